Background: an optimization exercise with open tools, aiming at small area, a short achievable clock period and few clock cycles per item. Do not read the settings as production practice.
RTL that was checked went through simulation tests only; none was proved equivalent to the original.
Runs are listed by start time; runs that overlapped did not see each other's results, and the first one shown may already differ from the original design.
Some runs may be left out. An edit can pass the tests and still lose a function that they never use.
No functional check of the RTL was part of runs 8, 10, 11, 16, 19, 21, 22 and 27.

--- design.v ---
module sub_bytes_engine #(
   parameter int WORD_BYTES = 16,
   parameter int LANES      = 1,
   parameter int INVERSE_EN = 1
) (
   input  logic                    clk,
   input  logic                    rst_n,
   input  logic                    in_valid,
   output logic                    in_ready,
   input  logic [8*WORD_BYTES-1:0] in_data,
   input  logic                    in_inv,
   output logic                    out_valid,
   input  logic                    out_ready,
   output logic [8*WORD_BYTES-1:0] out_data,
   output logic                    busy
);
   localparam int GROUPS = (LANES > 0) ? WORD_BYTES / LANES : 1;
   localparam int CNT_W  = (GROUPS > 1) ? $clog2(GROUPS) : 1;
   if (LANES == 0) begin : g_bad_lanes
      $error("sub_bytes_engine: LANES must be nonzero");
   end else if (WORD_BYTES % LANES != 0) begin : g_bad_ratio
      $error("sub_bytes_engine: WORD_BYTES must be a multiple of LANES");
   end
   localparam logic [2047:0] FWD_TABLE = {
      128'h637c777bf26b6fc53001672bfed7ab76, 128'hca82c97dfa5947f0add4a2af9ca472c0,
      128'hb7fd9326363ff7cc34a5e5f171d83115, 128'h04c723c31896059a071280e2eb27b275,
      128'h09832c1a1b6e5aa0523bd6b329e32f84, 128'h53d100ed20fcb15b6acbbe394a4c58cf,
      128'hd0efaafb434d338545f9027f503c9fa8, 128'h51a3408f929d38f5bcb6da2110fff3d2,
      128'hcd0c13ec5f974417c4a77e3d645d1973, 128'h60814fdc222a908846eeb814de5e0bdb,
      128'he0323a0a4906245cc2d3ac629195e479, 128'he7c8376d8dd54ea96c56f4ea657aae08,
      128'hba78252e1ca6b4c6e8dd741f4bbd8b8a, 128'h703eb5664803f60e613557b986c11d9e,
      128'he1f8981169d98e949b1e87e9ce5528df, 128'h8ca1890dbfe6426841992d0fb054bb16
   };
   localparam logic [2047:0] INV_TABLE = {
      128'h52096ad53036a538bf40a39e81f3d7fb, 128'h7ce339829b2fff87348e4344c4dee9cb,
      128'h547b9432a6c2233dee4c950b42fac34e, 128'h082ea16628d924b2765ba2496d8bd125,
      128'h72f8f66486689816d4a45ccc5d65b692, 128'h6c704850fdedb9da5e154657a78d9d84,
      128'h90d8ab008cbcd30af7e45805b8b34506, 128'hd02c1e8fca3f0f02c1afbd0301138a6b,
      128'h3a9111414f67dcea97f2cfcef0b4e673, 128'h96ac7422e7ad3585e2f937e81c75df6e,
      128'h47f11a711d29c5896fb7620eaa18be1b, 128'hfc563e4bc6d279209adbc0fe78cd5af4,
      128'h1fdda8338807c731b11210592780ec5f, 128'h60517fa919b54a0d2de57a9f93c99cef,
      128'ha0e03b4dae2af5b0c8ebbb3c83539961, 128'h172b047eba77d626e169146355210c7d
   };
   function automatic logic [7:0] sub_byte(input logic [7:0] b, input logic inv);
      if (INVERSE_EN != 0 && inv) sub_byte = INV_TABLE[2047 - 8*b -: 8];
      else sub_byte = FWD_TABLE[2047 - 8*b -: 8];
   endfunction
   typedef enum logic [1:0] {IDLE, SUB, DONE} state_t;
   state_t                  state_q, state_d;
   logic [CNT_W-1:0]        cnt_q, cnt_d;
   logic [8*WORD_BYTES-1:0] data_q, data_d;
   logic                    inv_q, inv_d;
   always_comb begin
      int idx;
      state_d = state_q;
      cnt_d   = cnt_q;
      data_d  = data_q;
      inv_d   = inv_q;
      idx     = 0;
      unique case (state_q)
         IDLE: begin
            if (in_valid) begin
               data_d  = in_data;
               inv_d   = in_inv & (INVERSE_EN != 0);
               cnt_d   = '0;
               state_d = SUB;
            end
         end
         SUB: begin
            for (int l = 0; l < LANES; l++) begin
               idx = cnt_q * LANES + l;
               data_d[8*idx +: 8] = sub_byte(data_q[8*idx +: 8], inv_q);
            end
            cnt_d = cnt_q + CNT_W'(1);
            if (cnt_q == GROUPS - 1) state_d = DONE;
         end
         DONE: begin
            if (out_ready) state_d = IDLE;
         end
         default: state_d = IDLE;
      endcase
   end
   always_ff @(posedge clk or negedge rst_n) begin
      if (!rst_n) begin
         state_q <= IDLE;
         cnt_q   <= '0;
         data_q  <= '0;
         inv_q   <= 1'b0;
      end else begin
         state_q <= state_d;
         cnt_q   <= cnt_d;
         data_q  <= data_d;
         inv_q   <= inv_d;
      end
   end
   assign in_ready  = (state_q == IDLE);
   assign out_valid = (state_q == DONE);
   assign busy      = (state_q != IDLE);
   assign out_data  = data_q;
endmodule
--- run.sh ---
#!/bin/bash
# synth_recipe.tcl (not shown) runs the flow's synth.tcl, then flattens the netlist and writes it again
# the make line also repeats each setting of config.mk as NAME=value (left out here)
make -C /OpenROAD-flow-scripts/flow DESIGN_CONFIG=/design/flow/config.mk WORK_HOME=/design/flow/orfs CLKGATE_MAP_FILE= SYNTH_SCRIPT=/design/flow/synth_recipe.tcl finish
--- config.mk ---
export PLATFORM = sky130hd
export DESIGN_NAME = sub_bytes_engine
export DESIGN_NICKNAME = sub_bytes_engine
export VERILOG_FILES = /design/flow/design.v
export SDC_FILE = /design/flow/constraint.sdc
export NUM_CORES = 4
export LEC_CHECK = 0
export CAP_MARGIN = 20
export CORE_MARGIN = 2
export CORE_UTILIZATION = 40
export SLEW_MARGIN = 20
--- constraint.sdc ---
create_clock -name core_clock -period 7.5 [get_ports {clk}]
set_input_delay 1.5000 -clock core_clock [delete_from_list [all_inputs] [get_ports {clk}]]
set_output_delay 1.5000 -clock core_clock [all_outputs]
set_load 0.01 [all_outputs]
==> metrics.log, run 1 <==
[metrics] clock tree root buffer cell: sky130_fd_sc_hd__clkbuf_16
[metrics] most frequent standard cell in the layout excluding fill and tap cells: sky130_fd_sc_hd__clkdlybuf4s50_1
[metrics] number of I/O pins: 264
[metrics] Final Skew: 10.9 ps
[metrics] # DRC: 0
[metrics] fin crit share: 93.2%
[metrics] cell area after synthesis: 14,700 um2
[metrics] max-slew violation count: 0
[metrics] final core utilization: 50.7%
[metrics] TritonCTS clock tree: done
[metrics] number of enable flip-flop cells after synthesis: 0
[metrics] row cnt: 70
[metrics] crit path time final: 6990 ps
[metrics] share of layout cells above drive strength 1: 10.7%
[metrics] number of optimization iterations in the first detailed-route pass: 8
[metrics] clock buffer depth: 2
[metrics] final net count: 2,274
[metrics] required time at the endpoint of the critical path: 7840 ps
[metrics] antenna violation net count after detailed routing: 0
[metrics] Synthesized Nets: 2,089
[metrics] global-route congestion overflow total: 0
[metrics] width of the die: 196 um
[metrics] maximum level of the CTS H-tree: 4
[metrics] Worst Min Path Start: data_q[90]
[metrics] hold path endpoint: data_q[90]
[metrics] detailed-route wire length: 95,900 um
[metrics] number of warnings reported in the yosys synthesis log: 1
[metrics] count of unique library cells instantiated by Yosys: 101
[metrics] insertion delay to the later sink of the worst-skew pair: 440 ps
[metrics] post-cts gate resize count: 0
[metrics] RSZ-0062 raised after global routing: false
[metrics] number of instances in the synthesized netlist: 1,927
[metrics] Synth area leaders: sky130_fd_sc_hd__dfrtp_1 (23%), sky130_fd_sc_hd__a22oi_1 (6.4%), sky130_fd_sc_hd__o21ai_0 (5.7%)
[metrics] most instantiated flip-flop cell in the synthesis netlist: sky130_fd_sc_hd__dfrtp_1
[metrics] hold crit path type: register to register
[metrics] effective utilization at floorplan: 40.4%
[metrics] global-route total usage across every layer: 49.1%
[metrics] Layout Area Growth over Synthesis: 25.5%
[metrics] end of the worst register-to-register path: data_q[57]
[metrics] max_slew headroom: 11.8%
[metrics] Final Wtd Congestion: 1.16
[metrics] Final Instance Area: 18,400 um2
[metrics] floorplan core area: 36,300 um2
[metrics] Final Hold Viols: 0
[metrics] Clk pin slew, worst setup/hold paths: 60 ps
[metrics] number of cells on the worst reg-to-reg path: 15
[metrics] type of origin of the critical path: register
[metrics] pin count of the biggest net entering global routing: 178
[metrics] sort of element at the end of the critical path: register
[metrics] Post-CTS Hold Fix Bufs: 0
[metrics] Setup Buffers After CTS: 0
[metrics] number of synthesized register bits: 135
[metrics] dominant cell type by area after synthesis: sky130_fd_sc_hd__dfrtp_1
[metrics] clock buffers created by TritonCTS: 17
[metrics] number of vias per cell after detailed routing: 7.74
[metrics] Wirelength per Cell: 37.0 um
[metrics] WHS Path Cells: 2
[metrics] Max stage delay on crit path: 1020 ps
[metrics] detailed router's first-iteration violation count: 4,191
[metrics] Max Clk Rate: 143 MHz
[metrics] biggest fanout along the worst timing path: 128
[metrics] highest-count cells in the layout ignoring fill and taps: sky130_fd_sc_hd__clkdlybuf4s50_1 (262), sky130_fd_sc_hd__nand2_1 (211), sky130_fd_sc_hd__o21ai_0 (166)
[metrics] vias in the first global route: 18,917
[metrics] launch point of the worst reg-to-reg path: cnt_q[0]
[metrics] sequential fraction of the synthesis area: 23.0%
[metrics] Total Die Area: 38,300 um2
[metrics] total via count in the routed design: 20,062
[metrics] max-cap violation count: 0
[metrics] number of buffer cells added on primary ports: 263
[metrics] initial antenna violation count: 6
[metrics] share of the synthesized area in the top cell type: 23.0%
[metrics] R2R setup slack: 510 ps
[metrics] Fin Setup TNS: 0 ps
[metrics] DIE HEIGHT: 196 um
[metrics] share of synthesized registers carrying an async set or reset: 100%
[metrics] smallest hold slack: 541 ps
[metrics] Worst Tran Pin Value: 1320 ps
[metrics] standard cell area after detailed placement: 17,900 um2
[metrics] critical-path cell with the highest stage delay: sky130_fd_sc_hd__dfrtp_2
[metrics] status: complete, no violations
[metrics] # clock sinks: 135
[metrics] Critical Path AT: 7330 ps
[metrics] Detailed Place HPWL: 69,400 um
[metrics] global-route wire length before repair: 137,000 um
[metrics] average instance area after synthesis: 7.62 um2
[metrics] cells traversed along the worst timing path: mux4_1 -> nand3_1 -> and4_1 -> ha_1 -> buf_4 -> ha_4 -> buf_12 -> or2_2 -> a21oi_1 -> a31oi_1 -> o21ai_0 -> o31a_1 -> a211oi_2 -> o311ai_0 -> a22oi_1
[metrics] Final Setup Violations: 0
[metrics] startpoint-to-endpoint class of the critical path: register to register
[critical path: cells and delay by family (launching register included)]
kind / cells / cell delay [ps]
and+or+nand+nor: 3 / 1140
adders and majority gates: 2 / 420
DFF: 1 / 1020
muxes: 1 / 650
buffers and inverters: 2 / 660
AOI/OAI and AO/OA: 7 / 2870
[state kept, by name (all words and copies together), names as in the netlist]
signal / flops
data_q: 128
cnt_q: 4
inv_q: 1
state_q: 2
[layout make-up]
cell class	count	area, um2
Antenna cell	1	2.50
Clock buffer	19	443
Clock inverter	12	120
Fill cell	3535	17900
Inverter	17	66.3
Multi-Input combinational cell	1578	10400
Sequential cell	135	3380
Tap cell	468	586
Timing Repair Buffer	363	3420
[metrics by stage]
step,instances,worst slack (ps)
6_report,2593,510
5_1_grt,2592,474
4_1_cts,2591,901
3_5_place_dp,2560,967
3_3_place_gp,2560,1020
2_1_floorplan,1927,1900
[worst max path at each step]
| stage | to | slack [ps] | start | cells past startpoint |
|---|---|---|---|---|
| 2_1_floorplan | data_q[124] | 1900 | cnt_q[0] | 24 |
| 3_3_place_gp | data_q[57] | 1020 | cnt_q[0] | 15 |
| 3_5_place_dp | data_q[57] | 970 | cnt_q[0] | 15 |
| 4_1_cts | data_q[57] | 900 | cnt_q[0] | 15 |
| 5_1_grt | data_q[57] | 470 | cnt_q[0] | 15 |
| 6_report | data_q[57] | 510 | cnt_q[0] | 15 |
[cells in the mapped netlist, types with 9 or more instances]
library cell,count
sky130_fd_sc_hd__mux4_2,15
sky130_fd_sc_hd__mux2i_1,53
sky130_fd_sc_hd__or2_2,11
sky130_fd_sc_hd__o31ai_1,39
sky130_fd_sc_hd__nand4_1,28
sky130_fd_sc_hd__dfrtp_1,135
sky130_fd_sc_hd__mux4_1,10
sky130_fd_sc_hd__o211ai_1,35
sky130_fd_sc_hd__o221ai_1,15
sky130_fd_sc_hd__and2_1,13
sky130_fd_sc_hd__a31oi_1,69
sky130_fd_sc_hd__nor2b_1,19
sky130_fd_sc_hd__nor2_1,130
sky130_fd_sc_hd__a22oi_1,125
sky130_fd_sc_hd__inv_1,14
sky130_fd_sc_hd__o2111ai_1,17
sky130_fd_sc_hd__buf_4,23
sky130_fd_sc_hd__a221oi_1,10
sky130_fd_sc_hd__a21oi_1,147
sky130_fd_sc_hd__o22ai_1,19
sky130_fd_sc_hd__o21ai_0,166
sky130_fd_sc_hd__nor3_1,47
sky130_fd_sc_hd__a311oi_1,19
sky130_fd_sc_hd__or3_1,14
sky130_fd_sc_hd__o21ai_2,11
sky130_fd_sc_hd__buf_1,13
sky130_fd_sc_hd__a211o_1,9
sky130_fd_sc_hd__nand3_1,66
sky130_fd_sc_hd__o32ai_1,10
sky130_fd_sc_hd__o21ai_1,20
sky130_fd_sc_hd__a211oi_1,33
sky130_fd_sc_hd__xnor2_1,12
sky130_fd_sc_hd__and3_1,9
sky130_fd_sc_hd__o311ai_0,19
sky130_fd_sc_hd__nand2_1,211
sky130_fd_sc_hd__ha_1,29
sky130_fd_sc_hd__buf_2,34
sky130_fd_sc_hd__nand2b_1,18
sky130_fd_sc_hd__clkbuf_1,118
sky130_fd_sc_hd__a32oi_1,9
[per-layer routing]
| layer | up-vias | share of wire [%] | track usage, % |
|---|---|---|---|
| met4 | 12 | 7.2 | 27.4 |
| li1 | 7880 | - | - |
| met5 | - | 0.11 | 0.639 |
| met2 | 2136 | 39 | 66.6 |
| met3 | 541 | 17 | 23.2 |
| met1 | 9493 | 37 | 63.4 |
[logic make-up after synthesis]
group / Yosys count / synth area share (%)
flops: 135 / 23.0
compound gates: 844 / 38.9
xor+xnor: 15 / 1.07
fa+ha+maj: 29 / 2.47
buf+inv: 214 / 6.80
mux: 84 / 8.16
simple gates: 606 / 19.6
Testbench counts, summed over its fixed seeds: cycles 28,800, items 1,600.
Power of run 1 is not shown: default switching activity piles up to over one toggle a cycle in this logic, so the estimate is an artifact.
==> run 2: changes to the inputs <==
==> design.v (replaced) <==
module sub_bytes_engine #(
   parameter int WORD_BYTES = 16,
   parameter int LANES      = 1,
   parameter int INVERSE_EN = 1
) (
   input  logic                    clk,
   input  logic                    rst_n,
   input  logic                    in_valid,
   output logic                    in_ready,
   input  logic [8*WORD_BYTES-1:0] in_data,
   input  logic                    in_inv,
   output logic                    out_valid,
   input  logic                    out_ready,
   output logic [8*WORD_BYTES-1:0] out_data,
   output logic                    busy
);
   logic                    valid_q;
   logic                    inv_q;
   logic                    in_inv_e;
   logic [12*WORD_BYTES-1:0] st_d, st_q;
   assign in_inv_e = in_inv & (INVERSE_EN != 0);
   for (genvar i = 0; i < WORD_BYTES; i++) begin : g_byte
      sb_front u_front (.x(in_data[8*i +: 8]), .inv(in_inv_e), .z(st_d[12*i +: 12]));
      sb_back  u_back  (.z(st_q[12*i +: 12]), .inv(inv_q), .y(out_data[8*i +: 8]));
   end
   assign in_ready  = ~valid_q | out_ready;
   assign out_valid = valid_q;
   assign busy      = valid_q;
   always_ff @(posedge clk or negedge rst_n) begin
      if (!rst_n) valid_q <= 1'b0;
      else if (in_ready) valid_q <= in_valid;
   end
   always_ff @(posedge clk) begin
      if (in_ready) begin
         inv_q <= in_inv_e;
         st_q  <= st_d;
      end
   end
endmodule
module sb_front(x, inv, z);
  input [7:0] x;
  wire [7:0] x;
  input inv;
  wire inv;
  output [11:0] z;
  wire [11:0] z;
  wire _000_;
  wire _001_;
  wire _002_;
  wire _003_;
  wire _004_;
  wire _005_;
  wire _006_;
  wire _007_;
  wire _008_;
  wire _009_;
  wire _010_;
  wire _011_;
  wire _012_;
  wire _013_;
  wire _014_;
  wire _015_;
  wire _016_;
  wire _017_;
  wire _018_;
  wire _019_;
  wire _020_;
  wire _021_;
  wire _022_;
  wire _023_;
  wire _024_;
  wire _025_;
  wire _026_;
  wire _027_;
  wire _028_;
  wire _029_;
  wire _030_;
  wire _031_;
  wire _032_;
  wire _033_;
  wire _034_;
  wire _035_;
  wire _036_;
  wire _037_;
  wire _038_;
  wire _039_;
  wire _040_;
  wire _041_;
  wire _042_;
  wire _043_;
  wire _044_;
  wire _045_;
  wire _046_;
  wire _047_;
  wire _048_;
  wire _049_;
  wire _050_;
  wire _051_;
  wire _052_;
  wire _053_;
  wire _054_;
  wire _055_;
  wire _056_;
  wire _057_;
  wire _058_;
  wire _059_;
  wire _060_;
  wire _061_;
  wire _062_;
  wire _063_;
  wire _064_;
  wire _065_;
  wire _066_;
  wire _067_;
  wire _068_;
  wire _069_;
  wire _070_;
  wire _071_;
  wire _072_;
  wire _073_;
  wire _074_;
  wire _075_;
  wire _076_;
  wire _077_;
  wire _078_;
  wire _079_;
  wire _080_;
  wire _081_;
  wire _082_;
  wire _083_;
  wire _084_;
  wire _085_;
  wire _086_;
  wire _087_;
  wire _088_;
  wire _089_;
  wire _090_;
  wire _091_;
  wire _092_;
  wire _093_;
  wire _094_;
  wire _095_;
  wire _096_;
  wire _097_;
  wire _098_;
  wire _099_;
  wire _100_;
  wire _101_;
  wire _102_;
  wire _103_;
  wire _104_;
  wire _105_;
  wire _106_;
  wire _107_;
  wire _108_;
  wire _109_;
  wire _110_;
  wire _111_;
  wire _112_;
  wire _113_;
  wire _114_;
  wire _115_;
  c_clkinv_1 _116_ (
    .A(x[2]),
    .Y(_045_)
  );
  c_xnor2_1 _117_ (
    .A(x[1]),
    .B(x[0]),
    .Y(_046_)
  );
  c_xor2_1 _118_ (
    .A(_045_),
    .B(_046_),
    .X(_047_)
  );
  c_clkinv_1 _119_ (
    .A(_047_),
    .Y(_048_)
  );
  c_clkinv_1 _120_ (
    .A(x[6]),
    .Y(_049_)
  );
  c_or2_2 _121_ (
    .A(x[5]),
    .B(_049_),
    .X(_050_)
  );
  c_nand2_1 _122_ (
    .A(_049_),
    .B(x[5]),
    .Y(_051_)
  );
  c_nand2_1 _123_ (
    .A(_050_),
    .B(_051_),
    .Y(_052_)
  );
  c_nand2_1 _124_ (
    .A(_048_),
    .B(_052_),
    .Y(_053_)
  );
  c_clkinv_1 _125_ (
    .A(inv),
    .Y(_054_)
  );
  c_nand3_1 _126_ (
    .A(_047_),
    .B(_050_),
    .C(_051_),
    .Y(_055_)
  );
  c_nand3_1 _127_ (
    .A(_053_),
    .B(_054_),
    .C(_055_),
    .Y(_056_)
  );
  c_clkinv_1 _128_ (
    .A(x[4]),
    .Y(_057_)
  );
  c_nand2_1 _129_ (
    .A(_057_),
    .B(inv),
    .Y(_058_)
  );
  c_nand2_1 _130_ (
    .A(_056_),
    .B(_058_),
    .Y(_059_)
  );
  c_nand2_1 _131_ (
    .A(_059_),
    .B(x[7]),
    .Y(_060_)
  );
  c_clkinv_1 _132_ (
    .A(x[7]),
    .Y(_061_)
  );
  c_nand3_1 _133_ (
    .A(_056_),
    .B(_061_),
    .C(_058_),
    .Y(_062_)
  );
  c_nand2_1 _134_ (
    .A(_060_),
    .B(_062_),
    .Y(z[2])
  );
  c_xor2_1 _135_ (
    .A(x[5]),
    .B(_046_),
    .X(_063_)
  );
  c_o21ai_0 _136_ (
    .A1(inv),
    .A2(_063_),
    .B1(_058_),
    .Y(_064_)
  );
  c_xor2_1 _137_ (
    .A(_049_),
    .B(_064_),
    .X(_065_)
  );
  c_clkinv_1 _138_ (
    .A(_065_),
    .Y(z[0])
  );
  c_xnor2_1 _139_ (
    .A(x[4]),
    .B(x[7]),
    .Y(_066_)
  );
  c_clkinv_1 _140_ (
    .A(x[3]),
    .Y(_067_)
  );
  c_xor2_1 _141_ (
    .A(_067_),
    .B(_046_),
    .X(_068_)
  );
  c_nand2_1 _142_ (
    .A(x[6]),
    .B(inv),
    .Y(_069_)
  );
  c_o21ai_0 _143_ (
    .A1(inv),
    .A2(_068_),
    .B1(_069_),
    .Y(_070_)
  );
  c_xor2_1 _144_ (
    .A(_066_),
    .B(_070_),
    .X(z[6])
  );
  c_xnor2_1 _145_ (
    .A(x[4]),
    .B(x[0]),
    .Y(_071_)
  );
  c_o21ai_0 _146_ (
    .A1(_067_),
    .A2(_071_),
    .B1(inv),
    .Y(_072_)
  );
  c_a21oi_1 _147_ (
    .A1(_067_),
    .A2(_071_),
    .B1(_072_),
    .Y(_073_)
  );
  c_xor2_1 _148_ (
    .A(x[0]),
    .B(_052_),
    .X(_074_)
  );
  c_nor2_1 _149_ (
    .A(inv),
    .B(_074_),
    .Y(_075_)
  );
  c_nor2_1 _150_ (
    .A(_073_),
    .B(_075_),
    .Y(z[4])
  );
  c_a21oi_1 _151_ (
    .A1(_048_),
    .A2(x[3]),
    .B1(inv),
    .Y(_076_)
  );
  c_o21ai_0 _152_ (
    .A1(x[3]),
    .A2(_048_),
    .B1(_076_),
    .Y(_077_)
  );
  c_xor2_1 _153_ (
    .A(x[4]),
    .B(_046_),
    .X(_078_)
  );
  c_a21oi_1 _154_ (
    .A1(_078_),
    .A2(x[5]),
    .B1(_054_),
    .Y(_079_)
  );
  c_o21ai_0 _155_ (
    .A1(x[5]),
    .A2(_078_),
    .B1(_079_),
    .Y(_080_)
  );
  c_nand2_1 _156_ (
    .A(_077_),
    .B(_080_),
    .Y(_081_)
  );
  c_nand2_1 _157_ (
    .A(_081_),
    .B(_049_),
    .Y(_082_)
  );
  c_nand3_1 _158_ (
    .A(_077_),
    .B(x[6]),
    .C(_080_),
    .Y(_083_)
  );
  c_nand2_1 _159_ (
    .A(_082_),
    .B(_083_),
    .Y(_084_)
  );
  c_clkinv_1 _160_ (
    .A(_084_),
    .Y(z[5])
  );
  c_xor2_1 _161_ (
    .A(_061_),
    .B(_074_),
    .X(_085_)
  );
  c_nand2_1 _162_ (
    .A(_085_),
    .B(_054_),
    .Y(_086_)
  );
  c_xor2_1 _163_ (
    .A(x[6]),
    .B(_068_),
    .X(_087_)
  );
  c_nand2_1 _164_ (
    .A(_087_),
    .B(inv),
    .Y(_088_)
  );
  c_nand2_1 _165_ (
    .A(_086_),
    .B(_088_),
    .Y(_089_)
  );
  c_clkinv_1 _166_ (
    .A(_089_),
    .Y(z[1])
  );
  c_xnor2_1 _167_ (
    .A(x[5]),
    .B(x[7]),
    .Y(_090_)
  );
  c_nor2_1 _168_ (
    .A(_045_),
    .B(_090_),
    .Y(_091_)
  );
  c_nand2_1 _169_ (
    .A(_090_),
    .B(_045_),
    .Y(_092_)
  );
  c_nand3b_1 _170_ (
    .A_N(_091_),
    .B(inv),
    .C(_092_),
    .Y(_093_)
  );
  c_o21ai_0 _171_ (
    .A1(x[0]),
    .A2(inv),
    .B1(_093_),
    .Y(_094_)
  );
  c_clkinv_1 _172_ (
    .A(_094_),
    .Y(z[7])
  );
  c_clkinv_1 _173_ (
    .A(z[4]),
    .Y(_095_)
  );
  c_nand2_1 _174_ (
    .A(z[1]),
    .B(_095_),
    .Y(_096_)
  );
  c_nand2_1 _175_ (
    .A(_096_),
    .B(z[5]),
    .Y(_097_)
  );
  c_o21ai_0 _176_ (
    .A1(_065_),
    .A2(_095_),
    .B1(_096_),
    .Y(_098_)
  );
  c_o21ai_0 _177_ (
    .A1(z[0]),
    .A2(_084_),
    .B1(_098_),
    .Y(_099_)
  );
  c_o21ai_0 _178_ (
    .A1(z[0]),
    .A2(_097_),
    .B1(_099_),
    .Y(_100_)
  );
  c_xor2_1 _179_ (
    .A(z[4]),
    .B(z[6]),
    .X(_101_)
  );
  c_clkinv_1 _180_ (
    .A(_101_),
    .Y(_102_)
  );
  c_xor2_1 _181_ (
    .A(_065_),
    .B(z[2]),
    .X(_103_)
  );
  c_nor2_1 _182_ (
    .A(_102_),
    .B(_103_),
    .Y(_104_)
  );
  c_nor2_1 _183_ (
    .A(x[5]),
    .B(inv),
    .Y(_105_)
  );
  c_a21oi_1 _184_ (
    .A1(x[1]),
    .A2(inv),
    .B1(_105_),
    .Y(_106_)
  );
  c_xnor2_1 _185_ (
    .A(_106_),
    .B(_071_),
    .Y(_107_)
  );
  c_xor2_1 _186_ (
    .A(_049_),
    .B(_107_),
    .X(_108_)
  );
  c_xor2_1 _187_ (
    .A(_108_),
    .B(_089_),
    .X(_109_)
  );
  c_clkinv_1 _188_ (
    .A(_109_),
    .Y(_110_)
  );
  c_xor2_1 _189_ (
    .A(_094_),
    .B(_084_),
    .X(_111_)
  );
  c_clkinv_1 _190_ (
    .A(_111_),
    .Y(_112_)
  );
  c_nor2_1 _191_ (
    .A(_110_),
    .B(_112_),
    .Y(_113_)
  );
  c_xor2_1 _192_ (
    .A(_104_),
    .B(_113_),
    .X(_114_)
  );
  c_xnor2_1 _193_ (
    .A(_100_),
    .B(_114_),
    .Y(_115_)
  );
  c_nand2_1 _194_ (
    .A(_089_),
    .B(_095_),
    .Y(_000_)
  );
  c_nand2_1 _195_ (
    .A(_084_),
    .B(_065_),
    .Y(_001_)
  );
  c_nand2_1 _196_ (
    .A(z[5]),
    .B(z[1]),
    .Y(_002_)
  );
  c_nand3_1 _197_ (
    .A(_002_),
    .B(_000_),
    .C(_001_),
    .Y(_003_)
  );
  c_o21ai_0 _198_ (
    .A1(_000_),
    .A2(_001_),
    .B1(_003_),
    .Y(_004_)
  );
  c_clkinv_1 _199_ (
    .A(_103_),
    .Y(_005_)
  );
  c_nor2_1 _200_ (
    .A(_102_),
    .B(_109_),
    .Y(_006_)
  );
  c_nor2_1 _201_ (
    .A(_101_),
    .B(_005_),
    .Y(_007_)
  );
  c_a211oi_1 _202_ (
    .A1(_112_),
    .A2(_005_),
    .B1(_006_),
    .C1(_007_),
    .Y(_008_)
  );
  c_a31o_2 _203_ (
    .A1(_112_),
    .A2(_005_),
    .A3(_006_),
    .B1(_008_),
    .X(_009_)
  );
  c_xor2_1 _204_ (
    .A(_004_),
    .B(_009_),
    .X(_010_)
  );
  c_clkinv_1 _205_ (
    .A(_010_),
    .Y(_011_)
  );
  c_nand2_1 _206_ (
    .A(z[2]),
    .B(z[6]),
    .Y(_012_)
  );
  c_xor2_1 _207_ (
    .A(z[7]),
    .B(z[6]),
    .X(_013_)
  );
  c_clkinv_1 _208_ (
    .A(_108_),
    .Y(z[3])
  );
  c_nand2_1 _209_ (
    .A(z[2]),
    .B(z[3]),
    .Y(_014_)
  );
  c_nand3_1 _210_ (
    .A(_060_),
    .B(_062_),
    .C(_108_),
    .Y(_015_)
  );
  c_nand3_1 _211_ (
    .A(_013_),
    .B(_014_),
    .C(_015_),
    .Y(_016_)
  );
  c_xor2_1 _212_ (
    .A(_012_),
    .B(_016_),
    .X(_017_)
  );
  c_nor2_1 _213_ (
    .A(_094_),
    .B(_108_),
    .Y(_018_)
  );
  c_nor2_1 _214_ (
    .A(z[7]),
    .B(z[3]),
    .Y(_019_)
  );
  c_nor2_1 _215_ (
    .A(_018_),
    .B(_019_),
    .Y(_020_)
  );
  c_nand2_1 _216_ (
    .A(_084_),
    .B(_089_),
    .Y(_021_)
  );
  c_nand2_1 _217_ (
    .A(_002_),
    .B(_021_),
    .Y(_022_)
  );
  c_xor2_1 _218_ (
    .A(_020_),
    .B(_022_),
    .X(_023_)
  );
  c_xor2_1 _219_ (
    .A(_017_),
    .B(_023_),
    .X(_024_)
  );
  c_xnor2_1 _220_ (
    .A(_009_),
    .B(_024_),
    .Y(_025_)
  );
  c_o21ai_0 _221_ (
    .A1(_115_),
    .A2(_025_),
    .B1(_011_),
    .Y(_026_)
  );
  c_clkinv_1 _222_ (
    .A(_025_),
    .Y(_027_)
  );
  c_o21ai_0 _223_ (
    .A1(z[6]),
    .A2(z[2]),
    .B1(_018_),
    .Y(_028_)
  );
  c_o21ai_0 _224_ (
    .A1(_018_),
    .A2(_016_),
    .B1(_028_),
    .Y(_029_)
  );
  c_xor2_1 _225_ (
    .A(_007_),
    .B(_113_),
    .X(_030_)
  );
  c_xnor2_1 _226_ (
    .A(_029_),
    .B(_030_),
    .Y(_031_)
  );
  c_nand2_1 _227_ (
    .A(_027_),
    .B(_031_),
    .Y(_032_)
  );
  c_clkinv_1 _228_ (
    .A(_031_),
    .Y(_033_)
  );
  c_nand2_1 _229_ (
    .A(_033_),
    .B(_025_),
    .Y(_034_)
  );
  c_nand2_1 _230_ (
    .A(_032_),
    .B(_034_),
    .Y(_035_)
  );
  c_clkinv_1 _231_ (
    .A(_115_),
    .Y(_036_)
  );
  c_nor2_1 _232_ (
    .A(_010_),
    .B(_036_),
    .Y(_037_)
  );
  c_nor2_1 _233_ (
    .A(_115_),
    .B(_011_),
    .Y(_038_)
  );
  c_a21oi_1 _234_ (
    .A1(_035_),
    .A2(_037_),
    .B1(_038_),
    .Y(_039_)
  );
  c_clkinv_1 _235_ (
    .A(_039_),
    .Y(_040_)
  );
  c_o22ai_1 _236_ (
    .A1(_115_),
    .A2(_011_),
    .B1(_026_),
    .B2(_040_),
    .Y(z[10])
  );
  c_o21ai_0 _237_ (
    .A1(_115_),
    .A2(_033_),
    .B1(_040_),
    .Y(_041_)
  );
  c_o21ai_0 _238_ (
    .A1(_115_),
    .A2(_010_),
    .B1(_041_),
    .Y(z[11])
  );
  c_nor2_1 _239_ (
    .A(_037_),
    .B(_038_),
    .Y(_042_)
  );
  c_o21ai_0 _240_ (
    .A1(_115_),
    .A2(_025_),
    .B1(_031_),
    .Y(_043_)
  );
  c_o21ai_0 _241_ (
    .A1(_027_),
    .A2(_042_),
    .B1(_043_),
    .Y(z[9])
  );
  c_o21ai_0 _242_ (
    .A1(_011_),
    .A2(_027_),
    .B1(_031_),
    .Y(_044_)
  );
  c_o31ai_1 _243_ (
    .A1(_034_),
    .A2(_037_),
    .A3(_038_),
    .B1(_044_),
    .Y(z[8])
  );
endmodule
module sb_back(z, inv, y);
  input [11:0] z;
  wire [11:0] z;
  input inv;
  wire inv;
  output [7:0] y;
  wire [7:0] y;
  wire _000_;
  wire _001_;
  wire _002_;
  wire _003_;
  wire _004_;
  wire _005_;
  wire _006_;
  wire _007_;
  wire _008_;
  wire _009_;
  wire _010_;
  wire _011_;
  wire _012_;
  wire _013_;
  wire _014_;
  wire _015_;
  wire _016_;
  wire _017_;
  wire _018_;
  wire _019_;
  wire _020_;
  wire _021_;
  wire _022_;
  wire _023_;
  wire _024_;
  wire _025_;
  wire _026_;
  wire _027_;
  wire _028_;
  wire _029_;
  wire _030_;
  wire _031_;
  wire _032_;
  wire _033_;
  wire _034_;
  wire _035_;
  wire _036_;
  wire _037_;
  wire _038_;
  wire _039_;
  wire _040_;
  wire _041_;
  wire _042_;
  wire _043_;
  wire _044_;
  wire _045_;
  wire _046_;
  wire _047_;
  wire _048_;
  wire _049_;
  wire _050_;
  wire _051_;
  wire _052_;
  wire _053_;
  wire _054_;
  wire _055_;
  wire _056_;
  wire _057_;
  wire _058_;
  wire _059_;
  wire _060_;
  wire _061_;
  wire _062_;
  wire _063_;
  wire _064_;
  wire _065_;
  wire _066_;
  wire _067_;
  wire _068_;
  wire _069_;
  wire _070_;
  wire _071_;
  wire _072_;
  wire _073_;
  wire _074_;
  wire _075_;
  wire _076_;
  wire _077_;
  wire _078_;
  wire _079_;
  wire _080_;
  wire _081_;
  wire _082_;
  wire _083_;
  wire _084_;
  wire _085_;
  wire _086_;
  wire _087_;
  wire _088_;
  wire _089_;
  wire _090_;
  wire _091_;
  wire _092_;
  wire _093_;
  wire _094_;
  wire _095_;
  wire _096_;
  wire _097_;
  wire _098_;
  wire _099_;
  wire _100_;
  wire _101_;
  wire _102_;
  wire _103_;
  wire _104_;
  wire _105_;
  wire _106_;
  wire _107_;
  wire _108_;
  wire _109_;
  wire _110_;
  wire _111_;
  wire _112_;
  wire _113_;
  wire _114_;
  wire _115_;
  wire _116_;
  wire _117_;
  wire _118_;
  c_nand2_1 _119_ (
    .A(z[10]),
    .B(z[6]),
    .Y(_042_)
  );
  c_xor2_1 _120_ (
    .A(z[11]),
    .B(z[10]),
    .X(_043_)
  );
  c_o21a_1 _121_ (
    .A1(z[7]),
    .A2(z[6]),
    .B1(_043_),
    .X(_044_)
  );
  c_nand2_1 _122_ (
    .A(z[7]),
    .B(z[6]),
    .Y(_045_)
  );
  c_nand2_1 _123_ (
    .A(_044_),
    .B(_045_),
    .Y(_046_)
  );
  c_xor2_1 _124_ (
    .A(_042_),
    .B(_046_),
    .X(_047_)
  );
  c_nand2_1 _125_ (
    .A(z[8]),
    .B(z[4]),
    .Y(_048_)
  );
  c_xor2_1 _126_ (
    .A(z[8]),
    .B(z[9]),
    .X(_049_)
  );
  c_o21a_1 _127_ (
    .A1(z[4]),
    .A2(z[5]),
    .B1(_049_),
    .X(_050_)
  );
  c_nand2_1 _128_ (
    .A(z[4]),
    .B(z[5]),
    .Y(_051_)
  );
  c_nand2_1 _129_ (
    .A(_050_),
    .B(_051_),
    .Y(_052_)
  );
  c_xor2_1 _130_ (
    .A(_048_),
    .B(_052_),
    .X(_053_)
  );
  c_xor2_1 _131_ (
    .A(_047_),
    .B(_053_),
    .X(_054_)
  );
  c_nand2_1 _132_ (
    .A(z[10]),
    .B(z[2]),
    .Y(_055_)
  );
  c_clkinv_1 _133_ (
    .A(z[2]),
    .Y(_056_)
  );
  c_nor2_1 _134_ (
    .A(z[3]),
    .B(_056_),
    .Y(_057_)
  );
  c_clkinv_1 _135_ (
    .A(z[3]),
    .Y(_058_)
  );
  c_nor2_1 _136_ (
    .A(z[2]),
    .B(_058_),
    .Y(_059_)
  );
  c_nor2_1 _137_ (
    .A(_057_),
    .B(_059_),
    .Y(_060_)
  );
  c_clkinv_1 _138_ (
    .A(_060_),
    .Y(_061_)
  );
  c_nand2_1 _139_ (
    .A(_061_),
    .B(_043_),
    .Y(_062_)
  );
  c_xor2_1 _140_ (
    .A(_055_),
    .B(_062_),
    .X(_063_)
  );
  c_clkinv_1 _141_ (
    .A(z[1]),
    .Y(_064_)
  );
  c_nor2_1 _142_ (
    .A(z[0]),
    .B(_064_),
    .Y(_065_)
  );
  c_nand2_1 _143_ (
    .A(_064_),
    .B(z[0]),
    .Y(_066_)
  );
  c_clkinv_1 _144_ (
    .A(_066_),
    .Y(_067_)
  );
  c_nor2_1 _145_ (
    .A(_065_),
    .B(_067_),
    .Y(_068_)
  );
  c_clkinv_1 _146_ (
    .A(_068_),
    .Y(_069_)
  );
  c_nand2_1 _147_ (
    .A(_069_),
    .B(_061_),
    .Y(_070_)
  );
  c_clkinv_1 _148_ (
    .A(z[11]),
    .Y(_071_)
  );
  c_or2_2 _149_ (
    .A(z[9]),
    .B(_071_),
    .X(_072_)
  );
  c_nand2_1 _150_ (
    .A(_071_),
    .B(z[9]),
    .Y(_073_)
  );
  c_nand2_1 _151_ (
    .A(_072_),
    .B(_073_),
    .Y(_074_)
  );
  c_clkinv_1 _152_ (
    .A(z[10]),
    .Y(_075_)
  );
  c_or2_2 _153_ (
    .A(z[8]),
    .B(_075_),
    .X(_076_)
  );
  c_nand2_1 _154_ (
    .A(_075_),
    .B(z[8]),
    .Y(_077_)
  );
  c_nand2_1 _155_ (
    .A(_076_),
    .B(_077_),
    .Y(_078_)
  );
  c_xor2_1 _156_ (
    .A(_074_),
    .B(_078_),
    .X(_079_)
  );
  c_nand2_1 _157_ (
    .A(_068_),
    .B(_060_),
    .Y(_080_)
  );
  c_nand2_1 _158_ (
    .A(_064_),
    .B(z[3]),
    .Y(_081_)
  );
  c_nand2_1 _159_ (
    .A(_058_),
    .B(z[1]),
    .Y(_082_)
  );
  c_clkinv_1 _160_ (
    .A(_074_),
    .Y(_083_)
  );
  c_a21oi_1 _161_ (
    .A1(_081_),
    .A2(_082_),
    .B1(_083_),
    .Y(_084_)
  );
  c_a31o_2 _162_ (
    .A1(_070_),
    .A2(_079_),
    .A3(_080_),
    .B1(_084_),
    .X(_085_)
  );
  c_nand4_1 _163_ (
    .A(_070_),
    .B(_079_),
    .C(_084_),
    .D(_080_),
    .Y(_086_)
  );
  c_nand2_1 _164_ (
    .A(_085_),
    .B(_086_),
    .Y(_087_)
  );
  c_xor2_1 _165_ (
    .A(_063_),
    .B(_087_),
    .X(_088_)
  );
  c_xor2_1 _166_ (
    .A(_054_),
    .B(_088_),
    .X(_089_)
  );
  c_nand2_1 _167_ (
    .A(z[11]),
    .B(z[3]),
    .Y(_090_)
  );
  c_xor2_1 _168_ (
    .A(_090_),
    .B(_062_),
    .X(_091_)
  );
  c_xor2_1 _169_ (
    .A(z[0]),
    .B(z[2]),
    .X(_092_)
  );
  c_nand2_1 _170_ (
    .A(_078_),
    .B(_092_),
    .Y(_093_)
  );
  c_xor2_1 _171_ (
    .A(_093_),
    .B(_084_),
    .X(_094_)
  );
  c_xor2_1 _172_ (
    .A(_091_),
    .B(_094_),
    .X(_095_)
  );
  c_clkinv_1 _173_ (
    .A(_095_),
    .Y(_096_)
  );
  c_xor2_1 _174_ (
    .A(z[7]),
    .B(z[5]),
    .X(_097_)
  );
  c_nand2_1 _175_ (
    .A(_074_),
    .B(_097_),
    .Y(_098_)
  );
  c_or2_2 _176_ (
    .A(z[6]),
    .B(z[4]),
    .X(_099_)
  );
  c_nand2_1 _177_ (
    .A(z[6]),
    .B(z[4]),
    .Y(_100_)
  );
  c_nand2_1 _178_ (
    .A(_099_),
    .B(_100_),
    .Y(_101_)
  );
  c_clkinv_1 _179_ (
    .A(_101_),
    .Y(_102_)
  );
  c_nand2_1 _180_ (
    .A(_102_),
    .B(_078_),
    .Y(_103_)
  );
  c_xnor2_1 _181_ (
    .A(_098_),
    .B(_103_),
    .Y(_104_)
  );
  c_nand2_1 _182_ (
    .A(z[7]),
    .B(z[11]),
    .Y(_105_)
  );
  c_xor2_1 _183_ (
    .A(_105_),
    .B(_046_),
    .X(_106_)
  );
  c_xnor2_1 _184_ (
    .A(_104_),
    .B(_106_),
    .Y(_107_)
  );
  c_nand2_1 _185_ (
    .A(z[9]),
    .B(z[1]),
    .Y(_108_)
  );
  c_nand2_1 _186_ (
    .A(_069_),
    .B(_049_),
    .Y(_109_)
  );
  c_xor2_1 _187_ (
    .A(_108_),
    .B(_109_),
    .X(_110_)
  );
  c_xor2_1 _188_ (
    .A(_110_),
    .B(_094_),
    .X(_111_)
  );
  c_xnor2_1 _189_ (
    .A(_107_),
    .B(_111_),
    .Y(_112_)
  );
  c_xor2_1 _190_ (
    .A(_096_),
    .B(_112_),
    .X(_113_)
  );
  c_xor2_1 _191_ (
    .A(_089_),
    .B(_113_),
    .X(_114_)
  );
  c_clkinv_1 _192_ (
    .A(inv),
    .Y(_115_)
  );
  c_mux2i_1 _193_ (
    .A0(_114_),
    .A1(_112_),
    .S(_115_),
    .Y(y[5])
  );
  c_nand2_1 _194_ (
    .A(z[9]),
    .B(z[5]),
    .Y(_116_)
  );
  c_xor2_1 _195_ (
    .A(_116_),
    .B(_052_),
    .X(_117_)
  );
  c_xnor2_1 _196_ (
    .A(_104_),
    .B(_117_),
    .Y(_118_)
  );
  c_clkinv_1 _197_ (
    .A(_118_),
    .Y(_000_)
  );
  c_nand2_1 _198_ (
    .A(z[8]),
    .B(z[0]),
    .Y(_001_)
  );
  c_xor2_1 _199_ (
    .A(_001_),
    .B(_109_),
    .X(_002_)
  );
  c_or2_2 _200_ (
    .A(_002_),
    .B(_087_),
    .X(_003_)
  );
  c_nand2_1 _201_ (
    .A(_087_),
    .B(_002_),
    .Y(_004_)
  );
  c_nand2_1 _202_ (
    .A(_003_),
    .B(_004_),
    .Y(_005_)
  );
  c_clkinv_1 _203_ (
    .A(_005_),
    .Y(_006_)
  );
  c_nor2_1 _204_ (
    .A(_000_),
    .B(_006_),
    .Y(_007_)
  );
  c_o21ai_0 _205_ (
    .A1(_118_),
    .A2(_005_),
    .B1(inv),
    .Y(_008_)
  );
  c_a21oi_1 _206_ (
    .A1(_076_),
    .A2(_077_),
    .B1(_097_),
    .Y(_009_)
  );
  c_nor2_1 _207_ (
    .A(_101_),
    .B(_074_),
    .Y(_010_)
  );
  c_nor2_1 _208_ (
    .A(_009_),
    .B(_010_),
    .Y(_011_)
  );
  c_o21ai_0 _209_ (
    .A1(_078_),
    .A2(_102_),
    .B1(_011_),
    .Y(_012_)
  );
  c_nand2_1 _210_ (
    .A(_010_),
    .B(_009_),
    .Y(_013_)
  );
  c_nand2_1 _211_ (
    .A(_012_),
    .B(_013_),
    .Y(_014_)
  );
  c_xor2_1 _212_ (
    .A(_014_),
    .B(_053_),
    .X(_015_)
  );
  c_xnor2_1 _213_ (
    .A(_015_),
    .B(_088_),
    .Y(_016_)
  );
  c_nand2_1 _214_ (
    .A(_016_),
    .B(_115_),
    .Y(_017_)
  );
  c_o21ai_0 _215_ (
    .A1(_007_),
    .A2(_008_),
    .B1(_017_),
    .Y(y[7])
  );
  c_clkinv_1 _216_ (
    .A(_107_),
    .Y(_018_)
  );
  c_xor2_1 _217_ (
    .A(_018_),
    .B(_005_),
    .X(_019_)
  );
  c_clkinv_1 _218_ (
    .A(_019_),
    .Y(_020_)
  );
  c_nor2_1 _219_ (
    .A(_115_),
    .B(_020_),
    .Y(_021_)
  );
  c_a21oi_1 _220_ (
    .A1(_089_),
    .A2(_115_),
    .B1(_021_),
    .Y(y[4])
  );
  c_xor2_1 _221_ (
    .A(_107_),
    .B(_088_),
    .X(_022_)
  );
  c_xnor2_1 _222_ (
    .A(_118_),
    .B(_054_),
    .Y(_023_)
  );
  c_and2_2 _223_ (
    .A(_022_),
    .B(_023_),
    .X(_024_)
  );
  c_o21ai_0 _224_ (
    .A1(_023_),
    .A2(_022_),
    .B1(_115_),
    .Y(_025_)
  );
  c_xor2_1 _225_ (
    .A(_000_),
    .B(_019_),
    .X(_026_)
  );
  c_xor2_1 _226_ (
    .A(_095_),
    .B(_016_),
    .X(_027_)
  );
  c_clkinv_1 _227_ (
    .A(_027_),
    .Y(_028_)
  );
  c_a21oi_1 _228_ (
    .A1(_028_),
    .A2(_026_),
    .B1(_115_),
    .Y(_029_)
  );
  c_o21ai_0 _229_ (
    .A1(_026_),
    .A2(_028_),
    .B1(_029_),
    .Y(_030_)
  );
  c_o21ai_0 _230_ (
    .A1(_024_),
    .A2(_025_),
    .B1(_030_),
    .Y(y[3])
  );
  c_xnor2_1 _231_ (
    .A(_016_),
    .B(_113_),
    .Y(_031_)
  );
  c_a21oi_1 _232_ (
    .A1(_006_),
    .A2(_023_),
    .B1(_115_),
    .Y(_032_)
  );
  c_o21ai_0 _233_ (
    .A1(_006_),
    .A2(_023_),
    .B1(_032_),
    .Y(_033_)
  );
  c_o21ai_0 _234_ (
    .A1(inv),
    .A2(_031_),
    .B1(_033_),
    .Y(y[2])
  );
  c_a21oi_1 _235_ (
    .A1(_111_),
    .A2(_054_),
    .B1(_115_),
    .Y(_034_)
  );
  c_o21ai_0 _236_ (
    .A1(_111_),
    .A2(_054_),
    .B1(_034_),
    .Y(_035_)
  );
  c_xor2_1 _237_ (
    .A(_047_),
    .B(_014_),
    .X(_036_)
  );
  c_o21ai_0 _238_ (
    .A1(inv),
    .A2(_036_),
    .B1(_035_),
    .Y(_037_)
  );
  c_o22ai_1 _239_ (
    .A1(_020_),
    .A2(_035_),
    .B1(_037_),
    .B2(_021_),
    .Y(_038_)
  );
  c_xor2_1 _240_ (
    .A(_088_),
    .B(_038_),
    .X(y[6])
  );
  c_nor2_1 _241_ (
    .A(inv),
    .B(_118_),
    .Y(_039_)
  );
  c_xor2_1 _242_ (
    .A(_015_),
    .B(_039_),
    .X(_040_)
  );
  c_xor2_1 _243_ (
    .A(_005_),
    .B(_040_),
    .X(y[1])
  );
  c_nand2_1 _244_ (
    .A(_096_),
    .B(inv),
    .Y(_041_)
  );
  c_o21ai_0 _245_ (
    .A1(inv),
    .A2(_026_),
    .B1(_041_),
    .Y(y[0])
  );
endmodule
module c_a211oi_1(input logic A1, input logic A2, input logic B1, input logic C1, output logic Y);
   assign Y = (~A1&~B1&~C1) | (~A2&~B1&~C1);
endmodule
module c_a21oi_1(input logic A1, input logic A2, input logic B1, output logic Y);
   assign Y = (~A1&~B1) | (~A2&~B1);
endmodule
module c_a31o_2(input logic A1, input logic A2, input logic A3, input logic B1, output logic X);
   assign X = (A1&A2&A3) | (B1);
endmodule
module c_and2_2(input logic A, input logic B, output logic X);
   assign X = (A&B);
endmodule
module c_clkinv_1(input logic A, output logic Y);
   assign Y = (~A);
endmodule
module c_mux2i_1(input logic A0, input logic A1, input logic S, output logic Y);
   assign Y = (~A0&~S) | (~A1&S);
endmodule
module c_nand2_1(input logic A, input logic B, output logic Y);
   assign Y = (~A) | (~B);
endmodule
module c_nand3_1(input logic A, input logic B, input logic C, output logic Y);
   assign Y = (~A) | (~B) | (~C);
endmodule
module c_nand3b_1(input logic A_N, input logic B, input logic C, output logic Y);
   assign Y = (A_N) | (~B) | (~C);
endmodule
module c_nand4_1(input logic A, input logic B, input logic C, input logic D, output logic Y);
   assign Y = (~A) | (~B) | (~C) | (~D);
endmodule
module c_nor2_1(input logic A, input logic B, output logic Y);
   assign Y = (~A&~B);
endmodule
module c_o21a_1(input logic A1, input logic A2, input logic B1, output logic X);
   assign X = (A1&B1) | (A2&B1);
endmodule
module c_o21ai_0(input logic A1, input logic A2, input logic B1, output logic Y);
   assign Y = (~A1&~A2) | (~B1);
endmodule
module c_o22ai_1(input logic A1, input logic A2, input logic B1, input logic B2, output logic Y);
   assign Y = (~B1&~B2) | (~A1&~A2);
endmodule
module c_o31ai_1(input logic A1, input logic A2, input logic A3, input logic B1, output logic Y);
   assign Y = (~A1&~A2&~A3) | (~B1);
endmodule
module c_or2_2(input logic A, input logic B, output logic X);
   assign X = (A) | (B);
endmodule
module c_xnor2_1(input logic A, input logic B, output logic Y);
   assign Y = (~A&~B) | (A&B);
endmodule
module c_xor2_1(input logic A, input logic B, output logic X);
   assign X = (A&~B) | (~A&B);
endmodule
==> flow/run.sh (new file) <==
#!/bin/bash
# The standard layout, with the port buffers made from sky130_fd_sc_hd__buf_2 instead of
# the buffer that buffer_ports picks by default (a slow delay cell).
set -euo pipefail
export BUFFER_PORTS_ARGS="-buffer_cell sky130_fd_sc_hd__buf_2"
bash standard.sh finish > standard_finish.log 2>&1
==> standard.sh (new file) <==
#!/bin/bash
# synth_recipe.tcl (not shown) runs the flow's synth.tcl, then flattens the netlist and writes it again
# the make line also repeats each setting of config.mk as NAME=value (left out here)
make -C /OpenROAD-flow-scripts/flow DESIGN_CONFIG=/design/flow/config.mk WORK_HOME=/design/flow/orfs CLKGATE_MAP_FILE= SYNTH_SCRIPT=/design/flow/synth_recipe.tcl "${@:-finish}"
--- a/config.mk
+++ b/config.mk
@@ -10,2 +10,4 @@
 export CORE_UTILIZATION = 40
 export SLEW_MARGIN = 20
+export SYNTH_HIERARCHICAL = 1
+export SYNTH_MINIMUM_KEEP_SIZE = 0
removed: run.sh
==> run 2 against run 1 <==
  * Critical endpoint is now out_data[54]
  * First-iteration DRC count fell by 74%
  * Non-clock buffer count shrank 95
  * Sequential share of layout area fell by 0.32 points
  * Largest cell class unchanged
==> metrics.log, run 2 <==
[metrics] effective utilization at floorplan: 40.5% (+0.14 points)
[metrics] met2 Resource Use GR: 30.8% (-36 points)
[metrics] most frequent standard cell in the layout excluding fill and tap cells: sky130_fd_sc_hd__nand2_1
[metrics] hold crit path type: input pin to asynchronous set/reset pin
[metrics] Detailed Place HPWL: 52,700 um (-24%)
[metrics] row cnt: 98 (+40%)
[metrics] DIE HEIGHT: 274 um (+40%)
[metrics] status: complete, no violations
[metrics] initial antenna violation count: 4 (-2)
[metrics] type of origin of the critical path: register
[metrics] max-cap violation count: 0 (unchanged)
[metrics] number of enable flip-flop cells after synthesis: 193 (+193)
[metrics] Max stage delay on crit path: 480 ps (-540 ps)
[metrics] clock tree root buffer cell: sky130_fd_sc_hd__clkbuf_16
[metrics] number of synthesized register bits: 194 (+44%)
[metrics] Worst Tran Pin Value: 944 ps (-373 ps)
[metrics] max_slew headroom: 37.0% (+25 points)
[metrics] Synthesized Nets: 4,410 (+110%)
[metrics] clock buffer depth: 2 (unchanged)
[metrics] startpoint-to-endpoint class of the critical path: register to output port
[metrics] Layout Area Growth over Synthesis: 10.9%
[metrics] Setup Buffers After CTS: 0 (unchanged)
[metrics] max-slew violation count: 0 (unchanged)
[metrics] floorplan core area: 71,900 um2 (+98%)
[metrics] post-cts gate resize count: 0 (unchanged)
[metrics] count of unique library cells instantiated by Yosys: 23 (-77%)
[metrics] critical-path cell with the highest stage delay: sky130_fd_sc_hd__edfxtp_1
[metrics] final-layout fill cell count: 7,455 (+110%)
[metrics] share of synthesized registers carrying an async set or reset: 0.515% (-99 points)
[metrics] fin crit share: 68.5% (-25 points)
[metrics] detailed router's first-iteration violation count: 1,105 (-74%)
[metrics] max FFs per register: 192 (+50%)
[metrics] average instance area after synthesis: 6.81 um2 (-11%)
[metrics] crit path time final: 5140 ps (-1850 ps)
[metrics] share of layout cells above drive strength 1: 11.1% (+0.37 points)
[metrics] Max Clk Rate: 195 MHz (+36%)
[metrics] most numerous cell types in the synthesized netlist: sky130_fd_sc_hd__nand2_1 (992), sky130_fd_sc_hd__xor2_1 (816), sky130_fd_sc_hd__inv_1 (624), sky130_fd_sc_hd__o21ai_1 (464), sky130_fd_sc_hd__nor2_1 (384)
[metrics] most frequent cell after synthesis: sky130_fd_sc_hd__nand2_1
[metrics] global-route wire length before repair: 109,000 um (-20%)
[metrics] share of the synthesized area in the top cell type: 24.5% (+1.5 points)
[metrics] sequential cell area in the final layout: 5820 um2 (+72%)
[metrics] number of buffer cells added on primary ports: 263 (unchanged)
[metrics] biggest fanout along the worst timing path: 4 (-97%)
[metrics] register containing the most flip-flops in the final layout: st_q
[metrics] TritonCTS clock tree: done
[metrics] Total Die Area: 75,000 um2 (+96%)
[metrics] Final Hold Viols: 0 (unchanged)
[metrics] number of warnings reported in the yosys synthesis log: 7 (+6)
[metrics] pin count of the biggest net entering global routing: 160 (-10%)
[metrics] sequential fraction of the synthesis area: 20.0% (-3.0 points)
[metrics] met3 Use GR: 2.14% (-21 points)
[metrics] # clock sinks: 194 (+44%)
[metrics] final net count: 4,696 (+110%)
[metrics] clock buffers created by TritonCTS: 17 (unchanged)
[metrics] insertion delay to the later sink of the worst-skew pair: 490 ps (+50 ps)
[metrics] dominant cell type by area after synthesis: sky130_fd_sc_hd__xor2_1
[metrics] cell area after synthesis: 29,100 um2 (+98%)
[metrics] required time at the endpoint of the critical path: 6000 ps (-1840 ps)
[metrics] RSZ-0062 raised after global routing: false
[metrics] cells traversed along the worst timing path: inv_1 -> or2_1 -> nand2_1 -> xor2_1 -> a31o_1 -> nand2_1 -> or2_1 -> nand2_1 -> xor2_1 -> inv_1 -> nor2_1 -> o22ai_1 -> xor2_1 -> buf_2
[metrics] top cell family by delay on the critical path: simple AND/OR/NAND/NOR gates
[metrics] Final Setup Violations: 0 (unchanged)
[metrics] area of combinational cells with multiple inputs: 21,000 um2 (+100%)
[metrics] Post-CTS Hold Fix Bufs: 0 (unchanged)
[metrics] total via count in the routed design: 25,796 (+29%)
[metrics] number of instances in the synthesized netlist: 4,277 (+120%)
[metrics] Final Skew: 12.5 ps (+1.56 ps)
[metrics] Wirelength per Cell: 11.6 um (-69%)
[metrics] number of buffers and inverters on the critical path: 3 (+1)
[metrics] Fin Setup TNS: 0 ps (unchanged)
[metrics] Post-Place Cells: 5,494 (+110%)
[metrics] detailed-route wire length: 64,300 um (-33%)
[metrics] Final Instance Count excl. Fillers: 5,528 (+110%)
[metrics] layer with the highest usage: met2
[metrics] global-route congestion overflow total: 0 (unchanged)
[metrics] width of the die: 274 um (+40%)
[metrics] number of I/O pins: 264 (unchanged)
[metrics] vias in the first global route: 24,017 (+27%)
[metrics] number of vias per cell after detailed routing: 4.67 (-40%)
[metrics] Clk pin slew, worst setup/hold paths: 80 ps (+20 ps)
[metrics] met1 Track Usage GR: 21.6% (-42 points)
[metrics] Final Wtd Congestion: 0.869 (-25%)
[metrics] antenna violation net count after detailed routing: 0 (unchanged)
[metrics] Synth area leaders: sky130_fd_sc_hd__xor2_1 (25%), sky130_fd_sc_hd__edfxtp_1 (20%), sky130_fd_sc_hd__nand2_1 (13%)
[metrics] highest-count cells in the layout ignoring fill and taps: sky130_fd_sc_hd__nand2_1 (992), sky130_fd_sc_hd__xor2_1 (816), sky130_fd_sc_hd__inv_1 (624)
[metrics] most instantiated flip-flop cell in the synthesis netlist: sky130_fd_sc_hd__edfxtp_1
[metrics] global-route total usage across every layer: 17.2% (-32 points)
[metrics] Largest regs: st_q: 192 flops, inv_q: 1 flops, valid_q: 1 flops
[metrics] number of optimization iterations in the first detailed-route pass: 5 (-3)
[metrics] sort of element at the end of the critical path: output port
[metrics] Critical Path AT: 3640 ps (-3690 ps)
[metrics] # DRC: 0 (unchanged)
[metrics] maximum level of the CTS H-tree: 4 (unchanged)
-- run 2: cell types whose count changed after synthesis, sizes merged, moves of 70 or more --
cell / before / now
dfrtp: 135 / 1
clkbuf: 120 / 0
o21ai: 197 / 464
inv: 16 / 624
nor2: 135 / 384
a22oi: 125 / 0
xor2: 2 / 816
a31oi: 70 / 0
xnor2: 13 / 240
buf: 77 / 1
edfxtp: 0 / 193
nand2: 214 / 992
-- run 2: worst register-to-register path, delay by kind of cell (launching register included) --
kind / cells / cell delay, ps
and+or+nand+nor: 1 / 390
buffers and inverters: 1 / 700
DFF: 1 / 420
-- run 2: Yosys stat by module, one instance, submodules excluded, excerpt --
module            cells inside  cell area, um2  flip-flops and latches  times used
sub_bytes_engine           197            5850                     194           1
c_o31ai_1                    1            12.5                       0          16
c_a211oi_1                   1            12.5                       0          16
c_mux2i_1                    1            10.0                       0          16
c_a31o_2                     1            8.76                       0          32
c_xor2_1                     1            8.76                       0         816
c_xnor2_1                    1            8.76                       0         240
c_o21a_1                     1            7.51                       0          32
c_nand3b_1                   1            7.51                       0          16
c_nand4_1                    1            6.26                       0          16
c_and2_2                     1            6.26                       0          16
c_nand3_1                    1            5.00                       0         112
-- run 2: kinds of logic after synthesis --
logic type | count (synthesis) | synth area share, %
xor+xnor | 1056 | 31.7
buf+inv | 625 | 8.07
compound gates | 768 | 17.1
flops | 194 | 20.0
mux | 16 | 0.550
simple gates | 1618 | 22.5
-- run 2: path summary, 6_finish.rpt --
path | startpoint | end | slack [ps] | cells past startpoint
hold / removal | rst_n | valid_q | 760 | 1
hold reg to reg | valid_q | st_q[184] | 980 | 1
min in group core_clock | valid_q | st_q[184] | 980 | 1
setup reg to reg | valid_q | st_q[148] | 5420 | 2
max in group asynchronous | rst_n | valid_q | 6650 | 1
setup / recovery | st_q[82] | out_data[54] | 2360 | 14
-- run 2: per-layer routing --
layer | up-vias | share of wire [%]
li1 | 14165 | -
met1 | 11289 | 48
met2 | 288 | 48
met3 | 54 | 2.5
met4 | 0 | 1.7
met5 | - | 0
-- run 2: stage by stage --
step	setup slack, ps	hold slack (ps)	utilization, %	cell area (um2)
floorplan	2690	1200	-	29100
global placement	2270	989	44.1	31700
detailed placement	2240	994	44.1	31700
CTS	2320	704	44.9	32300
global route	2120	719	45.0	32300
finish	2360	764	45.0	32300
-- run 2: cell type report --
class                      count  area share, %
clock inverter                13          0.457
clock buffer                  18           1.33
antenna                        3         0.0232
inverter                     624           7.25
sequential                   194           18.0
tap                          950           3.68
multi-input combinational   3458           64.9
timing repair buffer         268           4.33
Testbench counts for the RTL of run 2, summed over its fixed seeds: cycles 1,608, items 1,600.
Power of run 2 is left out for the same reason.
==> run 3: changes to the inputs <==
==> design.v (replaced) <==
module sub_bytes_engine #(
   parameter int WORD_BYTES = 16,
   parameter int LANES      = 1,
   parameter int INVERSE_EN = 1
) (
   input  logic                    clk,
   input  logic                    rst_n,
   input  logic                    in_valid,
   output logic                    in_ready,
   input  logic [8*WORD_BYTES-1:0] in_data,
   input  logic                    in_inv,
   output logic                    out_valid,
   input  logic                    out_ready,
   output logic [8*WORD_BYTES-1:0] out_data,
   output logic                    busy
);
   logic                    v1_q, v2_q;
   logic                    inv1_q, inv2_q;
   logic                    in_inv_e;
   logic                    en;
   logic [8*WORD_BYTES-1:0] s1_d, s1_q;
   logic [8*WORD_BYTES-1:0] s2_d, s2_q;
   assign in_inv_e = in_inv & (INVERSE_EN != 0);
   for (genvar i = 0; i < WORD_BYTES; i++) begin : g_byte
      sb_s01 u_s01 (.si(in_data[8*i +: 8]), .inv(in_inv_e), .so(s1_d[8*i +: 8]));
      sb_s14 u_s14 (.si(s1_q[8*i +: 8]), .inv(1'b0), .so(s2_d[8*i +: 8]));
      sb_s45 u_s45 (.si(s2_q[8*i +: 8]), .inv(inv2_q), .so(out_data[8*i +: 8]));
   end
   assign en        = ~v2_q | out_ready;
   assign in_ready  = en;
   assign out_valid = v2_q;
   assign busy      = v1_q | v2_q;
   always_ff @(posedge clk or negedge rst_n) begin
      if (!rst_n) begin
         v1_q <= 1'b0;
         v2_q <= 1'b0;
      end else if (en) begin
         v1_q <= in_valid;
         v2_q <= v1_q;
      end
   end
   always_ff @(posedge clk) begin
      if (en) begin
         inv1_q <= in_inv_e;
         s1_q   <= s1_d;
         inv2_q <= inv1_q;
         s2_q   <= s2_d;
      end
   end
endmodule
module sb_s01(si, inv, so);
  input [7:0] si;
  wire [7:0] si;
  input inv;
  wire inv;
  output [7:0] so;
  wire [7:0] so;
  wire _00_;
  wire _01_;
  wire _02_;
  wire _03_;
  wire _04_;
  wire _05_;
  wire _06_;
  wire _07_;
  wire _08_;
  wire _09_;
  wire _10_;
  wire _11_;
  wire _12_;
  wire _13_;
  wire _14_;
  wire _15_;
  wire _16_;
  wire _17_;
  wire _18_;
  wire _19_;
  wire _20_;
  wire _21_;
  wire _22_;
  wire _23_;
  wire _24_;
  wire _25_;
  wire _26_;
  wire _27_;
  wire _28_;
  wire _29_;
  wire _30_;
  wire _31_;
  wire _32_;
  wire _33_;
  wire _34_;
  wire _35_;
  wire _36_;
  wire _37_;
  wire _38_;
  wire _39_;
  c_xor2_1 _40_ (
    .A(si[7]),
    .B(si[4]),
    .X(_00_)
  );
  c_clkinv_1 _41_ (
    .A(inv),
    .Y(_01_)
  );
  c_xnor2_1 _42_ (
    .A(si[1]),
    .B(si[3]),
    .Y(_02_)
  );
  c_clkinv_1 _43_ (
    .A(si[0]),
    .Y(_03_)
  );
  c_nand2_1 _44_ (
    .A(_03_),
    .B(_01_),
    .Y(_04_)
  );
  c_nand3_1 _45_ (
    .A(_02_),
    .B(si[0]),
    .C(_01_),
    .Y(_05_)
  );
  c_o221ai_1 _46_ (
    .A1(si[6]),
    .A2(_01_),
    .B1(_02_),
    .B2(_04_),
    .C1(_05_),
    .Y(_06_)
  );
  c_xor2_1 _47_ (
    .A(_00_),
    .B(_06_),
    .X(so[6])
  );
  c_xor2_1 _48_ (
    .A(si[0]),
    .B(si[6]),
    .X(_07_)
  );
  c_xor2_1 _49_ (
    .A(si[1]),
    .B(_07_),
    .X(_08_)
  );
  c_nand2_1 _50_ (
    .A(si[4]),
    .B(si[5]),
    .Y(_09_)
  );
  c_clkinv_1 _51_ (
    .A(si[4]),
    .Y(_10_)
  );
  c_clkinv_1 _52_ (
    .A(si[5]),
    .Y(_11_)
  );
  c_a21oi_1 _53_ (
    .A1(_10_),
    .A2(_11_),
    .B1(_01_),
    .Y(_12_)
  );
  c_clkinv_1 _54_ (
    .A(si[2]),
    .Y(_13_)
  );
  c_or2_2 _55_ (
    .A(si[3]),
    .B(_13_),
    .X(_14_)
  );
  c_nand2_1 _56_ (
    .A(_13_),
    .B(si[3]),
    .Y(_15_)
  );
  c_a21oi_1 _57_ (
    .A1(_14_),
    .A2(_15_),
    .B1(inv),
    .Y(_16_)
  );
  c_a21oi_1 _58_ (
    .A1(_09_),
    .A2(_12_),
    .B1(_16_),
    .Y(_17_)
  );
  c_xnor2_1 _59_ (
    .A(_08_),
    .B(_17_),
    .Y(so[5])
  );
  c_xnor2_1 _60_ (
    .A(si[7]),
    .B(si[5]),
    .Y(_18_)
  );
  c_xor2_1 _61_ (
    .A(_13_),
    .B(_18_),
    .X(_19_)
  );
  c_a21boi_0 _62_ (
    .A1(_19_),
    .A2(inv),
    .B1_N(_04_),
    .Y(so[7])
  );
  c_xnor2_1 _63_ (
    .A(si[3]),
    .B(si[4]),
    .Y(_20_)
  );
  c_xnor2_1 _64_ (
    .A(si[6]),
    .B(si[5]),
    .Y(_21_)
  );
  c_nand2_1 _65_ (
    .A(_21_),
    .B(_01_),
    .Y(_22_)
  );
  c_o21ai_0 _66_ (
    .A1(_01_),
    .A2(_20_),
    .B1(_22_),
    .Y(_23_)
  );
  c_xor2_1 _67_ (
    .A(_03_),
    .B(_23_),
    .X(so[4])
  );
  c_nand2_1 _68_ (
    .A(si[1]),
    .B(inv),
    .Y(_24_)
  );
  c_o21ai_0 _69_ (
    .A1(inv),
    .A2(si[5]),
    .B1(_24_),
    .Y(_25_)
  );
  c_xor2_1 _70_ (
    .A(_10_),
    .B(_07_),
    .X(_26_)
  );
  c_xor2_1 _71_ (
    .A(_25_),
    .B(_26_),
    .X(so[3])
  );
  c_or2_2 _72_ (
    .A(si[1]),
    .B(_03_),
    .X(_27_)
  );
  c_nand2_1 _73_ (
    .A(_03_),
    .B(si[1]),
    .Y(_28_)
  );
  c_nand2_1 _74_ (
    .A(_27_),
    .B(_28_),
    .Y(_29_)
  );
  c_xor2_1 _75_ (
    .A(_13_),
    .B(_29_),
    .X(_30_)
  );
  c_a21oi_1 _76_ (
    .A1(_30_),
    .A2(_21_),
    .B1(inv),
    .Y(_31_)
  );
  c_o21ai_0 _77_ (
    .A1(_21_),
    .A2(_30_),
    .B1(_31_),
    .Y(_32_)
  );
  c_o21ai_0 _78_ (
    .A1(_01_),
    .A2(_10_),
    .B1(_32_),
    .Y(_33_)
  );
  c_xor2_1 _79_ (
    .A(si[7]),
    .B(_33_),
    .X(so[2])
  );
  c_nand2_1 _80_ (
    .A(_02_),
    .B(inv),
    .Y(_34_)
  );
  c_o21ai_0 _81_ (
    .A1(inv),
    .A2(_18_),
    .B1(_34_),
    .Y(_35_)
  );
  c_xor2_1 _82_ (
    .A(_07_),
    .B(_35_),
    .X(so[1])
  );
  c_nand2_1 _83_ (
    .A(_29_),
    .B(_11_),
    .Y(_36_)
  );
  c_nand3_1 _84_ (
    .A(_27_),
    .B(si[5]),
    .C(_28_),
    .Y(_37_)
  );
  c_nand3_1 _85_ (
    .A(_36_),
    .B(_01_),
    .C(_37_),
    .Y(_38_)
  );
  c_o21ai_0 _86_ (
    .A1(_01_),
    .A2(_10_),
    .B1(_38_),
    .Y(_39_)
  );
  c_xnor2_1 _87_ (
    .A(si[6]),
    .B(_39_),
    .Y(so[0])
  );
endmodule
module sb_s14(si, inv, so);
  input [7:0] si;
  wire [7:0] si;
  input inv;
  wire inv;
  output [7:0] so;
  wire [7:0] so;
  wire _000_;
  wire _001_;
  wire _002_;
  wire _003_;
  wire _004_;
  wire _005_;
  wire _006_;
  wire _007_;
  wire _008_;
  wire _009_;
  wire _010_;
  wire _011_;
  wire _012_;
  wire _013_;
  wire _014_;
  wire _015_;
  wire _016_;
  wire _017_;
  wire _018_;
  wire _019_;
  wire _020_;
  wire _021_;
  wire _022_;
  wire _023_;
  wire _024_;
  wire _025_;
  wire _026_;
  wire _027_;
  wire _028_;
  wire _029_;
  wire _030_;
  wire _031_;
  wire _032_;
  wire _033_;
  wire _034_;
  wire _035_;
  wire _036_;
  wire _037_;
  wire _038_;
  wire _039_;
  wire _040_;
  wire _041_;
  wire _042_;
  wire _043_;
  wire _044_;
  wire _045_;
  wire _046_;
  wire _047_;
  wire _048_;
  wire _049_;
  wire _050_;
  wire _051_;
  wire _052_;
  wire _053_;
  wire _054_;
  wire _055_;
  wire _056_;
  wire _057_;
  wire _058_;
  wire _059_;
  wire _060_;
  wire _061_;
  wire _062_;
  wire _063_;
  wire _064_;
  wire _065_;
  wire _066_;
  wire _067_;
  wire _068_;
  wire _069_;
  wire _070_;
  wire _071_;
  wire _072_;
  wire _073_;
  wire _074_;
  wire _075_;
  wire _076_;
  wire _077_;
  wire _078_;
  wire _079_;
  wire _080_;
  wire _081_;
  wire _082_;
  wire _083_;
  wire _084_;
  wire _085_;
  wire _086_;
  wire _087_;
  wire _088_;
  wire _089_;
  wire _090_;
  wire _091_;
  wire _092_;
  wire _093_;
  wire _094_;
  wire _095_;
  wire _096_;
  wire _097_;
  wire _098_;
  wire _099_;
  wire _100_;
  wire _101_;
  wire _102_;
  wire _103_;
  wire _104_;
  wire _105_;
  wire _106_;
  c_clkinv_1 _107_ (
    .A(si[2]),
    .Y(_025_)
  );
  c_xor2_1 _108_ (
    .A(si[1]),
    .B(si[3]),
    .X(_026_)
  );
  c_xor2_1 _109_ (
    .A(si[5]),
    .B(si[7]),
    .X(_027_)
  );
  c_nand2_1 _110_ (
    .A(_026_),
    .B(_027_),
    .Y(_028_)
  );
  c_xor2_1 _111_ (
    .A(si[0]),
    .B(si[2]),
    .X(_029_)
  );
  c_xor2_1 _112_ (
    .A(si[4]),
    .B(si[6]),
    .X(_030_)
  );
  c_nand2_1 _113_ (
    .A(_029_),
    .B(_030_),
    .Y(_031_)
  );
  c_xnor2_1 _114_ (
    .A(_028_),
    .B(_031_),
    .Y(_032_)
  );
  c_xnor2_1 _115_ (
    .A(si[4]),
    .B(si[0]),
    .Y(_033_)
  );
  c_clkinv_1 _116_ (
    .A(si[7]),
    .Y(_034_)
  );
  c_clkinv_1 _117_ (
    .A(si[6]),
    .Y(_035_)
  );
  c_clkinv_1 _118_ (
    .A(si[3]),
    .Y(_036_)
  );
  c_nor2_1 _119_ (
    .A(_035_),
    .B(_036_),
    .Y(_037_)
  );
  c_nor2_1 _120_ (
    .A(si[6]),
    .B(si[2]),
    .Y(_038_)
  );
  c_o22ai_1 _121_ (
    .A1(_034_),
    .A2(_025_),
    .B1(_038_),
    .B2(_037_),
    .Y(_039_)
  );
  c_o31ai_1 _122_ (
    .A1(_034_),
    .A2(_025_),
    .A3(_037_),
    .B1(_039_),
    .Y(_040_)
  );
  c_xor2_1 _123_ (
    .A(_033_),
    .B(_040_),
    .X(_041_)
  );
  c_xor2_1 _124_ (
    .A(_032_),
    .B(_041_),
    .X(_042_)
  );
  c_nand2_1 _125_ (
    .A(si[6]),
    .B(si[2]),
    .Y(_043_)
  );
  c_nor2_1 _126_ (
    .A(si[7]),
    .B(si[3]),
    .Y(_044_)
  );
  c_xor2_1 _127_ (
    .A(si[2]),
    .B(si[3]),
    .X(_045_)
  );
  c_xor2_1 _128_ (
    .A(si[6]),
    .B(si[7]),
    .X(_046_)
  );
  c_nand3_1 _129_ (
    .A(_045_),
    .B(_046_),
    .C(_043_),
    .Y(_047_)
  );
  c_o21ai_0 _130_ (
    .A1(_043_),
    .A2(_044_),
    .B1(_047_),
    .Y(_048_)
  );
  c_nor2_1 _131_ (
    .A(si[1]),
    .B(si[5]),
    .Y(_049_)
  );
  c_nand2_1 _132_ (
    .A(si[1]),
    .B(si[5]),
    .Y(_050_)
  );
  c_clkinv_1 _133_ (
    .A(_050_),
    .Y(_051_)
  );
  c_nor2_1 _134_ (
    .A(_049_),
    .B(_051_),
    .Y(_052_)
  );
  c_nor2_1 _135_ (
    .A(_034_),
    .B(_036_),
    .Y(_053_)
  );
  c_nor2_1 _136_ (
    .A(_044_),
    .B(_053_),
    .Y(_054_)
  );
  c_xnor2_1 _137_ (
    .A(_052_),
    .B(_054_),
    .Y(_055_)
  );
  c_xor2_1 _138_ (
    .A(_048_),
    .B(_055_),
    .X(_056_)
  );
  c_xor2_1 _139_ (
    .A(_026_),
    .B(_029_),
    .X(_057_)
  );
  c_xor2_1 _140_ (
    .A(_027_),
    .B(_030_),
    .X(_058_)
  );
  c_nand2_1 _141_ (
    .A(_057_),
    .B(_058_),
    .Y(_059_)
  );
  c_xor2_1 _142_ (
    .A(_028_),
    .B(_059_),
    .X(_060_)
  );
  c_xnor2_1 _143_ (
    .A(_056_),
    .B(_060_),
    .Y(_061_)
  );
  c_clkinv_1 _144_ (
    .A(_061_),
    .Y(_062_)
  );
  c_nor2_1 _145_ (
    .A(_042_),
    .B(_062_),
    .Y(_063_)
  );
  c_clkinv_1 _146_ (
    .A(_063_),
    .Y(_064_)
  );
  c_xor2_1 _147_ (
    .A(si[0]),
    .B(si[1]),
    .X(_065_)
  );
  c_xor2_1 _148_ (
    .A(si[4]),
    .B(si[5]),
    .X(_066_)
  );
  c_nand2_1 _149_ (
    .A(_065_),
    .B(_066_),
    .Y(_067_)
  );
  c_xor2_1 _150_ (
    .A(_051_),
    .B(_067_),
    .X(_068_)
  );
  c_xnor2_1 _151_ (
    .A(_068_),
    .B(_032_),
    .Y(_069_)
  );
  c_xor2_1 _152_ (
    .A(_052_),
    .B(_069_),
    .X(_070_)
  );
  c_nand2_1 _153_ (
    .A(_062_),
    .B(_042_),
    .Y(_071_)
  );
  c_nand3_1 _154_ (
    .A(_064_),
    .B(_070_),
    .C(_071_),
    .Y(_072_)
  );
  c_nor2_1 _155_ (
    .A(si[4]),
    .B(si[1]),
    .Y(_073_)
  );
  c_nor2_1 _156_ (
    .A(si[0]),
    .B(si[5]),
    .Y(_074_)
  );
  c_nor3_1 _157_ (
    .A(_073_),
    .B(_074_),
    .C(_051_),
    .Y(_075_)
  );
  c_a21oi_1 _158_ (
    .A1(_073_),
    .A2(_074_),
    .B1(_075_),
    .Y(_076_)
  );
  c_xor2_1 _159_ (
    .A(_076_),
    .B(_060_),
    .X(_077_)
  );
  c_clkinv_1 _160_ (
    .A(_070_),
    .Y(_078_)
  );
  c_nor2_1 _161_ (
    .A(_077_),
    .B(_078_),
    .Y(_079_)
  );
  c_clkinv_1 _162_ (
    .A(_079_),
    .Y(_080_)
  );
  c_nand3_1 _163_ (
    .A(_062_),
    .B(_078_),
    .C(_077_),
    .Y(_081_)
  );
  c_nand3_1 _164_ (
    .A(_072_),
    .B(_080_),
    .C(_081_),
    .Y(_082_)
  );
  c_nor2_1 _165_ (
    .A(_025_),
    .B(_082_),
    .Y(_083_)
  );
  c_nand2_1 _166_ (
    .A(_070_),
    .B(_042_),
    .Y(_084_)
  );
  c_nand2_1 _167_ (
    .A(_061_),
    .B(_077_),
    .Y(_085_)
  );
  c_xnor2_1 _168_ (
    .A(_084_),
    .B(_085_),
    .Y(_086_)
  );
  c_o21ai_0 _169_ (
    .A1(_070_),
    .A2(_042_),
    .B1(_086_),
    .Y(_087_)
  );
  c_nand2_1 _170_ (
    .A(_078_),
    .B(_077_),
    .Y(_088_)
  );
  c_nand2_1 _171_ (
    .A(_087_),
    .B(_088_),
    .Y(_089_)
  );
  c_nand4_1 _172_ (
    .A(_089_),
    .B(_080_),
    .C(_072_),
    .D(_081_),
    .Y(_090_)
  );
  c_nand3_1 _173_ (
    .A(_090_),
    .B(_045_),
    .C(_080_),
    .Y(_091_)
  );
  c_xnor2_1 _174_ (
    .A(_083_),
    .B(_091_),
    .Y(_092_)
  );
  c_clkinv_1 _175_ (
    .A(_071_),
    .Y(_093_)
  );
  c_o21ai_0 _176_ (
    .A1(_093_),
    .A2(_087_),
    .B1(_064_),
    .Y(_094_)
  );
  c_nand2_1 _177_ (
    .A(_089_),
    .B(_080_),
    .Y(_095_)
  );
  c_xnor2_1 _178_ (
    .A(_094_),
    .B(_095_),
    .Y(_096_)
  );
  c_nand2_1 _179_ (
    .A(_096_),
    .B(_026_),
    .Y(_097_)
  );
  c_nor2_1 _180_ (
    .A(_077_),
    .B(_064_),
    .Y(_098_)
  );
  c_nor2_1 _181_ (
    .A(_093_),
    .B(_098_),
    .Y(_099_)
  );
  c_nand3_1 _182_ (
    .A(_086_),
    .B(_042_),
    .C(_061_),
    .Y(_100_)
  );
  c_nand2_1 _183_ (
    .A(_099_),
    .B(_100_),
    .Y(_101_)
  );
  c_xor2_1 _184_ (
    .A(_082_),
    .B(_101_),
    .X(_102_)
  );
  c_xor2_1 _185_ (
    .A(_102_),
    .B(_096_),
    .X(_103_)
  );
  c_nand2_1 _186_ (
    .A(_103_),
    .B(_057_),
    .Y(_104_)
  );
  c_xor2_1 _187_ (
    .A(_097_),
    .B(_104_),
    .X(_105_)
  );
  c_xor2_1 _188_ (
    .A(_092_),
    .B(_105_),
    .X(so[6])
  );
  c_clkinv_1 _189_ (
    .A(_101_),
    .Y(_106_)
  );
  c_nand2_1 _190_ (
    .A(_106_),
    .B(si[0]),
    .Y(_000_)
  );
  c_nand2_1 _191_ (
    .A(_106_),
    .B(_094_),
    .Y(_001_)
  );
  c_nand3_1 _192_ (
    .A(_001_),
    .B(_065_),
    .C(_071_),
    .Y(_002_)
  );
  c_xor2_1 _193_ (
    .A(_000_),
    .B(_002_),
    .X(_003_)
  );
  c_xor2_1 _194_ (
    .A(_003_),
    .B(_105_),
    .X(so[4])
  );
  c_nor2_1 _195_ (
    .A(_035_),
    .B(_082_),
    .Y(_004_)
  );
  c_nand3_1 _196_ (
    .A(_090_),
    .B(_046_),
    .C(_080_),
    .Y(_005_)
  );
  c_xnor2_1 _197_ (
    .A(_004_),
    .B(_005_),
    .Y(_006_)
  );
  c_nand2_1 _198_ (
    .A(_096_),
    .B(_027_),
    .Y(_007_)
  );
  c_nand2_1 _199_ (
    .A(_103_),
    .B(_058_),
    .Y(_008_)
  );
  c_xor2_1 _200_ (
    .A(_007_),
    .B(_008_),
    .X(_009_)
  );
  c_xor2_1 _201_ (
    .A(_006_),
    .B(_009_),
    .X(so[2])
  );
  c_nand2_1 _202_ (
    .A(_106_),
    .B(si[4]),
    .Y(_010_)
  );
  c_nand3_1 _203_ (
    .A(_001_),
    .B(_066_),
    .C(_071_),
    .Y(_011_)
  );
  c_xor2_1 _204_ (
    .A(_010_),
    .B(_011_),
    .X(_012_)
  );
  c_xor2_1 _205_ (
    .A(_012_),
    .B(_009_),
    .X(so[0])
  );
  c_nor2_1 _206_ (
    .A(_034_),
    .B(_095_),
    .Y(_013_)
  );
  c_xnor2_1 _207_ (
    .A(_013_),
    .B(_005_),
    .Y(_014_)
  );
  c_nand2_1 _208_ (
    .A(_102_),
    .B(_030_),
    .Y(_015_)
  );
  c_xor2_1 _209_ (
    .A(_015_),
    .B(_007_),
    .X(_016_)
  );
  c_xor2_1 _210_ (
    .A(_014_),
    .B(_016_),
    .X(so[3])
  );
  c_nand2_1 _211_ (
    .A(_094_),
    .B(si[5]),
    .Y(_017_)
  );
  c_xor2_1 _212_ (
    .A(_017_),
    .B(_011_),
    .X(_018_)
  );
  c_xor2_1 _213_ (
    .A(_018_),
    .B(_016_),
    .X(so[1])
  );
  c_nor2_1 _214_ (
    .A(_036_),
    .B(_095_),
    .Y(_019_)
  );
  c_xnor2_1 _215_ (
    .A(_019_),
    .B(_091_),
    .Y(_020_)
  );
  c_nand2_1 _216_ (
    .A(_102_),
    .B(_029_),
    .Y(_021_)
  );
  c_xor2_1 _217_ (
    .A(_021_),
    .B(_097_),
    .X(_022_)
  );
  c_xor2_1 _218_ (
    .A(_020_),
    .B(_022_),
    .X(so[7])
  );
  c_nand2_1 _219_ (
    .A(_094_),
    .B(si[1]),
    .Y(_023_)
  );
  c_xor2_1 _220_ (
    .A(_023_),
    .B(_002_),
    .X(_024_)
  );
  c_xor2_1 _221_ (
    .A(_024_),
    .B(_022_),
    .X(so[5])
  );
endmodule
module sb_s45(si, inv, so);
  input [7:0] si;
  wire [7:0] si;
  input inv;
  wire inv;
  output [7:0] so;
  wire [7:0] so;
  wire _00_;
  wire _01_;
  wire _02_;
  wire _03_;
  wire _04_;
  wire _05_;
  wire _06_;
  wire _07_;
  wire _08_;
  wire _09_;
  wire _10_;
  wire _11_;
  wire _12_;
  wire _13_;
  wire _14_;
  wire _15_;
  wire _16_;
  wire _17_;
  wire _18_;
  wire _19_;
  wire _20_;
  wire _21_;
  wire _22_;
  wire _23_;
  wire _24_;
  wire _25_;
  wire _26_;
  wire _27_;
  wire _28_;
  wire _29_;
  wire _30_;
  wire _31_;
  wire _32_;
  wire _33_;
  c_xor2_1 _34_ (
    .A(si[2]),
    .B(si[6]),
    .X(_00_)
  );
  c_or2_2 _35_ (
    .A(si[3]),
    .B(si[5]),
    .X(_01_)
  );
  c_nand2_1 _36_ (
    .A(si[3]),
    .B(si[5]),
    .Y(_02_)
  );
  c_nand2_1 _37_ (
    .A(_01_),
    .B(_02_),
    .Y(_03_)
  );
  c_xor2_1 _38_ (
    .A(si[0]),
    .B(si[4]),
    .X(_04_)
  );
  c_clkinv_1 _39_ (
    .A(inv),
    .Y(_05_)
  );
  c_a21oi_1 _40_ (
    .A1(_04_),
    .A2(_03_),
    .B1(_05_),
    .Y(_06_)
  );
  c_o21ai_0 _41_ (
    .A1(_03_),
    .A2(_04_),
    .B1(_06_),
    .Y(_07_)
  );
  c_xor2_1 _42_ (
    .A(_00_),
    .B(_07_),
    .X(so[6])
  );
  c_clkinv_1 _43_ (
    .A(_03_),
    .Y(_08_)
  );
  c_xor2_1 _44_ (
    .A(si[0]),
    .B(si[6]),
    .X(_09_)
  );
  c_xor2_1 _45_ (
    .A(si[2]),
    .B(_09_),
    .X(_10_)
  );
  c_xnor2_1 _46_ (
    .A(si[7]),
    .B(_10_),
    .Y(_11_)
  );
  c_nand2_1 _47_ (
    .A(_11_),
    .B(inv),
    .Y(_12_)
  );
  c_xor2_1 _48_ (
    .A(_08_),
    .B(_12_),
    .X(so[5])
  );
  c_nand2_1 _49_ (
    .A(_10_),
    .B(_05_),
    .Y(_13_)
  );
  c_xor2_1 _50_ (
    .A(si[3]),
    .B(si[4]),
    .X(_14_)
  );
  c_nand2_1 _51_ (
    .A(_14_),
    .B(inv),
    .Y(_15_)
  );
  c_nand2_1 _52_ (
    .A(_13_),
    .B(_15_),
    .Y(so[4])
  );
  c_xor2_1 _53_ (
    .A(si[4]),
    .B(si[1]),
    .X(_16_)
  );
  c_clkinv_1 _54_ (
    .A(_16_),
    .Y(_17_)
  );
  c_nand2_1 _55_ (
    .A(_09_),
    .B(_05_),
    .Y(_18_)
  );
  c_o21ai_0 _56_ (
    .A1(_05_),
    .A2(_17_),
    .B1(_18_),
    .Y(so[7])
  );
  c_xnor2_1 _57_ (
    .A(si[4]),
    .B(si[7]),
    .Y(_19_)
  );
  c_nand2_1 _58_ (
    .A(_05_),
    .B(si[2]),
    .Y(_20_)
  );
  c_o21ai_0 _59_ (
    .A1(_05_),
    .A2(_19_),
    .B1(_20_),
    .Y(_21_)
  );
  c_xnor2_1 _60_ (
    .A(si[3]),
    .B(si[1]),
    .Y(_22_)
  );
  c_xnor2_1 _61_ (
    .A(_22_),
    .B(_09_),
    .Y(_23_)
  );
  c_xor2_1 _62_ (
    .A(_21_),
    .B(_23_),
    .X(so[3])
  );
  c_clkinv_1 _63_ (
    .A(si[2]),
    .Y(_24_)
  );
  c_nor2_1 _64_ (
    .A(_24_),
    .B(_16_),
    .Y(_25_)
  );
  c_nor2_1 _65_ (
    .A(si[2]),
    .B(_17_),
    .Y(_26_)
  );
  c_xnor2_1 _66_ (
    .A(si[6]),
    .B(si[7]),
    .Y(_27_)
  );
  c_a21oi_1 _67_ (
    .A1(_08_),
    .A2(_27_),
    .B1(inv),
    .Y(_28_)
  );
  c_o21ai_0 _68_ (
    .A1(_08_),
    .A2(_27_),
    .B1(_28_),
    .Y(_29_)
  );
  c_o31ai_1 _69_ (
    .A1(_05_),
    .A2(_25_),
    .A3(_26_),
    .B1(_29_),
    .Y(_30_)
  );
  c_xnor2_1 _70_ (
    .A(si[0]),
    .B(_30_),
    .Y(so[2])
  );
  c_nor2_1 _71_ (
    .A(inv),
    .B(si[1]),
    .Y(_31_)
  );
  c_xor2_1 _72_ (
    .A(_31_),
    .B(_04_),
    .X(so[1])
  );
  c_xor2_1 _73_ (
    .A(si[1]),
    .B(_14_),
    .X(_32_)
  );
  c_nand2_1 _74_ (
    .A(inv),
    .B(si[7]),
    .Y(_33_)
  );
  c_o21ai_0 _75_ (
    .A1(inv),
    .A2(_32_),
    .B1(_33_),
    .Y(so[0])
  );
endmodule
module c_a21boi_0(input logic A1, input logic A2, input logic B1_N, output logic Y);
   assign Y = (~A1&B1_N) | (~A2&B1_N);
endmodule
module c_a21oi_1(input logic A1, input logic A2, input logic B1, output logic Y);
   assign Y = (~A1&~B1) | (~A2&~B1);
endmodule
module c_clkinv_1(input logic A, output logic Y);
   assign Y = (~A);
endmodule
module c_nand2_1(input logic A, input logic B, output logic Y);
   assign Y = (~A) | (~B);
endmodule
module c_nand3_1(input logic A, input logic B, input logic C, output logic Y);
   assign Y = (~A) | (~B) | (~C);
endmodule
module c_nand4_1(input logic A, input logic B, input logic C, input logic D, output logic Y);
   assign Y = (~A) | (~B) | (~C) | (~D);
endmodule
module c_nor2_1(input logic A, input logic B, output logic Y);
   assign Y = (~A&~B);
endmodule
module c_nor3_1(input logic A, input logic B, input logic C, output logic Y);
   assign Y = (~A&~B&~C);
endmodule
module c_o21ai_0(input logic A1, input logic A2, input logic B1, output logic Y);
   assign Y = (~A1&~A2) | (~B1);
endmodule
module c_o221ai_1(input logic A1, input logic A2, input logic B1, input logic B2, input logic C1, output logic Y);
   assign Y = (~B1&~B2) | (~A1&~A2) | (~C1);
endmodule
module c_o22ai_1(input logic A1, input logic A2, input logic B1, input logic B2, output logic Y);
   assign Y = (~B1&~B2) | (~A1&~A2);
endmodule
module c_o31ai_1(input logic A1, input logic A2, input logic A3, input logic B1, output logic Y);
   assign Y = (~A1&~A2&~A3) | (~B1);
endmodule
module c_or2_2(input logic A, input logic B, output logic X);
   assign X = (A) | (B);
endmodule
module c_xnor2_1(input logic A, input logic B, output logic Y);
   assign Y = (~A&~B) | (A&B);
endmodule
module c_xor2_1(input logic A, input logic B, output logic X);
   assign X = (A&~B) | (~A&B);
endmodule
--- a/config.mk
+++ b/config.mk
@@ -9,4 +9,5 @@
 export CORE_MARGIN = 2
 export CORE_UTILIZATION = 40
+export SETUP_SLACK_MARGIN = 3.7
 export SLEW_MARGIN = 20
 export SYNTH_HIERARCHICAL = 1
==> run 3 against run 2 <==
  * First-iteration DRC count fell by 4.4%
  * Critical path depth fell by 8
  * Core utilization rose by 3.2 points
  * Via count fell by 11%
  * Die area fell by 2.1%
  * Sequential share of layout area rose by 5.0 points
  * Hold slack got worse by 350 ps
  * Cell area rose by 4.7%
  * Register-to-register slack got worse by 1500 ps
  * Non-clock buffer count rose by 56
  * Maximum frequency rose by 38%
  * Worst setup slack improved by 1400 ps
==> metrics.log, run 3 <==
[metrics] standard cell area after detailed placement: 31,100 um2 (-1.8%)
[metrics] Wirelength per Cell: 13.5 um (+16%)
[metrics] TritonCTS clock tree: done
[metrics] fin crit share: 49.6% (-19 points)
[metrics] vias in the first global route: 21,988 (-8.4%)
[metrics] Max stage delay on crit path: 490 ps (about the same)
[metrics] clock tree root buffer cell: sky130_fd_sc_hd__clkbuf_16
[metrics] hold crit path type: register to register
[metrics] Post-CTS Hold Fix Bufs: 0 (unchanged)
[metrics] critical-path cell with the highest stage delay: sky130_fd_sc_hd__edfxtp_1
[metrics] Fin Setup TNS: 0 ps (unchanged)
[metrics] max-slew violation count: 0 (unchanged)
[metrics] number of vias per cell after detailed routing: 4.73 (+1.3%)
[metrics] Final Setup Violations: 0 (unchanged)
[metrics] most frequent standard cell in the layout excluding fill and tap cells: sky130_fd_sc_hd__xor2_1
[metrics] R2R setup slack: 3910 ps (-1510 ps)
[metrics] most frequent CP cell: sky130_fd_sc_hd__xor2_1
[metrics] launch point of the worst reg-to-reg path: s1_q[2]
[metrics] number of cells on the worst reg-to-reg path: 15 (+13)
[metrics] clock buffer depth: 3 (+1)
[metrics] number of buffers and inverters on the critical path: 1 (-2)
[metrics] global-route congestion overflow total: 0 (unchanged)
[metrics] Final Hold Viols: 0 (unchanged)
[metrics] Final Skew: 26.3 ps (+13.8 ps)
[metrics] number of buffer cells added on primary ports: 263 (unchanged)
[metrics] Detailed Place HPWL: 48,900 um (-7.2%)
[metrics] Clk pin slew, worst setup/hold paths: 60 ps (-20 ps)
[metrics] number of warnings reported in the yosys synthesis log: 7 (unchanged)
[metrics] WHS Path Cells: 0
[metrics] sort of element at the end of the critical path: output port
[metrics] # DRC: 0 (unchanged)
[metrics] Worst Min Path Start: inv1_q
[metrics] row cnt: 97 (-1.0%)
[metrics] required time at the endpoint of the critical path: 6000 ps (about the same)
[metrics] Final Wtd Congestion: 0.883 (+1.6%)
[metrics] cells traversed along the worst timing path: xor2_2 -> xor2_1 -> xnor2_1 -> nand2_1 -> xor2_1 -> buf_2
[metrics] max_slew headroom: 35.0% (-2.0 points)
[metrics] average instance area after synthesis: 8.05 um2 (+18%)
[metrics] type of origin of the critical path: register
[metrics] Layout Area Growth over Synthesis: 18.5%
[metrics] Critical Path AT: 2220 ps (-1420 ps)
[metrics] highest-count cells in the layout ignoring fill and taps: sky130_fd_sc_hd__xor2_1 (797), sky130_fd_sc_hd__nand2_1 (672), sky130_fd_sc_hd__xnor2_1 (338)
[metrics] biggest fanout along the worst timing path: 3 (-1)
[metrics] detailed router's first-iteration violation count: 1,056 (-4.4%)
[metrics] post-place setup slack: 3660 ps (+1420 ps)
[metrics] Worst Tran Pin Value: 975 ps (+30.6 ps)
[metrics] Final Instance Area: 33,800 um2 (+4.7%)
[metrics] insertion delay to the later sink of the worst-skew pair: 540 ps (+50 ps)
[metrics] floorplan core area: 70,300 um2 (-2.2%)
[metrics] antenna violation net count after detailed routing: 0 (unchanged)
[metrics] pin count of the biggest net entering global routing: 162 (+1.3%)
[metrics] number of I/O pins: 264 (unchanged)
[metrics] effective utilization at floorplan: 40.6% (+0.041 points)
[metrics] RSZ-0062 raised after global routing: true
[metrics] hold path endpoint: inv2_q
[metrics] DIE HEIGHT: 271 um (-1.0%)
[metrics] Synthesized Nets: 3,677 (-17%)
[metrics] startpoint-to-endpoint class of the critical path: register to output port
[metrics] final net count: 4,039 (-14%)
[metrics] final worst-path setup slack: 3780 ps (+1420 ps)
[metrics] width of the die: 271 um (-1.0%)
[metrics] cell area after synthesis: 28,500 um2 (-2.1%)
[metrics] clock buffers created by TritonCTS: 35 (+18)
[metrics] number of instances in the synthesized netlist: 3,544 (-17%)
[metrics] Total Die Area: 73,500 um2 (-2.1%)
[metrics] initial antenna violation count: 9 (+5)
[metrics] status: complete, no violations
[metrics] origin of the worst setup path: s2_q[40]
[metrics] number of optimization iterations in the first detailed-route pass: 6 (+1)
[metrics] total via count in the routed design: 23,026 (-11%)
[metrics] maximum level of the CTS H-tree: 2 (-2)
[metrics] # clock sinks: 260 (+34%)
[metrics] share of layout cells above drive strength 1: 18.9% (+7.8 points)
[metrics] end of the worst register-to-register path: s2_q[0]
[metrics] Largest regs: s1_q: 128 flops, s2_q: 128 flops
[metrics] global-route wire length before repair: 106,000 um (-2.8%)
[metrics] Max Clk Rate: 269 MHz (+38%)
[metrics] top cell family by delay on the critical path: XOR/XNOR gates
[metrics] max-cap violation count: 0 (unchanged)
[metrics] detailed-route wire length: 65,800 um (+2.4%)
[metrics] global-route total usage across every layer: 17.3% (+0.081 points)
[metrics] crit path time final: 3720 ps (-1420 ps)
[run 3: final cells by class]
class / count / area, um2
clock inverter: 17 / 87.6
fill: 6843 / 36500
clock buffer: 44 / 910
antenna: 3 / 7.51
sequential: 260 / 7800
multi-input combinational: 2965 / 20800
inverter: 320 / 1200
timing repair buffer: 324 / 1880
tap: 940 / 1180
[run 3: worst max-delay path by stage]
stage / to / slack [ps] / depth (start not counted)
finish: out_data[45] / 3780 / 6
global route: s2_q[32] / 3640 / 15
CTS: out_data[106] / 3690 / 7
detailed placement: in_ready / 3660 / 3
global placement: in_ready / 3670 / 3
floorplan: in_ready / 2660 / 1
[run 3: per-stage QoR]
| step | utilization [%] | instances | hold WS, ps |
|---|---|---|---|
| finish | 48.1 | 4873 | 418 |
| global route | 48.1 | 4873 | 438 |
| CTS | 45.9 | 4817 | 420 |
| detailed placement | 44.3 | 4751 | 406 |
| global placement | 44.3 | 4751 | 402 |
| floorplan | - | 3544 | 400 |
[run 3: per-layer routing]
metal  track usage, %  vias to the layer above  wire (um)
met5                0                        -         68
met4             4.84                       10       1760
met3             2.71                       98       2460
met2             29.9                      335      31900
met1             22.2                    10519      29700
li1                 -                    12064          -
[run 3: repair_timing]
item | 4_1_cts | 5_1_grt
setup buffers | 2 | 53
pin swaps | 2 | 22
endpoints found under the setup margin | 43 | 142
gates resized for setup | 6 | 159
gates cloned | 3 | 0
Testbench counts for the RTL of run 3, summed over its fixed seeds: cycles 1,616, items 1,600.
Power of run 3 is left out for the same reason.
==> run 4: changes to the inputs <==
--- a/config.mk
+++ b/config.mk
@@ -9,5 +9,4 @@
 export CORE_MARGIN = 2
 export CORE_UTILIZATION = 40
-export SETUP_SLACK_MARGIN = 3.7
 export SLEW_MARGIN = 20
 export SYNTH_HIERARCHICAL = 1
==> run 4 against run 3 <==
  * Hold slack improved by 3.8 ps
  * Non-clock buffer count fell by 53
  * Routed wire length fell by 5.7%
  * Worst setup slack got worse by 400 ps
  * Clock-buffer cell count fell by 7
  * Critical path depth fell by 1
  * Maximum frequency fell by 9.7%
  * Register-to-register slack got worse by 200 ps
  * Synthesized cell count did not move
  * Flip-flop and latch count did not move
==> metrics.log, run 4 <==
[metrics] Final Wtd Congestion: 0.873 (-1.1%)
[metrics] routed metal-1 wire length: 28,900 um (-2.6%)
[metrics] most frequent standard cell in the layout excluding fill and tap cells: sky130_fd_sc_hd__xor2_1
[metrics] total met3 wirelength after detailed routing: 2630 um (+7.2%)
[metrics] number of buffers and inverters on the critical path: 3 (+2)
[metrics] pin count of the biggest net entering global routing: 77 (-52%)
[metrics] effective utilization at floorplan: 40.6% (unchanged)
[metrics] average instance area after synthesis: 8.05 um2 (unchanged)
[metrics] number of instances in the synthesized netlist: 3,544 (unchanged)
[metrics] status: complete, no violations
[metrics] Synthesized Nets: 3,677 (unchanged)
[metrics] Fin Setup TNS: 0 ps (unchanged)
[metrics] standard cell area after detailed placement: 31,100 um2 (-0.22%)
[metrics] initial antenna violation count: 7 (-2)
[metrics] TritonCTS clock tree: done
[metrics] max_slew headroom: 34.9% (-0.11 points)
[metrics] antenna violation net count after detailed routing: 0 (unchanged)
[metrics] biggest fanout along the worst timing path: 70 (+67)
[metrics] critical-path cell with the highest stage delay: sky130_fd_sc_hd__buf_4
[metrics] RSZ-0062 raised after global routing: false
[metrics] required time at the endpoint of the critical path: 6000 ps (about the same)
[metrics] top cell family by delay on the critical path: buffers and inverters
[metrics] row cnt: 97 (unchanged)
[metrics] Final Instance Area: 32,300 um2 (-4.5%)
[metrics] Final Setup Violations: 0 (unchanged)
[metrics] Critical Path AT: 2620 ps (+400 ps)
[metrics] Post-CTS Hold Fix Bufs: 0 (unchanged)
[metrics] Largest regs: s1_q: 128 flops, s2_q: 128 flops
[metrics] Max Clk Rate: 243 MHz (-9.7%)
[metrics] max-slew violation count: 0 (unchanged)
[metrics] hold crit path type: register to register
[metrics] type of origin of the critical path: register
[metrics] fin crit share: 55.0% (+5.3 points)
[metrics] post-cts gate resize count: 0 (-6)
[metrics] detailed router's first-iteration violation count: 1,034 (-2.1%)
[metrics] detailed-routed wire length on met2: 29,000 um (-9.0%)
[metrics] clock buffers created by TritonCTS: 37 (+5.7%)
[metrics] Total Die Area: 73,500 um2 (unchanged)
[metrics] Final Skew: 18.4 ps (-7.90 ps)
[metrics] global-route congestion overflow total: 0 (unchanged)
[metrics] insertion delay to the later sink of the worst-skew pair: 560 ps (+20 ps)
[metrics] total via count in the routed design: 22,720 (-1.3%)
[metrics] Wirelength per Cell: 12.9 um (-4.7%)
[metrics] sort of element at the end of the critical path: output port
[metrics] max-cap violation count: 0 (unchanged)
[metrics] global-route total usage across every layer: 16.7% (-0.61 points)
[metrics] Layout Area Growth over Synthesis: 13.2%
[metrics] number of buffer cells added on primary ports: 263 (unchanged)
[metrics] startpoint-to-endpoint class of the critical path: register to output port
[metrics] number of optimization iterations in the first detailed-route pass: 5 (-1)
[metrics] Max stage delay on crit path: 660 ps (+170 ps)
[metrics] Worst Tran Pin Value: 977 ps (+1.68 ps)
[metrics] number of vias per cell after detailed routing: 4.71 (-0.29%)
[metrics] highest-count cells in the layout ignoring fill and taps: sky130_fd_sc_hd__xor2_1 (912), sky130_fd_sc_hd__nand2_1 (672), sky130_fd_sc_hd__xnor2_1 (368)
[metrics] number of I/O pins: 264 (unchanged)
[metrics] Final Hold Viols: 0 (unchanged)
[metrics] share of layout cells above drive strength 1: 13.6% (-5.3 points)
[metrics] global-route wire length before repair: 104,000 um (-2.2%)
[metrics] # clock sinks: 260 (unchanged)
[metrics] floorplan core area: 70,300 um2 (unchanged)
[metrics] Setup Buffers After CTS: 0 (-2)
[metrics] Detailed Place HPWL: 49,400 um (+1.1%)
[metrics] clock buffer depth: 3 (unchanged)
[metrics] top routing layer in use: met5
[metrics] maximum level of the CTS H-tree: 2 (unchanged)
[metrics] clock tree root buffer cell: sky130_fd_sc_hd__clkbuf_16
[metrics] Clk pin slew, worst setup/hold paths: 50 ps (about the same)
[metrics] vias in the first global route: 21,746 (-1.1%)
[metrics] cells traversed along the worst timing path: buf_4 -> inv_1 -> o31ai_2 -> xnor2_1 -> buf_2
[metrics] final net count: 3,987 (-1.3%)
[metrics] cell area after synthesis: 28,500 um2 (unchanged)
[metrics] DIE HEIGHT: 271 um (unchanged)
[metrics] width of the die: 271 um (unchanged)
[metrics] number of warnings reported in the yosys synthesis log: 7 (unchanged)
[metrics] detailed-route wire length: 62,100 um (-5.7%)
[metrics] # DRC: 0 (unchanged)
[metrics] crit path time final: 4120 ps (+400 ps)
-- run 4: path summary, 6_finish.rpt --
kind / cells after the start / end / slack (ps) / from
setup / recovery: 5 / out_data[106] / 3380 / inv2_q
hold / removal: 0 / inv2_q / 420 / inv1_q
setup reg to reg: 14 / s2_q[112] / 3710 / s1_q[116]
hold reg to reg: 0 / inv2_q / 420 / inv1_q
max in group asynchronous: 1 / v2_q / 6700 / rst_n
min in group asynchronous: 1 / v1_q / 710 / rst_n
-- run 4: stage by stage --
step	utilization (%)	setup slack (ps)	hold WS (ps)	std cells
detailed placement	44.2	3670	406	4755
global route	46.0	3190	440	4822
finish	46.0	3380	421	4822
CTS	46.0	3310	421	4821
floorplan	-	2660	400	3544
global placement	44.2	3670	401	4755
-- run 4: area by class of cell --
class / instances / area (um2)
fillers: 6939 / 38000
clock inverters: 29 / 288
clock buffers: 37 / 926
multi-input cells: 2964 / 19500
flip-flops and latches: 260 / 7800
inverters: 320 / 1200
repair buffers: 271 / 1380
diodes: 1 / 2.50
well taps: 940 / 1180
-- run 4: metal layers --
layer	up-vias	GRT usage, %
li1	12060	-
met1	10243	21.9
met2	321	28.1
met3	88	2.74
met4	8	4.84
met5	-	0
Power of run 4 is left out for the same reason.
==> run 5: changes to the inputs <==
--- a/design.v
+++ b/design.v
@@ -28,5 +28,5 @@
    end
    assign en        = ~v2_q | out_ready;
-   assign in_ready  = en;
+   sb_ready u_ready (.full(v2_q), .taken(out_ready), .ready(in_ready));
    assign out_valid = v2_q;
    assign busy      = v1_q | v2_q;
@@ -49,4 +49,7 @@
    end
 endmodule
+module sb_ready(input logic full, input logic taken, output logic ready);
+   assign ready = ~full | taken;
+endmodule
 module sb_s01(si, inv, so);
   input [7:0] si;
--- a/config.mk
+++ b/config.mk
@@ -9,4 +9,5 @@
 export CORE_MARGIN = 2
 export CORE_UTILIZATION = 40
+export SETUP_SLACK_MARGIN = 4.0
 export SLEW_MARGIN = 20
 export SYNTH_HIERARCHICAL = 1
==> run 5 against run 4 <==
  * Synthesized cell count barely moved
  * Via count rose by 10%
  * Die area about the same
  * Clock-buffer cell count up 2
  * Maximum frequency rose by 15%
  * Area after synthesis hardly changed
  * Worst setup slack better by 530 ps
  * Routed wire length is 17% higher
  * Clock skew is 5.0 ps higher
  * Critical endpoint is now out_data[98]
==> metrics.log, run 5 <==
[metrics] status: complete, no violations
[metrics] hold crit path type: register to register
[metrics] startpoint-to-endpoint class of the critical path: register to output port
[metrics] cell area after synthesis: 28,500 um2 (about the same)
[metrics] maximum level of the CTS H-tree: 2 (unchanged)
[metrics] met3 Use GR: 2.48% (-0.27 points)
[metrics] clock buffer depth: 3 (unchanged)
[metrics] met2 Resource Use GR: 30.4% (+2.3 points)
[metrics] number of I/O pins: 264 (unchanged)
[metrics] final net count: 4,406 (+11%)
[metrics] width of the die: 271 um (about the same)
[metrics] Fin Setup TNS: 0 ps (unchanged)
[metrics] number of instances in the synthesized netlist: 3,545 (+0.028%)
[metrics] max-cap violation count: 0 (unchanged)
[metrics] Final Setup Violations: 0 (unchanged)
[metrics] type of origin of the critical path: register
[metrics] fin crit share: 47.9% (-7.0 points)
[metrics] Max Clk Rate: 278 MHz (+15%)
[metrics] Final Hold Viols: 0 (unchanged)
[metrics] area of combinational cells with multiple inputs: 22,300 um2 (+14%)
[metrics] average instance area after synthesis: 8.05 um2 (about the same)
[metrics] final-layout fill cell count: 6,115 (-12%)
[metrics] detailed-route wire length: 72,500 um (+17%)
[metrics] launch point of the worst reg-to-reg path: s1_q[33]
[metrics] Worst Min Path Start: inv1_q
[metrics] sequential cell area in the final layout: 7800 um2 (unchanged)
[metrics] Detailed Place HPWL: 48,700 um (-1.5%)
[metrics] initial antenna violation count: 10 (+3)
[metrics] layer with the highest usage: met2
[metrics] Worst Tran Pin Value: 1020 ps (+38.4 ps)
[metrics] global-route wire length before repair: 107,000 um (+3.5%)
[metrics] number of warnings reported in the yosys synthesis log: 7 (unchanged)
[metrics] end of the worst register-to-register path: s2_q[38]
[metrics] Largest regs: s1_q: 128 flops, s2_q: 128 flops
[metrics] Critical Path AT: 2090 ps (-530 ps)
[metrics] R2R setup slack: 3980 ps (+270 ps)
[metrics] Wirelength per Cell: 13.8 um (+7.3%)
[metrics] highest-count cells in the layout ignoring fill and taps: sky130_fd_sc_hd__xor2_1 (715), sky130_fd_sc_hd__nand2_1 (605), sky130_fd_sc_hd__buf_4 (398)
[metrics] Layout Area Growth over Synthesis: 35.1%
[metrics] global-route total usage across every layer: 17.4% (+0.70 points)
[metrics] global-route congestion overflow total: 0 (unchanged)
[metrics] Synthesized Nets: 3,678 (+0.027%)
[metrics] # DRC: 0 (unchanged)
[metrics] Total Die Area: 73,500 um2 (about the same)
[metrics] number of buffer cells added on primary ports: 263 (unchanged)
[metrics] Final Instance Count excl. Fillers: 5,243 (+8.7%)
[metrics] biggest fanout along the worst timing path: 9 (-87%)
[metrics] Post-Place Cells: 4,755 (unchanged)
[metrics] detailed router's first-iteration violation count: 1,254 (+21%)
[metrics] most frequent standard cell in the layout excluding fill and tap cells: sky130_fd_sc_hd__xor2_1
[metrics] share of layout cells above drive strength 1: 32.1% (+19 points)
[metrics] Final Wtd Congestion: 0.894 (+2.4%)
[metrics] required time at the endpoint of the critical path: 6000 ps (about the same)
[metrics] clock tree root buffer cell: sky130_fd_sc_hd__clkbuf_16
[metrics] number of cells on the worst reg-to-reg path: 15 (+1)
[metrics] pin count of the biggest net entering global routing: 172 (+120%)
[metrics] vias in the first global route: 22,619 (+4.0%)
[metrics] RSZ-0062 raised after global routing: true
[metrics] DIE HEIGHT: 271 um (about the same)
[metrics] number of vias per cell after detailed routing: 4.76 (+1.1%)
[metrics] floorplan core area: 70,300 um2 (unchanged)
[metrics] crit path time final: 3590 ps (-527 ps)
[metrics] met1 Track Usage GR: 22.2% (+0.33 points)
[metrics] sort of element at the end of the critical path: output port
[metrics] Clk pin slew, worst setup/hold paths: 50 ps (about the same)
[metrics] Final Skew: 23.4 ps (+4.98 ps)
[metrics] TritonCTS clock tree: done
[metrics] number of optimization iterations in the first detailed-route pass: 6 (+1)
[metrics] effective utilization at floorplan: 40.6% (about the same)
[metrics] max-slew violation count: 0 (unchanged)
[metrics] clock buffers created by TritonCTS: 34 (-8.1%)
[metrics] WHS Path Cells: 0 (unchanged)
[metrics] Post-CTS Hold Fix Bufs: 0 (unchanged)
[metrics] max_slew headroom: 32.3% (-2.6 points)
[metrics] total via count in the routed design: 24,982 (+10%)
[metrics] # clock sinks: 260 (unchanged)
[metrics] hold path endpoint: inv2_q
[metrics] antenna violation net count after detailed routing: 0 (unchanged)
[metrics] insertion delay to the later sink of the worst-skew pair: 550 ps (about the same)
[metrics] row cnt: 97 (unchanged)
==> run 5: changes by cell type in the layout (fill, tap and decap cells not counted), sizes merged, moves of 3 or more <==
cell,previous run,this run
buf,271,689
inv,326,310
diode,1,6
clkinvlp,6,18
clkbuf,37,41
clkinv,13,10
==> run 5: final cells by class <==
type,instances,share of cell area [%]
Sequential cell,260,20.2
Inverter,320,3.26
Tap cell,940,3.05
Clock inverter,21,0.568
Clock buffer,39,2.26
Antenna cell,6,0.0390
Multi-Input combinational cell,2965,58.0
Timing Repair Buffer,692,12.6
==> run 5: how the worst max path moves through the flow <==
stage	depth (start not counted)	endpoint	from	slack [ps]
floorplan	3	out_data[106]	inv2_q	2790
global placement	14	s2_q[104]	s1_q[109]	3800
detailed placement	15	s2_q[106]	s1_q[109]	3780
CTS	7	out_data[114]	s2_q[117]	3890
global route	6	out_data[45]	s2_q[46]	3800
finish	6	out_data[98]	inv2_q	3910
==> run 5: metrics by stage <==
| stage | hold slack [ps] | utilization, % | area [um2] | setup WS, ps |
|---|---|---|---|---|
| 6_report | 423 | 54.8 | 38500 | 3910 |
| 5_1_grt | 446 | 54.8 | 38500 | 3800 |
| 4_1_cts | 425 | 49.0 | 34400 | 3890 |
| 3_5_place_dp | 408 | 44.2 | 31100 | 3780 |
| 3_3_place_gp | 404 | 44.2 | 31100 | 3800 |
| 2_1_floorplan | 400 | - | 28500 | 2790 |
==> run 5: layer usage <==
| layer | part of all wire (%) | vias to the layer above |
|---|---|---|
| li1 | - | 12743 |
| met1 | 43 | 11582 |
| met2 | 51 | 518 |
| met3 | 3.7 | 131 |
| met4 | 2.7 | 8 |
| met5 | 0.084 | - |
==> run 5: worst max-delay path, stage by stage, from the launching register on <==
cell	delay [ps]
sky130_fd_sc_hd__edfxtp_1	420
sky130_fd_sc_hd__buf_12	200
sky130_fd_sc_hd__buf_16	190
sky130_fd_sc_hd__clkinvlp_4	190
sky130_fd_sc_hd__o31ai_4	260
sky130_fd_sc_hd__xnor2_1	130
sky130_fd_sc_hd__buf_2	150
==> run 5: what timing repair did <==
action | in CTS | in global routing
pin swaps | 60 | 294
gates cloned | 5 | 2
setup endpoints to repair | 203 | 208
gates resized for setup | 179 | 332
setup buffers | 128 | 287
Testbench counts for the RTL of run 5, summed over its fixed seeds: cycles 1,616, items 1,600.
Power of run 5 is left out for the same reason.
==> run 6: changes to the inputs <==
--- a/config.mk
+++ b/config.mk
@@ -9,5 +9,6 @@
 export CORE_MARGIN = 2
 export CORE_UTILIZATION = 40
-export SETUP_SLACK_MARGIN = 4.0
+export CTS_BUF_LIST = sky130_fd_sc_hd__clkbuf_8
+export SETUP_SLACK_MARGIN = 3.7
 export SLEW_MARGIN = 20
 export SYNTH_HIERARCHICAL = 1
==> run 6 against run 5 <==
  * Still clean
  * Critical path depth grew 1
  * Clock-buffer cell count is 11 higher
  * Register-to-register slack got worse by 110 ps
==> metrics.log, run 6 <==
[metrics] maximum level of the CTS H-tree: 2 (unchanged)
[metrics] max-cap violation count: 0 (unchanged)
[metrics] launch point of the worst reg-to-reg path: s1_q[14]
[metrics] average instance area after synthesis: 8.05 um2 (unchanged)
[metrics] Post-CTS Hold Fix Bufs: 0 (unchanged)
[metrics] crit path time final: 3730 ps (+137 ps)
[metrics] detailed-route wire length: 64,400 um (-11%)
[metrics] RSZ-0062 raised after global routing: true
[metrics] final net count: 4,098 (-7.0%)
[metrics] number of cells on the worst reg-to-reg path: 15 (unchanged)
[metrics] width of the die: 271 um (unchanged)
[metrics] startpoint-to-endpoint class of the critical path: register to output port
[metrics] clock tree root buffer cell: sky130_fd_sc_hd__clkbuf_8
[metrics] Critical Path AT: 2230 ps (+140 ps)
[metrics] most frequent standard cell in the layout excluding fill and tap cells: sky130_fd_sc_hd__xor2_1
[metrics] global-route congestion overflow total: 0 (unchanged)
[metrics] area of combinational cells with multiple inputs: 20,700 um2 (-7.4%)
[metrics] Worst Min Path Start: inv1_q
[metrics] type of origin of the critical path: register
[metrics] Largest regs: s1_q: 128 flops, s2_q: 128 flops
[metrics] cells traversed along the worst timing path: buf_12 -> buf_12 -> inv_1 -> nand2_1 -> o21ai_1 -> xor2_1 -> buf_2
[metrics] Layout Area Growth over Synthesis: 19.5%
[metrics] # clock sinks: 260 (unchanged)
[metrics] sequential cell area in the final layout: 7800 um2 (unchanged)
[metrics] TritonCTS clock tree: done
[metrics] vias in the first global route: 21,739 (-3.9%)
[metrics] total via count in the routed design: 23,247 (-6.9%)
[metrics] number of warnings reported in the yosys synthesis log: 7 (unchanged)
[metrics] Max Clk Rate: 268 MHz (-3.7%)
[metrics] row cnt: 97 (unchanged)
[metrics] WHS Path Cells: 0 (unchanged)
[metrics] Total Die Area: 73,500 um2 (unchanged)
[metrics] clock buffer depth: 3 (unchanged)
[metrics] most frequent CP cell: sky130_fd_sc_hd__buf_12
[metrics] insertion delay to the later sink of the worst-skew pair: 640 ps (+90 ps)
[metrics] Final Hold Viols: 0 (unchanged)
[metrics] pin count of the biggest net entering global routing: 172 (unchanged)
[metrics] Clk pin slew, worst setup/hold paths: 70 ps (+20 ps)
[metrics] effective utilization at floorplan: 40.6% (unchanged)
[metrics] origin of the worst setup path: inv2_q
[metrics] critical-path cell with the highest stage delay: sky130_fd_sc_hd__edfxtp_1
[metrics] Max stage delay on crit path: 460 ps (+40 ps)
[metrics] Detailed Place HPWL: 48,700 um (unchanged)
[metrics] number of buffers and inverters on the critical path: 4 (unchanged)
[metrics] floorplan core area: 70,300 um2 (unchanged)
[metrics] number of vias per cell after detailed routing: 4.69 (-1.5%)
[metrics] Fin Setup TNS: 0 ps (unchanged)
[metrics] status: complete, no violations
[metrics] initial antenna violation count: 10 (unchanged)
[metrics] global-route wire length before repair: 102,000 um (-4.7%)
[metrics] number of I/O pins: 264 (unchanged)
[metrics] antenna violation net count after detailed routing: 0 (unchanged)
[metrics] cell area after synthesis: 28,500 um2 (unchanged)
[metrics] required time at the endpoint of the critical path: 6000 ps (about the same)
[metrics] number of buffer cells added on primary ports: 263 (unchanged)
[metrics] final-layout fill cell count: 6,728 (+10%)
[metrics] clock buffers created by TritonCTS: 50 (+47%)
[metrics] Crit path depth: 7 (+1)
[metrics] Final Wtd Congestion: 0.894 (unchanged)
[metrics] Final Skew: 39.1 ps (+15.8 ps)
[metrics] hold crit path type: register to register
[metrics] biggest fanout along the worst timing path: 9 (unchanged)
[metrics] highest-count cells in the layout ignoring fill and taps: sky130_fd_sc_hd__xor2_1 (801), sky130_fd_sc_hd__nand2_1 (668), sky130_fd_sc_hd__xnor2_1 (338)
[metrics] number of optimization iterations in the first detailed-route pass: 6 (unchanged)
[metrics] share of layout cells above drive strength 1: 19.9% (-12 points)
[metrics] detailed router's first-iteration violation count: 1,099 (-12%)
[metrics] sort of element at the end of the critical path: output port
[metrics] Synthesized Nets: 3,678 (unchanged)
[metrics] Worst Tran Pin Value: 957 ps (-58.2 ps)
[metrics] Final Setup Violations: 0 (unchanged)
[metrics] global-route total usage across every layer: 16.4% (-0.95 points)
[metrics] fin crit share: 49.8% (+1.8 points)
[metrics] Wirelength per Cell: 13.0 um (-5.9%)
[metrics] # DRC: 0 (unchanged)
[metrics] top cell family by delay on the critical path: buffers and inverters
[metrics] max_slew headroom: 36.2% (+3.9 points)
[metrics] DIE HEIGHT: 271 um (unchanged)
[metrics] max-slew violation count: 0 (unchanged)
[metrics] number of instances in the synthesized netlist: 3,545 (unchanged)
-- run 6: worst paths after layout --
check                               end  slack, ps
min in group asynchronous          v2_q        630
max in group asynchronous          v1_q       6770
hold / removal                   inv2_q        440
hold reg to reg                  inv2_q        440
setup reg to reg               s2_q[10]       3870
setup / recovery           out_data[19]       3770
-- run 6: cell type report --
type / instances / area share, %
antenna: 6 / 0.0440
clock buffer: 50 / 2.02
clock inverter: 43 / 0.837
inverter: 320 / 3.56
multi-input combinational: 2965 / 60.7
sequential: 260 / 22.9
tap: 940 / 3.45
timing repair buffer: 368 / 6.56
-- run 6: layer usage --
| layer | GRT usage [%] | vias up | part of all wire [%] | routed length [um] |
|---|---|---|---|---|
| met5 | 0 | - | 0.088 | 57 |
| met4 | 4.67 | 8 | 2.2 | 1390 |
| met3 | 2.61 | 104 | 3.8 | 2480 |
| met2 | 28.1 | 418 | 49 | 31400 |
| met1 | 21.3 | 10540 | 45 | 29100 |
| li1 | - | 12177 | - | - |
-- run 6: timing repair --
action	in CTS	in global routing
setup endpoints to repair	78	171
resized for setup	19	158
setup buffers	10	85
pin swaps	3	28
gates cloned	1	2
-- run 6: per-stage QoR --
stage	hold slack [ps]	instance area (um2)	utilization, %	instances	setup slack [ps]
after detailed placement	408	31100	44.2	4755	3780
after global routing	466	34100	48.5	4952	3620
after floorplan	400	28500	-	3545	2790
after CTS	447	32300	46.0	4859	3660
after global placement	404	31100	44.2	4755	3800
final	438	34100	48.5	4952	3770
Power of run 6 is left out for the same reason.
==> run 7: changes to the inputs <==
==> flow/run.sh (replaced) <==
#!/bin/bash
# The standard layout, with the port buffers made from sky130_fd_sc_hd__buf_1 instead of
# the buffer that buffer_ports picks by default (a slow delay cell).
set -euo pipefail
export BUFFER_PORTS_ARGS="-buffer_cell sky130_fd_sc_hd__buf_1"
bash standard.sh finish > standard_finish.log 2>&1
--- a/config.mk
+++ b/config.mk
@@ -9,5 +9,4 @@
 export CORE_MARGIN = 2
 export CORE_UTILIZATION = 40
-export CTS_BUF_LIST = sky130_fd_sc_hd__clkbuf_8
 export SETUP_SLACK_MARGIN = 3.7
 export SLEW_MARGIN = 20
==> run 7 against run 6 <==
  * Hold slack got worse by 32 ps
  * Die area unchanged
  * Via count decreased by 0.71%
  * Critical endpoint is now out_data[29]
  * Area after synthesis unchanged
==> metrics.log, run 7 <==
[metrics] status: complete, no violations
[metrics] detailed-route wire length: 64,000 um (-0.67%)
[metrics] final-layout fill cell count: 6,801 (+1.1%)
[metrics] global-route wire length before repair: 102,000 um (-0.19%)
[metrics] vias in the first global route: 21,629 (-0.51%)
[metrics] type of origin of the critical path: register
[metrics] Total Die Area: 73,500 um2 (unchanged)
[metrics] Wirelength per Cell: 13.1 um (+0.38%)
[metrics] number of optimization iterations in the first detailed-route pass: 5 (-1)
[metrics] Final Hold Viols: 0 (unchanged)
[metrics] TritonCTS clock tree: done
[metrics] clock buffer depth: 3 (unchanged)
[metrics] top cell family by delay on the critical path: XOR/XNOR gates
[metrics] Final Setup Violations: 0 (unchanged)
[metrics] startpoint-to-endpoint class of the critical path: register to output port
[metrics] clock buffers created by TritonCTS: 35 (-30%)
[metrics] max-slew violation count: 0 (unchanged)
[metrics] Detailed Place HPWL: 48,300 um (-0.89%)
[metrics] Max Clk Rate: 271 MHz (+1.1%)
[metrics] antenna violation net count after detailed routing: 0 (unchanged)
[metrics] most frequent standard cell in the layout excluding fill and tap cells: sky130_fd_sc_hd__xor2_1
[metrics] cell area after synthesis: 28,500 um2 (unchanged)
[metrics] floorplan core area: 70,300 um2 (unchanged)
[metrics] Synthesized Nets: 3,678 (unchanged)
[metrics] final net count: 4,065 (-0.81%)
[metrics] clock tree root buffer cell: sky130_fd_sc_hd__clkbuf_16
[metrics] global-route total usage across every layer: 16.4% (about the same)
[metrics] number of buffers and inverters on the critical path: 1 (-3)
[metrics] sort of element at the end of the critical path: output port
[metrics] sequential cell area in the final layout: 7800 um2 (unchanged)
[metrics] cells traversed along the worst timing path: xor2_2 -> xor2_1 -> xnor2_1 -> nand2_1 -> xor2_2 -> buf_1
[metrics] number of vias per cell after detailed routing: 4.71 (+0.34%)
[metrics] Worst Tran Pin Value: 849 ps (-108 ps)
[metrics] biggest fanout along the worst timing path: 3 (-6)
[metrics] # DRC: 0 (unchanged)
[metrics] # clock sinks: 260 (unchanged)
[metrics] effective utilization at floorplan: 40.6% (unchanged)
[metrics] pin count of the biggest net entering global routing: 130 (-24%)
[metrics] initial antenna violation count: 4 (-6)
[metrics] global-route congestion overflow total: 0 (unchanged)
[metrics] area of combinational cells with multiple inputs: 20,700 um2 (-0.11%)
[metrics] Clk pin slew, worst setup/hold paths: 60 ps (about the same)
[metrics] insertion delay to the later sink of the worst-skew pair: 560 ps (-80 ps)
[metrics] total via count in the routed design: 23,081 (-0.71%)
[metrics] required time at the endpoint of the critical path: 6000 ps (about the same)
[metrics] number of instances in the synthesized netlist: 3,545 (unchanged)
[metrics] width of the die: 271 um (unchanged)
[metrics] crit path time final: 3690 ps (-39.3 ps)
[metrics] Critical Path AT: 2190 ps (-40 ps)
[metrics] Max stage delay on crit path: 490 ps (+30 ps)
[metrics] RSZ-0062 raised after global routing: true
[metrics] Fin Setup TNS: 0 ps (unchanged)
[metrics] number of buffer cells added on primary ports: 263 (unchanged)
[metrics] critical-path cell with the highest stage delay: sky130_fd_sc_hd__edfxtp_1
[metrics] number of I/O pins: 264 (unchanged)
[metrics] max-cap violation count: 0 (unchanged)
[metrics] Final Wtd Congestion: 0.882 (-1.3%)
[metrics] max_slew headroom: 43.4% (+7.2 points)
[metrics] fin crit share: 49.2% (-0.52 points)
[metrics] most frequent CP cell: sky130_fd_sc_hd__xor2_2
[metrics] Layout Area Growth over Synthesis: 18.2%
[metrics] average instance area after synthesis: 8.05 um2 (unchanged)
[metrics] number of warnings reported in the yosys synthesis log: 7 (unchanged)
[metrics] hold crit path type: register to register
[metrics] highest-count cells in the layout ignoring fill and taps: sky130_fd_sc_hd__xor2_1 (796), sky130_fd_sc_hd__nand2_1 (671), sky130_fd_sc_hd__xnor2_1 (343)
[metrics] DIE HEIGHT: 271 um (unchanged)
[metrics] Largest regs: s1_q: 128 flops, s2_q: 128 flops
[metrics] share of layout cells above drive strength 1: 12.5% (-7.4 points)
[metrics] detailed router's first-iteration violation count: 897 (-18%)
[metrics] row cnt: 97 (unchanged)
[metrics] maximum level of the CTS H-tree: 2 (unchanged)
[metrics] Final Skew: 25.3 ps (-13.8 ps)
==> run 7: timing repair <==
item | in CTS | in global routing
setup buffers | 5 | 71
pin swaps | 3 | 19
resized for setup | 13 | 162
hold buffers | 0 | 0
cloned | 1 | 2
setup endpoints to repair | 61 | 162
==> run 7: area by class of cell <==
class,instances,share of cell area [%]
Timing Repair Buffer,350,5.28
Sequential cell,260,23.1
Inverter,320,3.58
Tap cell,940,3.49
Antenna cell,4,0.0297
Clock buffer,45,2.71
Multi-Input combinational cell,2965,61.3
Clock inverter,16,0.523
==> run 7: worst paths after layout <==
check / startpoint / end / slack (ps) / cells after the start
worst max-delay path: s2_q[24] / out_data[29] / 3810 / 6
worst min-delay path: inv1_q / inv2_q / 410 / 0
worst max register to register: s1_q[1] / s2_q[0] / 3850 / 15
worst min register to register: inv1_q / inv2_q / 410 / 0
max in group asynchronous: rst_n / v1_q / 6640 / 1
min in group asynchronous: rst_n / v2_q / 730 / 1
==> run 7: routing by layer <==
layer  routed length, um  vias up  global-route usage, %
li1                    -    12115                      -
met1               30000    10522                   21.9
met3                2150       84                   2.10
met2               30400      360                   27.9
met4                1420        0                   4.32
met5                   0        -                      0
==> run 7: worst register-to-register path, delay by kind of cell, from the launching register on <==
kind	cells	cell delay (ps)
XOR/XNOR	9	2020
AO/OA/AOI/OAI	1	140
flip-flops	1	520
AND/OR/NAND/NOR	5	720
==> run 7: metrics by stage <==
stage	utilization (%)	cells	hold slack [ps]	setup slack, ps	cell area [um2]
finish	48.0	4900	406	3810	33700
global route	48.0	4900	408	3630	33700
CTS	45.5	4823	400	3700	32000
detailed placement	43.8	4756	405	3650	30800
global placement	43.8	4756	418	3660	30800
floorplan	-	3545	400	2790	28500
Power of run 7 is left out for the same reason.
==> run 8: changes to the inputs <==
--- a/design.v
+++ b/design.v
@@ -84,269 +84,175 @@
   wire _23_;
   wire _24_;
-  wire _25_;
-  wire _26_;
-  wire _27_;
-  wire _28_;
-  wire _29_;
-  wire _30_;
-  wire _31_;
-  wire _32_;
-  wire _33_;
-  wire _34_;
-  wire _35_;
-  wire _36_;
-  wire _37_;
-  wire _38_;
-  wire _39_;
-  c_xor2_1 _40_ (
-    .A(si[7]),
+  c_xor2_1 _25_ (
+    .A(si[6]),
     .B(si[4]),
     .X(_00_)
   );
-  c_clkinv_1 _41_ (
-    .A(inv),
-    .Y(_01_)
+  c_xor2_1 _26_ (
+    .A(si[7]),
+    .B(_00_),
+    .X(_01_)
   );
-  c_xnor2_1 _42_ (
-    .A(si[1]),
-    .B(si[3]),
+  c_xnor2_1 _27_ (
+    .A(si[0]),
+    .B(si[6]),
     .Y(_02_)
   );
-  c_clkinv_1 _43_ (
-    .A(si[0]),
+  c_xnor2_1 _28_ (
+    .A(si[1]),
+    .B(_02_),
     .Y(_03_)
   );
-  c_nand2_1 _44_ (
-    .A(_03_),
-    .B(_01_),
-    .Y(_04_)
-  );
-  c_nand3_1 _45_ (
-    .A(_02_),
-    .B(si[0]),
-    .C(_01_),
-    .Y(_05_)
+  c_xor2_1 _29_ (
+    .A(si[3]),
+    .B(_03_),
+    .X(_04_)
   );
-  c_o221ai_1 _46_ (
-    .A1(si[6]),
-    .A2(_01_),
-    .B1(_02_),
-    .B2(_04_),
-    .C1(_05_),
-    .Y(_06_)
+  c_or2_2 _30_ (
+    .A(inv),
+    .B(_04_),
+    .X(_05_)
   );
-  c_xor2_1 _47_ (
-    .A(_00_),
-    .B(_06_),
+  c_xor2_1 _31_ (
+    .A(_01_),
+    .B(_05_),
     .X(so[6])
   );
-  c_xor2_1 _48_ (
-    .A(si[0]),
-    .B(si[6]),
-    .X(_07_)
+  c_clkinv_1 _32_ (
+    .A(si[4]),
+    .Y(_06_)
   );
-  c_xor2_1 _49_ (
-    .A(si[1]),
-    .B(_07_),
-    .X(_08_)
+  c_nand2_1 _33_ (
+    .A(_06_),
+    .B(inv),
+    .Y(_07_)
   );
-  c_nand2_1 _50_ (
-    .A(si[4]),
-    .B(si[5]),
-    .Y(_09_)
+  c_o21ai_0 _34_ (
+    .A1(inv),
+    .A2(si[2]),
+    .B1(_07_),
+    .Y(_08_)
   );
-  c_clkinv_1 _51_ (
-    .A(si[4]),
-    .Y(_10_)
+  c_clkinv_1 _35_ (
+    .A(inv),
+    .Y(_09_)
   );
-  c_clkinv_1 _52_ (
+  c_xor2_1 _36_ (
     .A(si[5]),
+    .B(_03_),
+    .X(_10_)
+  );
+  c_o21ai_0 _37_ (
+    .A1(_09_),
+    .A2(_10_),
+    .B1(_05_),
     .Y(_11_)
   );
-  c_a21oi_1 _53_ (
-    .A1(_10_),
-    .A2(_11_),
-    .B1(_01_),
-    .Y(_12_)
+  c_xor2_1 _38_ (
+    .A(_08_),
+    .B(_11_),
+    .X(so[5])
   );
-  c_clkinv_1 _54_ (
+  c_xnor2_1 _39_ (
     .A(si[2]),
+    .B(si[5]),
+    .Y(_12_)
+  );
+  c_xnor2_1 _40_ (
+    .A(si[7]),
+    .B(_12_),
     .Y(_13_)
   );
-  c_or2_2 _55_ (
-    .A(si[3]),
-    .B(_13_),
-    .X(_14_)
+  c_nand2_1 _41_ (
+    .A(_09_),
+    .B(si[0]),
+    .Y(_14_)
   );
-  c_nand2_1 _56_ (
-    .A(_13_),
-    .B(si[3]),
+  c_o21ai_0 _42_ (
+    .A1(_09_),
+    .A2(_13_),
+    .B1(_14_),
+    .Y(so[7])
+  );
+  c_xnor2_1 _43_ (
+    .A(si[5]),
+    .B(_02_),
     .Y(_15_)
   );
-  c_a21oi_1 _57_ (
-    .A1(_14_),
-    .A2(_15_),
-    .B1(inv),
+  c_nand2_1 _44_ (
+    .A(_15_),
+    .B(_09_),
     .Y(_16_)
   );
-  c_a21oi_1 _58_ (
-    .A1(_09_),
-    .A2(_12_),
-    .B1(_16_),
-    .Y(_17_)
-  );
-  c_xnor2_1 _59_ (
-    .A(_08_),
-    .B(_17_),
-    .Y(so[5])
+  c_xor2_1 _45_ (
+    .A(si[0]),
+    .B(si[3]),
+    .X(_17_)
   );
-  c_xnor2_1 _60_ (
-    .A(si[7]),
-    .B(si[5]),
+  c_a21oi_1 _46_ (
+    .A1(_17_),
+    .A2(_06_),
+    .B1(_09_),
     .Y(_18_)
   );
-  c_xor2_1 _61_ (
-    .A(_13_),
-    .B(_18_),
-    .X(_19_)
+  c_o21ai_0 _47_ (
+    .A1(_06_),
+    .A2(_17_),
+    .B1(_18_),
+    .Y(_19_)
   );
-  c_a21boi_0 _62_ (
-    .A1(_19_),
-    .A2(inv),
-    .B1_N(_04_),
-    .Y(so[7])
+  c_nand2_1 _48_ (
+    .A(_16_),
+    .B(_19_),
+    .Y(so[4])
   );
-  c_xnor2_1 _63_ (
-    .A(si[3]),
-    .B(si[4]),
+  c_o21ai_0 _49_ (
+    .A1(_09_),
+    .A2(_03_),
+    .B1(_16_),
     .Y(_20_)
   );
-  c_xnor2_1 _64_ (
-    .A(si[6]),
-    .B(si[5]),
-    .Y(_21_)
-  );
-  c_nand2_1 _65_ (
-    .A(_21_),
-    .B(_01_),
-    .Y(_22_)
-  );
-  c_o21ai_0 _66_ (
-    .A1(_01_),
-    .A2(_20_),
-    .B1(_22_),
-    .Y(_23_)
-  );
-  c_xor2_1 _67_ (
-    .A(_03_),
-    .B(_23_),
-    .X(so[4])
-  );
-  c_nand2_1 _68_ (
-    .A(si[1]),
-    .B(inv),
-    .Y(_24_)
-  );
-  c_o21ai_0 _69_ (
-    .A1(inv),
-    .A2(si[5]),
-    .B1(_24_),
-    .Y(_25_)
-  );
-  c_xor2_1 _70_ (
-    .A(_10_),
-    .B(_07_),
-    .X(_26_)
-  );
-  c_xor2_1 _71_ (
-    .A(_25_),
-    .B(_26_),
+  c_xor2_1 _50_ (
+    .A(si[4]),
+    .B(_20_),
     .X(so[3])
   );
-  c_or2_2 _72_ (
-    .A(si[1]),
-    .B(_03_),
-    .X(_27_)
-  );
-  c_nand2_1 _73_ (
-    .A(_03_),
-    .B(si[1]),
-    .Y(_28_)
-  );
-  c_nand2_1 _74_ (
-    .A(_27_),
-    .B(_28_),
-    .Y(_29_)
-  );
-  c_xor2_1 _75_ (
-    .A(_13_),
-    .B(_29_),
-    .X(_30_)
-  );
-  c_a21oi_1 _76_ (
-    .A1(_30_),
-    .A2(_21_),
-    .B1(inv),
-    .Y(_31_)
-  );
-  c_o21ai_0 _77_ (
-    .A1(_21_),
-    .A2(_30_),
-    .B1(_31_),
-    .Y(_32_)
-  );
-  c_o21ai_0 _78_ (
-    .A1(_01_),
-    .A2(_10_),
-    .B1(_32_),
-    .Y(_33_)
-  );
-  c_xor2_1 _79_ (
+  c_xor2_1 _51_ (
     .A(si[7]),
-    .B(_33_),
-    .X(so[2])
-  );
-  c_nand2_1 _80_ (
-    .A(_02_),
-    .B(inv),
-    .Y(_34_)
+    .B(_08_),
+    .X(_21_)
   );
-  c_o21ai_0 _81_ (
-    .A1(inv),
-    .A2(_18_),
-    .B1(_34_),
-    .Y(_35_)
-  );
-  c_xor2_1 _82_ (
-    .A(_07_),
-    .B(_35_),
-    .X(so[1])
+  c_nand2_1 _52_ (
+    .A(_10_),
+    .B(_09_),
+    .Y(_22_)
   );
-  c_nand2_1 _83_ (
-    .A(_29_),
-    .B(_11_),
-    .Y(_36_)
+  c_xor2_1 _53_ (
+    .A(_21_),
+    .B(_22_),
+    .X(so[2])
   );
-  c_nand3_1 _84_ (
-    .A(_27_),
-    .B(si[5]),
-    .C(_28_),
-    .Y(_37_)
+  c_o21ai_0 _54_ (
+    .A1(si[7]),
+    .A2(_15_),
+    .B1(_09_),
+    .Y(_23_)
   );
-  c_nand3_1 _85_ (
-    .A(_36_),
-    .B(_01_),
-    .C(_37_),
-    .Y(_38_)
+  c_a21oi_1 _55_ (
+    .A1(si[7]),
+    .A2(_15_),
+    .B1(_23_),
+    .Y(_24_)
   );
-  c_o21ai_0 _86_ (
-    .A1(_01_),
-    .A2(_10_),
-    .B1(_38_),
-    .Y(_39_)
+  c_o21bai_1 _56_ (
+    .A1(_09_),
+    .A2(_04_),
+    .B1_N(_24_),
+    .Y(so[1])
   );
-  c_xnor2_1 _87_ (
-    .A(si[6]),
-    .B(_39_),
+  c_o21ai_0 _57_ (
+    .A1(_09_),
+    .A2(_00_),
+    .B1(_22_),
     .Y(so[0])
   );
@@ -1084,234 +990,192 @@
   wire _24_;
   wire _25_;
-  wire _26_;
-  wire _27_;
-  wire _28_;
-  wire _29_;
-  wire _30_;
-  wire _31_;
-  wire _32_;
-  wire _33_;
-  c_xor2_1 _34_ (
-    .A(si[2]),
-    .B(si[6]),
-    .X(_00_)
-  );
-  c_or2_2 _35_ (
-    .A(si[3]),
-    .B(si[5]),
-    .X(_01_)
-  );
-  c_nand2_1 _36_ (
+  c_xor2_1 _26_ (
     .A(si[3]),
     .B(si[5]),
-    .Y(_02_)
-  );
-  c_nand2_1 _37_ (
-    .A(_01_),
-    .B(_02_),
-    .Y(_03_)
+    .X(_00_)
   );
-  c_xor2_1 _38_ (
+  c_xnor2_1 _27_ (
     .A(si[0]),
     .B(si[4]),
-    .X(_04_)
+    .Y(_01_)
   );
-  c_clkinv_1 _39_ (
+  c_clkinv_1 _28_ (
     .A(inv),
-    .Y(_05_)
+    .Y(_02_)
   );
-  c_a21oi_1 _40_ (
-    .A1(_04_),
-    .A2(_03_),
-    .B1(_05_),
-    .Y(_06_)
+  c_a21oi_1 _29_ (
+    .A1(_00_),
+    .A2(_01_),
+    .B1(_02_),
+    .Y(_03_)
   );
-  c_o21ai_0 _41_ (
-    .A1(_03_),
-    .A2(_04_),
-    .B1(_06_),
-    .Y(_07_)
+  c_o21ai_0 _30_ (
+    .A1(_00_),
+    .A2(_01_),
+    .B1(_03_),
+    .Y(_04_)
   );
-  c_xor2_1 _42_ (
-    .A(_00_),
-    .B(_07_),
-    .X(so[6])
+  c_xor2_1 _31_ (
+    .A(si[2]),
+    .B(_04_),
+    .X(_05_)
   );
-  c_clkinv_1 _43_ (
-    .A(_03_),
-    .Y(_08_)
+  c_xor2_1 _32_ (
+    .A(si[6]),
+    .B(_05_),
+    .X(so[6])
   );
-  c_xor2_1 _44_ (
+  c_xor2_1 _33_ (
     .A(si[0]),
     .B(si[6]),
-    .X(_09_)
+    .X(_06_)
   );
-  c_xor2_1 _45_ (
+  c_xnor2_1 _34_ (
     .A(si[2]),
-    .B(_09_),
-    .X(_10_)
+    .B(_06_),
+    .Y(_07_)
   );
-  c_xnor2_1 _46_ (
-    .A(si[7]),
-    .B(_10_),
-    .Y(_11_)
+  c_a21oi_1 _35_ (
+    .A1(_07_),
+    .A2(si[7]),
+    .B1(_02_),
+    .Y(_08_)
   );
-  c_nand2_1 _47_ (
-    .A(_11_),
-    .B(inv),
-    .Y(_12_)
+  c_o21ai_0 _36_ (
+    .A1(si[7]),
+    .A2(_07_),
+    .B1(_08_),
+    .Y(_09_)
   );
-  c_xor2_1 _48_ (
-    .A(_08_),
-    .B(_12_),
+  c_xor2_1 _37_ (
+    .A(_00_),
+    .B(_09_),
     .X(so[5])
   );
-  c_nand2_1 _49_ (
-    .A(_10_),
-    .B(_05_),
-    .Y(_13_)
-  );
-  c_xor2_1 _50_ (
+  c_xor2_1 _38_ (
     .A(si[3]),
     .B(si[4]),
-    .X(_14_)
+    .X(_10_)
   );
-  c_nand2_1 _51_ (
-    .A(_14_),
+  c_nand2_1 _39_ (
+    .A(_10_),
     .B(inv),
-    .Y(_15_)
+    .Y(_11_)
   );
-  c_nand2_1 _52_ (
-    .A(_13_),
-    .B(_15_),
+  c_o21ai_0 _40_ (
+    .A1(inv),
+    .A2(_07_),
+    .B1(_11_),
     .Y(so[4])
   );
-  c_xor2_1 _53_ (
+  c_xnor2_1 _41_ (
     .A(si[4]),
     .B(si[1]),
-    .X(_16_)
-  );
-  c_clkinv_1 _54_ (
-    .A(_16_),
-    .Y(_17_)
+    .Y(_12_)
   );
-  c_nand2_1 _55_ (
-    .A(_09_),
-    .B(_05_),
-    .Y(_18_)
+  c_nand2_1 _42_ (
+    .A(_06_),
+    .B(_02_),
+    .Y(_13_)
   );
-  c_o21ai_0 _56_ (
-    .A1(_05_),
-    .A2(_17_),
-    .B1(_18_),
+  c_o21ai_0 _43_ (
+    .A1(_02_),
+    .A2(_12_),
+    .B1(_13_),
     .Y(so[7])
   );
-  c_xnor2_1 _57_ (
-    .A(si[4]),
-    .B(si[7]),
-    .Y(_19_)
+  c_xnor2_1 _44_ (
+    .A(si[7]),
+    .B(_06_),
+    .Y(_14_)
   );
-  c_nand2_1 _58_ (
-    .A(_05_),
-    .B(si[2]),
-    .Y(_20_)
+  c_nand2_1 _45_ (
+    .A(_14_),
+    .B(inv),
+    .Y(_15_)
   );
-  c_o21ai_0 _59_ (
-    .A1(_05_),
-    .A2(_19_),
-    .B1(_20_),
-    .Y(_21_)
+  c_o21ai_0 _46_ (
+    .A1(si[3]),
+    .A2(inv),
+    .B1(_15_),
+    .Y(_16_)
   );
-  c_xnor2_1 _60_ (
-    .A(si[3]),
-    .B(si[1]),
-    .Y(_22_)
+  c_clkinv_1 _47_ (
+    .A(si[1]),
+    .Y(_17_)
   );
-  c_xnor2_1 _61_ (
-    .A(_22_),
-    .B(_09_),
-    .Y(_23_)
+  c_xor2_1 _48_ (
+    .A(_17_),
+    .B(so[4]),
+    .X(_18_)
   );
-  c_xor2_1 _62_ (
-    .A(_21_),
-    .B(_23_),
+  c_xor2_1 _49_ (
+    .A(_16_),
+    .B(_18_),
     .X(so[3])
   );
-  c_clkinv_1 _63_ (
-    .A(si[2]),
-    .Y(_24_)
-  );
-  c_nor2_1 _64_ (
-    .A(_24_),
-    .B(_16_),
-    .Y(_25_)
-  );
-  c_nor2_1 _65_ (
-    .A(si[2]),
-    .B(_17_),
-    .Y(_26_)
-  );
-  c_xnor2_1 _66_ (
-    .A(si[6]),
-    .B(si[7]),
-    .Y(_27_)
-  );
-  c_a21oi_1 _67_ (
-    .A1(_08_),
-    .A2(_27_),
+  c_o21ai_0 _50_ (
+    .A1(si[1]),
+    .A2(_05_),
     .B1(inv),
-    .Y(_28_)
+    .Y(_19_)
   );
-  c_o21ai_0 _68_ (
-    .A1(_08_),
-    .A2(_27_),
-    .B1(_28_),
-    .Y(_29_)
-  );
-  c_o31ai_1 _69_ (
-    .A1(_05_),
-    .A2(_25_),
-    .A3(_26_),
-    .B1(_29_),
-    .Y(_30_)
+  c_a21oi_1 _51_ (
+    .A1(si[1]),
+    .A2(_05_),
+    .B1(_19_),
+    .Y(_20_)
   );
-  c_xnor2_1 _70_ (
-    .A(si[0]),
-    .B(_30_),
-    .Y(so[2])
+  c_o21bai_1 _52_ (
+    .A1(inv),
+    .A2(_14_),
+    .B1_N(_20_),
+    .Y(_21_)
   );
-  c_nor2_1 _71_ (
-    .A(inv),
-    .B(si[1]),
-    .Y(_31_)
+  c_xor2_1 _53_ (
+    .A(_00_),
+    .B(_21_),
+    .X(so[2])
   );
-  c_xor2_1 _72_ (
-    .A(_31_),
-    .B(_04_),
+  c_nand2_1 _54_ (
+    .A(_02_),
+    .B(_17_),
+    .Y(_22_)
+  );
+  c_xor2_1 _55_ (
+    .A(_22_),
+    .B(_01_),
     .X(so[1])
   );
-  c_xor2_1 _73_ (
-    .A(si[1]),
-    .B(_14_),
-    .X(_32_)
+  c_nor2_1 _56_ (
+    .A(si[7]),
+    .B(_02_),
+    .Y(_23_)
   );
-  c_nand2_1 _74_ (
-    .A(inv),
-    .B(si[7]),
-    .Y(_33_)
+  c_nor3_1 _57_ (
+    .A(si[3]),
+    .B(inv),
+    .C(_12_),
+    .Y(_24_)
   );
-  c_o21ai_0 _75_ (
-    .A1(inv),
-    .A2(_32_),
-    .B1(_33_),
+  c_and3_2 _58_ (
+    .A(_12_),
+    .B(si[3]),
+    .C(_02_),
+    .X(_25_)
+  );
+  c_nor3_1 _59_ (
+    .A(_23_),
+    .B(_24_),
+    .C(_25_),
     .Y(so[0])
   );
 endmodule
-module c_a21boi_0(input logic A1, input logic A2, input logic B1_N, output logic Y);
-   assign Y = (~A1&B1_N) | (~A2&B1_N);
-endmodule
 module c_a21oi_1(input logic A1, input logic A2, input logic B1, output logic Y);
    assign Y = (~A1&~B1) | (~A2&~B1);
 endmodule
+module c_and3_2(input logic A, input logic B, input logic C, output logic X);
+   assign X = (A&B&C);
+endmodule
 module c_clkinv_1(input logic A, output logic Y);
    assign Y = (~A);
@@ -1335,6 +1199,6 @@
    assign Y = (~A1&~A2) | (~B1);
 endmodule
-module c_o221ai_1(input logic A1, input logic A2, input logic B1, input logic B2, input logic C1, output logic Y);
-   assign Y = (~B1&~B2) | (~A1&~A2) | (~C1);
+module c_o21bai_1(input logic A1, input logic A2, input logic B1_N, output logic Y);
+   assign Y = (~A1&~A2) | (B1_N);
 endmodule
 module c_o22ai_1(input logic A1, input logic A2, input logic B1, input logic B2, output logic Y);
==> flow/run.sh (replaced) <==
#!/bin/bash
# The standard layout, with the port buffers made from sky130_fd_sc_hd__buf_2 instead of
# the buffer that buffer_ports picks by default (a slow delay cell).
set -euo pipefail
export BUFFER_PORTS_ARGS="-buffer_cell sky130_fd_sc_hd__buf_2"
bash standard.sh finish > standard_finish.log 2>&1
==> run 8 against run 7 <==
  * Synthesized cell count fell by 10%
  * Maximum frequency is 11% lower
  * Cell area fell by 0.41%
  * Via count down 5.7%
  * Area after synthesis down 7.2%
  * Final cell count shrank 7.3%
  * Sequential share of layout area is 0.095 points higher
  * Still clean on timing, DRC and antenna
  * Register-to-register slack barely moved
  * Hold slack gained 15 ps
  * Clock skew is 6.9 ps lower
==> metrics.log, run 8 <==
[metrics] Critical Path AT: 2640 ps (+450 ps)
[metrics] average instance area after synthesis: 8.34 um2 (+3.6%)
[metrics] TritonCTS clock tree: done
[metrics] Clk pin slew, worst setup/hold paths: 50 ps (about the same)
[metrics] width of the die: 261 um (-3.6%)
[metrics] max-slew violation count: 0 (unchanged)
[metrics] Post-CTS Hold Fix Bufs: 0 (unchanged)
[metrics] Final Setup Violations: 0 (unchanged)
[metrics] share of layout cells above drive strength 1: 24.6% (+12 points)
[metrics] row cnt: 94 (-3.1%)
[metrics] Detailed Place HPWL: 45,500 um (-5.7%)
[metrics] global-route total usage across every layer: 17.5% (+1.1 points)
[metrics] clock buffers created by TritonCTS: 34 (-2.9%)
[metrics] # clock sinks: 260 (unchanged)
[metrics] end of the worst register-to-register path: s2_q[50]
[metrics] smallest hold slack: 421 ps (+14.8 ps)
[metrics] Final Instance Area: 33,600 um2 (-0.41%)
[metrics] insertion delay to the later sink of the worst-skew pair: 550 ps (about the same)
[metrics] clock tree root buffer cell: sky130_fd_sc_hd__clkbuf_16
[metrics] hold path endpoint: inv2_q
[metrics] number of instances in the synthesized netlist: 3,177 (-10%)
[metrics] number of vias per cell after detailed routing: 4.79 (+1.7%)
[metrics] Max Clk Rate: 242 MHz (-11%)
[metrics] detailed router's first-iteration violation count: 1,059 (+18%)
[metrics] global-route wire length before repair: 98,300 um (-3.7%)
[metrics] RSZ-0062 raised after global routing: true
[metrics] number of warnings reported in the yosys synthesis log: 7 (unchanged)
[metrics] total via count in the routed design: 21,757 (-5.7%)
[metrics] WHS Path Cells: 0 (unchanged)
[metrics] max-cap violation count: 0 (unchanged)
[metrics] global-route congestion overflow total: 0 (unchanged)
[metrics] Total Die Area: 68,300 um2 (-7.1%)
[metrics] floorplan core area: 65,600 um2 (-6.6%)
[metrics] DIE HEIGHT: 261 um (-3.6%)
[metrics] fin crit share: 55.2% (+6.0 points)
[metrics] type of origin of the critical path: register
[metrics] Synthesized Nets: 3,310 (-10%)
[metrics] Final Wtd Congestion: 0.892 (+1.1%)
[metrics] number of buffer cells added on primary ports: 263 (unchanged)
[metrics] Final Skew: 18.3 ps (-6.95 ps)
[metrics] vias in the first global route: 20,218 (-6.5%)
[metrics] number of cells on the worst reg-to-reg path: 15 (unchanged)
[metrics] most frequent standard cell in the layout excluding fill and tap cells: sky130_fd_sc_hd__xor2_1
[metrics] standard cell area after detailed placement: 28,900 um2 (-5.9%)
[metrics] # DRC: 0 (unchanged)
[metrics] clock buffer depth: 3 (unchanged)
[metrics] detailed-routed wire length on met2: 30,800 um (+1.3%)
[metrics] startpoint-to-endpoint class of the critical path: register to output port
[metrics] Worst Min Path Start: inv1_q
[metrics] biggest fanout along the worst timing path: 7 (+4)
[metrics] Fin Setup TNS: 0 ps (unchanged)
[metrics] launch point of the worst reg-to-reg path: s1_q[50]
[metrics] top routing layer in use: met5
[metrics] crit path time final: 4140 ps (+448 ps)
[metrics] max_slew headroom: 38.1% (-5.2 points)
[metrics] total met3 wirelength after detailed routing: 2580 um (+20%)
[metrics] final-layout fill cell count: 6,068 (-11%)
[metrics] Largest regs: s1_q: 128 flops, s2_q: 128 flops
[metrics] number of I/O pins: 264 (unchanged)
[metrics] hold crit path type: register to register
[metrics] R2R setup slack: 3860 ps (about the same)
[metrics] status: complete, no violations
[metrics] Worst Tran Pin Value: 928 ps (+78.7 ps)
[metrics] highest-count cells in the layout ignoring fill and taps: sky130_fd_sc_hd__xor2_1 (743), sky130_fd_sc_hd__nand2_1 (520), sky130_fd_sc_hd__nor2_1 (288)
[metrics] final net count: 3,781 (-7.0%)
[metrics] cell area after synthesis: 26,500 um2 (-7.2%)
[metrics] routed metal-1 wire length: 28,800 um (-4.2%)
[metrics] maximum level of the CTS H-tree: 2 (unchanged)
[metrics] required time at the endpoint of the critical path: 6000 ps (about the same)
[metrics] Final Hold Viols: 0 (unchanged)
[metrics] pin count of the biggest net entering global routing: 73 (-44%)
[metrics] Layout Area Growth over Synthesis: 26.8%
[metrics] effective utilization at floorplan: 40.4% (-0.24 points)
[metrics] initial antenna violation count: 10 (+6)
[metrics] antenna violation net count after detailed routing: 0 (unchanged)
[metrics] Wirelength per Cell: 14.1 um (+7.6%)
[metrics] detailed-route wire length: 63,800 um (-0.27%)
[metrics] number of optimization iterations in the first detailed-route pass: 5 (unchanged)
[metrics] sort of element at the end of the critical path: output port
run 8: changes by cell type in the layout (fill, tap and decap cells not counted), moves of 32 or more:
cell / delta
sky130_fd_sc_hd__buf_1: -258
sky130_fd_sc_hd__buf_2: +260
sky130_fd_sc_hd__buf_4: +50
sky130_fd_sc_hd__inv_1: -93
sky130_fd_sc_hd__nand2_1: -151
sky130_fd_sc_hd__nand3_1: -48
sky130_fd_sc_hd__nor2_1: -32
sky130_fd_sc_hd__or2_1: -32
sky130_fd_sc_hd__xnor2_1: -66
sky130_fd_sc_hd__xor2_1: -53
run 8: critical path, cell delays in order, from the launching register on:
cell and delay, ps:
sky130_fd_sc_hd__edfxtp_1 480, sky130_fd_sc_hd__buf_12 190, sky130_fd_sc_hd__buf_16 160, sky130_fd_sc_hd__clkinvlp_4 110, sky130_fd_sc_hd__a21oi_2 110, sky130_fd_sc_hd__o21ai_2 70
sky130_fd_sc_hd__xor2_1 270, sky130_fd_sc_hd__buf_4 190, sky130_fd_sc_hd__a21oi_2 50, sky130_fd_sc_hd__o21bai_4 170, sky130_fd_sc_hd__xor2_1 140, sky130_fd_sc_hd__buf_2 150
run 8: through the flow:
step / setup slack, ps / util (%) / cells
final: 3360 / 51.2 / 4540
after global routing: 3270 / 51.2 / 4539
after CTS: 3390 / 47.8 / 4450
after detailed placement: 3300 / 44.1 / 4312
after global placement: 3300 / 44.1 / 4312
after floorplan: 1850 / - / 3177
run 8: per-layer routing:
metal / track usage, % / vias to the layer above
met4: 4.69 / 10
met1: 23.4 / 10074
li1: - / 11193
met2: 29.6 / 370
met3: 2.75 / 110
met5: 0 / -
run 8: cell type report:
class / count / area [um2] / share of cell area [%]
clock buffer: 42 / 881 / 2.62
multi-input combinational: 2677 / 19600 / 58.4
clock inverter: 17 / 211 / 0.630
antenna: 5 / 12.5 / 0.0373
inverter: 240 / 957 / 2.85
tap: 864 / 1080 / 3.22
timing repair buffer: 435 / 3050 / 9.07
sequential: 260 / 7800 / 23.2
run 8: what timing repair did:
item                       4_1_cts  5_1_grt
pin swaps                       42       61
setup endpoints to repair       71      183
gates resized for setup        102      230
setup buffers                   70       85
gates cloned                     9        0
run 8: worst max-delay path by stage:
stage,cells after the start,startpoint,slack (ps),endpoint
floorplan,8,inv2_q,1850,out_data[106]
global placement,11,inv2_q,3300,out_data[122]
detailed placement,11,inv2_q,3300,out_data[122]
CTS,11,inv2_q,3390,out_data[122]
global route,11,inv2_q,3270,out_data[2]
finish,11,inv2_q,3360,out_data[2]
Power of run 8 is left out for the same reason.
==> run 9: changes to the inputs <==
==> design.v: back to that of run 5 <==
==> run 9 against run 8 <==
  * Routed wire length shrank 1.3%
  * Non-clock buffer count shrank 113
  * Flip-flop and latch count is the same
  * Clock-buffer cell count shrank 3
  * Area after synthesis grew 7.7%
  * Cell area grew 0.50%
  * Register-to-register slack is essentially flat
  * Final cell count grew 7.3%
==> metrics.log, run 9 <==
[metrics] maximum level of the CTS H-tree: 2 (unchanged)
[metrics] hold crit path type: register to register
[metrics] initial antenna violation count: 9 (-1)
[metrics] max-cap violation count: 0 (unchanged)
[metrics] highest-count cells in the layout ignoring fill and taps: sky130_fd_sc_hd__xor2_1 (806), sky130_fd_sc_hd__nand2_1 (671), sky130_fd_sc_hd__xnor2_1 (339)
[metrics] clock tree root buffer cell: sky130_fd_sc_hd__clkbuf_16
[metrics] DIE HEIGHT: 271 um (+3.7%)
[metrics] average instance area after synthesis: 8.05 um2 (-3.5%)
[metrics] Fin Setup TNS: 0 ps (unchanged)
[metrics] number of optimization iterations in the first detailed-route pass: 5 (unchanged)
[metrics] clock buffers created by TritonCTS: 34 (unchanged)
[metrics] most frequent CP cell: sky130_fd_sc_hd__xor2_2
[metrics] Critical Path AT: 2170 ps (-470 ps)
[metrics] antenna violation net count after detailed routing: 0 (unchanged)
[metrics] total via count in the routed design: 22,949 (+5.5%)
[metrics] number of vias per cell after detailed routing: 4.71 (-1.7%)
[metrics] global-route congestion overflow total: 0 (unchanged)
[metrics] Largest regs: s1_q: 128 flops, s2_q: 128 flops
[metrics] # DRC: 0 (unchanged)
[metrics] max_slew headroom: 32.9% (-5.2 points)
[metrics] final-layout fill cell count: 6,710 (+11%)
[metrics] Final Skew: 22.8 ps (+4.50 ps)
[metrics] required time at the endpoint of the critical path: 6000 ps (about the same)
[metrics] Worst Tran Pin Value: 1010 ps (+78.5 ps)
[metrics] TritonCTS clock tree: done
[metrics] effective utilization at floorplan: 40.6% (+0.24 points)
[metrics] global-route wire length before repair: 101,000 um (+2.8%)
[metrics] biggest fanout along the worst timing path: 3 (-4)
[metrics] R2R setup slack: 3870 ps (about the same)
[metrics] cell area after synthesis: 28,500 um2 (+7.7%)
[metrics] vias in the first global route: 21,437 (+6.0%)
[metrics] crit path time final: 3670 ps (-466 ps)
[metrics] critical-path cell with the highest stage delay: sky130_fd_sc_hd__edfxtp_1
[metrics] top cell family by delay on the critical path: XOR/XNOR gates
[metrics] number of instances in the synthesized netlist: 3,545 (+12%)
[metrics] number of buffers and inverters on the critical path: 1 (-4)
[metrics] row cnt: 97 (+3.2%)
[metrics] Detailed Place HPWL: 48,700 um (+7.0%)
[metrics] Post-CTS Hold Fix Bufs: 0 (unchanged)
[metrics] insertion delay to the later sink of the worst-skew pair: 550 ps (about the same)
[metrics] clock buffer depth: 3 (unchanged)
[metrics] Synthesized Nets: 3,678 (+11%)
[metrics] max-slew violation count: 0 (unchanged)
[metrics] RSZ-0062 raised after global routing: true
[metrics] Wirelength per Cell: 12.9 um (-8.0%)
[metrics] pin count of the biggest net entering global routing: 172 (+140%)
[metrics] startpoint-to-endpoint class of the critical path: register to output port
[metrics] Total Die Area: 73,500 um2 (+7.6%)
[metrics] global-route total usage across every layer: 16.2% (-1.3 points)
[metrics] Final Hold Viols: 0 (unchanged)
[metrics] Final Wtd Congestion: 0.894 (+0.24%)
[metrics] number of warnings reported in the yosys synthesis log: 7 (unchanged)
[metrics] Clk pin slew, worst setup/hold paths: 50 ps (about the same)
[metrics] # clock sinks: 260 (unchanged)
[metrics] final net count: 4,036 (+6.7%)
[metrics] Max Clk Rate: 272 MHz (+13%)
[metrics] floorplan core area: 70,300 um2 (+7.1%)
[metrics] share of layout cells above drive strength 1: 18.3% (-6.3 points)
[metrics] number of buffer cells added on primary ports: 263 (unchanged)
[metrics] sort of element at the end of the critical path: output port
[metrics] detailed router's first-iteration violation count: 1,127 (+6.4%)
[metrics] type of origin of the critical path: register
[metrics] cells traversed along the worst timing path: xor2_2 -> xor2_1 -> xnor2_1 -> nand2_1 -> xor2_2 -> buf_2
[metrics] detailed-route wire length: 63,000 um (-1.3%)
[metrics] Max stage delay on crit path: 490 ps (about the same)
[metrics] width of the die: 271 um (+3.7%)
[metrics] most frequent standard cell in the layout excluding fill and tap cells: sky130_fd_sc_hd__xor2_1
[metrics] fin crit share: 49.0% (-6.2 points)
[metrics] Layout Area Growth over Synthesis: 18.3%
[metrics] status: complete, no violations
[metrics] number of I/O pins: 264 (unchanged)
[metrics] Final Setup Violations: 0 (unchanged)
run 9: area by class of cell:
| type | count | area (um2) | area share (%) |
|---|---|---|---|
| multi-input cells | 2965 | 20600 | 61.1 |
| flip-flops and latches | 260 | 7800 | 23.1 |
| diodes | 5 | 12.5 | 0.0371 |
| clock inverters | 21 | 219 | 0.649 |
| clock buffers | 39 | 870 | 2.58 |
| repair buffers | 322 | 1850 | 5.48 |
| inverters | 320 | 1200 | 3.56 |
| well taps | 940 | 1180 | 3.48 |
run 9: path summary, 6_finish.rpt:
kind                               start           end  depth (start not counted)
worst max-delay path            s2_q[24]  out_data[29]                          6
worst min-delay path              inv1_q        inv2_q                          0
worst max register to register  s1_q[14]       s2_q[8]                         15
worst min register to register    inv1_q        inv2_q                          0
max in group asynchronous          rst_n          v1_q                          1
min in group asynchronous          rst_n          v2_q                          1
run 9: per-stage QoR:
step	cells	utilization (%)	worst slack (ps)	hold slack, ps	area (um2)
after global placement	4755	44.2	3800	404	31100
after CTS	4815	45.9	3720	425	32200
after global routing	4872	48.0	3640	446	33800
final	4872	48.0	3830	424	33800
after floorplan	3545	-	2790	400	28500
after detailed placement	4755	44.2	3780	408	31100
run 9: per-layer routing:
| layer | vias to the layer above | GRT usage (%) | routed length [um] |
|---|---|---|---|
| li1 | 12051 | - | - |
| met1 | 10416 | 21.2 | 29000 |
| met2 | 384 | 27.7 | 30400 |
| met3 | 90 | 2.60 | 2300 |
| met4 | 8 | 4.13 | 1330 |
| met5 | - | 0 | 59 |
run 9: repair_timing:
item | 4_1_cts | 5_1_grt
gates cloned | 0 | 2
resized for setup | 9 | 153
pin swaps | 0 | 13
setup buffers | 0 | 50
setup endpoints to repair | 57 | 148
Testbench counts for the RTL of run 9, summed over its fixed seeds: cycles 1,616, items 1,600.
Power of run 9 is left out for the same reason.
==> run 10: changes to the inputs <==
==> design.v (replaced) <==
module sub_bytes_engine #(
   parameter int WORD_BYTES = 16,
   parameter int LANES      = 1,
   parameter int INVERSE_EN = 1
) (
   input  logic                    clk,
   input  logic                    rst_n,
   input  logic                    in_valid,
   output logic                    in_ready,
   input  logic [8*WORD_BYTES-1:0] in_data,
   input  logic                    in_inv,
   output logic                    out_valid,
   input  logic                    out_ready,
   output logic [8*WORD_BYTES-1:0] out_data,
   output logic                    busy
);
   logic                    v1_q, v2_q;
   logic                    inv1_q, inv2_q;
   logic                    in_inv_e;
   logic                    en;
   logic [8*WORD_BYTES-1:0] s1_d, s1_q;
   logic [8*WORD_BYTES-1:0] s2_d, s2_q;
   assign in_inv_e = in_inv & (INVERSE_EN != 0);
   for (genvar i = 0; i < WORD_BYTES; i++) begin : g_byte
      sb_s01 u_s01 (.si(in_data[8*i +: 8]), .inv(in_inv_e), .so(s1_d[8*i +: 8]));
      sb_s14 u_s14 (.si(s1_q[8*i +: 8]), .inv(1'b0), .so(s2_d[8*i +: 8]));
      sb_s45 u_s45 (.si(s2_q[8*i +: 8]), .inv(inv2_q), .so(out_data[8*i +: 8]));
   end
   assign en        = ~v2_q | out_ready;
   sb_ready u_ready (.full(v2_q), .taken(out_ready), .ready(in_ready));
   assign out_valid = v2_q;
   assign busy      = v1_q | v2_q;
   always_ff @(posedge clk or negedge rst_n) begin
      if (!rst_n) begin
         v1_q <= 1'b0;
         v2_q <= 1'b0;
      end else if (en) begin
         v1_q <= in_valid;
         v2_q <= v1_q;
      end
   end
   always_ff @(posedge clk) begin
      if (en) begin
         inv1_q <= in_inv_e;
         s1_q   <= s1_d;
         inv2_q <= inv1_q;
         s2_q   <= s2_d;
      end
   end
endmodule
module sb_ready(input logic full, input logic taken, output logic ready);
   assign ready = ~full | taken;
endmodule
module sb_s01(si, inv, so);
  input [7:0] si;
  wire [7:0] si;
  input inv;
  wire inv;
  output [7:0] so;
  wire [7:0] so;
  wire _00_;
  wire _01_;
  wire _02_;
  wire _03_;
  wire _04_;
  wire _05_;
  wire _06_;
  wire _07_;
  wire _08_;
  wire _09_;
  wire _10_;
  wire _11_;
  wire _12_;
  wire _13_;
  wire _14_;
  wire _15_;
  wire _16_;
  wire _17_;
  wire _18_;
  wire _19_;
  wire _20_;
  wire _21_;
  wire _22_;
  wire _23_;
  wire _24_;
  wire _25_;
  wire _26_;
  wire _27_;
  wire _28_;
  wire _29_;
  wire _30_;
  wire _31_;
  wire _32_;
  wire _33_;
  wire _34_;
  wire _35_;
  wire _36_;
  wire _37_;
  wire _38_;
  wire _39_;
  wire _40_;
  c_xor2_1 _41_ (
    .A(si[0]),
    .B(si[6]),
    .X(_00_)
  );
  c_clkinv_1 _42_ (
    .A(si[7]),
    .Y(_01_)
  );
  c_clkinv_1 _43_ (
    .A(inv),
    .Y(_02_)
  );
  c_clkinv_1 _44_ (
    .A(si[2]),
    .Y(_03_)
  );
  c_xor2_1 _45_ (
    .A(si[4]),
    .B(si[5]),
    .X(_04_)
  );
  c_clkinv_1 _46_ (
    .A(_04_),
    .Y(_05_)
  );
  c_a21oi_1 _47_ (
    .A1(_05_),
    .A2(_03_),
    .B1(inv),
    .Y(_06_)
  );
  c_o21ai_0 _48_ (
    .A1(_03_),
    .A2(_05_),
    .B1(_06_),
    .Y(_07_)
  );
  c_o21ai_0 _49_ (
    .A1(_01_),
    .A2(_02_),
    .B1(_07_),
    .Y(_08_)
  );
  c_xor2_1 _50_ (
    .A(_00_),
    .B(_08_),
    .X(so[6])
  );
  c_nand2_1 _51_ (
    .A(si[4]),
    .B(inv),
    .Y(_09_)
  );
  c_o21ai_0 _52_ (
    .A1(si[0]),
    .A2(inv),
    .B1(_09_),
    .Y(_10_)
  );
  c_xnor2_1 _53_ (
    .A(si[7]),
    .B(si[1]),
    .Y(_11_)
  );
  c_xor2_1 _54_ (
    .A(_10_),
    .B(_11_),
    .X(_12_)
  );
  c_xor2_1 _55_ (
    .A(si[3]),
    .B(_12_),
    .X(so[5])
  );
  c_clkinv_1 _56_ (
    .A(si[1]),
    .Y(_13_)
  );
  c_clkinv_1 _57_ (
    .A(si[6]),
    .Y(_14_)
  );
  c_xor2_1 _58_ (
    .A(si[0]),
    .B(si[4]),
    .X(_15_)
  );
  c_a21oi_1 _59_ (
    .A1(_15_),
    .A2(_14_),
    .B1(inv),
    .Y(_16_)
  );
  c_o21ai_0 _60_ (
    .A1(_14_),
    .A2(_15_),
    .B1(_16_),
    .Y(_17_)
  );
  c_xor2_1 _61_ (
    .A(si[2]),
    .B(si[3]),
    .X(_18_)
  );
  c_a21oi_1 _62_ (
    .A1(_18_),
    .A2(si[7]),
    .B1(_02_),
    .Y(_19_)
  );
  c_o21ai_0 _63_ (
    .A1(si[7]),
    .A2(_18_),
    .B1(_19_),
    .Y(_20_)
  );
  c_nand2_1 _64_ (
    .A(_17_),
    .B(_20_),
    .Y(_21_)
  );
  c_xor2_1 _65_ (
    .A(_13_),
    .B(_21_),
    .X(so[4])
  );
  c_clkinv_1 _66_ (
    .A(si[3]),
    .Y(_22_)
  );
  c_a21oi_1 _67_ (
    .A1(_15_),
    .A2(_22_),
    .B1(inv),
    .Y(_23_)
  );
  c_o21ai_0 _68_ (
    .A1(_22_),
    .A2(_15_),
    .B1(_23_),
    .Y(_24_)
  );
  c_o21ai_0 _69_ (
    .A1(_01_),
    .A2(_02_),
    .B1(_24_),
    .Y(_25_)
  );
  c_xor2_1 _70_ (
    .A(_13_),
    .B(_25_),
    .X(so[3])
  );
  c_xor2_1 _71_ (
    .A(si[2]),
    .B(si[1]),
    .X(_26_)
  );
  c_xor2_1 _72_ (
    .A(_14_),
    .B(_26_),
    .X(_27_)
  );
  c_xor2_1 _73_ (
    .A(si[0]),
    .B(si[7]),
    .X(_28_)
  );
  c_xor2_1 _74_ (
    .A(si[4]),
    .B(_28_),
    .X(_29_)
  );
  c_nand2_1 _75_ (
    .A(_22_),
    .B(inv),
    .Y(_30_)
  );
  c_o21ai_0 _76_ (
    .A1(inv),
    .A2(_29_),
    .B1(_30_),
    .Y(_31_)
  );
  c_xor2_1 _77_ (
    .A(_27_),
    .B(_31_),
    .X(so[2])
  );
  c_nand2_1 _78_ (
    .A(si[6]),
    .B(si[3]),
    .Y(_32_)
  );
  c_a21oi_1 _79_ (
    .A1(_14_),
    .A2(_22_),
    .B1(inv),
    .Y(_33_)
  );
  c_a22oi_1 _80_ (
    .A1(_32_),
    .A2(_33_),
    .B1(_05_),
    .B2(inv),
    .Y(_34_)
  );
  c_xor2_1 _81_ (
    .A(si[1]),
    .B(_28_),
    .X(_35_)
  );
  c_xnor2_1 _82_ (
    .A(_34_),
    .B(_35_),
    .Y(so[7])
  );
  c_xnor2_1 _83_ (
    .A(si[6]),
    .B(si[5]),
    .Y(_36_)
  );
  c_nand2_1 _84_ (
    .A(_28_),
    .B(_02_),
    .Y(_37_)
  );
  c_o21ai_0 _85_ (
    .A1(_02_),
    .A2(_36_),
    .B1(_37_),
    .Y(_38_)
  );
  c_xor2_1 _86_ (
    .A(si[2]),
    .B(_38_),
    .X(so[1])
  );
  c_a21oi_1 _87_ (
    .A1(_28_),
    .A2(_26_),
    .B1(inv),
    .Y(_39_)
  );
  c_o21ai_0 _88_ (
    .A1(_28_),
    .A2(_26_),
    .B1(_39_),
    .Y(_40_)
  );
  c_xor2_1 _89_ (
    .A(_22_),
    .B(_40_),
    .X(so[0])
  );
endmodule
module sb_s14(si, inv, so);
  input [7:0] si;
  wire [7:0] si;
  input inv;
  wire inv;
  output [7:0] so;
  wire [7:0] so;
  wire _000_;
  wire _001_;
  wire _002_;
  wire _003_;
  wire _004_;
  wire _005_;
  wire _006_;
  wire _007_;
  wire _008_;
  wire _009_;
  wire _010_;
  wire _011_;
  wire _012_;
  wire _013_;
  wire _014_;
  wire _015_;
  wire _016_;
  wire _017_;
  wire _018_;
  wire _019_;
  wire _020_;
  wire _021_;
  wire _022_;
  wire _023_;
  wire _024_;
  wire _025_;
  wire _026_;
  wire _027_;
  wire _028_;
  wire _029_;
  wire _030_;
  wire _031_;
  wire _032_;
  wire _033_;
  wire _034_;
  wire _035_;
  wire _036_;
  wire _037_;
  wire _038_;
  wire _039_;
  wire _040_;
  wire _041_;
  wire _042_;
  wire _043_;
  wire _044_;
  wire _045_;
  wire _046_;
  wire _047_;
  wire _048_;
  wire _049_;
  wire _050_;
  wire _051_;
  wire _052_;
  wire _053_;
  wire _054_;
  wire _055_;
  wire _056_;
  wire _057_;
  wire _058_;
  wire _059_;
  wire _060_;
  wire _061_;
  wire _062_;
  wire _063_;
  wire _064_;
  wire _065_;
  wire _066_;
  wire _067_;
  wire _068_;
  wire _069_;
  wire _070_;
  wire _071_;
  wire _072_;
  wire _073_;
  wire _074_;
  wire _075_;
  wire _076_;
  wire _077_;
  wire _078_;
  wire _079_;
  wire _080_;
  wire _081_;
  wire _082_;
  wire _083_;
  wire _084_;
  wire _085_;
  wire _086_;
  wire _087_;
  wire _088_;
  wire _089_;
  wire _090_;
  wire _091_;
  wire _092_;
  wire _093_;
  wire _094_;
  wire _095_;
  wire _096_;
  wire _097_;
  wire _098_;
  wire _099_;
  wire _100_;
  wire _101_;
  wire _102_;
  wire _103_;
  wire _104_;
  wire _105_;
  wire _106_;
  wire _107_;
  wire _108_;
  wire _109_;
  wire _110_;
  wire _111_;
  wire _112_;
  wire _113_;
  wire _114_;
  wire _115_;
  c_xor2_1 _116_ (
    .A(si[0]),
    .B(si[2]),
    .X(_033_)
  );
  c_xor2_1 _117_ (
    .A(si[4]),
    .B(si[6]),
    .X(_034_)
  );
  c_nand2_1 _118_ (
    .A(_033_),
    .B(_034_),
    .Y(_035_)
  );
  c_xor2_1 _119_ (
    .A(si[3]),
    .B(si[1]),
    .X(_036_)
  );
  c_xor2_1 _120_ (
    .A(si[7]),
    .B(si[5]),
    .X(_037_)
  );
  c_nand2_1 _121_ (
    .A(_036_),
    .B(_037_),
    .Y(_038_)
  );
  c_xor2_1 _122_ (
    .A(_035_),
    .B(_038_),
    .X(_039_)
  );
  c_nor2_1 _123_ (
    .A(si[7]),
    .B(si[3]),
    .Y(_040_)
  );
  c_clkinv_1 _124_ (
    .A(si[7]),
    .Y(_041_)
  );
  c_clkinv_1 _125_ (
    .A(si[3]),
    .Y(_042_)
  );
  c_nor2_1 _126_ (
    .A(_041_),
    .B(_042_),
    .Y(_043_)
  );
  c_nor2_1 _127_ (
    .A(_040_),
    .B(_043_),
    .Y(_044_)
  );
  c_clkinv_1 _128_ (
    .A(si[4]),
    .Y(_045_)
  );
  c_clkinv_1 _129_ (
    .A(si[0]),
    .Y(_046_)
  );
  c_nor2_1 _130_ (
    .A(_045_),
    .B(_046_),
    .Y(_047_)
  );
  c_nor2_1 _131_ (
    .A(si[5]),
    .B(si[1]),
    .Y(_048_)
  );
  c_clkinv_1 _132_ (
    .A(si[1]),
    .Y(_049_)
  );
  c_nand2_1 _133_ (
    .A(_046_),
    .B(_049_),
    .Y(_050_)
  );
  c_clkinv_1 _134_ (
    .A(si[5]),
    .Y(_051_)
  );
  c_nand2_1 _135_ (
    .A(_045_),
    .B(_051_),
    .Y(_052_)
  );
  c_nand2_1 _136_ (
    .A(si[0]),
    .B(si[1]),
    .Y(_053_)
  );
  c_nand3_1 _137_ (
    .A(_050_),
    .B(_052_),
    .C(_053_),
    .Y(_054_)
  );
  c_a21oi_1 _138_ (
    .A1(si[4]),
    .A2(si[5]),
    .B1(_054_),
    .Y(_055_)
  );
  c_nor2_1 _139_ (
    .A(_047_),
    .B(_055_),
    .Y(_056_)
  );
  c_a21oi_1 _140_ (
    .A1(_047_),
    .A2(_048_),
    .B1(_056_),
    .Y(_057_)
  );
  c_xor2_1 _141_ (
    .A(_044_),
    .B(_057_),
    .X(_058_)
  );
  c_xor2_1 _142_ (
    .A(_039_),
    .B(_058_),
    .X(_059_)
  );
  c_xor2_1 _143_ (
    .A(si[6]),
    .B(si[2]),
    .X(_060_)
  );
  c_nor2_1 _144_ (
    .A(_051_),
    .B(_049_),
    .Y(_061_)
  );
  c_nor2_1 _145_ (
    .A(_048_),
    .B(_061_),
    .Y(_062_)
  );
  c_xnor2_1 _146_ (
    .A(_060_),
    .B(_062_),
    .Y(_063_)
  );
  c_xor2_1 _147_ (
    .A(si[3]),
    .B(si[2]),
    .X(_064_)
  );
  c_xor2_1 _148_ (
    .A(si[7]),
    .B(si[6]),
    .X(_065_)
  );
  c_nand2_1 _149_ (
    .A(_064_),
    .B(_065_),
    .Y(_066_)
  );
  c_xor2_1 _150_ (
    .A(_043_),
    .B(_066_),
    .X(_067_)
  );
  c_xor2_1 _151_ (
    .A(_063_),
    .B(_067_),
    .X(_068_)
  );
  c_xnor2_1 _152_ (
    .A(_036_),
    .B(_033_),
    .Y(_069_)
  );
  c_xnor2_1 _153_ (
    .A(_034_),
    .B(_037_),
    .Y(_070_)
  );
  c_nor2_1 _154_ (
    .A(_069_),
    .B(_070_),
    .Y(_071_)
  );
  c_xnor2_1 _155_ (
    .A(_035_),
    .B(_071_),
    .Y(_072_)
  );
  c_xor2_1 _156_ (
    .A(_068_),
    .B(_072_),
    .X(_073_)
  );
  c_clkinv_1 _157_ (
    .A(_073_),
    .Y(_074_)
  );
  c_xor2_1 _158_ (
    .A(_061_),
    .B(_055_),
    .X(_075_)
  );
  c_xnor2_1 _159_ (
    .A(_060_),
    .B(_075_),
    .Y(_076_)
  );
  c_xnor2_1 _160_ (
    .A(_076_),
    .B(_072_),
    .Y(_077_)
  );
  c_o21ai_0 _161_ (
    .A1(_059_),
    .A2(_074_),
    .B1(_077_),
    .Y(_078_)
  );
  c_nor2_1 _162_ (
    .A(si[4]),
    .B(si[0]),
    .Y(_079_)
  );
  c_nor2_1 _163_ (
    .A(_079_),
    .B(_047_),
    .Y(_080_)
  );
  c_xnor2_1 _164_ (
    .A(_044_),
    .B(_062_),
    .Y(_081_)
  );
  c_xor2_1 _165_ (
    .A(_080_),
    .B(_081_),
    .X(_082_)
  );
  c_nand2_1 _166_ (
    .A(si[6]),
    .B(si[2]),
    .Y(_083_)
  );
  c_nor2_1 _167_ (
    .A(_083_),
    .B(_040_),
    .Y(_084_)
  );
  c_a31oi_1 _168_ (
    .A1(_065_),
    .A2(_064_),
    .A3(_083_),
    .B1(_084_),
    .Y(_085_)
  );
  c_xor2_1 _169_ (
    .A(_085_),
    .B(_039_),
    .X(_086_)
  );
  c_or2_2 _170_ (
    .A(_082_),
    .B(_086_),
    .X(_087_)
  );
  c_nand2_1 _171_ (
    .A(_086_),
    .B(_082_),
    .Y(_088_)
  );
  c_nand2_1 _172_ (
    .A(_087_),
    .B(_088_),
    .Y(_089_)
  );
  c_clkinv_1 _173_ (
    .A(_089_),
    .Y(_090_)
  );
  c_nand2_1 _174_ (
    .A(_078_),
    .B(_090_),
    .Y(_091_)
  );
  c_nor2_1 _175_ (
    .A(_059_),
    .B(_090_),
    .Y(_092_)
  );
  c_nand2_1 _176_ (
    .A(_077_),
    .B(_073_),
    .Y(_093_)
  );
  c_nand2_1 _177_ (
    .A(_092_),
    .B(_093_),
    .Y(_094_)
  );
  c_nand2_1 _178_ (
    .A(_091_),
    .B(_094_),
    .Y(_095_)
  );
  c_clkinv_1 _179_ (
    .A(_095_),
    .Y(_096_)
  );
  c_nand2_1 _180_ (
    .A(_096_),
    .B(si[2]),
    .Y(_097_)
  );
  c_xor2_1 _181_ (
    .A(_093_),
    .B(_092_),
    .X(_098_)
  );
  c_nand2_1 _182_ (
    .A(_098_),
    .B(_077_),
    .Y(_099_)
  );
  c_nand2_1 _183_ (
    .A(_099_),
    .B(_096_),
    .Y(_100_)
  );
  c_or2_2 _184_ (
    .A(_059_),
    .B(_077_),
    .X(_101_)
  );
  c_nand3_1 _185_ (
    .A(_100_),
    .B(_064_),
    .C(_101_),
    .Y(_102_)
  );
  c_xor2_1 _186_ (
    .A(_097_),
    .B(_102_),
    .X(_103_)
  );
  c_nand2_1 _187_ (
    .A(_077_),
    .B(_089_),
    .Y(_104_)
  );
  c_nand2_1 _188_ (
    .A(_104_),
    .B(_073_),
    .Y(_105_)
  );
  c_nand2_1 _189_ (
    .A(_105_),
    .B(_059_),
    .Y(_106_)
  );
  c_nand2_1 _190_ (
    .A(_094_),
    .B(_106_),
    .Y(_107_)
  );
  c_clkinv_1 _191_ (
    .A(_107_),
    .Y(_108_)
  );
  c_nand2_1 _192_ (
    .A(_108_),
    .B(_095_),
    .Y(_109_)
  );
  c_o21ai_0 _193_ (
    .A1(_095_),
    .A2(_106_),
    .B1(_109_),
    .Y(_110_)
  );
  c_nand2_1 _194_ (
    .A(_110_),
    .B(_033_),
    .Y(_111_)
  );
  c_nand2_1 _195_ (
    .A(_098_),
    .B(_073_),
    .Y(_112_)
  );
  c_nand2_1 _196_ (
    .A(_074_),
    .B(_089_),
    .Y(_113_)
  );
  c_nand2_1 _197_ (
    .A(_112_),
    .B(_113_),
    .Y(_114_)
  );
  c_nand2_1 _198_ (
    .A(_099_),
    .B(_101_),
    .Y(_115_)
  );
  c_xnor2_1 _199_ (
    .A(_114_),
    .B(_115_),
    .Y(_000_)
  );
  c_clkinv_1 _200_ (
    .A(_000_),
    .Y(_001_)
  );
  c_nand2_1 _201_ (
    .A(_001_),
    .B(_036_),
    .Y(_002_)
  );
  c_xor2_1 _202_ (
    .A(_111_),
    .B(_002_),
    .X(_003_)
  );
  c_xor2_1 _203_ (
    .A(_103_),
    .B(_003_),
    .X(so[6])
  );
  c_nand2_1 _204_ (
    .A(_108_),
    .B(si[0]),
    .Y(_004_)
  );
  c_nand2_1 _205_ (
    .A(_112_),
    .B(_108_),
    .Y(_005_)
  );
  c_nand4_1 _206_ (
    .A(_005_),
    .B(_113_),
    .C(_053_),
    .D(_050_),
    .Y(_006_)
  );
  c_xor2_1 _207_ (
    .A(_004_),
    .B(_006_),
    .X(_007_)
  );
  c_xor2_1 _208_ (
    .A(_007_),
    .B(_003_),
    .X(so[4])
  );
  c_nand2_1 _209_ (
    .A(_096_),
    .B(si[6]),
    .Y(_008_)
  );
  c_nand3_1 _210_ (
    .A(_100_),
    .B(_065_),
    .C(_101_),
    .Y(_009_)
  );
  c_xor2_1 _211_ (
    .A(_008_),
    .B(_009_),
    .X(_010_)
  );
  c_nand2_1 _212_ (
    .A(_110_),
    .B(_034_),
    .Y(_011_)
  );
  c_nand2_1 _213_ (
    .A(_001_),
    .B(_037_),
    .Y(_012_)
  );
  c_xor2_1 _214_ (
    .A(_011_),
    .B(_012_),
    .X(_013_)
  );
  c_xor2_1 _215_ (
    .A(_010_),
    .B(_013_),
    .X(so[2])
  );
  c_nand2_1 _216_ (
    .A(_108_),
    .B(si[4]),
    .Y(_014_)
  );
  c_nand2_1 _217_ (
    .A(si[4]),
    .B(si[5]),
    .Y(_015_)
  );
  c_nand4_1 _218_ (
    .A(_005_),
    .B(_113_),
    .C(_015_),
    .D(_052_),
    .Y(_016_)
  );
  c_xor2_1 _219_ (
    .A(_014_),
    .B(_016_),
    .X(_017_)
  );
  c_xor2_1 _220_ (
    .A(_017_),
    .B(_013_),
    .X(so[0])
  );
  c_a22oi_1 _221_ (
    .A1(_090_),
    .A2(_059_),
    .B1(_078_),
    .B2(_105_),
    .Y(_018_)
  );
  c_clkinv_1 _222_ (
    .A(_070_),
    .Y(_019_)
  );
  c_nand2_1 _223_ (
    .A(_018_),
    .B(_019_),
    .Y(_020_)
  );
  c_xor2_1 _224_ (
    .A(_020_),
    .B(_011_),
    .X(_021_)
  );
  c_nor2_1 _225_ (
    .A(_041_),
    .B(_115_),
    .Y(_022_)
  );
  c_xor2_1 _226_ (
    .A(_009_),
    .B(_022_),
    .X(_023_)
  );
  c_xnor2_1 _227_ (
    .A(_021_),
    .B(_023_),
    .Y(so[3])
  );
  c_nor2_1 _228_ (
    .A(_051_),
    .B(_114_),
    .Y(_024_)
  );
  c_xnor2_1 _229_ (
    .A(_024_),
    .B(_016_),
    .Y(_025_)
  );
  c_xor2_1 _230_ (
    .A(_021_),
    .B(_025_),
    .X(so[1])
  );
  c_clkinv_1 _231_ (
    .A(_069_),
    .Y(_026_)
  );
  c_nand2_1 _232_ (
    .A(_018_),
    .B(_026_),
    .Y(_027_)
  );
  c_xor2_1 _233_ (
    .A(_027_),
    .B(_111_),
    .X(_028_)
  );
  c_nor2_1 _234_ (
    .A(_042_),
    .B(_115_),
    .Y(_029_)
  );
  c_xor2_1 _235_ (
    .A(_102_),
    .B(_029_),
    .X(_030_)
  );
  c_xnor2_1 _236_ (
    .A(_028_),
    .B(_030_),
    .Y(so[7])
  );
  c_nor2_1 _237_ (
    .A(_049_),
    .B(_114_),
    .Y(_031_)
  );
  c_xnor2_1 _238_ (
    .A(_031_),
    .B(_006_),
    .Y(_032_)
  );
  c_xor2_1 _239_ (
    .A(_028_),
    .B(_032_),
    .X(so[5])
  );
endmodule
module sb_s45(si, inv, so);
  input [7:0] si;
  wire [7:0] si;
  input inv;
  wire inv;
  output [7:0] so;
  wire [7:0] so;
  wire _00_;
  wire _01_;
  wire _02_;
  wire _03_;
  wire _04_;
  wire _05_;
  wire _06_;
  wire _07_;
  wire _08_;
  wire _09_;
  wire _10_;
  wire _11_;
  wire _12_;
  wire _13_;
  wire _14_;
  wire _15_;
  wire _16_;
  wire _17_;
  wire _18_;
  wire _19_;
  wire _20_;
  wire _21_;
  wire _22_;
  wire _23_;
  wire _24_;
  wire _25_;
  wire _26_;
  wire _27_;
  wire _28_;
  wire _29_;
  wire _30_;
  wire _31_;
  wire _32_;
  wire _33_;
  wire _34_;
  c_clkinv_1 _35_ (
    .A(si[5]),
    .Y(_00_)
  );
  c_or2_2 _36_ (
    .A(si[7]),
    .B(_00_),
    .X(_01_)
  );
  c_nand2_1 _37_ (
    .A(_00_),
    .B(si[7]),
    .Y(_02_)
  );
  c_nand2_1 _38_ (
    .A(_01_),
    .B(_02_),
    .Y(_03_)
  );
  c_clkinv_1 _39_ (
    .A(_03_),
    .Y(_04_)
  );
  c_xor2_1 _40_ (
    .A(si[1]),
    .B(si[3]),
    .X(_05_)
  );
  c_xor2_1 _41_ (
    .A(si[2]),
    .B(si[6]),
    .X(_06_)
  );
  c_xnor2_1 _42_ (
    .A(_05_),
    .B(_06_),
    .Y(_07_)
  );
  c_clkinv_1 _43_ (
    .A(inv),
    .Y(_08_)
  );
  c_nand2_1 _44_ (
    .A(_07_),
    .B(_08_),
    .Y(_09_)
  );
  c_xor2_1 _45_ (
    .A(_04_),
    .B(_09_),
    .X(so[6])
  );
  c_xor2_1 _46_ (
    .A(si[7]),
    .B(si[6]),
    .X(_10_)
  );
  c_xor2_1 _47_ (
    .A(si[5]),
    .B(si[4]),
    .X(_11_)
  );
  c_xor2_1 _48_ (
    .A(si[2]),
    .B(si[0]),
    .X(_12_)
  );
  c_xor2_1 _49_ (
    .A(_11_),
    .B(_12_),
    .X(_13_)
  );
  c_nand2_1 _50_ (
    .A(_05_),
    .B(inv),
    .Y(_14_)
  );
  c_o21ai_0 _51_ (
    .A1(inv),
    .A2(_13_),
    .B1(_14_),
    .Y(_15_)
  );
  c_xor2_1 _52_ (
    .A(_10_),
    .B(_15_),
    .X(so[5])
  );
  c_xnor2_1 _53_ (
    .A(_05_),
    .B(_10_),
    .Y(_16_)
  );
  c_nand2_1 _54_ (
    .A(_12_),
    .B(inv),
    .Y(_17_)
  );
  c_o21ai_0 _55_ (
    .A1(inv),
    .A2(_16_),
    .B1(_17_),
    .Y(_18_)
  );
  c_xor2_1 _56_ (
    .A(_11_),
    .B(_18_),
    .X(so[7])
  );
  c_xnor2_1 _57_ (
    .A(si[3]),
    .B(si[0]),
    .Y(_19_)
  );
  c_xor2_1 _58_ (
    .A(si[2]),
    .B(si[4]),
    .X(_20_)
  );
  c_nand2_1 _59_ (
    .A(_00_),
    .B(_08_),
    .Y(_21_)
  );
  c_o21ai_0 _60_ (
    .A1(_08_),
    .A2(_20_),
    .B1(_21_),
    .Y(_22_)
  );
  c_xor2_1 _61_ (
    .A(_19_),
    .B(_22_),
    .X(so[4])
  );
  c_xnor2_1 _62_ (
    .A(si[3]),
    .B(si[4]),
    .Y(_23_)
  );
  c_a21oi_1 _63_ (
    .A1(_04_),
    .A2(_23_),
    .B1(_08_),
    .Y(_24_)
  );
  c_o21ai_0 _64_ (
    .A1(_04_),
    .A2(_23_),
    .B1(_24_),
    .Y(_25_)
  );
  c_nand2_1 _65_ (
    .A(_08_),
    .B(si[0]),
    .Y(_26_)
  );
  c_nand2_1 _66_ (
    .A(_25_),
    .B(_26_),
    .Y(so[3])
  );
  c_nand2_1 _67_ (
    .A(si[5]),
    .B(inv),
    .Y(_27_)
  );
  c_o21ai_0 _68_ (
    .A1(inv),
    .A2(_23_),
    .B1(_27_),
    .Y(_28_)
  );
  c_xor2_1 _69_ (
    .A(si[0]),
    .B(_28_),
    .X(so[2])
  );
  c_nand2_1 _70_ (
    .A(_19_),
    .B(inv),
    .Y(_29_)
  );
  c_nand2_1 _71_ (
    .A(_08_),
    .B(si[6]),
    .Y(_30_)
  );
  c_nand2_1 _72_ (
    .A(_29_),
    .B(_30_),
    .Y(_31_)
  );
  c_xnor2_1 _73_ (
    .A(si[1]),
    .B(si[4]),
    .Y(_32_)
  );
  c_xor2_1 _74_ (
    .A(_32_),
    .B(_03_),
    .X(_33_)
  );
  c_xor2_1 _75_ (
    .A(_31_),
    .B(_33_),
    .X(so[1])
  );
  c_o21ai_0 _76_ (
    .A1(_08_),
    .A2(si[1]),
    .B1(_30_),
    .Y(_34_)
  );
  c_xnor2_1 _77_ (
    .A(_34_),
    .B(_20_),
    .Y(so[0])
  );
endmodule
module c_a21oi_1(input logic A1, input logic A2, input logic B1, output logic Y);
   assign Y = (~A1&~B1) | (~A2&~B1);
endmodule
module c_a22oi_1(input logic A1, input logic A2, input logic B1, input logic B2, output logic Y);
   assign Y = (~A1&~B1) | (~A1&~B2) | (~A2&~B1) | (~A2&~B2);
endmodule
module c_a31oi_1(input logic A1, input logic A2, input logic A3, input logic B1, output logic Y);
   assign Y = (~A1&~B1) | (~A2&~B1) | (~A3&~B1);
endmodule
module c_clkinv_1(input logic A, output logic Y);
   assign Y = (~A);
endmodule
module c_nand2_1(input logic A, input logic B, output logic Y);
   assign Y = (~A) | (~B);
endmodule
module c_nand3_1(input logic A, input logic B, input logic C, output logic Y);
   assign Y = (~A) | (~B) | (~C);
endmodule
module c_nand4_1(input logic A, input logic B, input logic C, input logic D, output logic Y);
   assign Y = (~A) | (~B) | (~C) | (~D);
endmodule
module c_nor2_1(input logic A, input logic B, output logic Y);
   assign Y = (~A&~B);
endmodule
module c_o21ai_0(input logic A1, input logic A2, input logic B1, output logic Y);
   assign Y = (~A1&~A2) | (~B1);
endmodule
module c_or2_2(input logic A, input logic B, output logic X);
   assign X = (A) | (B);
endmodule
module c_xnor2_1(input logic A, input logic B, output logic Y);
   assign Y = (~A&~B) | (A&B);
endmodule
module c_xor2_1(input logic A, input logic B, output logic X);
   assign X = (A&~B) | (~A&B);
endmodule
==> run 10 against run 9 <==
  * Still clean
  * Sequential share of layout area is 0.26 points higher
  * Flip-flop and latch count did not move
  * Global-route usage decreased by 0.40 points
  * Cell area decreased by 1.1%
  * Worst setup slack got worse by 23 ps
  * Register-to-register slack gained 250 ps
  * Core utilization is 2.1 points lower
  * Final cell count up 3.1%
  * First-iteration DRC count down 0.62%
  * Routed wire length is 1.9% lower
  * Clock skew is 5.9 ps lower
  * Critical endpoint is now out_data[60]
  * Highest routed layer is now met4
==> metrics.log, run 10 <==
[metrics] Max stage delay on crit path: 600 ps (+110 ps)
[metrics] row cnt: 99 (+2.1%)
[metrics] Worst Tran Pin Value: 1140 ps (+130 ps)
[metrics] hold crit path type: register to register
[metrics] Synthesized Nets: 3,854 (+4.8%)
[metrics] startpoint-to-endpoint class of the critical path: register to output port
[metrics] initial antenna violation count: 2 (-7)
[metrics] sort of element at the end of the critical path: output port
[metrics] number of optimization iterations in the first detailed-route pass: 5 (unchanged)
[metrics] area of combinational cells with multiple inputs: 20,300 um2 (-1.8%)
[metrics] floorplan core area: 72,700 um2 (+3.5%)
[metrics] type of origin of the critical path: register
[metrics] # DRC: 0 (unchanged)
[metrics] top cell family by delay on the critical path: flip-flops
[metrics] Fin Setup TNS: 0 ps (unchanged)
[metrics] number of vias per cell after detailed routing: 4.60 (-2.4%)
[metrics] Crit path depth: 5 (-1)
[metrics] final core utilization: 45.9% (-2.1 points)
[metrics] critical-path cell with the highest stage delay: sky130_fd_sc_hd__edfxtp_1
[metrics] effective utilization at floorplan: 40.3% (-0.32 points)
[metrics] highest-count cells in the layout ignoring fill and taps: sky130_fd_sc_hd__xor2_1 (1,006), sky130_fd_sc_hd__nand2_1 (848), sky130_fd_sc_hd__inv_1 (366)
[metrics] Total Die Area: 75,400 um2 (+2.6%)
[metrics] total via count in the routed design: 23,087 (+0.60%)
[metrics] Layout Area Growth over Synthesis: 13.9%
[metrics] number of cells on the worst reg-to-reg path: 16 (+1)
[metrics] number of I/O pins: 264 (unchanged)
[metrics] most frequent standard cell in the layout excluding fill and tap cells: sky130_fd_sc_hd__xor2_1
[metrics] launch point of the worst reg-to-reg path: s1_q[53]
[metrics] clock tree root buffer cell: sky130_fd_sc_hd__clkbuf_16
[metrics] insertion delay to the later sink of the worst-skew pair: 540 ps (about the same)
[metrics] post-place setup slack: 3590 ps (-190 ps)
[metrics] final net count: 4,168 (+3.3%)
[metrics] worst setup path endpoint: out_data[60]
[metrics] global-route total usage across every layer: 15.8% (-0.40 points)
[metrics] final worst-path setup slack: 3800 ps (-22.6 ps)
[metrics] Wirelength per Cell: 12.3 um (-4.9%)
[metrics] antenna violation net count after detailed routing: 0 (unchanged)
[metrics] max-slew violation count: 0 (unchanged)
[metrics] clock buffers created by TritonCTS: 35 (+2.9%)
[metrics] Max Clk Rate: 270 MHz (-0.61%)
[metrics] number of warnings reported in the yosys synthesis log: 7 (unchanged)
[metrics] status: complete, no violations
[metrics] maximum level of the CTS H-tree: 2 (unchanged)
[metrics] max_slew headroom: 24.2% (-8.7 points)
[metrics] cells traversed along the worst timing path: buf_12 -> clkinvlp_4 -> o21ai_2 -> xor2_1 -> buf_2
[metrics] share of layout cells above drive strength 1: 13.1% (-5.3 points)
[metrics] end of the worst register-to-register path: s2_q[54]
[metrics] RSZ-0062 raised after global routing: true
[metrics] final-layout fill cell count: 7,201 (+7.3%)
[metrics] Final Skew: 17.0 ps (-5.86 ps)
[metrics] Final Hold Viols: 0 (unchanged)
[metrics] biggest fanout along the worst timing path: 7 (+4)
[metrics] pin count of the biggest net entering global routing: 156 (-9.3%)
[metrics] crit path time final: 3700 ps (+22.6 ps)
[metrics] DIE HEIGHT: 275 um (+1.3%)
[metrics] width of the die: 275 um (+1.3%)
[metrics] # clock sinks: 260 (unchanged)
[metrics] fin crit share: 49.3% (+0.30 points)
[metrics] R2R setup slack: 4120 ps (+250 ps)
[metrics] max-cap violation count: 0 (unchanged)
[metrics] origin of the worst setup path: inv2_q
[metrics] Critical Path AT: 2200 ps (+30 ps)
[metrics] vias in the first global route: 21,361 (-0.35%)
[metrics] global-route congestion overflow total: 0 (unchanged)
[metrics] number of buffer cells added on primary ports: 263 (unchanged)
[metrics] smallest hold slack: 421 ps (-2.88 ps)
[metrics] detailed-route wire length: 61,800 um (-1.9%)
[metrics] Post-CTS Hold Fix Bufs: 0 (unchanged)
[metrics] required time at the endpoint of the critical path: 6000 ps (about the same)
[metrics] Largest regs: s1_q: 128 flops, s2_q: 128 flops
[metrics] Detailed Place HPWL: 49,600 um (+1.9%)
[metrics] sequential cell area in the final layout: 7800 um2 (unchanged)
[metrics] TritonCTS clock tree: done
[metrics] global-route wire length before repair: 100,000 um (-0.52%)
[metrics] number of buffers and inverters on the critical path: 3 (+2)
[metrics] number of instances in the synthesized netlist: 3,721 (+5.0%)
[metrics] cell area after synthesis: 29,300 um2 (+2.7%)
[metrics] detailed router's first-iteration violation count: 1,120 (-0.62%)
[metrics] average instance area after synthesis: 7.87 um2 (-2.2%)
[metrics] Final Setup Violations: 0 (unchanged)
[metrics] clock buffer depth: 3 (unchanged)
[metrics] Final Wtd Congestion: 0.884 (-1.1%)
[metrics] Clk pin slew, worst setup/hold paths: 50 ps (about the same)
[run 10: routing by layer]
layer  part of all wire [%]  vias up  track usage (%)
met4                    1.8        0             3.82
met3                    3.3       62             2.09
li1                       -    12435                -
met1                     46    10295             20.4
met2                     49      295             27.9
met5                      0        -                0
[run 10: repair_timing]
action / CTS / global route
setup endpoints to repair: 107 / 40
cloned: 0 / 2
resized for setup: 1 / 17
setup buffers: 1 / 5
[run 10: worst min path at each step]
stage	startpoint	to	slack (ps)	cells past startpoint
detailed placement	inv1_q	inv2_q	410	0
floorplan	inv1_q	inv2_q	400	0
global route	inv1_q	inv2_q	440	0
global placement	inv1_q	inv2_q	400	0
CTS	inv1_q	inv2_q	430	0
finish	inv1_q	inv2_q	420	0
[run 10: metrics by stage]
step | std cells | cell area (um2)
global placement | 4949 | 32000
detailed placement | 4949 | 32000
floorplan | 3721 | 29400
finish | 5021 | 33400
global route | 5021 | 33400
CTS | 5013 | 33200
[run 10: cell type report]
type	instances	share of cell area, %
clock buffers	43	2.78
diodes	1	0.00750
well taps	959	3.60
flip-flops and latches	260	23.4
multi-input cells	3093	60.7
repair buffers	277	4.63
clock inverters	20	0.754
inverters	368	4.16
Power of run 10 is left out for the same reason.
==> run 11: changes to the inputs <==
--- a/config.mk
+++ b/config.mk
@@ -9,5 +9,5 @@
 export CORE_MARGIN = 2
 export CORE_UTILIZATION = 40
-export SETUP_SLACK_MARGIN = 3.7
+export SETUP_SLACK_MARGIN = 3.9
 export SLEW_MARGIN = 20
 export SYNTH_HIERARCHICAL = 1
==> run 11 against run 10 <==
  * Critical path depth increased by 1
  * Cell area increased by 2.4%
  * Area after synthesis unchanged
  * Hold slack about the same
  * Non-clock buffer count increased by 22
  * Register-to-register slack improved by 40 ps
  * Synthesized cell count unchanged
  * Critical endpoint is now out_data[101]
  * Largest cell class unchanged
==> metrics.log, run 11 <==
[metrics] status: complete, no violations
[metrics] number of warnings reported in the yosys synthesis log: 7 (unchanged)
[metrics] Max Clk Rate: 280 MHz (+3.6%)
[metrics] Wirelength per Cell: 12.4 um (+1.0%)
[metrics] Post-CTS Hold Fix Bufs: 0 (unchanged)
[metrics] DIE HEIGHT: 275 um (unchanged)
[metrics] effective utilization at floorplan: 40.3% (unchanged)
[metrics] cell area after synthesis: 29,300 um2 (unchanged)
[metrics] final net count: 4,190 (+0.53%)
[metrics] insertion delay to the later sink of the worst-skew pair: 540 ps (about the same)
[metrics] Final Skew: 17.2 ps (+0.195 ps)
[metrics] max_slew headroom: 25.3% (+1.0 points)
[metrics] origin of the worst setup path: inv2_q
[metrics] Final Hold Viols: 0 (unchanged)
[metrics] number of buffer cells added on primary ports: 263 (unchanged)
[metrics] # DRC: 0 (unchanged)
[metrics] initial antenna violation count: 2 (unchanged)
[metrics] Critical Path AT: 2070 ps (-130 ps)
[metrics] type of origin of the critical path: register
[metrics] clock tree root buffer cell: sky130_fd_sc_hd__clkbuf_16
[metrics] fin crit share: 47.6% (-1.7 points)
[metrics] Layout Area Growth over Synthesis: 16.6%
[metrics] total via count in the routed design: 23,221 (+0.58%)
[metrics] startpoint-to-endpoint class of the critical path: register to output port
[metrics] global-route total usage across every layer: 15.8% (about the same)
[metrics] antenna violation net count after detailed routing: 0 (unchanged)
[metrics] end of the worst register-to-register path: s2_q[116]
[metrics] clock buffer depth: 3 (unchanged)
[metrics] required time at the endpoint of the critical path: 6000 ps (about the same)
[metrics] share of layout cells above drive strength 1: 15.6% (+2.5 points)
[metrics] vias in the first global route: 21,379 (+0.084%)
[metrics] Worst Tran Pin Value: 1120 ps (-15.5 ps)
[metrics] Largest regs: s1_q: 128 flops, s2_q: 128 flops
[metrics] number of cells on the worst reg-to-reg path: 16 (unchanged)
[metrics] TritonCTS clock tree: done
[metrics] most frequent standard cell in the layout excluding fill and tap cells: sky130_fd_sc_hd__xor2_1
[metrics] detailed-route wire length: 62,700 um (+1.5%)
[metrics] width of the die: 275 um (unchanged)
[metrics] hold crit path type: register to register
[metrics] Synthesized Nets: 3,854 (unchanged)
[metrics] pin count of the biggest net entering global routing: 156 (unchanged)
[metrics] area of combinational cells with multiple inputs: 20,800 um2 (+2.6%)
[metrics] number of instances in the synthesized netlist: 3,721 (unchanged)
[metrics] global-route congestion overflow total: 0 (unchanged)
[metrics] floorplan core area: 72,700 um2 (unchanged)
[metrics] Total Die Area: 75,400 um2 (unchanged)
[metrics] detailed router's first-iteration violation count: 1,175 (+4.9%)
[metrics] maximum level of the CTS H-tree: 2 (unchanged)
[metrics] global-route wire length before repair: 101,000 um (about the same)
[metrics] number of vias per cell after detailed routing: 4.60 (+0.14%)
[metrics] max-slew violation count: 0 (unchanged)
[metrics] sort of element at the end of the critical path: output port
[metrics] number of I/O pins: 264 (unchanged)
[metrics] Clk pin slew, worst setup/hold paths: 50 ps (about the same)
[metrics] RSZ-0062 raised after global routing: true
[metrics] max-cap violation count: 0 (unchanged)
[metrics] worst setup path endpoint: out_data[101]
[metrics] launch point of the worst reg-to-reg path: s1_q[114]
[metrics] R2R setup slack: 4160 ps (+40 ps)
[metrics] highest-count cells in the layout ignoring fill and taps: sky130_fd_sc_hd__xor2_1 (941), sky130_fd_sc_hd__nand2_1 (846), sky130_fd_sc_hd__inv_1 (354)
[metrics] Fin Setup TNS: 0 ps (unchanged)
[metrics] number of optimization iterations in the first detailed-route pass: 5 (unchanged)
[metrics] clock buffers created by TritonCTS: 35 (unchanged)
[metrics] Final Setup Violations: 0 (unchanged)
[metrics] average instance area after synthesis: 7.87 um2 (unchanged)
[metrics] sequential cell area in the final layout: 7800 um2 (unchanged)
[metrics] crit path time final: 3570 ps (-129 ps)
[metrics] row cnt: 99 (unchanged)
[metrics] biggest fanout along the worst timing path: 14 (+7)
[metrics] # clock sinks: 260 (unchanged)
[metrics] Detailed Place HPWL: 49,600 um (unchanged)
[metrics] Final Wtd Congestion: 0.884 (unchanged)
[metrics] final-layout fill cell count: 7,121 (-1.1%)
## run 11: cell type report
cell class / count / area share, %
Tap cell: 959 / 3.51
Inverter: 368 / 4.20
Clock buffer: 43 / 2.71
Timing Repair Buffer: 299 / 5.15
Multi-Input combinational cell: 3093 / 60.9
Sequential cell: 260 / 22.8
Clock inverter: 20 / 0.736
Antenna cell: 1 / 0.00733
## run 11: routing by layer
metal	vias to the layer above	global-route usage, %	share of wire, %
met5	-	0	0
met4	0	3.75	1.8
met3	64	2.08	3.5
met2	330	27.9	50
met1	10403	20.4	45
li1	12424	-	-
## run 11: repair_timing
item / in CTS / in global routing
setup buffers: 6 / 21
setup endpoints to repair: 121 / 103
pin swaps: 3 / 8
gates cloned: 0 / 3
gates resized for setup: 21 / 85
## run 11: worst max-delay path, stage by stage, from the launching register on
cell	delay, ps
sky130_fd_sc_hd__edfxtp_1	420
sky130_fd_sc_hd__buf_12	170
sky130_fd_sc_hd__buf_12	140
sky130_fd_sc_hd__clkbuf_16	180
sky130_fd_sc_hd__o21ai_4	160
sky130_fd_sc_hd__xor2_2	260
sky130_fd_sc_hd__buf_2	180
## run 11: stage by stage
stage	instance area [um2]	setup slack, ps	util (%)	std cells	hold slack [ps]
2_1_floorplan	29400	2790	-	3721	400
3_3_place_gp	32000	3650	44.0	4949	403
3_5_place_dp	32000	3590	44.0	4949	414
4_1_cts	33400	3860	45.9	5018	426
5_1_grt	34200	3830	47.0	5043	436
6_report	34200	3930	47.0	5043	421
## run 11: worst min-delay path by stage
stage            from     end  slack, ps  cells after the start
4_1_cts        inv1_q  inv2_q        430                      0
3_5_place_dp   inv1_q  inv2_q        410                      0
3_3_place_gp   inv1_q  inv2_q        400                      0
5_1_grt        inv1_q  inv2_q        440                      0
6_report       inv1_q  inv2_q        420                      0
2_1_floorplan  inv1_q  inv2_q        400                      0
Power of run 11 is left out for the same reason.
==> run 12: changes to the inputs <==
==> design.v (replaced) <==
module sub_bytes_engine #(
   parameter int WORD_BYTES = 16,
   parameter int LANES      = 1,
   parameter int INVERSE_EN = 1
) (
   input  logic                    clk,
   input  logic                    rst_n,
   input  logic                    in_valid,
   output logic                    in_ready,
   input  logic [8*WORD_BYTES-1:0] in_data,
   input  logic                    in_inv,
   output logic                    out_valid,
   input  logic                    out_ready,
   output logic [8*WORD_BYTES-1:0] out_data,
   output logic                    busy
);
   logic                    v1_q, v2_q;
   logic                    inv1_q, inv2_q;
   logic                    in_inv_e;
   logic                    en;
   logic [8*WORD_BYTES-1:0] s1_d, s1_q;
   logic [8*WORD_BYTES-1:0] s2_d, s2_q;
   assign in_inv_e = in_inv & (INVERSE_EN != 0);
   for (genvar i = 0; i < WORD_BYTES; i++) begin : g_byte
      sb_s01 u_s01 (.si(in_data[8*i +: 8]), .inv(in_inv_e), .so(s1_d[8*i +: 8]));
      sb_s14 u_s14 (.si(s1_q[8*i +: 8]), .inv(1'b0), .so(s2_d[8*i +: 8]));
      sb_s45 u_s45 (.si(s2_q[8*i +: 8]), .inv(inv2_q), .so(out_data[8*i +: 8]));
   end
   assign en        = ~v2_q | out_ready;
   sb_ready u_ready (.full(v2_q), .taken(out_ready), .ready(in_ready));
   assign out_valid = v2_q;
   assign busy      = v1_q | v2_q;
   always_ff @(posedge clk or negedge rst_n) begin
      if (!rst_n) begin
         v1_q <= 1'b0;
         v2_q <= 1'b0;
      end else if (en) begin
         v1_q <= in_valid;
         v2_q <= v1_q;
      end
   end
   always_ff @(posedge clk) begin
      if (en) begin
         inv1_q <= in_inv_e;
         s1_q   <= s1_d;
         inv2_q <= inv1_q;
         s2_q   <= s2_d;
      end
   end
endmodule
module sb_ready(input logic full, input logic taken, output logic ready);
   assign ready = ~full | taken;
endmodule
module sb_s01(si, inv, so);
  input [7:0] si;
  wire [7:0] si;
  input inv;
  wire inv;
  output [7:0] so;
  wire [7:0] so;
  wire _00_;
  wire _01_;
  wire _02_;
  wire _03_;
  wire _04_;
  wire _05_;
  wire _06_;
  wire _07_;
  wire _08_;
  wire _09_;
  wire _10_;
  wire _11_;
  wire _12_;
  wire _13_;
  wire _14_;
  wire _15_;
  wire _16_;
  wire _17_;
  wire _18_;
  wire _19_;
  wire _20_;
  wire _21_;
  wire _22_;
  wire _23_;
  wire _24_;
  c_xor2_1 _25_ (
    .A(si[6]),
    .B(si[4]),
    .X(_00_)
  );
  c_xor2_1 _26_ (
    .A(si[7]),
    .B(_00_),
    .X(_01_)
  );
  c_xnor2_1 _27_ (
    .A(si[0]),
    .B(si[6]),
    .Y(_02_)
  );
  c_xnor2_1 _28_ (
    .A(si[1]),
    .B(_02_),
    .Y(_03_)
  );
  c_xor2_1 _29_ (
    .A(si[3]),
    .B(_03_),
    .X(_04_)
  );
  c_or2_2 _30_ (
    .A(inv),
    .B(_04_),
    .X(_05_)
  );
  c_xor2_1 _31_ (
    .A(_01_),
    .B(_05_),
    .X(so[6])
  );
  c_clkinv_1 _32_ (
    .A(si[4]),
    .Y(_06_)
  );
  c_nand2_1 _33_ (
    .A(_06_),
    .B(inv),
    .Y(_07_)
  );
  c_o21ai_0 _34_ (
    .A1(inv),
    .A2(si[2]),
    .B1(_07_),
    .Y(_08_)
  );
  c_clkinv_1 _35_ (
    .A(inv),
    .Y(_09_)
  );
  c_xor2_1 _36_ (
    .A(si[5]),
    .B(_03_),
    .X(_10_)
  );
  c_o21ai_0 _37_ (
    .A1(_09_),
    .A2(_10_),
    .B1(_05_),
    .Y(_11_)
  );
  c_xor2_1 _38_ (
    .A(_08_),
    .B(_11_),
    .X(so[5])
  );
  c_xnor2_1 _39_ (
    .A(si[2]),
    .B(si[5]),
    .Y(_12_)
  );
  c_xnor2_1 _40_ (
    .A(si[7]),
    .B(_12_),
    .Y(_13_)
  );
  c_nand2_1 _41_ (
    .A(_09_),
    .B(si[0]),
    .Y(_14_)
  );
  c_o21ai_0 _42_ (
    .A1(_09_),
    .A2(_13_),
    .B1(_14_),
    .Y(so[7])
  );
  c_xnor2_1 _43_ (
    .A(si[5]),
    .B(_02_),
    .Y(_15_)
  );
  c_nand2_1 _44_ (
    .A(_15_),
    .B(_09_),
    .Y(_16_)
  );
  c_xor2_1 _45_ (
    .A(si[0]),
    .B(si[3]),
    .X(_17_)
  );
  c_a21oi_1 _46_ (
    .A1(_17_),
    .A2(_06_),
    .B1(_09_),
    .Y(_18_)
  );
  c_o21ai_0 _47_ (
    .A1(_06_),
    .A2(_17_),
    .B1(_18_),
    .Y(_19_)
  );
  c_nand2_1 _48_ (
    .A(_16_),
    .B(_19_),
    .Y(so[4])
  );
  c_o21ai_0 _49_ (
    .A1(_09_),
    .A2(_03_),
    .B1(_16_),
    .Y(_20_)
  );
  c_xor2_1 _50_ (
    .A(si[4]),
    .B(_20_),
    .X(so[3])
  );
  c_xor2_1 _51_ (
    .A(si[7]),
    .B(_08_),
    .X(_21_)
  );
  c_nand2_1 _52_ (
    .A(_10_),
    .B(_09_),
    .Y(_22_)
  );
  c_xor2_1 _53_ (
    .A(_21_),
    .B(_22_),
    .X(so[2])
  );
  c_o21ai_0 _54_ (
    .A1(si[7]),
    .A2(_15_),
    .B1(_09_),
    .Y(_23_)
  );
  c_a21oi_1 _55_ (
    .A1(si[7]),
    .A2(_15_),
    .B1(_23_),
    .Y(_24_)
  );
  c_o21bai_1 _56_ (
    .A1(_09_),
    .A2(_04_),
    .B1_N(_24_),
    .Y(so[1])
  );
  c_o21ai_0 _57_ (
    .A1(_09_),
    .A2(_00_),
    .B1(_22_),
    .Y(so[0])
  );
endmodule
module sb_s14(si, inv, so);
  input [7:0] si;
  wire [7:0] si;
  input inv;
  wire inv;
  output [7:0] so;
  wire [7:0] so;
  wire _000_;
  wire _001_;
  wire _002_;
  wire _003_;
  wire _004_;
  wire _005_;
  wire _006_;
  wire _007_;
  wire _008_;
  wire _009_;
  wire _010_;
  wire _011_;
  wire _012_;
  wire _013_;
  wire _014_;
  wire _015_;
  wire _016_;
  wire _017_;
  wire _018_;
  wire _019_;
  wire _020_;
  wire _021_;
  wire _022_;
  wire _023_;
  wire _024_;
  wire _025_;
  wire _026_;
  wire _027_;
  wire _028_;
  wire _029_;
  wire _030_;
  wire _031_;
  wire _032_;
  wire _033_;
  wire _034_;
  wire _035_;
  wire _036_;
  wire _037_;
  wire _038_;
  wire _039_;
  wire _040_;
  wire _041_;
  wire _042_;
  wire _043_;
  wire _044_;
  wire _045_;
  wire _046_;
  wire _047_;
  wire _048_;
  wire _049_;
  wire _050_;
  wire _051_;
  wire _052_;
  wire _053_;
  wire _054_;
  wire _055_;
  wire _056_;
  wire _057_;
  wire _058_;
  wire _059_;
  wire _060_;
  wire _061_;
  wire _062_;
  wire _063_;
  wire _064_;
  wire _065_;
  wire _066_;
  wire _067_;
  wire _068_;
  wire _069_;
  wire _070_;
  wire _071_;
  wire _072_;
  wire _073_;
  wire _074_;
  wire _075_;
  wire _076_;
  wire _077_;
  wire _078_;
  wire _079_;
  wire _080_;
  wire _081_;
  wire _082_;
  wire _083_;
  wire _084_;
  wire _085_;
  wire _086_;
  wire _087_;
  wire _088_;
  wire _089_;
  wire _090_;
  wire _091_;
  wire _092_;
  wire _093_;
  wire _094_;
  wire _095_;
  wire _096_;
  wire _097_;
  wire _098_;
  wire _099_;
  wire _100_;
  wire _101_;
  wire _102_;
  wire _103_;
  wire _104_;
  wire _105_;
  wire _106_;
  c_clkinv_1 _107_ (
    .A(si[2]),
    .Y(_025_)
  );
  c_xor2_1 _108_ (
    .A(si[1]),
    .B(si[3]),
    .X(_026_)
  );
  c_xor2_1 _109_ (
    .A(si[5]),
    .B(si[7]),
    .X(_027_)
  );
  c_nand2_1 _110_ (
    .A(_026_),
    .B(_027_),
    .Y(_028_)
  );
  c_xor2_1 _111_ (
    .A(si[0]),
    .B(si[2]),
    .X(_029_)
  );
  c_xor2_1 _112_ (
    .A(si[4]),
    .B(si[6]),
    .X(_030_)
  );
  c_nand2_1 _113_ (
    .A(_029_),
    .B(_030_),
    .Y(_031_)
  );
  c_xnor2_1 _114_ (
    .A(_028_),
    .B(_031_),
    .Y(_032_)
  );
  c_xnor2_1 _115_ (
    .A(si[4]),
    .B(si[0]),
    .Y(_033_)
  );
  c_clkinv_1 _116_ (
    .A(si[7]),
    .Y(_034_)
  );
  c_clkinv_1 _117_ (
    .A(si[6]),
    .Y(_035_)
  );
  c_clkinv_1 _118_ (
    .A(si[3]),
    .Y(_036_)
  );
  c_nor2_1 _119_ (
    .A(_035_),
    .B(_036_),
    .Y(_037_)
  );
  c_nor2_1 _120_ (
    .A(si[6]),
    .B(si[2]),
    .Y(_038_)
  );
  c_o22ai_1 _121_ (
    .A1(_034_),
    .A2(_025_),
    .B1(_038_),
    .B2(_037_),
    .Y(_039_)
  );
  c_o31ai_1 _122_ (
    .A1(_034_),
    .A2(_025_),
    .A3(_037_),
    .B1(_039_),
    .Y(_040_)
  );
  c_xor2_1 _123_ (
    .A(_033_),
    .B(_040_),
    .X(_041_)
  );
  c_xor2_1 _124_ (
    .A(_032_),
    .B(_041_),
    .X(_042_)
  );
  c_nand2_1 _125_ (
    .A(si[6]),
    .B(si[2]),
    .Y(_043_)
  );
  c_nor2_1 _126_ (
    .A(si[7]),
    .B(si[3]),
    .Y(_044_)
  );
  c_xor2_1 _127_ (
    .A(si[2]),
    .B(si[3]),
    .X(_045_)
  );
  c_xor2_1 _128_ (
    .A(si[6]),
    .B(si[7]),
    .X(_046_)
  );
  c_nand3_1 _129_ (
    .A(_045_),
    .B(_046_),
    .C(_043_),
    .Y(_047_)
  );
  c_o21ai_0 _130_ (
    .A1(_043_),
    .A2(_044_),
    .B1(_047_),
    .Y(_048_)
  );
  c_nor2_1 _131_ (
    .A(si[1]),
    .B(si[5]),
    .Y(_049_)
  );
  c_nand2_1 _132_ (
    .A(si[1]),
    .B(si[5]),
    .Y(_050_)
  );
  c_clkinv_1 _133_ (
    .A(_050_),
    .Y(_051_)
  );
  c_nor2_1 _134_ (
    .A(_049_),
    .B(_051_),
    .Y(_052_)
  );
  c_nor2_1 _135_ (
    .A(_034_),
    .B(_036_),
    .Y(_053_)
  );
  c_nor2_1 _136_ (
    .A(_044_),
    .B(_053_),
    .Y(_054_)
  );
  c_xnor2_1 _137_ (
    .A(_052_),
    .B(_054_),
    .Y(_055_)
  );
  c_xor2_1 _138_ (
    .A(_048_),
    .B(_055_),
    .X(_056_)
  );
  c_xor2_1 _139_ (
    .A(_026_),
    .B(_029_),
    .X(_057_)
  );
  c_xor2_1 _140_ (
    .A(_027_),
    .B(_030_),
    .X(_058_)
  );
  c_nand2_1 _141_ (
    .A(_057_),
    .B(_058_),
    .Y(_059_)
  );
  c_xor2_1 _142_ (
    .A(_028_),
    .B(_059_),
    .X(_060_)
  );
  c_xnor2_1 _143_ (
    .A(_056_),
    .B(_060_),
    .Y(_061_)
  );
  c_clkinv_1 _144_ (
    .A(_061_),
    .Y(_062_)
  );
  c_nor2_1 _145_ (
    .A(_042_),
    .B(_062_),
    .Y(_063_)
  );
  c_clkinv_1 _146_ (
    .A(_063_),
    .Y(_064_)
  );
  c_xor2_1 _147_ (
    .A(si[0]),
    .B(si[1]),
    .X(_065_)
  );
  c_xor2_1 _148_ (
    .A(si[4]),
    .B(si[5]),
    .X(_066_)
  );
  c_nand2_1 _149_ (
    .A(_065_),
    .B(_066_),
    .Y(_067_)
  );
  c_xor2_1 _150_ (
    .A(_051_),
    .B(_067_),
    .X(_068_)
  );
  c_xnor2_1 _151_ (
    .A(_068_),
    .B(_032_),
    .Y(_069_)
  );
  c_xor2_1 _152_ (
    .A(_052_),
    .B(_069_),
    .X(_070_)
  );
  c_nand2_1 _153_ (
    .A(_062_),
    .B(_042_),
    .Y(_071_)
  );
  c_nand3_1 _154_ (
    .A(_064_),
    .B(_070_),
    .C(_071_),
    .Y(_072_)
  );
  c_nor2_1 _155_ (
    .A(si[4]),
    .B(si[1]),
    .Y(_073_)
  );
  c_nor2_1 _156_ (
    .A(si[0]),
    .B(si[5]),
    .Y(_074_)
  );
  c_nor3_1 _157_ (
    .A(_073_),
    .B(_074_),
    .C(_051_),
    .Y(_075_)
  );
  c_a21oi_1 _158_ (
    .A1(_073_),
    .A2(_074_),
    .B1(_075_),
    .Y(_076_)
  );
  c_xor2_1 _159_ (
    .A(_076_),
    .B(_060_),
    .X(_077_)
  );
  c_clkinv_1 _160_ (
    .A(_070_),
    .Y(_078_)
  );
  c_nor2_1 _161_ (
    .A(_077_),
    .B(_078_),
    .Y(_079_)
  );
  c_clkinv_1 _162_ (
    .A(_079_),
    .Y(_080_)
  );
  c_nand3_1 _163_ (
    .A(_062_),
    .B(_078_),
    .C(_077_),
    .Y(_081_)
  );
  c_nand3_1 _164_ (
    .A(_072_),
    .B(_080_),
    .C(_081_),
    .Y(_082_)
  );
  c_nor2_1 _165_ (
    .A(_025_),
    .B(_082_),
    .Y(_083_)
  );
  c_nand2_1 _166_ (
    .A(_070_),
    .B(_042_),
    .Y(_084_)
  );
  c_nand2_1 _167_ (
    .A(_061_),
    .B(_077_),
    .Y(_085_)
  );
  c_xnor2_1 _168_ (
    .A(_084_),
    .B(_085_),
    .Y(_086_)
  );
  c_o21ai_0 _169_ (
    .A1(_070_),
    .A2(_042_),
    .B1(_086_),
    .Y(_087_)
  );
  c_nand2_1 _170_ (
    .A(_078_),
    .B(_077_),
    .Y(_088_)
  );
  c_nand2_1 _171_ (
    .A(_087_),
    .B(_088_),
    .Y(_089_)
  );
  c_nand4_1 _172_ (
    .A(_089_),
    .B(_080_),
    .C(_072_),
    .D(_081_),
    .Y(_090_)
  );
  c_nand3_1 _173_ (
    .A(_090_),
    .B(_045_),
    .C(_080_),
    .Y(_091_)
  );
  c_xnor2_1 _174_ (
    .A(_083_),
    .B(_091_),
    .Y(_092_)
  );
  c_clkinv_1 _175_ (
    .A(_071_),
    .Y(_093_)
  );
  c_o21ai_0 _176_ (
    .A1(_093_),
    .A2(_087_),
    .B1(_064_),
    .Y(_094_)
  );
  c_nand2_1 _177_ (
    .A(_089_),
    .B(_080_),
    .Y(_095_)
  );
  c_xnor2_1 _178_ (
    .A(_094_),
    .B(_095_),
    .Y(_096_)
  );
  c_nand2_1 _179_ (
    .A(_096_),
    .B(_026_),
    .Y(_097_)
  );
  c_nor2_1 _180_ (
    .A(_077_),
    .B(_064_),
    .Y(_098_)
  );
  c_nor2_1 _181_ (
    .A(_093_),
    .B(_098_),
    .Y(_099_)
  );
  c_nand3_1 _182_ (
    .A(_086_),
    .B(_042_),
    .C(_061_),
    .Y(_100_)
  );
  c_nand2_1 _183_ (
    .A(_099_),
    .B(_100_),
    .Y(_101_)
  );
  c_xor2_1 _184_ (
    .A(_082_),
    .B(_101_),
    .X(_102_)
  );
  c_xor2_1 _185_ (
    .A(_102_),
    .B(_096_),
    .X(_103_)
  );
  c_nand2_1 _186_ (
    .A(_103_),
    .B(_057_),
    .Y(_104_)
  );
  c_xor2_1 _187_ (
    .A(_097_),
    .B(_104_),
    .X(_105_)
  );
  c_xor2_1 _188_ (
    .A(_092_),
    .B(_105_),
    .X(so[6])
  );
  c_clkinv_1 _189_ (
    .A(_101_),
    .Y(_106_)
  );
  c_nand2_1 _190_ (
    .A(_106_),
    .B(si[0]),
    .Y(_000_)
  );
  c_nand2_1 _191_ (
    .A(_106_),
    .B(_094_),
    .Y(_001_)
  );
  c_nand3_1 _192_ (
    .A(_001_),
    .B(_065_),
    .C(_071_),
    .Y(_002_)
  );
  c_xor2_1 _193_ (
    .A(_000_),
    .B(_002_),
    .X(_003_)
  );
  c_xor2_1 _194_ (
    .A(_003_),
    .B(_105_),
    .X(so[4])
  );
  c_nor2_1 _195_ (
    .A(_035_),
    .B(_082_),
    .Y(_004_)
  );
  c_nand3_1 _196_ (
    .A(_090_),
    .B(_046_),
    .C(_080_),
    .Y(_005_)
  );
  c_xnor2_1 _197_ (
    .A(_004_),
    .B(_005_),
    .Y(_006_)
  );
  c_nand2_1 _198_ (
    .A(_096_),
    .B(_027_),
    .Y(_007_)
  );
  c_nand2_1 _199_ (
    .A(_103_),
    .B(_058_),
    .Y(_008_)
  );
  c_xor2_1 _200_ (
    .A(_007_),
    .B(_008_),
    .X(_009_)
  );
  c_xor2_1 _201_ (
    .A(_006_),
    .B(_009_),
    .X(so[2])
  );
  c_nand2_1 _202_ (
    .A(_106_),
    .B(si[4]),
    .Y(_010_)
  );
  c_nand3_1 _203_ (
    .A(_001_),
    .B(_066_),
    .C(_071_),
    .Y(_011_)
  );
  c_xor2_1 _204_ (
    .A(_010_),
    .B(_011_),
    .X(_012_)
  );
  c_xor2_1 _205_ (
    .A(_012_),
    .B(_009_),
    .X(so[0])
  );
  c_nor2_1 _206_ (
    .A(_034_),
    .B(_095_),
    .Y(_013_)
  );
  c_xnor2_1 _207_ (
    .A(_013_),
    .B(_005_),
    .Y(_014_)
  );
  c_nand2_1 _208_ (
    .A(_102_),
    .B(_030_),
    .Y(_015_)
  );
  c_xor2_1 _209_ (
    .A(_015_),
    .B(_007_),
    .X(_016_)
  );
  c_xor2_1 _210_ (
    .A(_014_),
    .B(_016_),
    .X(so[3])
  );
  c_nand2_1 _211_ (
    .A(_094_),
    .B(si[5]),
    .Y(_017_)
  );
  c_xor2_1 _212_ (
    .A(_017_),
    .B(_011_),
    .X(_018_)
  );
  c_xor2_1 _213_ (
    .A(_018_),
    .B(_016_),
    .X(so[1])
  );
  c_nor2_1 _214_ (
    .A(_036_),
    .B(_095_),
    .Y(_019_)
  );
  c_xnor2_1 _215_ (
    .A(_019_),
    .B(_091_),
    .Y(_020_)
  );
  c_nand2_1 _216_ (
    .A(_102_),
    .B(_029_),
    .Y(_021_)
  );
  c_xor2_1 _217_ (
    .A(_021_),
    .B(_097_),
    .X(_022_)
  );
  c_xor2_1 _218_ (
    .A(_020_),
    .B(_022_),
    .X(so[7])
  );
  c_nand2_1 _219_ (
    .A(_094_),
    .B(si[1]),
    .Y(_023_)
  );
  c_xor2_1 _220_ (
    .A(_023_),
    .B(_002_),
    .X(_024_)
  );
  c_xor2_1 _221_ (
    .A(_024_),
    .B(_022_),
    .X(so[5])
  );
endmodule
module sb_s45(si, inv, so);
  input [7:0] si;
  wire [7:0] si;
  input inv;
  wire inv;
  output [7:0] so;
  wire [7:0] so;
  wire _00_;
  wire _01_;
  wire _02_;
  wire _03_;
  wire _04_;
  wire _05_;
  wire _06_;
  wire _07_;
  wire _08_;
  wire _09_;
  wire _10_;
  wire _11_;
  wire _12_;
  wire _13_;
  wire _14_;
  wire _15_;
  wire _16_;
  wire _17_;
  wire _18_;
  wire _19_;
  wire _20_;
  wire _21_;
  wire _22_;
  wire _23_;
  wire _24_;
  wire _25_;
  wire _26_;
  wire _27_;
  wire _28_;
  wire _29_;
  wire _30_;
  wire _31_;
  wire _32_;
  wire _33_;
  c_xor2_1 _34_ (
    .A(si[2]),
    .B(si[6]),
    .X(_00_)
  );
  c_or2_2 _35_ (
    .A(si[3]),
    .B(si[5]),
    .X(_01_)
  );
  c_nand2_1 _36_ (
    .A(si[3]),
    .B(si[5]),
    .Y(_02_)
  );
  c_nand2_1 _37_ (
    .A(_01_),
    .B(_02_),
    .Y(_03_)
  );
  c_xor2_1 _38_ (
    .A(si[0]),
    .B(si[4]),
    .X(_04_)
  );
  c_clkinv_1 _39_ (
    .A(inv),
    .Y(_05_)
  );
  c_a21oi_1 _40_ (
    .A1(_04_),
    .A2(_03_),
    .B1(_05_),
    .Y(_06_)
  );
  c_o21ai_0 _41_ (
    .A1(_03_),
    .A2(_04_),
    .B1(_06_),
    .Y(_07_)
  );
  c_xor2_1 _42_ (
    .A(_00_),
    .B(_07_),
    .X(so[6])
  );
  c_clkinv_1 _43_ (
    .A(_03_),
    .Y(_08_)
  );
  c_xor2_1 _44_ (
    .A(si[0]),
    .B(si[6]),
    .X(_09_)
  );
  c_xor2_1 _45_ (
    .A(si[2]),
    .B(_09_),
    .X(_10_)
  );
  c_xnor2_1 _46_ (
    .A(si[7]),
    .B(_10_),
    .Y(_11_)
  );
  c_nand2_1 _47_ (
    .A(_11_),
    .B(inv),
    .Y(_12_)
  );
  c_xor2_1 _48_ (
    .A(_08_),
    .B(_12_),
    .X(so[5])
  );
  c_nand2_1 _49_ (
    .A(_10_),
    .B(_05_),
    .Y(_13_)
  );
  c_xor2_1 _50_ (
    .A(si[3]),
    .B(si[4]),
    .X(_14_)
  );
  c_nand2_1 _51_ (
    .A(_14_),
    .B(inv),
    .Y(_15_)
  );
  c_nand2_1 _52_ (
    .A(_13_),
    .B(_15_),
    .Y(so[4])
  );
  c_xor2_1 _53_ (
    .A(si[4]),
    .B(si[1]),
    .X(_16_)
  );
  c_clkinv_1 _54_ (
    .A(_16_),
    .Y(_17_)
  );
  c_nand2_1 _55_ (
    .A(_09_),
    .B(_05_),
    .Y(_18_)
  );
  c_o21ai_0 _56_ (
    .A1(_05_),
    .A2(_17_),
    .B1(_18_),
    .Y(so[7])
  );
  c_xnor2_1 _57_ (
    .A(si[4]),
    .B(si[7]),
    .Y(_19_)
  );
  c_nand2_1 _58_ (
    .A(_05_),
    .B(si[2]),
    .Y(_20_)
  );
  c_o21ai_0 _59_ (
    .A1(_05_),
    .A2(_19_),
    .B1(_20_),
    .Y(_21_)
  );
  c_xnor2_1 _60_ (
    .A(si[3]),
    .B(si[1]),
    .Y(_22_)
  );
  c_xnor2_1 _61_ (
    .A(_22_),
    .B(_09_),
    .Y(_23_)
  );
  c_xor2_1 _62_ (
    .A(_21_),
    .B(_23_),
    .X(so[3])
  );
  c_clkinv_1 _63_ (
    .A(si[2]),
    .Y(_24_)
  );
  c_nor2_1 _64_ (
    .A(_24_),
    .B(_16_),
    .Y(_25_)
  );
  c_nor2_1 _65_ (
    .A(si[2]),
    .B(_17_),
    .Y(_26_)
  );
  c_xnor2_1 _66_ (
    .A(si[6]),
    .B(si[7]),
    .Y(_27_)
  );
  c_a21oi_1 _67_ (
    .A1(_08_),
    .A2(_27_),
    .B1(inv),
    .Y(_28_)
  );
  c_o21ai_0 _68_ (
    .A1(_08_),
    .A2(_27_),
    .B1(_28_),
    .Y(_29_)
  );
  c_o31ai_1 _69_ (
    .A1(_05_),
    .A2(_25_),
    .A3(_26_),
    .B1(_29_),
    .Y(_30_)
  );
  c_xnor2_1 _70_ (
    .A(si[0]),
    .B(_30_),
    .Y(so[2])
  );
  c_nor2_1 _71_ (
    .A(inv),
    .B(si[1]),
    .Y(_31_)
  );
  c_xor2_1 _72_ (
    .A(_31_),
    .B(_04_),
    .X(so[1])
  );
  c_xor2_1 _73_ (
    .A(si[1]),
    .B(_14_),
    .X(_32_)
  );
  c_nand2_1 _74_ (
    .A(inv),
    .B(si[7]),
    .Y(_33_)
  );
  c_o21ai_0 _75_ (
    .A1(inv),
    .A2(_32_),
    .B1(_33_),
    .Y(so[0])
  );
endmodule
module c_a21oi_1(input logic A1, input logic A2, input logic B1, output logic Y);
   assign Y = (~A1&~B1) | (~A2&~B1);
endmodule
module c_clkinv_1(input logic A, output logic Y);
   assign Y = (~A);
endmodule
module c_nand2_1(input logic A, input logic B, output logic Y);
   assign Y = (~A) | (~B);
endmodule
module c_nand3_1(input logic A, input logic B, input logic C, output logic Y);
   assign Y = (~A) | (~B) | (~C);
endmodule
module c_nand4_1(input logic A, input logic B, input logic C, input logic D, output logic Y);
   assign Y = (~A) | (~B) | (~C) | (~D);
endmodule
module c_nor2_1(input logic A, input logic B, output logic Y);
   assign Y = (~A&~B);
endmodule
module c_nor3_1(input logic A, input logic B, input logic C, output logic Y);
   assign Y = (~A&~B&~C);
endmodule
module c_o21ai_0(input logic A1, input logic A2, input logic B1, output logic Y);
   assign Y = (~A1&~A2) | (~B1);
endmodule
module c_o21bai_1(input logic A1, input logic A2, input logic B1_N, output logic Y);
   assign Y = (~A1&~A2) | (B1_N);
endmodule
module c_o22ai_1(input logic A1, input logic A2, input logic B1, input logic B2, output logic Y);
   assign Y = (~B1&~B2) | (~A1&~A2);
endmodule
module c_o31ai_1(input logic A1, input logic A2, input logic A3, input logic B1, output logic Y);
   assign Y = (~A1&~A2&~A3) | (~B1);
endmodule
module c_or2_2(input logic A, input logic B, output logic X);
   assign X = (A) | (B);
endmodule
module c_xnor2_1(input logic A, input logic B, output logic Y);
   assign Y = (~A&~B) | (A&B);
endmodule
module c_xor2_1(input logic A, input logic B, output logic X);
   assign X = (A&~B) | (~A&B);
endmodule
==> run 12 against run 11 <==
  * Still clean on timing, DRC and antenna
  * Via count down 2.2%
  * Clock skew up 2.3 ps
  * Flip-flop and latch count unchanged
  * Cell area up 3.9%
  * Area after synthesis down 7.9%
  * Critical path depth up 1
  * Routed wire length up 3.7%
  * Final cell count down 4.7%
  * Critical path type unchanged
  * Largest cell class unchanged
  * Highest routed layer is now met5
==> metrics.log, run 12 <==
[metrics] sort of element at the end of the critical path: output port
[metrics] Wirelength per Cell: 13.5 um (+8.8%)
[metrics] pin count of the biggest net entering global routing: 169 (+8.3%)
[metrics] number of buffers and inverters on the critical path: 5 (+1)
[metrics] detailed-route wire length: 65,000 um (+3.7%)
[metrics] final core utilization: 53.0% (+6.0 points)
[metrics] startpoint-to-endpoint class of the critical path: register to output port
[metrics] max_slew headroom: 35.3% (+10 points)
[metrics] Final Wtd Congestion: 0.904 (+2.3%)
[metrics] Detailed Place HPWL: 44,100 um (-11%)
[metrics] number of buffer cells added on primary ports: 263 (unchanged)
[metrics] Worst Tran Pin Value: 971 ps (-150 ps)
[metrics] TritonCTS clock tree: done
[metrics] clock tree root buffer cell: sky130_fd_sc_hd__clkbuf_16
[metrics] total via count in the routed design: 22,705 (-2.2%)
[metrics] number of optimization iterations in the first detailed-route pass: 5 (unchanged)
[metrics] highest-count cells in the layout ignoring fill and taps: sky130_fd_sc_hd__xor2_1 (722), sky130_fd_sc_hd__nand2_1 (567), sky130_fd_sc_hd__nor2_1 (312)
[metrics] number of I/O pins: 264 (unchanged)
[metrics] cell area after synthesis: 27,000 um2 (-7.9%)
[metrics] most frequent standard cell in the layout excluding fill and tap cells: sky130_fd_sc_hd__xor2_1
[metrics] fin crit share: 47.8% (+0.18 points)
[metrics] Post-CTS Hold Fix Bufs: 0 (unchanged)
[metrics] final-layout fill cell count: 5,991 (-16%)
[metrics] crit path time final: 3580 ps (+13.7 ps)
[metrics] number of instances in the synthesized netlist: 3,305 (-11%)
[metrics] maximum level of the CTS H-tree: 2 (unchanged)
[metrics] final net count: 4,036 (-3.7%)
[metrics] row cnt: 95 (-4.0%)
[metrics] top cell family by delay on the critical path: buffers and inverters
[metrics] vias in the first global route: 20,630 (-3.5%)
[metrics] Layout Area Growth over Synthesis: 31.5%
[metrics] type of origin of the critical path: register
[metrics] biggest fanout along the worst timing path: 7 (-7)
[metrics] Final Hold Viols: 0 (unchanged)
[metrics] global-route total usage across every layer: 16.3% (+0.49 points)
[metrics] effective utilization at floorplan: 40.3% (+0.045 points)
[metrics] Final Skew: 19.5 ps (+2.29 ps)
[metrics] Max stage delay on crit path: 450 ps (+30 ps)
[metrics] share of layout cells above drive strength 1: 27.9% (+12 points)
[metrics] Synthesized Nets: 3,438 (-11%)
[metrics] Critical Path AT: 2080 ps (about the same)
[metrics] smallest hold slack: 423 ps (+2.09 ps)
[metrics] RSZ-0062 raised after global routing: true
[metrics] width of the die: 264 um (-4.0%)
[metrics] cells traversed along the worst timing path: buf_12 -> buf_12 -> buf_16 -> buf_4 -> nor2_2 -> xor2_1 -> buf_2
[metrics] critical-path cell with the highest stage delay: sky130_fd_sc_hd__edfxtp_1
[metrics] Largest regs: s1_q: 128 flops, s2_q: 128 flops
[metrics] required time at the endpoint of the critical path: 6000 ps (about the same)
[metrics] clock buffer depth: 3 (unchanged)
[metrics] Total Die Area: 69,600 um2 (-7.7%)
[metrics] # clock sinks: 260 (unchanged)
[metrics] most frequent CP cell: sky130_fd_sc_hd__buf_12
[metrics] number of warnings reported in the yosys synthesis log: 7 (unchanged)
[metrics] Final Setup Violations: 0 (unchanged)
[metrics] # DRC: 0 (unchanged)
[metrics] antenna violation net count after detailed routing: 0 (unchanged)
[metrics] Clk pin slew, worst setup/hold paths: 50 ps (about the same)
[metrics] max-cap violation count: 0 (unchanged)
[metrics] number of vias per cell after detailed routing: 4.73 (+2.6%)
[metrics] detailed router's first-iteration violation count: 1,017 (-13%)
[metrics] hold crit path type: register to register
[metrics] DIE HEIGHT: 264 um (-4.0%)
[metrics] insertion delay to the later sink of the worst-skew pair: 550 ps (about the same)
[metrics] Fin Setup TNS: 0 ps (unchanged)
[metrics] global-route wire length before repair: 96,100 um (-4.5%)
[metrics] initial antenna violation count: 6 (+4)
[metrics] Max Clk Rate: 279 MHz (-0.38%)
[metrics] average instance area after synthesis: 8.16 um2 (+3.7%)
[metrics] clock buffers created by TritonCTS: 34 (-2.9%)
[metrics] max-slew violation count: 0 (unchanged)
[metrics] global-route congestion overflow total: 0 (unchanged)
[metrics] status: complete, no violations
[metrics] floorplan core area: 66,900 um2 (-8.0%)
run 12: layer usage:
layer  GRT usage (%)  part of all wire [%]  vias up
li1                -                     -    11711
met1            21.2                    44    10487
met2            28.1                    50      394
met3            2.54                   4.0      105
met4            4.45                   2.3        8
met5               0                 0.071        -
run 12: repair_timing:
action | 4_1_cts | 5_1_grt
gates resized for setup | 78 | 330
pin swaps | 26 | 201
hold endpoints to repair | 0 | 0
setup endpoints to repair | 152 | 194
gates cloned | 4 | 4
setup buffers | 43 | 243
run 12: final timing paths:
| kind | from | end | slack (ps) | cells after the start |
|---|---|---|---|---|
| min in group asynchronous | rst_n | v1_q | 740 | 1 |
| worst min-delay path | inv1_q | inv2_q | 420 | 0 |
| max in group asynchronous | rst_n | v2_q | 6670 | 1 |
| worst max-delay path | inv2_q | out_data[97] | 3920 | 7 |
| worst min register to register | inv1_q | inv2_q | 420 | 0 |
| worst max register to register | s1_q[77] | s2_q[72] | 3970 | 15 |
run 12: metrics by stage:
stage	cell area, um2	worst slack (ps)	instances
floorplan	27000	2790	3305
global placement	29400	3800	4446
detailed placement	29400	3770	4446
CTS	31500	3820	4554
global route	35500	3780	4802
finish	35500	3920	4804
run 12: area by class of cell:
type,instances,area (um2),area share [%]
clock buffer,39,870,2.45
timing repair buffer,562,3880,10.9
multi-input combinational,2773,20600,57.9
inverter,272,1070,3.03
tap,873,1090,3.08
sequential,260,7800,22.0
antenna,3,7.51,0.0212
clock inverter,22,204,0.575
Testbench counts for the RTL of run 12, summed over its fixed seeds: cycles 1,616, items 1,600.
Power of run 12 is left out for the same reason.
==> run 13: changes to the inputs <==
--- a/config.mk
+++ b/config.mk
@@ -9,5 +9,5 @@
 export CORE_MARGIN = 2
 export CORE_UTILIZATION = 40
-export SETUP_SLACK_MARGIN = 3.9
+export SETUP_SLACK_MARGIN = 3.7
 export SLEW_MARGIN = 20
 export SYNTH_HIERARCHICAL = 1
==> run 13 against run 12 <==
  * Via count decreased by 6.1%
  * Critical path type unchanged
  * Still clean
  * Clock skew down 2.1 ps
  * Largest cell class unchanged
  * Non-clock buffer count is 245 lower
==> metrics.log, run 13 <==
[metrics] vias in the first global route: 20,186 (-2.2%)
[metrics] Post-Place Cells: 4,446 (unchanged)
[metrics] # DRC: 0 (unchanged)
[metrics] final core utilization: 48.0% (-5.0 points)
[metrics] pin count of the biggest net entering global routing: 169 (unchanged)
[metrics] average instance area after synthesis: 8.16 um2 (unchanged)
[metrics] met3 Use GR: 2.53% (-0.0093 points)
[metrics] Worst Tran Pin Value: 1300 ps (+331 ps)
[metrics] row cnt: 95 (unchanged)
[metrics] DIE HEIGHT: 264 um (unchanged)
[metrics] max-cap violation count: 0 (unchanged)
[metrics] met2 Resource Use GR: 26.8% (-1.2 points)
[metrics] Synthesized Nets: 3,438 (unchanged)
[metrics] detailed router's first-iteration violation count: 924 (-9.1%)
[metrics] Final Hold Viols: 0 (unchanged)
[metrics] Final Instance Area: 32,100 um2 (-9.4%)
[metrics] met1 Track Usage GR: 20.6% (-0.66 points)
[metrics] effective utilization at floorplan: 40.3% (unchanged)
[metrics] share of layout cells above drive strength 1: 17.8% (-10 points)
[metrics] global-route congestion overflow total: 0 (unchanged)
[metrics] Wirelength per Cell: 12.7 um (-6.2%)
[metrics] Final Skew: 17.4 ps (-2.06 ps)
[metrics] biggest fanout along the worst timing path: 20 (+13)
[metrics] number of buffer cells added on primary ports: 263 (unchanged)
[metrics] Final Wtd Congestion: 0.904 (unchanged)
[metrics] antenna violation net count after detailed routing: 0 (unchanged)
[metrics] number of optimization iterations in the first detailed-route pass: 5 (unchanged)
[metrics] number of I/O pins: 264 (unchanged)
[metrics] clock buffer depth: 3 (unchanged)
[metrics] highest-count cells in the layout ignoring fill and taps: sky130_fd_sc_hd__xor2_1 (791), sky130_fd_sc_hd__nand2_1 (608), sky130_fd_sc_hd__nor2_1 (320)
[metrics] Layout Area Growth over Synthesis: 19.1%
[metrics] Largest regs: s1_q: 128 flops, s2_q: 128 flops
[metrics] most frequent standard cell in the layout excluding fill and tap cells: sky130_fd_sc_hd__xor2_1
[metrics] maximum level of the CTS H-tree: 2 (unchanged)
[metrics] global-route total usage across every layer: 15.7% (-0.59 points)
[metrics] area of combinational cells with multiple inputs: 19,300 um2 (-6.0%)
[metrics] crit path time final: 3730 ps (+145 ps)
[metrics] number of warnings reported in the yosys synthesis log: 7 (unchanged)
[metrics] clock tree root buffer cell: sky130_fd_sc_hd__clkbuf_16
[metrics] type of origin of the critical path: register
[metrics] RSZ-0062 raised after global routing: true
[metrics] final-layout fill cell count: 6,337 (+5.8%)
[metrics] end of the worst register-to-register path: s2_q[92]
[metrics] final net count: 3,791 (-6.1%)
[metrics] total via count in the routed design: 21,326 (-6.1%)
[metrics] status: complete, no violations
[metrics] hold crit path type: register to register
[metrics] Max Clk Rate: 268 MHz (-3.9%)
[metrics] insertion delay to the later sink of the worst-skew pair: 550 ps (about the same)
[metrics] layer with the highest usage: met2
[metrics] Post-CTS Hold Fix Bufs: 0 (unchanged)
[metrics] global-route wire length before repair: 93,100 um (-3.1%)
[metrics] launch point of the worst reg-to-reg path: s1_q[93]
[metrics] Critical Path AT: 2230 ps (+150 ps)
[metrics] sort of element at the end of the critical path: output port
[metrics] floorplan core area: 66,900 um2 (unchanged)
[metrics] TritonCTS clock tree: done
[metrics] detailed-route wire length: 57,900 um (-11%)
[metrics] Final Instance Count excl. Fillers: 4,560 (-5.1%)
[metrics] Total Die Area: 69,600 um2 (unchanged)
[metrics] worst setup path endpoint: out_data[83]
[metrics] initial antenna violation count: 8 (+2)
[metrics] origin of the worst setup path: inv2_q
[metrics] fin crit share: 49.7% (+1.9 points)
[metrics] Final Setup Violations: 0 (unchanged)
[metrics] cell area after synthesis: 27,000 um2 (unchanged)
[metrics] required time at the endpoint of the critical path: 6000 ps (about the same)
[metrics] number of vias per cell after detailed routing: 4.68 (-1.0%)
[metrics] # clock sinks: 260 (unchanged)
[metrics] max-slew violation count: 0 (unchanged)
[metrics] sequential cell area in the final layout: 7800 um2 (unchanged)
[metrics] Fin Setup TNS: 0 ps (unchanged)
[metrics] max_slew headroom: 13.2% (-22 points)
[metrics] clock buffers created by TritonCTS: 34 (unchanged)
[metrics] number of instances in the synthesized netlist: 3,305 (unchanged)
[metrics] Detailed Place HPWL: 44,100 um (unchanged)
[metrics] startpoint-to-endpoint class of the critical path: register to output port
[metrics] R2R setup slack: 3900 ps (-70 ps)
[metrics] number of cells on the worst reg-to-reg path: 15 (unchanged)
[metrics] Clk pin slew, worst setup/hold paths: 50 ps (about the same)
[metrics] width of the die: 264 um (unchanged)
[metrics] standard cell area after detailed placement: 29,400 um2 (unchanged)
run 13: changes by cell type in the layout (fill, tap and decap cells not counted), moves of 8 or more:
cell,previous run,this run
sky130_fd_sc_hd__o21ai_2,29,15
sky130_fd_sc_hd__buf_4,274,47
sky130_fd_sc_hd__xor2_2,167,102
sky130_fd_sc_hd__xnor2_1,284,316
sky130_fd_sc_hd__o21ai_1,205,225
sky130_fd_sc_hd__nand2_2,40,0
sky130_fd_sc_hd__xnor2_2,59,36
sky130_fd_sc_hd__xnor2_4,9,0
sky130_fd_sc_hd__nand2_1,567,608
sky130_fd_sc_hd__nor2_1,312,320
sky130_fd_sc_hd__buf_6,12,2
sky130_fd_sc_hd__xor2_1,722,791
sky130_fd_sc_hd__clkinvlp_4,15,3
sky130_fd_sc_hd__inv_1,251,270
run 13: per-layer routing:
metal	wire length [um]	vias up
met1	26500	9632
met4	1180	8
met5	56	-
met3	2470	77
met2	27600	339
li1	-	11270
run 13: cell type report:
class                      count  area share [%]
antenna                        4          0.0311
clock buffer                  39            2.71
clock inverter                22           0.634
inverter                     272            3.20
multi-input combinational   2773            60.1
sequential                   260            24.3
tap                          873            3.40
timing repair buffer         317            5.69
run 13: worst min path at each step:
stage               endpoint  cells after the start   start  slack (ps)
floorplan             inv2_q                      0  inv1_q         400
global placement      inv2_q                      0  inv1_q         400
detailed placement    inv2_q                      0  inv1_q         410
CTS                   inv2_q                      0  inv1_q         420
global route          inv2_q                      0  inv1_q         440
finish                inv2_q                      0  inv1_q         420
run 13: critical path: stages (launching register included):
cell                         delay, ps
sky130_fd_sc_hd__edfxtp_1          380
sky130_fd_sc_hd__buf_4             140
sky130_fd_sc_hd__buf_12            180
sky130_fd_sc_hd__buf_16            190
sky130_fd_sc_hd__clkinvlp_4        170
sky130_fd_sc_hd__nand2_1           120
sky130_fd_sc_hd__o21ai_2            60
sky130_fd_sc_hd__xor2_1            230
sky130_fd_sc_hd__buf_2             180
run 13: timing repair:
item | CTS | global route
gates cloned | 0 | 3
endpoints found under the setup margin | 43 | 147
setup buffers | 0 | 46
pin swaps | 0 | 19
resized for setup | 6 | 163
run 13: through the flow:
stage          worst slack (ps)  hold WS [ps]
3_5_place_dp               3770           406
4_1_cts                    3730           419
2_1_floorplan              2790           400
5_1_grt                    3630           443
3_3_place_gp               3800           401
6_report                   3770           422
Power of run 13 is left out for the same reason.
==> run 14: changes to the inputs <==
==> design.v (replaced) <==
module sub_bytes_engine #(
   parameter int WORD_BYTES = 16,
   parameter int LANES      = 1,
   parameter int INVERSE_EN = 1
) (
   input  logic                    clk,
   input  logic                    rst_n,
   input  logic                    in_valid,
   output logic                    in_ready,
   input  logic [8*WORD_BYTES-1:0] in_data,
   input  logic                    in_inv,
   output logic                    out_valid,
   input  logic                    out_ready,
   output logic [8*WORD_BYTES-1:0] out_data,
   output logic                    busy
);
   logic                    v1_q, v2_q;
   logic                    inv1_q, inv2_q;
   logic                    in_inv_e;
   logic                    en;
   logic [8*WORD_BYTES-1:0] s1_d, s1_q;
   logic [8*WORD_BYTES-1:0] s2_d, s2_q;
   assign in_inv_e = in_inv & (INVERSE_EN != 0);
   for (genvar i = 0; i < WORD_BYTES; i++) begin : g_byte
      sb_s01 u_s01 (.si(in_data[8*i +: 8]), .inv(in_inv_e), .so(s1_d[8*i +: 8]));
      sb_s14 u_s14 (.si(s1_q[8*i +: 8]), .inv(1'b0), .so(s2_d[8*i +: 8]));
      sb_s45 u_s45 (.si(s2_q[8*i +: 8]), .inv(inv2_q), .so(out_data[8*i +: 8]));
   end
   assign en        = ~v2_q | out_ready;
   sb_ready u_ready (.full(v2_q), .taken(out_ready), .ready(in_ready));
   assign out_valid = v2_q;
   assign busy      = v1_q | v2_q;
   always_ff @(posedge clk or negedge rst_n) begin
      if (!rst_n) begin
         v1_q <= 1'b0;
         v2_q <= 1'b0;
      end else if (en) begin
         v1_q <= in_valid;
         v2_q <= v1_q;
      end
   end
   always_ff @(posedge clk) begin
      if (en) begin
         inv1_q <= in_inv_e;
         s1_q   <= s1_d;
         inv2_q <= inv1_q;
         s2_q   <= s2_d;
      end
   end
endmodule
module sb_ready(input logic full, input logic taken, output logic ready);
   assign ready = ~full | taken;
endmodule
module sb_s01(si, inv, so);
  input [7:0] si;
  wire [7:0] si;
  input inv;
  wire inv;
  output [7:0] so;
  wire [7:0] so;
  wire _00_;
  wire _01_;
  wire _02_;
  wire _03_;
  wire _04_;
  wire _05_;
  wire _06_;
  wire _07_;
  wire _08_;
  wire _09_;
  wire _10_;
  wire _11_;
  wire _12_;
  wire _13_;
  wire _14_;
  wire _15_;
  wire _16_;
  wire _17_;
  wire _18_;
  wire _19_;
  wire _20_;
  wire _21_;
  wire _22_;
  wire _23_;
  wire _24_;
  wire _25_;
  wire _26_;
  wire _27_;
  wire _28_;
  wire _29_;
  wire _30_;
  wire _31_;
  c_clkinv_1 _32_ (
    .A(inv),
    .Y(_00_)
  );
  c_xor2_1 _33_ (
    .A(si[0]),
    .B(si[7]),
    .X(_01_)
  );
  c_xnor2_1 _34_ (
    .A(si[6]),
    .B(_01_),
    .Y(_02_)
  );
  c_xnor2_1 _35_ (
    .A(si[0]),
    .B(si[4]),
    .Y(_03_)
  );
  c_clkinv_1 _36_ (
    .A(si[5]),
    .Y(_04_)
  );
  c_xor2_1 _37_ (
    .A(si[6]),
    .B(si[2]),
    .X(_05_)
  );
  c_xor2_1 _38_ (
    .A(_04_),
    .B(_05_),
    .X(_06_)
  );
  c_a21oi_1 _39_ (
    .A1(_06_),
    .A2(_03_),
    .B1(inv),
    .Y(_07_)
  );
  c_o21ai_0 _40_ (
    .A1(_03_),
    .A2(_06_),
    .B1(_07_),
    .Y(_08_)
  );
  c_o21ai_0 _41_ (
    .A1(_00_),
    .A2(_02_),
    .B1(_08_),
    .Y(so[6])
  );
  c_xnor2_1 _42_ (
    .A(si[1]),
    .B(si[3]),
    .Y(_09_)
  );
  c_xnor2_1 _43_ (
    .A(_03_),
    .B(_09_),
    .Y(_10_)
  );
  c_nand2_1 _44_ (
    .A(_10_),
    .B(inv),
    .Y(_11_)
  );
  c_o21ai_0 _45_ (
    .A1(inv),
    .A2(_09_),
    .B1(_11_),
    .Y(_12_)
  );
  c_xor2_1 _46_ (
    .A(_01_),
    .B(_12_),
    .X(so[5])
  );
  c_xor2_1 _47_ (
    .A(si[7]),
    .B(si[2]),
    .X(_13_)
  );
  c_xnor2_1 _48_ (
    .A(si[7]),
    .B(si[1]),
    .Y(_14_)
  );
  c_xnor2_1 _49_ (
    .A(_03_),
    .B(_14_),
    .Y(_15_)
  );
  c_clkinv_1 _50_ (
    .A(_15_),
    .Y(_16_)
  );
  c_nand2_1 _51_ (
    .A(_09_),
    .B(inv),
    .Y(_17_)
  );
  c_o21ai_0 _52_ (
    .A1(inv),
    .A2(_16_),
    .B1(_17_),
    .Y(_18_)
  );
  c_xnor2_1 _53_ (
    .A(_05_),
    .B(_18_),
    .Y(so[2])
  );
  c_nand2_1 _54_ (
    .A(so[2]),
    .B(_00_),
    .Y(_19_)
  );
  c_nand2_1 _55_ (
    .A(_19_),
    .B(_17_),
    .Y(_20_)
  );
  c_xor2_1 _56_ (
    .A(_13_),
    .B(_20_),
    .X(so[4])
  );
  c_nand2_1 _57_ (
    .A(_14_),
    .B(inv),
    .Y(_21_)
  );
  c_o21ai_0 _58_ (
    .A1(inv),
    .A2(_10_),
    .B1(_21_),
    .Y(so[3])
  );
  c_nand2_1 _59_ (
    .A(_16_),
    .B(si[5]),
    .Y(_22_)
  );
  c_nand2_1 _60_ (
    .A(_15_),
    .B(_04_),
    .Y(_23_)
  );
  c_clkinv_1 _61_ (
    .A(_09_),
    .Y(_24_)
  );
  c_nand2_1 _62_ (
    .A(_02_),
    .B(_24_),
    .Y(_25_)
  );
  c_nor2_1 _63_ (
    .A(_24_),
    .B(_02_),
    .Y(_26_)
  );
  c_nor2_1 _64_ (
    .A(inv),
    .B(_26_),
    .Y(_27_)
  );
  c_a32oi_1 _65_ (
    .A1(_22_),
    .A2(inv),
    .A3(_23_),
    .B1(_25_),
    .B2(_27_),
    .Y(so[7])
  );
  c_a21oi_1 _66_ (
    .A1(_01_),
    .A2(si[2]),
    .B1(inv),
    .Y(_28_)
  );
  c_o21ai_0 _67_ (
    .A1(si[2]),
    .A2(_01_),
    .B1(_28_),
    .Y(_29_)
  );
  c_o21ai_0 _68_ (
    .A1(_00_),
    .A2(_06_),
    .B1(_29_),
    .Y(so[1])
  );
  c_nand2_1 _69_ (
    .A(inv),
    .B(si[1]),
    .Y(_30_)
  );
  c_nand2_1 _70_ (
    .A(_29_),
    .B(_30_),
    .Y(_31_)
  );
  c_xor2_1 _71_ (
    .A(_24_),
    .B(_31_),
    .X(so[0])
  );
endmodule
module sb_s14(si, inv, so);
  input [7:0] si;
  wire [7:0] si;
  input inv;
  wire inv;
  output [7:0] so;
  wire [7:0] so;
  wire _000_;
  wire _001_;
  wire _002_;
  wire _003_;
  wire _004_;
  wire _005_;
  wire _006_;
  wire _007_;
  wire _008_;
  wire _009_;
  wire _010_;
  wire _011_;
  wire _012_;
  wire _013_;
  wire _014_;
  wire _015_;
  wire _016_;
  wire _017_;
  wire _018_;
  wire _019_;
  wire _020_;
  wire _021_;
  wire _022_;
  wire _023_;
  wire _024_;
  wire _025_;
  wire _026_;
  wire _027_;
  wire _028_;
  wire _029_;
  wire _030_;
  wire _031_;
  wire _032_;
  wire _033_;
  wire _034_;
  wire _035_;
  wire _036_;
  wire _037_;
  wire _038_;
  wire _039_;
  wire _040_;
  wire _041_;
  wire _042_;
  wire _043_;
  wire _044_;
  wire _045_;
  wire _046_;
  wire _047_;
  wire _048_;
  wire _049_;
  wire _050_;
  wire _051_;
  wire _052_;
  wire _053_;
  wire _054_;
  wire _055_;
  wire _056_;
  wire _057_;
  wire _058_;
  wire _059_;
  wire _060_;
  wire _061_;
  wire _062_;
  wire _063_;
  wire _064_;
  wire _065_;
  wire _066_;
  wire _067_;
  wire _068_;
  wire _069_;
  wire _070_;
  wire _071_;
  wire _072_;
  wire _073_;
  wire _074_;
  wire _075_;
  wire _076_;
  wire _077_;
  wire _078_;
  wire _079_;
  wire _080_;
  wire _081_;
  wire _082_;
  wire _083_;
  wire _084_;
  wire _085_;
  wire _086_;
  wire _087_;
  wire _088_;
  wire _089_;
  wire _090_;
  wire _091_;
  wire _092_;
  wire _093_;
  wire _094_;
  wire _095_;
  wire _096_;
  wire _097_;
  wire _098_;
  wire _099_;
  wire _100_;
  wire _101_;
  wire _102_;
  wire _103_;
  wire _104_;
  wire _105_;
  wire _106_;
  wire _107_;
  wire _108_;
  wire _109_;
  wire _110_;
  wire _111_;
  wire _112_;
  wire _113_;
  wire _114_;
  wire _115_;
  c_xor2_1 _116_ (
    .A(si[0]),
    .B(si[2]),
    .X(_033_)
  );
  c_xor2_1 _117_ (
    .A(si[4]),
    .B(si[6]),
    .X(_034_)
  );
  c_nand2_1 _118_ (
    .A(_033_),
    .B(_034_),
    .Y(_035_)
  );
  c_xor2_1 _119_ (
    .A(si[3]),
    .B(si[1]),
    .X(_036_)
  );
  c_xor2_1 _120_ (
    .A(si[7]),
    .B(si[5]),
    .X(_037_)
  );
  c_nand2_1 _121_ (
    .A(_036_),
    .B(_037_),
    .Y(_038_)
  );
  c_xor2_1 _122_ (
    .A(_035_),
    .B(_038_),
    .X(_039_)
  );
  c_nor2_1 _123_ (
    .A(si[7]),
    .B(si[3]),
    .Y(_040_)
  );
  c_clkinv_1 _124_ (
    .A(si[7]),
    .Y(_041_)
  );
  c_clkinv_1 _125_ (
    .A(si[3]),
    .Y(_042_)
  );
  c_nor2_1 _126_ (
    .A(_041_),
    .B(_042_),
    .Y(_043_)
  );
  c_nor2_1 _127_ (
    .A(_040_),
    .B(_043_),
    .Y(_044_)
  );
  c_clkinv_1 _128_ (
    .A(si[4]),
    .Y(_045_)
  );
  c_clkinv_1 _129_ (
    .A(si[0]),
    .Y(_046_)
  );
  c_nor2_1 _130_ (
    .A(_045_),
    .B(_046_),
    .Y(_047_)
  );
  c_nor2_1 _131_ (
    .A(si[5]),
    .B(si[1]),
    .Y(_048_)
  );
  c_clkinv_1 _132_ (
    .A(si[1]),
    .Y(_049_)
  );
  c_nand2_1 _133_ (
    .A(_046_),
    .B(_049_),
    .Y(_050_)
  );
  c_clkinv_1 _134_ (
    .A(si[5]),
    .Y(_051_)
  );
  c_nand2_1 _135_ (
    .A(_045_),
    .B(_051_),
    .Y(_052_)
  );
  c_nand2_1 _136_ (
    .A(si[0]),
    .B(si[1]),
    .Y(_053_)
  );
  c_nand3_1 _137_ (
    .A(_050_),
    .B(_052_),
    .C(_053_),
    .Y(_054_)
  );
  c_a21oi_1 _138_ (
    .A1(si[4]),
    .A2(si[5]),
    .B1(_054_),
    .Y(_055_)
  );
  c_nor2_1 _139_ (
    .A(_047_),
    .B(_055_),
    .Y(_056_)
  );
  c_a21oi_1 _140_ (
    .A1(_047_),
    .A2(_048_),
    .B1(_056_),
    .Y(_057_)
  );
  c_xor2_1 _141_ (
    .A(_044_),
    .B(_057_),
    .X(_058_)
  );
  c_xor2_1 _142_ (
    .A(_039_),
    .B(_058_),
    .X(_059_)
  );
  c_xor2_1 _143_ (
    .A(si[6]),
    .B(si[2]),
    .X(_060_)
  );
  c_nor2_1 _144_ (
    .A(_051_),
    .B(_049_),
    .Y(_061_)
  );
  c_nor2_1 _145_ (
    .A(_048_),
    .B(_061_),
    .Y(_062_)
  );
  c_xnor2_1 _146_ (
    .A(_060_),
    .B(_062_),
    .Y(_063_)
  );
  c_xor2_1 _147_ (
    .A(si[3]),
    .B(si[2]),
    .X(_064_)
  );
  c_xor2_1 _148_ (
    .A(si[7]),
    .B(si[6]),
    .X(_065_)
  );
  c_nand2_1 _149_ (
    .A(_064_),
    .B(_065_),
    .Y(_066_)
  );
  c_xor2_1 _150_ (
    .A(_043_),
    .B(_066_),
    .X(_067_)
  );
  c_xor2_1 _151_ (
    .A(_063_),
    .B(_067_),
    .X(_068_)
  );
  c_xnor2_1 _152_ (
    .A(_036_),
    .B(_033_),
    .Y(_069_)
  );
  c_xnor2_1 _153_ (
    .A(_034_),
    .B(_037_),
    .Y(_070_)
  );
  c_nor2_1 _154_ (
    .A(_069_),
    .B(_070_),
    .Y(_071_)
  );
  c_xnor2_1 _155_ (
    .A(_035_),
    .B(_071_),
    .Y(_072_)
  );
  c_xor2_1 _156_ (
    .A(_068_),
    .B(_072_),
    .X(_073_)
  );
  c_clkinv_1 _157_ (
    .A(_073_),
    .Y(_074_)
  );
  c_xor2_1 _158_ (
    .A(_061_),
    .B(_055_),
    .X(_075_)
  );
  c_xnor2_1 _159_ (
    .A(_060_),
    .B(_075_),
    .Y(_076_)
  );
  c_xnor2_1 _160_ (
    .A(_076_),
    .B(_072_),
    .Y(_077_)
  );
  c_o21ai_0 _161_ (
    .A1(_059_),
    .A2(_074_),
    .B1(_077_),
    .Y(_078_)
  );
  c_nor2_1 _162_ (
    .A(si[4]),
    .B(si[0]),
    .Y(_079_)
  );
  c_nor2_1 _163_ (
    .A(_079_),
    .B(_047_),
    .Y(_080_)
  );
  c_xnor2_1 _164_ (
    .A(_044_),
    .B(_062_),
    .Y(_081_)
  );
  c_xor2_1 _165_ (
    .A(_080_),
    .B(_081_),
    .X(_082_)
  );
  c_nand2_1 _166_ (
    .A(si[6]),
    .B(si[2]),
    .Y(_083_)
  );
  c_nor2_1 _167_ (
    .A(_083_),
    .B(_040_),
    .Y(_084_)
  );
  c_a31oi_1 _168_ (
    .A1(_065_),
    .A2(_064_),
    .A3(_083_),
    .B1(_084_),
    .Y(_085_)
  );
  c_xor2_1 _169_ (
    .A(_085_),
    .B(_039_),
    .X(_086_)
  );
  c_or2_2 _170_ (
    .A(_082_),
    .B(_086_),
    .X(_087_)
  );
  c_nand2_1 _171_ (
    .A(_086_),
    .B(_082_),
    .Y(_088_)
  );
  c_nand2_1 _172_ (
    .A(_087_),
    .B(_088_),
    .Y(_089_)
  );
  c_clkinv_1 _173_ (
    .A(_089_),
    .Y(_090_)
  );
  c_nand2_1 _174_ (
    .A(_078_),
    .B(_090_),
    .Y(_091_)
  );
  c_nor2_1 _175_ (
    .A(_059_),
    .B(_090_),
    .Y(_092_)
  );
  c_nand2_1 _176_ (
    .A(_077_),
    .B(_073_),
    .Y(_093_)
  );
  c_nand2_1 _177_ (
    .A(_092_),
    .B(_093_),
    .Y(_094_)
  );
  c_nand2_1 _178_ (
    .A(_091_),
    .B(_094_),
    .Y(_095_)
  );
  c_clkinv_1 _179_ (
    .A(_095_),
    .Y(_096_)
  );
  c_nand2_1 _180_ (
    .A(_096_),
    .B(si[2]),
    .Y(_097_)
  );
  c_xor2_1 _181_ (
    .A(_093_),
    .B(_092_),
    .X(_098_)
  );
  c_nand2_1 _182_ (
    .A(_098_),
    .B(_077_),
    .Y(_099_)
  );
  c_nand2_1 _183_ (
    .A(_099_),
    .B(_096_),
    .Y(_100_)
  );
  c_or2_2 _184_ (
    .A(_059_),
    .B(_077_),
    .X(_101_)
  );
  c_nand3_1 _185_ (
    .A(_100_),
    .B(_064_),
    .C(_101_),
    .Y(_102_)
  );
  c_xor2_1 _186_ (
    .A(_097_),
    .B(_102_),
    .X(_103_)
  );
  c_nand2_1 _187_ (
    .A(_077_),
    .B(_089_),
    .Y(_104_)
  );
  c_nand2_1 _188_ (
    .A(_104_),
    .B(_073_),
    .Y(_105_)
  );
  c_nand2_1 _189_ (
    .A(_105_),
    .B(_059_),
    .Y(_106_)
  );
  c_nand2_1 _190_ (
    .A(_094_),
    .B(_106_),
    .Y(_107_)
  );
  c_clkinv_1 _191_ (
    .A(_107_),
    .Y(_108_)
  );
  c_nand2_1 _192_ (
    .A(_108_),
    .B(_095_),
    .Y(_109_)
  );
  c_o21ai_0 _193_ (
    .A1(_095_),
    .A2(_106_),
    .B1(_109_),
    .Y(_110_)
  );
  c_nand2_1 _194_ (
    .A(_110_),
    .B(_033_),
    .Y(_111_)
  );
  c_nand2_1 _195_ (
    .A(_098_),
    .B(_073_),
    .Y(_112_)
  );
  c_nand2_1 _196_ (
    .A(_074_),
    .B(_089_),
    .Y(_113_)
  );
  c_nand2_1 _197_ (
    .A(_112_),
    .B(_113_),
    .Y(_114_)
  );
  c_nand2_1 _198_ (
    .A(_099_),
    .B(_101_),
    .Y(_115_)
  );
  c_xnor2_1 _199_ (
    .A(_114_),
    .B(_115_),
    .Y(_000_)
  );
  c_clkinv_1 _200_ (
    .A(_000_),
    .Y(_001_)
  );
  c_nand2_1 _201_ (
    .A(_001_),
    .B(_036_),
    .Y(_002_)
  );
  c_xor2_1 _202_ (
    .A(_111_),
    .B(_002_),
    .X(_003_)
  );
  c_xor2_1 _203_ (
    .A(_103_),
    .B(_003_),
    .X(so[6])
  );
  c_nand2_1 _204_ (
    .A(_108_),
    .B(si[0]),
    .Y(_004_)
  );
  c_nand2_1 _205_ (
    .A(_112_),
    .B(_108_),
    .Y(_005_)
  );
  c_nand4_1 _206_ (
    .A(_005_),
    .B(_113_),
    .C(_053_),
    .D(_050_),
    .Y(_006_)
  );
  c_xor2_1 _207_ (
    .A(_004_),
    .B(_006_),
    .X(_007_)
  );
  c_xor2_1 _208_ (
    .A(_007_),
    .B(_003_),
    .X(so[4])
  );
  c_nand2_1 _209_ (
    .A(_096_),
    .B(si[6]),
    .Y(_008_)
  );
  c_nand3_1 _210_ (
    .A(_100_),
    .B(_065_),
    .C(_101_),
    .Y(_009_)
  );
  c_xor2_1 _211_ (
    .A(_008_),
    .B(_009_),
    .X(_010_)
  );
  c_nand2_1 _212_ (
    .A(_110_),
    .B(_034_),
    .Y(_011_)
  );
  c_nand2_1 _213_ (
    .A(_001_),
    .B(_037_),
    .Y(_012_)
  );
  c_xor2_1 _214_ (
    .A(_011_),
    .B(_012_),
    .X(_013_)
  );
  c_xor2_1 _215_ (
    .A(_010_),
    .B(_013_),
    .X(so[2])
  );
  c_nand2_1 _216_ (
    .A(_108_),
    .B(si[4]),
    .Y(_014_)
  );
  c_nand2_1 _217_ (
    .A(si[4]),
    .B(si[5]),
    .Y(_015_)
  );
  c_nand4_1 _218_ (
    .A(_005_),
    .B(_113_),
    .C(_015_),
    .D(_052_),
    .Y(_016_)
  );
  c_xor2_1 _219_ (
    .A(_014_),
    .B(_016_),
    .X(_017_)
  );
  c_xor2_1 _220_ (
    .A(_017_),
    .B(_013_),
    .X(so[0])
  );
  c_a22oi_1 _221_ (
    .A1(_090_),
    .A2(_059_),
    .B1(_078_),
    .B2(_105_),
    .Y(_018_)
  );
  c_clkinv_1 _222_ (
    .A(_070_),
    .Y(_019_)
  );
  c_nand2_1 _223_ (
    .A(_018_),
    .B(_019_),
    .Y(_020_)
  );
  c_xor2_1 _224_ (
    .A(_020_),
    .B(_011_),
    .X(_021_)
  );
  c_nor2_1 _225_ (
    .A(_041_),
    .B(_115_),
    .Y(_022_)
  );
  c_xor2_1 _226_ (
    .A(_009_),
    .B(_022_),
    .X(_023_)
  );
  c_xnor2_1 _227_ (
    .A(_021_),
    .B(_023_),
    .Y(so[3])
  );
  c_nor2_1 _228_ (
    .A(_051_),
    .B(_114_),
    .Y(_024_)
  );
  c_xnor2_1 _229_ (
    .A(_024_),
    .B(_016_),
    .Y(_025_)
  );
  c_xor2_1 _230_ (
    .A(_021_),
    .B(_025_),
    .X(so[1])
  );
  c_clkinv_1 _231_ (
    .A(_069_),
    .Y(_026_)
  );
  c_nand2_1 _232_ (
    .A(_018_),
    .B(_026_),
    .Y(_027_)
  );
  c_xor2_1 _233_ (
    .A(_027_),
    .B(_111_),
    .X(_028_)
  );
  c_nor2_1 _234_ (
    .A(_042_),
    .B(_115_),
    .Y(_029_)
  );
  c_xor2_1 _235_ (
    .A(_102_),
    .B(_029_),
    .X(_030_)
  );
  c_xnor2_1 _236_ (
    .A(_028_),
    .B(_030_),
    .Y(so[7])
  );
  c_nor2_1 _237_ (
    .A(_049_),
    .B(_114_),
    .Y(_031_)
  );
  c_xnor2_1 _238_ (
    .A(_031_),
    .B(_006_),
    .Y(_032_)
  );
  c_xor2_1 _239_ (
    .A(_028_),
    .B(_032_),
    .X(so[5])
  );
endmodule
module sb_s45(si, inv, so);
  input [7:0] si;
  wire [7:0] si;
  input inv;
  wire inv;
  output [7:0] so;
  wire [7:0] so;
  wire _00_;
  wire _01_;
  wire _02_;
  wire _03_;
  wire _04_;
  wire _05_;
  wire _06_;
  wire _07_;
  wire _08_;
  wire _09_;
  wire _10_;
  wire _11_;
  wire _12_;
  wire _13_;
  wire _14_;
  wire _15_;
  wire _16_;
  wire _17_;
  wire _18_;
  wire _19_;
  wire _20_;
  wire _21_;
  wire _22_;
  wire _23_;
  wire _24_;
  wire _25_;
  wire _26_;
  wire _27_;
  wire _28_;
  wire _29_;
  wire _30_;
  wire _31_;
  wire _32_;
  wire _33_;
  wire _34_;
  c_clkinv_1 _35_ (
    .A(si[5]),
    .Y(_00_)
  );
  c_or2_2 _36_ (
    .A(si[7]),
    .B(_00_),
    .X(_01_)
  );
  c_nand2_1 _37_ (
    .A(_00_),
    .B(si[7]),
    .Y(_02_)
  );
  c_nand2_1 _38_ (
    .A(_01_),
    .B(_02_),
    .Y(_03_)
  );
  c_clkinv_1 _39_ (
    .A(_03_),
    .Y(_04_)
  );
  c_xor2_1 _40_ (
    .A(si[1]),
    .B(si[3]),
    .X(_05_)
  );
  c_xor2_1 _41_ (
    .A(si[2]),
    .B(si[6]),
    .X(_06_)
  );
  c_xnor2_1 _42_ (
    .A(_05_),
    .B(_06_),
    .Y(_07_)
  );
  c_clkinv_1 _43_ (
    .A(inv),
    .Y(_08_)
  );
  c_nand2_1 _44_ (
    .A(_07_),
    .B(_08_),
    .Y(_09_)
  );
  c_xor2_1 _45_ (
    .A(_04_),
    .B(_09_),
    .X(so[6])
  );
  c_xor2_1 _46_ (
    .A(si[7]),
    .B(si[6]),
    .X(_10_)
  );
  c_xor2_1 _47_ (
    .A(si[5]),
    .B(si[4]),
    .X(_11_)
  );
  c_xor2_1 _48_ (
    .A(si[2]),
    .B(si[0]),
    .X(_12_)
  );
  c_xor2_1 _49_ (
    .A(_11_),
    .B(_12_),
    .X(_13_)
  );
  c_nand2_1 _50_ (
    .A(_05_),
    .B(inv),
    .Y(_14_)
  );
  c_o21ai_0 _51_ (
    .A1(inv),
    .A2(_13_),
    .B1(_14_),
    .Y(_15_)
  );
  c_xor2_1 _52_ (
    .A(_10_),
    .B(_15_),
    .X(so[5])
  );
  c_xnor2_1 _53_ (
    .A(_05_),
    .B(_10_),
    .Y(_16_)
  );
  c_nand2_1 _54_ (
    .A(_12_),
    .B(inv),
    .Y(_17_)
  );
  c_o21ai_0 _55_ (
    .A1(inv),
    .A2(_16_),
    .B1(_17_),
    .Y(_18_)
  );
  c_xor2_1 _56_ (
    .A(_11_),
    .B(_18_),
    .X(so[7])
  );
  c_xnor2_1 _57_ (
    .A(si[3]),
    .B(si[0]),
    .Y(_19_)
  );
  c_xor2_1 _58_ (
    .A(si[2]),
    .B(si[4]),
    .X(_20_)
  );
  c_nand2_1 _59_ (
    .A(_00_),
    .B(_08_),
    .Y(_21_)
  );
  c_o21ai_0 _60_ (
    .A1(_08_),
    .A2(_20_),
    .B1(_21_),
    .Y(_22_)
  );
  c_xor2_1 _61_ (
    .A(_19_),
    .B(_22_),
    .X(so[4])
  );
  c_xnor2_1 _62_ (
    .A(si[3]),
    .B(si[4]),
    .Y(_23_)
  );
  c_a21oi_1 _63_ (
    .A1(_04_),
    .A2(_23_),
    .B1(_08_),
    .Y(_24_)
  );
  c_o21ai_0 _64_ (
    .A1(_04_),
    .A2(_23_),
    .B1(_24_),
    .Y(_25_)
  );
  c_nand2_1 _65_ (
    .A(_08_),
    .B(si[0]),
    .Y(_26_)
  );
  c_nand2_1 _66_ (
    .A(_25_),
    .B(_26_),
    .Y(so[3])
  );
  c_nand2_1 _67_ (
    .A(si[5]),
    .B(inv),
    .Y(_27_)
  );
  c_o21ai_0 _68_ (
    .A1(inv),
    .A2(_23_),
    .B1(_27_),
    .Y(_28_)
  );
  c_xor2_1 _69_ (
    .A(si[0]),
    .B(_28_),
    .X(so[2])
  );
  c_nand2_1 _70_ (
    .A(_19_),
    .B(inv),
    .Y(_29_)
  );
  c_nand2_1 _71_ (
    .A(_08_),
    .B(si[6]),
    .Y(_30_)
  );
  c_nand2_1 _72_ (
    .A(_29_),
    .B(_30_),
    .Y(_31_)
  );
  c_xnor2_1 _73_ (
    .A(si[1]),
    .B(si[4]),
    .Y(_32_)
  );
  c_xor2_1 _74_ (
    .A(_32_),
    .B(_03_),
    .X(_33_)
  );
  c_xor2_1 _75_ (
    .A(_31_),
    .B(_33_),
    .X(so[1])
  );
  c_o21ai_0 _76_ (
    .A1(_08_),
    .A2(si[1]),
    .B1(_30_),
    .Y(_34_)
  );
  c_xnor2_1 _77_ (
    .A(_34_),
    .B(_20_),
    .Y(so[0])
  );
endmodule
module c_a21oi_1(input logic A1, input logic A2, input logic B1, output logic Y);
   assign Y = (~A1&~B1) | (~A2&~B1);
endmodule
module c_a22oi_1(input logic A1, input logic A2, input logic B1, input logic B2, output logic Y);
   assign Y = (~A1&~B1) | (~A1&~B2) | (~A2&~B1) | (~A2&~B2);
endmodule
module c_a31oi_1(input logic A1, input logic A2, input logic A3, input logic B1, output logic Y);
   assign Y = (~A1&~B1) | (~A2&~B1) | (~A3&~B1);
endmodule
module c_a32oi_1(input logic A1, input logic A2, input logic A3, input logic B1, input logic B2, output logic Y);
   assign Y = (~A1&~B1) | (~A1&~B2) | (~A2&~B1) | (~A3&~B1) | (~A2&~B2) | (~A3&~B2);
endmodule
module c_clkinv_1(input logic A, output logic Y);
   assign Y = (~A);
endmodule
module c_nand2_1(input logic A, input logic B, output logic Y);
   assign Y = (~A) | (~B);
endmodule
module c_nand3_1(input logic A, input logic B, input logic C, output logic Y);
   assign Y = (~A) | (~B) | (~C);
endmodule
module c_nand4_1(input logic A, input logic B, input logic C, input logic D, output logic Y);
   assign Y = (~A) | (~B) | (~C) | (~D);
endmodule
module c_nor2_1(input logic A, input logic B, output logic Y);
   assign Y = (~A&~B);
endmodule
module c_o21ai_0(input logic A1, input logic A2, input logic B1, output logic Y);
   assign Y = (~A1&~A2) | (~B1);
endmodule
module c_or2_2(input logic A, input logic B, output logic X);
   assign X = (A) | (B);
endmodule
module c_xnor2_1(input logic A, input logic B, output logic Y);
   assign Y = (~A&~B) | (A&B);
endmodule
module c_xor2_1(input logic A, input logic B, output logic X);
   assign X = (A&~B) | (~A&B);
endmodule
--- a/config.mk
+++ b/config.mk
@@ -8,6 +8,6 @@
 export CAP_MARGIN = 20
 export CORE_MARGIN = 2
-export CORE_UTILIZATION = 40
-export SETUP_SLACK_MARGIN = 3.7
+export CORE_UTILIZATION = 60
+export SETUP_SLACK_MARGIN = 3.8
 export SLEW_MARGIN = 20
 export SYNTH_HIERARCHICAL = 1
==> run 14 against run 13 <==
  * Register-to-register slack improved by 220 ps
  * Clock skew decreased by 2.5 ps
  * Critical path depth decreased by 3
  * First-iteration DRC count increased by 41%
  * Synthesized cell count increased by 8.2%
  * Non-clock buffer count decreased by 39
  * Global-route usage increased by 8.4 points
  * Final cell count decreased by 1.1%
  * Largest cell class unchanged
==> metrics.log, run 14 <==
[metrics] status: complete, no violations
[metrics] standard cell area after detailed placement: 30,100 um2 (+2.2%)
[metrics] # clock sinks: 260 (unchanged)
[metrics] Final Wtd Congestion: 0.936 (+3.6%)
[metrics] clock buffers created by TritonCTS: 31 (-8.8%)
[metrics] global-route wire length before repair: 98,100 um (+5.3%)
[metrics] Largest regs: s1_q: 128 flops, s2_q: 128 flops
[metrics] Fin Setup TNS: 0 ps (unchanged)
[metrics] number of I/O pins: 264 (unchanged)
[metrics] share of layout cells above drive strength 1: 11.5% (-6.3 points)
[metrics] global-route congestion overflow total: 0 (unchanged)
[metrics] number of instances in the synthesized netlist: 3,577 (+8.2%)
[metrics] initial antenna violation count: 2 (-6)
[metrics] effective utilization at floorplan: 61.1% (+21 points)
[metrics] crit path time final: 3610 ps (-115 ps)
[metrics] Final Skew: 14.9 ps (-2.53 ps)
[metrics] max_slew headroom: 37.5% (+24 points)
[metrics] sort of element at the end of the critical path: output port
[metrics] max-cap violation count: 0 (unchanged)
[metrics] floorplan core area: 45,600 um2 (-32%)
[metrics] antenna violation net count after detailed routing: 0 (unchanged)
[metrics] final net count: 4,021 (+6.1%)
[metrics] most frequent standard cell in the layout excluding fill and tap cells: sky130_fd_sc_hd__nand2_1
[metrics] number of cells on the worst reg-to-reg path: 16 (+1)
[metrics] Critical Path AT: 2110 ps (-120 ps)
[metrics] width of the die: 219 um (-17%)
[metrics] highest-count cells in the layout ignoring fill and taps: sky130_fd_sc_hd__nand2_1 (927), sky130_fd_sc_hd__xor2_1 (840), sky130_fd_sc_hd__xnor2_1 (400)
[metrics] max-slew violation count: 0 (unchanged)
[metrics] detailed router's first-iteration violation count: 1,302 (+41%)
[metrics] Final Instance Area: 31,300 um2 (-2.7%)
[metrics] end of the worst register-to-register path: s2_q[20]
[metrics] vias in the first global route: 22,300 (+10%)
[metrics] # DRC: 0 (unchanged)
[metrics] Synthesized Nets: 3,710 (+7.9%)
[metrics] Wirelength per Cell: 13.5 um (+6.1%)
[metrics] R2R setup slack: 4120 ps (+220 ps)
[metrics] Max Clk Rate: 277 MHz (+3.2%)
[metrics] final-layout fill cell count: 3,827 (-40%)
[metrics] Layout Area Growth over Synthesis: 12.4%
[metrics] Final Hold Viols: 0 (unchanged)
[metrics] Worst Tran Pin Value: 938 ps (-364 ps)
[metrics] type of origin of the critical path: register
[metrics] number of buffer cells added on primary ports: 263 (unchanged)
[metrics] hold crit path type: register to register
[metrics] total via count in the routed design: 23,246 (+9.0%)
[metrics] maximum level of the CTS H-tree: 1 (-1)
[metrics] global-route total usage across every layer: 24.1% (+8.4 points)
[metrics] Final Setup Violations: 0 (unchanged)
[metrics] DIE HEIGHT: 219 um (-17%)
[metrics] Total Die Area: 48,100 um2 (-31%)
[metrics] detailed-route wire length: 60,700 um (+4.9%)
[metrics] biggest fanout along the worst timing path: 3 (-85%)
[metrics] Post-CTS Hold Fix Bufs: 0 (unchanged)
[metrics] number of warnings reported in the yosys synthesis log: 7 (unchanged)
[metrics] origin of the worst setup path: s2_q[110]
[metrics] pin count of the biggest net entering global routing: 153 (-9.5%)
[metrics] startpoint-to-endpoint class of the critical path: register to output port
[metrics] smallest hold slack: 410 ps (-12.6 ps)
[metrics] row cnt: 78 (-18%)
[metrics] number of vias per cell after detailed routing: 5.15 (+10%)
[metrics] required time at the endpoint of the critical path: 6000 ps (about the same)
[metrics] RSZ-0062 raised after global routing: false
[metrics] clock tree root buffer cell: sky130_fd_sc_hd__clkbuf_16
[metrics] fin crit share: 48.2% (-1.5 points)
[metrics] final worst-path setup slack: 3890 ps (+115 ps)
[metrics] insertion delay to the later sink of the worst-skew pair: 580 ps (+30 ps)
[metrics] Detailed Place HPWL: 48,000 um (+8.7%)
[metrics] clock buffer depth: 3 (unchanged)
[metrics] average instance area after synthesis: 7.78 um2 (-4.7%)
[metrics] Clk pin slew, worst setup/hold paths: 60 ps (about the same)
[metrics] post-place setup slack: 3960 ps (+190 ps)
[metrics] launch point of the worst reg-to-reg path: s1_q[22]
[metrics] number of optimization iterations in the first detailed-route pass: 6 (+1)
[metrics] cell area after synthesis: 27,800 um2 (+3.1%)
[metrics] worst setup path endpoint: out_data[111]
[metrics] TritonCTS clock tree: done
## run 14: repair_timing
item	CTS	global route
setup endpoints to repair	72	31
gates cloned	0	4
gates resized for setup	6	12
setup buffers	0	6
pin swaps	0	1
## run 14: layout make-up
class / count / area (um2) / area share (%)
diodes: 1 / 2.50 / 0.00800
inverters: 320 / 1200 / 3.85
clock buffers: 34 / 787 / 2.52
flip-flops and latches: 260 / 7800 / 24.9
well taps: 600 / 751 / 2.40
multi-input cells: 2997 / 19000 / 60.8
repair buffers: 278 / 1520 / 4.86
clock inverters: 21 / 188 / 0.600
## run 14: routing by layer
layer  routed length (um)  GRT usage [%]
met4                 1530           7.36
met3                 2640           2.38
met2                30200           44.1
met1                26400           29.8
met5                   14              0
## run 14: worst min-delay path by stage
stage / slack [ps] / end / cells past startpoint / from
global route: 430 / inv2_q / 0 / inv1_q
global placement: 410 / inv2_q / 0 / inv1_q
CTS: 420 / inv2_q / 0 / inv1_q
floorplan: 400 / inv2_q / 0 / inv1_q
finish: 410 / inv2_q / 0 / inv1_q
detailed placement: 400 / inv2_q / 0 / inv1_q
## run 14: stage by stage
stage | cells | util (%)
detailed placement | 4445 | 66.0
global placement | 4445 | 66.0
finish | 4511 | 68.6
global route | 4511 | 68.6
CTS | 4500 | 68.2
floorplan | 3577 | -
## run 14: critical path: stages (launching register included)
cell                       delay (ps)
sky130_fd_sc_hd__edfxtp_1         480
sky130_fd_sc_hd__xor2_2           300
sky130_fd_sc_hd__xnor2_1          110
sky130_fd_sc_hd__o21ai_1          160
sky130_fd_sc_hd__xor2_1           300
sky130_fd_sc_hd__buf_2            200
Testbench counts for the RTL of run 14, summed over its fixed seeds: cycles 1,616, items 1,600.
Power of run 14 is left out for the same reason.
==> run 15: changes to the inputs <==
--- a/config.mk
+++ b/config.mk
@@ -8,5 +8,5 @@
 export CAP_MARGIN = 20
 export CORE_MARGIN = 2
-export CORE_UTILIZATION = 60
+export CORE_UTILIZATION = 40
 export SETUP_SLACK_MARGIN = 3.8
 export SLEW_MARGIN = 20
==> run 15 against run 14 <==
  * Cell area rose by 2.1%
  * Hold slack better by 7.9 ps
  * Worst setup slack got worse by 8.8 ps
  * Clock-buffer cell count rose by 5
  * Core utilization is 22 points lower
  * Non-clock buffer count fell by 3
  * First-iteration DRC count is 34% lower
  * Area after synthesis stayed put
  * Sequential share of layout area down 0.52 points
==> metrics.log, run 15 <==
[metrics] type of origin of the critical path: register
[metrics] WHS Path Cells: 0 (unchanged)
[metrics] floorplan core area: 68,700 um2 (+51%)
[metrics] pin count of the biggest net entering global routing: 152 (-0.65%)
[metrics] startpoint-to-endpoint class of the critical path: register to output port
[metrics] detailed-route wire length: 60,400 um (-0.45%)
[metrics] sort of element at the end of the critical path: output port
[metrics] Largest regs: s1_q: 128 flops, s2_q: 128 flops
[metrics] maximum level of the CTS H-tree: 2 (+1)
[metrics] # clock sinks: 260 (unchanged)
[metrics] smallest hold slack: 417 ps (+7.86 ps)
[metrics] hold crit path type: register to register
[metrics] Wirelength per Cell: 12.5 um (-7.4%)
[metrics] number of instances in the synthesized netlist: 3,577 (unchanged)
[metrics] global-route total usage across every layer: 16.5% (-7.6 points)
[metrics] highest-count cells in the layout ignoring fill and taps: sky130_fd_sc_hd__nand2_1 (928), sky130_fd_sc_hd__xor2_1 (835), sky130_fd_sc_hd__xnor2_1 (400)
[metrics] status: complete, no violations
[metrics] most frequent standard cell in the layout excluding fill and tap cells: sky130_fd_sc_hd__nand2_1
[metrics] Post-Place Cells: 4,777 (+7.5%)
[metrics] Fin Setup TNS: 0 ps (unchanged)
[metrics] R2R setup slack: 4120 ps (about the same)
[metrics] total via count in the routed design: 22,249 (-4.3%)
[metrics] Final Skew: 8.78 ps (-6.09 ps)
[metrics] cells traversed along the worst timing path: xor2_2 -> xnor2_1 -> o21ai_1 -> xor2_1 -> buf_2
[metrics] clock buffers created by TritonCTS: 36 (+16%)
[metrics] average instance area after synthesis: 7.78 um2 (unchanged)
[metrics] required time at the endpoint of the critical path: 6000 ps (about the same)
[metrics] area of combinational cells with multiple inputs: 19,100 um2 (+0.34%)
[metrics] share of layout cells above drive strength 1: 11.8% (+0.34 points)
[metrics] Synthesized Nets: 3,710 (unchanged)
[metrics] detailed router's first-iteration violation count: 859 (-34%)
[metrics] cell area after synthesis: 27,800 um2 (unchanged)
[metrics] Max Clk Rate: 276 MHz (-0.24%)
[metrics] origin of the worst setup path: s2_q[14]
[metrics] top cell family by delay on the critical path: XOR/XNOR gates
[metrics] max-cap violation count: 0 (unchanged)
[metrics] max_slew headroom: 40.3% (+2.9 points)
[metrics] number of warnings reported in the yosys synthesis log: 7 (unchanged)
[metrics] crit path time final: 3620 ps (+8.76 ps)
[metrics] vias in the first global route: 20,970 (-6.0%)
[metrics] Detailed Place HPWL: 48,700 um (+1.5%)
[metrics] final net count: 4,023 (+0.050%)
[metrics] sequential cell area in the final layout: 7800 um2 (unchanged)
[metrics] final-layout fill cell count: 6,893 (+80%)
[metrics] number of cells on the worst reg-to-reg path: 16 (unchanged)
[metrics] Final Wtd Congestion: 0.884 (-5.6%)
[metrics] number of I/O pins: 264 (unchanged)
[metrics] Clk pin slew, worst setup/hold paths: 60 ps (about the same)
[metrics] row cnt: 96 (+23%)
[metrics] Final Instance Count excl. Fillers: 4,849 (+7.5%)
[metrics] effective utilization at floorplan: 40.5% (-21 points)
[metrics] Worst Tran Pin Value: 895 ps (-42.8 ps)
[metrics] launch point of the worst reg-to-reg path: s1_q[66]
[metrics] number of vias per cell after detailed routing: 4.59 (-11%)
[metrics] biggest fanout along the worst timing path: 3 (unchanged)
[metrics] insertion delay to the later sink of the worst-skew pair: 530 ps (-50 ps)
[metrics] number of optimization iterations in the first detailed-route pass: 5 (-1)
[metrics] critical-path cell with the highest stage delay: sky130_fd_sc_hd__edfxtp_1
[metrics] fin crit share: 48.3% (+0.12 points)
[metrics] RSZ-0062 raised after global routing: false
[metrics] Total Die Area: 71,700 um2 (+49%)
[metrics] number of buffers and inverters on the critical path: 1 (unchanged)
[metrics] global-route wire length before repair: 98,200 um (+0.13%)
[metrics] TritonCTS clock tree: done
[metrics] Critical Path AT: 2120 ps (about the same)
[metrics] global-route congestion overflow total: 0 (unchanged)
[metrics] Final Hold Viols: 0 (unchanged)
[metrics] number of buffer cells added on primary ports: 263 (unchanged)
[metrics] hold path endpoint: inv2_q
[metrics] Worst Min Path Start: inv1_q
[metrics] max-slew violation count: 0 (unchanged)
[metrics] clock tree root buffer cell: sky130_fd_sc_hd__clkbuf_16
[metrics] # DRC: 0 (unchanged)
[metrics] width of the die: 268 um (+22%)
[metrics] Layout Area Growth over Synthesis: 14.8%
[metrics] Max stage delay on crit path: 510 ps (+30 ps)
[metrics] Final Setup Violations: 0 (unchanged)
[metrics] DIE HEIGHT: 268 um (+22%)
[metrics] initial antenna violation count: 7 (+5)
[metrics] antenna violation net count after detailed routing: 0 (unchanged)
[metrics] clock buffer depth: 3 (unchanged)
[metrics] end of the worst register-to-register path: s2_q[64]
[run 15: per-layer routing]
metal | vias up | track usage (%) | share of wire [%]
li1 | 11958 | - | -
met1 | 9912 | 21.4 | 47
met2 | 279 | 28.2 | 47
met3 | 90 | 2.76 | 3.7
met4 | 10 | 4.56 | 2.2
met5 | - | 0 | 0.12
[run 15: layout make-up]
| type | count | share of cell area, % |
|---|---|---|
| clock buffer | 39 | 2.92 |
| tap | 931 | 3.65 |
| clock inverter | 25 | 0.807 |
| timing repair buffer | 275 | 4.69 |
| sequential | 260 | 24.4 |
| antenna | 2 | 0.0157 |
| inverter | 320 | 3.76 |
| multi-input combinational | 2997 | 59.7 |
[run 15: worst register-to-register path, stage by stage (launching register included)]
cell and delay (ps):
sky130_fd_sc_hd__edfxtp_1 500, sky130_fd_sc_hd__xor2_1 340, sky130_fd_sc_hd__nand2_1 150, sky130_fd_sc_hd__xor2_1 310
sky130_fd_sc_hd__xor2_1 130, sky130_fd_sc_hd__or2_1 230, sky130_fd_sc_hd__nand2_1 100, sky130_fd_sc_hd__inv_1 80
sky130_fd_sc_hd__nor2_1 160, sky130_fd_sc_hd__xor2_1 220, sky130_fd_sc_hd__nand2_1 110, sky130_fd_sc_hd__nand2_1 140
sky130_fd_sc_hd__xnor2_1 130, sky130_fd_sc_hd__inv_1 70, sky130_fd_sc_hd__nand2_1 80, sky130_fd_sc_hd__xor2_1 250
sky130_fd_sc_hd__xor2_1 100
[run 15: worst max-delay path by stage]
| stage | endpoint | cells after the start |
|---|---|---|
| 5_1_grt | out_data[13] | 5 |
| 4_1_cts | out_data[36] | 5 |
| 6_report | out_data[15] | 5 |
| 3_3_place_gp | out_data[36] | 5 |
| 3_5_place_dp | out_data[36] | 5 |
| 2_1_floorplan | out_data[100] | 3 |
[run 15: per-stage QoR]
| step | util [%] | instance area [um2] | setup WS [ps] |
|---|---|---|---|
| after global routing | 46.5 | 31900 | 3790 |
| after detailed placement | 44.4 | 30500 | 3950 |
| after global placement | 44.4 | 30500 | 3980 |
| after floorplan | - | 27900 | 2790 |
| after CTS | 46.3 | 31800 | 3730 |
| final | 46.5 | 31900 | 3880 |
[run 15: what timing repair did]
| action | in CTS | in global routing |
|---|---|---|
| hold endpoints to repair | 0 | 0 |
| setup buffers | 1 | 4 |
| setup endpoints to repair | 109 | 42 |
| resized for setup | 14 | 9 |
| pin swaps | 0 | 2 |
| gates cloned | 0 | 1 |
| hold buffers | 0 | 0 |
Power of run 15 is left out for the same reason.
==> run 16: changes to the inputs <==
--- a/design.v
+++ b/design.v
@@ -16,5 +16,5 @@
 );
    logic                    v1_q, v2_q;
-   logic                    inv1_q, inv2_q;
+   logic                    inv1_q, inv2_q, inv2n_q;
    logic                    in_inv_e;
    logic                    en;
@@ -25,5 +25,9 @@
       sb_s01 u_s01 (.si(in_data[8*i +: 8]), .inv(in_inv_e), .so(s1_d[8*i +: 8]));
       sb_s14 u_s14 (.si(s1_q[8*i +: 8]), .inv(1'b0), .so(s2_d[8*i +: 8]));
-      sb_s45 u_s45 (.si(s2_q[8*i +: 8]), .inv(inv2_q), .so(out_data[8*i +: 8]));
+      if (i < WORD_BYTES / 2) begin : g_p
+         sb_s45 u_s45 (.si(s2_q[8*i +: 8]), .inv(inv2_q), .so(out_data[8*i +: 8]));
+      end else begin : g_n
+         sb_s45n u_s45 (.si(s2_q[8*i +: 8]), .ninv(inv2n_q), .so(out_data[8*i +: 8]));
+      end
    end
    assign en        = ~v2_q | out_ready;
@@ -45,4 +49,5 @@
          s1_q   <= s1_d;
          inv2_q <= inv1_q;
+         inv2n_q <= ~inv1_q;
          s2_q   <= s2_d;
       end
@@ -1308,4 +1313,232 @@
   );
 endmodule
+module sb_s45n(si, ninv, so);
+  input [7:0] si;
+  wire [7:0] si;
+  input ninv;
+  wire ninv;
+  output [7:0] so;
+  wire [7:0] so;
+  wire _00_;
+  wire _01_;
+  wire _02_;
+  wire _03_;
+  wire _04_;
+  wire _05_;
+  wire _06_;
+  wire _07_;
+  wire _08_;
+  wire _09_;
+  wire _10_;
+  wire _11_;
+  wire _12_;
+  wire _13_;
+  wire _14_;
+  wire _15_;
+  wire _16_;
+  wire _17_;
+  wire _18_;
+  wire _19_;
+  wire _20_;
+  wire _21_;
+  wire _22_;
+  wire _23_;
+  wire _24_;
+  wire _25_;
+  wire _26_;
+  wire _27_;
+  wire _28_;
+  c_xnor2_1 _29_ (
+    .A(si[7]),
+    .B(si[5]),
+    .Y(_00_)
+  );
+  c_xor2_1 _30_ (
+    .A(si[1]),
+    .B(si[3]),
+    .X(_01_)
+  );
+  c_xor2_1 _31_ (
+    .A(si[2]),
+    .B(si[6]),
+    .X(_02_)
+  );
+  c_xnor2_1 _32_ (
+    .A(_01_),
+    .B(_02_),
+    .Y(_03_)
+  );
+  c_nand2_1 _33_ (
+    .A(_03_),
+    .B(ninv),
+    .Y(_04_)
+  );
+  c_xor2_1 _34_ (
+    .A(_00_),
+    .B(_04_),
+    .X(so[6])
+  );
+  c_xor2_1 _35_ (
+    .A(si[6]),
+    .B(si[7]),
+    .X(_05_)
+  );
+  c_clkinv_1 _36_ (
+    .A(ninv),
+    .Y(_06_)
+  );
+  c_xor2_1 _37_ (
+    .A(si[2]),
+    .B(si[0]),
+    .X(_07_)
+  );
+  c_xor2_1 _38_ (
+    .A(si[5]),
+    .B(si[4]),
+    .X(_08_)
+  );
+  c_xor2_1 _39_ (
+    .A(_07_),
+    .B(_08_),
+    .X(_09_)
+  );
+  c_nand2_1 _40_ (
+    .A(_01_),
+    .B(_06_),
+    .Y(_10_)
+  );
+  c_o21ai_0 _41_ (
+    .A1(_06_),
+    .A2(_09_),
+    .B1(_10_),
+    .Y(_11_)
+  );
+  c_xor2_1 _42_ (
+    .A(_05_),
+    .B(_11_),
+    .X(so[5])
+  );
+  c_xor2_1 _43_ (
+    .A(si[3]),
+    .B(si[0]),
+    .X(_12_)
+  );
+  c_xnor2_1 _44_ (
+    .A(si[2]),
+    .B(si[4]),
+    .Y(_13_)
+  );
+  c_nand2_1 _45_ (
+    .A(ninv),
+    .B(si[5]),
+    .Y(_14_)
+  );
+  c_o21ai_0 _46_ (
+    .A1(ninv),
+    .A2(_13_),
+    .B1(_14_),
+    .Y(_15_)
+  );
+  c_xor2_1 _47_ (
+    .A(_12_),
+    .B(_15_),
+    .X(so[4])
+  );
+  c_xnor2_1 _48_ (
+    .A(si[3]),
+    .B(si[4]),
+    .Y(_16_)
+  );
+  c_xnor2_1 _49_ (
+    .A(_00_),
+    .B(_16_),
+    .Y(_17_)
+  );
+  c_nand2_1 _50_ (
+    .A(ninv),
+    .B(si[0]),
+    .Y(_18_)
+  );
+  c_o21ai_0 _51_ (
+    .A1(ninv),
+    .A2(_17_),
+    .B1(_18_),
+    .Y(so[3])
+  );
+  c_nand2_1 _52_ (
+    .A(_06_),
+    .B(si[5]),
+    .Y(_19_)
+  );
+  c_o21ai_0 _53_ (
+    .A1(_06_),
+    .A2(_16_),
+    .B1(_19_),
+    .Y(_20_)
+  );
+  c_xor2_1 _54_ (
+    .A(si[0]),
+    .B(_20_),
+    .X(so[2])
+  );
+  c_nand2_1 _55_ (
+    .A(si[6]),
+    .B(ninv),
+    .Y(_21_)
+  );
+  c_o21ai_0 _56_ (
+    .A1(ninv),
+    .A2(_12_),
+    .B1(_21_),
+    .Y(_22_)
+  );
+  c_xnor2_1 _57_ (
+    .A(si[1]),
+    .B(si[4]),
+    .Y(_23_)
+  );
+  c_xnor2_1 _58_ (
+    .A(_00_),
+    .B(_23_),
+    .Y(_24_)
+  );
+  c_xor2_1 _59_ (
+    .A(_22_),
+    .B(_24_),
+    .X(so[1])
+  );
+  c_o21ai_0 _60_ (
+    .A1(si[1]),
+    .A2(ninv),
+    .B1(_21_),
+    .Y(_25_)
+  );
+  c_xor2_1 _61_ (
+    .A(_25_),
+    .B(_13_),
+    .X(so[0])
+  );
+  c_xnor2_1 _62_ (
+    .A(_01_),
+    .B(_05_),
+    .Y(_26_)
+  );
+  c_nand2_1 _63_ (
+    .A(_07_),
+    .B(_06_),
+    .Y(_27_)
+  );
+  c_o21ai_0 _64_ (
+    .A1(_06_),
+    .A2(_26_),
+    .B1(_27_),
+    .Y(_28_)
+  );
+  c_xor2_1 _65_ (
+    .A(_08_),
+    .B(_28_),
+    .X(so[7])
+  );
+endmodule
 module c_a21oi_1(input logic A1, input logic A2, input logic B1, output logic Y);
    assign Y = (~A1&~B1) | (~A2&~B1);
--- a/config.mk
+++ b/config.mk
@@ -8,6 +8,6 @@
 export CAP_MARGIN = 20
 export CORE_MARGIN = 2
-export CORE_UTILIZATION = 40
-export SETUP_SLACK_MARGIN = 3.8
+export CORE_UTILIZATION = 60
+export SETUP_SLACK_MARGIN = 3.9
 export SLEW_MARGIN = 20
 export SYNTH_HIERARCHICAL = 1
==> run 16 against run 15 <==
  * Core utilization grew 24 points
  * Maximum frequency up 0.79%
  * Flip-flop and latch count increased by 1
  * Cell area is 0.24% lower
==> metrics.log, run 16 <==
[metrics] final-layout fill cell count: 3,660 (-47%)
[metrics] number of warnings reported in the yosys synthesis log: 7 (unchanged)
[metrics] hold crit path type: register to register
[metrics] vias in the first global route: 22,231 (+6.0%)
[metrics] Fin Setup TNS: 0 ps (unchanged)
[metrics] max-cap violation count: 0 (unchanged)
[metrics] cell area after synthesis: 27,700 um2 (-0.42%)
[metrics] maximum level of the CTS H-tree: 2 (unchanged)
[metrics] global-route wire length before repair: 100,000 um (+2.1%)
[metrics] Final Skew: 24.1 ps (+15.3 ps)
[metrics] average instance area after synthesis: 7.85 um2 (+0.88%)
[metrics] detailed router's first-iteration violation count: 1,341 (+56%)
[metrics] clock buffers created by TritonCTS: 35 (-2.8%)
[metrics] Worst Tran Pin Value: 946 ps (+50.9 ps)
[metrics] Largest regs: s1_q: 128 flops, s2_q: 128 flops
[metrics] max_slew headroom: 36.9% (-3.4 points)
[metrics] Layout Area Growth over Synthesis: 15.0%
[metrics] initial antenna violation count: 5 (-2)
[metrics] number of optimization iterations in the first detailed-route pass: 6 (+1)
[metrics] global-route total usage across every layer: 25.3% (+8.8 points)
[metrics] most frequent standard cell in the layout excluding fill and tap cells: sky130_fd_sc_hd__nand2_1
[metrics] number of cells on the worst reg-to-reg path: 16 (unchanged)
[metrics] status: complete, no violations
[metrics] effective utilization at floorplan: 60.9% (+20 points)
[metrics] antenna violation net count after detailed routing: 0 (unchanged)
[metrics] Wirelength per Cell: 14.1 um (+13%)
[metrics] highest-count cells in the layout ignoring fill and taps: sky130_fd_sc_hd__nand2_1 (888), sky130_fd_sc_hd__xor2_1 (794), sky130_fd_sc_hd__xnor2_1 (410)
[metrics] Total Die Area: 47,900 um2 (-33%)
[metrics] RSZ-0062 raised after global routing: true
[metrics] Final Wtd Congestion: 0.936 (+5.8%)
[metrics] fin crit share: 47.9% (-0.38 points)
[metrics] number of instances in the synthesized netlist: 3,531 (-1.3%)
[metrics] number of buffer cells added on primary ports: 263 (unchanged)
[metrics] R2R setup slack: 4080 ps (-40 ps)
[metrics] width of the die: 219 um (-18%)
[metrics] hold path endpoint: inv2_q
[metrics] pin count of the biggest net entering global routing: 177 (+16%)
[metrics] clock buffer depth: 3 (unchanged)
[metrics] Worst Min Path Start: inv1_q
[metrics] Final Instance Area: 31,900 um2 (-0.24%)
[metrics] # DRC: 0 (unchanged)
[metrics] insertion delay to the later sink of the worst-skew pair: 550 ps (+20 ps)
[metrics] number of I/O pins: 264 (unchanged)
[metrics] number of vias per cell after detailed routing: 5.17 (+13%)
[metrics] biggest fanout along the worst timing path: 4 (+1)
[metrics] final net count: 3,991 (-0.80%)
[metrics] Max Clk Rate: 278 MHz (+0.79%)
[metrics] sort of element at the end of the critical path: output port
[metrics] DIE HEIGHT: 219 um (-18%)
[metrics] WHS Path Cells: 0 (unchanged)
[metrics] share of layout cells above drive strength 1: 13.3% (+1.4 points)
[metrics] detailed-route wire length: 63,300 um (+4.7%)
[metrics] Critical Path AT: 2090 ps (-30 ps)
[metrics] floorplan core area: 45,500 um2 (-34%)
[metrics] max-slew violation count: 0 (unchanged)
[metrics] TritonCTS clock tree: done
[metrics] Clk pin slew, worst setup/hold paths: 50 ps (about the same)
[metrics] clock tree root buffer cell: sky130_fd_sc_hd__clkbuf_16
[metrics] total via count in the routed design: 23,178 (+4.2%)
[metrics] startpoint-to-endpoint class of the critical path: register to output port
[metrics] end of the worst register-to-register path: s2_q[22]
[metrics] Final Hold Viols: 0 (unchanged)
[metrics] Synthesized Nets: 3,664 (-1.2%)
[metrics] # clock sinks: 261 (+0.38%)
[metrics] required time at the endpoint of the critical path: 6000 ps (about the same)
[metrics] row cnt: 78 (-19%)
[metrics] launch point of the worst reg-to-reg path: s1_q[21]
[metrics] crit path time final: 3590 ps (-28.2 ps)
[metrics] type of origin of the critical path: register
[metrics] standard cell area after detailed placement: 29,800 um2 (-2.2%)
[metrics] global-route congestion overflow total: 0 (unchanged)
[metrics] Final Setup Violations: 0 (unchanged)
[metrics] Detailed Place HPWL: 49,300 um (+1.2%)
==> run 16: final cells by class <==
| cell class | instances | area [um2] | share of cell area, % |
|---|---|---|---|
| multi-input combinational | 2965 | 19300 | 60.7 |
| antenna | 2 | 5.00 | 0.0157 |
| tap | 600 | 751 | 2.36 |
| sequential | 261 | 7830 | 24.6 |
| timing repair buffer | 290 | 1610 | 5.04 |
| inverter | 305 | 1150 | 3.62 |
| clock inverter | 24 | 274 | 0.860 |
| clock buffer | 39 | 912 | 2.86 |
==> run 16: worst max path at each step <==
stage / startpoint / to / cells after the start / slack [ps]
2_1_floorplan: out_ready / v1_q / 2 / 3680
3_3_place_gp: inv2n_q / out_data[98] / 6 / 3770
3_5_place_dp: inv2n_q / out_data[98] / 6 / 3730
4_1_cts: s2_q[101] / out_data[101] / 5 / 3870
5_1_grt: s2_q[84] / out_data[83] / 5 / 3780
6_report: s2_q[96] / out_data[101] / 5 / 3910
==> run 16: routing by layer <==
layer | track usage [%] | vias up | routed length (um)
met1 | 30.4 | 10678 | 26500
met4 | 7.86 | 6 | 1480
met3 | 3.56 | 119 | 3090
met2 | 46.4 | 562 | 32100
met5 | 0 | - | 35
li1 | - | 11813 | -
==> run 16: metrics by stage <==
step	hold slack [ps]	setup slack, ps	cells	util, %
after CTS	493	3870	4466	68.5
final	488	3910	4486	70.0
after global routing	512	3780	4486	70.0
after global placement	472	3770	4400	65.6
after floorplan	426	3680	3531	-
after detailed placement	469	3730	4400	65.6
==> run 16: repair_timing <==
item | CTS | global route
endpoints found under the setup margin | 102 | 96
cloned | 0 | 2
hold buffers | 0 | 0
resized for setup | 12 | 78
pin swaps | 0 | 6
setup buffers | 3 | 16
==> run 16: critical path: stages (launching register included) <==
cell	delay, ps
sky130_fd_sc_hd__edfxtp_1	590
sky130_fd_sc_hd__xor2_1	360
sky130_fd_sc_hd__xor2_1	180
sky130_fd_sc_hd__o21ai_1	110
sky130_fd_sc_hd__xor2_1	160
sky130_fd_sc_hd__buf_2	150
Power of run 16 is left out for the same reason.
==> run 17: changes to the inputs <==
==> design.v: back to that of run 14 <==
--- a/config.mk
+++ b/config.mk
@@ -9,5 +9,5 @@
 export CORE_MARGIN = 2
 export CORE_UTILIZATION = 60
-export SETUP_SLACK_MARGIN = 3.9
+export SETUP_SLACK_MARGIN = 4.0
 export SLEW_MARGIN = 20
 export SYNTH_HIERARCHICAL = 1
==> run 17 against run 16 <==
  * Die area increased by 0.41%
  * Highest routed layer unchanged
  * First-iteration DRC count increased by 1.5%
  * Via count increased by 3.1%
  * Worst setup slack got worse by 61 ps
  * Critical path depth increased by 2
  * Core utilization increased by 3.5 points
  * Non-clock buffer count increased by 73
  * Final cell count increased by 2.4%
  * Cell area increased by 5.2%
  * Maximum frequency decreased by 1.7%
  * Global-route usage increased by 0.16 points
  * Clock-buffer cell count decreased by 5
==> metrics.log, run 17 <==
[metrics] status: complete, no violations
[metrics] required time at the endpoint of the critical path: 6000 ps (about the same)
[metrics] Post-Place Cells: 4,445 (+1.0%)
[metrics] TritonCTS clock tree: done
[metrics] number of buffers and inverters on the critical path: 4 (+3)
[metrics] number of optimization iterations in the first detailed-route pass: 6 (unchanged)
[metrics] max-cap violation count: 0 (unchanged)
[metrics] average instance area after synthesis: 7.78 um2 (-0.87%)
[metrics] antenna violation net count after detailed routing: 0 (unchanged)
[metrics] total via count in the routed design: 23,908 (+3.1%)
[metrics] cell area after synthesis: 27,800 um2 (+0.42%)
[metrics] Final Wtd Congestion: 0.936 (about the same)
[metrics] max-slew violation count: 0 (unchanged)
[metrics] hold crit path type: register to register
[metrics] Final Hold Viols: 0 (unchanged)
[metrics] detailed router's first-iteration violation count: 1,361 (+1.5%)
[metrics] # DRC: 0 (unchanged)
[metrics] final net count: 4,106 (+2.9%)
[metrics] Final Setup Violations: 0 (unchanged)
[metrics] Max Clk Rate: 274 MHz (-1.7%)
[metrics] crit path time final: 3650 ps (+60.8 ps)
[metrics] Layout Area Growth over Synthesis: 20.5%
[metrics] # clock sinks: 260 (-0.38%)
[metrics] floorplan core area: 45,600 um2 (+0.21%)
[metrics] pin count of the biggest net entering global routing: 153 (-14%)
[metrics] Detailed Place HPWL: 48,000 um (-2.6%)
[metrics] share of layout cells above drive strength 1: 19.4% (+6.2 points)
[metrics] number of warnings reported in the yosys synthesis log: 7 (unchanged)
[metrics] Wirelength per Cell: 14.2 um (+0.93%)
[metrics] row cnt: 78 (unchanged)
[metrics] maximum level of the CTS H-tree: 1 (-1)
[metrics] startpoint-to-endpoint class of the critical path: register to output port
[metrics] global-route congestion overflow total: 0 (unchanged)
[metrics] Clk pin slew, worst setup/hold paths: 60 ps (about the same)
[metrics] top cell family by delay on the critical path: buffers and inverters
[metrics] sort of element at the end of the critical path: output port
[metrics] biggest fanout along the worst timing path: 7 (+3)
[metrics] number of instances in the synthesized netlist: 3,577 (+1.3%)
[metrics] Final Instance Count excl. Fillers: 4,595 (+2.4%)
[metrics] Critical Path AT: 2150 ps (+60 ps)
[metrics] type of origin of the critical path: register
[metrics] width of the die: 219 um (+0.21%)
[metrics] Fin Setup TNS: 0 ps (unchanged)
[metrics] most frequent standard cell in the layout excluding fill and tap cells: sky130_fd_sc_hd__nand2_1
[metrics] detailed-route wire length: 65,400 um (+3.4%)
[metrics] clock tree root buffer cell: sky130_fd_sc_hd__clkbuf_16
[metrics] clock buffer depth: 3 (unchanged)
[metrics] max_slew headroom: 33.3% (-3.6 points)
[metrics] fin crit share: 48.7% (+0.81 points)
[metrics] Max stage delay on crit path: 400 ps (-190 ps)
[metrics] effective utilization at floorplan: 61.1% (+0.12 points)
[metrics] DIE HEIGHT: 219 um (+0.21%)
[metrics] insertion delay to the later sink of the worst-skew pair: 570 ps (+20 ps)
[metrics] vias in the first global route: 22,769 (+2.4%)
[metrics] critical-path cell with the highest stage delay: sky130_fd_sc_hd__edfxtp_1
[metrics] Final Skew: 11.0 ps (-13.0 ps)
[metrics] number of I/O pins: 264 (unchanged)
[metrics] initial antenna violation count: 1 (-4)
[metrics] number of buffer cells added on primary ports: 263 (unchanged)
[metrics] Final Instance Area: 33,500 um2 (+5.2%)
[metrics] global-route wire length before repair: 102,000 um (+2.0%)
[metrics] global-route total usage across every layer: 25.4% (+0.16 points)
[metrics] clock buffers created by TritonCTS: 31 (-11%)
[metrics] RSZ-0062 raised after global routing: true
[metrics] number of vias per cell after detailed routing: 5.20 (+0.70%)
[metrics] Post-CTS Hold Fix Bufs: 0 (unchanged)
[metrics] cells traversed along the worst timing path: buf_6 -> buf_12 -> clkinvlp_4 -> nand2_1 -> o21ai_2 -> xor2_1 -> buf_2
[metrics] Worst Tran Pin Value: 1000 ps (+53.8 ps)
[metrics] highest-count cells in the layout ignoring fill and taps: sky130_fd_sc_hd__nand2_1 (893), sky130_fd_sc_hd__xor2_1 (708), sky130_fd_sc_hd__xnor2_1 (391)
[metrics] standard cell area after detailed placement: 30,100 um2 (+0.81%)
[metrics] final antenna diode count: 0 (-2)
[metrics] Synthesized Nets: 3,710 (+1.3%)
[metrics] Total Die Area: 48,100 um2 (+0.41%)
[metrics] Largest regs: s1_q: 128 flops, s2_q: 128 flops
run 17: cell count changes in the layout (fill, tap and decap cells not counted), sizes merged, moves of 4 or more:
cell / previous run / this run
xnor2: 416 / 400
o21ai: 248 / 240
a21oi: 72 / 80
clkinvlp: 6 / 13
or2: 41 / 49
buf: 288 / 357
clkinv: 11 / 15
nand2: 888 / 928
run 17: cell type report:
cell class                      count  area [um2]
Inverter                          320        1240
Multi-Input combinational cell   2997       20400
Fill cell                        3459       12100
Sequential cell                   260        7800
Clock buffer                       34         787
Clock inverter                     21         188
Timing Repair Buffer              363        2360
Tap cell                          600         751
run 17: through the flow:
stage,util (%),hold WS [ps],setup WS [ps]
CTS,69.9,416,3950
global route,73.5,427,3800
detailed placement,66.0,405,3960
floorplan,-,400,2790
finish,73.5,413,3850
global placement,66.0,406,4050
run 17: final timing paths:
kind | start | to | slack [ps] | depth (start not counted)
max | inv2_q | out_data[28] | 3850 | 7
min | inv1_q | inv2_q | 410 | 0
max reg2reg | s1_q[20] | s2_q[16] | 4100 | 16
min reg2reg | inv1_q | inv2_q | 410 | 0
max in group asynchronous | rst_n | v1_q | 6700 | 1
min in group asynchronous | rst_n | v2_q | 700 | 1
run 17: what timing repair did:
action                     in CTS  in global routing
pin swaps                      17                 40
gates resized for setup        81                201
gates cloned                    5                  4
setup endpoints to repair     127                207
setup buffers                  29                 57
run 17: layer usage:
metal	vias to the layer above	part of all wire (%)	track usage, %
li1	11991	-	-
met1	11164	42	31.6
met2	619	51	46.2
met3	132	4.7	2.51
met4	2	2.5	8.06
met5	-	0.021	0
run 17: worst reg2reg max path, cell delays in order (launching register included):
cell                       delay (ps)
sky130_fd_sc_hd__edfxtp_1         510
sky130_fd_sc_hd__xor2_2           260
sky130_fd_sc_hd__nand2_1          140
sky130_fd_sc_hd__xor2_1           310
sky130_fd_sc_hd__xor2_1           130
sky130_fd_sc_hd__or2_1            240
sky130_fd_sc_hd__nand2_1          120
sky130_fd_sc_hd__inv_1            100
sky130_fd_sc_hd__nor2_1           190
sky130_fd_sc_hd__xor2_1           240
sky130_fd_sc_hd__nand2_1          120
sky130_fd_sc_hd__nand2_1          160
sky130_fd_sc_hd__xnor2_1           80
sky130_fd_sc_hd__inv_1             70
sky130_fd_sc_hd__nand2_1           90
sky130_fd_sc_hd__xor2_2           220
sky130_fd_sc_hd__xor2_1           170
Testbench counts for the RTL of run 17, summed over its fixed seeds: cycles 1,616, items 1,600.
Power of run 17 is left out for the same reason.
==> run 18: changes to the inputs <==
--- a/config.mk
+++ b/config.mk
@@ -9,5 +9,5 @@
 export CORE_MARGIN = 2
 export CORE_UTILIZATION = 60
-export SETUP_SLACK_MARGIN = 4.0
+export SETUP_SLACK_MARGIN = 3.7
 export SLEW_MARGIN = 20
 export SYNTH_HIERARCHICAL = 1
==> run 18 against run 17 <==
  * Clock-buffer cell count stayed put
  * Worst setup slack worse by 100 ps
  * First-iteration DRC count is 12% lower
  * Clock skew is 2.7 ps higher
  * Critical path depth is 1 lower
  * Register-to-register slack hardly changed
  * Routed wire length is 10% lower
  * Global-route usage is 1.3 points lower
  * Synthesized cell count stayed put
  * Die area stayed put
  * Final cell count is 2.0% lower
  * Sequential share of layout area is 1.8 points higher
==> metrics.log, run 18 <==
[metrics] status: complete, no violations
[metrics] share of layout cells above drive strength 1: 11.0% (-8.5 points)
[metrics] max-slew violation count: 0 (unchanged)
[metrics] # clock sinks: 260 (unchanged)
[metrics] cell area after synthesis: 27,800 um2 (unchanged)
[metrics] Setup Buffers After CTS: 0 (-100%)
[metrics] detailed router's first-iteration violation count: 1,199 (-12%)
[metrics] total via count in the routed design: 23,092 (-3.4%)
[metrics] startpoint-to-endpoint class of the critical path: register to output port
[metrics] final net count: 4,011 (-2.3%)
[metrics] type of origin of the critical path: register
[metrics] Final Instance Area: 31,100 um2 (-7.3%)
[metrics] Final Wtd Congestion: 0.936 (unchanged)
[metrics] Largest regs: s1_q: 128 flops, s2_q: 128 flops
[metrics] effective utilization at floorplan: 61.1% (unchanged)
[metrics] floorplan core area: 45,600 um2 (unchanged)
[metrics] crit path time final: 3760 ps (+103 ps)
[metrics] detailed-route wire length: 58,900 um (-10%)
[metrics] Post-CTS Hold Fix Bufs: 0 (unchanged)
[metrics] RSZ-0062 raised after global routing: true
[metrics] origin of the worst setup path: inv2_q
[metrics] pin count of the biggest net entering global routing: 153 (unchanged)
[metrics] sort of element at the end of the critical path: output port
[metrics] max-cap violation count: 0 (unchanged)
[metrics] number of warnings reported in the yosys synthesis log: 7 (unchanged)
[metrics] initial antenna violation count: 2 (+1)
[metrics] number of instances in the synthesized netlist: 3,577 (unchanged)
[metrics] Total Die Area: 48,100 um2 (unchanged)
[metrics] worst setup path endpoint: out_data[24]
[metrics] Critical Path AT: 2260 ps (+110 ps)
[metrics] insertion delay to the later sink of the worst-skew pair: 580 ps (about the same)
[metrics] TritonCTS clock tree: done
[metrics] Layout Area Growth over Synthesis: 11.7%
[metrics] Detailed Place HPWL: 48,000 um (unchanged)
[metrics] hold crit path type: register to register
[metrics] R2R setup slack: 4090 ps (about the same)
[metrics] launch point of the worst reg-to-reg path: s1_q[34]
[metrics] maximum level of the CTS H-tree: 1 (unchanged)
[metrics] average instance area after synthesis: 7.78 um2 (unchanged)
[metrics] max_slew headroom: 37.2% (+3.8 points)
[metrics] number of cells on the worst reg-to-reg path: 16 (unchanged)
[metrics] vias in the first global route: 22,301 (-2.1%)
[metrics] required time at the endpoint of the critical path: 6000 ps (about the same)
[metrics] global-route total usage across every layer: 24.1% (-1.3 points)
[metrics] width of the die: 219 um (unchanged)
[metrics] Final Skew: 13.8 ps (+2.74 ps)
[metrics] DIE HEIGHT: 219 um (unchanged)
[metrics] row cnt: 78 (unchanged)
[metrics] number of I/O pins: 264 (unchanged)
[metrics] Max Clk Rate: 266 MHz (-2.7%)
[metrics] Final Hold Viols: 0 (unchanged)
[metrics] number of buffer cells added on primary ports: 263 (unchanged)
[metrics] number of vias per cell after detailed routing: 5.13 (-1.4%)
[metrics] global-route wire length before repair: 98,000 um (-4.1%)
[metrics] post-cts gate resize count: 0 (-100%)
[metrics] end of the worst register-to-register path: s2_q[34]
[metrics] clock buffer depth: 3 (unchanged)
[metrics] Fin Setup TNS: 0 ps (unchanged)
[metrics] number of optimization iterations in the first detailed-route pass: 6 (unchanged)
[metrics] standard cell area after detailed placement: 30,100 um2 (unchanged)
[metrics] Final Setup Violations: 0 (unchanged)
[metrics] clock buffers created by TritonCTS: 31 (unchanged)
[metrics] Synthesized Nets: 3,710 (unchanged)
[metrics] # DRC: 0 (unchanged)
[metrics] Clk pin slew, worst setup/hold paths: 60 ps (about the same)
[metrics] highest-count cells in the layout ignoring fill and taps: sky130_fd_sc_hd__nand2_1 (928), sky130_fd_sc_hd__xor2_1 (848), sky130_fd_sc_hd__xnor2_1 (400)
[metrics] global-route congestion overflow total: 0 (unchanged)
[metrics] Wirelength per Cell: 13.1 um (-8.1%)
[metrics] Worst Tran Pin Value: 942 ps (-57.4 ps)
[metrics] most frequent standard cell in the layout excluding fill and tap cells: sky130_fd_sc_hd__nand2_1
[metrics] final-layout fill cell count: 3,859 (+12%)
[metrics] biggest fanout along the worst timing path: 56 (+49)
[metrics] clock tree root buffer cell: sky130_fd_sc_hd__clkbuf_16
[metrics] antenna violation net count after detailed routing: 0 (unchanged)
[metrics] fin crit share: 50.1% (+1.4 points)
## run 18: cell type report
class / count / area (um2) / share of cell area (%)
Clock inverter: 21 / 188 / 0.604
Clock buffer: 34 / 787 / 2.53
Multi-Input combinational cell: 2997 / 18900 / 61.0
Antenna cell: 1 / 2.50 / 0.00805
Tap cell: 600 / 751 / 2.42
Sequential cell: 260 / 7800 / 25.1
Timing Repair Buffer: 268 / 1400 / 4.50
Inverter: 320 / 1200 / 3.87
## run 18: worst min-delay path by stage
stage / from / end / slack [ps] / cells after the start
after floorplan: inv1_q / inv2_q / 400 / 0
after global placement: inv1_q / inv2_q / 410 / 0
after detailed placement: inv1_q / inv2_q / 400 / 0
after CTS: inv1_q / inv2_q / 420 / 0
after global routing: inv1_q / inv2_q / 430 / 0
final: inv1_q / inv2_q / 410 / 0
## run 18: worst max-delay path: stages, from the launching register on
cell and delay (ps):
sky130_fd_sc_hd__edfxtp_1 400, sky130_fd_sc_hd__clkbuf_8 410, sky130_fd_sc_hd__inv_1 210, sky130_fd_sc_hd__nand2_1 120
sky130_fd_sc_hd__o21ai_1 80, sky130_fd_sc_hd__xnor2_1 270, sky130_fd_sc_hd__buf_2 190
## run 18: per-stage QoR
step / util, % / hold WS, ps / setup WS [ps] / std cells
floorplan: - / 400 / 2790 / 3577
global placement: 66.0 / 406 / 4050 / 4445
detailed placement: 66.0 / 405 / 3960 / 4445
CTS: 68.1 / 416 / 3530 / 4500
global route: 68.2 / 427 / 3610 / 4501
finish: 68.2 / 410 / 3740 / 4501
## run 18: metal layers
| metal | wire length [um] | global-route usage (%) |
|---|---|---|
| met4 | 1530 | 7.34 |
| met2 | 29100 | 44.0 |
| met5 | 14 | 0 |
| met1 | 25800 | 29.7 |
| met3 | 2370 | 2.51 |
Power of run 18 is left out for the same reason.
==> run 19: changes to the inputs <==
--- a/design.v
+++ b/design.v
@@ -412,635 +412,562 @@
   wire _103_;
   wire _104_;
-  wire _105_;
-  wire _106_;
-  wire _107_;
-  wire _108_;
-  wire _109_;
-  wire _110_;
-  wire _111_;
-  wire _112_;
-  wire _113_;
-  wire _114_;
-  wire _115_;
-  c_xor2_1 _116_ (
+  c_clkinv_1 _105_ (
+    .A(si[5]),
+    .Y(_023_)
+  );
+  c_clkinv_1 _106_ (
+    .A(si[1]),
+    .Y(_024_)
+  );
+  c_nor2_1 _107_ (
+    .A(_023_),
+    .B(_024_),
+    .Y(_025_)
+  );
+  c_xor2_1 _108_ (
+    .A(si[4]),
+    .B(si[5]),
+    .X(_026_)
+  );
+  c_clkinv_1 _109_ (
+    .A(_026_),
+    .Y(_027_)
+  );
+  c_xor2_1 _110_ (
     .A(si[0]),
+    .B(si[1]),
+    .X(_028_)
+  );
+  c_clkinv_1 _111_ (
+    .A(_028_),
+    .Y(_029_)
+  );
+  c_nor2_1 _112_ (
+    .A(_027_),
+    .B(_029_),
+    .Y(_030_)
+  );
+  c_o22ai_1 _113_ (
+    .A1(si[4]),
+    .A2(si[0]),
+    .B1(_025_),
+    .B2(_030_),
+    .Y(_031_)
+  );
+  c_nor2_1 _114_ (
+    .A(si[6]),
     .B(si[2]),
-    .X(_033_)
+    .Y(_032_)
   );
-  c_xor2_1 _117_ (
-    .A(si[4]),
-    .B(si[6]),
-    .X(_034_)
+  c_clkinv_1 _115_ (
+    .A(si[6]),
+    .Y(_033_)
+  );
+  c_clkinv_1 _116_ (
+    .A(si[2]),
+    .Y(_034_)
   );
-  c_nand2_1 _118_ (
+  c_nor2_1 _117_ (
     .A(_033_),
     .B(_034_),
     .Y(_035_)
   );
+  c_nor2_1 _118_ (
+    .A(_032_),
+    .B(_035_),
+    .Y(_036_)
+  );
   c_xor2_1 _119_ (
-    .A(si[3]),
-    .B(si[1]),
-    .X(_036_)
+    .A(si[0]),
+    .B(si[2]),
+    .X(_037_)
   );
   c_xor2_1 _120_ (
-    .A(si[7]),
-    .B(si[5]),
-    .X(_037_)
+    .A(si[4]),
+    .B(si[6]),
+    .X(_038_)
   );
   c_nand2_1 _121_ (
-    .A(_036_),
-    .B(_037_),
-    .Y(_038_)
-  );
-  c_xor2_1 _122_ (
-    .A(_035_),
+    .A(_037_),
     .B(_038_),
-    .X(_039_)
+    .Y(_039_)
   );
-  c_nor2_1 _123_ (
-    .A(si[7]),
-    .B(si[3]),
-    .Y(_040_)
-  );
-  c_clkinv_1 _124_ (
-    .A(si[7]),
-    .Y(_041_)
+  c_xor2_1 _122_ (
+    .A(_036_),
+    .B(_039_),
+    .X(_040_)
   );
-  c_clkinv_1 _125_ (
+  c_xor2_1 _123_ (
     .A(si[3]),
-    .Y(_042_)
+    .B(si[1]),
+    .X(_041_)
   );
-  c_nor2_1 _126_ (
-    .A(_041_),
-    .B(_042_),
-    .Y(_043_)
+  c_xor2_1 _124_ (
+    .A(_037_),
+    .B(_041_),
+    .X(_042_)
   );
-  c_nor2_1 _127_ (
-    .A(_040_),
+  c_xor2_1 _125_ (
+    .A(si[7]),
+    .B(si[5]),
+    .X(_043_)
+  );
+  c_xor2_1 _126_ (
+    .A(_038_),
     .B(_043_),
-    .Y(_044_)
+    .X(_044_)
   );
-  c_clkinv_1 _128_ (
-    .A(si[4]),
+  c_nand2_1 _127_ (
+    .A(_042_),
+    .B(_044_),
     .Y(_045_)
   );
-  c_clkinv_1 _129_ (
-    .A(si[0]),
+  c_xnor2_1 _128_ (
+    .A(_040_),
+    .B(_045_),
     .Y(_046_)
   );
-  c_nor2_1 _130_ (
-    .A(_045_),
+  c_xor2_1 _129_ (
+    .A(_031_),
     .B(_046_),
-    .Y(_047_)
+    .X(_047_)
   );
-  c_nor2_1 _131_ (
-    .A(si[5]),
-    .B(si[1]),
+  c_clkinv_1 _130_ (
+    .A(_047_),
     .Y(_048_)
   );
-  c_clkinv_1 _132_ (
-    .A(si[1]),
-    .Y(_049_)
+  c_xor2_1 _131_ (
+    .A(si[3]),
+    .B(si[2]),
+    .X(_049_)
   );
-  c_nand2_1 _133_ (
-    .A(_046_),
-    .B(_049_),
-    .Y(_050_)
+  c_xor2_1 _132_ (
+    .A(si[7]),
+    .B(si[6]),
+    .X(_050_)
   );
-  c_clkinv_1 _134_ (
-    .A(si[5]),
+  c_nand2_1 _133_ (
+    .A(_049_),
+    .B(_050_),
     .Y(_051_)
   );
-  c_nand2_1 _135_ (
-    .A(_045_),
-    .B(_051_),
+  c_o21ai_0 _134_ (
+    .A1(_033_),
+    .A2(_034_),
+    .B1(_051_),
     .Y(_052_)
   );
-  c_nand2_1 _136_ (
-    .A(si[0]),
-    .B(si[1]),
+  c_o21ai_0 _135_ (
+    .A1(si[7]),
+    .A2(si[3]),
+    .B1(_052_),
     .Y(_053_)
   );
-  c_nand3_1 _137_ (
-    .A(_050_),
-    .B(_052_),
-    .C(_053_),
+  c_nor2_1 _136_ (
+    .A(_026_),
+    .B(_028_),
     .Y(_054_)
   );
-  c_a21oi_1 _138_ (
-    .A1(si[4]),
-    .A2(si[5]),
-    .B1(_054_),
+  c_nor2_1 _137_ (
+    .A(_054_),
+    .B(_030_),
     .Y(_055_)
   );
-  c_nor2_1 _139_ (
-    .A(_047_),
+  c_xor2_1 _138_ (
+    .A(_053_),
     .B(_055_),
-    .Y(_056_)
+    .X(_056_)
   );
-  c_a21oi_1 _140_ (
-    .A1(_047_),
-    .A2(_048_),
-    .B1(_056_),
+  c_nor2_1 _139_ (
+    .A(si[7]),
+    .B(si[3]),
     .Y(_057_)
   );
-  c_xor2_1 _141_ (
-    .A(_044_),
-    .B(_057_),
-    .X(_058_)
+  c_clkinv_1 _140_ (
+    .A(si[7]),
+    .Y(_058_)
   );
-  c_xor2_1 _142_ (
-    .A(_039_),
-    .B(_058_),
-    .X(_059_)
+  c_clkinv_1 _141_ (
+    .A(si[3]),
+    .Y(_059_)
   );
-  c_xor2_1 _143_ (
-    .A(si[6]),
-    .B(si[2]),
-    .X(_060_)
+  c_nor2_1 _142_ (
+    .A(_058_),
+    .B(_059_),
+    .Y(_060_)
   );
-  c_nor2_1 _144_ (
-    .A(_051_),
-    .B(_049_),
+  c_nor2_1 _143_ (
+    .A(_057_),
+    .B(_060_),
     .Y(_061_)
   );
-  c_nor2_1 _145_ (
-    .A(_048_),
-    .B(_061_),
+  c_clkinv_1 _144_ (
+    .A(_061_),
     .Y(_062_)
   );
-  c_xnor2_1 _146_ (
-    .A(_060_),
-    .B(_062_),
+  c_nand2_1 _145_ (
+    .A(_041_),
+    .B(_043_),
     .Y(_063_)
   );
-  c_xor2_1 _147_ (
-    .A(si[3]),
-    .B(si[2]),
+  c_xor2_1 _146_ (
+    .A(_039_),
+    .B(_063_),
     .X(_064_)
   );
-  c_xor2_1 _148_ (
-    .A(si[7]),
-    .B(si[6]),
+  c_xor2_1 _147_ (
+    .A(_062_),
+    .B(_064_),
     .X(_065_)
   );
-  c_nand2_1 _149_ (
-    .A(_064_),
+  c_xor2_1 _148_ (
+    .A(_056_),
     .B(_065_),
-    .Y(_066_)
+    .X(_066_)
   );
-  c_xor2_1 _150_ (
-    .A(_043_),
-    .B(_066_),
-    .X(_067_)
-  );
-  c_xor2_1 _151_ (
-    .A(_063_),
-    .B(_067_),
-    .X(_068_)
+  c_nor2_1 _149_ (
+    .A(si[5]),
+    .B(si[1]),
+    .Y(_067_)
   );
-  c_xnor2_1 _152_ (
-    .A(_036_),
-    .B(_033_),
+  c_a21oi_1 _150_ (
+    .A1(si[4]),
+    .A2(si[0]),
+    .B1(_030_),
+    .Y(_068_)
+  );
+  c_nor2_1 _151_ (
+    .A(_067_),
+    .B(_068_),
     .Y(_069_)
   );
-  c_xnor2_1 _153_ (
-    .A(_034_),
-    .B(_037_),
-    .Y(_070_)
-  );
-  c_nor2_1 _154_ (
+  c_xor2_1 _152_ (
     .A(_069_),
-    .B(_070_),
+    .B(_065_),
+    .X(_070_)
+  );
+  c_a21oi_1 _153_ (
+    .A1(_048_),
+    .A2(_066_),
+    .B1(_070_),
     .Y(_071_)
   );
-  c_xnor2_1 _155_ (
-    .A(_035_),
-    .B(_071_),
+  c_clkinv_1 _154_ (
+    .A(_070_),
     .Y(_072_)
   );
-  c_xor2_1 _156_ (
-    .A(_068_),
+  c_nor2_1 _155_ (
+    .A(_047_),
     .B(_072_),
-    .X(_073_)
+    .Y(_073_)
   );
-  c_clkinv_1 _157_ (
-    .A(_073_),
+  c_nor2_1 _156_ (
+    .A(_066_),
+    .B(_072_),
     .Y(_074_)
   );
-  c_xor2_1 _158_ (
-    .A(_061_),
-    .B(_055_),
-    .X(_075_)
+  c_nor2_1 _157_ (
+    .A(_067_),
+    .B(_025_),
+    .Y(_075_)
   );
-  c_xnor2_1 _159_ (
+  c_clkinv_1 _158_ (
     .A(_060_),
-    .B(_075_),
     .Y(_076_)
   );
-  c_xnor2_1 _160_ (
-    .A(_076_),
-    .B(_072_),
+  c_a21oi_1 _159_ (
+    .A1(_051_),
+    .A2(_076_),
+    .B1(_032_),
     .Y(_077_)
   );
-  c_o21ai_0 _161_ (
-    .A1(_059_),
-    .A2(_074_),
-    .B1(_077_),
-    .Y(_078_)
+  c_xor2_1 _160_ (
+    .A(_075_),
+    .B(_077_),
+    .X(_078_)
   );
-  c_nor2_1 _162_ (
-    .A(si[4]),
-    .B(si[0]),
+  c_xnor2_1 _161_ (
+    .A(_078_),
+    .B(_046_),
     .Y(_079_)
   );
-  c_nor2_1 _163_ (
+  c_clkinv_1 _162_ (
     .A(_079_),
-    .B(_047_),
     .Y(_080_)
   );
-  c_xnor2_1 _164_ (
-    .A(_044_),
-    .B(_062_),
+  c_nor2_1 _163_ (
+    .A(_048_),
+    .B(_080_),
     .Y(_081_)
   );
-  c_xor2_1 _165_ (
-    .A(_080_),
+  c_xnor2_1 _164_ (
+    .A(_074_),
     .B(_081_),
-    .X(_082_)
+    .Y(_082_)
   );
-  c_nand2_1 _166_ (
-    .A(si[6]),
-    .B(si[2]),
+  c_nand2_1 _165_ (
+    .A(_082_),
+    .B(_047_),
     .Y(_083_)
   );
-  c_nor2_1 _167_ (
-    .A(_083_),
-    .B(_040_),
+  c_o21ai_0 _166_ (
+    .A1(_071_),
+    .A2(_073_),
+    .B1(_083_),
     .Y(_084_)
   );
-  c_a31oi_1 _168_ (
-    .A1(_065_),
-    .A2(_064_),
-    .A3(_083_),
-    .B1(_084_),
+  c_nand2_1 _167_ (
+    .A(_084_),
+    .B(_049_),
     .Y(_085_)
   );
-  c_xor2_1 _169_ (
-    .A(_085_),
-    .B(_039_),
-    .X(_086_)
+  c_clkinv_1 _168_ (
+    .A(_083_),
+    .Y(_086_)
   );
-  c_or2_2 _170_ (
-    .A(_082_),
+  c_nor2_1 _169_ (
+    .A(_071_),
     .B(_086_),
-    .X(_087_)
+    .Y(_087_)
   );
-  c_nand2_1 _171_ (
-    .A(_086_),
-    .B(_082_),
+  c_nor2_1 _170_ (
+    .A(_034_),
+    .B(_087_),
     .Y(_088_)
   );
-  c_nand2_1 _172_ (
-    .A(_087_),
+  c_xor2_1 _171_ (
+    .A(_085_),
     .B(_088_),
-    .Y(_089_)
+    .X(_089_)
   );
-  c_clkinv_1 _173_ (
-    .A(_089_),
+  c_nand2_1 _172_ (
+    .A(_082_),
+    .B(_079_),
     .Y(_090_)
   );
-  c_nand2_1 _174_ (
-    .A(_078_),
-    .B(_090_),
+  c_nor2_1 _173_ (
+    .A(_079_),
+    .B(_072_),
     .Y(_091_)
   );
-  c_nor2_1 _175_ (
-    .A(_059_),
-    .B(_090_),
+  c_o21ai_0 _174_ (
+    .A1(_091_),
+    .A2(_081_),
+    .B1(_066_),
     .Y(_092_)
   );
-  c_nand2_1 _176_ (
-    .A(_077_),
-    .B(_073_),
+  c_nand2_1 _175_ (
+    .A(_090_),
+    .B(_092_),
     .Y(_093_)
   );
-  c_nand2_1 _177_ (
-    .A(_092_),
-    .B(_093_),
+  c_xnor2_1 _176_ (
+    .A(_093_),
+    .B(_087_),
     .Y(_094_)
   );
-  c_nand2_1 _178_ (
-    .A(_091_),
-    .B(_094_),
+  c_nand2_1 _177_ (
+    .A(_094_),
+    .B(_037_),
     .Y(_095_)
   );
-  c_clkinv_1 _179_ (
-    .A(_095_),
-    .Y(_096_)
+  c_or2_2 _178_ (
+    .A(_066_),
+    .B(_079_),
+    .X(_096_)
   );
-  c_nand2_1 _180_ (
-    .A(_096_),
-    .B(si[2]),
+  c_nand2_1 _179_ (
+    .A(_090_),
+    .B(_096_),
     .Y(_097_)
   );
-  c_xor2_1 _181_ (
-    .A(_093_),
-    .B(_092_),
-    .X(_098_)
+  c_nor2_1 _180_ (
+    .A(_073_),
+    .B(_086_),
+    .Y(_098_)
   );
-  c_nand2_1 _182_ (
-    .A(_098_),
-    .B(_077_),
+  c_xnor2_1 _181_ (
+    .A(_097_),
+    .B(_098_),
     .Y(_099_)
   );
-  c_nand2_1 _183_ (
+  c_nand2_1 _182_ (
     .A(_099_),
-    .B(_096_),
+    .B(_041_),
     .Y(_100_)
   );
-  c_or2_2 _184_ (
-    .A(_059_),
-    .B(_077_),
-    .X(_101_)
+  c_xnor2_1 _183_ (
+    .A(_095_),
+    .B(_100_),
+    .Y(_101_)
   );
-  c_nand3_1 _185_ (
-    .A(_100_),
-    .B(_064_),
-    .C(_101_),
+  c_xor2_1 _184_ (
+    .A(_089_),
+    .B(_101_),
+    .X(so[6])
+  );
+  c_nand2_1 _185_ (
+    .A(_092_),
+    .B(_096_),
     .Y(_102_)
   );
-  c_xor2_1 _186_ (
-    .A(_097_),
+  c_nor2_1 _186_ (
+    .A(_029_),
     .B(_102_),
-    .X(_103_)
+    .Y(_103_)
   );
   c_nand2_1 _187_ (
-    .A(_077_),
-    .B(_089_),
+    .A(_093_),
+    .B(si[0]),
     .Y(_104_)
   );
-  c_nand2_1 _188_ (
-    .A(_104_),
-    .B(_073_),
-    .Y(_105_)
-  );
-  c_nand2_1 _189_ (
-    .A(_105_),
-    .B(_059_),
-    .Y(_106_)
-  );
-  c_nand2_1 _190_ (
-    .A(_094_),
-    .B(_106_),
-    .Y(_107_)
-  );
-  c_clkinv_1 _191_ (
-    .A(_107_),
-    .Y(_108_)
-  );
-  c_nand2_1 _192_ (
-    .A(_108_),
-    .B(_095_),
-    .Y(_109_)
-  );
-  c_o21ai_0 _193_ (
-    .A1(_095_),
-    .A2(_106_),
-    .B1(_109_),
-    .Y(_110_)
-  );
-  c_nand2_1 _194_ (
-    .A(_110_),
-    .B(_033_),
-    .Y(_111_)
-  );
-  c_nand2_1 _195_ (
-    .A(_098_),
-    .B(_073_),
-    .Y(_112_)
-  );
-  c_nand2_1 _196_ (
-    .A(_074_),
-    .B(_089_),
-    .Y(_113_)
-  );
-  c_nand2_1 _197_ (
-    .A(_112_),
-    .B(_113_),
-    .Y(_114_)
+  c_xor2_1 _188_ (
+    .A(_103_),
+    .B(_104_),
+    .X(_000_)
   );
-  c_nand2_1 _198_ (
-    .A(_099_),
+  c_xor2_1 _189_ (
+    .A(_000_),
     .B(_101_),
-    .Y(_115_)
-  );
-  c_xnor2_1 _199_ (
-    .A(_114_),
-    .B(_115_),
-    .Y(_000_)
+    .X(so[4])
   );
-  c_clkinv_1 _200_ (
-    .A(_000_),
+  c_nand2_1 _190_ (
+    .A(_084_),
+    .B(_050_),
     .Y(_001_)
   );
-  c_nand2_1 _201_ (
-    .A(_001_),
-    .B(_036_),
+  c_nor2_1 _191_ (
+    .A(_033_),
+    .B(_087_),
     .Y(_002_)
   );
-  c_xor2_1 _202_ (
-    .A(_111_),
+  c_xor2_1 _192_ (
+    .A(_001_),
     .B(_002_),
     .X(_003_)
   );
-  c_xor2_1 _203_ (
-    .A(_103_),
-    .B(_003_),
-    .X(so[6])
-  );
-  c_nand2_1 _204_ (
-    .A(_108_),
-    .B(si[0]),
+  c_nand2_1 _193_ (
+    .A(_094_),
+    .B(_038_),
     .Y(_004_)
   );
-  c_nand2_1 _205_ (
-    .A(_112_),
-    .B(_108_),
+  c_nand2_1 _194_ (
+    .A(_099_),
+    .B(_043_),
     .Y(_005_)
   );
-  c_nand4_1 _206_ (
-    .A(_005_),
-    .B(_113_),
-    .C(_053_),
-    .D(_050_),
+  c_xnor2_1 _195_ (
+    .A(_004_),
+    .B(_005_),
     .Y(_006_)
   );
-  c_xor2_1 _207_ (
-    .A(_004_),
+  c_xor2_1 _196_ (
+    .A(_003_),
     .B(_006_),
-    .X(_007_)
+    .X(so[2])
   );
-  c_xor2_1 _208_ (
-    .A(_007_),
-    .B(_003_),
-    .X(so[4])
+  c_nor2_1 _197_ (
+    .A(_027_),
+    .B(_102_),
+    .Y(_007_)
   );
-  c_nand2_1 _209_ (
-    .A(_096_),
-    .B(si[6]),
+  c_nand2_1 _198_ (
+    .A(_093_),
+    .B(si[4]),
     .Y(_008_)
   );
-  c_nand3_1 _210_ (
-    .A(_100_),
-    .B(_065_),
-    .C(_101_),
-    .Y(_009_)
+  c_xor2_1 _199_ (
+    .A(_007_),
+    .B(_008_),
+    .X(_009_)
   );
-  c_xor2_1 _211_ (
-    .A(_008_),
-    .B(_009_),
-    .X(_010_)
+  c_xor2_1 _200_ (
+    .A(_009_),
+    .B(_006_),
+    .X(so[0])
   );
-  c_nand2_1 _212_ (
-    .A(_110_),
-    .B(_034_),
-    .Y(_011_)
+  c_nand2_1 _201_ (
+    .A(_098_),
+    .B(si[7]),
+    .Y(_010_)
   );
-  c_nand2_1 _213_ (
+  c_xor2_1 _202_ (
     .A(_001_),
-    .B(_037_),
-    .Y(_012_)
+    .B(_010_),
+    .X(_011_)
   );
-  c_xor2_1 _214_ (
-    .A(_011_),
-    .B(_012_),
-    .X(_013_)
+  c_xor2_1 _203_ (
+    .A(_094_),
+    .B(_099_),
+    .X(_012_)
+  );
+  c_nand2_1 _204_ (
+    .A(_012_),
+    .B(_044_),
+    .Y(_013_)
   );
-  c_xor2_1 _215_ (
-    .A(_010_),
+  c_xor2_1 _205_ (
+    .A(_004_),
     .B(_013_),
-    .X(so[2])
+    .X(_014_)
   );
-  c_nand2_1 _216_ (
-    .A(_108_),
-    .B(si[4]),
-    .Y(_014_)
+  c_xor2_1 _206_ (
+    .A(_011_),
+    .B(_014_),
+    .X(so[3])
   );
-  c_nand2_1 _217_ (
-    .A(si[4]),
-    .B(si[5]),
+  c_nor2_1 _207_ (
+    .A(_023_),
+    .B(_097_),
     .Y(_015_)
   );
-  c_nand4_1 _218_ (
-    .A(_005_),
-    .B(_113_),
-    .C(_015_),
-    .D(_052_),
-    .Y(_016_)
-  );
-  c_xor2_1 _219_ (
-    .A(_014_),
-    .B(_016_),
-    .X(_017_)
+  c_xor2_1 _208_ (
+    .A(_007_),
+    .B(_015_),
+    .X(_016_)
   );
-  c_xor2_1 _220_ (
-    .A(_017_),
-    .B(_013_),
-    .X(so[0])
+  c_xor2_1 _209_ (
+    .A(_016_),
+    .B(_014_),
+    .X(so[1])
   );
-  c_a22oi_1 _221_ (
-    .A1(_090_),
-    .A2(_059_),
-    .B1(_078_),
-    .B2(_105_),
-    .Y(_018_)
+  c_nand2_1 _210_ (
+    .A(_098_),
+    .B(si[3]),
+    .Y(_017_)
   );
-  c_clkinv_1 _222_ (
-    .A(_070_),
+  c_xor2_1 _211_ (
+    .A(_085_),
+    .B(_017_),
+    .X(_018_)
+  );
+  c_nand2_1 _212_ (
+    .A(_012_),
+    .B(_042_),
     .Y(_019_)
   );
-  c_nand2_1 _223_ (
-    .A(_018_),
+  c_xor2_1 _213_ (
+    .A(_095_),
     .B(_019_),
-    .Y(_020_)
-  );
-  c_xor2_1 _224_ (
-    .A(_020_),
-    .B(_011_),
-    .X(_021_)
-  );
-  c_nor2_1 _225_ (
-    .A(_041_),
-    .B(_115_),
-    .Y(_022_)
-  );
-  c_xor2_1 _226_ (
-    .A(_009_),
-    .B(_022_),
-    .X(_023_)
-  );
-  c_xnor2_1 _227_ (
-    .A(_021_),
-    .B(_023_),
-    .Y(so[3])
-  );
-  c_nor2_1 _228_ (
-    .A(_051_),
-    .B(_114_),
-    .Y(_024_)
-  );
-  c_xnor2_1 _229_ (
-    .A(_024_),
-    .B(_016_),
-    .Y(_025_)
-  );
-  c_xor2_1 _230_ (
-    .A(_021_),
-    .B(_025_),
-    .X(so[1])
-  );
-  c_clkinv_1 _231_ (
-    .A(_069_),
-    .Y(_026_)
+    .X(_020_)
   );
-  c_nand2_1 _232_ (
+  c_xor2_1 _214_ (
     .A(_018_),
-    .B(_026_),
-    .Y(_027_)
-  );
-  c_xor2_1 _233_ (
-    .A(_027_),
-    .B(_111_),
-    .X(_028_)
-  );
-  c_nor2_1 _234_ (
-    .A(_042_),
-    .B(_115_),
-    .Y(_029_)
-  );
-  c_xor2_1 _235_ (
-    .A(_102_),
-    .B(_029_),
-    .X(_030_)
-  );
-  c_xnor2_1 _236_ (
-    .A(_028_),
-    .B(_030_),
-    .Y(so[7])
+    .B(_020_),
+    .X(so[7])
   );
-  c_nor2_1 _237_ (
-    .A(_049_),
-    .B(_114_),
-    .Y(_031_)
+  c_nor2_1 _215_ (
+    .A(_024_),
+    .B(_097_),
+    .Y(_021_)
   );
-  c_xnor2_1 _238_ (
-    .A(_031_),
-    .B(_006_),
-    .Y(_032_)
+  c_xor2_1 _216_ (
+    .A(_103_),
+    .B(_021_),
+    .X(_022_)
   );
-  c_xor2_1 _239_ (
-    .A(_028_),
-    .B(_032_),
+  c_xor2_1 _217_ (
+    .A(_022_),
+    .B(_020_),
     .X(so[5])
   );
@@ -1311,10 +1238,4 @@
    assign Y = (~A1&~B1) | (~A2&~B1);
 endmodule
-module c_a22oi_1(input logic A1, input logic A2, input logic B1, input logic B2, output logic Y);
-   assign Y = (~A1&~B1) | (~A1&~B2) | (~A2&~B1) | (~A2&~B2);
-endmodule
-module c_a31oi_1(input logic A1, input logic A2, input logic A3, input logic B1, output logic Y);
-   assign Y = (~A1&~B1) | (~A2&~B1) | (~A3&~B1);
-endmodule
 module c_a32oi_1(input logic A1, input logic A2, input logic A3, input logic B1, input logic B2, output logic Y);
    assign Y = (~A1&~B1) | (~A1&~B2) | (~A2&~B1) | (~A3&~B1) | (~A2&~B2) | (~A3&~B2);
@@ -1326,10 +1247,4 @@
    assign Y = (~A) | (~B);
 endmodule
-module c_nand3_1(input logic A, input logic B, input logic C, output logic Y);
-   assign Y = (~A) | (~B) | (~C);
-endmodule
-module c_nand4_1(input logic A, input logic B, input logic C, input logic D, output logic Y);
-   assign Y = (~A) | (~B) | (~C) | (~D);
-endmodule
 module c_nor2_1(input logic A, input logic B, output logic Y);
    assign Y = (~A&~B);
@@ -1338,4 +1253,7 @@
    assign Y = (~A1&~A2) | (~B1);
 endmodule
+module c_o22ai_1(input logic A1, input logic A2, input logic B1, input logic B2, output logic Y);
+   assign Y = (~B1&~B2) | (~A1&~A2);
+endmodule
 module c_or2_2(input logic A, input logic B, output logic X);
    assign X = (A) | (B);
--- a/config.mk
+++ b/config.mk
@@ -9,5 +9,5 @@
 export CORE_MARGIN = 2
 export CORE_UTILIZATION = 60
-export SETUP_SLACK_MARGIN = 3.7
+export SETUP_SLACK_MARGIN = 3.8
 export SLEW_MARGIN = 20
 export SYNTH_HIERARCHICAL = 1
==> run 19 against run 18 <==
  * First-iteration DRC count is 9.4% higher
  * Register-to-register slack got worse by 260 ps
  * Critical path depth fell by 1
  * Synthesized cell count shrank 4.9%
  * Global-route usage rose by 0.56 points
  * Die area down 3.3%
  * Via count is 1.2% lower
  * Largest cell class unchanged
==> metrics.log, run 19 <==
[metrics] initial antenna violation count: 8 (+6)
[metrics] end of the worst register-to-register path: s2_q[27]
[metrics] maximum level of the CTS H-tree: 1 (unchanged)
[metrics] Detailed Place HPWL: 45,700 um (-4.7%)
[metrics] clock tree root buffer cell: sky130_fd_sc_hd__clkbuf_16
[metrics] met2 Resource Use GR: 45.3% (+1.2 points)
[metrics] launch point of the worst reg-to-reg path: s1_q[31]
[metrics] final worst-path setup slack: 3810 ps (+62.8 ps)
[metrics] number of cells on the worst reg-to-reg path: 16 (unchanged)
[metrics] smallest hold slack: 425 ps (+15.8 ps)
[metrics] crit path time final: 3690 ps (-62.8 ps)
[metrics] floorplan core area: 44,200 um2 (-3.0%)
[metrics] antenna violation net count after detailed routing: 0 (unchanged)
[metrics] max-cap violation count: 0 (unchanged)
[metrics] Fin Setup TNS: 0 ps (unchanged)
[metrics] hold path endpoint: inv2_q
[metrics] Worst Tran Pin Value: 907 ps (-35.0 ps)
[metrics] R2R setup slack: 3830 ps (-260 ps)
[metrics] Worst Min Path Start: inv1_q
[metrics] final-layout fill cell count: 3,262 (-15%)
[metrics] layer with the highest usage: met2
[metrics] Wirelength per Cell: 14.3 um (+9.2%)
[metrics] RSZ-0062 raised after global routing: true
[metrics] area of combinational cells with multiple inputs: 19,700 um2 (+3.7%)
[metrics] Final Hold Viols: 0 (unchanged)
[metrics] critical-path cell with the highest stage delay: sky130_fd_sc_hd__edfxtp_1
[metrics] total via count in the routed design: 22,804 (-1.2%)
[metrics] global-route wire length before repair: 97,200 um (-0.79%)
[metrics] global-route total usage across every layer: 24.7% (+0.56 points)
[metrics] max_slew headroom: 39.5% (+2.3 points)
[metrics] detailed router's first-iteration violation count: 1,312 (+9.4%)
[metrics] met3 Use GR: 3.02% (+0.51 points)
[metrics] max-slew violation count: 0 (unchanged)
[metrics] startpoint-to-endpoint class of the critical path: register to output port
[metrics] Total Die Area: 46,500 um2 (-3.3%)
[metrics] hold crit path type: register to register
[metrics] WHS Path Cells: 0 (unchanged)
[metrics] effective utilization at floorplan: 60.8% (-0.26 points)
[metrics] Final Wtd Congestion: 0.934 (-0.27%)
[metrics] Clk pin slew, worst setup/hold paths: 60 ps (about the same)
[metrics] Final Setup Violations: 0 (unchanged)
[metrics] cells traversed along the worst timing path: buf_4 -> bufbuf_16 -> o21ai_1 -> xor2_1 -> buf_2
[metrics] # DRC: 0 (unchanged)
[metrics] cell area after synthesis: 26,900 um2 (-3.4%)
[metrics] final core utilization: 74.7% (+6.5 points)
[metrics] top cell family by delay on the critical path: buffers and inverters
[metrics] average instance area after synthesis: 7.90 um2 (+1.6%)
[metrics] clock buffers created by TritonCTS: 31 (unchanged)
[metrics] Max stage delay on crit path: 490 ps (+80 ps)
[metrics] Largest regs: s1_q: 128 flops, s2_q: 128 flops
[metrics] pin count of the biggest net entering global routing: 170 (+11%)
[metrics] Layout Area Growth over Synthesis: 22.9%
[metrics] insertion delay to the later sink of the worst-skew pair: 600 ps (+20 ps)
[metrics] sequential cell area in the final layout: 7800 um2 (unchanged)
[metrics] detailed-route wire length: 63,600 um (+8.1%)
[metrics] share of layout cells above drive strength 1: 21.4% (+10 points)
[metrics] met1 Track Usage GR: 30.3% (+0.61 points)
[metrics] type of origin of the critical path: register
[metrics] number of instances in the synthesized netlist: 3,401 (-4.9%)
[metrics] row cnt: 77 (-1.3%)
[metrics] width of the die: 216 um (-1.7%)
[metrics] global-route congestion overflow total: 0 (unchanged)
[metrics] Final Skew: 14.2 ps (+0.448 ps)
[metrics] number of optimization iterations in the first detailed-route pass: 6 (unchanged)
[metrics] number of buffer cells added on primary ports: 263 (unchanged)
[metrics] Critical Path AT: 2190 ps (-70 ps)
[metrics] post-place setup slack: 3830 ps (-131 ps)
[metrics] # clock sinks: 260 (unchanged)
[metrics] number of vias per cell after detailed routing: 5.12 (-0.23%)
[metrics] most frequent standard cell in the layout excluding fill and tap cells: sky130_fd_sc_hd__xor2_1
[metrics] number of I/O pins: 264 (unchanged)
[metrics] status: complete, no violations
[metrics] sort of element at the end of the critical path: output port
[metrics] DIE HEIGHT: 216 um (-1.7%)
[metrics] biggest fanout along the worst timing path: 40 (-29%)
[metrics] TritonCTS clock tree: done
[metrics] vias in the first global route: 21,637 (-3.0%)
[metrics] highest-count cells in the layout ignoring fill and taps: sky130_fd_sc_hd__xor2_1 (771), sky130_fd_sc_hd__nand2_1 (682), sky130_fd_sc_hd__nor2_1 (384)
[metrics] fin crit share: 49.2% (-0.84 points)
[metrics] clock buffer depth: 3 (unchanged)
[metrics] final net count: 3,967 (-1.1%)
[metrics] number of warnings reported in the yosys synthesis log: 7 (unchanged)
[metrics] required time at the endpoint of the critical path: 6000 ps (about the same)
[metrics] number of buffers and inverters on the critical path: 3 (unchanged)
[metrics] Synthesized Nets: 3,534 (-4.7%)
[metrics] Max Clk Rate: 271 MHz (+1.7%)
[run 19: changes by cell type in the layout (fill, tap and decap cells not counted), sizes merged, moves of 48 or more]
cell	change
nand2	-240
nor2	+128
xnor2	-80
buf	+130
nand3	-48
xor2	+64
[run 19: worst max-delay path by stage]
stage,startpoint,to,cells after the start
after global routing,s1_q[8],s2_q[13],18
final,inv2_q,out_data[18],5
after detailed placement,s1_q[55],s2_q[55],16
after global placement,s1_q[19],s2_q[23],16
after CTS,inv2_q,out_data[36],5
after floorplan,inv2_q,out_data[100],3
[run 19: cell type report]
cell class                 instances  share of cell area, %
clock buffer                      33                   2.37
timing repair buffer             400                   7.47
clock inverter                    24                  0.951
antenna                            5                 0.0379
tap                              592                   2.24
sequential                       260                   23.6
multi-input combinational       2805                   59.5
inverter                         336                   3.83
[run 19: timing repair]
item	CTS	global route
setup buffers	1	128
gates resized for setup	6	268
hold buffers	0	0
pin swaps	0	118
endpoints found under the setup margin	81	153
cloned	2	1
[run 19: per-layer routing]
layer	vias to the layer above	share of wire, %
met2	546	51
li1	11426	-
met4	6	3.1
met1	10689	41
met3	137	4.7
met5	-	0.072
[run 19: stage by stage]
step / instance area, um2 / instances
final: 33000 / 4455
after global routing: 33000 / 4454
after floorplan: 27000 / 3401
after global placement: 29100 / 4261
after CTS: 30300 / 4321
after detailed placement: 29100 / 4261
Power of run 19 is left out for the same reason.
==> run 20: changes to the inputs <==
==> design.v: back to that of run 14 <==
--- a/config.mk
+++ b/config.mk
@@ -9,4 +9,6 @@
 export CORE_MARGIN = 2
 export CORE_UTILIZATION = 60
+export CTS_CLUSTER_DIAMETER = 60
+export CTS_CLUSTER_SIZE = 30
 export SETUP_SLACK_MARGIN = 3.8
 export SLEW_MARGIN = 20
==> run 20 against run 19 <==
  * Sequential share of layout area increased by 1.2 points
  * Routed wire length decreased by 3.9%
  * Via count increased by 2.0%
  * Global-route usage decreased by 0.34 points
  * Clock skew increased by 4.6 ps
  * First-iteration DRC count decreased by 10%
  * Hold slack got worse by 4.0 ps
  * Non-clock buffer count decreased by 119
  * Worst setup slack improved by 59 ps
  * Flip-flop and latch count unchanged
  * Area after synthesis increased by 3.5%
==> metrics.log, run 20 <==
[metrics] status: complete, no violations
[metrics] launch point of the worst reg-to-reg path: s1_q[37]
[metrics] Detailed Place HPWL: 48,000 um (+4.9%)
[metrics] clock buffers created by TritonCTS: 29 (-6.5%)
[metrics] origin of the worst setup path: s2_q[111]
[metrics] number of cells on the worst reg-to-reg path: 16 (unchanged)
[metrics] hold crit path type: register to register
[metrics] average instance area after synthesis: 7.78 um2 (-1.6%)
[metrics] highest-count cells in the layout ignoring fill and taps: sky130_fd_sc_hd__nand2_1 (928), sky130_fd_sc_hd__xor2_1 (836), sky130_fd_sc_hd__xnor2_1 (399)
[metrics] fin crit share: 48.5% (-0.78 points)
[metrics] startpoint-to-endpoint class of the critical path: register to output port
[metrics] number of vias per cell after detailed routing: 5.15 (+0.69%)
[metrics] sequential cell area in the final layout: 7800 um2 (unchanged)
[metrics] final net count: 4,022 (+1.4%)
[metrics] width of the die: 219 um (+1.7%)
[metrics] number of optimization iterations in the first detailed-route pass: 5 (-1)
[metrics] Worst Tran Pin Value: 929 ps (+21.5 ps)
[metrics] Fin Setup TNS: 0 ps (unchanged)
[metrics] Final Setup Violations: 0 (unchanged)
[metrics] maximum level of the CTS H-tree: 1 (unchanged)
[metrics] Final Hold Viols: 0 (unchanged)
[metrics] Clk pin slew, worst setup/hold paths: 70 ps (about the same)
[metrics] Critical Path AT: 2130 ps (-60 ps)
[metrics] Largest regs: s1_q: 128 flops, s2_q: 128 flops
[metrics] number of buffer cells added on primary ports: 263 (unchanged)
[metrics] final-layout fill cell count: 3,786 (+16%)
[metrics] number of instances in the synthesized netlist: 3,577 (+5.2%)
[metrics] floorplan core area: 45,600 um2 (+3.1%)
[metrics] # DRC: 0 (unchanged)
[metrics] max-slew violation count: 0 (unchanged)
[metrics] R2R setup slack: 4080 ps (+250 ps)
[metrics] clock tree root buffer cell: sky130_fd_sc_hd__clkbuf_16
[metrics] Worst Min Path Start: inv1_q
[metrics] standard cell area after detailed placement: 30,100 um2 (+3.3%)
[metrics] end of the worst register-to-register path: s2_q[34]
[metrics] post-place setup slack: 3960 ps (+131 ps)
[metrics] Final Skew: 18.9 ps (+4.63 ps)
[metrics] global-route congestion overflow total: 0 (unchanged)
[metrics] share of layout cells above drive strength 1: 11.9% (-9.5 points)
[metrics] final worst-path setup slack: 3870 ps (+58.5 ps)
[metrics] Layout Area Growth over Synthesis: 12.8%
[metrics] Max Clk Rate: 275 MHz (+1.6%)
[metrics] most frequent standard cell in the layout excluding fill and tap cells: sky130_fd_sc_hd__nand2_1
[metrics] Final Instance Area: 31,400 um2 (-5.0%)
[metrics] antenna violation net count after detailed routing: 0 (unchanged)
[metrics] initial antenna violation count: 1 (-7)
[metrics] vias in the first global route: 22,300 (+3.1%)
[metrics] type of origin of the critical path: register
[metrics] # clock sinks: 260 (unchanged)
[metrics] effective utilization at floorplan: 61.1% (+0.26 points)
[metrics] hold path endpoint: inv2_q
[metrics] pin count of the biggest net entering global routing: 153 (-10%)
[metrics] row cnt: 78 (+1.3%)
[metrics] TritonCTS clock tree: done
[metrics] number of I/O pins: 264 (unchanged)
[metrics] detailed-route wire length: 61,100 um (-3.9%)
[metrics] Synthesized Nets: 3,710 (+5.0%)
[metrics] final antenna diode count: 0 (-5)
[metrics] insertion delay to the later sink of the worst-skew pair: 590 ps (about the same)
[metrics] number of warnings reported in the yosys synthesis log: 7 (unchanged)
[metrics] detailed router's first-iteration violation count: 1,177 (-10%)
[metrics] global-route total usage across every layer: 24.3% (-0.34 points)
[metrics] cell area after synthesis: 27,800 um2 (+3.5%)
[metrics] crit path time final: 3630 ps (-58.5 ps)
[metrics] required time at the endpoint of the critical path: 6000 ps (about the same)
[metrics] global-route wire length before repair: 98,800 um (+1.6%)
[metrics] DIE HEIGHT: 219 um (+1.7%)
[metrics] Wirelength per Cell: 13.6 um (-5.2%)
[metrics] max-cap violation count: 0 (unchanged)
[metrics] area of combinational cells with multiple inputs: 19,000 um2 (-3.1%)
[metrics] sort of element at the end of the critical path: output port
[metrics] max_slew headroom: 38.1% (-1.4 points)
[metrics] RSZ-0062 raised after global routing: false
[metrics] clock buffer depth: 3 (unchanged)
[metrics] total via count in the routed design: 23,256 (+2.0%)
[metrics] Final Wtd Congestion: 0.936 (+0.27%)
[metrics] biggest fanout along the worst timing path: 3 (-93%)
[metrics] Post-CTS Hold Fix Bufs: 0 (unchanged)
[metrics] WHS Path Cells: 0 (unchanged)
[metrics] Total Die Area: 48,100 um2 (+3.4%)
## run 20: worst max-delay path by stage
stage / endpoint / slack [ps]
after floorplan: out_data[100] / 2790
after global placement: s1_q[60] / 4050
after detailed placement: s1_q[60] / 3960
after CTS: out_data[30] / 3800
after global routing: out_data[111] / 3740
final: out_data[111] / 3870
## run 20: area by class of cell
type / instances / area share (%)
inverter: 320 / 3.89
clock buffer: 29 / 2.31
clock inverter: 25 / 0.889
multi-input combinational: 2997 / 60.7
timing repair buffer: 281 / 4.98
sequential: 260 / 24.8
tap: 600 / 2.39
## run 20: critical path: stages, from the launching register on
cell                       delay, ps
sky130_fd_sc_hd__edfxtp_1        470
sky130_fd_sc_hd__xor2_2          290
sky130_fd_sc_hd__xnor2_1         110
sky130_fd_sc_hd__o21ai_1         160
sky130_fd_sc_hd__xor2_1          330
sky130_fd_sc_hd__buf_2           200
## run 20: what timing repair did
item / 4_1_cts / 5_1_grt
gates resized for setup: 6 / 23
setup buffers: 1 / 7
pin swaps: 0 / 4
endpoints found under the setup margin: 74 / 46
cloned: 1 / 4
## run 20: per-layer routing
metal | global-route usage, % | up-vias | share of wire (%)
li1 | - | 11923 | -
met1 | 30.2 | 10704 | 43
met2 | 44.7 | 523 | 50
met3 | 2.31 | 104 | 4.6
met4 | 6.58 | 2 | 2.4
met5 | 0 | - | 0.023
## run 20: per-stage QoR
step	hold WS, ps	utilization, %	instances
6_report	421	68.9	4512
3_5_place_dp	405	66.0	4445
5_1_grt	434	68.9	4512
2_1_floorplan	400	-	3577
4_1_cts	422	68.3	4501
3_3_place_gp	406	66.0	4445
Testbench counts for the RTL of run 20, summed over its fixed seeds: cycles 1,616, items 1,600.
Power of run 20 is left out for the same reason.
==> run 21: changes to the inputs <==
--- a/design.v
+++ b/design.v
@@ -1053,256 +1053,346 @@
   output [7:0] so;
   wire [7:0] so;
-  wire _00_;
-  wire _01_;
-  wire _02_;
-  wire _03_;
-  wire _04_;
-  wire _05_;
-  wire _06_;
-  wire _07_;
-  wire _08_;
-  wire _09_;
-  wire _10_;
-  wire _11_;
-  wire _12_;
-  wire _13_;
-  wire _14_;
-  wire _15_;
-  wire _16_;
-  wire _17_;
-  wire _18_;
-  wire _19_;
-  wire _20_;
-  wire _21_;
-  wire _22_;
-  wire _23_;
-  wire _24_;
-  wire _25_;
-  wire _26_;
-  wire _27_;
-  wire _28_;
-  wire _29_;
-  wire _30_;
-  wire _31_;
-  wire _32_;
-  wire _33_;
-  wire _34_;
-  c_clkinv_1 _35_ (
+  wire _000_;
+  wire _001_;
+  wire _002_;
+  wire _003_;
+  wire _004_;
+  wire _005_;
+  wire _006_;
+  wire _007_;
+  wire _008_;
+  wire _009_;
+  wire _010_;
+  wire _011_;
+  wire _012_;
+  wire _013_;
+  wire _014_;
+  wire _015_;
+  wire _016_;
+  wire _017_;
+  wire _018_;
+  wire _019_;
+  wire _020_;
+  wire _021_;
+  wire _022_;
+  wire _023_;
+  wire _024_;
+  wire _025_;
+  wire _026_;
+  wire _027_;
+  wire _028_;
+  wire _029_;
+  wire _030_;
+  wire _031_;
+  wire _032_;
+  wire _033_;
+  wire _034_;
+  wire _035_;
+  wire _036_;
+  wire _037_;
+  wire _038_;
+  wire _039_;
+  wire _040_;
+  wire _041_;
+  wire _042_;
+  wire _043_;
+  wire _044_;
+  wire _045_;
+  wire _046_;
+  wire _047_;
+  wire _048_;
+  c_clkinv_1 _049_ (
     .A(si[5]),
-    .Y(_00_)
+    .Y(_000_)
   );
-  c_or2_2 _36_ (
-    .A(si[7]),
-    .B(_00_),
-    .X(_01_)
-  );
-  c_nand2_1 _37_ (
-    .A(_00_),
+  c_nand2_1 _050_ (
+    .A(_000_),
     .B(si[7]),
-    .Y(_02_)
+    .Y(_001_)
   );
-  c_nand2_1 _38_ (
-    .A(_01_),
-    .B(_02_),
-    .Y(_03_)
-  );
-  c_clkinv_1 _39_ (
-    .A(_03_),
-    .Y(_04_)
+  c_clkinv_1 _051_ (
+    .A(si[7]),
+    .Y(_002_)
   );
-  c_xor2_1 _40_ (
+  c_nand2_1 _052_ (
+    .A(_002_),
+    .B(si[5]),
+    .Y(_003_)
+  );
+  c_nand2_1 _053_ (
+    .A(_001_),
+    .B(_003_),
+    .Y(_004_)
+  );
+  c_clkinv_1 _054_ (
+    .A(_004_),
+    .Y(_005_)
+  );
+  c_xor2_1 _055_ (
     .A(si[1]),
     .B(si[3]),
-    .X(_05_)
+    .X(_006_)
   );
-  c_xor2_1 _41_ (
+  c_xnor2_1 _056_ (
     .A(si[2]),
     .B(si[6]),
-    .X(_06_)
+    .Y(_007_)
   );
-  c_xnor2_1 _42_ (
-    .A(_05_),
-    .B(_06_),
-    .Y(_07_)
+  c_a21oi_1 _057_ (
+    .A1(_006_),
+    .A2(_007_),
+    .B1(inv),
+    .Y(_008_)
+  );
+  c_o21ai_0 _058_ (
+    .A1(_006_),
+    .A2(_007_),
+    .B1(_008_),
+    .Y(_009_)
+  );
+  c_xor2_1 _059_ (
+    .A(_005_),
+    .B(_009_),
+    .X(so[6])
   );
-  c_clkinv_1 _43_ (
+  c_clkinv_1 _060_ (
     .A(inv),
-    .Y(_08_)
+    .Y(_010_)
   );
-  c_nand2_1 _44_ (
-    .A(_07_),
-    .B(_08_),
-    .Y(_09_)
-  );
-  c_xor2_1 _45_ (
-    .A(_04_),
-    .B(_09_),
-    .X(so[6])
+  c_xnor2_1 _061_ (
+    .A(si[1]),
+    .B(si[3]),
+    .Y(_011_)
   );
-  c_xor2_1 _46_ (
-    .A(si[7]),
-    .B(si[6]),
-    .X(_10_)
+  c_clkinv_1 _062_ (
+    .A(si[2]),
+    .Y(_012_)
+  );
+  c_nand2_1 _063_ (
+    .A(_012_),
+    .B(si[0]),
+    .Y(_013_)
+  );
+  c_clkinv_1 _064_ (
+    .A(si[0]),
+    .Y(_014_)
   );
-  c_xor2_1 _47_ (
+  c_nand2_1 _065_ (
+    .A(_014_),
+    .B(si[2]),
+    .Y(_015_)
+  );
+  c_and2_2 _066_ (
+    .A(_013_),
+    .B(_015_),
+    .X(_016_)
+  );
+  c_xor2_1 _067_ (
     .A(si[5]),
     .B(si[4]),
-    .X(_11_)
+    .X(_017_)
   );
-  c_xor2_1 _48_ (
-    .A(si[2]),
-    .B(si[0]),
-    .X(_12_)
+  c_nand2_1 _068_ (
+    .A(_016_),
+    .B(_017_),
+    .Y(_018_)
+  );
+  c_xnor2_1 _069_ (
+    .A(si[5]),
+    .B(si[4]),
+    .Y(_019_)
   );
-  c_xor2_1 _49_ (
-    .A(_11_),
-    .B(_12_),
-    .X(_13_)
+  c_nand2_1 _070_ (
+    .A(_013_),
+    .B(_015_),
+    .Y(_020_)
+  );
+  c_nand2_1 _071_ (
+    .A(_019_),
+    .B(_020_),
+    .Y(_021_)
+  );
+  c_nand3_1 _072_ (
+    .A(_018_),
+    .B(_010_),
+    .C(_021_),
+    .Y(_022_)
+  );
+  c_o21ai_0 _073_ (
+    .A1(_010_),
+    .A2(_011_),
+    .B1(_022_),
+    .Y(_023_)
   );
-  c_nand2_1 _50_ (
-    .A(_05_),
-    .B(inv),
-    .Y(_14_)
+  c_xnor2_1 _074_ (
+    .A(si[7]),
+    .B(si[6]),
+    .Y(_024_)
   );
-  c_o21ai_0 _51_ (
-    .A1(inv),
-    .A2(_13_),
-    .B1(_14_),
-    .Y(_15_)
-  );
-  c_xor2_1 _52_ (
-    .A(_10_),
-    .B(_15_),
-    .X(so[5])
-  );
-  c_xnor2_1 _53_ (
-    .A(_05_),
-    .B(_10_),
-    .Y(_16_)
+  c_nand2_1 _075_ (
+    .A(_023_),
+    .B(_024_),
+    .Y(_025_)
+  );
+  c_xor2_1 _076_ (
+    .A(si[7]),
+    .B(si[6]),
+    .X(_026_)
+  );
+  c_o211ai_1 _077_ (
+    .A1(_010_),
+    .A2(_011_),
+    .B1(_026_),
+    .C1(_022_),
+    .Y(_027_)
+  );
+  c_nand2_1 _078_ (
+    .A(_025_),
+    .B(_027_),
+    .Y(so[5])
+  );
+  c_nand2_1 _079_ (
+    .A(_006_),
+    .B(_024_),
+    .Y(_028_)
+  );
+  c_nand2_1 _080_ (
+    .A(_026_),
+    .B(_011_),
+    .Y(_029_)
+  );
+  c_nand2_1 _081_ (
+    .A(_028_),
+    .B(_029_),
+    .Y(_030_)
   );
-  c_nand2_1 _54_ (
-    .A(_12_),
+  c_nand2_1 _082_ (
+    .A(_016_),
     .B(inv),
-    .Y(_17_)
+    .Y(_031_)
   );
-  c_o21ai_0 _55_ (
+  c_o21ai_0 _083_ (
     .A1(inv),
-    .A2(_16_),
-    .B1(_17_),
-    .Y(_18_)
-  );
-  c_xor2_1 _56_ (
-    .A(_11_),
-    .B(_18_),
-    .X(so[7])
+    .A2(_030_),
+    .B1(_031_),
+    .Y(_032_)
+  );
+  c_nand2_1 _084_ (
+    .A(_032_),
+    .B(_017_),
+    .Y(_033_)
   );
-  c_xnor2_1 _57_ (
+  c_o211ai_1 _085_ (
+    .A1(inv),
+    .A2(_030_),
+    .B1(_019_),
+    .C1(_031_),
+    .Y(_034_)
+  );
+  c_nand2_1 _086_ (
+    .A(_033_),
+    .B(_034_),
+    .Y(so[7])
+  );
+  c_xor2_1 _087_ (
     .A(si[3]),
     .B(si[0]),
-    .Y(_19_)
+    .X(_035_)
   );
-  c_xor2_1 _58_ (
+  c_xor2_1 _088_ (
     .A(si[2]),
     .B(si[4]),
-    .X(_20_)
+    .X(_036_)
   );
-  c_nand2_1 _59_ (
-    .A(_00_),
-    .B(_08_),
-    .Y(_21_)
-  );
-  c_o21ai_0 _60_ (
-    .A1(_08_),
-    .A2(_20_),
-    .B1(_21_),
-    .Y(_22_)
-  );
-  c_xor2_1 _61_ (
-    .A(_19_),
-    .B(_22_),
-    .X(so[4])
+  c_nand2_1 _089_ (
+    .A(_000_),
+    .B(_010_),
+    .Y(_037_)
+  );
+  c_o21ai_0 _090_ (
+    .A1(_010_),
+    .A2(_036_),
+    .B1(_037_),
+    .Y(_038_)
+  );
+  c_xnor2_1 _091_ (
+    .A(_035_),
+    .B(_038_),
+    .Y(so[4])
   );
-  c_xnor2_1 _62_ (
+  c_xnor2_1 _092_ (
     .A(si[3]),
     .B(si[4]),
-    .Y(_23_)
+    .Y(_039_)
   );
-  c_a21oi_1 _63_ (
-    .A1(_04_),
-    .A2(_23_),
-    .B1(_08_),
-    .Y(_24_)
-  );
-  c_o21ai_0 _64_ (
-    .A1(_04_),
-    .A2(_23_),
-    .B1(_24_),
-    .Y(_25_)
+  c_a21oi_1 _093_ (
+    .A1(_005_),
+    .A2(_039_),
+    .B1(_010_),
+    .Y(_040_)
+  );
+  c_o21ai_0 _094_ (
+    .A1(_005_),
+    .A2(_039_),
+    .B1(_040_),
+    .Y(_041_)
   );
-  c_nand2_1 _65_ (
-    .A(_08_),
-    .B(si[0]),
-    .Y(_26_)
-  );
-  c_nand2_1 _66_ (
-    .A(_25_),
-    .B(_26_),
+  c_o21ai_0 _095_ (
+    .A1(inv),
+    .A2(_014_),
+    .B1(_041_),
     .Y(so[3])
   );
-  c_nand2_1 _67_ (
+  c_nand2_1 _096_ (
     .A(si[5]),
     .B(inv),
-    .Y(_27_)
+    .Y(_042_)
   );
-  c_o21ai_0 _68_ (
+  c_o21ai_0 _097_ (
     .A1(inv),
-    .A2(_23_),
-    .B1(_27_),
-    .Y(_28_)
+    .A2(_039_),
+    .B1(_042_),
+    .Y(_043_)
   );
-  c_xor2_1 _69_ (
+  c_xor2_1 _098_ (
     .A(si[0]),
-    .B(_28_),
+    .B(_043_),
     .X(so[2])
   );
-  c_nand2_1 _70_ (
-    .A(_19_),
-    .B(inv),
-    .Y(_29_)
-  );
-  c_nand2_1 _71_ (
-    .A(_08_),
+  c_nand2_1 _099_ (
+    .A(_010_),
     .B(si[6]),
-    .Y(_30_)
+    .Y(_044_)
   );
-  c_nand2_1 _72_ (
-    .A(_29_),
-    .B(_30_),
-    .Y(_31_)
+  c_o21ai_0 _100_ (
+    .A1(_010_),
+    .A2(_035_),
+    .B1(_044_),
+    .Y(_045_)
   );
-  c_xnor2_1 _73_ (
+  c_xor2_1 _101_ (
     .A(si[1]),
     .B(si[4]),
-    .Y(_32_)
+    .X(_046_)
   );
-  c_xor2_1 _74_ (
-    .A(_32_),
-    .B(_03_),
-    .X(_33_)
-  );
-  c_xor2_1 _75_ (
-    .A(_31_),
-    .B(_33_),
+  c_xnor2_1 _102_ (
+    .A(_004_),
+    .B(_046_),
+    .Y(_047_)
+  );
+  c_xor2_1 _103_ (
+    .A(_045_),
+    .B(_047_),
     .X(so[1])
   );
-  c_o21ai_0 _76_ (
-    .A1(_08_),
+  c_o21ai_0 _104_ (
+    .A1(_010_),
     .A2(si[1]),
-    .B1(_30_),
-    .Y(_34_)
+    .B1(_044_),
+    .Y(_048_)
   );
-  c_xnor2_1 _77_ (
-    .A(_34_),
-    .B(_20_),
+  c_xnor2_1 _105_ (
+    .A(_048_),
+    .B(_036_),
     .Y(so[0])
   );
@@ -1320,4 +1410,7 @@
    assign Y = (~A1&~B1) | (~A1&~B2) | (~A2&~B1) | (~A3&~B1) | (~A2&~B2) | (~A3&~B2);
 endmodule
+module c_and2_2(input logic A, input logic B, output logic X);
+   assign X = (A&B);
+endmodule
 module c_clkinv_1(input logic A, output logic Y);
    assign Y = (~A);
@@ -1335,4 +1428,7 @@
    assign Y = (~A&~B);
 endmodule
+module c_o211ai_1(input logic A1, input logic A2, input logic B1, input logic C1, output logic Y);
+   assign Y = (~A1&~A2) | (~B1) | (~C1);
+endmodule
 module c_o21ai_0(input logic A1, input logic A2, input logic B1, output logic Y);
    assign Y = (~A1&~A2) | (~B1);
--- a/config.mk
+++ b/config.mk
@@ -9,6 +9,4 @@
 export CORE_MARGIN = 2
 export CORE_UTILIZATION = 60
-export CTS_CLUSTER_DIAMETER = 60
-export CTS_CLUSTER_SIZE = 30
 export SETUP_SLACK_MARGIN = 3.8
 export SLEW_MARGIN = 20
==> run 21 against run 20 <==
  * Still clean
  * Flip-flop and latch count did not move
  * Area after synthesis rose by 3.7%
  * Register-to-register slack improved by 60 ps
  * Die area rose by 3.7%
  * Final cell count rose by 5.8%
  * Non-clock buffer count rose by 3
  * Critical endpoint is now out_data[18]
==> metrics.log, run 21 <==
[metrics] DIE HEIGHT: 223 um (+1.8%)
[metrics] launch point of the worst reg-to-reg path: s1_q[50]
[metrics] cells traversed along the worst timing path: buf_4 -> buf_16 -> nand2_1 -> o21ai_1 -> xor2_1 -> buf_2
[metrics] Final Wtd Congestion: 0.889 (-5.1%)
[metrics] final worst-path setup slack: 3850 ps (-18.1 ps)
[metrics] Max stage delay on crit path: 400 ps (-70 ps)
[metrics] initial antenna violation count: 10 (+9)
[metrics] fin crit share: 48.7% (+0.24 points)
[metrics] number of warnings reported in the yosys synthesis log: 7 (unchanged)
[metrics] width of the die: 223 um (+1.8%)
[metrics] TritonCTS clock tree: done
[metrics] crit path time final: 3650 ps (+18.1 ps)
[metrics] status: complete, no violations
[metrics] number of optimization iterations in the first detailed-route pass: 5 (unchanged)
[metrics] average instance area after synthesis: 7.59 um2 (-2.4%)
[metrics] Synthesized Nets: 3,934 (+6.0%)
[metrics] type of origin of the critical path: register
[metrics] number of buffers and inverters on the critical path: 3 (+2)
[metrics] number of instances in the synthesized netlist: 3,801 (+6.3%)
[metrics] max-cap violation count: 0 (unchanged)
[metrics] max_slew headroom: 32.2% (-5.9 points)
[metrics] clock buffer depth: 3 (unchanged)
[metrics] most frequent standard cell in the layout excluding fill and tap cells: sky130_fd_sc_hd__nand2_1
[metrics] highest-count cells in the layout ignoring fill and taps: sky130_fd_sc_hd__nand2_1 (1,040), sky130_fd_sc_hd__xor2_1 (776), sky130_fd_sc_hd__xnor2_1 (430)
[metrics] Worst Tran Pin Value: 1020 ps (+88.4 ps)
[metrics] Largest regs: s1_q: 128 flops, s2_q: 128 flops
[metrics] Clk pin slew, worst setup/hold paths: 60 ps (about the same)
[metrics] origin of the worst setup path: inv2_q
[metrics] hold crit path type: register to register
[metrics] row cnt: 80 (+2.6%)
[metrics] vias in the first global route: 22,626 (+1.5%)
[metrics] pin count of the biggest net entering global routing: 118 (-23%)
[metrics] global-route wire length before repair: 102,000 um (+3.3%)
[metrics] Layout Area Growth over Synthesis: 12.4%
[metrics] detailed router's first-iteration violation count: 1,074 (-8.8%)
[metrics] clock tree root buffer cell: sky130_fd_sc_hd__clkbuf_16
[metrics] floorplan core area: 47,600 um2 (+4.5%)
[metrics] startpoint-to-endpoint class of the critical path: register to output port
[metrics] # clock sinks: 260 (unchanged)
[metrics] global-route total usage across every layer: 24.1% (-0.17 points)
[metrics] Wirelength per Cell: 12.9 um (-4.6%)
[metrics] Final Skew: 12.5 ps (-6.37 ps)
[metrics] share of layout cells above drive strength 1: 12.5% (+0.53 points)
[metrics] detailed-route wire length: 61,700 um (+0.87%)
[metrics] Worst Min Path Start: inv1_q
[metrics] Max Clk Rate: 274 MHz (-0.50%)
[metrics] effective utilization at floorplan: 60.6% (-0.47 points)
[metrics] Critical Path AT: 2150 ps (+20 ps)
[metrics] number of I/O pins: 264 (unchanged)
[metrics] # DRC: 0 (unchanged)
[metrics] Fin Setup TNS: 0 ps (unchanged)
[metrics] clock buffers created by TritonCTS: 30 (+3.4%)
[metrics] insertion delay to the later sink of the worst-skew pair: 570 ps (-20 ps)
[metrics] biggest fanout along the worst timing path: 21 (+18)
[metrics] critical-path cell with the highest stage delay: sky130_fd_sc_hd__edfxtp_1
[metrics] maximum level of the CTS H-tree: 1 (unchanged)
[metrics] top cell family by delay on the critical path: buffers and inverters
[metrics] sort of element at the end of the critical path: output port
[metrics] number of buffer cells added on primary ports: 263 (unchanged)
[metrics] cell area after synthesis: 28,900 um2 (+3.7%)
[metrics] total via count in the routed design: 24,153 (+3.9%)
[metrics] number of vias per cell after detailed routing: 5.06 (-1.8%)
[metrics] RSZ-0062 raised after global routing: true
[metrics] antenna violation net count after detailed routing: 0 (unchanged)
[metrics] Final Hold Viols: 0 (unchanged)
[metrics] Total Die Area: 49,900 um2 (+3.7%)
[metrics] post-place setup slack: 3810 ps (-148 ps)
[metrics] Detailed Place HPWL: 48,600 um (+1.4%)
[metrics] Final Setup Violations: 0 (unchanged)
[metrics] global-route congestion overflow total: 0 (unchanged)
[metrics] final-layout fill cell count: 4,199 (+11%)
[metrics] final net count: 4,263 (+6.0%)
[metrics] required time at the endpoint of the critical path: 6000 ps (about the same)
[metrics] max-slew violation count: 0 (unchanged)
[run 21: final timing paths]
kind / end / slack, ps / cells past startpoint
setup / recovery: out_data[18] / 3850 / 6
max in group asynchronous: v2_q / 6710 / 1
min in group asynchronous: v1_q / 700 / 1
hold / removal: inv2_q / 440 / 0
setup reg to reg: s2_q[48] / 4140 / 16
hold reg to reg: inv2_q / 440 / 0
[run 21: metal layers]
| metal | routed length (um) | up-vias | track usage [%] |
|---|---|---|---|
| met5 | 86 | - | 0 |
| met4 | 1250 | 14 | 5.61 |
| met3 | 2720 | 92 | 3.24 |
| met2 | 29100 | 405 | 42.4 |
| met1 | 28600 | 10866 | 31.5 |
| li1 | - | 12776 | - |
[run 21: worst register-to-register path, stage by stage, from the launching register on]
cell                       delay [ps]
sky130_fd_sc_hd__edfxtp_1         490
sky130_fd_sc_hd__xor2_1           340
sky130_fd_sc_hd__nand2_1          150
sky130_fd_sc_hd__xor2_1           290
sky130_fd_sc_hd__xor2_1           120
sky130_fd_sc_hd__or2_1            230
sky130_fd_sc_hd__nand2_1          110
sky130_fd_sc_hd__inv_1             80
sky130_fd_sc_hd__nor2_1           160
sky130_fd_sc_hd__xor2_1           220
sky130_fd_sc_hd__nand2_1          100
sky130_fd_sc_hd__nand2_1          160
sky130_fd_sc_hd__xnor2_1          130
sky130_fd_sc_hd__inv_1             70
sky130_fd_sc_hd__nand2_1           80
sky130_fd_sc_hd__xor2_1           260
sky130_fd_sc_hd__xor2_1           120
[run 21: layout make-up]
cell class,instances,area (um2),share of cell area [%]
multi-input combinational,3173,19800,60.9
clock inverter,23,209,0.644
tap,615,769,2.37
clock buffer,33,783,2.41
antenna,3,7.51,0.0231
sequential,260,7800,24.0
inverter,368,1440,4.43
timing repair inverter,13,80.1,0.247
timing repair buffer,284,1610,4.96
[run 21: timing repair]
action,in CTS,in global routing
setup buffers,5,6
endpoints found under the setup margin,77,70
hold buffers,0,0
gates resized for setup,13,30
gates cloned,2,14
[run 21: metrics by stage]
stage / std cells / utilization (%) / hold slack (ps) / area, um2
final: 4772 / 68.1 / 439 / 32500
after floorplan: 3801 / - / 400 / 28900
after global routing: 4769 / 68.1 / 452 / 32500
after detailed placement: 4686 / 65.1 / 428 / 31000
after CTS: 4749 / 67.5 / 444 / 32200
after global placement: 4686 / 65.1 / 431 / 31000
Power of run 21 is left out for the same reason.
==> run 22: changes to the inputs <==
==> flow/run.sh (replaced) <==
#!/bin/bash
# The standard layout, with the port buffers made from sky130_fd_sc_hd__buf_1 instead of
# the buffer that buffer_ports picks by default (a slow delay cell).
set -euo pipefail
export BUFFER_PORTS_ARGS="-buffer_cell sky130_fd_sc_hd__buf_1"
bash standard.sh finish > standard_finish.log 2>&1
--- a/config.mk
+++ b/config.mk
@@ -9,5 +9,5 @@
 export CORE_MARGIN = 2
 export CORE_UTILIZATION = 60
-export SETUP_SLACK_MARGIN = 3.8
+export SETUP_SLACK_MARGIN = 4.0
 export SLEW_MARGIN = 20
 export SYNTH_HIERARCHICAL = 1
==> run 22 against run 21 <==
  * First-iteration DRC count grew 20%
  * Flip-flop and latch count is the same
  * Maximum frequency grew 1.7%
  * Cell area grew 6.9%
  * Area after synthesis is the same
  * Critical path depth grew 1
  * Core utilization grew 4.7 points
  * Final cell count grew 1.9%
  * Hold slack lost 5.5 ps
  * Critical path type unchanged
==> metrics.log, run 22 <==
[metrics] share of layout cells above drive strength 1: 16.0% (+3.5 points)
[metrics] # clock sinks: 260 (unchanged)
[metrics] insertion delay to the later sink of the worst-skew pair: 550 ps (-20 ps)
[metrics] clock buffer depth: 3 (unchanged)
[metrics] number of optimization iterations in the first detailed-route pass: 5 (unchanged)
[metrics] Final Hold Viols: 0 (unchanged)
[metrics] initial antenna violation count: 3 (-7)
[metrics] Fin Setup TNS: 0 ps (unchanged)
[metrics] max_slew headroom: 41.0% (+8.8 points)
[metrics] final net count: 4,353 (+2.1%)
[metrics] RSZ-0062 raised after global routing: true
[metrics] number of instances in the synthesized netlist: 3,801 (unchanged)
[metrics] sort of element at the end of the critical path: output port
[metrics] TritonCTS clock tree: done
[metrics] biggest fanout along the worst timing path: 8 (-62%)
[metrics] number of I/O pins: 264 (unchanged)
[metrics] global-route congestion overflow total: 0 (unchanged)
[metrics] required time at the endpoint of the critical path: 6000 ps (about the same)
[metrics] antenna violation net count after detailed routing: 0 (unchanged)
[metrics] number of vias per cell after detailed routing: 5.13 (+1.3%)
[metrics] number of warnings reported in the yosys synthesis log: 7 (unchanged)
[metrics] Synthesized Nets: 3,934 (unchanged)
[metrics] cell area after synthesis: 28,900 um2 (unchanged)
[metrics] Detailed Place HPWL: 48,000 um (-1.4%)
[metrics] fin crit share: 47.9% (-0.81 points)
[metrics] average instance area after synthesis: 7.59 um2 (unchanged)
[metrics] type of origin of the critical path: register
[metrics] global-route wire length before repair: 105,000 um (+3.3%)
[metrics] detailed router's first-iteration violation count: 1,289 (+20%)
[metrics] startpoint-to-endpoint class of the critical path: register to output port
[metrics] Max Clk Rate: 278 MHz (+1.7%)
[metrics] Worst Tran Pin Value: 885 ps (-132 ps)
[metrics] Critical Path AT: 2090 ps (-60 ps)
[metrics] row cnt: 80 (unchanged)
[metrics] Final Skew: 22.6 ps (+10.1 ps)
[metrics] Final Wtd Congestion: 0.860 (-3.2%)
[metrics] total via count in the routed design: 24,937 (+3.2%)
[metrics] floorplan core area: 47,600 um2 (unchanged)
[metrics] effective utilization at floorplan: 60.6% (unchanged)
[metrics] max-cap violation count: 0 (unchanged)
[metrics] Wirelength per Cell: 14.3 um (+11%)
[metrics] highest-count cells in the layout ignoring fill and taps: sky130_fd_sc_hd__nand2_1 (1,011), sky130_fd_sc_hd__xor2_1 (664), sky130_fd_sc_hd__xnor2_1 (420)
[metrics] # DRC: 0 (unchanged)
[metrics] clock tree root buffer cell: sky130_fd_sc_hd__clkbuf_16
[metrics] smallest hold slack: 434 ps (-5.53 ps)
[metrics] Total Die Area: 49,900 um2 (unchanged)
[metrics] max-slew violation count: 0 (unchanged)
[metrics] number of buffer cells added on primary ports: 263 (unchanged)
[metrics] vias in the first global route: 22,668 (+0.19%)
[metrics] crit path time final: 3590 ps (-60.9 ps)
[metrics] Final Setup Violations: 0 (unchanged)
[metrics] status: complete, no violations
[metrics] Clk pin slew, worst setup/hold paths: 60 ps (about the same)
[metrics] hold crit path type: register to register
[metrics] Largest regs: s1_q: 128 flops, s2_q: 128 flops
[metrics] DIE HEIGHT: 223 um (unchanged)
[metrics] most frequent standard cell in the layout excluding fill and tap cells: sky130_fd_sc_hd__nand2_1
[metrics] maximum level of the CTS H-tree: 2 (+1)
[metrics] pin count of the biggest net entering global routing: 151 (+28%)
[metrics] Layout Area Growth over Synthesis: 20.2%
[metrics] clock buffers created by TritonCTS: 34 (+13%)
[metrics] width of the die: 223 um (unchanged)
[metrics] global-route total usage across every layer: 25.5% (+1.3 points)
[metrics] detailed-route wire length: 69,600 um (+13%)
-- run 22: worst max-delay path: stages (launching register included) --
cell	delay (ps)
sky130_fd_sc_hd__edfxtp_1	390
sky130_fd_sc_hd__buf_6	170
sky130_fd_sc_hd__buf_12	150
sky130_fd_sc_hd__clkinvlp_4	180
sky130_fd_sc_hd__nand2_2	140
sky130_fd_sc_hd__o21ai_2	80
sky130_fd_sc_hd__xnor2_2	230
sky130_fd_sc_hd__buf_2	180
-- run 22: per-stage QoR --
| stage | setup WS [ps] | instance area [um2] | util, % | instances |
|---|---|---|---|---|
| 5_1_grt | 3810 | 34700 | 72.8 | 4861 |
| 2_1_floorplan | 2090 | 28900 | - | 3801 |
| 6_report | 3910 | 34700 | 72.8 | 4862 |
| 4_1_cts | 3890 | 32500 | 68.1 | 4775 |
| 3_3_place_gp | 3890 | 30700 | 64.4 | 4684 |
| 3_5_place_dp | 3870 | 30700 | 64.4 | 4684 |
-- run 22: worst paths after layout --
path / startpoint / to / slack [ps] / cells after the start
hold / removal: inv1_q / inv2_q / 430 / 0
setup / recovery: inv2_q / out_data[16] / 3910 / 7
max in group asynchronous: rst_n / v2_q / 6630 / 1
setup reg to reg: s1_q[50] / s2_q[52] / 4190 / 16
hold reg to reg: inv1_q / inv2_q / 430 / 0
min in group asynchronous: rst_n / v1_q / 740 / 1
-- run 22: timing repair --
action,CTS,global route
endpoints found under the hold margin,0,0
gates resized for setup,96,355
gates cloned,15,15
pin swaps,5,58
setup endpoints to repair,128,204
setup buffers,14,71
hold buffers,0,0
-- run 22: metal layers --
metal	vias to the layer above	global-route usage, %	part of all wire, %
li1	12860	-	-
met1	11390	33.3	43
met2	556	43.2	48
met3	129	4.03	5.3
met4	2	8.13	3.2
met5	-	0	0.016
-- run 22: cell type report --
class	count	area, um2
Clock buffer	41	941
Fill cell	3913	12900
Multi-Input combinational cell	3173	21100
Timing Repair inverter	14	103
Antenna cell	1	2.50
Sequential cell	260	7800
Tap cell	615	769
Timing Repair Buffer	369	2370
Clock inverter	21	215
Inverter	368	1440
Power of run 22 is left out for the same reason.
==> run 23: changes to the inputs <==
==> design.v: back to that of run 14 <==
--- a/config.mk
+++ b/config.mk
@@ -9,5 +9,5 @@
 export CORE_MARGIN = 2
 export CORE_UTILIZATION = 60
-export SETUP_SLACK_MARGIN = 4.0
+export SETUP_SLACK_MARGIN = 3.8
 export SLEW_MARGIN = 20
 export SYNTH_HIERARCHICAL = 1
==> run 23 against run 22 <==
  * Still clean on timing, DRC and antenna
  * Core utilization decreased by 5.0 points
  * Via count is 7.1% lower
  * Flip-flop and latch count unchanged
  * Global-route usage is 0.85 points lower
  * Die area shrank 3.5%
  * Synthesized cell count decreased by 5.9%
  * Highest routed layer is now met4
==> metrics.log, run 23 <==
[metrics] floorplan core area: 45,600 um2 (-4.3%)
[metrics] Worst Min Path Start: inv1_q
[metrics] max-slew violation count: 0 (unchanged)
[metrics] hold path endpoint: inv2_q
[metrics] number of instances in the synthesized netlist: 3,577 (-5.9%)
[metrics] Clk pin slew, worst setup/hold paths: 60 ps (about the same)
[metrics] highest-count cells in the layout ignoring fill and taps: sky130_fd_sc_hd__nand2_1 (928), sky130_fd_sc_hd__xor2_1 (841), sky130_fd_sc_hd__xnor2_1 (399)
[metrics] global-route congestion overflow total: 0 (unchanged)
[metrics] hold crit path type: register to register
[metrics] clock buffers created by TritonCTS: 34 (unchanged)
[metrics] initial antenna violation count: 0 (-3)
[metrics] R2R setup slack: 4100 ps (-90 ps)
[metrics] detailed-route wire length: 60,700 um (-13%)
[metrics] maximum level of the CTS H-tree: 2 (unchanged)
[metrics] max_slew headroom: 29.7% (-11 points)
[metrics] sort of element at the end of the critical path: output port
[metrics] number of cells on the worst reg-to-reg path: 16 (unchanged)
[metrics] crit path time final: 3660 ps (+72.0 ps)
[metrics] total via count in the routed design: 23,160 (-7.1%)
[metrics] Final Wtd Congestion: 0.934 (+8.6%)
[metrics] width of the die: 219 um (-1.8%)
[metrics] Critical Path AT: 2160 ps (+70 ps)
[metrics] Post-Place Cells: 4,445 (-5.1%)
[metrics] required time at the endpoint of the critical path: 6000 ps (about the same)
[metrics] average instance area after synthesis: 7.78 um2 (+2.4%)
[metrics] Final Skew: 17.3 ps (-5.22 ps)
[metrics] clock tree root buffer cell: sky130_fd_sc_hd__clkbuf_16
[metrics] Final Setup Violations: 0 (unchanged)
[metrics] WHS Path Cells: 0 (unchanged)
[metrics] insertion delay to the later sink of the worst-skew pair: 550 ps (about the same)
[metrics] launch point of the worst reg-to-reg path: s1_q[46]
[metrics] share of layout cells above drive strength 1: 4.74% (-11 points)
[metrics] vias in the first global route: 22,213 (-2.0%)
[metrics] startpoint-to-endpoint class of the critical path: register to output port
[metrics] fin crit share: 48.8% (+0.96 points)
[metrics] Synthesized Nets: 3,710 (-5.7%)
[metrics] clock buffer depth: 3 (unchanged)
[metrics] detailed router's first-iteration violation count: 1,218 (-5.5%)
[metrics] Worst Tran Pin Value: 1060 ps (+170 ps)
[metrics] most frequent standard cell in the layout excluding fill and tap cells: sky130_fd_sc_hd__nand2_1
[metrics] # DRC: 0 (unchanged)
[metrics] final antenna diode count: 0 (-1)
[metrics] effective utilization at floorplan: 61.1% (+0.47 points)
[metrics] end of the worst register-to-register path: s2_q[40]
[metrics] global-route wire length before repair: 99,100 um (-6.1%)
[metrics] row cnt: 78 (-2.5%)
[metrics] DIE HEIGHT: 219 um (-1.8%)
[metrics] Fin Setup TNS: 0 ps (unchanged)
[metrics] type of origin of the critical path: register
[metrics] Wirelength per Cell: 13.5 um (-5.9%)
[metrics] cell area after synthesis: 27,800 um2 (-3.6%)
[metrics] Post-CTS Hold Fix Bufs: 0 (unchanged)
[metrics] Layout Area Growth over Synthesis: 11.2%
[metrics] status: complete, no violations
[metrics] final-layout fill cell count: 3,865 (-1.2%)
[metrics] pin count of the biggest net entering global routing: 157 (+4.0%)
[metrics] # clock sinks: 260 (unchanged)
[metrics] antenna violation net count after detailed routing: 0 (unchanged)
[metrics] RSZ-0062 raised after global routing: true
[metrics] Final Instance Count excl. Fillers: 4,506 (-7.3%)
[metrics] final core utilization: 67.9% (-5.0 points)
[metrics] Max Clk Rate: 273 MHz (-2.0%)
[metrics] number of warnings reported in the yosys synthesis log: 7 (unchanged)
[metrics] Detailed Place HPWL: 48,200 um (+0.55%)
[metrics] Total Die Area: 48,100 um2 (-3.5%)
[metrics] biggest fanout along the worst timing path: 48 (+40)
[metrics] TritonCTS clock tree: done
[metrics] max-cap violation count: 0 (unchanged)
[metrics] Largest regs: s1_q: 128 flops, s2_q: 128 flops
[metrics] number of I/O pins: 264 (unchanged)
[metrics] global-route total usage across every layer: 24.6% (-0.85 points)
[metrics] final net count: 4,016 (-7.7%)
[metrics] number of buffer cells added on primary ports: 263 (unchanged)
[metrics] number of optimization iterations in the first detailed-route pass: 6 (+1)
[metrics] Final Hold Viols: 0 (unchanged)
[metrics] number of vias per cell after detailed routing: 5.14 (+0.21%)
## run 23: cell count changes in the layout (fill, tap and decap cells not counted), sizes merged, moves of 22 or more
cell | before | now
xnor2 | 432 | 400
clkbuf | 63 | 41
nand2 | 1040 | 928
buf | 345 | 267
o21ai | 288 | 240
xor2 | 784 | 864
clkinvlp | 33 | 8
o211ai | 32 | 0
inv | 353 | 319
## run 23: per-stage QoR
| stage | hold WS [ps] | cell area (um2) | worst slack [ps] |
|---|---|---|---|
| final | 425 | 30900 | 3840 |
| after CTS | 428 | 30800 | 3820 |
| after global placement | 410 | 29700 | 3890 |
| after global routing | 452 | 30900 | 3750 |
| after floorplan | 400 | 27900 | 2790 |
| after detailed placement | 428 | 29700 | 3810 |
## run 23: worst max-delay path, stage by stage, from the launching register on
cell                       delay [ps]
sky130_fd_sc_hd__edfxtp_1         470
sky130_fd_sc_hd__buf_4            200
sky130_fd_sc_hd__clkbuf_8         280
sky130_fd_sc_hd__o21ai_1          220
sky130_fd_sc_hd__xor2_1           240
sky130_fd_sc_hd__buf_1            190
## run 23: metal layers
metal  part of all wire [%]  vias to the layer above  wire length (um)  track usage [%]
met5                      0                        -                 0                0
met4                    2.4                        0              1480             7.55
met3                    4.3                      121              2600             3.22
met2                     50                      504             30200             44.2
met1                     44                    10610             26500             30.5
li1                       -                    11925                 -                -
## run 23: worst max-delay path by stage
stage | from | to | cells past startpoint
2_1_floorplan | inv2_q | out_data[100] | 3
3_3_place_gp | in_inv | s1_q[28] | 8
3_5_place_dp | in_inv | s1_q[4] | 8
4_1_cts | inv2_q | out_data[12] | 5
5_1_grt | inv2_q | out_data[12] | 5
6_report | inv2_q | out_data[31] | 5
## run 23: area by class of cell
cell class / instances / area, um2 / share of cell area, %
Multi-Input combinational cell: 2997 / 19000 / 61.4
Sequential cell: 260 / 7800 / 25.2
Inverter: 320 / 1210 / 3.92
Timing Repair Buffer: 270 / 1100 / 3.56
Clock buffer: 38 / 887 / 2.87
Tap cell: 600 / 751 / 2.43
Clock inverter: 21 / 176 / 0.570
## run 23: repair_timing
| action | CTS | global route |
|---|---|---|
| cloned | 0 | 1 |
| hold endpoints to repair | 0 | 0 |
| setup buffers | 0 | 1 |
| resized for setup | 4 | 14 |
| endpoints found under the setup margin | 98 | 53 |
Testbench counts for the RTL of run 23, summed over its fixed seeds: cycles 1,616, items 1,600.
Power of run 23 is left out for the same reason.
==> run 24: changes to the inputs <==
--- a/config.mk
+++ b/config.mk
@@ -9,4 +9,5 @@
 export CORE_MARGIN = 2
 export CORE_UTILIZATION = 60
+export CTS_BUF_LIST = sky130_fd_sc_hd__clkbuf_4 sky130_fd_sc_hd__clkbuf_8
 export SETUP_SLACK_MARGIN = 3.8
 export SLEW_MARGIN = 20
==> run 24 against run 23 <==
  * Still clean on timing, DRC and antenna
  * Register-to-register slack lost 30 ps
  * Hold slack is essentially flat
  * Die area did not move
  * First-iteration DRC count up 0.16%
  * Critical path depth did not move
  * Non-clock buffer count is 13 higher
  * Via count up 0.76%
  * Area after synthesis unchanged
  * Worst setup slack better by 26 ps
  * Flip-flop and latch count did not move
  * Global-route usage up 0.74 points
  * Clock-buffer cell count is 17 higher
  * Critical endpoint is now out_data[9]
  * Highest routed layer unchanged
==> metrics.log, run 24 <==
[metrics] startpoint-to-endpoint class of the critical path: register to output port
[metrics] Wirelength per Cell: 13.7 um (+1.3%)
[metrics] hold path endpoint: inv2_q
[metrics] status: complete, no violations
[metrics] Critical Path AT: 2140 ps (-20 ps)
[metrics] Worst Tran Pin Value: 1060 ps (+4.78 ps)
[metrics] Synthesized Nets: 3,710 (unchanged)
[metrics] maximum level of the CTS H-tree: 2 (unchanged)
[metrics] global-route total usage across every layer: 25.3% (+0.74 points)
[metrics] required time at the endpoint of the critical path: 6000 ps (about the same)
[metrics] crit path time final: 3640 ps (-26.0 ps)
[metrics] sort of element at the end of the critical path: output port
[metrics] floorplan core area: 45,600 um2 (unchanged)
[metrics] insertion delay to the later sink of the worst-skew pair: 630 ps (+80 ps)
[metrics] number of warnings reported in the yosys synthesis log: 7 (unchanged)
[metrics] Clk pin slew, worst setup/hold paths: 60 ps (about the same)
[metrics] biggest fanout along the worst timing path: 4 (-92%)
[metrics] fin crit share: 48.5% (-0.35 points)
[metrics] final antenna diode count: 0 (unchanged)
[metrics] WHS Path Cells: 0 (unchanged)
[metrics] # DRC: 0 (unchanged)
[metrics] number of optimization iterations in the first detailed-route pass: 5 (-1)
[metrics] Worst Min Path Start: inv1_q
[metrics] number of vias per cell after detailed routing: 5.13 (-0.19%)
[metrics] # clock sinks: 260 (unchanged)
[metrics] row cnt: 78 (unchanged)
[metrics] end of the worst register-to-register path: s2_q[56]
[metrics] highest-count cells in the layout ignoring fill and taps: sky130_fd_sc_hd__nand2_1 (928), sky130_fd_sc_hd__xor2_1 (824), sky130_fd_sc_hd__xnor2_1 (399)
[metrics] effective utilization at floorplan: 61.1% (unchanged)
[metrics] global-route wire length before repair: 101,000 um (+2.4%)
[metrics] vias in the first global route: 22,516 (+1.4%)
[metrics] Fin Setup TNS: 0 ps (unchanged)
[metrics] Post-CTS Hold Fix Bufs: 0 (unchanged)
[metrics] final net count: 4,044 (+0.70%)
[metrics] average instance area after synthesis: 7.78 um2 (unchanged)
[metrics] type of origin of the critical path: register
[metrics] hold crit path type: register to register
[metrics] number of buffer cells added on primary ports: 263 (unchanged)
[metrics] initial antenna violation count: 0 (unchanged)
[metrics] Final Wtd Congestion: 0.934 (unchanged)
[metrics] Total Die Area: 48,100 um2 (unchanged)
[metrics] Layout Area Growth over Synthesis: 12.5%
[metrics] clock buffer depth: 3 (unchanged)
[metrics] detailed router's first-iteration violation count: 1,220 (+0.16%)
[metrics] launch point of the worst reg-to-reg path: s1_q[62]
[metrics] total via count in the routed design: 23,337 (+0.76%)
[metrics] global-route congestion overflow total: 0 (unchanged)
[metrics] cell area after synthesis: 27,800 um2 (unchanged)
[metrics] Final Skew: 35.7 ps (+18.4 ps)
[metrics] Largest regs: s1_q: 128 flops, s2_q: 128 flops
[metrics] clock tree root buffer cell: sky130_fd_sc_hd__clkbuf_8
[metrics] max-cap violation count: 0 (unchanged)
[metrics] most frequent standard cell in the layout excluding fill and tap cells: sky130_fd_sc_hd__nand2_1
[metrics] share of layout cells above drive strength 1: 6.99% (+2.3 points)
[metrics] number of instances in the synthesized netlist: 3,577 (unchanged)
[metrics] max-slew violation count: 0 (unchanged)
[metrics] Detailed Place HPWL: 48,200 um (unchanged)
[metrics] number of I/O pins: 264 (unchanged)
[metrics] Final Hold Viols: 0 (unchanged)
[metrics] width of the die: 219 um (unchanged)
[metrics] RSZ-0062 raised after global routing: true
[metrics] final core utilization: 68.7% (+0.80 points)
[metrics] detailed-route wire length: 62,100 um (+2.3%)
[metrics] clock buffers created by TritonCTS: 49 (+44%)
[metrics] max_slew headroom: 29.3% (-0.32 points)
[metrics] TritonCTS clock tree: done
[metrics] Max Clk Rate: 275 MHz (+0.72%)
[metrics] antenna violation net count after detailed routing: 0 (unchanged)
[metrics] Final Setup Violations: 0 (unchanged)
[metrics] number of cells on the worst reg-to-reg path: 16 (unchanged)
[metrics] DIE HEIGHT: 219 um (unchanged)
[metrics] R2R setup slack: 4070 ps (-30 ps)
[metrics] pin count of the biggest net entering global routing: 157 (unchanged)
[run 24: repair_timing]
action,CTS,global route
setup endpoints to repair,101,47
pin swaps,3,5
endpoints found under the hold margin,0,0
gates resized for setup,35,39
gates cloned,3,0
setup buffers,8,4
[run 24: worst max-delay path by stage]
stage | startpoint | end | slack, ps | depth (start not counted)
after floorplan | inv2_q | out_data[100] | 2790 | 3
after global placement | in_inv | s1_q[28] | 3890 | 8
after detailed placement | in_inv | s1_q[4] | 3810 | 8
after CTS | inv2_q | out_data[23] | 3770 | 6
after global routing | inv2_q | out_data[64] | 3730 | 7
final | s2_q[8] | out_data[9] | 3860 | 5
[run 24: worst max-delay path, stage by stage, from the launching register on]
cell,delay (ps)
sky130_fd_sc_hd__edfxtp_1,490
sky130_fd_sc_hd__xnor2_1,410
sky130_fd_sc_hd__nand2_1,110
sky130_fd_sc_hd__nand2_1,120
sky130_fd_sc_hd__xor2_2,190
sky130_fd_sc_hd__buf_1,190
[run 24: area by class of cell]
class | instances | area (um2)
flip-flops and latches | 260 | 7800
clock buffers | 55 | 719
multi-input cells | 2997 | 19200
repair buffers | 283 | 1290
inverters | 320 | 1200
clock inverters | 34 | 342
fillers | 3859 | 14300
well taps | 600 | 751
[run 24: metal layers]
| metal | wire length (um) | up-vias | track usage [%] |
|---|---|---|---|
| met3 | 2640 | 123 | 2.72 |
| met1 | 26900 | 10710 | 31.5 |
| met5 | 0 | - | 0 |
| li1 | - | 11982 | - |
| met2 | 31000 | 522 | 45.5 |
| met4 | 1530 | 0 | 8.65 |
[run 24: per-stage QoR]
| step | instance area, um2 | hold slack, ps | instances | worst slack (ps) |
|---|---|---|---|---|
| after floorplan | 27900 | 400 | 3577 | 2790 |
| after global placement | 29700 | 410 | 4445 | 3890 |
| after detailed placement | 29700 | 428 | 4445 | 3810 |
| after CTS | 31100 | 429 | 4545 | 3770 |
| after global routing | 31300 | 455 | 4549 | 3730 |
| final | 31300 | 425 | 4549 | 3860 |
Power of run 24 is left out for the same reason.
==> run 25: changes to the inputs <==
--- a/config.mk
+++ b/config.mk
@@ -6,10 +6,9 @@
 export NUM_CORES = 4
 export LEC_CHECK = 0
-export CAP_MARGIN = 20
+export CAP_MARGIN = 5
 export CORE_MARGIN = 2
 export CORE_UTILIZATION = 60
-export CTS_BUF_LIST = sky130_fd_sc_hd__clkbuf_4 sky130_fd_sc_hd__clkbuf_8
 export SETUP_SLACK_MARGIN = 3.8
-export SLEW_MARGIN = 20
+export SLEW_MARGIN = 5
 export SYNTH_HIERARCHICAL = 1
 export SYNTH_MINIMUM_KEEP_SIZE = 0
==> run 25 against run 24 <==
  * Critical path depth stayed put
  * Flip-flop and latch count stayed put
  * Highest routed layer unchanged
  * Largest cell class unchanged
  * Register-to-register slack better by 30 ps
  * Critical endpoint is now out_data[31]
  * Still clean on timing, DRC and antenna
  * Area after synthesis stayed put
  * Die area stayed put
  * Worst setup slack worse by 26 ps
  * Via count is 0.76% lower
  * Sequential share of layout area is 0.29 points higher
  * Clock skew is 18 ps lower
==> metrics.log, run 25 <==
[metrics] status: complete, no violations
[metrics] width of the die: 219 um (unchanged)
[metrics] number of warnings reported in the yosys synthesis log: 7 (unchanged)
[metrics] final antenna diode count: 0 (unchanged)
[metrics] max_slew headroom: 29.7% (+0.32 points)
[metrics] startpoint-to-endpoint class of the critical path: register to output port
[metrics] R2R setup slack: 4100 ps (+30 ps)
[metrics] total via count in the routed design: 23,160 (-0.76%)
[metrics] Final Skew: 17.3 ps (-18.4 ps)
[metrics] global-route total usage across every layer: 24.6% (-0.74 points)
[metrics] row cnt: 78 (unchanged)
[metrics] cell area after synthesis: 27,800 um2 (unchanged)
[metrics] required time at the endpoint of the critical path: 6000 ps (about the same)
[metrics] number of optimization iterations in the first detailed-route pass: 6 (+1)
[metrics] Wirelength per Cell: 13.5 um (-1.3%)
[metrics] number of buffer cells added on primary ports: 263 (unchanged)
[metrics] layer with the highest usage: met2
[metrics] highest-count cells in the layout ignoring fill and taps: sky130_fd_sc_hd__nand2_1 (928), sky130_fd_sc_hd__xor2_1 (841), sky130_fd_sc_hd__xnor2_1 (399)
[metrics] hold crit path type: register to register
[metrics] clock buffers created by TritonCTS: 34 (-31%)
[metrics] number of cells on the worst reg-to-reg path: 16 (unchanged)
[metrics] effective utilization at floorplan: 61.1% (unchanged)
[metrics] Critical Path AT: 2160 ps (+20 ps)
[metrics] vias in the first global route: 22,213 (-1.3%)
[metrics] DIE HEIGHT: 219 um (unchanged)
[metrics] crit path time final: 3660 ps (+26.0 ps)
[metrics] final core utilization: 67.9% (-0.80 points)
[metrics] launch point of the worst reg-to-reg path: s1_q[46]
[metrics] final net count: 4,016 (-0.69%)
[metrics] Worst Min Path Start: inv1_q
[metrics] Final Setup Violations: 0 (unchanged)
[metrics] Detailed Place HPWL: 48,200 um (unchanged)
[metrics] final worst-path setup slack: 3840 ps (-26.0 ps)
[metrics] biggest fanout along the worst timing path: 48 (+44)
[metrics] Clk pin slew, worst setup/hold paths: 60 ps (about the same)
[metrics] number of instances in the synthesized netlist: 3,577 (unchanged)
[metrics] global-route wire length before repair: 99,100 um (-2.4%)
[metrics] Synthesized Nets: 3,710 (unchanged)
[metrics] Worst Tran Pin Value: 1060 ps (-4.78 ps)
[metrics] initial antenna violation count: 0 (unchanged)
[metrics] final-layout fill cell count: 3,865 (+0.16%)
[metrics] detailed router's first-iteration violation count: 1,218 (-0.16%)
[metrics] met1 Track Usage GR: 30.5% (-0.98 points)
[metrics] Final Hold Viols: 0 (unchanged)
[metrics] Total Die Area: 48,100 um2 (unchanged)
[metrics] clock tree root buffer cell: sky130_fd_sc_hd__clkbuf_16
[metrics] insertion delay to the later sink of the worst-skew pair: 550 ps (-80 ps)
[metrics] type of origin of the critical path: register
[metrics] met3 Use GR: 3.22% (+0.50 points)
[metrics] Fin Setup TNS: 0 ps (unchanged)
[metrics] sort of element at the end of the critical path: output port
[metrics] post-place setup slack: 3810 ps (unchanged)
[metrics] max-cap violation count: 0 (unchanged)
[metrics] WHS Path Cells: 0 (unchanged)
[metrics] Layout Area Growth over Synthesis: 11.2%
[metrics] end of the worst register-to-register path: s2_q[40]
[metrics] # clock sinks: 260 (unchanged)
[metrics] RSZ-0062 raised after global routing: true
[metrics] pin count of the biggest net entering global routing: 157 (unchanged)
[metrics] met2 Resource Use GR: 44.2% (-1.3 points)
[metrics] hold path endpoint: inv2_q
[metrics] maximum level of the CTS H-tree: 2 (unchanged)
[metrics] most frequent standard cell in the layout excluding fill and tap cells: sky130_fd_sc_hd__nand2_1
[metrics] TritonCTS clock tree: done
[metrics] share of layout cells above drive strength 1: 4.74% (-2.3 points)
[metrics] detailed-route wire length: 60,700 um (-2.2%)
[metrics] Final Wtd Congestion: 0.934 (unchanged)
[metrics] antenna violation net count after detailed routing: 0 (unchanged)
[metrics] floorplan core area: 45,600 um2 (unchanged)
[metrics] fin crit share: 48.8% (+0.35 points)
[metrics] Largest regs: s1_q: 128 flops, s2_q: 128 flops
[metrics] # DRC: 0 (unchanged)
[metrics] number of I/O pins: 264 (unchanged)
[metrics] clock buffer depth: 3 (unchanged)
[metrics] max-slew violation count: 0 (unchanged)
[metrics] number of vias per cell after detailed routing: 5.14 (+0.19%)
[metrics] global-route congestion overflow total: 0 (unchanged)
[metrics] average instance area after synthesis: 7.78 um2 (unchanged)
[metrics] Max Clk Rate: 273 MHz (-0.71%)
-- run 25: changes by cell type in the layout (fill, tap and decap cells not counted), sizes merged --
cell	delta
clkbuf	-20
clkinv	-11
buf	-8
bufinv	-5
clkinvlp	+3
bufbuf	-2
-- run 25: how the worst max path moves through the flow --
stage          slack (ps)       endpoint  cells after the start    from
2_1_floorplan        2790  out_data[100]                      3  inv2_q
3_3_place_gp         3890       s1_q[28]                      8  in_inv
3_5_place_dp         3810        s1_q[4]                      8  in_inv
4_1_cts              3820   out_data[12]                      5  inv2_q
5_1_grt              3750   out_data[12]                      5  inv2_q
6_report             3840   out_data[31]                      5  inv2_q
-- run 25: cell type report --
type,count,area (um2),area share [%]
Clock buffer,38,887,2.87
Clock inverter,21,176,0.570
Inverter,320,1210,3.92
Multi-Input combinational cell,2997,19000,61.4
Sequential cell,260,7800,25.2
Tap cell,600,751,2.43
Timing Repair Buffer,270,1100,3.56
-- run 25: metal layers --
metal / share of wire (%) / routed length [um] / vias up
met5: 0 / 0 / -
li1: - / - / 11925
met3: 4.3 / 2600 / 121
met2: 50 / 30200 / 504
met1: 44 / 26500 / 10610
met4: 2.4 / 1480 / 0
-- run 25: worst max-delay path, cell delays in order (launching register included) --
cell	delay, ps
sky130_fd_sc_hd__edfxtp_1	470
sky130_fd_sc_hd__buf_4	200
sky130_fd_sc_hd__clkbuf_8	280
sky130_fd_sc_hd__o21ai_1	220
sky130_fd_sc_hd__xor2_1	240
sky130_fd_sc_hd__buf_1	190
-- run 25: through the flow --
step           cell area (um2)  hold WS (ps)  cells
2_1_floorplan            27900           400   3577
3_3_place_gp             29700           410   4445
3_5_place_dp             29700           428   4445
4_1_cts                  30800           428   4504
5_1_grt                  30900           452   4506
6_report                 30900           425   4506
-- run 25: what timing repair did --
action                     4_1_cts  5_1_grt
cloned                           0        1
setup endpoints to repair       98       53
hold buffers                     0        0
resized for setup                4       14
setup buffers                    0        1
Power of run 25 is left out for the same reason.
==> run 26: changes to the inputs <==
--- a/config.mk
+++ b/config.mk
@@ -6,9 +6,10 @@
 export NUM_CORES = 4
 export LEC_CHECK = 0
-export CAP_MARGIN = 5
+export CAP_MARGIN = 20
 export CORE_MARGIN = 2
 export CORE_UTILIZATION = 60
+export GPL_ROUTABILITY_DRIVEN = 0
 export SETUP_SLACK_MARGIN = 3.8
-export SLEW_MARGIN = 5
+export SLEW_MARGIN = 20
 export SYNTH_HIERARCHICAL = 1
 export SYNTH_MINIMUM_KEEP_SIZE = 0
==> run 26 against run 25 <==
  * Still clean
  * Area after synthesis stayed put
  * Maximum frequency down 1.1%
  * Critical path depth grew 2
  * Worst setup slack lost 43 ps
  * Core utilization rose by 1.2 points
  * Cell area up 1.8%
  * Global-route usage grew 0.23 points
  * Flip-flop and latch count unchanged
  * Synthesized cell count did not move
  * Hold slack gained 45 ps
  * Largest cell class unchanged
==> metrics.log, run 26 <==
[metrics] number of optimization iterations in the first detailed-route pass: 5 (-1)
[metrics] Total Die Area: 48,100 um2 (unchanged)
[metrics] standard cell area after detailed placement: 29,800 um2 (about the same)
[metrics] width of the die: 219 um (unchanged)
[metrics] Final Setup Violations: 0 (unchanged)
[metrics] row cnt: 78 (unchanged)
[metrics] Critical Path AT: 2210 ps (+50 ps)
[metrics] biggest fanout along the worst timing path: 7 (-85%)
[metrics] number of I/O pins: 264 (unchanged)
[metrics] # DRC: 0 (unchanged)
[metrics] clock buffers created by TritonCTS: 31 (-8.8%)
[metrics] highest-count cells in the layout ignoring fill and taps: sky130_fd_sc_hd__nand2_1 (917), sky130_fd_sc_hd__xor2_1 (830), sky130_fd_sc_hd__xnor2_1 (400)
[metrics] effective utilization at floorplan: 61.1% (unchanged)
[metrics] most frequent standard cell in the layout excluding fill and tap cells: sky130_fd_sc_hd__nand2_1
[metrics] Synthesized Nets: 3,710 (unchanged)
[metrics] final antenna diode count: 0 (unchanged)
[metrics] clock buffer depth: 3 (unchanged)
[metrics] crit path time final: 3710 ps (+42.5 ps)
[metrics] number of warnings reported in the yosys synthesis log: 7 (unchanged)
[metrics] Clk pin slew, worst setup/hold paths: 60 ps (about the same)
[metrics] clock tree root buffer cell: sky130_fd_sc_hd__clkbuf_16
[metrics] max-slew violation count: 0 (unchanged)
[metrics] DIE HEIGHT: 219 um (unchanged)
[metrics] vias in the first global route: 22,420 (+0.93%)
[metrics] sort of element at the end of the critical path: output port
[metrics] maximum level of the CTS H-tree: 1 (-1)
[metrics] Post-CTS Hold Fix Bufs: 0 (unchanged)
[metrics] Final Instance Area: 31,500 um2 (+1.8%)
[metrics] Final Skew: 10.7 ps (-6.66 ps)
[metrics] Worst Tran Pin Value: 922 ps (-133 ps)
[metrics] Fin Setup TNS: 0 ps (unchanged)
[metrics] number of instances in the synthesized netlist: 3,577 (unchanged)
[metrics] max-cap violation count: 0 (unchanged)
[metrics] status: complete, no violations
[metrics] TritonCTS clock tree: done
[metrics] Wirelength per Cell: 13.7 um (+1.8%)
[metrics] detailed-route wire length: 62,100 um (+2.3%)
[metrics] Final Hold Viols: 0 (unchanged)
[metrics] fin crit share: 49.4% (+0.57 points)
[metrics] max_slew headroom: 38.5% (+8.9 points)
[metrics] floorplan core area: 45,600 um2 (unchanged)
[metrics] global-route wire length before repair: 100,000 um (+1.4%)
[metrics] # clock sinks: 260 (unchanged)
[metrics] initial antenna violation count: 1 (+1)
[metrics] Detailed Place HPWL: 48,300 um (+0.20%)
[metrics] pin count of the biggest net entering global routing: 129 (-18%)
[metrics] type of origin of the critical path: register
[metrics] detailed router's first-iteration violation count: 1,161 (-4.7%)
[metrics] final net count: 4,034 (+0.45%)
[metrics] average instance area after synthesis: 7.78 um2 (unchanged)
[metrics] global-route total usage across every layer: 24.8% (+0.23 points)
[metrics] insertion delay to the later sink of the worst-skew pair: 580 ps (+30 ps)
[metrics] cell area after synthesis: 27,800 um2 (unchanged)
[metrics] share of layout cells above drive strength 1: 7.13% (+2.4 points)
[metrics] antenna violation net count after detailed routing: 0 (unchanged)
[metrics] required time at the endpoint of the critical path: 6000 ps (about the same)
[metrics] number of vias per cell after detailed routing: 5.16 (+0.42%)
[metrics] startpoint-to-endpoint class of the critical path: register to output port
[metrics] Largest regs: s1_q: 128 flops, s2_q: 128 flops
[metrics] total via count in the routed design: 23,356 (+0.85%)
[metrics] Layout Area Growth over Synthesis: 13.2%
[metrics] Max Clk Rate: 270 MHz (-1.1%)
[metrics] hold crit path type: register to register
[metrics] RSZ-0062 raised after global routing: true
[metrics] number of buffer cells added on primary ports: 263 (unchanged)
[metrics] global-route congestion overflow total: 0 (unchanged)
## run 26: layout make-up
type | instances | area, um2
sequential | 260 | 7800
multi-input combinational | 2997 | 19200
inverter | 320 | 1250
timing repair buffer | 291 | 1450
clock buffer | 35 | 791
tap | 600 | 751
clock inverter | 22 | 299
fill | 3744 | 14100
## run 26: worst paths after layout
check / slack [ps] / start / depth (start not counted) / endpoint
setup / recovery: 3790 / inv2_q / 7 / out_data[28]
max in group asynchronous: 6680 / rst_n / 1 / v2_q
min in group asynchronous: 690 / rst_n / 1 / v1_q
setup reg to reg: 4060 / s1_q[66] / 16 / s2_q[68]
hold reg to reg: 470 / inv1_q / 0 / inv2_q
hold / removal: 470 / inv1_q / 0 / inv2_q
## run 26: timing repair
item	4_1_cts	5_1_grt
setup buffers	2	11
hold endpoints to repair	0	0
cloned	3	4
gates resized for setup	15	95
pin swaps	0	9
endpoints found under the setup margin	61	57
## run 26: critical path, stage by stage, from the launching register on
cell                         delay (ps)
sky130_fd_sc_hd__edfxtp_1           530
sky130_fd_sc_hd__buf_12             200
sky130_fd_sc_hd__buf_16             170
sky130_fd_sc_hd__clkinvlp_4         190
sky130_fd_sc_hd__nand2_1            120
sky130_fd_sc_hd__o21ai_2             60
sky130_fd_sc_hd__xor2_1             180
sky130_fd_sc_hd__clkbuf_2           160
## run 26: metrics by stage
step	setup WS [ps]	utilization [%]	hold WS, ps	std cells
floorplan	2790	-	400	3577
global placement	3960	65.3	464	4448
detailed placement	3840	65.3	480	4448
CTS	3760	68.1	494	4510
global route	3730	69.1	494	4525
finish	3790	69.1	469	4525
## run 26: per-layer routing
layer,GRT usage [%],part of all wire (%),up-vias,wire length (um)
li1,-,-,11968,-
met1,30.6,43,10782,26600
met2,45.2,50,479,30900
met3,2.83,4.2,125,2610
met4,7.52,3.2,2,1990
met5,0,0.026,-,16
Power of run 26 is left out for the same reason.
==> run 27: changes to the inputs <==
--- a/design.v
+++ b/design.v
@@ -402,646 +402,522 @@
   wire _093_;
   wire _094_;
-  wire _095_;
-  wire _096_;
-  wire _097_;
-  wire _098_;
-  wire _099_;
-  wire _100_;
-  wire _101_;
-  wire _102_;
-  wire _103_;
-  wire _104_;
-  wire _105_;
-  wire _106_;
-  wire _107_;
-  wire _108_;
-  wire _109_;
-  wire _110_;
-  wire _111_;
-  wire _112_;
-  wire _113_;
-  wire _114_;
-  wire _115_;
-  c_xor2_1 _116_ (
-    .A(si[0]),
-    .B(si[2]),
-    .X(_033_)
+  c_xnor2_1 _095_ (
+    .A(si[5]),
+    .B(si[4]),
+    .Y(_015_)
+  );
+  c_xnor2_1 _096_ (
+    .A(si[1]),
+    .B(si[0]),
+    .Y(_016_)
+  );
+  c_nor2_1 _097_ (
+    .A(_015_),
+    .B(_016_),
+    .Y(_017_)
   );
-  c_xor2_1 _117_ (
+  c_or2_2 _098_ (
+    .A(si[4]),
+    .B(_017_),
+    .X(_018_)
+  );
+  c_o221ai_1 _099_ (
+    .A1(si[1]),
+    .A2(si[5]),
+    .B1(si[0]),
+    .B2(_017_),
+    .C1(_018_),
+    .Y(_019_)
+  );
+  c_xnor2_1 _100_ (
+    .A(si[2]),
+    .B(si[0]),
+    .Y(_020_)
+  );
+  c_xnor2_1 _101_ (
     .A(si[4]),
     .B(si[6]),
+    .Y(_021_)
+  );
+  c_nor2_1 _102_ (
+    .A(_020_),
+    .B(_021_),
+    .Y(_022_)
+  );
+  c_xor2_1 _103_ (
+    .A(si[3]),
+    .B(si[7]),
+    .X(_023_)
+  );
+  c_xor2_1 _104_ (
+    .A(si[3]),
+    .B(si[1]),
+    .X(_024_)
+  );
+  c_xor2_1 _105_ (
+    .A(si[5]),
+    .B(si[7]),
+    .X(_025_)
+  );
+  c_nand2_1 _106_ (
+    .A(_024_),
+    .B(_025_),
+    .Y(_026_)
+  );
+  c_xnor2_1 _107_ (
+    .A(_023_),
+    .B(_026_),
+    .Y(_027_)
+  );
+  c_xor2_1 _108_ (
+    .A(_022_),
+    .B(_027_),
+    .X(_028_)
+  );
+  c_xnor2_1 _109_ (
+    .A(_019_),
+    .B(_028_),
+    .Y(_029_)
+  );
+  c_xnor2_1 _110_ (
+    .A(_015_),
+    .B(_016_),
+    .Y(_030_)
+  );
+  c_clkinv_1 _111_ (
+    .A(si[2]),
+    .Y(_031_)
+  );
+  c_clkinv_1 _112_ (
+    .A(si[6]),
+    .Y(_032_)
+  );
+  c_xor2_1 _113_ (
+    .A(si[3]),
+    .B(si[2]),
+    .X(_033_)
+  );
+  c_xor2_1 _114_ (
+    .A(si[6]),
+    .B(si[7]),
     .X(_034_)
   );
-  c_nand2_1 _118_ (
+  c_nand2_1 _115_ (
     .A(_033_),
     .B(_034_),
     .Y(_035_)
   );
-  c_xor2_1 _119_ (
-    .A(si[3]),
-    .B(si[1]),
-    .X(_036_)
-  );
-  c_xor2_1 _120_ (
-    .A(si[7]),
-    .B(si[5]),
-    .X(_037_)
+  c_o21ai_0 _116_ (
+    .A1(_031_),
+    .A2(_032_),
+    .B1(_035_),
+    .Y(_036_)
+  );
+  c_o21ai_0 _117_ (
+    .A1(si[3]),
+    .A2(si[7]),
+    .B1(_036_),
+    .Y(_037_)
   );
-  c_nand2_1 _121_ (
-    .A(_036_),
+  c_xnor2_1 _118_ (
+    .A(_030_),
     .B(_037_),
     .Y(_038_)
   );
-  c_xor2_1 _122_ (
-    .A(_035_),
-    .B(_038_),
-    .X(_039_)
+  c_xnor2_1 _119_ (
+    .A(_038_),
+    .B(_028_),
+    .Y(_039_)
   );
-  c_nor2_1 _123_ (
-    .A(si[7]),
-    .B(si[3]),
+  c_nor2_1 _120_ (
+    .A(_029_),
+    .B(_039_),
     .Y(_040_)
   );
-  c_clkinv_1 _124_ (
-    .A(si[7]),
-    .Y(_041_)
+  c_xor2_1 _121_ (
+    .A(si[1]),
+    .B(si[5]),
+    .X(_041_)
   );
-  c_clkinv_1 _125_ (
+  c_nand2_1 _122_ (
     .A(si[3]),
+    .B(si[7]),
     .Y(_042_)
   );
-  c_nor2_1 _126_ (
-    .A(_041_),
-    .B(_042_),
+  c_a22oi_1 _123_ (
+    .A1(_031_),
+    .A2(_032_),
+    .B1(_035_),
+    .B2(_042_),
     .Y(_043_)
   );
-  c_nor2_1 _127_ (
-    .A(_040_),
+  c_xor2_1 _124_ (
+    .A(_041_),
     .B(_043_),
-    .Y(_044_)
+    .X(_044_)
   );
-  c_clkinv_1 _128_ (
-    .A(si[4]),
-    .Y(_045_)
-  );
-  c_clkinv_1 _129_ (
-    .A(si[0]),
-    .Y(_046_)
+  c_xor2_1 _125_ (
+    .A(si[2]),
+    .B(si[6]),
+    .X(_045_)
   );
-  c_nor2_1 _130_ (
+  c_xor2_1 _126_ (
     .A(_045_),
-    .B(_046_),
-    .Y(_047_)
+    .B(_022_),
+    .X(_046_)
   );
-  c_nor2_1 _131_ (
-    .A(si[5]),
-    .B(si[1]),
-    .Y(_048_)
+  c_xor2_1 _127_ (
+    .A(_020_),
+    .B(_024_),
+    .X(_047_)
   );
-  c_clkinv_1 _132_ (
-    .A(si[1]),
+  c_xor2_1 _128_ (
+    .A(_021_),
+    .B(_025_),
+    .X(_048_)
+  );
+  c_nor2_1 _129_ (
+    .A(_047_),
+    .B(_048_),
     .Y(_049_)
   );
-  c_nand2_1 _133_ (
+  c_xor2_1 _130_ (
     .A(_046_),
     .B(_049_),
-    .Y(_050_)
+    .X(_050_)
   );
-  c_clkinv_1 _134_ (
-    .A(si[5]),
+  c_xnor2_1 _131_ (
+    .A(_044_),
+    .B(_050_),
     .Y(_051_)
   );
-  c_nand2_1 _135_ (
-    .A(_045_),
-    .B(_051_),
+  c_clkinv_1 _132_ (
+    .A(_051_),
     .Y(_052_)
   );
-  c_nand2_1 _136_ (
-    .A(si[0]),
-    .B(si[1]),
+  c_clkinv_1 _133_ (
+    .A(_017_),
     .Y(_053_)
   );
-  c_nand3_1 _137_ (
-    .A(_050_),
-    .B(_052_),
-    .C(_053_),
+  c_nand2_1 _134_ (
+    .A(si[1]),
+    .B(si[5]),
     .Y(_054_)
   );
-  c_a21oi_1 _138_ (
-    .A1(si[4]),
-    .A2(si[5]),
-    .B1(_054_),
+  c_nand2_1 _135_ (
+    .A(_053_),
+    .B(_054_),
     .Y(_055_)
   );
-  c_nor2_1 _139_ (
-    .A(_047_),
-    .B(_055_),
+  c_o21ai_0 _136_ (
+    .A1(si[4]),
+    .A2(si[0]),
+    .B1(_055_),
     .Y(_056_)
   );
-  c_a21oi_1 _140_ (
-    .A1(_047_),
-    .A2(_048_),
-    .B1(_056_),
+  c_xnor2_1 _137_ (
+    .A(_056_),
+    .B(_050_),
     .Y(_057_)
   );
-  c_xor2_1 _141_ (
-    .A(_044_),
+  c_nand2_1 _138_ (
+    .A(_052_),
     .B(_057_),
-    .X(_058_)
+    .Y(_058_)
   );
-  c_xor2_1 _142_ (
-    .A(_039_),
+  c_xor2_1 _139_ (
+    .A(_040_),
     .B(_058_),
     .X(_059_)
   );
-  c_xor2_1 _143_ (
-    .A(si[6]),
-    .B(si[2]),
-    .X(_060_)
+  c_nand2_1 _140_ (
+    .A(_059_),
+    .B(_057_),
+    .Y(_060_)
   );
-  c_nor2_1 _144_ (
-    .A(_051_),
-    .B(_049_),
+  c_clkinv_1 _141_ (
+    .A(_039_),
     .Y(_061_)
   );
-  c_nor2_1 _145_ (
-    .A(_048_),
-    .B(_061_),
+  c_o21ai_0 _142_ (
+    .A1(_057_),
+    .A2(_061_),
+    .B1(_029_),
     .Y(_062_)
   );
-  c_xnor2_1 _146_ (
+  c_nand2_1 _143_ (
     .A(_060_),
     .B(_062_),
     .Y(_063_)
   );
-  c_xor2_1 _147_ (
-    .A(si[3]),
+  c_nand2_1 _144_ (
+    .A(_063_),
     .B(si[2]),
-    .X(_064_)
+    .Y(_064_)
   );
-  c_xor2_1 _148_ (
-    .A(si[7]),
-    .B(si[6]),
+  c_or2_2 _145_ (
+    .A(_029_),
+    .B(_057_),
     .X(_065_)
   );
-  c_nand2_1 _149_ (
-    .A(_064_),
+  c_nand2_1 _146_ (
+    .A(_062_),
     .B(_065_),
     .Y(_066_)
   );
-  c_xor2_1 _150_ (
-    .A(_043_),
+  c_nand2_1 _147_ (
+    .A(_060_),
     .B(_066_),
-    .X(_067_)
+    .Y(_067_)
   );
-  c_xor2_1 _151_ (
-    .A(_063_),
-    .B(_067_),
-    .X(_068_)
-  );
-  c_xnor2_1 _152_ (
-    .A(_036_),
+  c_nand2_1 _148_ (
+    .A(_067_),
     .B(_033_),
-    .Y(_069_)
+    .Y(_068_)
   );
-  c_xnor2_1 _153_ (
-    .A(_034_),
-    .B(_037_),
+  c_xor2_1 _149_ (
+    .A(_064_),
+    .B(_068_),
+    .X(_069_)
+  );
+  c_nand2_1 _150_ (
+    .A(_060_),
+    .B(_065_),
     .Y(_070_)
   );
-  c_nor2_1 _154_ (
-    .A(_069_),
-    .B(_070_),
+  c_nand2_1 _151_ (
+    .A(_059_),
+    .B(_052_),
     .Y(_071_)
   );
-  c_xnor2_1 _155_ (
-    .A(_035_),
-    .B(_071_),
+  c_nand2_1 _152_ (
+    .A(_061_),
+    .B(_051_),
     .Y(_072_)
   );
-  c_xor2_1 _156_ (
-    .A(_068_),
+  c_nand2_1 _153_ (
+    .A(_071_),
     .B(_072_),
-    .X(_073_)
+    .Y(_073_)
   );
-  c_clkinv_1 _157_ (
-    .A(_073_),
-    .Y(_074_)
+  c_xor2_1 _154_ (
+    .A(_070_),
+    .B(_073_),
+    .X(_074_)
   );
-  c_xor2_1 _158_ (
-    .A(_061_),
-    .B(_055_),
-    .X(_075_)
+  c_nand2_1 _155_ (
+    .A(_074_),
+    .B(_024_),
+    .Y(_075_)
   );
-  c_xnor2_1 _159_ (
-    .A(_060_),
-    .B(_075_),
+  c_nand2_1 _156_ (
+    .A(_051_),
+    .B(_029_),
     .Y(_076_)
   );
-  c_xnor2_1 _160_ (
-    .A(_076_),
-    .B(_072_),
+  c_o211ai_1 _157_ (
+    .A1(_057_),
+    .A2(_051_),
+    .B1(_039_),
+    .C1(_076_),
     .Y(_077_)
   );
-  c_o21ai_0 _161_ (
-    .A1(_059_),
-    .A2(_074_),
-    .B1(_077_),
+  c_nand2_1 _158_ (
+    .A(_071_),
+    .B(_077_),
     .Y(_078_)
   );
-  c_nor2_1 _162_ (
-    .A(si[4]),
-    .B(si[0]),
+  c_xnor2_1 _159_ (
+    .A(_078_),
+    .B(_063_),
     .Y(_079_)
   );
-  c_nor2_1 _163_ (
-    .A(_079_),
-    .B(_047_),
+  c_nor2_1 _160_ (
+    .A(_020_),
+    .B(_079_),
     .Y(_080_)
   );
-  c_xnor2_1 _164_ (
-    .A(_044_),
-    .B(_062_),
+  c_xnor2_1 _161_ (
+    .A(_075_),
+    .B(_080_),
     .Y(_081_)
   );
-  c_xor2_1 _165_ (
-    .A(_080_),
+  c_xor2_1 _162_ (
+    .A(_069_),
     .B(_081_),
-    .X(_082_)
+    .X(so[6])
   );
-  c_nand2_1 _166_ (
-    .A(si[6]),
-    .B(si[2]),
+  c_clkinv_1 _163_ (
+    .A(_070_),
+    .Y(_082_)
+  );
+  c_nand2_1 _164_ (
+    .A(_082_),
+    .B(si[3]),
     .Y(_083_)
   );
-  c_nor2_1 _167_ (
-    .A(_083_),
-    .B(_040_),
-    .Y(_084_)
-  );
-  c_a31oi_1 _168_ (
-    .A1(_065_),
-    .A2(_064_),
-    .A3(_083_),
-    .B1(_084_),
-    .Y(_085_)
+  c_xor2_1 _165_ (
+    .A(_068_),
+    .B(_083_),
+    .X(_084_)
   );
-  c_xor2_1 _169_ (
-    .A(_085_),
-    .B(_039_),
-    .X(_086_)
+  c_xor2_1 _166_ (
+    .A(_079_),
+    .B(_074_),
+    .X(_085_)
   );
-  c_or2_2 _170_ (
-    .A(_082_),
+  c_nor2_1 _167_ (
+    .A(_047_),
+    .B(_085_),
+    .Y(_086_)
+  );
+  c_xor2_1 _168_ (
+    .A(_080_),
     .B(_086_),
     .X(_087_)
   );
-  c_nand2_1 _171_ (
-    .A(_086_),
-    .B(_082_),
+  c_xor2_1 _169_ (
+    .A(_084_),
+    .B(_087_),
+    .X(so[7])
+  );
+  c_nand2_1 _170_ (
+    .A(_067_),
+    .B(_034_),
     .Y(_088_)
   );
-  c_nand2_1 _172_ (
-    .A(_087_),
-    .B(_088_),
+  c_nand2_1 _171_ (
+    .A(_082_),
+    .B(si[7]),
     .Y(_089_)
   );
-  c_clkinv_1 _173_ (
-    .A(_089_),
-    .Y(_090_)
+  c_xor2_1 _172_ (
+    .A(_088_),
+    .B(_089_),
+    .X(_090_)
   );
-  c_nand2_1 _174_ (
-    .A(_078_),
-    .B(_090_),
+  c_nor2_1 _173_ (
+    .A(_021_),
+    .B(_079_),
     .Y(_091_)
   );
-  c_nor2_1 _175_ (
-    .A(_059_),
-    .B(_090_),
+  c_nor2_1 _174_ (
+    .A(_048_),
+    .B(_085_),
     .Y(_092_)
   );
-  c_nand2_1 _176_ (
-    .A(_077_),
-    .B(_073_),
-    .Y(_093_)
-  );
-  c_nand2_1 _177_ (
-    .A(_092_),
-    .B(_093_),
-    .Y(_094_)
-  );
-  c_nand2_1 _178_ (
+  c_xor2_1 _175_ (
     .A(_091_),
-    .B(_094_),
-    .Y(_095_)
-  );
-  c_clkinv_1 _179_ (
-    .A(_095_),
-    .Y(_096_)
-  );
-  c_nand2_1 _180_ (
-    .A(_096_),
-    .B(si[2]),
-    .Y(_097_)
-  );
-  c_xor2_1 _181_ (
-    .A(_093_),
     .B(_092_),
-    .X(_098_)
-  );
-  c_nand2_1 _182_ (
-    .A(_098_),
-    .B(_077_),
-    .Y(_099_)
-  );
-  c_nand2_1 _183_ (
-    .A(_099_),
-    .B(_096_),
-    .Y(_100_)
+    .X(_093_)
   );
-  c_or2_2 _184_ (
-    .A(_059_),
-    .B(_077_),
-    .X(_101_)
-  );
-  c_nand3_1 _185_ (
-    .A(_100_),
-    .B(_064_),
-    .C(_101_),
-    .Y(_102_)
-  );
-  c_xor2_1 _186_ (
-    .A(_097_),
-    .B(_102_),
-    .X(_103_)
+  c_xor2_1 _176_ (
+    .A(_090_),
+    .B(_093_),
+    .X(so[3])
   );
-  c_nand2_1 _187_ (
+  c_nand2_1 _177_ (
     .A(_077_),
-    .B(_089_),
-    .Y(_104_)
-  );
-  c_nand2_1 _188_ (
-    .A(_104_),
-    .B(_073_),
-    .Y(_105_)
-  );
-  c_nand2_1 _189_ (
-    .A(_105_),
-    .B(_059_),
-    .Y(_106_)
-  );
-  c_nand2_1 _190_ (
-    .A(_094_),
-    .B(_106_),
-    .Y(_107_)
-  );
-  c_clkinv_1 _191_ (
-    .A(_107_),
-    .Y(_108_)
-  );
-  c_nand2_1 _192_ (
-    .A(_108_),
-    .B(_095_),
-    .Y(_109_)
-  );
-  c_o21ai_0 _193_ (
-    .A1(_095_),
-    .A2(_106_),
-    .B1(_109_),
-    .Y(_110_)
-  );
-  c_nand2_1 _194_ (
-    .A(_110_),
-    .B(_033_),
-    .Y(_111_)
-  );
-  c_nand2_1 _195_ (
-    .A(_098_),
-    .B(_073_),
-    .Y(_112_)
-  );
-  c_nand2_1 _196_ (
-    .A(_074_),
-    .B(_089_),
-    .Y(_113_)
+    .B(_072_),
+    .Y(_094_)
   );
-  c_nand2_1 _197_ (
-    .A(_112_),
-    .B(_113_),
-    .Y(_114_)
-  );
-  c_nand2_1 _198_ (
-    .A(_099_),
-    .B(_101_),
-    .Y(_115_)
-  );
-  c_xnor2_1 _199_ (
-    .A(_114_),
-    .B(_115_),
+  c_nor2_1 _178_ (
+    .A(_016_),
+    .B(_094_),
     .Y(_000_)
   );
-  c_clkinv_1 _200_ (
-    .A(_000_),
+  c_clkinv_1 _179_ (
+    .A(_073_),
     .Y(_001_)
   );
-  c_nand2_1 _201_ (
+  c_nand2_1 _180_ (
     .A(_001_),
-    .B(_036_),
+    .B(si[1]),
     .Y(_002_)
   );
-  c_xor2_1 _202_ (
-    .A(_111_),
+  c_xnor2_1 _181_ (
+    .A(_000_),
     .B(_002_),
-    .X(_003_)
+    .Y(_003_)
   );
-  c_xor2_1 _203_ (
-    .A(_103_),
-    .B(_003_),
-    .X(so[6])
+  c_xor2_1 _182_ (
+    .A(_003_),
+    .B(_087_),
+    .X(so[5])
   );
-  c_nand2_1 _204_ (
-    .A(_108_),
-    .B(si[0]),
+  c_nor2_1 _183_ (
+    .A(_015_),
+    .B(_094_),
     .Y(_004_)
   );
-  c_nand2_1 _205_ (
-    .A(_112_),
-    .B(_108_),
+  c_nand2_1 _184_ (
+    .A(_078_),
+    .B(si[4]),
     .Y(_005_)
   );
-  c_nand4_1 _206_ (
-    .A(_005_),
-    .B(_113_),
-    .C(_053_),
-    .D(_050_),
+  c_xnor2_1 _185_ (
+    .A(_004_),
+    .B(_005_),
     .Y(_006_)
   );
-  c_xor2_1 _207_ (
-    .A(_004_),
-    .B(_006_),
-    .X(_007_)
+  c_nand2_1 _186_ (
+    .A(_074_),
+    .B(_025_),
+    .Y(_007_)
   );
-  c_xor2_1 _208_ (
+  c_xnor2_1 _187_ (
     .A(_007_),
-    .B(_003_),
-    .X(so[4])
-  );
-  c_nand2_1 _209_ (
-    .A(_096_),
-    .B(si[6]),
+    .B(_091_),
     .Y(_008_)
   );
-  c_nand3_1 _210_ (
-    .A(_100_),
-    .B(_065_),
-    .C(_101_),
-    .Y(_009_)
-  );
-  c_xor2_1 _211_ (
-    .A(_008_),
-    .B(_009_),
-    .X(_010_)
-  );
-  c_nand2_1 _212_ (
-    .A(_110_),
-    .B(_034_),
-    .Y(_011_)
+  c_xor2_1 _188_ (
+    .A(_006_),
+    .B(_008_),
+    .X(so[0])
   );
-  c_nand2_1 _213_ (
+  c_nand2_1 _189_ (
     .A(_001_),
-    .B(_037_),
-    .Y(_012_)
-  );
-  c_xor2_1 _214_ (
-    .A(_011_),
-    .B(_012_),
-    .X(_013_)
-  );
-  c_xor2_1 _215_ (
-    .A(_010_),
-    .B(_013_),
-    .X(so[2])
-  );
-  c_nand2_1 _216_ (
-    .A(_108_),
-    .B(si[4]),
-    .Y(_014_)
-  );
-  c_nand2_1 _217_ (
-    .A(si[4]),
     .B(si[5]),
-    .Y(_015_)
-  );
-  c_nand4_1 _218_ (
-    .A(_005_),
-    .B(_113_),
-    .C(_015_),
-    .D(_052_),
-    .Y(_016_)
-  );
-  c_xor2_1 _219_ (
-    .A(_014_),
-    .B(_016_),
-    .X(_017_)
-  );
-  c_xor2_1 _220_ (
-    .A(_017_),
-    .B(_013_),
-    .X(so[0])
-  );
-  c_a22oi_1 _221_ (
-    .A1(_090_),
-    .A2(_059_),
-    .B1(_078_),
-    .B2(_105_),
-    .Y(_018_)
-  );
-  c_clkinv_1 _222_ (
-    .A(_070_),
-    .Y(_019_)
-  );
-  c_nand2_1 _223_ (
-    .A(_018_),
-    .B(_019_),
-    .Y(_020_)
-  );
-  c_xor2_1 _224_ (
-    .A(_020_),
-    .B(_011_),
-    .X(_021_)
-  );
-  c_nor2_1 _225_ (
-    .A(_041_),
-    .B(_115_),
-    .Y(_022_)
-  );
-  c_xor2_1 _226_ (
-    .A(_009_),
-    .B(_022_),
-    .X(_023_)
-  );
-  c_xnor2_1 _227_ (
-    .A(_021_),
-    .B(_023_),
-    .Y(so[3])
-  );
-  c_nor2_1 _228_ (
-    .A(_051_),
-    .B(_114_),
-    .Y(_024_)
+    .Y(_009_)
   );
-  c_xnor2_1 _229_ (
-    .A(_024_),
-    .B(_016_),
-    .Y(_025_)
+  c_xnor2_1 _190_ (
+    .A(_004_),
+    .B(_009_),
+    .Y(_010_)
   );
-  c_xor2_1 _230_ (
-    .A(_021_),
-    .B(_025_),
+  c_xor2_1 _191_ (
+    .A(_010_),
+    .B(_093_),
     .X(so[1])
   );
-  c_clkinv_1 _231_ (
-    .A(_069_),
-    .Y(_026_)
-  );
-  c_nand2_1 _232_ (
-    .A(_018_),
-    .B(_026_),
-    .Y(_027_)
-  );
-  c_xor2_1 _233_ (
-    .A(_027_),
-    .B(_111_),
-    .X(_028_)
+  c_nand2_1 _192_ (
+    .A(_063_),
+    .B(si[6]),
+    .Y(_011_)
   );
-  c_nor2_1 _234_ (
-    .A(_042_),
-    .B(_115_),
-    .Y(_029_)
+  c_xor2_1 _193_ (
+    .A(_088_),
+    .B(_011_),
+    .X(_012_)
   );
-  c_xor2_1 _235_ (
-    .A(_102_),
-    .B(_029_),
-    .X(_030_)
+  c_xor2_1 _194_ (
+    .A(_012_),
+    .B(_008_),
+    .X(so[2])
   );
-  c_xnor2_1 _236_ (
-    .A(_028_),
-    .B(_030_),
-    .Y(so[7])
-  );
-  c_nor2_1 _237_ (
-    .A(_049_),
-    .B(_114_),
-    .Y(_031_)
+  c_nand2_1 _195_ (
+    .A(_078_),
+    .B(si[0]),
+    .Y(_013_)
   );
-  c_xnor2_1 _238_ (
-    .A(_031_),
-    .B(_006_),
-    .Y(_032_)
+  c_xnor2_1 _196_ (
+    .A(_000_),
+    .B(_013_),
+    .Y(_014_)
   );
-  c_xor2_1 _239_ (
-    .A(_028_),
-    .B(_032_),
-    .X(so[5])
+  c_xor2_1 _197_ (
+    .A(_014_),
+    .B(_081_),
+    .X(so[4])
   );
 endmodule
@@ -1314,7 +1190,4 @@
    assign Y = (~A1&~B1) | (~A1&~B2) | (~A2&~B1) | (~A2&~B2);
 endmodule
-module c_a31oi_1(input logic A1, input logic A2, input logic A3, input logic B1, output logic Y);
-   assign Y = (~A1&~B1) | (~A2&~B1) | (~A3&~B1);
-endmodule
 module c_a32oi_1(input logic A1, input logic A2, input logic A3, input logic B1, input logic B2, output logic Y);
    assign Y = (~A1&~B1) | (~A1&~B2) | (~A2&~B1) | (~A3&~B1) | (~A2&~B2) | (~A3&~B2);
@@ -1326,16 +1199,16 @@
    assign Y = (~A) | (~B);
 endmodule
-module c_nand3_1(input logic A, input logic B, input logic C, output logic Y);
-   assign Y = (~A) | (~B) | (~C);
-endmodule
-module c_nand4_1(input logic A, input logic B, input logic C, input logic D, output logic Y);
-   assign Y = (~A) | (~B) | (~C) | (~D);
-endmodule
 module c_nor2_1(input logic A, input logic B, output logic Y);
    assign Y = (~A&~B);
 endmodule
+module c_o211ai_1(input logic A1, input logic A2, input logic B1, input logic C1, output logic Y);
+   assign Y = (~A1&~A2) | (~B1) | (~C1);
+endmodule
 module c_o21ai_0(input logic A1, input logic A2, input logic B1, output logic Y);
    assign Y = (~A1&~A2) | (~B1);
 endmodule
+module c_o221ai_1(input logic A1, input logic A2, input logic B1, input logic B2, input logic C1, output logic Y);
+   assign Y = (~B1&~B2) | (~A1&~A2) | (~C1);
+endmodule
 module c_or2_2(input logic A, input logic B, output logic X);
    assign X = (A) | (B);
--- a/config.mk
+++ b/config.mk
@@ -9,5 +9,4 @@
 export CORE_MARGIN = 2
 export CORE_UTILIZATION = 60
-export GPL_ROUTABILITY_DRIVEN = 0
 export SETUP_SLACK_MARGIN = 3.8
 export SLEW_MARGIN = 20
==> run 27 against run 26 <==
  * Still clean on timing, DRC and antenna
  * Core utilization is 2.9 points higher
  * Area after synthesis fell by 3.6%
  * Hold slack worse by 40 ps
  * First-iteration DRC count is 12% lower
  * Routed wire length down 2.9%
  * Via count shrank 5.7%
  * Worst setup slack lost 18 ps
  * Cell area up 1.0%
  * Register-to-register slack lost 280 ps
  * Highest routed layer is now met4
==> metrics.log, run 27 <==
[metrics] number of instances in the synthesized netlist: 3,241 (-9.4%)
[metrics] max_slew headroom: 41.7% (+3.2 points)
[metrics] initial antenna violation count: 7 (+6)
[metrics] standard cell area after detailed placement: 28,700 um2 (-3.4%)
[metrics] highest-count cells in the layout ignoring fill and taps: sky130_fd_sc_hd__nand2_1 (816), sky130_fd_sc_hd__xor2_1 (727), sky130_fd_sc_hd__xnor2_1 (426)
[metrics] average instance area after synthesis: 8.28 um2 (+6.4%)
[metrics] clock buffer depth: 3 (unchanged)
[metrics] max-cap violation count: 0 (unchanged)
[metrics] row cnt: 77 (-1.3%)
[metrics] maximum level of the CTS H-tree: 1 (unchanged)
[metrics] DIE HEIGHT: 215 um (-1.8%)
[metrics] number of I/O pins: 264 (unchanged)
[metrics] vias in the first global route: 21,146 (-5.7%)
[metrics] hold crit path type: register to register
[metrics] floorplan core area: 44,200 um2 (-3.0%)
[metrics] # clock sinks: 260 (unchanged)
[metrics] global-route total usage across every layer: 23.7% (-1.1 points)
[metrics] global-route wire length before repair: 93,900 um (-6.6%)
[metrics] Synthesized Nets: 3,374 (-9.1%)
[metrics] clock buffers created by TritonCTS: 31 (unchanged)
[metrics] Critical Path AT: 4030 ps (+1820 ps)
[metrics] # DRC: 0 (unchanged)
[metrics] number of vias per cell after detailed routing: 5.14 (-0.42%)
[metrics] number of optimization iterations in the first detailed-route pass: 5 (unchanged)
[metrics] width of the die: 215 um (-1.8%)
[metrics] detailed-route wire length: 60,300 um (-2.9%)
[metrics] startpoint-to-endpoint class of the critical path: register to register
[metrics] Final Skew: 11.0 ps (+0.365 ps)
[metrics] antenna violation net count after detailed routing: 0 (unchanged)
[metrics] Total Die Area: 46,400 um2 (-3.5%)
[metrics] pin count of the biggest net entering global routing: 140 (+8.5%)
[metrics] share of layout cells above drive strength 1: 12.0% (+4.9 points)
[metrics] Clk pin slew, worst setup/hold paths: 60 ps (about the same)
[metrics] status: complete, no violations
[metrics] max-slew violation count: 0 (unchanged)
[metrics] clock tree root buffer cell: sky130_fd_sc_hd__clkbuf_16
[metrics] insertion delay to the later sink of the worst-skew pair: 580 ps (about the same)
[metrics] most frequent standard cell in the layout excluding fill and tap cells: sky130_fd_sc_hd__nand2_1
[metrics] final net count: 3,793 (-6.0%)
[metrics] Final Setup Violations: 0 (unchanged)
[metrics] Final Hold Viols: 0 (unchanged)
[metrics] Post-CTS Hold Fix Bufs: 0 (unchanged)
[metrics] global-route congestion overflow total: 0 (unchanged)
[metrics] Largest regs: s1_q: 128 flops, s2_q: 128 flops
[metrics] RSZ-0062 raised after global routing: true
[metrics] biggest fanout along the worst timing path: 5 (-2)
[metrics] number of buffer cells added on primary ports: 263 (unchanged)
[metrics] TritonCTS clock tree: done
[metrics] total via count in the routed design: 22,019 (-5.7%)
[metrics] Fin Setup TNS: 0 ps (unchanged)
[metrics] Worst Tran Pin Value: 874 ps (-47.8 ps)
[metrics] Wirelength per Cell: 14.1 um (+2.6%)
[metrics] Layout Area Growth over Synthesis: 18.6%
[metrics] required time at the endpoint of the critical path: 7810 ps (+1810 ps)
[metrics] crit path time final: 3720 ps (+17.8 ps)
[metrics] fin crit share: 49.7% (+0.24 points)
[metrics] sort of element at the end of the critical path: register
[metrics] detailed router's first-iteration violation count: 1,026 (-12%)
[metrics] number of warnings reported in the yosys synthesis log: 7 (unchanged)
[metrics] type of origin of the critical path: register
[metrics] Detailed Place HPWL: 44,300 um (-8.3%)
[metrics] effective utilization at floorplan: 60.7% (-0.39 points)
[metrics] cell area after synthesis: 26,800 um2 (-3.6%)
[metrics] Final Instance Area: 31,800 um2 (+1.0%)
[metrics] Max Clk Rate: 269 MHz (-0.48%)
[metrics] Final Wtd Congestion: 0.900
-- run 27: critical path, cell delays in order, from the launching register on --
cell	delay, ps
sky130_fd_sc_hd__edfxtp_1	520
sky130_fd_sc_hd__xnor2_2	220
sky130_fd_sc_hd__nor2_1	250
sky130_fd_sc_hd__xor2_1	260
sky130_fd_sc_hd__xor2_2	290
sky130_fd_sc_hd__xnor2_2	200
sky130_fd_sc_hd__inv_1	130
sky130_fd_sc_hd__nand2_1	100
sky130_fd_sc_hd__xor2_1	260
sky130_fd_sc_hd__nand2_1	140
sky130_fd_sc_hd__nand2_1	180
sky130_fd_sc_hd__xnor2_1	220
sky130_fd_sc_hd__xor2_1	220
sky130_fd_sc_hd__nor2_1	80
sky130_fd_sc_hd__xor2_1	270
sky130_fd_sc_hd__xor2_1	110
-- run 27: through the flow --
| step | instances | hold WS (ps) | setup WS [ps] | utilization (%) |
|---|---|---|---|---|
| 2_1_floorplan | 3241 | 400 | 2790 | - |
| 3_3_place_gp | 4101 | 412 | 3920 | 65.0 |
| 3_5_place_dp | 4101 | 418 | 3880 | 65.0 |
| 4_1_cts | 4158 | 432 | 3770 | 67.4 |
| 5_1_grt | 4282 | 442 | 3600 | 72.0 |
| 6_report | 4284 | 429 | 3780 | 72.0 |
-- run 27: final timing paths --
check / from / end / slack [ps] / cells past startpoint
max: s1_q[78] / s2_q[79] / 3780 / 15
min reg2reg: inv1_q / inv2_q / 430 / 0
max reg2reg: s1_q[78] / s2_q[79] / 3780 / 15
min in group asynchronous: rst_n / v1_q / 700 / 1
max in group asynchronous: rst_n / v2_q / 6670 / 1
min: inv1_q / inv2_q / 430 / 0
-- run 27: layout make-up --
cell class,count,area [um2]
inverters,224,852
fillers,3430,12400
clock inverters,25,260
clock buffers,32,779
repair buffers,386,1980
multi-input cells,2757,19400
well taps,592,741
diodes,8,20.0
flip-flops and latches,260,7800
-- run 27: what timing repair did --
item / in CTS / in global routing
pin swaps: 0 / 18
gates resized for setup: 7 / 154
cloned: 0 / 2
endpoints found under the setup margin: 89 / 164
setup buffers: 0 / 116
-- run 27: routing by layer --
| metal | track usage (%) | up-vias | routed length, um |
|---|---|---|---|
| li1 | - | 11116 | - |
| met1 | 28.3 | 10325 | 24600 |
| met2 | 44.1 | 449 | 31600 |
| met3 | 2.55 | 129 | 2220 |
| met4 | 8.14 | 0 | 1820 |
| met5 | 0 | - | 0 |
Power of run 27 is left out for the same reason.
==> run 28: changes to the inputs <==
==> design.v: back to that of run 14 <==
--- a/config.mk
+++ b/config.mk
@@ -9,5 +9,5 @@
 export CORE_MARGIN = 2
 export CORE_UTILIZATION = 60
-export SETUP_SLACK_MARGIN = 3.8
+export SETUP_SLACK_MARGIN = 3.85
 export SLEW_MARGIN = 20
 export SYNTH_HIERARCHICAL = 1
==> run 28 against run 27 <==
  * Clock skew up 6.2 ps
  * Routed wire length is 3.0% higher
  * Global-route usage is 1.2 points higher
  * Critical path depth down 9
  * Synthesized cell count is 10% higher
  * Register-to-register slack better by 330 ps
  * Final cell count is 5.5% higher
  * Cell area down 1.5%
  * Hold slack got worse by 5.5 ps
  * Area after synthesis is 3.7% higher
  * Clock-buffer cell count grew 6
  * Critical path type is now register to output port
==> metrics.log, run 28 <==
[metrics] status: complete, no violations
[metrics] max-cap violation count: 0 (unchanged)
[metrics] max-slew violation count: 0 (unchanged)
[metrics] Synthesized Nets: 3,710 (+10%)
[metrics] global-route total usage across every layer: 24.8% (+1.2 points)
[metrics] startpoint-to-endpoint class of the critical path: register to output port
[metrics] Max Clk Rate: 279 MHz (+3.7%)
[metrics] Post-CTS Hold Fix Bufs: 0 (unchanged)
[metrics] final core utilization: 68.8% (-3.2 points)
[metrics] detailed-route wire length: 62,100 um (+3.0%)
[metrics] TritonCTS clock tree: done
[metrics] Largest regs: s1_q: 128 flops, s2_q: 128 flops
[metrics] biggest fanout along the worst timing path: 16 (+11)
[metrics] insertion delay to the later sink of the worst-skew pair: 550 ps (-30 ps)
[metrics] cells traversed along the worst timing path: buf_4 -> buf_12 -> clkinvlp_4 -> o21ai_1 -> xor2_1 -> buf_1
[metrics] type of origin of the critical path: register
[metrics] Final Setup Violations: 0 (unchanged)
[metrics] detailed router's first-iteration violation count: 1,205 (+17%)
[metrics] clock tree root buffer cell: sky130_fd_sc_hd__clkbuf_16
[metrics] required time at the endpoint of the critical path: 6000 ps (-1810 ps)
[metrics] row cnt: 78 (+1.3%)
[metrics] Critical Path AT: 2090 ps (-1940 ps)
[metrics] number of I/O pins: 264 (unchanged)
[metrics] Layout Area Growth over Synthesis: 12.6%
[metrics] vias in the first global route: 22,273 (+5.3%)
[metrics] share of layout cells above drive strength 1: 5.97% (-6.0 points)
[metrics] Max stage delay on crit path: 340 ps (-180 ps)
[metrics] Wirelength per Cell: 13.7 um (-2.3%)
[metrics] width of the die: 219 um (+1.8%)
[metrics] most frequent standard cell in the layout excluding fill and tap cells: sky130_fd_sc_hd__nand2_1
[metrics] Final Hold Viols: 0 (unchanged)
[metrics] total via count in the routed design: 23,311 (+5.9%)
[metrics] final antenna diode count: 0 (-8)
[metrics] Total Die Area: 48,100 um2 (+3.7%)
[metrics] highest-count cells in the layout ignoring fill and taps: sky130_fd_sc_hd__nand2_1 (928), sky130_fd_sc_hd__xor2_1 (812), sky130_fd_sc_hd__xnor2_1 (399)
[metrics] number of buffer cells added on primary ports: 263 (unchanged)
[metrics] number of instances in the synthesized netlist: 3,577 (+10%)
[metrics] maximum level of the CTS H-tree: 2 (+1)
[metrics] clock buffers created by TritonCTS: 34 (+9.7%)
[metrics] average instance area after synthesis: 7.78 um2 (-6.0%)
[metrics] effective utilization at floorplan: 61.1% (+0.39 points)
[metrics] antenna violation net count after detailed routing: 0 (unchanged)
[metrics] number of warnings reported in the yosys synthesis log: 7 (unchanged)
[metrics] number of vias per cell after detailed routing: 5.16 (+0.34%)
[metrics] Fin Setup TNS: 0 ps (unchanged)
[metrics] global-route congestion overflow total: 0 (unchanged)
[metrics] # DRC: 0 (unchanged)
[metrics] floorplan core area: 45,600 um2 (+3.1%)
[metrics] fin crit share: 47.9% (-1.8 points)
[metrics] DIE HEIGHT: 219 um (+1.8%)
[metrics] number of optimization iterations in the first detailed-route pass: 5 (unchanged)
[metrics] crit path time final: 3590 ps (-133 ps)
[metrics] critical-path cell with the highest stage delay: sky130_fd_sc_hd__edfxtp_1
[metrics] Final Skew: 17.2 ps (+6.20 ps)
[metrics] Worst Tran Pin Value: 1050 ps (+177 ps)
[metrics] sort of element at the end of the critical path: output port
[metrics] Clk pin slew, worst setup/hold paths: 60 ps (about the same)
[metrics] initial antenna violation count: 1 (-6)
[metrics] cell area after synthesis: 27,800 um2 (+3.7%)
[metrics] final-layout fill cell count: 3,824 (+11%)
[metrics] top cell family by delay on the critical path: buffers and inverters
[metrics] max_slew headroom: 29.9% (-12 points)
[metrics] final net count: 4,030 (+6.2%)
[metrics] global-route wire length before repair: 99,800 um (+6.4%)
[metrics] hold crit path type: register to register
[metrics] clock buffer depth: 3 (unchanged)
[metrics] R2R setup slack: 4110 ps (+330 ps)
[metrics] number of buffers and inverters on the critical path: 4 (+3)
[metrics] Final Wtd Congestion: 0.934 (+3.8%)
[metrics] RSZ-0062 raised after global routing: true
[metrics] pin count of the biggest net entering global routing: 157 (+12%)
[metrics] # clock sinks: 260 (unchanged)
[metrics] Detailed Place HPWL: 48,200 um (+8.9%)
[run 28: per-layer routing]
metal | global-route usage, % | vias up | wire length (um)
li1 | - | 11930 | -
met1 | 30.8 | 10748 | 27100
met4 | 7.52 | 0 | 1460
met3 | 3.22 | 119 | 2670
met2 | 44.7 | 514 | 30900
met5 | 0 | - | 0
[run 28: final cells by class]
cell class              count  area (um2)  share of cell area, %
clock buffers              38         887                   2.83
multi-input cells        2997       19200                   61.3
clock inverters            21         176                  0.563
flip-flops and latches    260        7800                   24.9
repair buffers            284        1290                   4.11
well taps                 600         751                   2.40
inverters                 320        1220                   3.89
[run 28: what timing repair did]
item                                    4_1_cts  5_1_grt
endpoints found under the setup margin       98       85
setup buffers                                 3        9
gates cloned                                  1        3
gates resized for setup                       6       47
[run 28: final timing paths]
path | cells past startpoint | from | end
max in group asynchronous | 1 | rst_n | v1_q
min in group asynchronous | 1 | rst_n | v2_q
min reg2reg | 0 | inv1_q | inv2_q
max | 6 | inv2_q | out_data[12]
min | 0 | inv1_q | inv2_q
max reg2reg | 16 | s1_q[122] | s2_q[122]
[run 28: stage by stage]
stage          std cells  cell area, um2  hold slack, ps  worst slack [ps]
6_report            4520           31300             424              3910
5_1_grt             4520           31300             452              3810
4_1_cts             4508           30900             428              3850
3_5_place_dp        4445           29700             428              3810
3_3_place_gp        4445           29700             410              3890
2_1_floorplan       3577           27900             400              2790
Testbench counts for the RTL of run 28, summed over its fixed seeds: cycles 1,616, items 1,600.
Power of run 28 is left out for the same reason.
==> run 29: changes to the inputs <==
--- a/config.mk
+++ b/config.mk
@@ -9,5 +9,5 @@
 export CORE_MARGIN = 2
 export CORE_UTILIZATION = 60
-export SETUP_SLACK_MARGIN = 3.85
+export SETUP_SLACK_MARGIN = 3.75
 export SLEW_MARGIN = 20
 export SYNTH_HIERARCHICAL = 1
==> run 29 against run 28 <==
  * Sequential share of layout area is 0.35 points higher
  * Worst setup slack worse by 91 ps
  * First-iteration DRC count is 0.41% lower
  * Largest cell class unchanged
  * Synthesized cell count stayed put
  * Global-route usage is 0.24 points lower
==> metrics.log, run 29 <==
[metrics] max-slew violation count: 0 (unchanged)
[metrics] TritonCTS clock tree: done
[metrics] post-place setup slack: 3810 ps (unchanged)
[metrics] final antenna diode count: 0 (unchanged)
[metrics] maximum level of the CTS H-tree: 2 (unchanged)
[metrics] max-cap violation count: 0 (unchanged)
[metrics] Max Clk Rate: 272 MHz (-2.5%)
[metrics] number of instances in the synthesized netlist: 3,577 (unchanged)
[metrics] sequential cell area in the final layout: 7800 um2 (unchanged)
[metrics] type of origin of the critical path: register
[metrics] cells traversed along the worst timing path: buf_4 -> buf_6 -> nand2_1 -> o21ai_1 -> xor2_1 -> buf_1
[metrics] vias in the first global route: 22,213 (-0.27%)
[metrics] insertion delay to the later sink of the worst-skew pair: 550 ps (about the same)
[metrics] # clock sinks: 260 (unchanged)
[metrics] status: complete, no violations
[metrics] Wirelength per Cell: 13.6 um (-1.2%)
[metrics] Final Skew: 15.4 ps (-1.84 ps)
[metrics] total via count in the routed design: 23,204 (-0.46%)
[metrics] number of optimization iterations in the first detailed-route pass: 5 (unchanged)
[metrics] startpoint-to-endpoint class of the critical path: register to output port
[metrics] Final Setup Violations: 0 (unchanged)
[metrics] row cnt: 78 (unchanged)
[metrics] floorplan core area: 45,600 um2 (unchanged)
[metrics] detailed-route wire length: 61,200 um (-1.5%)
[metrics] Final Hold Viols: 0 (unchanged)
[metrics] sort of element at the end of the critical path: output port
[metrics] global-route wire length before repair: 99,100 um (-0.75%)
[metrics] required time at the endpoint of the critical path: 6000 ps (about the same)
[metrics] fin crit share: 49.1% (+1.2 points)
[metrics] Total Die Area: 48,100 um2 (unchanged)
[metrics] final worst-path setup slack: 3820 ps (-91.3 ps)
[metrics] area of combinational cells with multiple inputs: 19,000 um2 (-1.3%)
[metrics] clock tree root buffer cell: sky130_fd_sc_hd__clkbuf_16
[metrics] Critical Path AT: 2180 ps (+90 ps)
[metrics] initial antenna violation count: 0 (-1)
[metrics] hold crit path type: register to register
[metrics] number of vias per cell after detailed routing: 5.15 (-0.19%)
[metrics] Post-CTS Hold Fix Bufs: 0 (unchanged)
[metrics] final net count: 4,018 (-0.30%)
[metrics] Detailed Place HPWL: 48,200 um (unchanged)
[metrics] global-route total usage across every layer: 24.6% (-0.24 points)
[metrics] detailed router's first-iteration violation count: 1,200 (-0.41%)
[metrics] Max stage delay on crit path: 480 ps (+140 ps)
[metrics] number of buffer cells added on primary ports: 263 (unchanged)
[metrics] Synthesized Nets: 3,710 (unchanged)
[metrics] pin count of the biggest net entering global routing: 157 (unchanged)
[metrics] critical-path cell with the highest stage delay: sky130_fd_sc_hd__edfxtp_1
[metrics] max_slew headroom: 30.0% (+0.15 points)
[metrics] most frequent standard cell in the layout excluding fill and tap cells: sky130_fd_sc_hd__nand2_1
[metrics] antenna violation net count after detailed routing: 0 (unchanged)
[metrics] Largest regs: s1_q: 128 flops, s2_q: 128 flops
[metrics] Layout Area Growth over Synthesis: 11.1%
[metrics] Final Instance Count excl. Fillers: 4,508 (-0.27%)
[metrics] crit path time final: 3680 ps (+91.3 ps)
[metrics] average instance area after synthesis: 7.78 um2 (unchanged)
[metrics] # DRC: 0 (unchanged)
[metrics] final-layout fill cell count: 3,869 (+1.2%)
[metrics] final core utilization: 67.8% (-0.96 points)
[metrics] Worst Tran Pin Value: 1050 ps (-2.18 ps)
[metrics] number of I/O pins: 264 (unchanged)
[metrics] biggest fanout along the worst timing path: 48 (+32)
[metrics] clock buffers created by TritonCTS: 34 (unchanged)
[metrics] clock buffer depth: 3 (unchanged)
[metrics] Final Wtd Congestion: 0.934 (unchanged)
[metrics] Post-Place Cells: 4,445 (unchanged)
[metrics] share of layout cells above drive strength 1: 4.61% (-1.4 points)
[metrics] width of the die: 219 um (unchanged)
[metrics] RSZ-0062 raised after global routing: true
[metrics] highest-count cells in the layout ignoring fill and taps: sky130_fd_sc_hd__nand2_1 (928), sky130_fd_sc_hd__xor2_1 (846), sky130_fd_sc_hd__xnor2_1 (399)
[metrics] DIE HEIGHT: 219 um (unchanged)
[metrics] effective utilization at floorplan: 61.1% (unchanged)
[metrics] Fin Setup TNS: 0 ps (unchanged)
[metrics] number of warnings reported in the yosys synthesis log: 7 (unchanged)
[metrics] global-route congestion overflow total: 0 (unchanged)
[metrics] Clk pin slew, worst setup/hold paths: 60 ps (about the same)
[metrics] cell area after synthesis: 27,800 um2 (unchanged)
==> run 29: path summary, 6_finish.rpt <==
kind                                endpoint  depth (start not counted)  slack, ps  startpoint
worst max-delay path            out_data[34]                          6       3820      inv2_q
worst min-delay path                  inv2_q                          0        420      inv1_q
worst max register to register       s2_q[0]                         16       4060     s1_q[2]
worst min register to register        inv2_q                          0        420      inv1_q
max in group asynchronous               v1_q                          1       6640       rst_n
min in group asynchronous               v2_q                          1        740       rst_n
==> run 29: worst max-delay path: cells and delay by family (launching register included) <==
| family | cells | cell delay (ps) |
|---|---|---|
| flops | 1 | 480 |
| compound gates | 1 | 120 |
| simple gates | 1 | 100 |
| buf+inv | 3 | 740 |
| xor+xnor | 1 | 170 |
==> run 29: final cells by class <==
| cell class | instances | share of cell area, % |
|---|---|---|
| clock buffers | 38 | 2.87 |
| flip-flops and latches | 260 | 25.2 |
| multi-input cells | 2997 | 61.4 |
| well taps | 600 | 2.43 |
| clock inverters | 21 | 0.571 |
| inverters | 320 | 3.90 |
| repair buffers | 272 | 3.63 |
==> run 29: metrics by stage <==
stage | instance area (um2) | hold slack [ps]
floorplan | 27900 | 400
global route | 30900 | 452
detailed placement | 29700 | 428
finish | 30900 | 424
CTS | 30800 | 428
global placement | 29700 | 410
==> run 29: repair_timing <==
item,CTS,global route
resized for setup,3,8
cloned,0,2
setup buffers,0,2
endpoints found under the setup margin,96,22
==> run 29: layer usage <==
layer / vias up / wire [um] / GRT usage (%)
met3: 120 / 2700 / 3.22
met2: 503 / 30300 / 44.2
met5: - / 0 / 0
li1: 11933 / - / -
met1: 10648 / 26700 / 30.5
met4: 0 / 1470 / 7.55
Power of run 29 is left out for the same reason.

-- static timing again, ports no longer ideal --
No port has a modelled driver above. Below, the same layouts with a new extraction and two added sets of constraints.
Step 1, drivers: a clkbuf_16 drives clk and a buf_2 each remaining input, both assumed.
Step 2, shift: input delay + t, output delay - t, t = (earliest + latest rising clock arrival at the registers) / 2. This alone moves slack from input paths to output paths.
Slacks: ideal ports / drivers / drivers and shift; pairs: ideal ports / drivers.
run | shift t [ns] | setup WS [ns] | worst register clock-pin slew, ns
run 1 | 0.484 | 0.510 / 0.510 / 0.510 | 0.07 / 0.07
run 2 | 0.538 | 2.359 / 2.304 / 2.227 | 0.08 / 0.08
run 3 | 0.588 | 3.778 / 3.719 / 3.791 | 0.06 / 0.06
run 4 | 0.606 | 3.379 / 3.319 / 3.707 | 0.06 / 0.06
run 5 | 0.597 | 3.906 / 3.851 / 3.923 | 0.06 / 0.06
run 6 | 0.675 | 3.768 / 3.714 / 3.869 | 0.07 / 0.07
run 7 | 0.600 | 3.808 / 3.751 / 3.854 | 0.06 / 0.06
run 8 | 0.586 | 3.360 / 3.307 / 3.864 | 0.06 / 0.06
run 9 | 0.592 | 3.826 / 3.773 / 3.865 | 0.06 / 0.06
run 10 | 0.590 | 3.803 / 3.745 / 3.990 | 0.06 / 0.06
run 11 | 0.589 | 3.932 / 3.874 / 3.970 | 0.06 / 0.06
run 12 | 0.599 | 3.918 / 3.859 / 3.966 | 0.06 / 0.06
run 13 | 0.600 | 3.773 / 3.711 / 3.903 | 0.06 / 0.06
run 14 | 0.623 | 3.888 / 3.832 / 3.902 | 0.06 / 0.06
run 15 | 0.588 | 3.880 / 3.821 / 3.959 | 0.06 / 0.06
run 16 | 0.599 | 3.908 / 3.849 / 3.807 | 0.06 / 0.06
run 17 | 0.623 | 3.847 / 3.791 / 3.885 | 0.07 / 0.07
run 18 | 0.623 | 3.744 / 3.688 / 3.900 | 0.06 / 0.06
run 19 | 0.651 | 3.807 / 3.746 / 3.834 | 0.06 / 0.06
run 20 | 0.633 | 3.866 / 3.811 / 3.905 | 0.07 / 0.07
run 21 | 0.625 | 3.848 / 3.789 / 3.747 | 0.06 / 0.06
run 22 | 0.600 | 3.909 / 3.849 / 3.858 | 0.06 / 0.06
run 23 | 0.594 | 3.837 / 3.778 / 3.712 | 0.06 / 0.06
run 24 | 0.668 | 3.863 / 3.808 / 3.695 | 0.07 / 0.07
run 25 | 0.594 | 3.837 / 3.778 / 3.712 | 0.06 / 0.06
run 26 | 0.639 | 3.794 / 3.731 / 3.849 | 0.06 / 0.06
run 27 | 0.626 | 3.776 / 3.776 / 3.776 | 0.06 / 0.06
run 28 | 0.595 | 3.909 / 3.851 / 3.710 | 0.06 / 0.06
run 29 | 0.595 | 3.818 / 3.760 / 3.724 | 0.06 / 0.06
After both steps every run listed still meets setup and hold. The setup slack of run 28, which loses most, moves by -0.058 ns with the drivers and by -0.199 ns with both steps.
